Background: an optimization exercise with open tools, aiming at small area, a short achievable clock period and few clock cycles. Do not read the settings as production practice.
RTL that was checked went through simulation tests only; none was proved equivalent to the original.
Runs are listed by start time; runs that overlapped did not see each other's results, and the first one shown may already differ from the original design.
The series may have gaps, and a smaller design here may also do less where the tests do not look.
For runs 3 to 7, 10 to 12, 14, 18 to 22, 32 and 33, only the layout was checked, not whether the RTL still works.

<file path="flow/run.sh">
#!/bin/bash
# synth_recipe.tcl (not shown) runs the flow's synth.tcl, then flattens the netlist and writes it again
# the make line also repeats each setting of config.mk as NAME=value (left out here)
make -C /OpenROAD-flow-scripts/flow DESIGN_CONFIG=/design/flow/config.mk WORK_HOME=/design/flow/orfs CLKGATE_MAP_FILE= SYNTH_SCRIPT=/design/flow/synth_recipe.tcl finish
</file>
<file path="flow/config.mk">
export PLATFORM = sky130hd
export DESIGN_NAME = avr_core
export DESIGN_NICKNAME = avr_core
export VERILOG_FILES = /design/flow/design.v
export SDC_FILE = /design/flow/constraint.sdc
export NUM_CORES = 4
export LEC_CHECK = 0
export CAP_MARGIN = 20
export CORE_MARGIN = 2
export CORE_UTILIZATION = 40
export SLEW_MARGIN = 20
</file>
<file path="flow/constraint.sdc">
create_clock -name core_clock -period 5.0 [get_ports {clk}]
set_input_delay 1.0000 -clock core_clock [delete_from_list [all_inputs] [get_ports {clk}]]
set_output_delay 1.0000 -clock core_clock [all_outputs]
set_load 0.01 [all_outputs]
</file>
<file path="flow/design.v">
package avr_core_pkg;
    typedef enum logic [2:0] {
        STAGE_IF  = 3'd0,
        STAGE_ID  = 3'd1,
        STAGE_EX  = 3'd2,
        STAGE_MEM = 3'd3,
        STAGE_WB  = 3'd4
    } stage_t;
    typedef enum logic [2:0] {
        ALU_NONE = 3'd0,
        ALU_ADD  = 3'd1,
        ALU_ADC  = 3'd2,
        ALU_SUB  = 3'd3,
        ALU_AND  = 3'd4,
        ALU_EOR  = 3'd5,
        ALU_OR   = 3'd6,
        ALU_NEG  = 3'd7
    } alu_op_t;
    typedef enum logic [2:0] {
        KIND_NOP = 3'd0,
        KIND_ALU = 3'd1,
        KIND_LDI = 3'd2,
        KIND_MOV = 3'd3,
        KIND_LD  = 3'd4,
        KIND_ST  = 3'd5
    } instr_kind_t;
    typedef struct packed {
        logic c;
        logic z;
        logic n;
        logic v;
    } sreg_t;
    typedef struct packed {
        instr_kind_t                kind;
        alu_op_t                    alu_op;
        logic [5-1:0] rd;
        logic [5-1:0] rr;
        logic [8-1:0]     imm;
        logic                       writes_rd;
    } decoded_t;
    typedef struct packed {
        logic                   rd_en;
        logic                   wr_en;
        logic [16-1:0] addr;
        logic [8-1:0] wdata;
    } mem_req_t;
endpackage
module instr_decoder (
    input  logic [16-1:0] instruction,
    output avr_core_pkg::decoded_t  decoded
);
    always_comb begin
        decoded.kind      = avr_core_pkg::KIND_NOP;
        decoded.alu_op    = avr_core_pkg::ALU_NONE;
        decoded.rd        = instruction[8:4];
        decoded.rr        = {instruction[9], instruction[3:0]};
        decoded.imm       = {instruction[11:8], instruction[3:0]};
        decoded.writes_rd = 1'b0;
        casez (instruction)
            16'b0000_11??_????_????: begin  
                decoded.kind      = avr_core_pkg::KIND_ALU;
                decoded.alu_op    = avr_core_pkg::ALU_ADD;
                decoded.writes_rd = 1'b1;
            end
            16'b0001_11??_????_????: begin  
                decoded.kind      = avr_core_pkg::KIND_ALU;
                decoded.alu_op    = avr_core_pkg::ALU_ADC;
                decoded.writes_rd = 1'b1;
            end
            16'b0001_10??_????_????: begin  
                decoded.kind      = avr_core_pkg::KIND_ALU;
                decoded.alu_op    = avr_core_pkg::ALU_SUB;
                decoded.writes_rd = 1'b1;
            end
            16'b0010_00??_????_????: begin  
                decoded.kind      = avr_core_pkg::KIND_ALU;
                decoded.alu_op    = avr_core_pkg::ALU_AND;
                decoded.writes_rd = 1'b1;
            end
            16'b0010_01??_????_????: begin  
                decoded.kind      = avr_core_pkg::KIND_ALU;
                decoded.alu_op    = avr_core_pkg::ALU_EOR;
                decoded.writes_rd = 1'b1;
            end
            16'b0010_10??_????_????: begin  
                decoded.kind      = avr_core_pkg::KIND_ALU;
                decoded.alu_op    = avr_core_pkg::ALU_OR;
                decoded.writes_rd = 1'b1;
            end
            16'b0010_11??_????_????: begin  
                decoded.kind      = avr_core_pkg::KIND_MOV;
                decoded.writes_rd = 1'b1;
            end
            16'b1110_????_????_????: begin
                decoded.kind      = avr_core_pkg::KIND_LDI;
                decoded.rd        = {1'b1, instruction[7:4]};
                decoded.writes_rd = 1'b1;
            end
            16'b1001_010?_????_0001: begin  
                decoded.kind      = avr_core_pkg::KIND_ALU;
                decoded.alu_op    = avr_core_pkg::ALU_NEG;
                decoded.writes_rd = 1'b1;
            end
            16'b1000_000?_????_0000: begin  
                decoded.kind      = avr_core_pkg::KIND_LD;
                decoded.writes_rd = 1'b1;
            end
            16'b1000_001?_????_0000: begin
                decoded.kind = avr_core_pkg::KIND_ST;
                decoded.rr   = instruction[8:4];
            end
            default: ;  
        endcase
    end
endmodule
module control_unit (
    input  logic                          clk,
    input  logic                          reset,
    input  logic [16-1:0]       instruction,
    output logic [10-1:0]          program_counter,
    output avr_core_pkg::stage_t          stage,
    output logic [5-1:0]    rd_addr,
    output logic [5-1:0]    rr_addr,
    input  logic [8-1:0]        rd_data,
    input  logic [8-1:0]        rr_data,
    input  logic [8-1:0]        zl_data,
    input  logic [8-1:0]        zh_data,
    output logic                          wr_en,
    output logic [5-1:0]    wr_addr,
    output logic [8-1:0]        wr_data,
    output avr_core_pkg::alu_op_t         alu_op,
    output logic [8-1:0]        alu_a,
    output logic [8-1:0]        alu_b,
    output avr_core_pkg::sreg_t           flags_in,
    input  logic [8-1:0]        alu_result,
    input  avr_core_pkg::sreg_t           flags_out,
    output avr_core_pkg::mem_req_t        mem_req,
    input  logic [8-1:0]        load_data
);
    avr_core_pkg::decoded_t     dec;
    avr_core_pkg::sreg_t        sreg;
    logic [16-1:0]    instr_buf;
    logic [8-1:0]     rd_buf;      
    logic [8-1:0]     rr_buf;
    logic [8-1:0]     result_buf;  
    logic [8-1:0]     load_buf;    
    instr_decoder i_decoder (
        .instruction (instr_buf),
        .decoded     (dec)
    );
    always_ff @(posedge clk or posedge reset) begin
        if (reset) begin
            stage           <= avr_core_pkg::STAGE_IF;
            program_counter <= '0;
            sreg            <= '0;
            instr_buf       <= '0;  
        end else begin
            case (stage)
                avr_core_pkg::STAGE_IF: begin
                    instr_buf <= instruction;
                    stage     <= avr_core_pkg::STAGE_ID;
                end
                avr_core_pkg::STAGE_ID:  stage <= avr_core_pkg::STAGE_EX;
                avr_core_pkg::STAGE_EX: begin
                    if (dec.kind == avr_core_pkg::KIND_ALU)
                        sreg <= flags_out;  
                    stage <= avr_core_pkg::STAGE_MEM;
                end
                avr_core_pkg::STAGE_MEM: stage <= avr_core_pkg::STAGE_WB;
                default: begin
                    program_counter <= program_counter + 1'b1;
                    stage           <= avr_core_pkg::STAGE_IF;
                end
            endcase
        end
    end
    always_ff @(posedge clk) begin
        if (stage == avr_core_pkg::STAGE_ID) begin
            rd_buf <= rd_data;
            rr_buf <= rr_data;
        end
        if (stage == avr_core_pkg::STAGE_EX)
            result_buf <= alu_result;
        if (stage == avr_core_pkg::STAGE_MEM)
            load_buf <= load_data;
    end
    assign rd_addr  = dec.rd;
    assign rr_addr  = dec.rr;
    assign alu_op   = dec.alu_op;
    assign alu_a    = rd_buf;
    assign alu_b    = rr_buf;
    assign flags_in = sreg;
    always_comb begin
        case (dec.kind)
            avr_core_pkg::KIND_ALU: wr_data = result_buf;
            avr_core_pkg::KIND_LDI: wr_data = dec.imm;
            avr_core_pkg::KIND_MOV: wr_data = rr_buf;
            avr_core_pkg::KIND_LD:  wr_data = load_buf;
            default:                wr_data = '0;
        endcase
    end
    assign wr_en   = (stage == avr_core_pkg::STAGE_WB) && dec.writes_rd;
    assign wr_addr = dec.rd;
    always_comb begin
        mem_req       = '0;
        mem_req.addr  = {zh_data, zl_data};
        mem_req.wdata = rr_buf;
        if (stage == avr_core_pkg::STAGE_MEM) begin
            mem_req.rd_en = (dec.kind == avr_core_pkg::KIND_LD);
            mem_req.wr_en = (dec.kind == avr_core_pkg::KIND_ST);
        end
    end
endmodule
module register_file (
    input  logic                       clk,
    input  logic                       reset,
    input  logic [5-1:0] rd_addr,
    input  logic [5-1:0] rr_addr,
    output logic [8-1:0]     rd_data,
    output logic [8-1:0]     rr_data,
    output logic [8-1:0]     zl_data,
    output logic [8-1:0]     zh_data,
    input  logic                       wr_en,
    input  logic [5-1:0] wr_addr,
    input  logic [8-1:0]     wr_data
);
    logic [8-1:0] regs [2**5];
    always_ff @(posedge clk or posedge reset) begin
        if (reset) begin
            for (int i = 0; i < 2**5; i++)
                regs[i] <= '0;
        end else if (wr_en) begin
            regs[wr_addr] <= wr_data;
        end
    end
    assign rd_data = regs[rd_addr];
    assign rr_data = regs[rr_addr];
    assign zl_data = regs[30];  
    assign zh_data = regs[31];
endmodule
module alu (
    input  avr_core_pkg::alu_op_t  op,
    input  logic [8-1:0] a,
    input  logic [8-1:0] b,
    input  avr_core_pkg::sreg_t    flags_in,
    output logic [8-1:0] result,
    output avr_core_pkg::sreg_t    flags_out
);
    logic [8:0] wide;  
    always_comb begin
        wide      = '0;
        flags_out = flags_in;
        case (op)
            avr_core_pkg::ALU_ADD: begin
                wide        = {1'b0, a} + {1'b0, b};
                flags_out.c = wide[8];
                flags_out.v = (a[8-1] == b[8-1]) &&
                              (wide[8-1] != a[8-1]);
            end
            avr_core_pkg::ALU_ADC: begin
                wide        = {1'b0, a} + {1'b0, b} + {{8{1'b0}}, flags_in.c};
                flags_out.c = wide[8];
                flags_out.v = (a[8-1] == b[8-1]) &&
                              (wide[8-1] != a[8-1]);
            end
            avr_core_pkg::ALU_SUB: begin
                wide        = {1'b0, a} - {1'b0, b};
                flags_out.c = wide[8];  
                flags_out.v = (a[8-1] != b[8-1]) &&
                              (wide[8-1] != a[8-1]);
            end
            avr_core_pkg::ALU_AND: begin
                wide        = {1'b0, a & b};
                flags_out.v = 1'b0;
            end
            avr_core_pkg::ALU_EOR: begin
                wide        = {1'b0, a ^ b};
                flags_out.v = 1'b0;
            end
            avr_core_pkg::ALU_OR: begin
                wide        = {1'b0, a | b};
                flags_out.v = 1'b0;
            end
            avr_core_pkg::ALU_NEG: begin
                wide        = {1'b0, -a};
                flags_out.c = (wide[8-1:0] != '0);
                flags_out.v = (wide[8-1:0] == {1'b1, {(8-1){1'b0}}});
            end
            default: ;  
        endcase
        if (op != avr_core_pkg::ALU_NONE) begin
            flags_out.z = (wide[8-1:0] == '0);
            flags_out.n = wide[8-1];
        end
    end
    assign result = wide[8-1:0];
endmodule
module data_bus_unit (
    input  avr_core_pkg::mem_req_t  mem_req,
    output logic [8-1:0]  load_data,
    output logic [16-1:0]  bus_addr,
    output logic [8-1:0]  bus_wdata,
    input  logic [8-1:0]  bus_rdata,
    output logic                    mem_we,
    output logic                    mem_oe
);
    logic in_window;
    assign in_window = (mem_req.addr >= 16'h0040) &&
                       (mem_req.addr <= 16'h00BF);
    assign bus_addr  = mem_req.addr;
    assign bus_wdata = mem_req.wdata;
    assign mem_we = mem_req.wr_en && in_window;  
    assign mem_oe = mem_req.rd_en && in_window;
    assign load_data = mem_oe ? bus_rdata : '0;
endmodule
module avr_core (
    input  logic                    clk,
    input  logic                    reset,
    output logic [10-1:0]    program_counter,
    input  logic [16-1:0] instruction,
    output logic [16-1:0]  bus_addr,
    output logic [8-1:0]  bus_wdata,
    input  logic [8-1:0]  bus_rdata,
    output logic                    mem_we,
    output logic                    mem_oe
);
    avr_core_pkg::stage_t         stage;
    logic [5-1:0]   rd_addr;
    logic [5-1:0]   rr_addr;
    logic [8-1:0]       rd_data;
    logic [8-1:0]       rr_data;
    logic [8-1:0]       zl_data;
    logic [8-1:0]       zh_data;
    logic                         wr_en;
    logic [5-1:0]   wr_addr;
    logic [8-1:0]       wr_data;
    avr_core_pkg::alu_op_t        alu_op;
    logic [8-1:0]       alu_a;
    logic [8-1:0]       alu_b;
    avr_core_pkg::sreg_t          flags_in;
    logic [8-1:0]       alu_result;
    avr_core_pkg::sreg_t          flags_out;
    avr_core_pkg::mem_req_t       mem_req;
    logic [8-1:0]       load_data;
    control_unit i_control (
        .clk             (clk),
        .reset           (reset),
        .instruction     (instruction),
        .program_counter (program_counter),
        .stage           (stage),
        .rd_addr         (rd_addr),
        .rr_addr         (rr_addr),
        .rd_data         (rd_data),
        .rr_data         (rr_data),
        .zl_data         (zl_data),
        .zh_data         (zh_data),
        .wr_en           (wr_en),
        .wr_addr         (wr_addr),
        .wr_data         (wr_data),
        .alu_op          (alu_op),
        .alu_a           (alu_a),
        .alu_b           (alu_b),
        .flags_in        (flags_in),
        .alu_result      (alu_result),
        .flags_out       (flags_out),
        .mem_req         (mem_req),
        .load_data       (load_data)
    );
    register_file i_regs (
        .clk     (clk),
        .reset   (reset),
        .rd_addr (rd_addr),
        .rr_addr (rr_addr),
        .rd_data (rd_data),
        .rr_data (rr_data),
        .zl_data (zl_data),
        .zh_data (zh_data),
        .wr_en   (wr_en),
        .wr_addr (wr_addr),
        .wr_data (wr_data)
    );
    alu i_alu (
        .op        (alu_op),
        .a         (alu_a),
        .b         (alu_b),
        .flags_in  (flags_in),
        .result    (alu_result),
        .flags_out (flags_out)
    );
    data_bus_unit i_bus (
        .mem_req   (mem_req),
        .load_data (load_data),
        .bus_addr  (bus_addr),
        .bus_wdata (bus_wdata),
        .bus_rdata (bus_rdata),
        .mem_we    (mem_we),
        .mem_oe    (mem_oe)
    );
endmodule
</file>
==> notes.md, run 1 <==
setup slack after layout=0.6382 ns; DR vias=17160; Max Slew Vio Count=0; CTS tree=done; Syn Inst Count=1874; run status=no timing/DRC/antenna violations; Post-synth top cells=dfrtp_1, nand2_1, nor2_1; min Tclk post-route=4.362 ns; CTS Buf Count=36; Synth Cell Area=0.01754 sq mm; Post-DRT Antenna Nets=0; async set or reset register ratio after synthesis=89.94%; met1 wire length=35840 um; Final nets=1991; count of final setup violators=0; actual slew at the worst max-slew pin=1.230 ns; die area=0.04555 sq mm; post-DR wirelength/cell=37.25 um; share of cells above drive strength 1=14.57%; Root Driver=clkbuf_16; vias in the first global route=16490; Max Freq=0.2293 GHz; Hold Fails Final Rpt=0; Worst Path Required=4.00 ns; Reg area=0.008118 sq mm; largest area contributor in the netlist=dfrtp_1; Synth cell types=81; Port Buf Inserts=61; syn nets=1930; Routed met3 length=10280 um; footprint of the multi-input gates=0.008934 sq mm; clock latency on the worst-skew pair=0.56 ns; core area=0.04317 sq mm; ys flop type=dfrtp_1; Post-CTS Hold Buffers=0; post-DP HPWL=71280 um; clk_skew=0.01654 ns; number of synthesized flops with an enable pin=32; Initial Utilization=40.64%; largest net degree at the start of global routing=96; metal2 WL=41400 um; critical path arrival=3.36 ns; synth warn=5; 1st-pass router iterations=9; DR vias/cell=6.722; hold slack=0.4786 ns; clock tree buffer depth=3; Post-Syn Area per Cell=9.362 sq um; setup TNS=0 ns; first-pass GRT wire length=131800 um; setup repair bufs after CTS=0; Max Cap Viol=0; Final Non-Filler Cells=2553; Max Used Layer=met4; fin crit share=87.24%; number of synthesized register bits=318; Total GRT Usage=42.19%; Yosys top cell area share=40.79%; Die X=213.4 um; Placed Instances=2482; top post-synthesis cells by area=dfrtp_1, nand2_1, edfxtp_1, mux2_2, o21ai_0; drt first-iter violations=2401; DRC viols=0; clock-pin slew on the worst setup and hold paths=0.06 ns; row count=76; CP endpoint kind=output port; DP Worst Slack=0.9774 ns; grt total ovfl=0; RD Place Congestion=1.104; RSZ-0062 raised after global routing=false; Seq/Total Area, Yosys=46.27%; initial antenna violation count=6; Setup CP Type=reg2out; PostCTS Resize Cnt=0; most common cell in the synthesized netlist=dfrtp_1; worst-path fanout max=19; Hold WC Path Type=reg2reg; Slew headroom=17.68%; R2R Setup Slk=0.80 ns; Ports=62; H-tree Lvls=2; Startpoint Class=flip-flop; clock sinks=318; routed wire length=95110 um; Filler cells=4160; area delta synth->final=16.45%; Die H=213.4 um
cells by family (layout without fill, tap and decap cells):
kind of cell | Yosys count | after routing | synth area share, %
buffers and inverters | 161 | 250 | 3.708
AOI/OAI and AO/OA | 562 | 562 | 21.57
and+or+nand+nor | 665 | 665 | 17.60
other | 0 | 5 | 0
adders and majority gates | 30 | 30 | 2.225
xor gates and xnor gates | 29 | 29 | 1.448
DFF | 318 | 318 | 46.27
muxes | 109 | 109 | 7.182
sequential cells by signal, summed over array words and instances (netlist names):
register and flops:
i_control.instr_buf 16, i_control.load_buf 8, i_control.program_counter 10, i_control.rd_buf 8
i_control.result_buf 8, i_control.rr_buf 8, i_control.sreg 1, i_control.stage 3
i_regs.regs 256
path summary, 6_finish.rpt:
kind | to | cells past startpoint | from
max | mem_oe | 6 | i_control.instr_buf[10]$_DFFE_PP0P_
max in group asynchronous | i_regs.regs[21][5]$_DFFE_PP0P_ | 4 | reset
min | i_control.program_counter[9]$_DFFE_PP0N_ | 1 | i_control.program_counter[9]$_DFFE_PP0N_
max reg2reg | i_control.rr_buf[0]$_DFFE_PP_ | 10 | i_control.instr_buf[10]$_DFFE_PP0P_
min in group asynchronous | i_regs.regs[27][7]$_DFFE_PP0P_ | 2 | reset
min reg2reg | i_control.program_counter[9]$_DFFE_PP0N_ | 1 | i_control.program_counter[9]$_DFFE_PP0N_
metal layers:
metal | vias up | GRT usage [%]
met4 | 0 | 27.80
li1 | 7100 | -
met5 | - | 0
met2 | 1222 | 64.53
met1 | 8468 | 52.17
met3 | 370 | 12.01
worst max-delay path: stages, from the launching register on:
cell and delay [ns]:
dfrtp_1 0.63, nor4_2 0.35, buf_4 0.26, nand3_1 0.16
or2_2 0.35, nor2_1 0.42, clkdlybuf4s50_1 0.63
cell usage in the layout (no fill, tap or decap), drive strengths merged, types with 19 or more instances in the layout:
master         synthesis  routed
a21oi                128     128
a221oi                19      19
a222oi                20      20
a22oi                 70      70
a31oi                 20      20
and3                  21      21
buf                   38      94
clkbuf                94      48
clkdlybuf4s50          0      61
dfrtp                286     286
edfxtp                32      32
ha                    28      28
inv                   29      31
mux2                  85      85
mux2i                 19      19
nand2                272     272
nand3                 70      70
nand4                 28      28
nor2                 150     150
nor3                  41      41
nor4                  24      24
o21ai                147     147
xnor2                 20      20
final cells by class:
type	instances	share of cell area [%]
multi-input cells	1395	43.73
flip-flops and latches	318	39.74
repair buffers	155	6.737
clock buffers	48	4.832
well taps	585	3.583
clock inverters	18	0.7717
inverters	29	0.5512
diodes	5	0.06124
per-stage QoR:
step / util, % / instance area, sq um
after detailed placement: 44.64 / 19270
final: 47.32 / 20430
after floorplan: - / 17550
after CTS: 47.29 / 20410
after global placement: 44.60 / 19260
after global routing: 47.29 / 20420
Testbench counts, summed over its fixed seeds: cycles 73,728.
Power of run 1 is not shown: the default activity estimate is doubtful for this run.
==> inputs of run 2 (changes only) <==
==> flow/design.v (replaced) <==
module instr_decoder (
    input  logic [16-1:0] instruction,
    output logic [3:0]              cls
);
    localparam logic [3:0] C_NOP = 4'd0, C_ADD = 4'd1, C_ADC = 4'd2, C_SUB = 4'd3,
                           C_AND = 4'd4, C_EOR = 4'd5, C_OR  = 4'd6, C_MOV = 4'd7,
                           C_LDI = 4'd8, C_NEG = 4'd9, C_LD  = 4'd10, C_ST = 4'd11;
    always_comb begin
        casez (instruction)
            16'b0000_11??_????_????: cls = C_ADD;
            16'b0001_11??_????_????: cls = C_ADC;
            16'b0001_10??_????_????: cls = C_SUB;
            16'b0010_00??_????_????: cls = C_AND;
            16'b0010_01??_????_????: cls = C_EOR;
            16'b0010_10??_????_????: cls = C_OR;
            16'b0010_11??_????_????: cls = C_MOV;
            16'b1110_????_????_????: cls = C_LDI;
            16'b1001_010?_????_0001: cls = C_NEG;
            16'b1000_000?_????_0000: cls = C_LD;
            16'b1000_001?_????_0000: cls = C_ST;
            default:                 cls = C_NOP;
        endcase
    end
endmodule
module register_file (
    input  logic                       clk,
    input  logic                       clear,
    input  logic [5-1:0] a_addr,
    input  logic [5-1:0] b_addr,
    output logic [8-1:0]     a_data,
    output logic [8-1:0]     b_data,
    output logic [8-1:0]     zl_data,
    output logic [8-1:0]     zh_data,
    input  logic                       wr_en,
    input  logic [5-1:0] wr_addr,
    input  logic [8-1:0]     wr_data
);
    logic [2**5-1:0][8-1:0] regs;
    logic [8-1:0] wd;
    assign wd = wr_data & {8{~clear}};
    always_ff @(posedge clk) begin
        for (int i = 0; i < 2**5; i++)
            if (clear || (wr_en && wr_addr == i[5-1:0]))
                regs[i] <= wd;
    end
    assign a_data  = regs[a_addr];
    assign b_data  = regs[b_addr];
    assign zl_data = regs[30];
    assign zh_data = regs[31];
endmodule
module alu (
    input  logic [1:0]             op,      
    input  logic [8-1:0] x,
    input  logic [8-1:0] y,
    input  logic                   cin,
    output logic [8-1:0] result,
    output logic                   cout
);
    logic [8:0] sum;
    assign sum = {1'b0, x} + {1'b0, y} + {{8{1'b0}}, cin};
    assign cout = sum[8];
    always_comb begin
        case (op)
            2'd0:    result = sum[8-1:0];
            2'd1:    result = x & y;
            2'd2:    result = x ^ y;
            default: result = x | y;
        endcase
    end
endmodule
module avr_core (
    input  logic                    clk,
    input  logic                    reset,
    output logic [10-1:0]    program_counter,
    input  logic [16-1:0] instruction,
    output logic [16-1:0]  bus_addr,
    output logic [8-1:0]  bus_wdata,
    input  logic [8-1:0]  bus_rdata,
    output logic                    mem_we,
    output logic                    mem_oe
);
    localparam logic [3:0] C_NOP = 4'd0, C_ADD = 4'd1, C_ADC = 4'd2, C_SUB = 4'd3,
                           C_AND = 4'd4, C_EOR = 4'd5, C_OR  = 4'd6, C_MOV = 4'd7,
                           C_LDI = 4'd8, C_NEG = 4'd9, C_LD  = 4'd10, C_ST = 4'd11;
    logic [3:0]  f_cls;
    logic [3:0]  r_cls;
    logic [11:0] r_raw;
    instr_decoder i_dec (
        .instruction (instruction),
        .cls         (f_cls)
    );
    always_ff @(posedge clk or posedge reset) begin
        if (reset) begin
            program_counter <= '0;
            r_cls           <= C_NOP;
        end else begin
            program_counter <= program_counter + 1'b1;
            r_cls           <= f_cls;
        end
    end
    always_ff @(posedge clk)
        r_raw <= instruction[11:0];
    logic [4:0] a_addr, b_addr;
    logic [7:0] a_data, b_data, zl, zh;
    logic [7:0] a_val, b_val;
    logic [7:0] e_result;
    logic       e_wr, e_ld, e_st, e_cupd;
    logic [4:0] e_rd;
    logic [7:0] e_x, e_y;
    logic [1:0] e_op;
    logic       e_cin1, e_cinc, e_cinv;
    logic       carry;
    assign a_addr = r_raw[8:4];
    assign b_addr = {r_raw[9], r_raw[3:0]};
    register_file i_regs (
        .clk     (clk),
        .clear   (reset),
        .a_addr  (a_addr),
        .b_addr  (b_addr),
        .a_data  (a_data),
        .b_data  (b_data),
        .zl_data (zl),
        .zh_data (zh),
        .wr_en   (e_wr),
        .wr_addr (e_rd),
        .wr_data (e_result)
    );
    assign a_val = (e_wr && e_rd == a_addr) ? e_result : a_data;
    assign b_val = (e_wr && e_rd == b_addr) ? e_result : b_data;
    logic r_wr, r_sum_ops, r_zero_x;
    assign r_wr = (r_cls != C_NOP) && (r_cls != C_ST);
    assign r_sum_ops = (r_cls == C_ADD) || (r_cls == C_ADC) || (r_cls == C_SUB) || (r_cls == C_NEG);
    assign r_zero_x  = (r_cls == C_NEG) || (r_cls == C_MOV) || (r_cls == C_LDI);
    always_ff @(posedge clk or posedge reset) begin
        if (reset) begin
            e_wr   <= 1'b0;
            e_ld   <= 1'b0;
            e_st   <= 1'b0;
            e_cupd <= 1'b0;
        end else begin
            e_wr   <= r_wr;
            e_ld   <= (r_cls == C_LD);
            e_st   <= (r_cls == C_ST);
            e_cupd <= r_sum_ops;
        end
    end
    always_ff @(posedge clk) begin
        e_rd   <= (r_cls == C_LDI) ? {1'b1, r_raw[7:4]} : r_raw[8:4];
        e_x    <= r_zero_x ? 8'h00 : a_val;
        case (r_cls)
            C_LDI:   e_y <= {r_raw[11:8], r_raw[3:0]};
            C_SUB:   e_y <= ~b_val;
            C_NEG:   e_y <= ~a_val;
            default: e_y <= b_val;
        endcase
        case (r_cls)
            C_AND:   e_op <= 2'd1;
            C_EOR:   e_op <= 2'd2;
            C_OR, C_MOV, C_LDI: e_op <= 2'd3;
            default: e_op <= 2'd0;
        endcase
        e_cin1 <= (r_cls == C_SUB) || (r_cls == C_NEG);
        e_cinc <= (r_cls == C_ADC);
        e_cinv <= (r_cls == C_SUB) || (r_cls == C_NEG);
    end
    logic [7:0] alu_result;
    logic       alu_cout;
    logic       zwin;
    alu i_alu (
        .op     (e_op),
        .x      (e_x),
        .y      (e_y),
        .cin    (e_cin1 | (e_cinc & carry)),
        .result (alu_result),
        .cout   (alu_cout)
    );
    assign zwin = (zh == 8'h00) && (zl[7] ^ zl[6]);
    assign e_result = e_ld ? (zwin ? bus_rdata : 8'h00) : alu_result;
    always_ff @(posedge clk or posedge reset) begin
        if (reset)
            carry <= 1'b0;
        else if (e_cupd)
            carry <= alu_cout ^ e_cinv;
    end
    assign bus_addr  = {zh, zl};
    assign bus_wdata = e_x;
    assign mem_we    = e_st & zwin;
    assign mem_oe    = e_ld & zwin;
endmodule
==> run 2 against run 1 <==
  * Sequential share of layout area grew 11 points
  * Via count shrank 48%
  * Routed wire length shrank 58%
  * Non-clock buffer count shrank 58
  * Highest routed layer unchanged
  * Maximum frequency grew 7.5%
==> notes.md, run 2 <==
setup TNS=0 ns (unchanged); Max Freq=0.2464 GHz (was 0.2293 GHz); vias in the first global route=8822 (was 16490); largest area contributor in the netlist=edfxtp_1 (was dfrtp_1); Worst path max stage delay=0.60 ns (was 0.63 ns); hold path cells=1 (unchanged); Ports=62 (unchanged); Filler cells=3239 (was 4160); die area=0.03962 sq mm (was 0.04555 sq mm); Post-CTS Hold Buffers=0 (unchanged); core area=0.03758 sq mm (was 0.04317 sq mm); CTS tree=done (unchanged); Cell Chain, Critical Path=or4_1, nor3_1, and2_1, clkdlybuf4s50_1 (was nor4_2, buf_4, nand3_1, or2_2, nor2_1, clkdlybuf4s50_1); Synth cell types=61 (was 81); DR vias/cell=5.847 (was 6.722); first-pass GRT wire length=59370 um (was 131800 um); Hold EP=program_counter[9]$_DFF_PP0_ (was i_control.program_counter[9]$_DFFE_PP0N_); Final nets=1028 (was 1991); run status=no timing/DRC/antenna violations (unchanged); Root Driver=clkbuf_16 (unchanged); Max Slew Vio Count=0 (unchanged); clock sinks=312 (was 318); most common cell in the synthesized netlist=edfxtp_1 (was dfrtp_1); Post-synth top cells=edfxtp_1, mux4_2, nand2_1 (was dfrtp_1, nand2_1, nor2_1); Yosys top cell area share=50.51% (was 40.79%); slowest CP cell=clkdlybuf4s50_1 (was dfrtp_1); ANT cells=0 (was 5); reg-to-reg startpoint=e_x[0]$_SDFF_PP0_ (was i_control.instr_buf[10]$_DFFE_PP0P_); top post-synthesis cells by area=edfxtp_1, mux4_2, dfxtp_1, dfrtp_1, mux2i_1 (was dfrtp_1, nand2_1, edfxtp_1, mux2_2, o21ai_0); Area after DPL=0.01641 sq mm (was 0.01927 sq mm); DRC viols=0 (unchanged); Seq/Total Area, Yosys=58.51% (was 46.27%); Hold Crit Start=program_counter[9]$_DFF_PP0_ (was i_control.program_counter[9]$_DFFE_PP0N_); Hold Fails Final Rpt=0 (unchanged); min Tclk post-route=4.059 ns (was 4.362 ns); actual slew at the worst max-slew pin=1.069 ns (was 1.230 ns); footprint of the multi-input gates=0.005841 sq mm (was 0.008934 sq mm); largest registers=i_regs.regs x256, r_raw x12, program_counter x10 (was i_regs.regs x256, i_control.instr_buf x16, i_control.program_counter x10); worst flop-to-flop path endpoint=i_regs.regs[142]$_DFFE_PP_ (was i_control.rr_buf[0]$_DFFE_PP_); routed wire length=39880 um (was 95110 um); hold slack=0.4737 ns (was 0.4786 ns); Max Cap Viol=0 (unchanged); Placed Instances=1457 (was 2482); clock latency on the worst-skew pair=0.51 ns (was 0.56 ns); Reg area=0.008916 sq mm (was 0.008118 sq mm); Die H=199.1 um (was 213.4 um); Final Non-Filler Cells=1519 (was 2553); H-tree Lvls=2 (unchanged); 1st-pass router iterations=8 (was 9); Startpoint Class=flip-flop (unchanged); Hold WC Path Type=reg2reg (unchanged); syn nets=970 (was 1930); async set or reset register ratio after synthesis=6.090% (was 89.94%); CTS Buf Count=35 (was 36); initial antenna violation count=0 (was 6); Slew headroom=28.15% (was 17.68%); Die X=199.1 um (was 213.4 um); critical path arrival=3.06 ns (was 3.36 ns); fin crit share=81.18% (was 87.24%); r2r worst-path depth=11 (was 10); Post-DRT Antenna Nets=0 (unchanged); PostCTS Resize Cnt=0 (unchanged); drt first-iter violations=829 (was 2401); clock tree buffer depth=3 (unchanged); largest net degree at the start of global routing=51 (was 96); Syn Inst Count=925 (was 1874); grt total ovfl=0 (unchanged); number of synthesized flops with an enable pin=256 (was 32); RD Place Congestion=0.8049 (was 1.104); post-DP HPWL=25960 um (was 71280 um); Total GRT Usage=20.64% (was 42.19%); Worst Path Required=4.00 ns (about the same); Initial Utilization=40.50% (was 40.64%); synth warn=4 (was 5); Port Buf Inserts=61 (unchanged); post-route cell area=0.01747 sq mm (was 0.02043 sq mm); share of cells above drive strength 1=25.69% (was 14.57%); clock-pin slew on the worst setup and hold paths=0.06 ns (about the same); Setup CP Type=reg2out (unchanged); RSZ-0062 raised after global routing=false (unchanged); largest register by flop count=i_regs.regs (unchanged); Synth Cell Area=0.01522 sq mm (was 0.01754 sq mm); CP endpoint kind=output port (unchanged); post-DR wirelength/cell=26.25 um (was 37.25 um); row count=71 (was 76); DR vias=8882 (was 17160); most common cell after layout, fill and taps aside=edfxtp_1 (was dfrtp_1); clk_skew=0.02213 ns (was 0.01654 ns); most frequent cells in the layout=edfxtp_1, mux4_2, clkdlybuf4s50_1 (was dfrtp_1, nand2_1, o21ai_0); ys flop type=edfxtp_1 (was dfrtp_1); worst-path fanout max=7 (was 19); setup repair bufs after CTS=0 (unchanged); count of final setup violators=0 (unchanged); area delta synth->final=14.79% (was 16.45%); R2R Setup Slk=1.73 ns (was 0.80 ns); number of synthesized register bits=312 (was 318); Post-Syn Area per Cell=16.45 sq um (was 9.362 sq um); max reg flops=256 (unchanged)
-- run 2: worst max path at each step --
| stage | startpoint | endpoint | slack, ns | cells after the start |
|---|---|---|---|---|
| final | i_regs.regs[253]$_DFFE_PP_ | mem_oe | 0.94 | 4 |
| after global routing | i_regs.regs[254]$_DFFE_PP_ | mem_oe | 0.83 | 4 |
| after CTS | i_regs.regs[253]$_DFFE_PP_ | mem_oe | 0.90 | 4 |
| after detailed placement | i_regs.regs[253]$_DFFE_PP_ | mem_oe | 1.44 | 4 |
| after global placement | i_regs.regs[252]$_DFFE_PP_ | mem_oe | 1.50 | 4 |
| after floorplan | e_x[0]$_SDFF_PP0_ | i_regs.regs[102]$_DFFE_PP_ | 1.49 | 10 |
-- run 2: cell type report --
type	instances	share of cell area, %
multi-input cells	508	33.43
well taps	511	3.660
flip-flops and latches	312	51.04
inverters	29	0.6231
clock buffers	45	5.408
repair buffers	97	5.185
clock inverters	17	0.6518
-- run 2: kinds of logic after synthesis --
logic type	after synthesis	synth area share [%]
and+or+nand+nor	175	5.837
buffers and inverters	105	3.289
AOI/OAI and AO/OA	103	4.341
xor gates and xnor gates	22	1.266
muxes	189	25.10
DFF	312	58.51
adders and majority gates	19	1.661
-- run 2: through the flow --
step | util (%) | setup slack (ns)
2_1_floorplan | - | 1.488
3_3_place_gp | 43.66 | 1.496
3_5_place_dp | 43.66 | 1.445
4_1_cts | 46.48 | 0.9009
5_1_grt | 46.49 | 0.8325
6_report | 46.49 | 0.9412
-- run 2: critical path, delay by kind of cell (launching register included) --
kind                   cells  cell delay, ns
buffers and inverters      1            0.60
DFF                        1            0.47
and+or+nand+nor            3            1.48
-- run 2: layer usage --
layer	routed length (um)	up-vias	GRT usage, %
li1	-	3853	-
met1	16920	4627	28.90
met2	19040	355	33.19
met3	2961	47	3.797
met4	956	0	5.804
met5	0	-	0
Testbench counts for the RTL of run 2, summed over its fixed seeds: cycles 14,816.
Power of run 2 is not shown: the default activity estimate is doubtful for this run.
==> inputs of run 3 (changes only) <==
--- a/flow/design.v
+++ b/flow/design.v
@@ -104,7 +104,7 @@
     logic [7:0] a_data, b_data, zl, zh;
     logic [7:0] a_val, b_val;
     logic [7:0] e_result;
-    logic       e_wr, e_ld, e_st, e_cupd;
+    logic       e_wr, e_ld, e_cupd;
     logic [4:0] e_rd;
     logic [7:0] e_x, e_y;
     logic [1:0] e_op;
@@ -135,12 +135,10 @@
         if (reset) begin
             e_wr   <= 1'b0;
             e_ld   <= 1'b0;
-            e_st   <= 1'b0;
             e_cupd <= 1'b0;
         end else begin
             e_wr   <= r_wr;
             e_ld   <= (r_cls == C_LD);
-            e_st   <= (r_cls == C_ST);
             e_cupd <= r_sum_ops;
         end
     end
@@ -165,7 +163,9 @@
     end
     logic [7:0] alu_result;
     logic       alu_cout;
-    logic       zwin;
+    logic [7:0] zl_new, zh_new;
+    logic       zwin_next;
+    logic       oe_q, we_q;
     alu i_alu (
         .op     (e_op),
         .x      (e_x),
@@ -174,8 +174,19 @@
         .result (alu_result),
         .cout   (alu_cout)
     );
-    assign zwin = (zh == 8'h00) && (zl[7] ^ zl[6]);
-    assign e_result = e_ld ? (zwin ? bus_rdata : 8'h00) : alu_result;
+    assign zl_new    = (e_wr && e_rd == 30) ? e_result : zl;
+    assign zh_new    = (e_wr && e_rd == 31) ? e_result : zh;
+    assign zwin_next = (zh_new == 8'h00) && (zl_new[7] ^ zl_new[6]);
+    always_ff @(posedge clk or posedge reset) begin
+        if (reset) begin
+            oe_q <= 1'b0;
+            we_q <= 1'b0;
+        end else begin
+            oe_q <= (r_cls == C_LD) && zwin_next;
+            we_q <= (r_cls == C_ST) && zwin_next;
+        end
+    end
+    assign e_result = e_ld ? (oe_q ? bus_rdata : 8'h00) : alu_result;
     always_ff @(posedge clk or posedge reset) begin
         if (reset)
             carry <= 1'b0;
@@ -184,6 +195,6 @@
     end
     assign bus_addr  = {zh, zl};
     assign bus_wdata = e_x;
-    assign mem_we    = e_st & zwin;
-    assign mem_oe    = e_ld & zwin;
-endmodule
+    assign mem_we    = we_q;
+    assign mem_oe    = oe_q;
+endmodule
--- a/flow/config.mk
+++ b/flow/config.mk
@@ -8,4 +8,5 @@
 export CAP_MARGIN = 20
 export CORE_MARGIN = 2
 export CORE_UTILIZATION = 40
+export SETUP_SLACK_MARGIN = 2.5
 export SLEW_MARGIN = 20
==> run 3 against run 2 <==
  * Still clean on timing, DRC and antenna
  * Register-to-register slack improved by 0.31 ns
  * Clock skew decreased by 0.010 ns
  * Maximum frequency increased by 37%
  * Critical path type is now reg2reg
  * Largest cell class unchanged
  * Highest routed layer unchanged
==> notes.md, run 3 <==
run status=no timing/DRC/antenna violations (unchanged); CTS tree=done (unchanged); worst-path fanout max=8 (was 7); Cell Chain, Critical Path=a21oi_4, fa_2, fa_1, inv_1, mux4_2, a22oi_2, buf_4, nor2_4, buf_12, buf_16 (was or4_1, nor3_1, and2_1, clkdlybuf4s50_1); Port Buf Inserts=61 (unchanged); RSZ-0062 raised after global routing=true (was false); vias in the first global route=10500 (was 8822); largest net degree at the start of global routing=38 (was 51); clock sinks=313 (was 312); ANT cells=0 (unchanged); core area=0.03856 sq mm (was 0.03758 sq mm); largest register by flop count=i_regs.regs (unchanged); H-tree Lvls=2 (unchanged); Synth cell types=71 (was 61); area delta synth->final=22.64% (was 14.79%); critical path arrival=3.22 ns (was 3.06 ns); Final nets=1215 (was 1028); number of synthesized flops with an enable pin=256 (unchanged); grt total ovfl=0 (unchanged); 1st-pass router iterations=5 (was 8); Max Freq=0.3382 GHz (was 0.2464 GHz); syn nets=1100 (was 970); CP endpoint kind=flip-flop (was output port); actual slew at the worst max-slew pin=1.145 ns (was 1.069 ns); count of final setup violators=0 (unchanged); Reg area=0.008954 sq mm (was 0.008916 sq mm); Filler cells=3306 (was 3239); footprint of the multi-input gates=0.006366 sq mm (was 0.005841 sq mm); Max Used Layer=met4 (unchanged); most common cell in the synthesized netlist=edfxtp_1 (unchanged); Initial Utilization=40.44% (was 40.50%); post-DR wirelength/cell=28.63 um (was 26.25 um); max reg flops=256 (unchanged); DR vias/cell=6.202 (was 5.847); metal2 WL=22750 um (was 19040 um); top post-synthesis cells by area=edfxtp_1, mux4_2, dfxtp_1, dfrtp_1, mux2i_1 (unchanged); largest area contributor in the netlist=edfxtp_1 (unchanged); most common cell after layout, fill and taps aside=edfxtp_1 (unchanged); Syn Inst Count=1055 (was 925); Max Slew Vio Count=0 (unchanged); Startpoint Class=flip-flop (unchanged); post-DP HPWL=29910 um (was 25960 um); largest registers=i_regs.regs x256, r_raw x12, program_counter x10 (unchanged); initial antenna violation count=3 (was 0); async set or reset register ratio after synthesis=6.390% (was 6.090%); number of synthesized register bits=313 (was 312); Setup CP Type=reg2reg (was reg2out); Post-CTS Hold Buffers=0 (unchanged); Seq/Total Area, Yosys=57.26% (was 58.51%); Hold Fails Final Rpt=0 (unchanged); DR vias=10630 (was 8882); share of cells above drive strength 1=29.18% (was 25.69%); Die H=201.4 um (was 199.1 um); fin crit share=59.14% (was 81.18%); met1 wire length=18840 um (was 16920 um); clock tree buffer depth=3 (unchanged); Worst path max stage delay=0.50 ns (was 0.60 ns); drt first-iter violations=1372 (was 829); clock-pin slew on the worst setup and hold paths=0.06 ns (about the same); CTS Buf Count=34 (was 35); Worst Path Required=5.26 ns (was 4.00 ns); Synth Cell Area=0.01559 sq mm (was 0.01522 sq mm); Post-DRT Antenna Nets=0 (unchanged); cell family with most CP delay=adder cells (was simple AND/OR/NAND/NOR gates); routed wire length=49080 um (was 39880 um); Slew headroom=22.89% (was 28.15%); DRC viols=0 (unchanged); row count=72 (was 71); Root Driver=clkbuf_16 (unchanged); worst path buffer plus inverter count=4 (was 1); Total GRT Usage=23.99% (was 20.64%); Post-synth top cells=edfxtp_1, mux4_2, nand2_1 (unchanged); Max Cap Viol=0 (unchanged); Hold WC Path Type=reg2reg (unchanged); ys flop type=edfxtp_1 (unchanged); Ports=62 (unchanged); Post-Syn Area per Cell=14.78 sq um (was 16.45 sq um); Yosys top cell area share=49.30% (was 50.51%); clk_skew=0.01213 ns (was 0.02213 ns); RD Place Congestion=0.8978 (was 0.8049); min Tclk post-route=2.957 ns (was 4.059 ns); first-pass GRT wire length=71440 um (was 59370 um); most frequent cells in the layout=edfxtp_1, mux4_2, nand2_1 (was edfxtp_1, mux4_2, clkdlybuf4s50_1); die area=0.04058 sq mm (was 0.03962 sq mm); Routed met3 length=5279 um (was 2961 um); setup TNS=0 ns (unchanged); synth warn=4 (unchanged); Die X=201.4 um (was 199.1 um); slowest CP cell=fa_1 (was clkdlybuf4s50_1); clock latency on the worst-skew pair=0.52 ns (was 0.51 ns)
[run 3: cell count changes in the layout (fill, tap and decap cells not counted), sizes merged, moves of 7 or more]
cell           change
buf               +60
mux4              -33
nor2              +28
o22ai             +23
nand3             +19
nand2             +18
a22oi             +15
mux2              +12
a21oi             +11
clkdlybuf4s50     -10
nand4              +7
[run 3: logic make-up (layout without fill, tap and decap cells)]
group	count (synthesis)	count (layout)	synth area share, %
flip-flops	313	313	57.26
buffers and inverters	111	249	3.739
XOR/XNOR	22	22	1.236
adder cells (fa/ha/maj)	19	19	1.621
multiplexers	170	170	20.73
AO/OA/AOI/OAI	154	154	6.821
AND/OR/NAND/NOR	266	269	8.594
[run 3: area by class of cell]
class	count	area share (%)
Multi-Input combinational cell	634	33.29
Sequential cell	313	46.82
Timing Repair Buffer	159	9.952
Inverter	28	0.6216
Clock buffer	43	5.064
Clock inverter	19	0.8636
Tap cell	518	3.389
[run 3: final timing paths]
check	startpoint	to	slack, ns	cells past startpoint
worst max-delay path	carry$_DFFE_PP0P_	i_regs.regs[129]$_DFFE_PP_	2.04	10
worst min-delay path	program_counter[9]$_DFF_PP0_	program_counter[9]$_DFF_PP0_	0.48	1
worst max register to register	carry$_DFFE_PP0P_	i_regs.regs[129]$_DFFE_PP_	2.04	10
worst min register to register	program_counter[9]$_DFF_PP0_	program_counter[9]$_DFF_PP0_	0.48	1
max in group asynchronous	reset	program_counter[1]$_DFF_PP0_	3.67	2
min in group asynchronous	reset	e_wr$_DFF_PP0_	1.07	2
[run 3: what timing repair did]
item	CTS	global route
pin swaps	11	9
endpoints found under the setup margin	514	246
gates cloned	8	3
setup buffers	57	14
resized for setup	65	31
hold endpoints to repair	0	0
[run 3: per-stage QoR]
stage | setup slack (ns) | utilization (%) | hold WS (ns) | cells | area, sq um
global route | 2.001 | 49.60 | 0.5001 | 1714 | 19120
detailed placement | 1.409 | 43.13 | 0.4702 | 1570 | 16630
global placement | 1.434 | 43.12 | 0.4625 | 1570 | 16630
CTS | 2.098 | 48.78 | 0.4794 | 1697 | 18810
floorplan | 2.296 | - | 0.3258 | 1055 | 15660
finish | 2.043 | 49.60 | 0.4810 | 1714 | 19120
[run 3: metal layers]
metal  global-route usage [%]  vias up
li1                         -     4427
met1                    32.49     5405
met2                    37.75      678
met3                    5.361      121
met4                    9.559        0
met5                        0        -
[run 3: worst reg2reg max path, cell delays in order, from the launching register on]
cell     delay (ns)
dfrtp_1        0.39
a21oi_4        0.09
fa_2           0.36
fa_1           0.50
inv_1          0.05
mux4_2         0.45
a22oi_2        0.26
buf_4          0.19
nor2_4         0.09
buf_12         0.21
buf_16         0.14
Power of run 3 is not shown: the default activity estimate is doubtful for this run.
==> inputs of run 4 (changes only) <==
--- a/flow/config.mk
+++ b/flow/config.mk
@@ -5,6 +5,7 @@
 export SDC_FILE = /design/flow/constraint.sdc
 export NUM_CORES = 4
 export LEC_CHECK = 0
+export ABC_CLOCK_PERIOD_IN_PS = 2500
 export CAP_MARGIN = 20
 export CORE_MARGIN = 2
 export CORE_UTILIZATION = 40
==> run 4 against run 3 <==
  * Die area unchanged
  * Design area unchanged
  * Utilization stayed put
  * Final cell count did not move
  * Routed wire length is the same
  * Register-to-register slack about the same
  * First-iteration DRC count unchanged
  * Critical path type unchanged
  * Largest cell class unchanged
==> notes.md, run 4 <==
run status=no timing/DRC/antenna violations (unchanged); Max Freq=0.3382 GHz (unchanged); clk_skew=0.01213 ns (unchanged); first-pass GRT wire length=71440 um (unchanged); post-DP HPWL=29910 um (unchanged); Slew headroom=22.89% (unchanged); Startpoint Class=flip-flop (unchanged); Port Buf Inserts=61 (unchanged); DP Worst Slack=1.409 ns (unchanged); actual slew at the worst max-slew pin=1.145 ns (unchanged); gr busiest metal=met2 (unchanged); routed wire length=49080 um (unchanged); Final nets=1215 (unchanged); most common cell after layout, fill and taps aside=edfxtp_1 (unchanged); RD Place Congestion=0.8978 (unchanged); most frequent cells in the layout=edfxtp_1, mux4_2, nand2_1 (unchanged); clock latency on the worst-skew pair=0.52 ns (about the same); Root Driver=clkbuf_16 (unchanged); number of synthesized flops with an enable pin=256 (unchanged); critical path arrival=3.22 ns (about the same); DR vias/cell=6.202 (unchanged); CTS tree=done (unchanged); ANT cells=0 (unchanged); grt total ovfl=0 (unchanged); Synth Cell Area=0.01559 sq mm (unchanged); area delta synth->final=22.64% (unchanged); H-tree Lvls=2 (unchanged); Post-Syn Area per Cell=14.78 sq um (unchanged); largest register by flop count=i_regs.regs (unchanged); initial antenna violation count=3 (unchanged); setup TNS=0 ns (unchanged); DR vias=10630 (unchanged); ys flop type=edfxtp_1 (unchanged); Total GRT Usage=23.99% (unchanged); Post-DRT Antenna Nets=0 (unchanged); max reg flops=256 (unchanged); fin crit share=59.14% (unchanged); clock-pin slew on the worst setup and hold paths=0.06 ns (about the same); Post-synth top cells=edfxtp_1, mux4_2, nand2_1 (unchanged); Die X=201.4 um (unchanged); met3 usage=5.361% (unchanged); vias in the first global route=10500 (unchanged); Syn Inst Count=1055 (unchanged); post-DR wirelength/cell=28.63 um (unchanged); Synth cell types=71 (unchanged); Setup CP Type=reg2reg (unchanged); die area=0.04058 sq mm (unchanged); largest net degree at the start of global routing=38 (unchanged); top post-synthesis cells by area=edfxtp_1, mux4_2, dfxtp_1, dfrtp_1, mux2i_1 (unchanged); drt first-iter violations=1372 (unchanged); 1st-pass router iterations=5 (unchanged); RSZ-0062 raised after global routing=true (unchanged); share of cells above drive strength 1=29.18% (unchanged); min Tclk post-route=2.957 ns (unchanged); Yosys top cell area share=49.30% (unchanged); CP endpoint kind=flip-flop (unchanged); DRC viols=0 (unchanged); Max Slew Vio Count=0 (unchanged); clock sinks=313 (unchanged); largest area contributor in the netlist=edfxtp_1 (unchanged); synth warn=4 (unchanged); number of synthesized register bits=313 (unchanged); Worst Path Required=5.26 ns (about the same); met1 Use GR=32.49% (unchanged); Max Cap Viol=0 (unchanged); most common cell in the synthesized netlist=edfxtp_1 (unchanged); count of final setup violators=0 (unchanged); Die H=201.4 um (unchanged); Seq/Total Area, Yosys=57.26% (unchanged); core area=0.03856 sq mm (unchanged); Hold Fails Final Rpt=0 (unchanged); Filler cells=3306 (unchanged); Ports=62 (unchanged); CTS Buf Count=34 (unchanged); Hold WC Path Type=reg2reg (unchanged); setup slack after layout=2.043 ns (unchanged); row count=72 (unchanged); Post-CTS Hold Buffers=0 (unchanged); async set or reset register ratio after synthesis=6.390% (unchanged); largest registers=i_regs.regs x256, r_raw x12, program_counter x10 (unchanged); clock tree buffer depth=3 (unchanged); Initial Utilization=40.44% (unchanged); worst-path fanout max=8 (unchanged); met2 global-route usage=37.75% (unchanged); syn nets=1100 (unchanged)
[run 4: cell families after synthesis]
kind of cell / Yosys count / synth area share (%)
DFF: 313 / 57.26
and+or+nand+nor: 266 / 8.594
muxes: 170 / 20.73
AOI/OAI and AO/OA: 154 / 6.821
buffers and inverters: 111 / 3.739
xor gates and xnor gates: 22 / 1.236
adders and majority gates: 19 / 1.621
[run 4: worst paths after layout]
check	to	start	slack, ns	cells after the start
max	i_regs.regs[129]$_DFFE_PP_	carry$_DFFE_PP0P_	2.04	10
max in group asynchronous	program_counter[1]$_DFF_PP0_	reset	3.67	2
max reg2reg	i_regs.regs[129]$_DFFE_PP_	carry$_DFFE_PP0P_	2.04	10
min in group asynchronous	e_wr$_DFF_PP0_	reset	1.07	2
min reg2reg	program_counter[9]$_DFF_PP0_	program_counter[9]$_DFF_PP0_	0.48	1
min	program_counter[9]$_DFF_PP0_	program_counter[9]$_DFF_PP0_	0.48	1
[run 4: worst max-delay path, stage by stage, from the launching register on]
cell     delay [ns]
dfrtp_1        0.39
a21oi_4        0.09
fa_2           0.36
fa_1           0.50
inv_1          0.05
mux4_2         0.45
a22oi_2        0.26
buf_4          0.19
nor2_4         0.08
buf_12         0.20
buf_16         0.14
[run 4: what timing repair did]
action,4_1_cts,5_1_grt
endpoints found under the setup margin,514,246
cloned,8,3
setup buffers,57,14
hold endpoints to repair,0,0
pin swaps,11,9
resized for setup,65,31
[run 4: metrics by stage]
step	hold slack [ns]	util [%]	std cells	area (sq um)
floorplan	0.3258	-	1055	15660
global placement	0.4625	43.12	1570	16630
detailed placement	0.4702	43.13	1570	16630
CTS	0.4794	48.78	1697	18810
global route	0.5001	49.60	1714	19120
finish	0.4810	49.60	1714	19120
[run 4: cell type report]
cell class              instances  area (sq um)  share of cell area (%)
clock buffers                  43         968.4                   5.064
inverters                      28         118.9                  0.6216
flip-flops and latches        313          8954                   46.82
repair buffers                159          1903                   9.952
clock inverters                19         165.2                  0.8636
well taps                     518         648.1                   3.389
multi-input cells             634          6366                   33.29
[run 4: routing by layer]
layer	part of all wire [%]	vias to the layer above	wire, um
li1	-	4427	-
met1	38	5405	18840
met2	46	678	22750
met3	11	121	5279
met4	4.5	0	2201
met5	0	-	0
Power of run 4 is not shown: the default activity estimate is doubtful for this run.
==> inputs of run 5 (changes only) <==
--- a/flow/design.v
+++ b/flow/design.v
@@ -31,17 +31,25 @@
     output logic [8-1:0]     b_data,
     output logic [8-1:0]     zl_data,
     output logic [8-1:0]     zh_data,
-    input  logic                       wr_en,
+    input  logic                       wr_en,      
     input  logic [5-1:0] wr_addr,
-    input  logic [8-1:0]     wr_data
+    input  logic [8-1:0]     wr_data,
+    input  logic                       zl_wr,
+    input  logic                       zh_wr,
+    input  logic [8-1:0]     z_data
 );
     logic [2**5-1:0][8-1:0] regs;
-    logic [8-1:0] wd;
+    logic [8-1:0] wd, zd;
     assign wd = wr_data & {8{~clear}};
+    assign zd = z_data & {8{~clear}};
     always_ff @(posedge clk) begin
-        for (int i = 0; i < 2**5; i++)
+        for (int i = 0; i < 30; i++)
             if (clear || (wr_en && wr_addr == i[5-1:0]))
                 regs[i] <= wd;
+        if (clear || zl_wr)
+            regs[30] <= zd;
+        if (clear || zh_wr)
+            regs[31] <= zd;
     end
     assign a_data  = regs[a_addr];
     assign b_data  = regs[b_addr];
@@ -49,7 +57,10 @@
     assign zh_data = regs[31];
 endmodule
 module alu (
-    input  logic [1:0]             op,      
+    input  logic                   sel_sum,
+    input  logic                   sel_and,
+    input  logic                   sel_xor,
+    input  logic                   sel_or,
     input  logic [8-1:0] x,
     input  logic [8-1:0] y,
     input  logic                   cin,
@@ -57,16 +68,12 @@
     output logic                   cout
 );
     logic [8:0] sum;
-    assign sum = {1'b0, x} + {1'b0, y} + {{8{1'b0}}, cin};
+    assign sum  = {1'b0, x} + {1'b0, y} + {{8{1'b0}}, cin};
     assign cout = sum[8];
-    always_comb begin
-        case (op)
-            2'd0:    result = sum[8-1:0];
-            2'd1:    result = x & y;
-            2'd2:    result = x ^ y;
-            default: result = x | y;
-        endcase
-    end
+    assign result = ({8{sel_sum}} & sum[8-1:0])
+                  | ({8{sel_and}} & (x & y))
+                  | ({8{sel_xor}} & (x ^ y))
+                  | ({8{sel_or}}  & (x | y));
 endmodule
 module avr_core (
     input  logic                    clk,
@@ -104,12 +111,16 @@
     logic [7:0] a_data, b_data, zl, zh;
     logic [7:0] a_val, b_val;
     logic [7:0] e_result;
-    logic       e_wr, e_ld, e_cupd;
+    logic       e_wr, e_ld, e_st, e_cupd;
     logic [4:0] e_rd;
     logic [7:0] e_x, e_y;
-    logic [1:0] e_op;
+    logic       e_sel_sum, e_sel_and, e_sel_xor, e_sel_or;
     logic       e_cin1, e_cinc, e_cinv;
     logic       carry;
+    logic       w_wr;
+    logic [4:0] w_rd;
+    logic [7:0] w_data;
+    logic       e_wz;
     assign a_addr = r_raw[8:4];
     assign b_addr = {r_raw[9], r_raw[3:0]};
     register_file i_regs (
@@ -121,29 +132,40 @@
         .b_data  (b_data),
         .zl_data (zl),
         .zh_data (zh),
-        .wr_en   (e_wr),
-        .wr_addr (e_rd),
-        .wr_data (e_result)
+        .wr_en   (w_wr),
+        .wr_addr (w_rd),
+        .wr_data (w_data),
+        .zl_wr   (e_wr && e_rd == 30),
+        .zh_wr   (e_wr && e_rd == 31),
+        .z_data  (e_result)
     );
-    assign a_val = (e_wr && e_rd == a_addr) ? e_result : a_data;
-    assign b_val = (e_wr && e_rd == b_addr) ? e_result : b_data;
-    logic r_wr, r_sum_ops, r_zero_x;
-    assign r_wr = (r_cls != C_NOP) && (r_cls != C_ST);
+    always_comb begin
+        if (e_wr && e_rd == a_addr)      a_val = e_result;
+        else if (w_wr && w_rd == a_addr) a_val = w_data;
+        else                             a_val = a_data;
+        if (e_wr && e_rd == b_addr)      b_val = e_result;
+        else if (w_wr && w_rd == b_addr) b_val = w_data;
+        else                             b_val = b_data;
+    end
+    logic r_sum_ops, r_zero_x;
     assign r_sum_ops = (r_cls == C_ADD) || (r_cls == C_ADC) || (r_cls == C_SUB) || (r_cls == C_NEG);
     assign r_zero_x  = (r_cls == C_NEG) || (r_cls == C_MOV) || (r_cls == C_LDI);
     always_ff @(posedge clk or posedge reset) begin
         if (reset) begin
             e_wr   <= 1'b0;
             e_ld   <= 1'b0;
+            e_st   <= 1'b0;
             e_cupd <= 1'b0;
         end else begin
-            e_wr   <= r_wr;
+            e_wr   <= (r_cls != C_NOP) && (r_cls != C_ST);
             e_ld   <= (r_cls == C_LD);
+            e_st   <= (r_cls == C_ST);
             e_cupd <= r_sum_ops;
         end
     end
     always_ff @(posedge clk) begin
         e_rd   <= (r_cls == C_LDI) ? {1'b1, r_raw[7:4]} : r_raw[8:4];
+        e_wz   <= (r_cls == C_LDI) ? (r_raw[7:5] == 3'b111) : (r_raw[8:5] == 4'b1111);
         e_x    <= r_zero_x ? 8'h00 : a_val;
         case (r_cls)
             C_LDI:   e_y <= {r_raw[11:8], r_raw[3:0]};
@@ -151,42 +173,41 @@
             C_NEG:   e_y <= ~a_val;
             default: e_y <= b_val;
         endcase
-        case (r_cls)
-            C_AND:   e_op <= 2'd1;
-            C_EOR:   e_op <= 2'd2;
-            C_OR, C_MOV, C_LDI: e_op <= 2'd3;
-            default: e_op <= 2'd0;
-        endcase
-        e_cin1 <= (r_cls == C_SUB) || (r_cls == C_NEG);
-        e_cinc <= (r_cls == C_ADC);
-        e_cinv <= (r_cls == C_SUB) || (r_cls == C_NEG);
+        e_sel_sum <= r_sum_ops;
+        e_sel_and <= (r_cls == C_AND);
+        e_sel_xor <= (r_cls == C_EOR);
+        e_sel_or  <= (r_cls == C_OR) || (r_cls == C_MOV) || (r_cls == C_LDI);
+        e_cin1    <= (r_cls == C_SUB) || (r_cls == C_NEG);
+        e_cinc    <= (r_cls == C_ADC);
+        e_cinv    <= (r_cls == C_SUB) || (r_cls == C_NEG);
     end
     logic [7:0] alu_result;
     logic       alu_cout;
-    logic [7:0] zl_new, zh_new;
-    logic       zwin_next;
-    logic       oe_q, we_q;
+    logic       zh_zero, zl_ok, zwin;
     alu i_alu (
-        .op     (e_op),
-        .x      (e_x),
-        .y      (e_y),
-        .cin    (e_cin1 | (e_cinc & carry)),
-        .result (alu_result),
-        .cout   (alu_cout)
+        .sel_sum (e_sel_sum),
+        .sel_and (e_sel_and),
+        .sel_xor (e_sel_xor),
+        .sel_or  (e_sel_or),
+        .x       (e_x),
+        .y       (e_y),
+        .cin     (e_cin1 | (e_cinc & carry)),
+        .result  (alu_result),
+        .cout    (alu_cout)
     );
-    assign zl_new    = (e_wr && e_rd == 30) ? e_result : zl;
-    assign zh_new    = (e_wr && e_rd == 31) ? e_result : zh;
-    assign zwin_next = (zh_new == 8'h00) && (zl_new[7] ^ zl_new[6]);
     always_ff @(posedge clk or posedge reset) begin
         if (reset) begin
-            oe_q <= 1'b0;
-            we_q <= 1'b0;
+            zh_zero <= 1'b1;
+            zl_ok   <= 1'b0;
         end else begin
-            oe_q <= (r_cls == C_LD) && zwin_next;
-            we_q <= (r_cls == C_ST) && zwin_next;
+            if (e_wr && e_rd == 31)
+                zh_zero <= (e_result == 8'h00);
+            if (e_wr && e_rd == 30)
+                zl_ok <= e_result[7] ^ e_result[6];
         end
     end
-    assign e_result = e_ld ? (oe_q ? bus_rdata : 8'h00) : alu_result;
+    assign zwin = zh_zero & zl_ok;
+    assign e_result = e_ld ? (bus_rdata & {8{zwin}}) : alu_result;
     always_ff @(posedge clk or posedge reset) begin
         if (reset)
             carry <= 1'b0;
@@ -195,6 +216,16 @@
     end
     assign bus_addr  = {zh, zl};
     assign bus_wdata = e_x;
-    assign mem_we    = we_q;
-    assign mem_oe    = oe_q;
-endmodule
+    assign mem_we    = e_st & zwin;
+    assign mem_oe    = e_ld & zwin;
+    always_ff @(posedge clk or posedge reset) begin
+        if (reset)
+            w_wr <= 1'b0;
+        else
+            w_wr <= e_wr && !e_wz;
+    end
+    always_ff @(posedge clk) begin
+        w_rd   <= e_rd;
+        w_data <= e_result;
+    end
+endmodule
--- a/flow/config.mk
+++ b/flow/config.mk
@@ -5,7 +5,6 @@
 export SDC_FILE = /design/flow/constraint.sdc
 export NUM_CORES = 4
 export LEC_CHECK = 0
-export ABC_CLOCK_PERIOD_IN_PS = 2500
 export CAP_MARGIN = 20
 export CORE_MARGIN = 2
 export CORE_UTILIZATION = 40
==> run 5 against run 4 <==
  * Global-route usage down 0.87 points
  * Register-to-register slack better by 0.12 ns
  * Clock skew up 0.0085 ns
  * Critical path depth down 2
  * Final cell count up 0.18%
  * Routed wire length down 1.1%
  * Die area up 4.7%
  * Maximum frequency up 4.4%
  * Highest routed layer unchanged
  * Synthesized area up 4.8%
  * Design area up 3.7%
  * Utilization down 0.68 points
  * Clock-buffer cell count up 6
==> notes.md, run 5 <==
DR vias=10410 (was 10630); drt first-iter violations=1361 (was 1372); Syn Inst Count=1054 (was 1055); vias in the first global route=10280 (was 10500); CTS tree=done (unchanged); actual slew at the worst max-slew pin=0.9030 ns (was 1.145 ns); CP endpoint kind=flip-flop (unchanged); clock tree buffer depth=3 (unchanged); met3 usage=4.699% (was 5.361%); Hold Fails Final Rpt=0 (unchanged); area delta synth->final=21.45% (was 22.64%); most common cell after layout, fill and taps aside=edfxtp_1 (unchanged); Yosys top cell area share=47.06% (was 49.30%); slowest CP cell=mux4_1 (was fa_1); CTS Buf Count=37 (was 34); largest registers=i_regs.regs x256, r_raw x12, program_counter x10 (unchanged); Max Slew Vio Count=0 (unchanged); synth warn=3 (was 4); routed wire length=48530 um (was 49080 um); critical path arrival=3.24 ns (was 3.22 ns); Placed Instances=1583 (was 1570); number of synthesized register bits=331 (was 313); syn nets=1100 (unchanged); gr busiest metal=met2 (unchanged); Final nets=1203 (was 1215); RD Place Congestion=0.9204 (was 0.8978); clock-pin slew on the worst setup and hold paths=0.06 ns (about the same); RSZ-0062 raised after global routing=true (unchanged); Max Freq=0.3531 GHz (was 0.3382 GHz); Cell Chain, Critical Path=buf_12, mux4_1, mux4_2, mux2_4, mux2i_1, mux2i_1, mux2i_1, a221o_1 (was a21oi_4, fa_2, fa_1, inv_1, mux4_2, a22oi_2, buf_4, nor2_4, buf_12, buf_16); post-DP HPWL=30820 um (was 29910 um); clock sinks=331 (was 313); largest area contributor in the netlist=edfxtp_1 (unchanged); Slew headroom=39.80% (was 22.89%); ys flop type=edfxtp_1 (unchanged); H-tree Lvls=2 (unchanged); Final Non-Filler Cells=1717 (was 1714); Synth cell types=74 (was 71); Post-Syn Area per Cell=15.50 sq um (was 14.78 sq um); Crit. Startpoint=r_raw[0]$_DFF_P_ (was carry$_DFFE_PP0P_); post-DR wirelength/cell=28.26 um (was 28.63 um); Filler cells=3400 (was 3306); top post-synthesis cells by area=edfxtp_1, mux4_2, dfxtp_1, mux2i_1, dfrtp_1 (was edfxtp_1, mux4_2, dfxtp_1, dfrtp_1, mux2i_1); Initial Utilization=40.28% (was 40.44%); first-pass GRT wire length=71150 um (was 71440 um); Worst path max stage delay=0.63 ns (was 0.50 ns); number of synthesized flops with an enable pin=256 (unchanged); Post-DRT Antenna Nets=0 (unchanged); CP dominant cell by count=mux2i_1; Synth Cell Area=0.01634 sq mm (was 0.01559 sq mm); largest net degree at the start of global routing=35 (was 38); setup TNS=0 ns (unchanged); Post-synth top cells=edfxtp_1, mux4_2, nand2_1 (unchanged); run status=no timing/DRC/antenna violations (unchanged); initial antenna violation count=1 (was 3); grt total ovfl=0 (unchanged); met2 global-route usage=36.73% (was 37.75%); DR vias/cell=6.062 (was 6.202); row count=74 (was 72); Root Driver=clkbuf_16 (unchanged); Die X=206.1 um (was 201.4 um); reg-to-reg startpoint=r_raw[0]$_DFF_P_ (was carry$_DFFE_PP0P_); count of final setup violators=0 (unchanged); Total GRT Usage=23.12% (was 23.99%); 1st-pass router iterations=6 (was 5); Seq/Total Area, Yosys=56.93% (was 57.26%); Hold WC Path Type=reg2reg (unchanged); fin crit share=56.64% (was 59.14%); core area=0.04055 sq mm (was 0.03856 sq mm); DRC viols=0 (unchanged); min Tclk post-route=2.832 ns (was 2.957 ns); share of cells above drive strength 1=33.11% (was 29.18%); Worst Path Required=5.41 ns (was 5.26 ns); max reg flops=256 (unchanged); async set or reset register ratio after synthesis=6.647% (was 6.390%); clk_skew=0.02068 ns (was 0.01213 ns); clock latency on the worst-skew pair=0.53 ns (was 0.52 ns); Max Cap Viol=0 (unchanged); Startpoint Class=flip-flop (unchanged); Ports=62 (unchanged); most common cell in the synthesized netlist=edfxtp_1 (unchanged); largest register by flop count=i_regs.regs (unchanged); Post-CTS Hold Buffers=0 (unchanged); hold slack=0.3821 ns (was 0.4810 ns); met1 Use GR=31.52% (was 32.49%); die area=0.04247 sq mm (was 0.04058 sq mm); Setup CP Type=reg2reg (unchanged); Port Buf Inserts=61 (unchanged); Die H=206.1 um (was 201.4 um); most frequent cells in the layout=edfxtp_1, mux4_2, nand2_1 (unchanged); Hold Crit Start=e_wz$_DFF_P_ (was program_counter[9]$_DFF_PP0_); worst-path fanout max=6 (was 8)
-- run 5: worst paths after layout --
| check | endpoint | cells past startpoint | slack, ns |
|---|---|---|---|
| worst max-delay path | e_y[6]$_DFF_P_ | 8 | 2.17 |
| worst min-delay path | w_wr$_DFF_PP0_ | 1 | 0.38 |
| worst max register to register | e_y[6]$_DFF_P_ | 8 | 2.17 |
| worst min register to register | w_wr$_DFF_PP0_ | 1 | 0.38 |
| max in group asynchronous | zh_zero$_DFFE_PP1P_ | 3 | 3.61 |
| min in group asynchronous | zl_ok$_DFFE_PP0P_ | 3 | 1.11 |
-- run 5: per-layer routing --
layer | wire length (um) | part of all wire [%]
met1 | 19750 | 41
met4 | 1992 | 4.1
met2 | 22870 | 47
met5 | 0 | 0
met3 | 3918 | 8.1
-- run 5: layout make-up --
| class | instances | area (sq um) | share of cell area [%] |
|---|---|---|---|
| Inverter | 37 | 143.9 | 0.7253 |
| Clock buffer | 49 | 1022 | 5.153 |
| Tap cell | 532 | 665.6 | 3.355 |
| Sequential cell | 331 | 9328 | 47.02 |
| Antenna cell | 1 | 2.502 | 0.01261 |
| Clock inverter | 17 | 192.7 | 0.9712 |
| Multi-Input combinational cell | 601 | 6798 | 34.26 |
| Timing Repair Buffer | 149 | 1687 | 8.502 |
-- run 5: critical path, delay by kind of cell, from the launching register on --
family,cells,cell delay (ns)
AO/OA/AOI/OAI,1,0.27
buffers and inverters,1,0.15
multiplexers,6,1.84
flip-flops,1,0.44
-- run 5: logic make-up after synthesis --
kind of cell / count (synthesis) / share of synthesized area [%]
AO/OA/AOI/OAI: 123 / 5.116
XOR/XNOR: 31 / 1.662
multiplexers: 202 / 23.78
flip-flops: 331 / 56.93
buffers and inverters: 122 / 4.121
AND/OR/NAND/NOR: 225 / 6.763
adder cells (fa/ha/maj): 20 / 1.624
-- run 5: metrics by stage --
step	setup slack (ns)	instance area, sq um	utilization (%)
finish	2.168	19840	48.92
global route	2.079	19840	48.91
CTS	2.181	19260	47.50
detailed placement	1.471	17320	42.71
global placement	1.560	17320	42.71
floorplan	2.337	16370	-
-- run 5: timing repair --
action / in CTS / in global routing
gates resized for setup: 96 / 83
gates cloned: 2 / 2
setup buffers: 40 / 22
pin swaps: 9 / 20
endpoints found under the setup margin: 292 / 143
Power of run 5 is not shown: the default activity estimate is doubtful for this run.
==> inputs of run 6 (changes only) <==
--- a/flow/config.mk
+++ b/flow/config.mk
@@ -8,5 +8,5 @@
 export CAP_MARGIN = 20
 export CORE_MARGIN = 2
 export CORE_UTILIZATION = 40
-export SETUP_SLACK_MARGIN = 2.5
+export SETUP_SLACK_MARGIN = 3.0
 export SLEW_MARGIN = 20
==> run 6 against run 5 <==
  * Highest routed layer is now met5
  * Via count is 2.5% higher
  * Global-route usage is 0.18 points higher
  * Synthesized area stayed put
  * Maximum frequency is 0.16% lower
  * Die area stayed put
  * Clock-buffer cell count is 6 higher
  * Critical path depth stayed put
  * Non-clock buffer count is 39 higher
  * Setup slack worse by 0.0044 ns
  * Synthesized cell count stayed put
  * Design area is 3.8% higher
==> notes.md, run 6 <==
run status=no timing/DRC/antenna violations (unchanged); ANT cells=0 (was 1); Initial Utilization=40.28% (unchanged); Worst path max stage delay=0.52 ns (was 0.63 ns); RD Place Congestion=0.8775 (was 0.9204); most common cell after layout, fill and taps aside=edfxtp_1 (unchanged); number of synthesized flops with an enable pin=256 (unchanged); hold slack=0.3818 ns (was 0.3821 ns); top post-synthesis cells by area=edfxtp_1, mux4_2, dfxtp_1, mux2i_1, dfrtp_1 (unchanged); die area=0.04247 sq mm (unchanged); largest area contributor in the netlist=edfxtp_1 (unchanged); async set or reset register ratio after synthesis=6.647% (unchanged); clock-pin slew on the worst setup and hold paths=0.06 ns (about the same); Die X=206.1 um (unchanged); area delta synth->final=26.02% (was 21.45%); Post-DRT Antenna Nets=0 (unchanged); actual slew at the worst max-slew pin=0.9123 ns (was 0.9030 ns); Startpoint Class=flip-flop (unchanged); Hold Fails Final Rpt=0 (unchanged); Max Cap Viol=0 (unchanged); Final nets=1247 (was 1203); synth warn=3 (unchanged); count of final setup violators=0 (unchanged); clock sinks=331 (unchanged); Seq/Total Area, Yosys=56.93% (unchanged); Worst Path Required=5.41 ns (about the same); footprint of the multi-input gates=0.007103 sq mm (was 0.006798 sq mm); Post-synth top cells=edfxtp_1, mux4_2, nand2_1 (unchanged); critical path arrival=3.24 ns (about the same); largest net degree at the start of global routing=45 (was 35); Slew headroom=39.18% (was 39.80%); worst-path fanout max=44 (was 6); drt first-iter violations=1086 (was 1361); Ports=62 (unchanged); initial antenna violation count=2 (was 1); ys flop type=edfxtp_1 (unchanged); Adder-Cell Fraction of Synth Area=1.624% (unchanged); Placed Instances=1588 (was 1583); Synth Cell Area=0.01634 sq mm (unchanged); first-pass GRT wire length=71020 um (was 71150 um); Synth cell types=74 (unchanged); DR vias/cell=6.057 (was 6.062); DRC viols=0 (unchanged); Hold WC Path Type=reg2reg (unchanged); Max Slew Vio Count=0 (unchanged); Root Driver=clkbuf_16 (unchanged); post-synthesis xor/xnor area fraction=1.662% (unchanged); 1st-pass router iterations=6 (unchanged); post-DR wirelength/cell=28.24 um (was 28.26 um); multiplexer share of the synthesized area=23.78% (unchanged); CP endpoint kind=flip-flop (unchanged); core area=0.04055 sq mm (unchanged); H-tree Lvls=2 (unchanged); most common cell in the synthesized netlist=edfxtp_1 (unchanged); DR vias=10670 (was 10410); clock latency on the worst-skew pair=0.52 ns (was 0.53 ns); Yosys top cell area share=47.06% (unchanged); largest register by flop count=i_regs.regs (unchanged); CTS Buf Count=38 (was 37); slowest CP cell=mux4_2 (was mux4_1); post-DP HPWL=30900 um (was 30820 um); Port Buf Inserts=61 (unchanged); fin crit share=56.73% (was 56.64%); max reg flops=256 (unchanged); share of cells above drive strength 1=40.60% (was 33.11%); Setup CP Type=reg2reg (unchanged); vias in the first global route=10470 (was 10280); Cell Chain, Critical Path=buf_12, mux4_1, mux4_2, mux2_4, mux2i_1, mux2i_2, mux2i_1, a221o_1 (was buf_12, mux4_1, mux4_2, mux2_4, mux2i_1, mux2i_1, mux2i_1, a221o_1); clk_skew=0.01905 ns (was 0.02068 ns); RSZ-0062 raised after global routing=true (unchanged); clock tree buffer depth=3 (unchanged); row count=74 (unchanged); Final Non-Filler Cells=1761 (was 1717); Post-Syn Area per Cell=15.50 sq um (unchanged); CTS tree=done (unchanged); Total GRT Usage=23.30% (was 23.12%); Max Freq=0.3525 GHz (was 0.3531 GHz); setup TNS=0 ns (unchanged); Syn Inst Count=1054 (unchanged); syn nets=1100 (unchanged); most frequent cells in the layout=edfxtp_1, mux4_2, buf_4 (was edfxtp_1, mux4_2, nand2_1); grt total ovfl=0 (unchanged); Filler cells=3303 (was 3400); Die H=206.1 um (unchanged); post-synthesis simple-gate area fraction=6.763% (unchanged); Reg area=0.009339 sq mm (was 0.009328 sq mm); number of synthesized register bits=331 (unchanged); min Tclk post-route=2.836 ns (was 2.832 ns); largest family of logic cells by synthesized area=multiplexers (unchanged); largest registers=i_regs.regs x256, r_raw x12, program_counter x10 (unchanged); post-synthesis compound-gate area fraction=5.116% (unchanged); CP dominant cell by count=mux2i_1 (unchanged); routed wire length=49730 um (was 48530 um)
[run 6: cell counts after synthesis]
Identical to the previous run, type by type.
[run 6: area by class of cell]
cell class	instances	area share [%]
Clock inverter	13	0.7354
Inverter	37	0.7658
Timing Repair Buffer	188	9.962
Sequential cell	331	45.37
Multi-Input combinational cell	604	34.50
Tap cell	532	3.233
Timing Repair inverter	1	0.04255
Clock buffer	55	5.391
[run 6: logic make-up after synthesis]
kind of cell / Yosys count
adders and majority gates: 20
buffers and inverters: 122
DFF: 331
and+or+nand+nor: 225
AOI/OAI and AO/OA: 123
xor gates and xnor gates: 31
muxes: 202
[run 6: metrics by stage]
stage                     area [sq um]  setup slack (ns)  utilization (%)
after global routing             20590             2.069            50.76
after floorplan                  16550             2.339                -
final                            20590             2.164            50.76
after detailed placement         17410             1.452            42.93
after global placement           17380             1.509            42.86
after CTS                        19950             2.150            49.19
[run 6: worst max-delay path, delay by kind of cell, from the launching register on]
| kind | cells | cell delay, ns |
|---|---|---|
| mux | 6 | 1.62 |
| flops | 1 | 0.49 |
| compound gates | 1 | 0.28 |
| buf+inv | 1 | 0.30 |
[run 6: per-layer routing]
| metal | GRT usage (%) | wire length [um] | up-vias |
|---|---|---|---|
| met5 | 0 | 9 | - |
| met4 | 8.571 | 2135 | 2 |
| met3 | 5.172 | 4531 | 129 |
| met2 | 38.31 | 23740 | 565 |
| met1 | 30.39 | 19320 | 5501 |
| li1 | - | - | 4470 |
[run 6: path summary, 6_finish.rpt]
check | end | cells past startpoint | from | slack (ns)
max | e_y[6]$_DFF_P_ | 8 | r_raw[1]$_DFF_P_ | 2.16
min | w_wr$_DFF_PP0_ | 1 | e_wz$_DFF_P_ | 0.38
max reg2reg | e_y[6]$_DFF_P_ | 8 | r_raw[1]$_DFF_P_ | 2.16
min reg2reg | w_wr$_DFF_PP0_ | 1 | e_wz$_DFF_P_ | 0.38
max in group asynchronous | zh_zero$_DFFE_PP1P_ | 5 | reset | 3.61
min in group asynchronous | w_wr$_DFF_PP0_ | 5 | reset | 1.09
[run 6: repair_timing]
action / 4_1_cts / 5_1_grt
resized for setup: 284 / 88
setup buffers: 66 / 28
gates cloned: 6 / 5
pin swaps: 3 / 23
hold buffers: 0 / 0
endpoints found under the setup margin: 566 / 223
Power of run 6 is not shown: the default activity estimate is doubtful for this run.
==> inputs of run 7 (changes only) <==
--- a/flow/design.v
+++ b/flow/design.v
@@ -51,8 +51,17 @@
         if (clear || zh_wr)
             regs[31] <= zd;
     end
-    assign a_data  = regs[a_addr];
-    assign b_data  = regs[b_addr];
+    logic [2**5-1:0] a_sel, b_sel;
+    always_comb begin
+        a_data = '0;
+        b_data = '0;
+        for (int i = 0; i < 2**5; i++) begin
+            a_sel[i] = (a_addr == i[5-1:0]);
+            b_sel[i] = (b_addr == i[5-1:0]);
+            a_data   = a_data | (regs[i] & {8{a_sel[i]}});
+            b_data   = b_data | (regs[i] & {8{b_sel[i]}});
+        end
+    end
     assign zl_data = regs[30];
     assign zh_data = regs[31];
 endmodule
--- a/flow/config.mk
+++ b/flow/config.mk
@@ -8,5 +8,5 @@
 export CAP_MARGIN = 20
 export CORE_MARGIN = 2
 export CORE_UTILIZATION = 40
-export SETUP_SLACK_MARGIN = 3.0
+export SETUP_SLACK_MARGIN = 2.5
 export SLEW_MARGIN = 20
==> run 7 against run 6 <==
  * Final cell count increased by 31%
  * Maximum frequency decreased by 7.2%
  * Sequential share of layout area decreased by 2.7 points
  * Non-clock buffer count increased by 98
  * Critical path type unchanged
  * Still clean on timing, DRC and antenna
==> notes.md, run 7 <==
ANT cells=0 (unchanged); DR vias=16020 (was 10670); CTS tree=done (unchanged); die area=0.04357 sq mm (was 0.04247 sq mm); worst path buffer plus inverter count=0 (was 1); CP Depth=12 (was 8); routed wire length=84170 um (was 49730 um); Post-DRT Antenna Nets=0 (unchanged); Filler cells=3616 (was 3303); syn nets=1595 (was 1100); critical path arrival=3.53 ns (was 3.24 ns); Max Freq=0.3272 GHz (was 0.3525 GHz); r2r worst-path depth=12 (was 8); Startpoint Class=flip-flop (unchanged); CP endpoint kind=flip-flop (unchanged); Ports=62 (unchanged); vias in the first global route=14930 (was 10470); H-tree Lvls=2 (unchanged); Hold Crit Start=e_wz$_DFF_P_ (unchanged); DRC viols=0 (unchanged); async set or reset register ratio after synthesis=6.647% (unchanged); Port Buf Inserts=61 (unchanged); Worst path max stage delay=0.41 ns (was 0.52 ns); largest registers=i_regs.regs x256, r_raw x12, program_counter x10 (unchanged); Slew headroom=33.50% (was 39.18%); most common cell after layout, fill and taps aside=edfxtp_1 (unchanged); synth warn=3 (unchanged); Syn Inst Count=1549 (was 1054); Final nets=1788 (was 1247); Hold WC Path Type=reg2reg (unchanged); largest net degree at the start of global routing=34 (was 45); Synth cell types=80 (was 74); CTS Buf Count=37 (was 38); Max Slew Vio Count=0 (unchanged); Crit. Startpoint=carry$_DFFE_PP0P_ (was r_raw[1]$_DFF_P_); clk_skew=0.02456 ns (was 0.01905 ns); Total GRT Usage=37.69% (was 23.30%); most common cell in the synthesized netlist=edfxtp_1 (unchanged); clock tree buffer depth=3 (unchanged); Synth Cell Area=0.01677 sq mm (was 0.01634 sq mm); ys flop type=edfxtp_1 (unchanged); top post-synthesis cells by area=edfxtp_1, nand3_1, dfxtp_1, dfrtp_1, and3_1 (was edfxtp_1, mux4_2, dfxtp_1, mux2i_1, dfrtp_1); Die X=208.7 um (was 206.1 um); worst-path fanout max=2 (was 44); Worst Path Required=5.48 ns (was 5.41 ns); Cell Chain, Critical Path=a21oi_2, fa_2, fa_2, nand2b_4, a21oi_4, o31ai_4, a2111oi_4, or3_4, ha_4, nand3_1, or4_1, o21ai_1 (was buf_12, mux4_1, mux4_2, mux2_4, mux2i_1, mux2i_2, mux2i_1, a221o_1); RSZ-0062 raised after global routing=true (unchanged); run status=no timing/DRC/antenna violations (unchanged); Seq/Total Area, Yosys=55.47% (was 56.93%); largest register by flop count=i_regs.regs (unchanged); drt first-iter violations=2970 (was 1086); Post-Syn Area per Cell=10.82 sq um (was 15.50 sq um); post-DR wirelength/cell=36.47 um (was 28.24 um); cell family with most CP delay=compound AO/OA/AOI/OAI gates (was multiplexers); share of cells above drive strength 1=27.59% (was 40.60%); area delta synth->final=30.69% (was 26.02%); count of final setup violators=0 (unchanged); CP dominant cell by count=fa_2 (was mux2i_1); row count=75 (was 74); post-DP HPWL=54720 um (was 30900 um); largest area contributor in the netlist=edfxtp_1 (unchanged); RD Place Congestion=1.048 (was 0.8775); number of synthesized register bits=331 (unchanged); Max Cap Viol=0 (unchanged); Setup CP Type=reg2reg (unchanged); actual slew at the worst max-slew pin=0.9954 ns (was 0.9123 ns); clock-pin slew on the worst setup and hold paths=0.06 ns (about the same); Yosys top cell area share=45.85% (was 47.06%); initial antenna violation count=2 (unchanged); core area=0.04167 sq mm (was 0.04055 sq mm); Die H=208.7 um (was 206.1 um); hold path cells=1 (unchanged); 1st-pass router iterations=6 (unchanged); first-pass GRT wire length=115500 um (was 71020 um); Initial Utilization=40.24% (was 40.28%); slowest CP cell=a2111oi_4 (was mux4_2); Hold Fails Final Rpt=0 (unchanged); number of synthesized flops with an enable pin=256 (unchanged); DR vias/cell=6.942 (was 6.057); Root Driver=clkbuf_16 (unchanged); most frequent cells in the layout=edfxtp_1, nand3_1, buf_4 (was edfxtp_1, mux4_2, buf_4); clock sinks=331 (unchanged); clock latency on the worst-skew pair=0.56 ns (was 0.52 ns); Post-synth top cells=edfxtp_1, nand3_1, nand2_1 (was edfxtp_1, mux4_2, nand2_1); reg-to-reg startpoint=carry$_DFFE_PP0P_ (was r_raw[1]$_DFF_P_); grt total ovfl=0 (unchanged); min Tclk post-route=3.056 ns (was 2.836 ns); max reg flops=256 (unchanged); fin crit share=61.12% (was 56.73%); setup TNS=0 ns (unchanged)
==> run 7: cell types whose count changed in the layout (fill, tap and decap cells not counted), moves of 16 or more <==
cell / before / now
nand2_4: 18 / 0
buf_4: 79 / 151
nand3_1: 21 / 227
mux4_2: 135 / 1
nand3_2: 2 / 18
mux2i_1: 35 / 13
clkdlybuf4s50_1: 24 / 42
and3_1: 2 / 63
nand4_1: 2 / 65
a22oi_1: 7 / 30
a32oi_1: 0 / 35
o21ai_0: 11 / 38
==> run 7: final timing paths <==
path / to / slack, ns
max: zh_zero$_DFFE_PP1P_ / 1.94
min: w_wr$_DFF_PP0_ / 0.37
max reg2reg: zh_zero$_DFFE_PP1P_ / 1.94
min reg2reg: w_wr$_DFF_PP0_ / 0.37
max in group asynchronous: zh_zero$_DFFE_PP1P_ / 3.41
min in group asynchronous: program_counter[0]$_DFF_PP0_ / 1.31
==> run 7: cells by family (layout without fill, tap and decap cells) <==
kind of cell / Yosys count / in the layout / share of synthesized area [%]
simple gates: 715 / 718 / 23.61
flops: 331 / 331 / 55.47
compound gates: 249 / 249 / 11.07
buf+inv: 175 / 392 / 4.791
xor+xnor: 30 / 30 / 1.567
mux: 29 / 29 / 1.918
fa+ha+maj: 20 / 20 / 1.582
==> run 7: area by class of cell <==
type                            instances  area, sq um  area share (%)
Sequential cell                       331         9345           42.65
Clock inverter                         20        203.9          0.9307
Tap cell                              539        674.4           3.078
Multi-Input combinational cell       1046         7605           34.70
Timing Repair Buffer                  286         2963           13.52
Clock buffer                           46        969.7           4.425
Inverter                               40        152.6          0.6966
==> run 7: per-stage QoR <==
step / cells / utilization, % / hold slack [ns] / area (sq um) / setup slack, ns
after floorplan: 1549 / - / 0.3258 / 16810 / 2.115
after global placement: 2081 / 43.29 / 0.3683 / 18040 / 1.424
after detailed placement: 2081 / 43.30 / 0.3704 / 18040 / 1.384
after CTS: 2272 / 50.76 / 0.3744 / 21150 / 1.958
after global routing: 2308 / 52.59 / 0.3891 / 21910 / 1.842
final: 2308 / 52.59 / 0.3740 / 21910 / 1.944
==> run 7: per-layer routing <==
metal  GRT usage (%)  wire length, um  vias up
li1                -                -     6395
met3           13.13            12220      441
met2           54.60            34520     1472
met1           47.12            29500     7712
met5          0.7786               34        -
met4           26.13             7896        2
==> run 7: timing repair <==
item                                    4_1_cts  5_1_grt
endpoints found under the setup margin      167      104
gates cloned                                  9        3
setup buffers                               116       33
gates resized for setup                     215       94
pin swaps                                    63       36
hold buffers                                  0        0
==> run 7: worst register-to-register path, stage by stage, from the launching register on <==
cell and delay, ns:
dfrtp_1 0.37, a21oi_2 0.07, fa_2 0.37, fa_2 0.38, nand2b_4 0.17, a21oi_4 0.18
o31ai_4 0.10, a2111oi_4 0.41, or3_4 0.22, ha_4 0.11, nand3_1 0.06, or4_1 0.41
o21ai_1 0.13
Power of run 7 is not shown: the default activity estimate is doubtful for this run.
==> inputs of run 8 (changes only) <==
--- a/flow/design.v
+++ b/flow/design.v
@@ -51,17 +51,8 @@
         if (clear || zh_wr)
             regs[31] <= zd;
     end
-    logic [2**5-1:0] a_sel, b_sel;
-    always_comb begin
-        a_data = '0;
-        b_data = '0;
-        for (int i = 0; i < 2**5; i++) begin
-            a_sel[i] = (a_addr == i[5-1:0]);
-            b_sel[i] = (b_addr == i[5-1:0]);
-            a_data   = a_data | (regs[i] & {8{a_sel[i]}});
-            b_data   = b_data | (regs[i] & {8{b_sel[i]}});
-        end
-    end
+    assign a_data  = regs[a_addr];
+    assign b_data  = regs[b_addr];
     assign zl_data = regs[30];
     assign zh_data = regs[31];
 endmodule
@@ -76,13 +67,32 @@
     output logic [8-1:0] result,
     output logic                   cout
 );
-    logic [8:0] sum;
-    assign sum  = {1'b0, x} + {1'b0, y} + {{8{1'b0}}, cin};
-    assign cout = sum[8];
-    assign result = ({8{sel_sum}} & sum[8-1:0])
-                  | ({8{sel_and}} & (x & y))
-                  | ({8{sel_xor}} & (x ^ y))
-                  | ({8{sel_or}}  & (x | y));
+    localparam int W = 8;
+    logic [W-1:0] g, p, gg, pp, gn, pn;
+    logic [W:0]   c;
+    always_comb begin
+        g  = x & y;
+        p  = x ^ y;
+        gg = g;
+        pp = p;
+        gg[0] = g[0] | (p[0] & cin);
+        for (int d = 1; d < W; d = d * 2) begin
+            gn = gg;
+            pn = pp;
+            for (int i = d; i < W; i++) begin
+                gn[i] = gg[i] | (pp[i] & gg[i-d]);
+                pn[i] = pp[i] & pp[i-d];
+            end
+            gg = gn;
+            pp = pn;
+        end
+        c = {gg, cin};
+    end
+    assign cout = c[W];
+    assign result = ({W{sel_sum}} & (p ^ c[W-1:0]))
+                  | ({W{sel_and}} & g)
+                  | ({W{sel_xor}} & p)
+                  | ({W{sel_or}}  & (p | g));
 endmodule
 module avr_core (
     input  logic                    clk,
==> run 8 against run 7 <==
  * Register-to-register slack gained 0.34 ns
  * Global-route usage decreased by 14 points
  * Final cell count shrank 21%
  * Routed wire length is 39% lower
  * Sequential share of layout area grew 3.5 points
  * Utilization decreased by 2.9 points
  * Maximum frequency rose by 12%
  * Design area shrank 7.6%
  * Synthesized area down 1.9%
  * Worst hold slack improved by 0.0012 ns
  * Clock-buffer cell count is 7 lower
==> notes.md, run 8 <==
largest area contributor in the netlist=edfxtp_1 (unchanged); Adder-Cell Fraction of Synth Area=1.613% (was 1.582%); CP endpoint kind=flip-flop (unchanged); footprint of the multi-input gates=0.006894 sq mm (was 0.007605 sq mm); area delta synth->final=23.08% (was 30.69%); setup slack after layout=2.282 ns (was 1.944 ns); clock tree buffer depth=3 (unchanged); routed wire length=51480 um (was 84170 um); clock-pin slew on the worst setup and hold paths=0.06 ns (about the same); Hold WC Path Type=reg2reg (unchanged); Root Driver=clkbuf_16 (unchanged); min Tclk post-route=2.718 ns (was 3.056 ns); Total GRT Usage=23.57% (was 37.69%); CTS tree=done (unchanged); post-DR wirelength/cell=28.35 um (was 36.47 um); max reg flops=256 (unchanged); grt total ovfl=0 (unchanged); drt first-iter violations=1653 (was 2970); largest net degree at the start of global routing=31 (was 34); Area after DPL=0.01758 sq mm (was 0.01804 sq mm); clock sinks=331 (unchanged); post-route cell area=0.02024 sq mm (was 0.02191 sq mm); Max Cap Viol=0 (unchanged); multiplexer share of the synthesized area=20.69% (was 1.918%); Post-CTS Hold Buffers=0 (unchanged); Worst Path Required=5.41 ns (was 5.48 ns); most common cell after layout, fill and taps aside=edfxtp_1 (unchanged); Max Freq=0.3679 GHz (was 0.3272 GHz); largest registers=i_regs.regs x256, r_raw x12, program_counter x10 (unchanged); initial antenna violation count=0 (was 2); Post-Syn Area per Cell=14.49 sq um (was 10.82 sq um); 1st-pass router iterations=6 (unchanged); number of synthesized register bits=331 (unchanged); H-tree Lvls=2 (unchanged); Ports=62 (unchanged); Reg area=0.009335 sq mm (was 0.009345 sq mm); clk_skew=0.02302 ns (was 0.02456 ns); Syn Inst Count=1135 (was 1549); ys flop type=edfxtp_1 (unchanged); RD Place Congestion=0.8974 (was 1.048); Max Slew Vio Count=0 (unchanged); Setup CP Type=reg2reg (unchanged); share of cells above drive strength 1=32.09% (was 27.59%); Seq/Total Area, Yosys=56.54% (was 55.47%); row count=74 (was 75); Final nets=1306 (was 1788); core area=0.04074 sq mm (was 0.04167 sq mm); worst-path fanout max=3 (was 2); largest family of logic cells by synthesized area=multiplexers (was simple AND/OR/NAND/NOR gates); Die H=206.8 um (was 208.7 um); first-pass GRT wire length=72770 um (was 115500 um); Die X=206.8 um (was 208.7 um); CTS Buf Count=35 (was 37); ANT cells=0 (unchanged); run status=no timing/DRC/antenna violations (unchanged); top post-synthesis cells by area=edfxtp_1, mux4_2, dfxtp_1, dfrtp_1, mux2i_1 (was edfxtp_1, nand3_1, dfxtp_1, dfrtp_1, and3_1); DP Worst Slack=1.848 ns (was 1.384 ns); vias in the first global route=10620 (was 14930); post-synthesis simple-gate area fraction=8.801% (was 23.61%); Port Buf Inserts=61 (unchanged); Post-synth top cells=edfxtp_1, mux4_2, nand2_1 (was edfxtp_1, nand3_1, nand2_1); Synth Cell Area=0.01645 sq mm (was 0.01677 sq mm); hold slack=0.3752 ns (was 0.3740 ns); most frequent cells in the layout=edfxtp_1, mux4_2, buf_4 (was edfxtp_1, nand3_1, buf_4); setup TNS=0 ns (unchanged); Startpoint Class=flip-flop (unchanged); Post-DRT Antenna Nets=0 (unchanged); post-DP HPWL=32810 um (was 54720 um); critical path arrival=3.13 ns (was 3.53 ns); Slew headroom=39.56% (was 33.50%); synth warn=4 (was 3); count of final setup violators=0 (unchanged); number of synthesized flops with an enable pin=256 (unchanged); most common cell in the synthesized netlist=edfxtp_1 (unchanged); clock latency on the worst-skew pair=0.52 ns (was 0.56 ns); Hold Fails Final Rpt=0 (unchanged); fin crit share=54.36% (was 61.12%); Synth cell types=73 (was 80); syn nets=1181 (was 1595); actual slew at the worst max-slew pin=0.9046 ns (was 0.9954 ns); DR vias=11330 (was 16020); post-synthesis xor/xnor area fraction=1.597% (was 1.567%); Yosys top cell area share=46.74% (was 45.85%); Filler cells=3408 (was 3616); DRC viols=0 (unchanged); largest register by flop count=i_regs.regs (unchanged); async set or reset register ratio after synthesis=6.647% (unchanged); DR vias/cell=6.241 (was 6.942); RSZ-0062 raised after global routing=true (unchanged); die area=0.04276 sq mm (was 0.04357 sq mm); Initial Utilization=40.37% (was 40.24%); post-synthesis compound-gate area fraction=6.740% (was 11.07%)
run 8: cells by family (layout without fill, tap and decap cells):
family | Yosys count | count (layout)
XOR/XNOR | 30 | 30
multiplexers | 178 | 178
AND/OR/NAND/NOR | 283 | 283
adder cells (fa/ha/maj) | 20 | 20
AO/OA/AOI/OAI | 158 | 158
buffers and inverters | 135 | 284
flip-flops | 331 | 331
run 8: layout make-up:
cell class / count / share of cell area (%)
multi-input cells: 669 / 34.05
well taps: 532 / 3.288
clock inverters: 22 / 1.533
inverters: 41 / 0.7973
clock buffers: 39 / 4.611
repair buffers: 182 / 9.604
flip-flops and latches: 331 / 46.11
run 8: path summary, 6_finish.rpt:
kind                            slack [ns]  depth (start not counted)               from                   to
worst max-delay path                  2.28                         13  carry$_DFFE_PP0P_       e_y[1]$_DFF_P_
worst min-delay path                  0.38                          1       e_wz$_DFF_P_       w_wr$_DFF_PP0_
worst max register to register        2.28                         13  carry$_DFFE_PP0P_       e_y[1]$_DFF_P_
worst min register to register        0.38                          1       e_wz$_DFF_P_       w_wr$_DFF_PP0_
max in group asynchronous             3.31                          4              reset  zh_zero$_DFFE_PP1P_
min in group asynchronous             1.40                          4              reset    zl_ok$_DFFE_PP0P_
run 8: metal layers:
| metal | track usage [%] | vias up | routed length, um |
|---|---|---|---|
| met1 | 33.10 | 5797 | 20370 |
| li1 | - | 4720 | - |
| met2 | 38.16 | 682 | 24400 |
| met5 | 0 | - | 0 |
| met3 | 3.689 | 135 | 4732 |
| met4 | 6.814 | 0 | 1972 |
run 8: metrics by stage:
step	std cells	util [%]
detailed placement	1669	43.14
finish	1816	49.69
CTS	1782	48.19
floorplan	1135	-
global route	1816	49.69
global placement	1668	43.13
run 8: what timing repair did:
action	in CTS	in global routing
setup buffers	50	31
resized for setup	70	83
setup endpoints to repair	43	142
pin swaps	20	30
cloned	2	3
run 8: worst max-delay path, stage by stage, from the launching register on:
cell and delay (ns):
dfrtp_1 0.38, a21oi_2 0.18, fa_2 0.25, inv_2 0.04
fa_2 0.52, nand2_2 0.05, o21ai_2 0.06, a221o_1 0.14
a22oi_2 0.06, buf_6 0.13, buf_6 0.12, mux2_4 0.26
and2_4 0.16, a211o_1 0.25
Testbench counts for the RTL of run 8, summed over its fixed seeds: cycles 14,816.
Power of run 8 is not shown: the default activity estimate is doubtful for this run.
==> inputs of run 9 (changes only) <==
--- a/flow/config.mk
+++ b/flow/config.mk
@@ -8,5 +8,6 @@
 export CAP_MARGIN = 20
 export CORE_MARGIN = 2
 export CORE_UTILIZATION = 40
+export CTS_BUF_LIST = sky130_fd_sc_hd__clkbuf_4 sky130_fd_sc_hd__clkbuf_8
 export SETUP_SLACK_MARGIN = 2.5
 export SLEW_MARGIN = 20
==> run 9 against run 8 <==
  * Still clean
  * Final cell count grew 1.4%
  * Sequential share of layout area grew 0.53 points
  * Setup slack gained 0.010 ns
  * Maximum frequency grew 0.37%
  * Routed wire length shrank 0.83%
  * Design area shrank 1.1%
  * First-iteration DRC count grew 2.9%
  * Synthesized area is the same
  * Global-route usage grew 0.36 points
  * Via count shrank 0.58%
  * Critical path depth shrank 1
  * Utilization shrank 0.57 points
  * Largest cell class unchanged
==> notes.md, run 9 <==
run status=no timing/DRC/antenna violations (unchanged); first-pass GRT wire length=73370 um (was 72770 um); grt total ovfl=0 (unchanged); Max Slew Vio Count=0 (unchanged); Ports=62 (unchanged); Hold WC Path Type=reg2reg (unchanged); Hold Fails Final Rpt=0 (unchanged); most frequent cells in the layout=edfxtp_1, mux4_2, buf_4 (unchanged); Slew headroom=39.18% (was 39.56%); Hold Crit Start=e_wz$_DFF_P_ (unchanged); synth warn=4 (unchanged); DR vias=11270 (was 11330); largest area contributor in the netlist=edfxtp_1 (unchanged); CTS tree=done (unchanged); cell family with most CP delay=compound AO/OA/AOI/OAI gates (was adder cells); Port Buf Inserts=61 (unchanged); Area after DPL=0.01758 sq mm (unchanged); RSZ-0062 raised after global routing=true (unchanged); setup TNS=0 ns (unchanged); Startpoint Class=flip-flop (unchanged); Worst path max stage delay=0.43 ns (was 0.52 ns); syn nets=1181 (unchanged); slowest CP cell=fa_2 (unchanged); most common cell after layout, fill and taps aside=edfxtp_1 (unchanged); Worst Path Required=5.48 ns (was 5.41 ns); die area=0.04276 sq mm (unchanged); hold path cells=1 (unchanged); row count=74 (unchanged); RD Place Congestion=0.8974 (unchanged); post-DR wirelength/cell=27.73 um (was 28.35 um); Seq/Total Area, Yosys=56.54% (unchanged); area delta synth->final=21.68% (was 23.08%); clock sinks=331 (unchanged); Initial Utilization=40.37% (unchanged); Final Util=49.13% (was 49.69%); Final Non-Filler Cells=1841 (was 1816); largest register by flop count=i_regs.regs (unchanged); largest net degree at the start of global routing=31 (unchanged); critical path arrival=3.18 ns (was 3.13 ns); initial antenna violation count=0 (unchanged); clk_skew=0.02466 ns (was 0.02302 ns); min Tclk post-route=2.708 ns (was 2.718 ns); core area=0.04074 sq mm (unchanged); share of cells above drive strength 1=33.84% (was 32.09%); Root Driver=clkbuf_8 (was clkbuf_16); r2r worst-path depth=12 (was 13); fin crit share=54.16% (was 54.36%); Die H=206.8 um (unchanged); R2R Setup Slk=2.29 ns (was 2.28 ns); drt first-iter violations=1701 (was 1653); ANT cells=0 (unchanged); CP Depth=12 (was 13); 1st-pass router iterations=6 (unchanged); Placed Instances=1669 (unchanged); Final nets=1318 (was 1306); routed wire length=51050 um (was 51480 um); Total GRT Usage=23.93% (was 23.57%); Hold EP=w_wr$_DFF_PP0_ (unchanged); Max Freq=0.3693 GHz (was 0.3679 GHz); worst flop-to-flop path endpoint=e_y[1]$_DFF_P_ (unchanged); Post-DRT Antenna Nets=0 (unchanged); Post-Syn Area per Cell=14.49 sq um (unchanged); Cell Chain, Critical Path=inv_4, fa_2, inv_2, fa_2, nand2_2, o21ai_2, a221o_1, a22oi_2, buf_6, mux2i_1, o221ai_1, a211o_1 (was a21oi_2, fa_2, inv_2, fa_2, nand2_2, o21ai_2, a221o_1, a22oi_2, buf_6, buf_6, mux2_4, and2_4, a211o_1); Post-synth top cells=edfxtp_1, mux4_2, nand2_1 (unchanged); post-DP HPWL=32810 um (unchanged); reg-to-reg startpoint=e_x[0]$_SDFF_PP0_ (was carry$_DFFE_PP0P_); DRC viols=0 (unchanged); Yosys top cell area share=46.74% (unchanged); worst-path fanout max=3 (unchanged); number of synthesized flops with an enable pin=256 (unchanged); post-route cell area=0.02001 sq mm (was 0.02024 sq mm); number of synthesized register bits=331 (unchanged); largest registers=i_regs.regs x256, r_raw x12, program_counter x10 (unchanged); async set or reset register ratio after synthesis=6.647% (unchanged); actual slew at the worst max-slew pin=0.9104 ns (was 0.9046 ns); CTS Buf Count=53 (was 35); Die X=206.8 um (unchanged); clock tree buffer depth=3 (unchanged); Synth Cell Area=0.01645 sq mm (unchanged); clock-pin slew on the worst setup and hold paths=0.06 ns (about the same); CP endpoint kind=flip-flop (unchanged); Syn Inst Count=1135 (unchanged); most common cell in the synthesized netlist=edfxtp_1 (unchanged); Setup CP Type=reg2reg (unchanged); Max Cap Viol=0 (unchanged); max reg flops=256 (unchanged); ys flop type=edfxtp_1 (unchanged); Synth cell types=73 (unchanged); Post-CTS Hold Buffers=0 (unchanged); clock latency on the worst-skew pair=0.59 ns (was 0.52 ns); H-tree Lvls=2 (unchanged); vias in the first global route=10780 (was 10620); top post-synthesis cells by area=edfxtp_1, mux4_2, dfxtp_1, dfrtp_1, mux2i_1 (unchanged); DR vias/cell=6.121 (was 6.241); worst path buffer plus inverter count=3 (unchanged); CP dominant cell by count=fa_2; count of final setup violators=0 (unchanged)
-- run 9: cell counts after synthesis --
No cell type changed its count.
-- run 9: metrics by stage --
stage	setup slack, ns	hold slack, ns
final	2.292	0.4106
after global routing	2.194	0.4163
after CTS	2.313	0.3959
after detailed placement	1.848	0.3672
after global placement	1.901	0.3635
after floorplan	2.355	0.3258
-- run 9: repair_timing --
action	CTS	global route
endpoints found under the setup margin	59	33
resized for setup	113	72
pin swaps	21	33
cloned	4	1
setup buffers	56	19
-- run 9: final cells by class --
class / count / area, sq um
clock buffers: 70 / 894.6
clock inverters: 22 / 128.9
fillers: 3475 / 20720
inverters: 41 / 158.9
multi-input cells: 669 / 6955
flip-flops and latches: 331 / 9335
well taps: 532 / 665.6
repair buffers: 176 / 1876
-- run 9: worst reg2reg max path, stage by stage (launching register included) --
cell	delay [ns]
dfxtp_4	0.37
inv_4	0.04
fa_2	0.40
inv_2	0.07
fa_2	0.43
nand2_2	0.07
o21ai_2	0.05
a221o_1	0.28
a22oi_2	0.16
buf_6	0.15
mux2i_1	0.19
o221ai_1	0.15
a211o_1	0.24
-- run 9: layer usage --
metal	vias to the layer above	part of all wire, %	global-route usage (%)
li1	4737	-	-
met4	0	3.5	7.979
met5	-	0	0
met2	693	47	37.84
met1	5726	40	33.75
met3	112	9.3	4.066
-- run 9: worst max path at each step --
stage	startpoint	end	slack (ns)
3_5_place_dp	r_raw[4]$_DFF_P_	e_y[6]$_DFF_P_	1.85
4_1_cts	e_x[0]$_SDFF_PP0_	e_y[1]$_DFF_P_	2.31
3_3_place_gp	r_raw[4]$_DFF_P_	e_y[1]$_DFF_P_	1.90
5_1_grt	e_x[0]$_SDFF_PP0_	e_y[1]$_DFF_P_	2.19
2_1_floorplan	e_x[0]$_SDFF_PP0_	e_y[1]$_DFF_P_	2.36
6_report	e_x[0]$_SDFF_PP0_	e_y[1]$_DFF_P_	2.29
-- run 9: cell families after synthesis --
family          synth area share, %
compound gates                6.740
xor+xnor                      1.597
fa+ha+maj                     1.613
buf+inv                       4.016
flops                         56.54
mux                           20.69
simple gates                  8.801
Power of run 9 is not shown: the default activity estimate is doubtful for this run.
==> inputs of run 10 (changes only) <==
--- a/flow/design.v
+++ b/flow/design.v
@@ -61,18 +61,16 @@
     input  logic                   sel_and,
     input  logic                   sel_xor,
     input  logic                   sel_or,
-    input  logic [8-1:0] x,
-    input  logic [8-1:0] y,
+    input  logic [8-1:0] p,
+    input  logic [8-1:0] g,
     input  logic                   cin,
     output logic [8-1:0] result,
     output logic                   cout
 );
     localparam int W = 8;
-    logic [W-1:0] g, p, gg, pp, gn, pn;
+    logic [W-1:0] gg, pp, gn, pn;
     logic [W:0]   c;
     always_comb begin
-        g  = x & y;
-        p  = x ^ y;
         gg = g;
         pp = p;
         gg[0] = g[0] | (p[0] & cin);
@@ -130,11 +128,11 @@
     logic [7:0] a_data, b_data, zl, zh;
     logic [7:0] a_val, b_val;
     logic [7:0] e_result;
-    logic       e_wr, e_ld, e_st, e_cupd;
+    logic       e_wr, e_ld, e_cupd;
     logic [4:0] e_rd;
-    logic [7:0] e_x, e_y;
+    logic [7:0] e_p, e_g;
     logic       e_sel_sum, e_sel_and, e_sel_xor, e_sel_or;
-    logic       e_cin1, e_cinc, e_cinv;
+    logic       e_cin1, e_cinc;
     logic       carry;
     logic       w_wr;
     logic [4:0] w_rd;
@@ -166,77 +164,86 @@
         else if (w_wr && w_rd == b_addr) b_val = w_data;
         else                             b_val = b_data;
     end
-    logic r_sum_ops, r_zero_x;
+    logic       r_sum_ops, r_zero_x, r_zero_y;
+    logic [7:0] r_x, r_y;
     assign r_sum_ops = (r_cls == C_ADD) || (r_cls == C_ADC) || (r_cls == C_SUB) || (r_cls == C_NEG);
     assign r_zero_x  = (r_cls == C_NEG) || (r_cls == C_MOV) || (r_cls == C_LDI);
+    assign r_zero_y  = (r_cls == C_ST);
+    always_comb begin
+        r_x = r_zero_x ? 8'h00 : a_val;
+        case (r_cls)
+            C_LDI:   r_y = {r_raw[11:8], r_raw[3:0]};
+            C_SUB:   r_y = ~b_val;
+            C_NEG:   r_y = ~a_val;
+            C_ST:    r_y = 8'h00;
+            default: r_y = b_val;
+        endcase
+    end
     always_ff @(posedge clk or posedge reset) begin
         if (reset) begin
             e_wr   <= 1'b0;
             e_ld   <= 1'b0;
-            e_st   <= 1'b0;
             e_cupd <= 1'b0;
         end else begin
             e_wr   <= (r_cls != C_NOP) && (r_cls != C_ST);
             e_ld   <= (r_cls == C_LD);
-            e_st   <= (r_cls == C_ST);
             e_cupd <= r_sum_ops;
         end
     end
     always_ff @(posedge clk) begin
         e_rd   <= (r_cls == C_LDI) ? {1'b1, r_raw[7:4]} : r_raw[8:4];
         e_wz   <= (r_cls == C_LDI) ? (r_raw[7:5] == 3'b111) : (r_raw[8:5] == 4'b1111);
-        e_x    <= r_zero_x ? 8'h00 : a_val;
-        case (r_cls)
-            C_LDI:   e_y <= {r_raw[11:8], r_raw[3:0]};
-            C_SUB:   e_y <= ~b_val;
-            C_NEG:   e_y <= ~a_val;
-            default: e_y <= b_val;
-        endcase
+        e_p    <= r_x ^ r_y;
+        e_g    <= r_x & r_y;
         e_sel_sum <= r_sum_ops;
         e_sel_and <= (r_cls == C_AND);
-        e_sel_xor <= (r_cls == C_EOR);
-        e_sel_or  <= (r_cls == C_OR) || (r_cls == C_MOV) || (r_cls == C_LDI);
+        e_sel_xor <= (r_cls == C_EOR) || (r_cls == C_MOV) || (r_cls == C_LDI);
+        e_sel_or  <= (r_cls == C_OR);
         e_cin1    <= (r_cls == C_SUB) || (r_cls == C_NEG);
         e_cinc    <= (r_cls == C_ADC);
-        e_cinv    <= (r_cls == C_SUB) || (r_cls == C_NEG);
     end
     logic [7:0] alu_result;
     logic       alu_cout;
-    logic       zh_zero, zl_ok, zwin;
+    logic       zh_zero, zl_ok, zh_zero_n, zl_ok_n, zwin_n;
+    logic       oe_q, we_q;
     alu i_alu (
         .sel_sum (e_sel_sum),
         .sel_and (e_sel_and),
         .sel_xor (e_sel_xor),
         .sel_or  (e_sel_or),
-        .x       (e_x),
-        .y       (e_y),
+        .p       (e_p),
+        .g       (e_g),
         .cin     (e_cin1 | (e_cinc & carry)),
         .result  (alu_result),
         .cout    (alu_cout)
     );
+    assign zh_zero_n = (e_wr && e_rd == 31) ? (e_result == 8'h00) : zh_zero;
+    assign zl_ok_n   = (e_wr && e_rd == 30) ? (e_result[7] ^ e_result[6]) : zl_ok;
+    assign zwin_n    = zh_zero_n & zl_ok_n;
     always_ff @(posedge clk or posedge reset) begin
         if (reset) begin
             zh_zero <= 1'b1;
             zl_ok   <= 1'b0;
+            oe_q    <= 1'b0;
+            we_q    <= 1'b0;
         end else begin
-            if (e_wr && e_rd == 31)
-                zh_zero <= (e_result == 8'h00);
-            if (e_wr && e_rd == 30)
-                zl_ok <= e_result[7] ^ e_result[6];
-        end
-    end
-    assign zwin = zh_zero & zl_ok;
-    assign e_result = e_ld ? (bus_rdata & {8{zwin}}) : alu_result;
+            zh_zero <= zh_zero_n;
+            zl_ok   <= zl_ok_n;
+            oe_q    <= (r_cls == C_LD) && zwin_n;
+            we_q    <= (r_cls == C_ST) && zwin_n;
+        end
+    end
+    assign e_result = e_ld ? (bus_rdata & {8{oe_q}}) : alu_result;
     always_ff @(posedge clk or posedge reset) begin
         if (reset)
             carry <= 1'b0;
         else if (e_cupd)
-            carry <= alu_cout ^ e_cinv;
+            carry <= alu_cout ^ e_cin1;
     end
     assign bus_addr  = {zh, zl};
-    assign bus_wdata = e_x;
-    assign mem_we    = e_st & zwin;
-    assign mem_oe    = e_ld & zwin;
+    assign bus_wdata = e_p;
+    assign mem_we    = we_q;
+    assign mem_oe    = oe_q;
     always_ff @(posedge clk or posedge reset) begin
         if (reset)
             w_wr <= 1'b0;
==> run 10 against run 9 <==
  * Critical path type unchanged
  * Via count down 0.59%
  * Clock-buffer cell count unchanged
  * Synthesized cell count unchanged
  * Flip-flop and latch count up 1
  * Die area down 1.6%
  * First-iteration DRC count down 23%
  * Register-to-register slack worse by 0.61 ns
  * Still clean on timing, DRC and antenna
  * Critical endpoint is now e_p[3]$_DFF_P_
  * Synthesized area down 1.7%
==> notes.md, run 10 <==
vias in the first global route=11230 (was 10780); grt total ovfl=0 (unchanged); Max Freq=0.3017 GHz (was 0.3693 GHz); Initial Utilization=40.61% (was 40.37%); Setup CP Type=reg2reg (unchanged); Total GRT Usage=24.28% (was 23.93%); Startpoint Class=flip-flop (unchanged); async set or reset register ratio after synthesis=6.928% (was 6.647%); H-tree Lvls=2 (unchanged); post-DP HPWL=32660 um (was 32810 um); row count=73 (was 74); slowest CP cell=a21boi_2 (was fa_2); Final Util=48.80% (was 49.13%); Syn Inst Count=1135 (unchanged); Hold Fails Final Rpt=0 (unchanged); run status=no timing/DRC/antenna violations (unchanged); Cell Chain, Critical Path=a21o_1, ha_2, buf_4, buf_6, o211a_4, o21a_1, o31ai_1, a21boi_2, a22oi_2, mux2i_1, a221o_1, ha_1 (was inv_4, fa_2, inv_2, fa_2, nand2_2, o21ai_2, a221o_1, a22oi_2, buf_6, mux2i_1, o221ai_1, a211o_1); number of synthesized flops with an enable pin=256 (unchanged); min Tclk post-route=3.315 ns (was 2.708 ns); Max Cap Viol=0 (unchanged); drt first-iter violations=1307 (was 1701); ys flop type=edfxtp_1 (unchanged); Filler cells=3488 (was 3475); Max Used Layer=met4 (unchanged); 1st-pass router iterations=5 (was 6); Placed Instances=1650 (was 1669); die area=0.04206 sq mm (was 0.04276 sq mm); Max Slew Vio Count=0 (unchanged); Worst Path Required=5.50 ns (was 5.48 ns); worst flop-to-flop path endpoint=e_p[3]$_DFF_P_ (was e_y[1]$_DFF_P_); Post-CTS Hold Buffers=0 (unchanged); Port Buf Inserts=61 (unchanged); Yosys top cell area share=47.53% (was 46.74%); DRC viols=0 (unchanged); Seq/Total Area, Yosys=57.66% (was 56.54%); initial antenna violation count=0 (unchanged); actual slew at the worst max-slew pin=1.061 ns (was 0.9104 ns); clock sinks=332 (was 331); most common cell after layout, fill and taps aside=edfxtp_1 (unchanged); area delta synth->final=20.16% (was 21.68%); clock-pin slew on the worst setup and hold paths=0.06 ns (about the same); largest registers=i_regs.regs x256, r_raw x12, program_counter x10 (unchanged); largest net degree at the start of global routing=46 (was 31); Die X=205.1 um (was 206.8 um); Hold WC Path Type=reg2reg (unchanged); Synth Cell Area=0.01617 sq mm (was 0.01645 sq mm); share of cells above drive strength 1=29.55% (was 33.84%); Hold EP=w_wr$_DFF_PP0_ (unchanged); fin crit share=66.29% (was 54.16%); DR vias/cell=6.186 (was 6.121); Final nets=1282 (was 1318); RSZ-0062 raised after global routing=true (unchanged); Post-Syn Area per Cell=14.25 sq um (was 14.49 sq um); Final Non-Filler Cells=1811 (was 1841); core area=0.03982 sq mm (was 0.04074 sq mm); post-DR wirelength/cell=28.18 um (was 27.73 um); most frequent cells in the layout=edfxtp_1, mux4_2, nand2_1 (was edfxtp_1, mux4_2, buf_4); routed wire length=51040 um (was 51050 um); r2r worst-path depth=12 (unchanged); setup TNS=0 ns (unchanged); syn nets=1173 (was 1181); clock tree buffer depth=3 (unchanged); max reg flops=256 (unchanged); met1 wire length=20770 um (was 20430 um); Hold Crit Start=e_wz$_DFF_P_ (unchanged); cell family with most CP delay=compound AO/OA/AOI/OAI gates (unchanged); Post-synth top cells=edfxtp_1, mux4_2, nand2_1 (unchanged); Area after DPL=0.01723 sq mm (was 0.01758 sq mm); RD Place Congestion=0.9120 (was 0.8974); Worst path max stage delay=0.55 ns (was 0.43 ns); worst path buffer plus inverter count=2 (was 3); ANT cells=0 (unchanged); CTS tree=done (unchanged); R2R Setup Slk=1.69 ns (was 2.29 ns); CP endpoint kind=flip-flop (unchanged); Synth cell types=73 (unchanged); Root Driver=clkbuf_8 (unchanged); synth warn=4 (unchanged); worst-path fanout max=5 (was 3); critical path arrival=3.81 ns (was 3.18 ns); most common cell in the synthesized netlist=edfxtp_1 (unchanged); post-route cell area=0.01943 sq mm (was 0.02001 sq mm); number of synthesized register bits=332 (was 331); Routed met3 length=4781 um (was 4726 um); clock latency on the worst-skew pair=0.62 ns (was 0.59 ns); top post-synthesis cells by area=edfxtp_1, mux4_2, dfxtp_1, mux2i_1, dfrtp_1 (was edfxtp_1, mux4_2, dfxtp_1, dfrtp_1, mux2i_1); largest register by flop count=i_regs.regs (unchanged); largest area contributor in the netlist=edfxtp_1 (unchanged); Ports=62 (unchanged); Slew headroom=29.13% (was 39.18%); clk_skew=0.03352 ns (was 0.02466 ns); first-pass GRT wire length=74150 um (was 73370 um); Die H=205.1 um (was 206.8 um); Post-DRT Antenna Nets=0 (unchanged); DR vias=11200 (was 11270); hold path cells=1 (unchanged); reg-to-reg startpoint=carry$_DFFE_PP0P_ (was e_x[0]$_SDFF_PP0_); count of final setup violators=0 (unchanged); metal2 WL=23840 um (was 24100 um); CTS Buf Count=53 (unchanged)
run 10: stage by stage:
stage	setup WS (ns)	hold slack, ns
5_1_grt	1.593	0.3822
6_report	1.685	0.3771
3_5_place_dp	1.385	0.3680
2_1_floorplan	2.203	0.3258
4_1_cts	1.752	0.3759
3_3_place_gp	1.470	0.3690
run 10: timing repair:
action,CTS,global route
cloned,1,1
gates resized for setup,102,53
setup endpoints to repair,316,106
setup buffers,47,14
hold endpoints to repair,0,0
pin swaps,35,32
run 10: cell families (layout without fill, tap and decap cells):
group | count (synthesis) | count (layout) | synth area share (%)
xor+xnor | 30 | 30 | 1.625
flops | 332 | 332 | 57.66
fa+ha+maj | 12 | 12 | 0.9283
mux | 171 | 171 | 18.12
buf+inv | 107 | 258 | 3.543
simple gates | 273 | 273 | 8.688
compound gates | 210 | 210 | 9.439
run 10: final cells by class:
type	instances	area [sq um]	area share, %
sequential	332	9361	48.17
multi-input combinational	696	6766	34.82
timing repair buffer	144	1441	7.417
clock buffer	70	882.1	4.539
tap	525	656.9	3.380
clock inverter	27	259.0	1.333
inverter	17	66.31	0.3412
run 10: worst register-to-register path: cells and delay by family (launching register included):
| kind | cells | cell delay, ns |
|---|---|---|
| AO/OA/AOI/OAI | 7 | 1.95 |
| adder cells (fa/ha/maj) | 2 | 0.48 |
| buffers and inverters | 2 | 0.23 |
| multiplexers | 1 | 0.16 |
| flip-flops | 1 | 0.37 |
run 10: how the worst max path moves through the flow:
stage,to,start,depth (start not counted)
2_1_floorplan,we_q$_DFF_PP0_,carry$_DFFE_PP0P_,16
6_report,e_p[3]$_DFF_P_,carry$_DFFE_PP0P_,12
3_5_place_dp,i_regs.regs[168]$_DFFE_PP_,reset,4
3_3_place_gp,i_regs.regs[161]$_DFFE_PP_,reset,4
4_1_cts,we_q$_DFF_PP0_,carry$_DFFE_PP0P_,16
5_1_grt,e_p[3]$_DFF_P_,carry$_DFFE_PP0P_,12
run 10: metal layers:
layer	global-route usage, %	vias up
met5	0	-
met4	8.016	0
met3	5.122	116
met2	37.84	659
met1	33.95	5702
li1	-	4725
Power of run 10 is not shown: the default activity estimate is doubtful for this run.
==> inputs of run 11 (changes only) <==
--- a/flow/design.v
+++ b/flow/design.v
@@ -57,40 +57,42 @@
     assign zh_data = regs[31];
 endmodule
 module alu (
-    input  logic                   sel_sum,
+    input  logic                   arith,     
+    input  logic                   sel_sum,   
     input  logic                   sel_and,
-    input  logic                   sel_xor,
     input  logic                   sel_or,
-    input  logic [8-1:0] p,
-    input  logic [8-1:0] g,
+    input  logic [8-1:0] x,
+    input  logic [8-1:0] y,
     input  logic                   cin,
     output logic [8-1:0] result,
-    output logic                   cout
+    output logic                   cout,
+    output logic                   zero
 );
     localparam int W = 8;
-    logic [W-1:0] gg, pp, gn, pn;
-    logic [W:0]   c;
-    always_comb begin
-        gg = g;
-        pp = p;
-        gg[0] = g[0] | (p[0] & cin);
-        for (int d = 1; d < W; d = d * 2) begin
-            gn = gg;
-            pn = pp;
-            for (int i = d; i < W; i++) begin
-                gn[i] = gg[i] | (pp[i] & gg[i-d]);
-                pn[i] = pp[i] & pp[i-d];
-            end
-            gg = gn;
-            pp = pn;
-        end
-        c = {gg, cin};
+    logic [W:0]   c0, c1, c;
+    logic [W-1:0] s, g, t, p;
+    always_comb begin
+        g = x & y;
+        t = x | y;
+        c0[0] = 1'b0;
+        c1[0] = 1'b1;
+        for (int i = 0; i < W; i++) begin
+            c0[i+1] = g[i] | (t[i] & c0[i]);
+            c1[i+1] = g[i] | (t[i] & c1[i]);
+        end
+        c = cin ? c1 : c0;
+        for (int i = 0; i < W; i++)
+            s[i] = x[i] ^ (y[i] ^ (c[i] & arith));
     end
     assign cout = c[W];
-    assign result = ({W{sel_sum}} & (p ^ c[W-1:0]))
+    assign result = ({W{sel_sum}} & s)
                   | ({W{sel_and}} & g)
-                  | ({W{sel_xor}} & p)
-                  | ({W{sel_or}}  & (p | g));
+                  | ({W{sel_or}}  & t);
+    assign p = t & ~g;
+    assign zero = (sel_sum & arith  & (p == {t[W-2:0], cin}))
+                | (sel_sum & ~arith & (p == '0))
+                | (sel_and & (g == '0))
+                | (sel_or  & (t == '0));
 endmodule
 module avr_core (
     input  logic                    clk,
@@ -130,8 +132,8 @@
     logic [7:0] e_result;
     logic       e_wr, e_ld, e_cupd;
     logic [4:0] e_rd;
-    logic [7:0] e_p, e_g;
-    logic       e_sel_sum, e_sel_and, e_sel_xor, e_sel_or;
+    logic [7:0] e_x, e_y;
+    logic       e_arith, e_sel_sum, e_sel_and, e_sel_or;
     logic       e_cin1, e_cinc;
     logic       carry;
     logic       w_wr;
@@ -164,18 +166,16 @@
         else if (w_wr && w_rd == b_addr) b_val = w_data;
         else                             b_val = b_data;
     end
-    logic       r_sum_ops, r_zero_x, r_zero_y;
+    logic       r_sum_ops, r_zero_x;
     logic [7:0] r_x, r_y;
     assign r_sum_ops = (r_cls == C_ADD) || (r_cls == C_ADC) || (r_cls == C_SUB) || (r_cls == C_NEG);
     assign r_zero_x  = (r_cls == C_NEG) || (r_cls == C_MOV) || (r_cls == C_LDI);
-    assign r_zero_y  = (r_cls == C_ST);
     always_comb begin
         r_x = r_zero_x ? 8'h00 : a_val;
         case (r_cls)
             C_LDI:   r_y = {r_raw[11:8], r_raw[3:0]};
             C_SUB:   r_y = ~b_val;
             C_NEG:   r_y = ~a_val;
-            C_ST:    r_y = 8'h00;
             default: r_y = b_val;
         endcase
     end
@@ -193,31 +193,32 @@
     always_ff @(posedge clk) begin
         e_rd   <= (r_cls == C_LDI) ? {1'b1, r_raw[7:4]} : r_raw[8:4];
         e_wz   <= (r_cls == C_LDI) ? (r_raw[7:5] == 3'b111) : (r_raw[8:5] == 4'b1111);
-        e_p    <= r_x ^ r_y;
-        e_g    <= r_x & r_y;
-        e_sel_sum <= r_sum_ops;
+        e_x    <= r_x;
+        e_y    <= r_y;
+        e_arith   <= r_sum_ops;
+        e_sel_sum <= r_sum_ops || (r_cls == C_EOR) || (r_cls == C_MOV) || (r_cls == C_LDI);
         e_sel_and <= (r_cls == C_AND);
-        e_sel_xor <= (r_cls == C_EOR) || (r_cls == C_MOV) || (r_cls == C_LDI);
         e_sel_or  <= (r_cls == C_OR);
         e_cin1    <= (r_cls == C_SUB) || (r_cls == C_NEG);
         e_cinc    <= (r_cls == C_ADC);
     end
     logic [7:0] alu_result;
-    logic       alu_cout;
+    logic       alu_cout, alu_zero, e_zero;
     logic       zh_zero, zl_ok, zh_zero_n, zl_ok_n, zwin_n;
     logic       oe_q, we_q;
     alu i_alu (
+        .arith   (e_arith),
         .sel_sum (e_sel_sum),
         .sel_and (e_sel_and),
-        .sel_xor (e_sel_xor),
         .sel_or  (e_sel_or),
-        .p       (e_p),
-        .g       (e_g),
+        .x       (e_x),
+        .y       (e_y),
         .cin     (e_cin1 | (e_cinc & carry)),
         .result  (alu_result),
-        .cout    (alu_cout)
+        .cout    (alu_cout),
+        .zero    (alu_zero)
     );
-    assign zh_zero_n = (e_wr && e_rd == 31) ? (e_result == 8'h00) : zh_zero;
+    assign zh_zero_n = (e_wr && e_rd == 31) ? e_zero : zh_zero;
     assign zl_ok_n   = (e_wr && e_rd == 30) ? (e_result[7] ^ e_result[6]) : zl_ok;
     assign zwin_n    = zh_zero_n & zl_ok_n;
     always_ff @(posedge clk or posedge reset) begin
@@ -234,6 +235,7 @@
         end
     end
     assign e_result = e_ld ? (bus_rdata & {8{oe_q}}) : alu_result;
+    assign e_zero   = e_ld ? ((bus_rdata & {8{oe_q}}) == 8'h00) : alu_zero;
     always_ff @(posedge clk or posedge reset) begin
         if (reset)
             carry <= 1'b0;
@@ -241,7 +243,7 @@
             carry <= alu_cout ^ e_cin1;
     end
     assign bus_addr  = {zh, zl};
-    assign bus_wdata = e_p;
+    assign bus_wdata = e_x;
     assign mem_we    = we_q;
     assign mem_oe    = oe_q;
     always_ff @(posedge clk or posedge reset) begin
==> run 11 against run 10 <==
  * Highest routed layer unchanged
  * Sequential share of layout area fell by 2.0 points
  * Critical path depth fell by 3
  * Final cell count fell by 0.11%
  * Via count fell by 2.8%
==> notes.md, run 11 <==
run status=no timing/DRC/antenna violations (unchanged); H-tree Lvls=2 (unchanged); Hold EP=w_wr$_DFF_PP0_ (unchanged); routed wire length=49050 um (was 51040 um); top post-synthesis cells by area=edfxtp_1, mux4_2, dfxtp_1, dfrtp_1, mux4_1 (was edfxtp_1, mux4_2, dfxtp_1, mux2i_1, dfrtp_1); drt first-iter violations=1175 (was 1307); Post-Syn Area per Cell=15.21 sq um (was 14.25 sq um); Worst Path Required=5.53 ns (was 5.50 ns); max reg flops=256 (unchanged); area delta synth->final=23.16% (was 20.16%); Root Driver=clkbuf_8 (unchanged); syn nets=1129 (was 1173); worst flop-to-flop path endpoint=e_y[1]$_DFF_P_ (was e_p[3]$_DFF_P_); DR vias=10890 (was 11200); Max Cap Viol=0 (unchanged); Hold WC Path Type=reg2reg (unchanged); critical path arrival=3.25 ns (was 3.81 ns); number of synthesized register bits=332 (unchanged); post-DR wirelength/cell=27.11 um (was 28.18 um); post-DP HPWL=30530 um (was 32660 um); Ports=62 (unchanged); worst-path fanout max=10 (was 5); vias in the first global route=10830 (was 11230); Total GRT Usage=22.75% (was 24.28%); min Tclk post-route=2.727 ns (was 3.315 ns); largest register by flop count=i_regs.regs (unchanged); largest registers=i_regs.regs x256, r_raw x12, program_counter x10 (unchanged); Cell Chain, Critical Path=buf_16, mux4_2, mux4_2, mux2i_1, nand2_1, o211ai_1, o21ai_2, mux2i_1, a221o_1 (was a21o_1, ha_2, buf_4, buf_6, o211a_4, o21a_1, o31ai_1, a21boi_2, a22oi_2, mux2i_1, a221o_1, ha_1); Yosys top cell area share=46.57% (was 47.53%); CTS Buf Count=55 (was 53); Post-synth top cells=edfxtp_1, mux4_2, nand2_1 (unchanged); clock-pin slew on the worst setup and hold paths=0.06 ns (about the same); Slew headroom=31.40% (was 29.13%); share of cells above drive strength 1=37.38% (was 29.55%); 1st-pass router iterations=5 (unchanged); clk_skew=0.02747 ns (was 0.03352 ns); Initial Utilization=40.52% (was 40.61%); Worst path max stage delay=0.55 ns (about the same); setup TNS=0 ns (unchanged); row count=74 (was 73); first-pass GRT wire length=72140 um (was 74150 um); reg-to-reg startpoint=r_raw[0]$_DFF_P_ (was carry$_DFFE_PP0P_); number of synthesized flops with an enable pin=256 (unchanged); fin crit share=54.53% (was 66.29%); most frequent cells in the layout=edfxtp_1, mux4_2, nand2_1, buf_4, clkbuf_8 (was edfxtp_1, mux4_2, nand2_1); Setup CP Type=reg2reg (unchanged); Syn Inst Count=1085 (was 1135); RD Place Congestion=0.8904 (was 0.9120); hold path cells=1 (unchanged); most common cell after layout, fill and taps aside=edfxtp_1 (unchanged); cell family with most CP delay=multiplexers (was compound AO/OA/AOI/OAI gates); largest area contributor in the netlist=edfxtp_1 (unchanged); r2r worst-path depth=9 (was 12); async set or reset register ratio after synthesis=6.928% (unchanged); core area=0.04074 sq mm (was 0.03982 sq mm); Port Buf Inserts=61 (unchanged); Max Slew Vio Count=0 (unchanged); clock tree buffer depth=3 (unchanged); grt total ovfl=0 (unchanged); clock sinks=332 (unchanged); CTS tree=done (unchanged); synth warn=4 (unchanged); actual slew at the worst max-slew pin=1.018 ns (was 1.061 ns); Max Freq=0.3667 GHz (was 0.3017 GHz); die area=0.04290 sq mm (was 0.04206 sq mm); Post-DRT Antenna Nets=0 (unchanged); Synth Cell Area=0.01651 sq mm (was 0.01617 sq mm); RSZ-0062 raised after global routing=true (unchanged); worst path buffer plus inverter count=1 (was 2); Hold Fails Final Rpt=0 (unchanged); clock latency on the worst-skew pair=0.64 ns (was 0.62 ns); initial antenna violation count=0 (unchanged); most common cell in the synthesized netlist=edfxtp_1 (unchanged); Die X=207.1 um (was 205.1 um); Startpoint Class=flip-flop (unchanged); count of final setup violators=0 (unchanged); DR vias/cell=6.020 (was 6.186); ys flop type=edfxtp_1 (unchanged); Final nets=1274 (was 1282); Hold Crit Start=e_wz$_DFF_P_ (unchanged); largest net degree at the start of global routing=31 (was 46); Die H=207.1 um (was 205.1 um); R2R Setup Slk=2.27 ns (was 1.69 ns); Synth cell types=66 (was 73); Seq/Total Area, Yosys=56.50% (was 57.66%); CP endpoint kind=flip-flop (unchanged); slowest CP cell=mux4_2 (was a21boi_2); DRC viols=0 (unchanged)
[run 11: cell types whose count changed after synthesis, sizes merged, moves of 9 or more]
cell / before / now
inv: 17 / 32
nor4: 3 / 13
a22oi: 58 / 13
a32oi: 9 / 0
a22o: 9 / 0
mux4: 97 / 152
nand4: 19 / 7
mux2i: 70 / 26
nor2: 42 / 53
nor2b: 25 / 16
xor2: 7 / 26
[run 11: what timing repair did]
action / in CTS / in global routing
resized for setup: 144 / 59
gates cloned: 3 / 3
setup buffers: 55 / 17
pin swaps: 16 / 23
endpoints found under the setup margin: 84 / 84
hold buffers: 0 / 0
[run 11: through the flow]
stage	hold WS (ns)	util, %	setup slack [ns]	instance area (sq um)	instances
floorplan	0.3258	-	2.508	16530	1085
global placement	0.3729	43.16	1.605	17580	1626
detailed placement	0.3793	43.16	1.628	17580	1626
CTS	0.3868	48.74	2.277	19860	1787
global route	0.4063	49.89	2.221	20330	1808
finish	0.3820	49.90	2.273	20330	1809
[run 11: worst max-delay path by stage]
| stage | from | end | cells after the start |
|---|---|---|---|
| 2_1_floorplan | e_x[0]$_SDFF_PP0_ | e_y[6]$_DFF_P_ | 13 |
| 3_3_place_gp | r_raw[0]$_DFF_P_ | e_y[4]$_DFF_P_ | 9 |
| 3_5_place_dp | reset | i_regs.regs[226]$_DFFE_PP_ | 5 |
| 4_1_cts | r_raw[0]$_DFF_P_ | e_y[4]$_DFF_P_ | 10 |
| 5_1_grt | r_raw[0]$_DFF_P_ | e_y[1]$_DFF_P_ | 9 |
| 6_report | r_raw[0]$_DFF_P_ | e_y[1]$_DFF_P_ | 9 |
[run 11: layer usage]
metal  wire, um  track usage (%)
met1      19760            30.66
met3       4314            5.534
met5          0                0
met2      22970            35.02
met4       2002            10.39
[run 11: cell type report]
cell class / count / area, sq um
fill: 3432 / 20410
sequential: 332 / 9376
multi-input combinational: 636 / 7084
timing repair buffer: 173 / 1873
clock buffer: 79 / 980.9
tap: 532 / 665.6
clock inverter: 24 / 220.2
inverter: 32 / 125.1
antenna: 1 / 2.502
[run 11: worst register-to-register path: cells and delay by family (launching register included)]
family / cells / cell delay, ns
AO/OA/AOI/OAI: 3 / 0.50
buffers and inverters: 1 / 0.18
flip-flops: 1 / 0.45
multiplexers: 4 / 1.40
AND/OR/NAND/NOR: 1 / 0.09
[run 11: kinds of logic after synthesis]
| logic type | share of synthesized area, % |
|---|---|
| DFF | 56.50 |
| and+or+nand+nor | 7.603 |
| buffers and inverters | 3.836 |
| xor gates and xnor gates | 2.600 |
| muxes | 22.70 |
| adders and majority gates | 1.410 |
| AOI/OAI and AO/OA | 5.352 |
Power of run 11 is not shown: the default activity estimate is doubtful for this run.
==> inputs of run 12 (changes only) <==
--- a/flow/design.v
+++ b/flow/design.v
@@ -31,25 +31,17 @@
     output logic [8-1:0]     b_data,
     output logic [8-1:0]     zl_data,
     output logic [8-1:0]     zh_data,
-    input  logic                       wr_en,      
+    input  logic                       wr_en,
     input  logic [5-1:0] wr_addr,
-    input  logic [8-1:0]     wr_data,
-    input  logic                       zl_wr,
-    input  logic                       zh_wr,
-    input  logic [8-1:0]     z_data
+    input  logic [8-1:0]     wr_data
 );
     logic [2**5-1:0][8-1:0] regs;
-    logic [8-1:0] wd, zd;
+    logic [8-1:0] wd;
     assign wd = wr_data & {8{~clear}};
-    assign zd = z_data & {8{~clear}};
     always_ff @(posedge clk) begin
-        for (int i = 0; i < 30; i++)
+        for (int i = 0; i < 2**5; i++)
             if (clear || (wr_en && wr_addr == i[5-1:0]))
                 regs[i] <= wd;
-        if (clear || zl_wr)
-            regs[30] <= zd;
-        if (clear || zh_wr)
-            regs[31] <= zd;
     end
     assign a_data  = regs[a_addr];
     assign b_data  = regs[b_addr];
@@ -70,7 +62,7 @@
 );
     localparam int W = 8;
     logic [W:0]   c0, c1, c;
-    logic [W-1:0] s, g, t, p;
+    logic [W-1:0] s, g, t, k, zb;
     always_comb begin
         g = x & y;
         t = x | y;
@@ -88,9 +80,12 @@
     assign result = ({W{sel_sum}} & s)
                   | ({W{sel_and}} & g)
                   | ({W{sel_or}}  & t);
-    assign p = t & ~g;
-    assign zero = (sel_sum & arith  & (p == {t[W-2:0], cin}))
-                | (sel_sum & ~arith & (p == '0))
+    always_comb begin
+        k = {t[W-2:0], cin} & {W{arith}};
+        for (int i = 0; i < W; i++)
+            zb[i] = x[i] ^ (y[i] ^ k[i]);
+    end
+    assign zero = (sel_sum & (zb == '0))
                 | (sel_and & (g == '0))
                 | (sel_or  & (t == '0));
 endmodule
@@ -136,10 +131,6 @@
     logic       e_arith, e_sel_sum, e_sel_and, e_sel_or;
     logic       e_cin1, e_cinc;
     logic       carry;
-    logic       w_wr;
-    logic [4:0] w_rd;
-    logic [7:0] w_data;
-    logic       e_wz;
     assign a_addr = r_raw[8:4];
     assign b_addr = {r_raw[9], r_raw[3:0]};
     register_file i_regs (
@@ -151,21 +142,12 @@
         .b_data  (b_data),
         .zl_data (zl),
         .zh_data (zh),
-        .wr_en   (w_wr),
-        .wr_addr (w_rd),
-        .wr_data (w_data),
-        .zl_wr   (e_wr && e_rd == 30),
-        .zh_wr   (e_wr && e_rd == 31),
-        .z_data  (e_result)
+        .wr_en   (e_wr),
+        .wr_addr (e_rd),
+        .wr_data (e_result)
     );
-    always_comb begin
-        if (e_wr && e_rd == a_addr)      a_val = e_result;
-        else if (w_wr && w_rd == a_addr) a_val = w_data;
-        else                             a_val = a_data;
-        if (e_wr && e_rd == b_addr)      b_val = e_result;
-        else if (w_wr && w_rd == b_addr) b_val = w_data;
-        else                             b_val = b_data;
-    end
+    assign a_val = (e_wr && e_rd == a_addr) ? e_result : a_data;
+    assign b_val = (e_wr && e_rd == b_addr) ? e_result : b_data;
     logic       r_sum_ops, r_zero_x;
     logic [7:0] r_x, r_y;
     assign r_sum_ops = (r_cls == C_ADD) || (r_cls == C_ADC) || (r_cls == C_SUB) || (r_cls == C_NEG);
@@ -192,7 +174,6 @@
     end
     always_ff @(posedge clk) begin
         e_rd   <= (r_cls == C_LDI) ? {1'b1, r_raw[7:4]} : r_raw[8:4];
-        e_wz   <= (r_cls == C_LDI) ? (r_raw[7:5] == 3'b111) : (r_raw[8:5] == 4'b1111);
         e_x    <= r_x;
         e_y    <= r_y;
         e_arith   <= r_sum_ops;
@@ -246,14 +227,4 @@
     assign bus_wdata = e_x;
     assign mem_we    = we_q;
     assign mem_oe    = oe_q;
-    always_ff @(posedge clk or posedge reset) begin
-        if (reset)
-            w_wr <= 1'b0;
-        else
-            w_wr <= e_wr && !e_wz;
-    end
-    always_ff @(posedge clk) begin
-        w_rd   <= e_rd;
-        w_data <= e_result;
-    end
-endmodule
+endmodule
==> run 12 against run 11 <==
  * Global-route usage down 0.39 points
  * Synthesized area down 5.1%
  * Critical endpoint unchanged
  * Worst hold slack better by 0.053 ns
  * Utilization increased by 0.14 points
  * Largest cell class unchanged
  * Final cell count down 7.8%
  * Critical path depth unchanged
  * Flip-flop and latch count decreased by 15
  * Clock skew shrank 0.012 ns
  * Maximum frequency shrank 2.8%
  * Still clean on timing, DRC and antenna
==> notes.md, run 12 <==
Final nets=1134 (was 1274); RSZ-0062 raised after global routing=true (unchanged); RD Place Congestion=0.8736 (was 0.8904); Hold Fails Final Rpt=0 (unchanged); core area=0.03865 sq mm (was 0.04074 sq mm); max reg flops=256 (unchanged); most common cell in the synthesized netlist=edfxtp_1 (unchanged); most common cell after layout, fill and taps aside=edfxtp_1 (unchanged); Setup CP Type=reg2reg (unchanged); Initial Utilization=40.54% (was 40.52%); DR vias/cell=6.105 (was 6.020); die area=0.04077 sq mm (was 0.04290 sq mm); Seq/Total Area, Yosys=57.58% (was 56.50%); Startpoint Class=flip-flop (unchanged); cell family with most CP delay=multiplexers (unchanged); run status=no timing/DRC/antenna violations (unchanged); Post-DRT Antenna Nets=0 (unchanged); H-tree Lvls=2 (unchanged); first-pass GRT wire length=66570 um (was 72140 um); DP Worst Slack=1.596 ns (was 1.628 ns); critical path arrival=3.28 ns (was 3.25 ns); Cell Chain, Critical Path=buf_12, buf_16, mux4_2, mux4_2, nor2b_2, a211oi_2, a21oi_1, mux2i_1, a221o_1 (was buf_16, mux4_2, mux4_2, mux2i_1, nand2_1, o211ai_1, o21ai_2, mux2i_1, a221o_1); worst-path fanout max=7 (was 10); Filler cells=3200 (was 3432); fin crit share=56.11% (was 54.53%); largest area contributor in the netlist=edfxtp_1 (unchanged); Die H=201.9 um (was 207.1 um); DRC viols=0 (unchanged); CP endpoint kind=flip-flop (unchanged); Synth cell types=68 (was 66); area delta synth->final=23.44% (was 23.16%); async set or reset register ratio after synthesis=6.940% (was 6.928%); grt total ovfl=0 (unchanged); post-DR wirelength/cell=27.95 um (was 27.11 um); setup TNS=0 ns (unchanged); Root Driver=clkbuf_8 (unchanged); Hold WC Path Type=reg2reg (unchanged); Post-synth top cells=edfxtp_1, mux4_2, nand2_1 (unchanged); most frequent cells in the layout=edfxtp_1, mux4_2, clkbuf_8 (was edfxtp_1, mux4_2, nand2_1, buf_4, clkbuf_8); Synth Cell Area=0.01567 sq mm (was 0.01651 sq mm); synth warn=4 (unchanged); number of synthesized flops with an enable pin=256 (unchanged); Max Freq=0.3565 GHz (was 0.3667 GHz); CTS Buf Count=51 (was 55); initial antenna violation count=1 (was 0); Slew headroom=40.39% (was 31.40%); row count=72 (was 74); ys flop type=edfxtp_1 (unchanged); routed wire length=46590 um (was 49050 um); syn nets=1008 (was 1129); slowest CP cell=mux4_2 (unchanged); count of final setup violators=0 (unchanged); post-DP HPWL=27430 um (was 30530 um); Die X=201.9 um (was 207.1 um); vias in the first global route=10110 (was 10830); clock tree buffer depth=3 (unchanged); Max Slew Vio Count=0 (unchanged); Port Buf Inserts=61 (unchanged); top post-synthesis cells by area=edfxtp_1, mux4_2, dfxtp_1, dfrtp_1, nand2_1 (was edfxtp_1, mux4_2, dfxtp_1, dfrtp_1, mux4_1); Worst Path Required=5.48 ns (was 5.53 ns); 1st-pass router iterations=8 (was 5); largest register by flop count=i_regs.regs (unchanged); largest registers=i_regs.regs x256, r_raw x12, program_counter x10 (unchanged); clock sinks=317 (was 332); Syn Inst Count=981 (was 1085); number of synthesized register bits=317 (was 332); Worst path max stage delay=0.55 ns (about the same); Max Cap Viol=0 (unchanged); Total GRT Usage=22.36% (was 22.75%); actual slew at the worst max-slew pin=0.8881 ns (was 1.018 ns); min Tclk post-route=2.805 ns (was 2.727 ns); CP dominant cell by count=mux4_2; setup slack after layout=2.195 ns (was 2.273 ns); DR vias=10180 (was 10890); Yosys top cell area share=49.07% (was 46.57%); share of cells above drive strength 1=39.20% (was 37.38%); clock-pin slew on the worst setup and hold paths=0.07 ns (was 0.06 ns); clock latency on the worst-skew pair=0.60 ns (was 0.64 ns); largest net degree at the start of global routing=36 (was 31); clk_skew=0.01551 ns (was 0.02747 ns); Ports=62 (unchanged); Post-Syn Area per Cell=15.97 sq um (was 15.21 sq um); drt first-iter violations=1093 (was 1175); CTS tree=done (unchanged); worst path buffer plus inverter count=2 (was 1)
[run 12: cell types whose count changed in the layout (fill, tap and decap cells not counted), sizes merged, moves of 13 or more]
| cell | previous run | this run |
|---|---|---|
| inv | 33 | 7 |
| nand2 | 72 | 55 |
| ha | 17 | 1 |
| dfxtp | 53 | 39 |
| a21oi | 37 | 24 |
[run 12: worst reg2reg max path: stages, from the launching register on]
cell,delay [ns]
dfxtp_4,0.42
buf_12,0.13
buf_16,0.14
mux4_2,0.56
mux4_2,0.52
nor2b_2,0.21
a211oi_2,0.19
a21oi_1,0.09
mux2i_1,0.16
a221o_1,0.28
[run 12: final timing paths]
path                                       start                end  slack [ns]  cells past startpoint
worst max-delay path            r_raw[0]$_DFF_P_     e_y[1]$_DFF_P_        2.19                      9
worst min-delay path            e_cupd$_DFF_PP0_  carry$_DFFE_PP0P_        0.44                      1
worst max register to register  r_raw[0]$_DFF_P_     e_y[1]$_DFF_P_        2.19                      9
worst min register to register  e_cupd$_DFF_PP0_  carry$_DFFE_PP0P_        0.44                      1
max in group asynchronous                  reset  zh_zero$_DFF_PP1_        3.59                      3
min in group asynchronous                  reset     e_wr$_DFF_PP0_        1.06                      3
[run 12: cell type report]
type                            instances  area [sq um]  share of cell area (%)
Multi-Input combinational cell        569          6560                   33.92
Antenna cell                            1         2.502                 0.01294
Tap cell                              518         648.1                   3.351
Inverter                                7         26.28                  0.1359
Clock buffer                           82         984.7                   5.092
Sequential cell                       317          9074                   46.92
Timing Repair Buffer                  161          1978                   10.23
Clock inverter                         12         65.06                  0.3364
[run 12: routing by layer]
metal	share of wire [%]	routed length (um)	GRT usage, %
met5	0.028	13	0
met4	3.4	1566	7.274
met3	11	5206	6.192
met2	45	21170	34.29
met1	40	18640	31.02
[run 12: repair_timing]
| action | CTS | global route |
|---|---|---|
| pin swaps | 15 | 11 |
| cloned | 11 | 3 |
| setup buffers | 45 | 23 |
| setup endpoints to repair | 428 | 223 |
| endpoints found under the hold margin | 0 | 0 |
| hold buffers | 0 | 0 |
| resized for setup | 122 | 45 |
[run 12: per-stage QoR]
step           util (%)  instances  area [sq um]  hold WS, ns
6_report          50.04       1667         19340       0.4353
2_1_floorplan         -        981         15780       0.3258
3_5_place_dp      43.25       1490         16710       0.4429
4_1_cts           48.75       1640         18840       0.4338
5_1_grt           50.03       1666         19340       0.4622
3_3_place_gp      43.18       1487         16690       0.4261
[run 12: kinds of logic (layout without fill, tap and decap cells)]
family,count (synthesis),after routing,synth area share [%]
DFF,317,317,57.58
and+or+nand+nor,203,208,6.421
muxes,184,184,24.66
AOI/OAI and AO/OA,138,138,5.910
buffers and inverters,100,262,3.203
xor gates and xnor gates,35,35,1.957
adders and majority gates,4,4,0.2715
other,0,1,0
Power of run 12 is not shown: the default activity estimate is doubtful for this run.
==> inputs of run 13 (changes only) <==
--- a/flow/design.v
+++ b/flow/design.v
@@ -50,10 +50,13 @@
 endmodule
 module alu (
     input  logic                   arith,     
+    input  logic                   invx,      
+    input  logic                   invr,      
     input  logic                   sel_sum,   
     input  logic                   sel_and,
     input  logic                   sel_or,
-    input  logic [8-1:0] x,
+    input  logic                   sel_y,     
+    input  logic [8-1:0] x_in,
     input  logic [8-1:0] y,
     input  logic                   cin,
     output logic [8-1:0] result,
@@ -62,10 +65,12 @@
 );
     localparam int W = 8;
     logic [W:0]   c0, c1, c;
-    logic [W-1:0] s, g, t, k, zb;
+    logic [W-1:0] x, yr, s, g, t, k, zb;
     always_comb begin
-        g = x & y;
-        t = x | y;
+        x  = x_in ^ {W{invx}};
+        yr = y ^ {W{invr}};
+        g  = x & y;
+        t  = x | y;
         c0[0] = 1'b0;
         c1[0] = 1'b1;
         for (int i = 0; i < W; i++) begin
@@ -74,20 +79,22 @@
         end
         c = cin ? c1 : c0;
         for (int i = 0; i < W; i++)
-            s[i] = x[i] ^ (y[i] ^ (c[i] & arith));
+            s[i] = x[i] ^ (yr[i] ^ (c[i] & arith));
     end
     assign cout = c[W];
     assign result = ({W{sel_sum}} & s)
                   | ({W{sel_and}} & g)
-                  | ({W{sel_or}}  & t);
+                  | ({W{sel_or}}  & t)
+                  | ({W{sel_y}}   & y);
     always_comb begin
-        k = {t[W-2:0], cin} & {W{arith}};
+        k = {(invr ? g[W-2:0] : t[W-2:0]), cin} & {W{arith}};
         for (int i = 0; i < W; i++)
-            zb[i] = x[i] ^ (y[i] ^ k[i]);
+            zb[i] = x[i] ^ (yr[i] ^ k[i]);
     end
     assign zero = (sel_sum & (zb == '0))
                 | (sel_and & (g == '0))
-                | (sel_or  & (t == '0));
+                | (sel_or  & (t == '0))
+                | (sel_y   & (y == '0));
 endmodule
 module avr_core (
     input  logic                    clk,
@@ -128,7 +135,7 @@
     logic       e_wr, e_ld, e_cupd;
     logic [4:0] e_rd;
     logic [7:0] e_x, e_y;
-    logic       e_arith, e_sel_sum, e_sel_and, e_sel_or;
+    logic       e_arith, e_invx, e_invr, e_sel_sum, e_sel_and, e_sel_or, e_sel_y;
     logic       e_cin1, e_cinc;
     logic       carry;
     assign a_addr = r_raw[8:4];
@@ -148,19 +155,8 @@
     );
     assign a_val = (e_wr && e_rd == a_addr) ? e_result : a_data;
     assign b_val = (e_wr && e_rd == b_addr) ? e_result : b_data;
-    logic       r_sum_ops, r_zero_x;
-    logic [7:0] r_x, r_y;
+    logic       r_sum_ops;
     assign r_sum_ops = (r_cls == C_ADD) || (r_cls == C_ADC) || (r_cls == C_SUB) || (r_cls == C_NEG);
-    assign r_zero_x  = (r_cls == C_NEG) || (r_cls == C_MOV) || (r_cls == C_LDI);
-    always_comb begin
-        r_x = r_zero_x ? 8'h00 : a_val;
-        case (r_cls)
-            C_LDI:   r_y = {r_raw[11:8], r_raw[3:0]};
-            C_SUB:   r_y = ~b_val;
-            C_NEG:   r_y = ~a_val;
-            default: r_y = b_val;
-        endcase
-    end
     always_ff @(posedge clk or posedge reset) begin
         if (reset) begin
             e_wr   <= 1'b0;
@@ -174,13 +170,20 @@
     end
     always_ff @(posedge clk) begin
         e_rd   <= (r_cls == C_LDI) ? {1'b1, r_raw[7:4]} : r_raw[8:4];
-        e_x    <= r_x;
-        e_y    <= r_y;
+        e_x    <= a_val;
+        case (r_cls)
+            C_LDI:   e_y <= {r_raw[11:8], r_raw[3:0]};
+            C_NEG:   e_y <= 8'h00;
+            default: e_y <= b_val;
+        endcase
         e_arith   <= r_sum_ops;
-        e_sel_sum <= r_sum_ops || (r_cls == C_EOR) || (r_cls == C_MOV) || (r_cls == C_LDI);
+        e_invx    <= (r_cls == C_SUB) || (r_cls == C_NEG);
+        e_invr    <= (r_cls == C_SUB);
+        e_sel_sum <= r_sum_ops || (r_cls == C_EOR);
         e_sel_and <= (r_cls == C_AND);
         e_sel_or  <= (r_cls == C_OR);
-        e_cin1    <= (r_cls == C_SUB) || (r_cls == C_NEG);
+        e_sel_y   <= (r_cls == C_MOV) || (r_cls == C_LDI);
+        e_cin1    <= (r_cls == C_NEG);
         e_cinc    <= (r_cls == C_ADC);
     end
     logic [7:0] alu_result;
@@ -189,10 +192,13 @@
     logic       oe_q, we_q;
     alu i_alu (
         .arith   (e_arith),
+        .invx    (e_invx),
+        .invr    (e_invr),
         .sel_sum (e_sel_sum),
         .sel_and (e_sel_and),
         .sel_or  (e_sel_or),
-        .x       (e_x),
+        .sel_y   (e_sel_y),
+        .x_in    (e_x),
         .y       (e_y),
         .cin     (e_cin1 | (e_cinc & carry)),
         .result  (alu_result),
--- a/flow/config.mk
+++ b/flow/config.mk
@@ -9,5 +9,5 @@
 export CORE_MARGIN = 2
 export CORE_UTILIZATION = 40
 export CTS_BUF_LIST = sky130_fd_sc_hd__clkbuf_4 sky130_fd_sc_hd__clkbuf_8
-export SETUP_SLACK_MARGIN = 2.5
+export SETUP_SLACK_MARGIN = 3.0
 export SLEW_MARGIN = 20
==> run 13 against run 12 <==
  * Still clean
  * Global-route usage rose by 2.2 points
  * Maximum frequency rose by 3.3%
  * Routed wire length rose by 8.3%
  * Critical path depth rose by 3
  * Register-to-register slack improved by 0.09 ns
  * Die area rose by 2.2%
  * Critical endpoint is now we_q$_DFF_PP0_
==> notes.md, run 13 <==
Synth cell types=73 (was 68); clock-pin slew on the worst setup and hold paths=0.06 ns (was 0.07 ns); routed wire length=50460 um (was 46590 um); syn nets=1065 (was 1008); Final nets=1282 (was 1134); Root Driver=clkbuf_8 (unchanged); Startpoint Class=flip-flop (unchanged); Crit. Startpoint=e_invx$_DFF_P_ (was r_raw[0]$_DFF_P_); Worst Path Required=5.53 ns (was 5.48 ns); Syn Inst Count=1038 (was 981); initial antenna violation count=0 (was 1); clk_skew=0.04446 ns (was 0.01551 ns); reg-to-reg startpoint=e_invx$_DFF_P_ (was r_raw[0]$_DFF_P_); Port Buf Inserts=61 (unchanged); post-DR wirelength/cell=27.68 um (was 27.95 um); RSZ-0062 raised after global routing=true (unchanged); core area=0.03964 sq mm (was 0.03865 sq mm); Die H=204.1 um (was 201.9 um); DRC viols=0 (unchanged); CTS Buf Count=53 (was 51); Initial Utilization=40.42% (was 40.54%); CTS tree=done (unchanged); row count=73 (was 72); synth warn=4 (unchanged); Post-DRT Antenna Nets=0 (unchanged); count of final setup violators=0 (unchanged); min Tclk post-route=2.715 ns (was 2.805 ns); area delta synth->final=30.72% (was 23.44%); Ports=62 (unchanged); H-tree Lvls=2 (unchanged); Die X=204.1 um (was 201.9 um); Cell Chain, Critical Path=buf_12, buf_12, xor2_4, or2_4, maj3_4, nand2_2, a2111o_1, a211oi_2, buf_4, a211oi_2, mux2_4, nor3_2 (was buf_12, buf_16, mux4_2, mux4_2, nor2b_2, a211oi_2, a21oi_1, mux2i_1, a221o_1); critical path arrival=3.25 ns (was 3.28 ns); Hold WC Path Type=reg2reg (unchanged); run status=no timing/DRC/antenna violations (unchanged); clock tree buffer depth=3 (unchanged); clock latency on the worst-skew pair=0.65 ns (was 0.60 ns); Total GRT Usage=24.55% (was 22.36%); vias in the first global route=11030 (was 10110); post-DP HPWL=28960 um (was 27430 um); Setup CP Type=reg2reg (unchanged); Slew headroom=45.07% (was 40.39%); largest registers=i_regs.regs x256, r_raw x12, program_counter x10 (unchanged); ys flop type=edfxtp_1 (unchanged); Hold Crit Start=e_cupd$_DFF_PP0_ (unchanged); max reg flops=256 (unchanged); worst path buffer plus inverter count=3 (was 2); Post-CTS Hold Buffers=0 (unchanged); RD Place Congestion=0.9055 (was 0.8736); largest net degree at the start of global routing=38 (was 36); most frequent cells in the layout=edfxtp_1, mux4_2, buf_4 (was edfxtp_1, mux4_2, clkbuf_8); setup TNS=0 ns (unchanged); clock sinks=320 (was 317); Worst path max stage delay=0.43 ns (was 0.55 ns); top post-synthesis cells by area=edfxtp_1, mux4_2, dfxtp_1, dfrtp_1, nand2_1 (unchanged); Yosys top cell area share=47.98% (was 49.07%); Seq/Total Area, Yosys=56.67% (was 57.58%); most common cell after layout, fill and taps aside=edfxtp_1 (unchanged); Max Freq=0.3684 GHz (was 0.3565 GHz); Post-Syn Area per Cell=15.44 sq um (was 15.97 sq um); Max Cap Viol=0 (unchanged); Synth Cell Area=0.01602 sq mm (was 0.01567 sq mm); grt total ovfl=0 (unchanged); cell family with most CP delay=compound AO/OA/AOI/OAI gates (was multiplexers); drt first-iter violations=1121 (was 1093); ANT cells=0 (was 1); slowest CP cell=a2111o_1 (was mux4_2); largest register by flop count=i_regs.regs (unchanged); CP endpoint kind=flip-flop (unchanged); Filler cells=3212 (was 3200); most common cell in the synthesized netlist=edfxtp_1 (unchanged); share of cells above drive strength 1=48.84% (was 39.20%); Post-synth top cells=edfxtp_1, mux4_2, nand2_1 (unchanged); worst-path fanout max=5 (was 7); actual slew at the worst max-slew pin=0.8227 ns (was 0.8881 ns); largest area contributor in the netlist=edfxtp_1 (unchanged); DR vias/cell=6.033 (was 6.105); DR vias=11000 (was 10180); die area=0.04167 sq mm (was 0.04077 sq mm); number of synthesized flops with an enable pin=256 (unchanged); async set or reset register ratio after synthesis=6.875% (was 6.940%); first-pass GRT wire length=73590 um (was 66570 um); Hold Fails Final Rpt=0 (unchanged); Max Slew Vio Count=0 (unchanged); fin crit share=54.30% (was 56.11%); number of synthesized register bits=320 (was 317); 1st-pass router iterations=6 (was 8)
[run 13: cell types whose count changed in the layout (fill, tap and decap cells not counted), moves of 9 or more]
cell / previous run / this run
dlygate4sd2_1: 34 / 0
buf_2: 0 / 26
clkinv_2: 3 / 13
buf_4: 49 / 97
nand2_1: 55 / 67
buf_16: 10 / 19
buf_6: 8 / 40
nand2_2: 0 / 19
[run 13: what timing repair did]
item / 4_1_cts / 5_1_grt
resized for setup: 321 / 46
setup buffers: 122 / 16
pin swaps: 41 / 19
endpoints found under the setup margin: 591 / 379
endpoints found under the hold margin: 0 / 0
cloned: 25 / 4
[run 13: metal layers]
layer / routed length (um) / global-route usage, %
met5: 0 / 0
met4: 2268 / 11.39
met3: 4410 / 5.469
met2: 24710 / 40.28
met1: 19080 / 31.14
[run 13: per-stage QoR]
step	setup WS [ns]	hold WS [ns]	area (sq um)	instances	util [%]
finish	2.285	0.4621	20940	1823	52.83
global route	2.205	0.4661	20940	1823	52.83
CTS	2.365	0.4586	20590	1803	51.94
detailed placement	1.474	0.4428	17220	1558	43.44
global placement	1.585	0.4429	17220	1558	43.43
floorplan	2.561	0.3290	16410	1038	-
[run 13: final cells by class]
type / instances / area, sq um / share of cell area [%]
multi-input combinational: 626 / 7146 / 34.12
clock buffer: 78 / 973.4 / 4.648
inverter: 12 / 47.55 / 0.2270
sequential: 320 / 9153 / 43.70
clock inverter: 20 / 175.2 / 0.8364
timing repair buffer: 242 / 2793 / 13.33
tap: 525 / 656.9 / 3.136
[run 13: logic make-up (layout without fill, tap and decap cells)]
group	Yosys count	in the layout	share of synthesized area (%)
flops	320	320	56.67
simple gates	236	248	7.231
mux	172	172	23.26
compound gates	146	146	6.107
buf+inv	104	352	3.124
xor+xnor	53	53	3.132
fa+ha+maj	7	7	0.4764
[run 13: worst register-to-register path: cells and delay by family, from the launching register on]
| family | cells | cell delay [ns] |
|---|---|---|
| mux | 1 | 0.33 |
| xor+xnor | 1 | 0.18 |
| simple gates | 3 | 0.33 |
| compound gates | 3 | 0.73 |
| buf+inv | 3 | 0.45 |
| flops | 1 | 0.38 |
| fa+ha+maj | 1 | 0.21 |
[run 13: final timing paths]
kind / end / slack (ns) / cells past startpoint
worst max-delay path: we_q$_DFF_PP0_ / 2.29 / 12
worst min-delay path: carry$_DFFE_PP0P_ / 0.46 / 1
worst max register to register: we_q$_DFF_PP0_ / 2.29 / 12
worst min register to register: carry$_DFFE_PP0P_ / 0.46 / 1
max in group asynchronous: zh_zero$_DFF_PP1_ / 3.39 / 4
min in group asynchronous: we_q$_DFF_PP0_ / 1.32 / 4
Testbench counts for the RTL of run 13, summed over its fixed seeds: cycles 14,816.
Power of run 13 is not shown: the default activity estimate is doubtful for this run.
==> inputs of run 14 (changes only) <==
--- a/flow/design.v
+++ b/flow/design.v
@@ -111,23 +111,18 @@
                            C_AND = 4'd4, C_EOR = 4'd5, C_OR  = 4'd6, C_MOV = 4'd7,
                            C_LDI = 4'd8, C_NEG = 4'd9, C_LD  = 4'd10, C_ST = 4'd11;
     logic [3:0]  f_cls;
-    logic [3:0]  r_cls;
-    logic [11:0] r_raw;
+    logic [11:0] f_raw;
     instr_decoder i_dec (
         .instruction (instruction),
         .cls         (f_cls)
     );
-    always_ff @(posedge clk or posedge reset) begin
-        if (reset) begin
+    assign f_raw = instruction[11:0];
+    always_ff @(posedge clk or posedge reset) begin
+        if (reset)
             program_counter <= '0;
-            r_cls           <= C_NOP;
-        end else begin
+        else
             program_counter <= program_counter + 1'b1;
-            r_cls           <= f_cls;
-        end
-    end
-    always_ff @(posedge clk)
-        r_raw <= instruction[11:0];
+    end
     logic [4:0] a_addr, b_addr;
     logic [7:0] a_data, b_data, zl, zh;
     logic [7:0] a_val, b_val;
@@ -138,8 +133,8 @@
     logic       e_arith, e_invx, e_invr, e_sel_sum, e_sel_and, e_sel_or, e_sel_y;
     logic       e_cin1, e_cinc;
     logic       carry;
-    assign a_addr = r_raw[8:4];
-    assign b_addr = {r_raw[9], r_raw[3:0]};
+    assign a_addr = f_raw[8:4];
+    assign b_addr = {f_raw[9], f_raw[3:0]};
     register_file i_regs (
         .clk     (clk),
         .clear   (reset),
@@ -155,36 +150,36 @@
     );
     assign a_val = (e_wr && e_rd == a_addr) ? e_result : a_data;
     assign b_val = (e_wr && e_rd == b_addr) ? e_result : b_data;
-    logic       r_sum_ops;
-    assign r_sum_ops = (r_cls == C_ADD) || (r_cls == C_ADC) || (r_cls == C_SUB) || (r_cls == C_NEG);
+    logic       f_sum_ops;
+    assign f_sum_ops = (f_cls == C_ADD) || (f_cls == C_ADC) || (f_cls == C_SUB) || (f_cls == C_NEG);
     always_ff @(posedge clk or posedge reset) begin
         if (reset) begin
             e_wr   <= 1'b0;
             e_ld   <= 1'b0;
             e_cupd <= 1'b0;
         end else begin
-            e_wr   <= (r_cls != C_NOP) && (r_cls != C_ST);
-            e_ld   <= (r_cls == C_LD);
-            e_cupd <= r_sum_ops;
+            e_wr   <= (f_cls != C_NOP) && (f_cls != C_ST);
+            e_ld   <= (f_cls == C_LD);
+            e_cupd <= f_sum_ops;
         end
     end
     always_ff @(posedge clk) begin
-        e_rd   <= (r_cls == C_LDI) ? {1'b1, r_raw[7:4]} : r_raw[8:4];
+        e_rd   <= (f_cls == C_LDI) ? {1'b1, f_raw[7:4]} : f_raw[8:4];
         e_x    <= a_val;
-        case (r_cls)
-            C_LDI:   e_y <= {r_raw[11:8], r_raw[3:0]};
+        case (f_cls)
+            C_LDI:   e_y <= {f_raw[11:8], f_raw[3:0]};
             C_NEG:   e_y <= 8'h00;
             default: e_y <= b_val;
         endcase
-        e_arith   <= r_sum_ops;
-        e_invx    <= (r_cls == C_SUB) || (r_cls == C_NEG);
-        e_invr    <= (r_cls == C_SUB);
-        e_sel_sum <= r_sum_ops || (r_cls == C_EOR);
-        e_sel_and <= (r_cls == C_AND);
-        e_sel_or  <= (r_cls == C_OR);
-        e_sel_y   <= (r_cls == C_MOV) || (r_cls == C_LDI);
-        e_cin1    <= (r_cls == C_NEG);
-        e_cinc    <= (r_cls == C_ADC);
+        e_arith   <= f_sum_ops;
+        e_invx    <= (f_cls == C_SUB) || (f_cls == C_NEG);
+        e_invr    <= (f_cls == C_SUB);
+        e_sel_sum <= f_sum_ops || (f_cls == C_EOR);
+        e_sel_and <= (f_cls == C_AND);
+        e_sel_or  <= (f_cls == C_OR);
+        e_sel_y   <= (f_cls == C_MOV) || (f_cls == C_LDI);
+        e_cin1    <= (f_cls == C_NEG);
+        e_cinc    <= (f_cls == C_ADC);
     end
     logic [7:0] alu_result;
     logic       alu_cout, alu_zero, e_zero;
@@ -217,8 +212,8 @@
         end else begin
             zh_zero <= zh_zero_n;
             zl_ok   <= zl_ok_n;
-            oe_q    <= (r_cls == C_LD) && zwin_n;
-            we_q    <= (r_cls == C_ST) && zwin_n;
+            oe_q    <= (f_cls == C_LD) && zwin_n;
+            we_q    <= (f_cls == C_ST) && zwin_n;
         end
     end
     assign e_result = e_ld ? (bus_rdata & {8{oe_q}}) : alu_result;
--- a/flow/config.mk
+++ b/flow/config.mk
@@ -9,5 +9,5 @@
 export CORE_MARGIN = 2
 export CORE_UTILIZATION = 40
 export CTS_BUF_LIST = sky130_fd_sc_hd__clkbuf_4 sky130_fd_sc_hd__clkbuf_8
-export SETUP_SLACK_MARGIN = 3.0
+export SETUP_SLACK_MARGIN = 2.5
 export SLEW_MARGIN = 20
==> run 14 against run 13 <==
  * Design area shrank 4.8%
  * Via count fell by 0.29%
  * Final cell count down 3.1%
  * Non-clock buffer count is 59 lower
  * Critical endpoint is now e_y[6]$_DFF_P_
==> notes.md, run 14 <==
run status=no timing/DRC/antenna violations (unchanged); Post-DRT Antenna Nets=0 (unchanged); number of synthesized register bits=304 (was 320); Startpoint Class=flip-flop (unchanged); Seq/Total Area, Yosys=55.22% (was 56.67%); share of cells above drive strength 1=40.51% (was 48.84%); Syn Inst Count=1060 (was 1038); most frequent cells in the layout=edfxtp_1, mux4_2, nand2_1 (was edfxtp_1, mux4_2, buf_4); Total GRT Usage=24.23% (was 24.55%); syn nets=1087 (was 1065); ANT cells=0 (unchanged); Hold Fails Final Rpt=0 (unchanged); largest area contributor in the netlist=edfxtp_1 (unchanged); multiplexer share of the synthesized area=23.74% (was 23.26%); Setup CP Type=reg2reg (unchanged); DRC viols=0 (unchanged); actual slew at the worst max-slew pin=0.8264 ns (was 0.8227 ns); top post-synthesis cells by area=edfxtp_1, mux4_2, dfxtp_1, dfrtp_1, nand2_1 (unchanged); clk_skew=0.02116 ns (was 0.04446 ns); DR vias=10970 (was 11000); Post-Syn Area per Cell=14.93 sq um (was 15.44 sq um); core area=0.03883 sq mm (was 0.03964 sq mm); clock latency on the worst-skew pair=0.58 ns (was 0.65 ns); post-DP HPWL=30550 um (was 28960 um); async set or reset register ratio after synthesis=5.921% (was 6.875%); Slew headroom=44.91% (was 45.07%); fin crit share=57.48% (was 54.30%); clock sinks=304 (was 320); Max Freq=0.3479 GHz (was 0.3684 GHz); post-DR wirelength/cell=28.96 um (was 27.68 um); largest net degree at the start of global routing=68 (was 38); Filler cells=3178 (was 3212); Crit. Startpoint=e_invx$_DFF_P_ (unchanged); Port Buf Inserts=61 (unchanged); count of final setup violators=0 (unchanged); Synth cell types=74 (was 73); 1st-pass router iterations=5 (was 6); Worst Path Required=5.51 ns (was 5.53 ns); hold path cells=1 (unchanged); Die H=202.9 um (was 204.1 um); Max Slew Vio Count=0 (unchanged); clock tree buffer depth=3 (unchanged); vias in the first global route=10570 (was 11030); min Tclk post-route=2.874 ns (was 2.715 ns); routed wire length=51170 um (was 50460 um); r2r worst-path depth=12 (unchanged); Root Driver=clkbuf_8 (unchanged); setup TNS=0 ns (unchanged); Hold Crit Start=program_counter[9]$_DFF_PP0_ (was e_cupd$_DFF_PP0_); row count=72 (was 73); largest registers=i_regs.regs x256, program_counter x10 (was i_regs.regs x256, r_raw x12, program_counter x10); DR vias/cell=6.207 (was 6.033); first-pass GRT wire length=72630 um (was 73590 um); die area=0.04118 sq mm (was 0.04167 sq mm); RD Place Congestion=0.8699 (was 0.9055); RSZ-0062 raised after global routing=true (unchanged); grt total ovfl=0 (unchanged); largest family of logic cells by synthesized area=multiplexers (unchanged); post-synthesis xor/xnor area fraction=3.075% (was 3.132%); max reg flops=256 (unchanged); synth warn=4 (unchanged); ys flop type=edfxtp_1 (unchanged); post-synthesis compound-gate area fraction=6.403% (was 6.107%); CTS Buf Count=50 (was 53); Final nets=1237 (was 1282); area delta synth->final=25.96% (was 30.72%); number of synthesized flops with an enable pin=256 (unchanged); most common cell in the synthesized netlist=edfxtp_1 (unchanged); most common cell after layout, fill and taps aside=edfxtp_1 (unchanged); worst flop-to-flop path endpoint=e_y[6]$_DFF_P_ (was we_q$_DFF_PP0_); R2R Setup Slk=2.13 ns (was 2.29 ns); post-synthesis simple-gate area fraction=7.708% (was 7.232%); Hold WC Path Type=reg2reg (unchanged); H-tree Lvls=2 (unchanged); Synth Cell Area=0.01583 sq mm (was 0.01602 sq mm); Die X=202.9 um (was 204.1 um); CTS tree=done (unchanged); Ports=62 (unchanged); CP endpoint kind=flip-flop (unchanged); critical path arrival=3.38 ns (was 3.25 ns); initial antenna violation count=0 (unchanged); crit path capture=e_y[6]$_DFF_P_ (was we_q$_DFF_PP0_); reg-to-reg startpoint=e_invx$_DFF_P_ (unchanged); Initial Utilization=40.76% (was 40.42%); Post-synth top cells=edfxtp_1, mux4_2, nand2_1 (unchanged); drt first-iter violations=1257 (was 1121); Adder-Cell Fraction of Synth Area=0.3320% (was 0.4764%); Max Cap Viol=0 (unchanged); worst-path fanout max=6 (was 5); largest register by flop count=i_regs.regs (unchanged); Yosys top cell area share=48.57% (was 47.98%); clock-pin slew on the worst setup and hold paths=0.06 ns (about the same)
-- run 14: layer usage --
layer  global-route usage (%)  part of all wire [%]  wire (um)  vias up
li1                         -                     -          -     4525
met1                    34.67                    40      20500     5727
met2                    38.21                    48      24320      607
met3                    4.494                   9.3       4750      108
met4                    6.648                   3.1       1597        0
met5                        0                     0          0        -
-- run 14: worst max-delay path: stages (launching register included) --
cell      delay (ns)
dfxtp_4         0.37
buf_12          0.13
buf_12          0.13
xor2_4          0.20
a22o_1          0.20
a211oi_2        0.06
o31ai_2         0.32
o21ai_2         0.18
or4_4           0.46
and3_4          0.23
buf_6           0.13
mux2_4          0.27
o21ai_2         0.11
-- run 14: timing repair --
action | CTS | global route
cloned | 17 | 7
pin swaps | 33 | 27
setup buffers | 69 | 25
resized for setup | 186 | 69
hold buffers | 0 | 0
setup endpoints to repair | 569 | 250
-- run 14: logic make-up (layout without fill, tap and decap cells) --
logic type / after synthesis / in the layout
and+or+nand+nor: 253 / 266
adders and majority gates: 5 / 5
DFF: 304 / 304
buffers and inverters: 116 / 292
xor gates and xnor gates: 50 / 50
AOI/OAI and AO/OA: 157 / 157
muxes: 175 / 175
-- run 14: per-stage QoR --
step	util (%)	std cells	setup slack (ns)	area, sq um	hold WS (ns)
6_report	51.35	1767	2.126	19940	0.4724
5_1_grt	51.35	1767	2.021	19940	0.4922
4_1_cts	49.69	1734	2.213	19290	0.4712
3_5_place_dp	43.49	1557	0.9936	16890	0.4654
3_3_place_gp	43.49	1557	1.045	16890	0.4656
2_1_floorplan	-	1060	2.160	16230	0.4958
-- run 14: worst min-delay path by stage --
stage,endpoint,slack (ns)
CTS,program_counter[9]$_DFF_PP0_,0.47
global route,program_counter[9]$_DFF_PP0_,0.49
finish,program_counter[9]$_DFF_PP0_,0.47
floorplan,zl_ok$_DFF_PP0_,0.50
detailed placement,program_counter[9]$_DFF_PP0_,0.47
global placement,program_counter[9]$_DFF_PP0_,0.47
-- run 14: layout make-up --
type,count,area (sq um),area share (%)
repair buffers,183,2181,10.94
multi-input cells,653,7337,36.80
flip-flops and latches,304,8792,44.10
clock buffers,59,755.7,3.791
clock inverters,32,147.6,0.7406
inverters,18,75.07,0.3766
well taps,518,648.1,3.251
Power of run 14 is not shown: the default activity estimate is doubtful for this run.
==> inputs of run 15 (changes only) <==
==> flow/design.v: back to that of run 13 <==
--- a/flow/config.mk
+++ b/flow/config.mk
@@ -9,5 +9,5 @@
 export CORE_MARGIN = 2
 export CORE_UTILIZATION = 40
 export CTS_BUF_LIST = sky130_fd_sc_hd__clkbuf_4 sky130_fd_sc_hd__clkbuf_8
-export SETUP_SLACK_MARGIN = 2.5
+export SETUP_SLACK_MARGIN = 2.0
 export SLEW_MARGIN = 20
==> run 15 against run 14 <==
  * Synthesized area grew 1.2%
  * Die area is 1.2% higher
  * Worst hold slack got worse by 0.023 ns
==> notes.md, run 15 <==
run status=no timing/DRC/antenna violations (unchanged); core area=0.03964 sq mm (was 0.03883 sq mm); clock-pin slew on the worst setup and hold paths=0.06 ns (about the same); vias in the first global route=10020 (was 10570); CTS Buf Count=54 (was 50); DR vias/cell=5.909 (was 6.207); max reg flops=256 (unchanged); Total GRT Usage=21.41% (was 24.23%); Hold Fails Final Rpt=0 (unchanged); Final nets=1135 (was 1237); post-DR wirelength/cell=26.32 um (was 28.96 um); Hold WC Path Type=reg2reg (unchanged); largest area contributor in the netlist=edfxtp_1 (unchanged); post-DP HPWL=28070 um (was 30550 um); top post-synthesis cells by area=edfxtp_1, mux4_2, dfxtp_1, dfrtp_1, nand2_1 (unchanged); drt first-iter violations=1052 (was 1257); row count=73 (was 72); most common cell in the synthesized netlist=edfxtp_1 (unchanged); area delta synth->final=15.31% (was 25.96%); DRC viols=0 (unchanged); most common cell after layout, fill and taps aside=edfxtp_1 (unchanged); largest net degree at the start of global routing=44 (was 68); first-pass GRT wire length=64830 um (was 72630 um); RD Place Congestion=0.9014 (was 0.8699); initial antenna violation count=0 (unchanged); Setup CP Type=reg2reg (unchanged); actual slew at the worst max-slew pin=0.8564 ns (was 0.8264 ns); Ports=62 (unchanged); Max Cap Viol=0 (unchanged); 1st-pass router iterations=5 (unchanged); Yosys top cell area share=47.98% (was 48.57%); Seq/Total Area, Yosys=56.67% (was 55.22%); Post-synth top cells=edfxtp_1, mux4_2, nand2_1 (unchanged); Die X=204.1 um (was 202.9 um); Synth cell types=73 (was 74); ys flop type=edfxtp_1 (unchanged); share of cells above drive strength 1=30.38% (was 40.51%); async set or reset register ratio after synthesis=6.875% (was 5.921%); DR vias=9910 (was 10970); clock latency on the worst-skew pair=0.62 ns (was 0.58 ns); Die H=204.1 um (was 202.9 um); ANT cells=0 (unchanged); syn nets=1065 (was 1087); Max Freq=0.3365 GHz (was 0.3479 GHz); worst-path fanout max=32 (was 6); min Tclk post-route=2.972 ns (was 2.874 ns); clock sinks=320 (was 304); synth warn=4 (unchanged); Startpoint Class=flip-flop (unchanged); setup TNS=0 ns (unchanged); largest register by flop count=i_regs.regs (unchanged); fin crit share=59.44% (was 57.48%); Initial Utilization=40.42% (was 40.76%); RSZ-0062 raised after global routing=true (unchanged); die area=0.04167 sq mm (was 0.04118 sq mm); Slew headroom=42.83% (was 44.91%); count of final setup violators=0 (unchanged); Worst Path Required=5.29 ns (was 5.51 ns); Post-DRT Antenna Nets=0 (unchanged); Syn Inst Count=1038 (was 1060); Port Buf Inserts=61 (unchanged); H-tree Lvls=2 (unchanged); number of synthesized flops with an enable pin=256 (unchanged); Post-Syn Area per Cell=15.44 sq um (was 14.93 sq um); Max Slew Vio Count=0 (unchanged); hold path cells=1 (unchanged); Synth Cell Area=0.01602 sq mm (was 0.01583 sq mm); critical path arrival=3.26 ns (was 3.38 ns); r2r worst-path depth=8 (was 12); most frequent cells in the layout=edfxtp_1, mux4_2, nand2_1 (unchanged); Root Driver=clkbuf_8 (unchanged); CP endpoint kind=flip-flop (unchanged); clk_skew=0.04567 ns (was 0.02116 ns); routed wire length=44150 um (was 51170 um); number of synthesized register bits=320 (was 304); grt total ovfl=0 (unchanged); largest registers=i_regs.regs x256, r_raw x12, program_counter x10 (was i_regs.regs x256, program_counter x10); CTS tree=done (unchanged); clock tree buffer depth=3 (unchanged)
[run 15: timing repair]
item                                    4_1_cts  5_1_grt
cloned                                        1        0
pin swaps                                     1        3
gates resized for setup                      12       14
hold buffers                                  0        0
setup buffers                                 2        4
endpoints found under the setup margin      274      218
[run 15: path summary, 6_finish.rpt]
check | startpoint | end | slack (ns)
worst min register to register | e_cupd$_DFF_PP0_ | carry$_DFFE_PP0P_ | 0.45
worst max register to register | e_x[5]$_DFF_P_ | i_regs.regs[79]$_DFFE_PP_ | 2.03
max in group asynchronous | reset | zh_zero$_DFF_PP1_ | 3.25
worst min-delay path | e_cupd$_DFF_PP0_ | carry$_DFFE_PP0P_ | 0.45
min in group asynchronous | reset | e_ld$_DFF_PP0_ | 1.46
worst max-delay path | e_x[5]$_DFF_P_ | i_regs.regs[79]$_DFFE_PP_ | 2.03
[run 15: stage by stage]
step / hold slack [ns] / utilization [%] / setup WS [ns] / instance area (sq um) / cells
2_1_floorplan: 0.3290 / - / 2.190 / 16030 / 1038
3_3_place_gp: 0.4497 / 43.28 / 1.075 / 17160 / 1570
3_5_place_dp: 0.4524 / 43.28 / 0.8838 / 17160 / 1570
4_1_cts: 0.4531 / 46.28 / 2.003 / 18340 / 1673
5_1_grt: 0.4816 / 46.60 / 1.949 / 18470 / 1677
6_report: 0.4493 / 46.60 / 2.028 / 18470 / 1677
[run 15: kinds of logic after synthesis]
logic type | after synthesis | synth area share (%)
compound gates | 146 | 6.107
xor+xnor | 53 | 3.132
fa+ha+maj | 7 | 0.4764
buf+inv | 104 | 3.124
flops | 320 | 56.67
mux | 172 | 23.26
simple gates | 236 | 7.231
[run 15: layout make-up]
cell class | instances | area (sq um)
Fill cell | 3438 | 21170
Sequential cell | 320 | 9106
Multi-Input combinational cell | 615 | 6550
Timing Repair Buffer | 105 | 998.5
Clock buffer | 77 | 978.4
Tap cell | 525 | 656.9
Clock inverter | 23 | 138.9
Inverter | 12 | 45.04
[run 15: metal layers]
metal  part of all wire [%]  GRT usage (%)  vias to the layer above
li1                       -              -                     4286
met1                     39          27.49                     5104
met2                     50          35.81                      425
met3                    7.3          4.002                       95
met4                    3.8          8.929                        0
met5                      0              0                        -
[run 15: worst max-delay path: stages, from the launching register on]
cell and delay (ns):
dfxtp_1 0.58, xor2_2 0.39, maj3_4 0.29, nand2_1 0.06, a2111o_1 0.43, a211oi_2 0.31, a21o_1 0.28, nor2_2 0.05
buf_4 0.24
Testbench counts for the RTL of run 15, summed over its fixed seeds: cycles 14,816.
Power of run 15 is not shown: the default activity estimate is doubtful for this run.
==> inputs of run 16 (changes only) <==
--- a/flow/config.mk
+++ b/flow/config.mk
@@ -9,5 +9,5 @@
 export CORE_MARGIN = 2
 export CORE_UTILIZATION = 40
 export CTS_BUF_LIST = sky130_fd_sc_hd__clkbuf_4 sky130_fd_sc_hd__clkbuf_8
-export SETUP_SLACK_MARGIN = 2.0
+export SETUP_SLACK_MARGIN = 2.5
 export SLEW_MARGIN = 20
==> run 16 against run 15 <==
  * Setup slack improved by 0.34 ns
  * Synthesized cell count is the same
  * Register-to-register slack better by 0.34 ns
  * Die area did not move
  * Critical path depth up 2
  * Critical path type unchanged
  * Critical endpoint is now i_regs.regs[7]$_DFFE_PP_
==> notes.md, run 16 <==
vias in the first global route=10500 (was 10020); Syn Inst Count=1038 (unchanged); RD Place Congestion=0.9076 (was 0.9014); area delta synth->final=23.80% (was 15.31%); slowest CP cell=a2111o_1 (was dfxtp_1); Seq/Total Area, Yosys=56.67% (unchanged); top post-synthesis cells by area=edfxtp_1, mux4_2, dfxtp_1, dfrtp_1, nand2_1 (unchanged); max reg flops=256 (unchanged); row count=73 (unchanged); DR vias/cell=6.002 (was 5.909); Max Freq=0.3796 GHz (was 0.3365 GHz); core area=0.03964 sq mm (unchanged); CP endpoint kind=flip-flop (unchanged); Final nets=1207 (was 1135); Max Cap Viol=0 (unchanged); most frequent cells in the layout=edfxtp_1, mux4_2, nand2_1 (unchanged); DRC viols=0 (unchanged); Post-synth top cells=edfxtp_1, mux4_2, nand2_1 (unchanged); initial antenna violation count=1 (was 0); clock sinks=320 (unchanged); ANT cells=0 (unchanged); Ports=62 (unchanged); clock latency on the worst-skew pair=0.63 ns (was 0.62 ns); async set or reset register ratio after synthesis=6.875% (unchanged); DR vias=10490 (was 9910); Initial Utilization=40.42% (unchanged); Yosys top cell area share=47.98% (unchanged); post-DR wirelength/cell=26.92 um (was 26.32 um); Port Buf Inserts=61 (unchanged); Setup CP Type=reg2reg (unchanged); largest register by flop count=i_regs.regs (unchanged); worst-path fanout max=16 (was 32); CTS tree=done (unchanged); Die X=204.1 um (unchanged); post-DP HPWL=27920 um (was 28070 um); syn nets=1065 (unchanged); CTS Buf Count=54 (unchanged); routed wire length=47040 um (was 44150 um); Hold Fails Final Rpt=0 (unchanged); H-tree Lvls=2 (unchanged); Slew headroom=28.53% (was 42.83%); run status=no timing/DRC/antenna violations (unchanged); synth warn=4 (unchanged); grt total ovfl=0 (unchanged); setup TNS=0 ns (unchanged); count of final setup violators=0 (unchanged); Synth cell types=73 (unchanged); Total GRT Usage=22.80% (was 21.41%); actual slew at the worst max-slew pin=1.061 ns (was 0.8564 ns); Root Driver=clkbuf_8 (unchanged); Post-DRT Antenna Nets=0 (unchanged); ys flop type=edfxtp_1 (unchanged); Worst Path Required=5.34 ns (was 5.29 ns); Final Util=50.03% (was 46.60%); fin crit share=52.69% (was 59.44%); largest registers=i_regs.regs x256, r_raw x12, program_counter x10 (unchanged); most common cell in the synthesized netlist=edfxtp_1 (unchanged); Max Slew Vio Count=0 (unchanged); Post-CTS Hold Buffers=0 (unchanged); die area=0.04167 sq mm (unchanged); first-pass GRT wire length=68970 um (was 64830 um); clk_skew=0.03679 ns (was 0.04567 ns); 1st-pass router iterations=6 (was 5); Post-Syn Area per Cell=15.44 sq um (unchanged); min Tclk post-route=2.635 ns (was 2.972 ns); Startpoint Class=flip-flop (unchanged); number of synthesized register bits=320 (unchanged); largest net degree at the start of global routing=36 (was 44); Worst path max stage delay=0.46 ns (was 0.58 ns); Hold WC Path Type=reg2reg (unchanged); number of synthesized flops with an enable pin=256 (unchanged); RSZ-0062 raised after global routing=true (unchanged); largest area contributor in the netlist=edfxtp_1 (unchanged); CP dominant cell by count=buf_12; critical path arrival=2.98 ns (was 3.26 ns); Cell Chain, Critical Path=buf_12, xor2_4, or2_4, maj3_4, nand2_1, a2111o_1, a211oi_4, a21o_4, nor2_4, buf_12 (was xor2_2, maj3_4, nand2_1, a2111o_1, a211oi_2, a21o_1, nor2_2, buf_4); clock tree buffer depth=3 (unchanged); share of cells above drive strength 1=38.71% (was 30.38%); drt first-iter violations=1090 (was 1052); Die H=204.1 um (unchanged); most common cell after layout, fill and taps aside=edfxtp_1 (unchanged); clock-pin slew on the worst setup and hold paths=0.06 ns (about the same); Synth Cell Area=0.01602 sq mm (unchanged)
==> run 16: critical path, delay by kind of cell (launching register included) <==
kind	cells	cell delay, ns
AOI/OAI and AO/OA	3	0.93
and+or+nand+nor	3	0.27
buffers and inverters	2	0.35
adders and majority gates	1	0.21
DFF	1	0.40
xor gates and xnor gates	1	0.20
==> run 16: kinds of logic after synthesis <==
logic type / Yosys count / share of synthesized area (%)
flops: 320 / 56.67
compound gates: 146 / 6.107
fa+ha+maj: 7 / 0.4764
simple gates: 236 / 7.231
xor+xnor: 53 / 3.132
mux: 172 / 23.26
buf+inv: 104 / 3.124
==> run 16: routing by layer <==
metal / share of wire (%) / GRT usage [%] / routed length [um] / vias to the layer above
met3: 8.5 / 4.416 / 4011 / 109
met2: 50 / 38.26 / 23380 / 542
met5: 0 / 0 / 0 / -
li1: - / - / - / 4442
met4: 3.6 / 8.126 / 1692 / 0
met1: 38 / 29.65 / 17950 / 5392
==> run 16: per-stage QoR <==
| step | setup WS [ns] | instance area [sq um] | std cells | hold WS [ns] |
|---|---|---|---|---|
| 2_1_floorplan | 2.477 | 16160 | 1038 | 0.3290 |
| 3_3_place_gp | 1.386 | 17220 | 1564 | 0.4425 |
| 3_5_place_dp | 1.329 | 17220 | 1564 | 0.4618 |
| 4_1_cts | 2.347 | 19480 | 1733 | 0.4630 |
| 5_1_grt | 2.263 | 19830 | 1747 | 0.4874 |
| 6_report | 2.365 | 19830 | 1747 | 0.4583 |
==> run 16: layout make-up <==
type | instances | area, sq um
inverters | 12 | 51.30
clock inverters | 18 | 88.84
clock buffers | 80 | 975.9
flip-flops and latches | 320 | 9146
well taps | 525 | 656.9
repair buffers | 173 | 1922
fillers | 3358 | 19810
multi-input cells | 619 | 6993
==> run 16: final timing paths <==
path	cells past startpoint	end	start	slack [ns]
setup / recovery	10	i_regs.regs[7]$_DFFE_PP_	e_invx$_DFF_P_	2.37
hold / removal	1	carry$_DFFE_PP0P_	e_cupd$_DFF_PP0_	0.46
setup reg to reg	10	i_regs.regs[7]$_DFFE_PP_	e_invx$_DFF_P_	2.37
hold reg to reg	1	carry$_DFFE_PP0P_	e_cupd$_DFF_PP0_	0.46
max in group asynchronous	3	zh_zero$_DFF_PP1_	reset	3.33
min in group asynchronous	3	e_wr$_DFF_PP0_	reset	1.37
==> run 16: repair_timing <==
item                                    4_1_cts  5_1_grt
cloned                                        9        1
pin swaps                                    23       10
resized for setup                           136       54
endpoints found under the setup margin      470      275
setup buffers                                62       13
Power of run 16 is not shown: the default activity estimate is doubtful for this run.
==> inputs of run 17 (changes only) <==
--- a/flow/config.mk
+++ b/flow/config.mk
@@ -7,7 +7,8 @@
 export LEC_CHECK = 0
 export CAP_MARGIN = 20
 export CORE_MARGIN = 2
-export CORE_UTILIZATION = 40
+export CORE_UTILIZATION = 65
 export CTS_BUF_LIST = sky130_fd_sc_hd__clkbuf_4 sky130_fd_sc_hd__clkbuf_8
+export PLACE_DENSITY = 0.75
 export SETUP_SLACK_MARGIN = 2.5
 export SLEW_MARGIN = 20
==> run 17 against run 16 <==
  * Still clean on timing, DRC and antenna
  * Utilization grew 31 points
  * Final cell count down 11%
  * Register-to-register slack lost 0.15 ns
  * Synthesized area unchanged
  * Flip-flop and latch count unchanged
  * Die area fell by 38%
  * Routed wire length decreased by 0.40%
  * Worst hold slack improved by 0.019 ns
  * Global-route usage increased by 13 points
==> notes.md, run 17 <==
run status=no timing/DRC/antenna violations (unchanged); min Tclk post-route=2.784 ns (was 2.635 ns); number of synthesized register bits=320 (unchanged); DR vias/cell=7.065 (was 6.002); routed wire length=46850 um (was 47040 um); synth warn=4 (unchanged); DR vias=10940 (was 10490); met2 global-route usage=56.46% (was 38.26%); fin crit share=55.69% (was 52.69%); post-DR wirelength/cell=30.26 um (was 26.92 um); post-DP HPWL=26270 um (was 27920 um); Post-synth top cells=edfxtp_1, mux4_2, nand2_1 (unchanged); RD Place Congestion=0.9224 (was 0.9076); largest registers=i_regs.regs x256, r_raw x12, program_counter x10 (unchanged); Yosys top cell area share=47.98% (unchanged); vias in the first global route=10880 (was 10500); grt total ovfl=0 (unchanged); core area=0.02425 sq mm (was 0.03964 sq mm); ANT cells=0 (unchanged); DP Worst Slack=1.257 ns (was 1.329 ns); Startpoint Class=flip-flop (unchanged); DRC viols=0 (unchanged); most frequent cells in the layout=edfxtp_1, mux4_2, nand2_1 (unchanged); Post-DRT Antenna Nets=0 (unchanged); share of cells above drive strength 1=40.03% (was 38.71%); Initial Utilization=66.07% (was 40.42%); clock-pin slew on the worst setup and hold paths=0.06 ns (about the same); drt first-iter violations=1524 (was 1090); Max Cap Viol=0 (unchanged); Post-CTS Hold Buffers=0 (unchanged); clock sinks=320 (unchanged); Synth cell types=73 (unchanged); 1st-pass router iterations=5 (was 6); largest register by flop count=i_regs.regs (unchanged); clock tree buffer depth=3 (unchanged); ys flop type=edfxtp_1 (unchanged); met3 usage=8.218% (was 4.416%); Max Slew Vio Count=0 (unchanged); Max Freq=0.3592 GHz (was 0.3796 GHz); critical path arrival=3.12 ns (was 2.98 ns); Seq/Total Area, Yosys=56.67% (unchanged); Worst Path Required=5.34 ns (about the same); syn nets=1065 (unchanged); CTS tree=done (unchanged); CTS Buf Count=50 (was 54); Port Buf Inserts=61 (unchanged); Synth Cell Area=0.01602 sq mm (unchanged); row count=57 (was 73); die area=0.02592 sq mm (was 0.04167 sq mm); gr busiest metal=met2 (unchanged); Setup CP Type=reg2reg (unchanged); top post-synthesis cells by area=edfxtp_1, mux4_2, dfxtp_1, dfrtp_1, nand2_1 (unchanged); first-pass GRT wire length=67920 um (was 68970 um); Syn Inst Count=1038 (unchanged); Post-Syn Area per Cell=15.44 sq um (unchanged); Die H=161 um (was 204.1 um); Slew headroom=25.33% (was 28.53%); Root Driver=clkbuf_8 (unchanged); max reg flops=256 (unchanged); Hold Fails Final Rpt=0 (unchanged); CP endpoint kind=flip-flop (unchanged); most common cell after layout, fill and taps aside=edfxtp_1 (unchanged); area delta synth->final=23.00% (was 23.80%); clock latency on the worst-skew pair=0.59 ns (was 0.63 ns); Ports=62 (unchanged); most common cell in the synthesized netlist=edfxtp_1 (unchanged); setup TNS=0 ns (unchanged); count of final setup violators=0 (unchanged); RSZ-0062 raised after global routing=true (unchanged); hold slack=0.4769 ns (was 0.4583 ns); worst-path fanout max=8 (was 16); initial antenna violation count=0 (was 1); largest area contributor in the netlist=edfxtp_1 (unchanged); async set or reset register ratio after synthesis=6.875% (unchanged); met1 Use GR=49.75% (was 29.65%); setup slack after layout=2.216 ns (was 2.365 ns); largest net degree at the start of global routing=37 (was 36); number of synthesized flops with an enable pin=256 (unchanged); clk_skew=0.02564 ns (was 0.03679 ns); R2R Setup Slk=2.22 ns (was 2.37 ns); H-tree Lvls=2 (unchanged); Final nets=1211 (was 1207); Total GRT Usage=36.04% (was 22.80%); Die X=161 um (was 204.1 um); Hold WC Path Type=reg2reg (unchanged); actual slew at the worst max-slew pin=1.119 ns (was 1.061 ns)
-- run 17: repair_timing --
item                                   CTS  global route
cloned                                  12             6
setup endpoints to repair              512           331
setup buffers                           46            39
endpoints found under the hold margin    0             0
gates resized for setup                129            64
pin swaps                               23            30
-- run 17: cells by family (layout without fill, tap and decap cells) --
kind of cell / after synthesis / count (layout) / synth area share [%]
AO/OA/AOI/OAI: 146 / 146 / 6.107
XOR/XNOR: 53 / 53 / 3.132
adder cells (fa/ha/maj): 7 / 7 / 0.4764
buffers and inverters: 104 / 284 / 3.124
flip-flops: 320 / 320 / 56.67
multiplexers: 172 / 172 / 23.26
AND/OR/NAND/NOR: 236 / 242 / 7.231
-- run 17: critical path, cell delays in order, from the launching register on --
cell and delay (ns):
dfxtp_4 0.42, buf_12 0.12, buf_12 0.12, xor2_4 0.19, or2_4 0.16, maj3_4 0.18
nor3_2 0.04, a2111o_1 0.40, a211oi_2 0.28, a21o_4 0.18, buf_6 0.10, nor2_4 0.04
buf_6 0.17, buf_16 0.13
-- run 17: stage by stage --
stage | instances | area (sq um) | utilization, %
after floorplan | 1038 | 16160 | -
after detailed placement | 1353 | 16910 | 69.72
after CTS | 1503 | 18940 | 78.13
final | 1548 | 19710 | 81.27
after global routing | 1548 | 19710 | 81.27
after global placement | 1353 | 16910 | 69.72
-- run 17: path summary, 6_finish.rpt --
path,startpoint,to,cells after the start
worst min-delay path,program_counter[9]$_DFF_PP0_,program_counter[9]$_DFF_PP0_,1
min in group asynchronous,reset,e_wr$_DFF_PP0_,3
max in group asynchronous,reset,zh_zero$_DFF_PP1_,3
worst min register to register,program_counter[9]$_DFF_PP0_,program_counter[9]$_DFF_PP0_,1
worst max register to register,e_invx$_DFF_P_,i_regs.regs[63]$_DFFE_PP_,13
worst max-delay path,e_invx$_DFF_P_,i_regs.regs[63]$_DFFE_PP_,13
-- run 17: metal layers --
metal  vias up  wire [um]
li1       4451          -
met1      5479      16390
met2       826      22510
met3       181       5501
met4         0       2449
met5         -          0
-- run 17: area by class of cell --
class                      instances  area (sq um)
sequential                       320          9143
inverter                          12         45.04
clock inverter                    21         133.9
clock buffer                      71         870.8
tap                              324         405.4
multi-input combinational        620          6994
timing repair buffer             180          2115
fill                            1260          4542
Power of run 17 is not shown: the default activity estimate is doubtful for this run.
==> inputs of run 18 (changes only) <==
--- a/flow/design.v
+++ b/flow/design.v
@@ -50,13 +50,12 @@
 endmodule
 module alu (
     input  logic                   arith,     
-    input  logic                   invx,      
     input  logic                   invr,      
     input  logic                   sel_sum,   
     input  logic                   sel_and,
     input  logic                   sel_or,
     input  logic                   sel_y,     
-    input  logic [8-1:0] x_in,
+    input  logic [8-1:0] x,         
     input  logic [8-1:0] y,
     input  logic                   cin,
     output logic [8-1:0] result,
@@ -65,9 +64,8 @@
 );
     localparam int W = 8;
     logic [W:0]   c0, c1, c;
-    logic [W-1:0] x, yr, s, g, t, k, zb;
+    logic [W-1:0] yr, s, g, t, k, zb;
     always_comb begin
-        x  = x_in ^ {W{invx}};
         yr = y ^ {W{invr}};
         g  = x & y;
         t  = x | y;
@@ -135,7 +133,7 @@
     logic       e_wr, e_ld, e_cupd;
     logic [4:0] e_rd;
     logic [7:0] e_x, e_y;
-    logic       e_arith, e_invx, e_invr, e_sel_sum, e_sel_and, e_sel_or, e_sel_y;
+    logic       e_arith, e_invr, e_sel_sum, e_sel_and, e_sel_or, e_sel_y;
     logic       e_cin1, e_cinc;
     logic       carry;
     assign a_addr = r_raw[8:4];
@@ -170,14 +168,13 @@
     end
     always_ff @(posedge clk) begin
         e_rd   <= (r_cls == C_LDI) ? {1'b1, r_raw[7:4]} : r_raw[8:4];
-        e_x    <= a_val;
+        e_x    <= a_val ^ {8{(r_cls == C_SUB) || (r_cls == C_NEG)}};
         case (r_cls)
             C_LDI:   e_y <= {r_raw[11:8], r_raw[3:0]};
             C_NEG:   e_y <= 8'h00;
             default: e_y <= b_val;
         endcase
         e_arith   <= r_sum_ops;
-        e_invx    <= (r_cls == C_SUB) || (r_cls == C_NEG);
         e_invr    <= (r_cls == C_SUB);
         e_sel_sum <= r_sum_ops || (r_cls == C_EOR);
         e_sel_and <= (r_cls == C_AND);
@@ -192,13 +189,12 @@
     logic       oe_q, we_q;
     alu i_alu (
         .arith   (e_arith),
-        .invx    (e_invx),
         .invr    (e_invr),
         .sel_sum (e_sel_sum),
         .sel_and (e_sel_and),
         .sel_or  (e_sel_or),
         .sel_y   (e_sel_y),
-        .x_in    (e_x),
+        .x       (e_x),
         .y       (e_y),
         .cin     (e_cin1 | (e_cinc & carry)),
         .result  (alu_result),
--- a/flow/config.mk
+++ b/flow/config.mk
@@ -7,8 +7,7 @@
 export LEC_CHECK = 0
 export CAP_MARGIN = 20
 export CORE_MARGIN = 2
-export CORE_UTILIZATION = 65
+export CORE_UTILIZATION = 40
 export CTS_BUF_LIST = sky130_fd_sc_hd__clkbuf_4 sky130_fd_sc_hd__clkbuf_8
-export PLACE_DENSITY = 0.75
 export SETUP_SLACK_MARGIN = 2.5
 export SLEW_MARGIN = 20
==> run 18 against run 17 <==
  * Final cell count rose by 10%
  * Non-clock buffer count fell by 4
  * Utilization is 31 points lower
  * Setup slack improved by 0.20 ns
  * Register-to-register slack gained 0.20 ns
  * Critical path type unchanged
  * Critical endpoint is now i_regs.regs[31]$_DFFE_PP_
==> notes.md, run 18 <==
run status=no timing/DRC/antenna violations (unchanged); clk_skew=0.02535 ns (was 0.02564 ns); DRC viols=0 (unchanged); share of cells above drive strength 1=39.43% (was 40.03%); ys flop type=edfxtp_1 (unchanged); drt first-iter violations=1000 (was 1524); Worst path max stage delay=0.42 ns (about the same); Filler cells=3223 (was 1260); CP endpoint kind=flip-flop (unchanged); Max Freq=0.3872 GHz (was 0.3592 GHz); routed wire length=47110 um (was 46850 um); async set or reset register ratio after synthesis=6.897% (was 6.875%); Area after DPL=0.01689 sq mm (was 0.01691 sq mm); actual slew at the worst max-slew pin=0.9767 ns (was 1.119 ns); first-pass GRT wire length=69230 um (was 67920 um); multiplexer share of the synthesized area=23.20% (was 23.26%); initial antenna violation count=0 (unchanged); cell family with most CP delay=buffers and inverters (was compound AO/OA/AOI/OAI gates); Root Driver=clkbuf_8 (unchanged); Max Slew Vio Count=0 (unchanged); post-route cell area=0.01969 sq mm (was 0.01971 sq mm); Post-synth top cells=edfxtp_1, mux4_2, nand2_1 (unchanged); largest net degree at the start of global routing=40 (was 37); critical path arrival=2.92 ns (was 3.12 ns); Crit. Startpoint=e_y[7]$_DFF_P_ (was e_invx$_DFF_P_); syn nets=1045 (was 1065); largest registers=i_regs.regs x256, r_raw x12, program_counter x10 (unchanged); setup TNS=0 ns (unchanged); vias in the first global route=10310 (was 10880); post-synthesis xor/xnor area fraction=3.062% (was 3.132%); clock tree buffer depth=3 (unchanged); Die H=203.1 um (was 161 um); Hold Fails Final Rpt=0 (unchanged); worst flop-to-flop path endpoint=i_regs.regs[31]$_DFFE_PP_ (was i_regs.regs[63]$_DFFE_PP_); DR vias=10380 (was 10940); die area=0.04125 sq mm (was 0.02592 sq mm); RD Place Congestion=0.8968 (was 0.9224); r2r worst-path depth=13 (unchanged); Worst Path Required=5.33 ns (was 5.34 ns); worst-path fanout max=8 (unchanged); Max Cap Viol=0 (unchanged); Initial Utilization=40.74% (was 66.07%); Die X=203.1 um (was 161 um); Adder-Cell Fraction of Synth Area=0.2683% (was 0.4764%); largest area contributor in the netlist=edfxtp_1 (unchanged); H-tree Lvls=2 (unchanged); Synth Cell Area=0.01586 sq mm (was 0.01602 sq mm); ANT cells=0 (unchanged); hold slack=0.4458 ns (was 0.4769 ns); Seq/Total Area, Yosys=57.14% (was 56.67%); clock-pin slew on the worst setup and hold paths=0.06 ns (about the same); count of final setup violators=0 (unchanged); Final nets=1178 (was 1211); Setup CP Type=reg2reg (unchanged); crit path capture=i_regs.regs[31]$_DFFE_PP_ (was i_regs.regs[63]$_DFFE_PP_); number of synthesized register bits=319 (was 320); CTS tree=done (unchanged); largest register by flop count=i_regs.regs (unchanged); Port Buf Inserts=61 (unchanged); reg-to-reg startpoint=e_y[7]$_DFF_P_ (was e_invx$_DFF_P_); Synth cell types=65 (was 73); top post-synthesis cells by area=edfxtp_1, mux4_2, dfxtp_1, dfrtp_1, nand2_1 (unchanged); Syn Inst Count=1018 (was 1038); Slew headroom=34.65% (was 25.33%); Hold WC Path Type=reg2reg (unchanged); most common cell after layout, fill and taps aside=edfxtp_1 (unchanged); Cell Chain, Critical Path=xor3_2, buf_4, buf_6, nand2_1, a21oi_1, a21oi_1, o211ai_1, buf_4, o31ai_4, nor2_2, buf_6, buf_4, buf_12 (was buf_12, buf_12, xor2_4, or2_4, maj3_4, nor3_2, a2111o_1, a211oi_2, a21o_4, buf_6, nor2_4, buf_6, buf_16); Ports=62 (unchanged); DR vias/cell=6.068 (was 7.065); R2R Setup Slk=2.42 ns (was 2.22 ns); fin crit share=51.66% (was 55.69%); Yosys top cell area share=48.48% (was 47.98%); Post-DRT Antenna Nets=0 (unchanged); post-synthesis simple-gate area fraction=6.873% (was 7.232%); largest family of logic cells by synthesized area=multiplexers (unchanged); CP dominant cell by count=buf_4; min Tclk post-route=2.583 ns (was 2.784 ns); worst path buffer plus inverter count=6 (was 5); number of synthesized flops with an enable pin=256 (unchanged); max reg flops=256 (unchanged); grt total ovfl=0 (unchanged); most common cell in the synthesized netlist=edfxtp_1 (unchanged); CTS Buf Count=52 (was 50); clock latency on the worst-skew pair=0.59 ns (about the same); RSZ-0062 raised after global routing=true (unchanged); row count=72 (was 57); CP Depth=13 (unchanged); post-DR wirelength/cell=27.55 um (was 30.26 um); clock sinks=319 (was 320); area delta synth->final=24.20% (was 23.00%); core area=0.03892 sq mm (was 0.02425 sq mm); post-synthesis compound-gate area fraction=6.045% (was 6.107%); slowest CP cell=xor3_2 (was dfxtp_4); Startpoint Class=flip-flop (unchanged); Post-Syn Area per Cell=15.57 sq um (was 15.44 sq um); Total GRT Usage=22.90% (was 36.04%); 1st-pass router iterations=7 (was 5); post-DP HPWL=28660 um (was 26270 um); synth warn=4 (unchanged); most frequent cells in the layout=edfxtp_1, mux4_2, nand2_1 (unchanged)
[run 18: cell count changes after synthesis, moves of 4 or more]
cell,delta
buf_2,+6
o21ai_0,-20
o21ai_1,+4
nand2_1,-9
mux2i_1,-7
a21oi_1,+9
nand2b_1,-4
buf_1,-4
[run 18: cell families after synthesis]
family / after synthesis
mux: 167
xor+xnor: 51
fa+ha+maj: 4
compound gates: 144
flops: 319
buf+inv: 110
simple gates: 223
[run 18: final cells by class]
cell class	count	area, sq um	share of cell area [%]
Clock buffer	70	882.1	4.480
Clock inverter	25	107.6	0.5464
Inverter	11	47.55	0.2415
Multi-Input combinational cell	591	6671	33.88
Sequential cell	319	9136	46.40
Tap cell	518	648.1	3.291
Timing Repair Buffer	176	2198	11.16
[run 18: how the worst min path moves through the flow]
stage               slack, ns  cells past startpoint           endpoint              from
finish                   0.45                      1  carry$_DFFE_PP0P_  e_cupd$_DFF_PP0_
global route             0.48                      1  carry$_DFFE_PP0P_  e_cupd$_DFF_PP0_
CTS                      0.45                      1  carry$_DFFE_PP0P_  e_cupd$_DFF_PP0_
detailed placement       0.44                      1  carry$_DFFE_PP0P_  e_cupd$_DFF_PP0_
global placement         0.45                      1  carry$_DFFE_PP0P_  e_cupd$_DFF_PP0_
floorplan                0.33                      0    e_rd[2]$_DFF_P_  r_raw[6]$_DFF_P_
[run 18: repair_timing]
item	in CTS	in global routing
gates cloned	13	4
endpoints found under the setup margin	388	271
resized for setup	139	56
hold buffers	0	0
setup buffers	51	24
pin swaps	26	36
[run 18: per-layer routing]
metal  global-route usage [%]  vias to the layer above  share of wire (%)
met2                    37.92                      490                 49
met4                    7.821                        0                4.2
met1                    31.02                     5397                 39
li1                         -                     4381                  -
met3                    3.547                      109                7.8
met5                        0                        -                  0
[run 18: stage by stage]
step | instances | util, % | setup slack, ns
2_1_floorplan | 1018 | - | 2.333
3_3_place_gp | 1522 | 43.39 | 1.637
3_5_place_dp | 1523 | 43.40 | 1.632
4_1_cts | 1682 | 49.16 | 2.403
5_1_grt | 1710 | 50.60 | 2.317
6_report | 1710 | 50.60 | 2.417
Power of run 18 is not shown: the default activity estimate is doubtful for this run.
==> inputs of run 19 (changes only) <==
==> flow/flow/run.sh (new file) <==
#!/bin/bash
# Standard layout, with plain buffers (instead of delay cells) on the ports.
# Synthesis runs first, exactly as the standard flow does it.
set -euo pipefail
bash standard.sh synth > synth.log 2>&1
export BUFFER_PORTS_ARGS="-buffer_cell sky130_fd_sc_hd__buf_2"
bash standard.sh finish > finish.log 2>&1
==> flow/standard.sh (new file) <==
#!/bin/bash
# synth_recipe.tcl (not shown) runs the flow's synth.tcl, then flattens the netlist and writes it again
# the make line also repeats each setting of config.mk as NAME=value (left out here)
make -C /OpenROAD-flow-scripts/flow DESIGN_CONFIG=/design/flow/config.mk WORK_HOME=/design/flow/orfs CLKGATE_MAP_FILE= SYNTH_SCRIPT=/design/flow/synth_recipe.tcl "${@:-finish}"
removed: flow/run.sh
==> run 19 against run 18 <==
  * Still clean on timing, DRC and antenna
  * Setup slack worse by 0.037 ns
  * First-iteration DRC count decreased by 9.5%
  * Worst hold slack better by 0.0060 ns
  * Critical path depth down 3
  * Clock-buffer cell count is 1 lower
  * Die area is the same
  * Critical endpoint is now i_regs.regs[71]$_DFFE_PP_
  * Highest routed layer is now met5
  * Utilization decreased by 0.67 points
  * Clock skew shrank 0.0046 ns
  * Non-clock buffer count fell by 17
  * Register-to-register slack worse by 0.04 ns
  * Design area shrank 1.3%
==> notes.md, run 19 <==
Total GRT Usage=22.76% (was 22.90%); CTS Buf Count=51 (was 52); DR vias/cell=6.103 (was 6.068); share of cells above drive strength 1=43.54% (was 39.43%); Synth cell types=65 (unchanged); Root Driver=clkbuf_8 (unchanged); Yosys top cell area share=48.48% (unchanged); Slew headroom=24.93% (was 34.65%); max reg flops=256 (unchanged); number of synthesized register bits=319 (unchanged); RSZ-0062 raised after global routing=true (unchanged); ANT cells=0 (unchanged); largest registers=i_regs.regs x256, r_raw x12, program_counter x10 (unchanged); clock-pin slew on the worst setup and hold paths=0.07 ns (was 0.06 ns); first-pass GRT wire length=68290 um (was 69230 um); Synth Cell Area=0.01586 sq mm (unchanged); DR vias=10340 (was 10380); Final nets=1161 (was 1178); Max Slew Vio Count=0 (unchanged); vias in the first global route=10110 (was 10310); row count=72 (unchanged); Max Cap Viol=0 (unchanged); Setup CP Type=reg2reg (unchanged); Hold Fails Final Rpt=0 (unchanged); largest register by flop count=i_regs.regs (unchanged); clock latency on the worst-skew pair=0.60 ns (was 0.59 ns); Post-DRT Antenna Nets=0 (unchanged); drt first-iter violations=905 (was 1000); Die X=203.1 um (unchanged); run status=no timing/DRC/antenna violations (unchanged); grt total ovfl=0 (unchanged); largest net degree at the start of global routing=55 (was 40); syn nets=1045 (unchanged); Max Freq=0.3817 GHz (was 0.3872 GHz); Startpoint Class=flip-flop (unchanged); most common cell in the synthesized netlist=edfxtp_1 (unchanged); count of final setup violators=0 (unchanged); Die H=203.1 um (unchanged); fin crit share=52.39% (was 51.66%); async set or reset register ratio after synthesis=6.897% (unchanged); Post-Syn Area per Cell=15.57 sq um (unchanged); min Tclk post-route=2.620 ns (was 2.583 ns); Post-synth top cells=edfxtp_1, mux4_2, nand2_1 (unchanged); post-DP HPWL=27760 um (was 28660 um); H-tree Lvls=2 (unchanged); DRC viols=0 (unchanged); Worst path max stage delay=0.45 ns (was 0.42 ns); Seq/Total Area, Yosys=57.14% (unchanged); worst-path fanout max=8 (unchanged); die area=0.04125 sq mm (unchanged); most frequent cells in the layout=edfxtp_1, mux4_2, nand2_1 (unchanged); area delta synth->final=22.55% (was 24.20%); CTS tree=done (unchanged); Initial Utilization=40.74% (unchanged); number of synthesized flops with an enable pin=256 (unchanged); Hold WC Path Type=reg2reg (unchanged); clock sinks=319 (unchanged); RD Place Congestion=0.8971 (was 0.8968); critical path arrival=3.08 ns (was 2.92 ns); top post-synthesis cells by area=edfxtp_1, mux4_2, dfxtp_1, dfrtp_1, nand2_1 (unchanged); Placed Instances=1522 (was 1523); clk_skew=0.02076 ns (was 0.02535 ns); slowest CP cell=xor3_2 (unchanged); Cell Chain, Critical Path=xor3_2, nand3_2, or3_1, a32o_1, a32oi_2, buf_4, o31ai_4, buf_12, nor2_4, clkbuf_16 (was xor3_2, buf_4, buf_6, nand2_1, a21oi_1, a21oi_1, o211ai_1, buf_4, o31ai_4, nor2_2, buf_6, buf_4, buf_12); Syn Inst Count=1018 (unchanged); initial antenna violation count=1 (was 0); core area=0.03892 sq mm (unchanged); CP endpoint kind=flip-flop (unchanged); Worst Path Required=5.46 ns (was 5.33 ns); Port Buf Inserts=61 (unchanged); actual slew at the worst max-slew pin=1.119 ns (was 0.9767 ns); synth warn=4 (unchanged); post-DR wirelength/cell=28.15 um (was 27.55 um); Ports=62 (unchanged); clock tree buffer depth=3 (unchanged); 1st-pass router iterations=5 (was 7); Final Non-Filler Cells=1694 (was 1710); most common cell after layout, fill and taps aside=edfxtp_1 (unchanged); ys flop type=edfxtp_1 (unchanged); setup TNS=0 ns (unchanged); largest area contributor in the netlist=edfxtp_1 (unchanged); routed wire length=47680 um (was 47110 um)
[run 19: cell counts after synthesis]
No cell type changed its count.
[run 19: cell type report]
cell class,count,area (sq um)
Fill cell,3251,19490
Timing Repair Buffer,159,1837
Inverter,11,43.79
Tap cell,518,648.1
Sequential cell,319,9124
Multi-Input combinational cell,592,6655
Clock buffer,69,874.6
Clock inverter,26,249.0
[run 19: metal layers]
layer  vias to the layer above  global-route usage (%)  share of wire (%)
met5                         -                       0              0.029
li1                       4335                       -                  -
met4                         2                   8.785                4.1
met1                      5344                   29.82                 38
met2                       545                   38.32                 50
met3                       112                   3.547                8.1
[run 19: path summary, 6_finish.rpt]
check,startpoint,end,slack [ns],cells after the start
setup / recovery,e_x[7]$_DFF_P_,i_regs.regs[71]$_DFFE_PP_,2.38,10
hold / removal,e_cupd$_DFF_PP0_,carry$_DFFE_PP0P_,0.45,1
setup reg to reg,e_x[7]$_DFF_P_,i_regs.regs[71]$_DFFE_PP_,2.38,10
hold reg to reg,e_cupd$_DFF_PP0_,carry$_DFFE_PP0P_,0.45,1
max in group asynchronous,reset,oe_q$_DFF_PP0_,3.77,2
min in group asynchronous,reset,we_q$_DFF_PP0_,0.81,2
[run 19: metrics by stage]
step	setup WS, ns	hold slack [ns]	util [%]	cell area [sq um]
floorplan	2.333	0.3258	-	15880
global route	2.309	0.4814	49.93	19430
detailed placement	1.617	0.4550	42.62	16580
global placement	1.649	0.4433	42.57	16570
finish	2.380	0.4519	49.93	19430
CTS	2.388	0.4624	48.57	18900
[run 19: timing repair]
item / CTS / global route
gates resized for setup: 86 / 56
setup buffers: 41 / 15
cloned: 13 / 7
setup endpoints to repair: 341 / 226
hold buffers: 0 / 0
pin swaps: 22 / 25
[run 19: cell families (layout without fill, tap and decap cells)]
| logic type | Yosys count | after routing | synth area share [%] |
|---|---|---|---|
| compound gates | 144 | 144 | 6.045 |
| flops | 319 | 319 | 57.14 |
| fa+ha+maj | 4 | 4 | 0.2683 |
| buf+inv | 110 | 265 | 3.409 |
| xor+xnor | 51 | 51 | 3.062 |
| simple gates | 223 | 226 | 6.873 |
| mux | 167 | 167 | 23.20 |
[run 19: critical path: cells and delay by family, from the launching register on]
| family | cells | cell delay [ns] |
|---|---|---|
| AND/OR/NAND/NOR | 3 | 0.62 |
| AO/OA/AOI/OAI | 3 | 0.54 |
| flip-flops | 1 | 0.35 |
| XOR/XNOR | 1 | 0.45 |
| buffers and inverters | 3 | 0.52 |
Power of run 19 is not shown: the default activity estimate is doubtful for this run.
==> inputs of run 20 (changes only) <==
--- a/flow/design.v
+++ b/flow/design.v
@@ -31,17 +31,25 @@
     output logic [8-1:0]     b_data,
     output logic [8-1:0]     zl_data,
     output logic [8-1:0]     zh_data,
-    input  logic                       wr_en,
+    input  logic                       wr_en,      
     input  logic [5-1:0] wr_addr,
-    input  logic [8-1:0]     wr_data
+    input  logic [8-1:0]     wr_data,
+    input  logic                       zl_wr,
+    input  logic                       zh_wr,
+    input  logic [8-1:0]     z_data
 );
     logic [2**5-1:0][8-1:0] regs;
-    logic [8-1:0] wd;
+    logic [8-1:0] wd, zd;
     assign wd = wr_data & {8{~clear}};
+    assign zd = z_data & {8{~clear}};
     always_ff @(posedge clk) begin
-        for (int i = 0; i < 2**5; i++)
+        for (int i = 0; i < 30; i++)
             if (clear || (wr_en && wr_addr == i[5-1:0]))
                 regs[i] <= wd;
+        if (clear || zl_wr)
+            regs[30] <= zd;
+        if (clear || zh_wr)
+            regs[31] <= zd;
     end
     assign a_data  = regs[a_addr];
     assign b_data  = regs[b_addr];
@@ -132,6 +140,10 @@
     logic [7:0] e_result;
     logic       e_wr, e_ld, e_cupd;
     logic [4:0] e_rd;
+    logic       e_wz;
+    logic       w_wr;
+    logic [4:0] w_rd;
+    logic [7:0] w_data;
     logic [7:0] e_x, e_y;
     logic       e_arith, e_invr, e_sel_sum, e_sel_and, e_sel_or, e_sel_y;
     logic       e_cin1, e_cinc;
@@ -147,12 +159,21 @@
         .b_data  (b_data),
         .zl_data (zl),
         .zh_data (zh),
-        .wr_en   (e_wr),
-        .wr_addr (e_rd),
-        .wr_data (e_result)
+        .wr_en   (w_wr),
+        .wr_addr (w_rd),
+        .wr_data (w_data),
+        .zl_wr   (e_wr && e_rd == 30),
+        .zh_wr   (e_wr && e_rd == 31),
+        .z_data  (e_result)
     );
-    assign a_val = (e_wr && e_rd == a_addr) ? e_result : a_data;
-    assign b_val = (e_wr && e_rd == b_addr) ? e_result : b_data;
+    always_comb begin
+        if (e_wr && e_rd == a_addr)      a_val = e_result;
+        else if (w_wr && w_rd == a_addr) a_val = w_data;
+        else                             a_val = a_data;
+        if (e_wr && e_rd == b_addr)      b_val = e_result;
+        else if (w_wr && w_rd == b_addr) b_val = w_data;
+        else                             b_val = b_data;
+    end
     logic       r_sum_ops;
     assign r_sum_ops = (r_cls == C_ADD) || (r_cls == C_ADC) || (r_cls == C_SUB) || (r_cls == C_NEG);
     always_ff @(posedge clk or posedge reset) begin
@@ -168,6 +189,7 @@
     end
     always_ff @(posedge clk) begin
         e_rd   <= (r_cls == C_LDI) ? {1'b1, r_raw[7:4]} : r_raw[8:4];
+        e_wz   <= (r_cls == C_LDI) ? (r_raw[7:5] == 3'b111) : (r_raw[8:5] == 4'b1111);
         e_x    <= a_val ^ {8{(r_cls == C_SUB) || (r_cls == C_NEG)}};
         case (r_cls)
             C_LDI:   e_y <= {r_raw[11:8], r_raw[3:0]};
@@ -229,4 +251,14 @@
     assign bus_wdata = e_x;
     assign mem_we    = we_q;
     assign mem_oe    = oe_q;
-endmodule
+    always_ff @(posedge clk or posedge reset) begin
+        if (reset)
+            w_wr <= 1'b0;
+        else
+            w_wr <= e_wr && !e_wz;
+    end
+    always_ff @(posedge clk) begin
+        w_rd   <= e_rd;
+        w_data <= e_result;
+    end
+endmodule
==> flow/run.sh (new file) <==
#!/bin/bash
# synth_recipe.tcl (not shown) runs the flow's synth.tcl, then flattens the netlist and writes it again
# the make line also repeats each setting of config.mk as NAME=value (left out here)
make -C /OpenROAD-flow-scripts/flow DESIGN_CONFIG=/design/flow/config.mk WORK_HOME=/design/flow/orfs CLKGATE_MAP_FILE= SYNTH_SCRIPT=/design/flow/synth_recipe.tcl finish
removed: flow/flow/run.sh
removed: flow/standard.sh
==> run 20 against run 19 <==
  * Final cell count is 7.3% higher
  * Flip-flop and latch count is 15 higher
  * Maximum frequency is 0.82% lower
  * Critical path depth is 1 lower
  * Design area is 3.4% higher
  * Die area is 5.4% higher
  * Largest cell class unchanged
==> notes.md, run 20 <==
most frequent cells in the layout=edfxtp_1, mux4_2, nand2_1 (unchanged); Post-synth top cells=edfxtp_1, mux4_2, nand2_1 (unchanged); largest register by flop count=i_regs.regs (unchanged); Synth Cell Area=0.01672 sq mm (was 0.01586 sq mm); Slew headroom=38.79% (was 24.93%); fin crit share=52.83% (was 52.39%); clock tree buffer depth=3 (unchanged); syn nets=1149 (was 1045); area delta synth->final=20.12% (was 22.55%); synth warn=4 (unchanged); slowest CP cell=mux4_2 (was xor3_2); reg-to-reg startpoint=r_raw[0]$_DFF_P_ (was e_x[7]$_DFF_P_); Max Slew Vio Count=0 (unchanged); post-DP HPWL=30940 um (was 27760 um); CTS tree=done (unchanged); H-tree Lvls=2 (unchanged); Hold WC Path Type=reg2reg (unchanged); Post-CTS Hold Buffers=0 (unchanged); most common cell after layout, fill and taps aside=edfxtp_1 (unchanged); count of final setup violators=0 (unchanged); Worst Path Required=5.48 ns (was 5.46 ns); RSZ-0062 raised after global routing=true (unchanged); ys flop type=edfxtp_1 (unchanged); Final nets=1267 (was 1161); Cell Chain, Critical Path=buf_12, buf_4, mux4_2, mux4_2, mux2i_1, nor2_1, a21oi_1, mux2i_1, a22o_1 (was xor3_2, nand3_2, or3_1, a32o_1, a32oi_2, buf_4, o31ai_4, buf_12, nor2_4, clkbuf_16); Ports=62 (unchanged); Yosys top cell area share=45.97% (was 48.48%); Seq/Total Area, Yosys=56.01% (was 57.14%); Initial Utilization=40.77% (was 40.74%); RD Place Congestion=0.8767 (was 0.8971); Startpoint Class=flip-flop (unchanged); Setup CP Type=reg2reg (unchanged); Die H=208.5 um (was 203.1 um); CTS Buf Count=54 (was 51); async set or reset register ratio after synthesis=6.886% (was 6.897%); Synth cell types=70 (was 65); Root Driver=clkbuf_8 (unchanged); post-DR wirelength/cell=26.65 um (was 28.15 um); Syn Inst Count=1122 (was 1018); critical path arrival=3.13 ns (was 3.08 ns); Post-Syn Area per Cell=14.90 sq um (was 15.57 sq um); largest net degree at the start of global routing=33 (was 55); setup TNS=0 ns (unchanged); ANT cells=0 (unchanged); grt total ovfl=0 (unchanged); core area=0.04102 sq mm (was 0.03892 sq mm); Hold Fails Final Rpt=0 (unchanged); Worst path max stage delay=0.56 ns (was 0.45 ns); Die X=208.5 um (was 203.1 um); DR vias=10930 (was 10340); DR vias/cell=6.011 (was 6.103); number of synthesized register bits=334 (was 319); Total GRT Usage=22.21% (was 22.76%); first-pass GRT wire length=71570 um (was 68290 um); actual slew at the worst max-slew pin=0.9140 ns (was 1.119 ns); largest area contributor in the netlist=edfxtp_1 (unchanged); R2R Setup Slk=2.36 ns (was 2.38 ns); largest registers=i_regs.regs x256, r_raw x12, program_counter x10 (unchanged); min Tclk post-route=2.641 ns (was 2.620 ns); Hold Crit Start=e_wz$_DFF_P_ (was e_cupd$_DFF_PP0_); DRC viols=0 (unchanged); most common cell in the synthesized netlist=edfxtp_1 (unchanged); initial antenna violation count=1 (unchanged); run status=no timing/DRC/antenna violations (unchanged); hold path cells=1 (unchanged); worst-path fanout max=5 (was 8); die area=0.04345 sq mm (was 0.04125 sq mm); 1st-pass router iterations=8 (was 5); row count=74 (was 72); Max Cap Viol=0 (unchanged); clock sinks=334 (was 319); clk_skew=0.03385 ns (was 0.02076 ns); Post-DRT Antenna Nets=0 (unchanged); top post-synthesis cells by area=edfxtp_1, mux4_2, dfxtp_1, dfrtp_1, xnor2_1 (was edfxtp_1, mux4_2, dfxtp_1, dfrtp_1, nand2_1); routed wire length=48450 um (was 47680 um); clock latency on the worst-skew pair=0.61 ns (was 0.60 ns); number of synthesized flops with an enable pin=256 (unchanged); Max Freq=0.3786 GHz (was 0.3817 GHz); Port Buf Inserts=61 (unchanged); vias in the first global route=10760 (was 10110); r2r worst-path depth=9 (was 10); share of cells above drive strength 1=34.06% (was 43.54%); Crit. Startpoint=r_raw[0]$_DFF_P_ (was e_x[7]$_DFF_P_); drt first-iter violations=1283 (was 905); clock-pin slew on the worst setup and hold paths=0.07 ns (about the same); CP endpoint kind=flip-flop (unchanged); max reg flops=256 (unchanged)
-- run 20: changes by cell type after synthesis, moves of 9 or more --
cell | previous run | this run
clkbuf_1 | 48 | 39
dfxtp_1 | 41 | 55
xnor2_1 | 26 | 37
nor2_1 | 32 | 46
mux2i_1 | 3 | 31
o21ai_0 | 27 | 38
-- run 20: layout make-up --
cell class              count  area, sq um
fillers                  3465        20930
flip-flops and latches    334         9445
repair buffers            164         1738
clock buffers              72        897.1
well taps                 532        665.6
clock inverters            30        187.7
multi-input cells         668         7082
inverters                  18        70.07
-- run 20: stage by stage --
step	area (sq um)	std cells	worst slack (ns)	util (%)	hold slack (ns)
floorplan	16720	1122	2.531	-	0.3258
global placement	17720	1639	1.792	43.20	0.3792
detailed placement	17800	1649	1.781	43.40	0.3831
CTS	19540	1789	2.351	47.63	0.3866
global route	20090	1818	2.254	48.97	0.4113
finish	20090	1818	2.359	48.97	0.3839
-- run 20: final timing paths --
kind	to
min	w_wr$_DFF_PP0_
min in group asynchronous	w_wr$_DFF_PP0_
max reg2reg	e_y[7]$_DFF_P_
min reg2reg	w_wr$_DFF_PP0_
max	e_y[7]$_DFF_P_
max in group asynchronous	zh_zero$_DFF_PP1_
-- run 20: critical path, delay by kind of cell, from the launching register on --
kind / cells / cell delay (ns)
simple gates: 1 / 0.06
compound gates: 2 / 0.39
flops: 1 / 0.42
buf+inv: 2 / 0.25
mux: 4 / 1.42
-- run 20: routing by layer --
layer  GRT usage [%]  routed length (um)  up-vias
met4           8.658                1758        2
met3           4.725                4417       98
li1                -                   -     4674
met1           30.41               19480     5574
met5               0                  13        -
met2           34.85               22780      580
-- run 20: timing repair --
item                       CTS  global route
pin swaps                    6            17
resized for setup          108            59
gates cloned                 5             2
setup endpoints to repair   82            40
setup buffers               33            27
-- run 20: logic make-up (layout without fill, tap and decap cells) --
logic type	count (synthesis)	in the layout	share of synthesized area, %
flops	334	334	56.01
simple gates	257	257	7.677
mux	188	188	22.95
compound gates	159	159	6.301
buf+inv	120	284	3.622
xor+xnor	60	60	3.188
fa+ha+maj	4	4	0.2544
Power of run 20 is not shown: the default activity estimate is doubtful for this run.
==> inputs of run 21 (changes only) <==
==> flow/design.v: back to that of run 18 <==
==> flow/flow/run.sh (new file) <==
#!/bin/bash
# Standard layout, with plain buffers (instead of delay cells) on the ports.
# Synthesis runs first, exactly as the standard flow does it.
set -euo pipefail
bash standard.sh synth > synth.log 2>&1
export BUFFER_PORTS_ARGS="-buffer_cell sky130_fd_sc_hd__buf_2"
bash standard.sh finish > finish.log 2>&1
==> flow/standard.sh (new file) <==
#!/bin/bash
# synth_recipe.tcl (not shown) runs the flow's synth.tcl, then flattens the netlist and writes it again
# the make line also repeats each setting of config.mk as NAME=value (left out here)
make -C /OpenROAD-flow-scripts/flow DESIGN_CONFIG=/design/flow/config.mk WORK_HOME=/design/flow/orfs CLKGATE_MAP_FILE= SYNTH_SCRIPT=/design/flow/synth_recipe.tcl "${@:-finish}"
--- a/flow/config.mk
+++ b/flow/config.mk
@@ -8,6 +8,8 @@
 export CAP_MARGIN = 20
 export CORE_MARGIN = 2
 export CORE_UTILIZATION = 40
-export CTS_BUF_LIST = sky130_fd_sc_hd__clkbuf_4 sky130_fd_sc_hd__clkbuf_8
+export CTS_BUF_LIST = sky130_fd_sc_hd__clkbuf_8 sky130_fd_sc_hd__clkbuf_16
+export CTS_CLUSTER_DIAMETER = 100
+export CTS_CLUSTER_SIZE = 30
 export SETUP_SLACK_MARGIN = 2.5
 export SLEW_MARGIN = 20
removed: flow/run.sh
==> run 21 against run 20 <==
  * Maximum frequency increased by 3.0%
  * Non-clock buffer count shrank 24
  * Die area down 5.1%
  * Still clean on timing, DRC and antenna
  * Synthesized area fell by 5.2%
  * Clock-buffer cell count down 57
  * Design area down 8.9%
==> notes.md, run 21 <==
run status=no timing/DRC/antenna violations (unchanged); Root Driver=clkbuf_16 (was clkbuf_8); Final nets=1105 (was 1267); DR vias/cell=6.143 (was 6.011); number of synthesized flops with an enable pin=256 (unchanged); top post-synthesis cells by area=edfxtp_1, mux4_2, dfxtp_1, dfrtp_1, nand2_1 (was edfxtp_1, mux4_2, dfxtp_1, dfrtp_1, xnor2_1); H-tree Lvls=1 (was 2); Adder-Cell Fraction of Synth Area=0.2683% (was 0.2544%); synth warn=4 (unchanged); actual slew at the worst max-slew pin=1.026 ns (was 0.9140 ns); Post-CTS Hold Buffers=0 (unchanged); count of final setup violators=0 (unchanged); clock sinks=319 (was 334); die area=0.04125 sq mm (was 0.04345 sq mm); vias in the first global route=9615 (was 10760); fin crit share=51.30% (was 52.83%); clock latency on the worst-skew pair=0.52 ns (was 0.61 ns); RD Place Congestion=0.8971 (was 0.8767); Final Non-Filler Cells=1604 (was 1818); Seq/Total Area, Yosys=57.14% (was 56.01%); drt first-iter violations=863 (was 1283); area delta synth->final=15.36% (was 20.12%); Syn Inst Count=1018 (was 1122); core area=0.03892 sq mm (was 0.04102 sq mm); ANT cells=0 (unchanged); number of synthesized register bits=319 (was 334); routed wire length=45500 um (was 48450 um); Die H=203.1 um (was 208.5 um); DP Worst Slack=1.617 ns (was 1.781 ns); worst-path fanout max=16 (was 5); r2r worst-path depth=10 (was 9); R2R Setup Slk=2.44 ns (was 2.36 ns); Filler cells=3343 (was 3465); multiplexer share of the synthesized area=23.20% (was 22.95%); post-DP HPWL=27760 um (was 30940 um); Synth cell types=65 (was 70); CP endpoint kind=flip-flop (unchanged); worst flop-to-flop path endpoint=i_regs.regs[255]$_DFFE_PP_ (was e_y[7]$_DFF_P_); row count=72 (was 74); syn nets=1045 (was 1149); Max Slew Vio Count=0 (unchanged); post-synthesis xor/xnor area fraction=3.062% (was 3.188%); post-DR wirelength/cell=28.37 um (was 26.65 um); first-pass GRT wire length=66140 um (was 71570 um); CTS tree=done (unchanged); largest register by flop count=i_regs.regs (unchanged); initial antenna violation count=0 (was 1); Initial Utilization=40.74% (was 40.77%); Placed Instances=1522 (was 1649); ys flop type=edfxtp_1 (unchanged); max reg flops=256 (unchanged); Total GRT Usage=22.05% (was 22.21%); largest family of logic cells by synthesized area=multiplexers (unchanged); RSZ-0062 raised after global routing=true (unchanged); post-synthesis compound-gate area fraction=6.045% (was 6.301%); Yosys top cell area share=48.48% (was 45.97%); async set or reset register ratio after synthesis=6.897% (was 6.886%); 1st-pass router iterations=7 (was 8); largest registers=i_regs.regs x256, r_raw x12, program_counter x10 (unchanged); clock-pin slew on the worst setup and hold paths=0.12 ns (was 0.07 ns); largest net degree at the start of global routing=55 (was 33); Hold EP=carry$_DFFE_PP0P_ (was w_wr$_DFF_PP0_); Max Freq=0.3899 GHz (was 0.3786 GHz); Hold WC Path Type=reg2reg (unchanged); min Tclk post-route=2.565 ns (was 2.641 ns); Worst Path Required=5.38 ns (was 5.48 ns); clk_skew=0.01657 ns (was 0.03385 ns); CTS Buf Count=14 (was 54); critical path arrival=2.95 ns (was 3.13 ns); DRC viols=0 (unchanged); share of cells above drive strength 1=38.40% (was 34.06%); grt total ovfl=0 (unchanged); footprint of the multi-input gates=0.006573 sq mm (was 0.007082 sq mm); Ports=62 (unchanged); clock tree buffer depth=3 (unchanged); Post-synth top cells=edfxtp_1, mux4_2, nand2_1 (unchanged); Hold Fails Final Rpt=0 (unchanged); Hold Crit Start=e_cupd$_DFF_PP0_ (was e_wz$_DFF_P_); Synth Cell Area=0.01586 sq mm (was 0.01672 sq mm); most common cell in the synthesized netlist=edfxtp_1 (unchanged); Reg area=0.009115 sq mm (was 0.009445 sq mm); Post-DRT Antenna Nets=0 (unchanged); hold path cells=1 (unchanged); Startpoint Class=flip-flop (unchanged); Post-Syn Area per Cell=15.57 sq um (was 14.90 sq um); largest area contributor in the netlist=edfxtp_1 (unchanged); Die X=203.1 um (was 208.5 um); Max Cap Viol=0 (unchanged); DR vias=9854 (was 10930); setup slack after layout=2.435 ns (was 2.359 ns); post-synthesis simple-gate area fraction=6.873% (was 7.677%); Setup CP Type=reg2reg (unchanged); most common cell after layout, fill and taps aside=edfxtp_1 (unchanged); Port Buf Inserts=61 (unchanged); setup TNS=0 ns (unchanged); Slew headroom=31.51% (was 38.79%); most frequent cells in the layout=edfxtp_1, mux4_2, nand2_1 (unchanged); reg-to-reg startpoint=e_x[7]$_DFF_P_ (was r_raw[0]$_DFF_P_)
-- run 21: per-stage QoR --
step           cell area, sq um  util, %  hold WS, ns
2_1_floorplan             15880        -       0.3258
3_3_place_gp              16570    42.57       0.4433
3_5_place_dp              16580    42.62       0.4550
4_1_cts                   18010    46.29       0.4713
5_1_grt                   18290    47.00       0.4903
6_report                  18290    47.00       0.4578
-- run 21: final cells by class --
type	instances	share of cell area, %
well taps	518	3.544
flip-flops and latches	319	49.84
clock inverters	9	0.2257
repair buffers	140	8.168
clock buffers	15	2.052
multi-input cells	592	35.94
inverters	11	0.2394
-- run 21: logic make-up after synthesis --
group / after synthesis
multiplexers: 167
AND/OR/NAND/NOR: 223
flip-flops: 319
XOR/XNOR: 51
adder cells (fa/ha/maj): 4
buffers and inverters: 110
AO/OA/AOI/OAI: 144
-- run 21: worst max-delay path by stage --
stage	start	to	slack [ns]	depth (start not counted)
final	e_x[7]$_DFF_P_	i_regs.regs[255]$_DFFE_PP_	2.44	10
after global routing	r_raw[4]$_DFF_P_	e_x[4]$_DFF_P_	2.39	8
after CTS	e_x[7]$_DFF_P_	i_regs.regs[7]$_DFFE_PP_	2.46	10
after detailed placement	e_invr$_DFF_P_	i_regs.regs[191]$_DFFE_PP_	1.62	8
after global placement	e_invr$_DFF_P_	i_regs.regs[175]$_DFFE_PP_	1.65	8
after floorplan	e_invr$_DFF_P_	i_regs.regs[103]$_DFFE_PP_	2.33	8
-- run 21: critical path, stage by stage, from the launching register on --
cell	delay, ns
dfxtp_4	0.38
xor3_2	0.45
nand3_2	0.10
or3_1	0.35
a32o_1	0.27
a32oi_2	0.20
buf_4	0.17
o31ai_4	0.08
buf_12	0.15
nor2_4	0.11
buf_12	0.15
-- run 21: routing by layer --
| metal | global-route usage [%] | share of wire (%) |
|---|---|---|
| met5 | 0 | 0 |
| met4 | 7.325 | 3.3 |
| met3 | 3.499 | 7.3 |
| met2 | 37.26 | 50 |
| met1 | 29.22 | 39 |
-- run 21: repair_timing --
item | 4_1_cts | 5_1_grt
resized for setup | 86 | 30
setup buffers | 31 | 13
gates cloned | 12 | 2
setup endpoints to repair | 467 | 242
pin swaps | 23 | 16
Power of run 21 is not shown: the default activity estimate is doubtful for this run.
==> inputs of run 22 (changes only) <==
--- a/flow/config.mk
+++ b/flow/config.mk
@@ -10,6 +10,6 @@
 export CORE_UTILIZATION = 40
 export CTS_BUF_LIST = sky130_fd_sc_hd__clkbuf_8 sky130_fd_sc_hd__clkbuf_16
 export CTS_CLUSTER_DIAMETER = 100
-export CTS_CLUSTER_SIZE = 30
+export CTS_CLUSTER_SIZE = 24
 export SETUP_SLACK_MARGIN = 2.5
 export SLEW_MARGIN = 20
==> run 22 against run 21 <==
  * Design area up 2.3%
  * Worst hold slack worse by 0.0015 ns
  * Register-to-register slack worse by 0.06 ns
  * Synthesized area unchanged
  * First-iteration DRC count up 15%
  * Critical path type unchanged
  * Highest routed layer unchanged
==> notes.md, run 22 <==
DRC viols=0 (unchanged); critical path arrival=3.03 ns (was 2.95 ns); Post-Syn Area per Cell=15.57 sq um (unchanged); row count=72 (unchanged); DR vias=9956 (was 9854); CP endpoint kind=flip-flop (unchanged); share of cells above drive strength 1=40.76% (was 38.40%); RD Place Congestion=0.8971 (unchanged); largest net degree at the start of global routing=55 (unchanged); Hold Crit Start=e_cupd$_DFF_PP0_ (unchanged); Root Driver=clkbuf_16 (unchanged); 1st-pass router iterations=5 (was 7); grt total ovfl=0 (unchanged); ys flop type=edfxtp_1 (unchanged); Port Buf Inserts=61 (unchanged); top post-synthesis cells by area=edfxtp_1, mux4_2, dfxtp_1, dfrtp_1, nand2_1 (unchanged); run status=no timing/DRC/antenna violations (unchanged); Initial Utilization=40.74% (unchanged); largest area contributor in the netlist=edfxtp_1 (unchanged); Crit. Startpoint=e_x[7]$_DFF_P_ (unchanged); clock latency on the worst-skew pair=0.53 ns (was 0.52 ns); min Tclk post-route=2.626 ns (was 2.565 ns); Total GRT Usage=21.92% (was 22.05%); most common cell after layout, fill and taps aside=edfxtp_1 (unchanged); Startpoint Class=flip-flop (unchanged); Syn Inst Count=1018 (unchanged); number of synthesized register bits=319 (unchanged); Synth Cell Area=0.01586 sq mm (unchanged); fin crit share=52.52% (was 51.30%); die area=0.04125 sq mm (unchanged); post-DP HPWL=27760 um (unchanged); worst-path fanout max=8 (was 16); initial antenna violation count=0 (unchanged); DR vias/cell=6.134 (was 6.143); number of synthesized flops with an enable pin=256 (unchanged); area delta synth->final=17.95% (was 15.36%); largest register by flop count=i_regs.regs (unchanged); Final nets=1120 (was 1105); actual slew at the worst max-slew pin=1.045 ns (was 1.026 ns); Max Slew Vio Count=0 (unchanged); max reg flops=256 (unchanged); Max Cap Viol=0 (unchanged); Max Freq=0.3808 GHz (was 0.3899 GHz); clock tree buffer depth=3 (unchanged); Seq/Total Area, Yosys=57.14% (unchanged); reg-to-reg startpoint=e_x[7]$_DFF_P_ (unchanged); async set or reset register ratio after synthesis=6.897% (unchanged); Post-DRT Antenna Nets=0 (unchanged); Ports=62 (unchanged); RSZ-0062 raised after global routing=true (unchanged); setup TNS=0 ns (unchanged); Slew headroom=30.05% (was 31.51%); Worst Path Required=5.40 ns (was 5.38 ns); clock-pin slew on the worst setup and hold paths=0.11 ns (was 0.12 ns); H-tree Lvls=1 (unchanged); post-DR wirelength/cell=28.09 um (was 28.37 um); CTS tree=done (unchanged); vias in the first global route=9792 (was 9615); routed wire length=45590 um (was 45500 um); CTS Buf Count=17 (was 14); Setup CP Type=reg2reg (unchanged); Die X=203.1 um (unchanged); Synth cell types=65 (unchanged); Hold WC Path Type=reg2reg (unchanged); syn nets=1045 (unchanged); core area=0.03892 sq mm (unchanged); count of final setup violators=0 (unchanged); Post-synth top cells=edfxtp_1, mux4_2, nand2_1 (unchanged); most frequent cells in the layout=edfxtp_1, mux4_2, nand2_1 (unchanged); Die H=203.1 um (unchanged); Post-CTS Hold Buffers=0 (unchanged); first-pass GRT wire length=65940 um (was 66140 um); largest registers=i_regs.regs x256, r_raw x12, program_counter x10 (unchanged); synth warn=4 (unchanged); clk_skew=0.03138 ns (was 0.01657 ns); Yosys top cell area share=48.48% (unchanged); drt first-iter violations=993 (was 863); clock sinks=319 (unchanged); most common cell in the synthesized netlist=edfxtp_1 (unchanged); Hold Fails Final Rpt=0 (unchanged)
run 22: per-stage QoR:
| stage | setup slack [ns] | area [sq um] | hold slack, ns | utilization [%] | instances |
|---|---|---|---|---|---|
| after floorplan | 2.333 | 15880 | 0.3258 | - | 1018 |
| after detailed placement | 1.617 | 16580 | 0.4550 | 42.62 | 1522 |
| final | 2.374 | 18700 | 0.4563 | 48.05 | 1623 |
| after global placement | 1.649 | 16570 | 0.4433 | 42.57 | 1521 |
| after CTS | 2.463 | 18250 | 0.4673 | 46.90 | 1605 |
| after global routing | 2.352 | 18700 | 0.4859 | 48.05 | 1622 |
run 22: cell type report:
class | instances | area (sq um)
diodes | 1 | 2.502
clock buffers | 17 | 425.4
clock inverters | 13 | 70.07
fillers | 3297 | 20220
inverters | 11 | 43.79
multi-input cells | 592 | 6694
flip-flops and latches | 319 | 9129
well taps | 518 | 648.1
repair buffers | 152 | 1689
run 22: worst paths after layout:
check	endpoint	slack, ns	depth (start not counted)
max	i_regs.regs[151]$_DFFE_PP_	2.37	10
min	carry$_DFFE_PP0P_	0.46	1
max reg2reg	i_regs.regs[151]$_DFFE_PP_	2.37	10
min reg2reg	carry$_DFFE_PP0P_	0.46	1
max in group asynchronous	oe_q$_DFF_PP0_	3.68	2
min in group asynchronous	zl_ok$_DFF_PP0_	0.86	2
run 22: timing repair:
item	CTS	global route
pin swaps	28	28
gates resized for setup	95	55
cloned	11	3
setup buffers	42	14
endpoints found under the setup margin	462	258
run 22: logic make-up (layout without fill, tap and decap cells):
group                      Yosys count  after routing  synth area share, %
AOI/OAI and AO/OA                  144            144                6.045
xor gates and xnor gates            51             51                3.062
adders and majority gates            4              4               0.2683
buffers and inverters              110            193                3.409
DFF                                319            319                57.14
muxes                              167            167                23.20
other                                0              1                    0
and+or+nand+nor                    223            226                6.873
run 22: routing by layer:
layer	track usage, %	share of wire, %
met3	3.740	7.8
met2	37.04	50
met4	7.795	3.8
met5	0	0
met1	28.67	39
run 22: worst max-delay path, cell delays in order, from the launching register on:
cell and delay, ns:
dfxtp_4 0.38, xor3_2 0.44, nand3_2 0.10, or3_1 0.36, a32o_1 0.27, a32oi_2 0.19, buf_4 0.18, o31ai_4 0.08
buf_12 0.16, nor2_4 0.17, clkbuf_16 0.18
Power of run 22 is not shown: the default activity estimate is doubtful for this run.
==> inputs of run 23 (changes only) <==
--- a/flow/design.v
+++ b/flow/design.v
@@ -109,23 +109,18 @@
                            C_AND = 4'd4, C_EOR = 4'd5, C_OR  = 4'd6, C_MOV = 4'd7,
                            C_LDI = 4'd8, C_NEG = 4'd9, C_LD  = 4'd10, C_ST = 4'd11;
     logic [3:0]  f_cls;
-    logic [3:0]  r_cls;
-    logic [11:0] r_raw;
+    logic [11:0] f_raw;
     instr_decoder i_dec (
         .instruction (instruction),
         .cls         (f_cls)
     );
-    always_ff @(posedge clk or posedge reset) begin
-        if (reset) begin
+    assign f_raw = instruction[11:0];
+    always_ff @(posedge clk or posedge reset) begin
+        if (reset)
             program_counter <= '0;
-            r_cls           <= C_NOP;
-        end else begin
+        else
             program_counter <= program_counter + 1'b1;
-            r_cls           <= f_cls;
-        end
-    end
-    always_ff @(posedge clk)
-        r_raw <= instruction[11:0];
+    end
     logic [4:0] a_addr, b_addr;
     logic [7:0] a_data, b_data, zl, zh;
     logic [7:0] a_val, b_val;
@@ -136,8 +131,8 @@
     logic       e_arith, e_invr, e_sel_sum, e_sel_and, e_sel_or, e_sel_y;
     logic       e_cin1, e_cinc;
     logic       carry;
-    assign a_addr = r_raw[8:4];
-    assign b_addr = {r_raw[9], r_raw[3:0]};
+    assign a_addr = f_raw[8:4];
+    assign b_addr = {f_raw[9], f_raw[3:0]};
     register_file i_regs (
         .clk     (clk),
         .clear   (reset),
@@ -153,35 +148,35 @@
     );
     assign a_val = (e_wr && e_rd == a_addr) ? e_result : a_data;
     assign b_val = (e_wr && e_rd == b_addr) ? e_result : b_data;
-    logic       r_sum_ops;
-    assign r_sum_ops = (r_cls == C_ADD) || (r_cls == C_ADC) || (r_cls == C_SUB) || (r_cls == C_NEG);
+    logic       f_sum_ops;
+    assign f_sum_ops = (f_cls == C_ADD) || (f_cls == C_ADC) || (f_cls == C_SUB) || (f_cls == C_NEG);
     always_ff @(posedge clk or posedge reset) begin
         if (reset) begin
             e_wr   <= 1'b0;
             e_ld   <= 1'b0;
             e_cupd <= 1'b0;
         end else begin
-            e_wr   <= (r_cls != C_NOP) && (r_cls != C_ST);
-            e_ld   <= (r_cls == C_LD);
-            e_cupd <= r_sum_ops;
+            e_wr   <= (f_cls != C_NOP) && (f_cls != C_ST);
+            e_ld   <= (f_cls == C_LD);
+            e_cupd <= f_sum_ops;
         end
     end
     always_ff @(posedge clk) begin
-        e_rd   <= (r_cls == C_LDI) ? {1'b1, r_raw[7:4]} : r_raw[8:4];
-        e_x    <= a_val ^ {8{(r_cls == C_SUB) || (r_cls == C_NEG)}};
-        case (r_cls)
-            C_LDI:   e_y <= {r_raw[11:8], r_raw[3:0]};
+        e_rd   <= (f_cls == C_LDI) ? {1'b1, f_raw[7:4]} : f_raw[8:4];
+        e_x    <= a_val ^ {8{(f_cls == C_SUB) || (f_cls == C_NEG)}};
+        case (f_cls)
+            C_LDI:   e_y <= {f_raw[11:8], f_raw[3:0]};
             C_NEG:   e_y <= 8'h00;
             default: e_y <= b_val;
         endcase
-        e_arith   <= r_sum_ops;
-        e_invr    <= (r_cls == C_SUB);
-        e_sel_sum <= r_sum_ops || (r_cls == C_EOR);
-        e_sel_and <= (r_cls == C_AND);
-        e_sel_or  <= (r_cls == C_OR);
-        e_sel_y   <= (r_cls == C_MOV) || (r_cls == C_LDI);
-        e_cin1    <= (r_cls == C_NEG);
-        e_cinc    <= (r_cls == C_ADC);
+        e_arith   <= f_sum_ops;
+        e_invr    <= (f_cls == C_SUB);
+        e_sel_sum <= f_sum_ops || (f_cls == C_EOR);
+        e_sel_and <= (f_cls == C_AND);
+        e_sel_or  <= (f_cls == C_OR);
+        e_sel_y   <= (f_cls == C_MOV) || (f_cls == C_LDI);
+        e_cin1    <= (f_cls == C_NEG);
+        e_cinc    <= (f_cls == C_ADC);
     end
     logic [7:0] alu_result;
     logic       alu_cout, alu_zero, e_zero;
@@ -213,8 +208,8 @@
         end else begin
             zh_zero <= zh_zero_n;
             zl_ok   <= zl_ok_n;
-            oe_q    <= (r_cls == C_LD) && zwin_n;
-            we_q    <= (r_cls == C_ST) && zwin_n;
+            oe_q    <= (f_cls == C_LD) && zwin_n;
+            we_q    <= (f_cls == C_ST) && zwin_n;
         end
     end
     assign e_result = e_ld ? (bus_rdata & {8{oe_q}}) : alu_result;
--- a/flow/config.mk
+++ b/flow/config.mk
@@ -10,6 +10,6 @@
 export CORE_UTILIZATION = 40
 export CTS_BUF_LIST = sky130_fd_sc_hd__clkbuf_8 sky130_fd_sc_hd__clkbuf_16
 export CTS_CLUSTER_DIAMETER = 100
-export CTS_CLUSTER_SIZE = 24
+export CTS_CLUSTER_SIZE = 30
 export SETUP_SLACK_MARGIN = 2.5
 export SLEW_MARGIN = 20
==> run 23 against run 22 <==
  * First-iteration DRC count decreased by 1.8%
  * Flip-flop and latch count fell by 16
  * Setup slack lost 0.013 ns
  * Non-clock buffer count down 25
  * Synthesized cell count is 3.3% lower
  * Maximum frequency shrank 0.49%
  * Global-route usage about the same
  * Final cell count fell by 3.8%
  * Routed wire length fell by 1.9%
  * Utilization is 1.7 points lower
  * Worst hold slack better by 0.0062 ns
  * Synthesized area fell by 2.2%
  * Critical path type is now in2reg
==> notes.md, run 23 <==
run status=no timing/DRC/antenna violations (unchanged); cell family with most CP delay=multiplexers (was simple AND/OR/NAND/NOR gates); clock latency on the worst-skew pair=0.54 ns (was 0.53 ns); core area=0.03847 sq mm (was 0.03892 sq mm); largest net degree at the start of global routing=68 (was 55); Slew headroom=39.19% (was 30.05%); ys flop type=edfxtp_1 (unchanged); clock tree buffer depth=3 (unchanged); post-synthesis compound-gate area fraction=6.584% (was 6.045%); min Tclk post-route=2.639 ns (was 2.626 ns); max reg flops=256 (unchanged); Hold Crit Start=e_cupd$_DFF_PP0_ (unchanged); setup slack after layout=2.361 ns (was 2.374 ns); clock sinks=303 (was 319); number of synthesized register bits=303 (was 319); CP endpoint kind=flip-flop (unchanged); CP Depth=9 (was 10); clock-pin slew on the worst setup and hold paths=0.12 ns (was 0.11 ns); Hold Fails Final Rpt=0 (unchanged); post-synthesis xor/xnor area fraction=3.203% (was 3.062%); first-pass GRT wire length=65500 um (was 65940 um); grt total ovfl=0 (unchanged); clk_skew=0.04444 ns (was 0.03138 ns); async set or reset register ratio after synthesis=5.941% (was 6.897%); number of synthesized flops with an enable pin=256 (unchanged); largest area contributor in the netlist=edfxtp_1 (unchanged); Port Buf Inserts=61 (unchanged); Root Driver=clkbuf_16 (unchanged); initial antenna violation count=1 (was 0); Initial Utilization=40.31% (was 40.74%); drt first-iter violations=975 (was 993); Adder-Cell Fraction of Synth Area=0.2098% (was 0.2683%); largest registers=i_regs.regs x256, program_counter x10 (was i_regs.regs x256, r_raw x12, program_counter x10); Syn Inst Count=984 (was 1018); fin crit share=52.78% (was 52.52%); Post-DRT Antenna Nets=0 (unchanged); Total GRT Usage=21.93% (was 21.92%); share of cells above drive strength 1=38.77% (was 40.76%); setup TNS=0 ns (unchanged); DRC viols=0 (unchanged); Ports=62 (unchanged); Placed Instances=1489 (was 1522); multiplexer share of the synthesized area=23.83% (was 23.20%); post-DR wirelength/cell=28.66 um (was 28.09 um); Die H=200.9 um (was 203.1 um); Final nets=1061 (was 1120); area delta synth->final=15.10% (was 17.95%); Worst path max stage delay=0.52 ns (was 0.44 ns); Filler cells=3315 (was 3297); R2R Setup Slk=2.50 ns (was 2.37 ns); H-tree Lvls=1 (unchanged); Hold EP=carry$_DFFE_PP0P_ (unchanged); row count=72 (unchanged); CTS tree=done (unchanged); Reg area=0.008758 sq mm (was 0.009129 sq mm); Seq/Total Area, Yosys=56.23% (was 57.14%); actual slew at the worst max-slew pin=0.9088 ns (was 1.045 ns); Max Freq=0.3789 GHz (was 0.3808 GHz); Post-Syn Area per Cell=15.76 sq um (was 15.57 sq um); vias in the first global route=9658 (was 9792); reg-to-reg startpoint=e_y[4]$_DFF_P_ (was e_x[7]$_DFF_P_); most common cell in the synthesized netlist=edfxtp_1 (unchanged); post-DP HPWL=27550 um (was 27760 um); Yosys top cell area share=49.57% (was 48.48%); RD Place Congestion=0.8852 (was 0.8971); Final Non-Filler Cells=1561 (was 1623); routed wire length=44740 um (was 45590 um); Max Cap Viol=0 (unchanged); die area=0.04036 sq mm (was 0.04125 sq mm); most common cell after layout, fill and taps aside=edfxtp_1 (unchanged); syn nets=1011 (was 1045); Startpoint Class=input port (was flip-flop); Worst Path Required=5.39 ns (was 5.40 ns); worst path buffer plus inverter count=3 (unchanged); worst-path fanout max=6 (was 8); Setup CP Type=in2reg (was reg2reg); critical path arrival=3.02 ns (was 3.03 ns); worst flop-to-flop path endpoint=i_regs.regs[188]$_DFFE_PP_ (was i_regs.regs[151]$_DFFE_PP_); RSZ-0062 raised after global routing=true (unchanged); r2r worst-path depth=8 (was 10); CP dominant cell by count=buf_16; hold slack=0.4625 ns (was 0.4563 ns); post-synthesis simple-gate area fraction=6.576% (was 6.873%); slowest CP cell=mux4_2 (was xor3_2); 1st-pass router iterations=6 (was 5); CTS Buf Count=14 (was 17); synth warn=4 (unchanged); largest family of logic cells by synthesized area=multiplexers (unchanged); DR vias/cell=6.222 (was 6.134); hold path cells=1 (unchanged); DR vias=9712 (was 9956); Die X=200.9 um (was 203.1 um); most frequent cells in the layout=edfxtp_1, mux4_2, nand2_1 (unchanged); Synth Cell Area=0.01551 sq mm (was 0.01586 sq mm); largest register by flop count=i_regs.regs (unchanged); Synth cell types=74 (was 65); count of final setup violators=0 (unchanged); Hold WC Path Type=reg2reg (unchanged); Max Slew Vio Count=0 (unchanged); Cell Chain, Critical Path=buf_16, buf_16, buf_16, mux4_2, mux4_2, nor2b_1, a211oi_1, a21oi_1, xor2_1 (was xor3_2, nand3_2, or3_1, a32o_1, a32oi_2, buf_4, o31ai_4, buf_12, nor2_4, clkbuf_16); footprint of the multi-input gates=0.006568 sq mm (was 0.006694 sq mm); top post-synthesis cells by area=edfxtp_1, mux4_2, dfxtp_1, dfrtp_1, xnor2_1 (was edfxtp_1, mux4_2, dfxtp_1, dfrtp_1, nand2_1); DP Worst Slack=1.104 ns (was 1.617 ns); Post-synth top cells=edfxtp_1, mux4_2, nand2_1 (unchanged)
run 23: changes by cell type in the layout (fill, tap and decap cells not counted), sizes merged, moves of 8 or more:
| cell | previous run | this run |
|---|---|---|
| dfxtp | 41 | 29 |
| xnor2 | 27 | 36 |
| nand2 | 78 | 67 |
| buf | 147 | 123 |
| nor2 | 35 | 27 |
| nor3 | 16 | 7 |
run 23: final cells by class:
| class | count | area share (%) |
|---|---|---|
| multi-input cells | 574 | 36.79 |
| clock buffers | 15 | 2.103 |
| clock inverters | 9 | 0.3295 |
| inverters | 14 | 0.3224 |
| well taps | 518 | 3.631 |
| repair buffers | 127 | 7.739 |
| flip-flops and latches | 303 | 49.07 |
| diodes | 1 | 0.01402 |
run 23: metrics by stage:
step,util (%),instance area (sq um)
after floorplan,-,15730
after global placement,42.26,16250
after detailed placement,42.27,16260
after CTS,45.43,17470
after global routing,46.40,17850
final,46.40,17850
run 23: worst max path at each step:
stage                               from             end  slack, ns
final                     instruction[4]  e_x[5]$_DFF_P_       2.36
after floorplan           instruction[0]  e_y[6]$_DFF_P_       2.13
after global placement    instruction[0]  e_y[4]$_DFF_P_       1.22
after detailed placement  instruction[0]  e_y[5]$_DFF_P_       1.10
after global routing      instruction[4]  e_x[7]$_DFF_P_       2.34
after CTS                 instruction[4]  e_x[3]$_DFF_P_       2.35
run 23: worst reg2reg max path: cells and delay by family, from the launching register on:
| kind | cells | cell delay [ns] |
|---|---|---|
| AND/OR/NAND/NOR | 3 | 0.71 |
| XOR/XNOR | 2 | 0.59 |
| AO/OA/AOI/OAI | 1 | 0.13 |
| buffers and inverters | 2 | 0.42 |
| flip-flops | 1 | 0.42 |
run 23: repair_timing:
action                                  4_1_cts  5_1_grt
gates resized for setup                      77       62
cloned                                       15        3
setup buffers                                14       15
endpoints found under the setup margin      279      379
pin swaps                                    13       13
hold buffers                                  0        0
run 23: metal layers:
layer / vias to the layer above / global-route usage (%) / part of all wire [%]
met5: - / 0 / 0
met4: 0 / 5.291 / 2.6
met3: 66 / 3.766 / 7.8
met2: 489 / 35.63 / 48
met1: 5072 / 30.97 / 41
li1: 4085 / - / -
run 23: logic make-up after synthesis:
logic type / count (synthesis)
flip-flops: 303
AO/OA/AOI/OAI: 149
adder cells (fa/ha/maj): 3
XOR/XNOR: 52
buffers and inverters: 109
multiplexers: 169
AND/OR/NAND/NOR: 199
Testbench counts for the RTL of run 23, summed over its fixed seeds: cycles 14,784.
Power of run 23 is not shown: the default activity estimate is doubtful for this run.
==> inputs of run 24 (changes only) <==
--- a/flow/config.mk
+++ b/flow/config.mk
@@ -9,7 +9,7 @@
 export CORE_MARGIN = 2
 export CORE_UTILIZATION = 40
 export CTS_BUF_LIST = sky130_fd_sc_hd__clkbuf_8 sky130_fd_sc_hd__clkbuf_16
-export CTS_CLUSTER_DIAMETER = 100
+export CTS_CLUSTER_DIAMETER = 60
 export CTS_CLUSTER_SIZE = 30
 export SETUP_SLACK_MARGIN = 2.5
 export SLEW_MARGIN = 20
==> run 24 against run 23 <==
  * Design area is 3.6% higher
  * Die area is the same
  * Synthesized area is the same
  * Utilization grew 1.7 points
  * Critical endpoint is now e_x[3]$_DFF_P_
  * Highest routed layer is now met5
==> notes.md, run 24 <==
post-synthesis compound-gate area fraction=6.584% (unchanged); clock sinks=303 (unchanged); DRC viols=0 (unchanged); Setup CP Type=in2reg (unchanged); min Tclk post-route=2.611 ns (was 2.639 ns); drt first-iter violations=1138 (was 975); largest area contributor in the netlist=edfxtp_1 (unchanged); most common cell after layout, fill and taps aside=edfxtp_1 (unchanged); worst path buffer plus inverter count=4 (was 3); vias in the first global route=9813 (was 9658); Post-DRT Antenna Nets=0 (unchanged); run status=no timing/DRC/antenna violations (unchanged); clk_skew=0.02522 ns (was 0.04444 ns); Seq/Total Area, Yosys=56.23% (unchanged); Placed Instances=1489 (unchanged); post-DR wirelength/cell=28.45 um (was 28.66 um); largest registers=i_regs.regs x256, program_counter x10 (unchanged); Area after DPL=0.01626 sq mm (unchanged); Initial Utilization=40.31% (unchanged); Worst path max stage delay=0.54 ns (was 0.52 ns); Startpoint Class=input port (unchanged); clock tree buffer depth=3 (unchanged); number of synthesized flops with an enable pin=256 (unchanged); Hold WC Path Type=reg2reg (unchanged); Synth cell types=74 (unchanged); max reg flops=256 (unchanged); initial antenna violation count=2 (was 1); die area=0.04036 sq mm (unchanged); most common cell in the synthesized netlist=edfxtp_1 (unchanged); clock latency on the worst-skew pair=0.56 ns (was 0.54 ns); grt total ovfl=0 (unchanged); critical path arrival=3.10 ns (was 3.02 ns); Die X=200.9 um (unchanged); Port Buf Inserts=61 (unchanged); RSZ-0062 raised after global routing=true (unchanged); worst-path fanout max=6 (unchanged); actual slew at the worst max-slew pin=0.9101 ns (was 0.9088 ns); Adder-Cell Fraction of Synth Area=0.2098% (unchanged); first-pass GRT wire length=65640 um (was 65500 um); Cell Chain, Critical Path=buf_16, buf_12, buf_12, buf_16, mux4_2, mux4_2, mux2i_2, nor2_1, a21oi_1, xnor2_1 (was buf_16, buf_16, buf_16, mux4_2, mux4_2, nor2b_1, a211oi_1, a21oi_1, xor2_1); count of final setup violators=0 (unchanged); CTS tree=done (unchanged); synth warn=4 (unchanged); multiplexer share of the synthesized area=23.83% (unchanged); fin crit share=52.22% (was 52.78%); ys flop type=edfxtp_1 (unchanged); Root Driver=clkbuf_16 (unchanged); largest family of logic cells by synthesized area=multiplexers (unchanged); Slew headroom=39.10% (was 39.19%); Synth Cell Area=0.01551 sq mm (unchanged); post-synthesis xor/xnor area fraction=3.203% (unchanged); number of synthesized register bits=303 (unchanged); 1st-pass router iterations=8 (was 6); largest net degree at the start of global routing=68 (unchanged); syn nets=1011 (unchanged); Final Util=48.07% (was 46.40%); Max Cap Viol=0 (unchanged); row count=72 (unchanged); H-tree Lvls=1 (unchanged); post-DP HPWL=27550 um (unchanged); most frequent cells in the layout=edfxtp_1, mux4_2, nand2_1 (unchanged); Post-Syn Area per Cell=15.76 sq um (unchanged); ANT cells=0 (was 1); Post-synth top cells=edfxtp_1, mux4_2, nand2_1 (unchanged); Syn Inst Count=984 (unchanged); CP endpoint kind=flip-flop (unchanged); setup TNS=0 ns (unchanged); Final Non-Filler Cells=1590 (was 1561); top post-synthesis cells by area=edfxtp_1, mux4_2, dfxtp_1, dfrtp_1, xnor2_1 (unchanged); Max Slew Vio Count=0 (unchanged); Total GRT Usage=21.96% (was 21.93%); DR vias=9847 (was 9712); Worst Path Required=5.49 ns (was 5.39 ns); Filler cells=3236 (was 3315); Ports=62 (unchanged); Die H=200.9 um (unchanged); clock-pin slew on the worst setup and hold paths=0.09 ns (was 0.12 ns); Hold Fails Final Rpt=0 (unchanged); CTS Buf Count=25 (was 14); RD Place Congestion=0.8852 (unchanged); Post-CTS Hold Buffers=0 (unchanged); post-synthesis simple-gate area fraction=6.576% (unchanged); post-route cell area=0.01849 sq mm (was 0.01785 sq mm); share of cells above drive strength 1=41.14% (was 38.77%); slowest CP cell=mux4_2 (unchanged); DR vias/cell=6.193 (was 6.222); async set or reset register ratio after synthesis=5.941% (unchanged); Max Freq=0.3830 GHz (was 0.3789 GHz); area delta synth->final=19.25% (was 15.10%); Yosys top cell area share=49.57% (unchanged); routed wire length=45240 um (was 44740 um); largest register by flop count=i_regs.regs (unchanged); core area=0.03847 sq mm (unchanged); Final nets=1080 (was 1061); cell family with most CP delay=multiplexers (unchanged)
run 24: cell types whose count changed in the layout (fill, tap and decap cells not counted), sizes merged:
cell,before,now
clkbuf,17,28
inv,22,27
buf,123,128
diode,1,0
bufbuf,2,4
clkinv,1,8
run 24: what timing repair did:
item / CTS / global route
setup endpoints to repair: 279 / 379
gates cloned: 15 / 3
pin swaps: 11 / 11
setup buffers: 11 / 26
gates resized for setup: 71 / 61
run 24: stage by stage:
step	hold WS (ns)	setup slack [ns]
2_1_floorplan	0.4181	2.134
3_3_place_gp	0.4268	1.218
3_5_place_dp	0.4332	1.104
4_1_cts	0.4450	2.368
5_1_grt	0.4603	2.360
6_report	0.4465	2.389
run 24: area by class of cell:
| cell class | count | area, sq um | share of cell area, % |
|---|---|---|---|
| clock buffer | 25 | 625.6 | 3.383 |
| clock inverter | 21 | 305.3 | 1.651 |
| inverter | 14 | 57.56 | 0.3112 |
| multi-input combinational | 574 | 6608 | 35.73 |
| sequential | 303 | 8757 | 47.35 |
| tap | 518 | 648.1 | 3.505 |
| timing repair buffer | 135 | 1491 | 8.065 |
run 24: cells by family after synthesis:
family,after synthesis
AO/OA/AOI/OAI,149
XOR/XNOR,52
adder cells (fa/ha/maj),3
buffers and inverters,109
flip-flops,303
multiplexers,169
AND/OR/NAND/NOR,199
run 24: metal layers:
layer,vias to the layer above,GRT usage (%),wire length [um]
met5,-,0,13
met4,2,5.265,1280
met3,86,4.448,4007
met2,526,35.53,21770
met1,5078,30.69,18160
li1,4155,-,-
run 24: final timing paths:
path	from	end	cells past startpoint	slack [ns]
setup / recovery	instruction[4]	e_x[3]$_DFF_P_	10	2.39
min in group asynchronous	reset	e_wr$_DFF_PP0_	2	0.69
hold reg to reg	e_cupd$_DFF_PP0_	carry$_DFFE_PP0P_	1	0.45
setup reg to reg	e_y[0]$_DFF_P_	i_regs.regs[240]$_DFFE_PP_	7	2.54
max in group asynchronous	reset	e_wr$_DFF_PP0_	2	3.86
hold / removal	e_cupd$_DFF_PP0_	carry$_DFFE_PP0P_	1	0.45
Power of run 24 is not shown: the default activity estimate is doubtful for this run.
==> inputs of run 25 (changes only) <==
--- a/flow/config.mk
+++ b/flow/config.mk
@@ -9,7 +9,7 @@
 export CORE_MARGIN = 2
 export CORE_UTILIZATION = 40
 export CTS_BUF_LIST = sky130_fd_sc_hd__clkbuf_8 sky130_fd_sc_hd__clkbuf_16
-export CTS_CLUSTER_DIAMETER = 60
-export CTS_CLUSTER_SIZE = 30
+export CTS_CLUSTER_DIAMETER = 100
+export CTS_CLUSTER_SIZE = 26
 export SETUP_SLACK_MARGIN = 2.5
 export SLEW_MARGIN = 20
==> run 25 against run 24 <==
  * Register-to-register slack better by 0.04 ns
  * Non-clock buffer count unchanged
  * Synthesized area unchanged
  * Die area unchanged
  * Maximum frequency down 0.79%
  * Critical path depth down 1
  * First-iteration DRC count down 11%
  * Clock skew down 0.0034 ns
  * Via count down 0.63%
  * Routed wire length down 0.52%
  * Final cell count down 1.3%
  * Utilization down 1.4 points
  * Critical endpoint unchanged
==> notes.md, run 25 <==
run status=no timing/DRC/antenna violations (unchanged); async set or reset register ratio after synthesis=5.941% (unchanged); Syn Inst Count=984 (unchanged); Slew headroom=40.49% (was 39.10%); drt first-iter violations=1015 (was 1138); worst flop-to-flop path endpoint=i_regs.regs[185]$_DFFE_PP_ (was i_regs.regs[240]$_DFFE_PP_); r2r worst-path depth=8 (was 7); top post-synthesis cells by area=edfxtp_1, mux4_2, dfxtp_1, dfrtp_1, xnor2_1 (unchanged); largest area contributor in the netlist=edfxtp_1 (unchanged); RSZ-0062 raised after global routing=true (unchanged); Initial Utilization=40.31% (unchanged); largest register by flop count=i_regs.regs (unchanged); clock tree buffer depth=3 (unchanged); CTS Buf Count=15 (was 25); cell family with most CP delay=multiplexers (unchanged); most frequent cells in the layout=edfxtp_1, mux4_2, buf_2 (was edfxtp_1, mux4_2, nand2_1); core area=0.03847 sq mm (unchanged); most common cell after layout, fill and taps aside=edfxtp_1 (unchanged); RD Place Congestion=0.8852 (unchanged); slowest CP cell=mux4_2 (unchanged); count of final setup violators=0 (unchanged); DR vias=9785 (was 9847); Die H=200.9 um (unchanged); max reg flops=256 (unchanged); clock sinks=303 (unchanged); clock-pin slew on the worst setup and hold paths=0.10 ns (was 0.09 ns); Root Driver=clkbuf_16 (unchanged); largest net degree at the start of global routing=54 (was 68); Post-Syn Area per Cell=15.76 sq um (unchanged); Worst path max stage delay=0.54 ns (about the same); fin crit share=52.64% (was 52.22%); Post-synth top cells=edfxtp_1, mux4_2, nand2_1 (unchanged); row count=72 (unchanged); number of synthesized flops with an enable pin=256 (unchanged); critical path arrival=3.07 ns (was 3.10 ns); Hold WC Path Type=reg2reg (unchanged); reg-to-reg startpoint=e_y[1]$_DFF_P_ (was e_y[0]$_DFF_P_); Ports=62 (unchanged); first-pass GRT wire length=65220 um (was 65640 um); Max Slew Vio Count=0 (unchanged); Hold Crit Start=e_cupd$_DFF_PP0_ (unchanged); worst path buffer plus inverter count=3 (was 4); area delta synth->final=15.82% (was 19.25%); H-tree Lvls=1 (unchanged); number of synthesized register bits=303 (unchanged); largest registers=i_regs.regs x256, program_counter x10 (unchanged); Die X=200.9 um (unchanged); Max Cap Viol=0 (unchanged); post-DR wirelength/cell=28.66 um (was 28.45 um); grt total ovfl=0 (unchanged); syn nets=1011 (unchanged); initial antenna violation count=4 (was 2); Post-DRT Antenna Nets=0 (unchanged); CP endpoint kind=flip-flop (unchanged); Port Buf Inserts=61 (unchanged); clk_skew=0.02177 ns (was 0.02522 ns); Total GRT Usage=21.87% (was 21.96%); Post-CTS Hold Buffers=0 (unchanged); worst-path fanout max=6 (unchanged); ys flop type=edfxtp_1 (unchanged); Synth cell types=74 (unchanged); DRC viols=0 (unchanged); CTS tree=done (unchanged); Yosys top cell area share=49.57% (unchanged); routed wire length=45000 um (was 45240 um); share of cells above drive strength 1=39.01% (was 41.14%); most common cell in the synthesized netlist=edfxtp_1 (unchanged); vias in the first global route=9685 (was 9813); Seq/Total Area, Yosys=56.23% (unchanged); die area=0.04036 sq mm (unchanged); Startpoint Class=input port (unchanged); R2R Setup Slk=2.58 ns (was 2.54 ns); clock latency on the worst-skew pair=0.51 ns (was 0.56 ns); DR vias/cell=6.232 (was 6.193); Hold EP=carry$_DFFE_PP0P_ (unchanged); synth warn=4 (unchanged); hold path cells=1 (unchanged); 1st-pass router iterations=5 (was 8); Setup CP Type=in2reg (unchanged); Max Freq=0.3800 GHz (was 0.3830 GHz); Hold Fails Final Rpt=0 (unchanged); Synth Cell Area=0.01551 sq mm (unchanged); setup TNS=0 ns (unchanged); Cell Chain, Critical Path=buf_16, buf_12, buf_16, mux4_2, mux4_2, mux2i_2, nor2_1, a21oi_1, xnor2_1 (was buf_16, buf_12, buf_12, buf_16, mux4_2, mux4_2, mux2i_2, nor2_1, a21oi_1, xnor2_1); Worst Path Required=5.44 ns (was 5.49 ns); Final nets=1070 (was 1080); post-DP HPWL=27550 um (unchanged); actual slew at the worst max-slew pin=0.8893 ns (was 0.9101 ns); min Tclk post-route=2.632 ns (was 2.611 ns)
run 25: how the worst max path moves through the flow:
stage                              start             end  slack, ns  cells past startpoint
after global routing      instruction[2]  e_y[5]$_DFF_P_       2.33                      7
after floorplan           instruction[0]  e_y[6]$_DFF_P_       2.13                      8
final                     instruction[4]  e_x[3]$_DFF_P_       2.37                      9
after CTS                 instruction[9]  e_y[5]$_DFF_P_       2.39                      7
after global placement    instruction[0]  e_y[4]$_DFF_P_       1.22                      6
after detailed placement  instruction[0]  e_y[5]$_DFF_P_       1.10                      7
run 25: routing by layer:
layer / global-route usage (%) / share of wire, % / up-vias / wire length, um
met2: 35.13 / 48 / 540 / 21650
met3: 3.896 / 8.6 / 91 / 3851
li1: - / - / 4101 / -
met5: 0 / 0.029 / - / 13
met4: 6.905 / 2.9 / 2 / 1295
met1: 30.45 / 40 / 5051 / 18190
run 25: cell type report:
type | instances | area (sq um)
repair buffers | 135 | 1508
clock buffers | 15 | 375.4
flip-flops and latches | 303 | 8756
inverters | 14 | 57.56
fillers | 3303 | 20510
well taps | 518 | 648.1
multi-input cells | 574 | 6569
clock inverters | 10 | 45.04
diodes | 1 | 2.502
run 25: what timing repair did:
action | CTS | global route
gates resized for setup | 76 | 58
setup endpoints to repair | 280 | 374
gates cloned | 15 | 3
setup buffers | 13 | 24
pin swaps | 11 | 17
run 25: through the flow:
step | utilization (%) | setup slack [ns] | area, sq um | std cells | hold WS [ns]
after global placement | 42.26 | 1.218 | 16250 | 1489 | 0.4268
after detailed placement | 42.27 | 1.104 | 16260 | 1489 | 0.4332
final | 46.69 | 2.368 | 17960 | 1570 | 0.4532
after CTS | 45.36 | 2.389 | 17450 | 1542 | 0.4475
after floorplan | - | 2.134 | 15730 | 984 | 0.4181
after global routing | 46.69 | 2.330 | 17960 | 1570 | 0.4635
run 25: logic make-up after synthesis:
logic type / Yosys count / synth area share [%]
fa+ha+maj: 3 / 0.2098
mux: 169 / 23.83
buf+inv: 109 / 3.373
compound gates: 149 / 6.584
xor+xnor: 52 / 3.203
simple gates: 199 / 6.576
flops: 303 / 56.23
Power of run 25 is not shown: the default activity estimate is doubtful for this run.
==> inputs of run 26 (changes only) <==
--- a/flow/config.mk
+++ b/flow/config.mk
@@ -11,5 +11,5 @@
 export CTS_BUF_LIST = sky130_fd_sc_hd__clkbuf_8 sky130_fd_sc_hd__clkbuf_16
 export CTS_CLUSTER_DIAMETER = 100
 export CTS_CLUSTER_SIZE = 26
-export SETUP_SLACK_MARGIN = 2.5
+export SETUP_SLACK_MARGIN = 2.7
 export SLEW_MARGIN = 20
==> run 26 against run 25 <==
  * Design area rose by 3.7%
  * Still clean on timing, DRC and antenna
  * Worst hold slack got worse by 0.010 ns
  * Setup slack improved by 0.080 ns
  * Register-to-register slack barely moved
  * Via count rose by 2.5%
  * Global-route usage rose by 0.73 points
  * First-iteration DRC count rose by 20%
  * Maximum frequency rose by 3.2%
  * Sequential share of layout area fell by 1.6 points
==> notes.md, run 26 <==
run status=no timing/DRC/antenna violations (unchanged); row count=72 (unchanged); initial antenna violation count=0 (was 4); RSZ-0062 raised after global routing=true (unchanged); number of synthesized register bits=303 (unchanged); ys flop type=edfxtp_1 (unchanged); Hold EP=carry$_DFFE_PP0P_ (unchanged); ANT cells=0 (was 1); reg-to-reg startpoint=e_wr$_DFF_PP0_ (was e_y[1]$_DFF_P_); Post-DRT Antenna Nets=0 (unchanged); most common cell in the synthesized netlist=edfxtp_1 (unchanged); clock latency on the worst-skew pair=0.51 ns (about the same); worst path buffer plus inverter count=2 (was 3); Hold WC Path Type=reg2reg (unchanged); CTS tree=done (unchanged); clock-pin slew on the worst setup and hold paths=0.11 ns (was 0.10 ns); max reg flops=256 (unchanged); post-DR wirelength/cell=28.85 um (was 28.66 um); DP Worst Slack=1.088 ns (was 1.104 ns); first-pass GRT wire length=67270 um (was 65220 um); Crit. Startpoint=instruction[4] (unchanged); Die X=200.9 um (unchanged); setup slack after layout=2.449 ns (was 2.368 ns); critical path arrival=2.95 ns (was 3.07 ns); top post-synthesis cells by area=edfxtp_1, mux4_2, dfxtp_1, dfrtp_1, xnor2_1 (unchanged); largest registers=i_regs.regs x256, program_counter x10 (unchanged); Synth Cell Area=0.01551 sq mm (unchanged); fin crit share=51.03% (was 52.64%); Hold Crit Start=e_cupd$_DFF_PP0_ (unchanged); Initial Utilization=40.31% (unchanged); Yosys top cell area share=49.57% (unchanged); DRC viols=0 (unchanged); Root Driver=clkbuf_16 (unchanged); share of cells above drive strength 1=42.65% (was 39.01%); core area=0.03847 sq mm (unchanged); Post-Syn Area per Cell=15.76 sq um (unchanged); H-tree Lvls=1 (unchanged); CP endpoint kind=flip-flop (unchanged); Worst path max stage delay=0.52 ns (was 0.54 ns); routed wire length=46120 um (was 45000 um); cell family with most CP delay=multiplexers (unchanged); setup TNS=0 ns (unchanged); synth warn=4 (unchanged); Cell Chain, Critical Path=buf_16, buf_16, mux4_2, mux4_2, mux2_4, nand2_4, o31ai_4, xor2_1 (was buf_16, buf_12, buf_16, mux4_2, mux4_2, mux2i_2, nor2_1, a21oi_1, xnor2_1); Max Freq=0.3919 GHz (was 0.3800 GHz); Post-synth top cells=edfxtp_1, mux4_2, nand2_1 (unchanged); number of synthesized flops with an enable pin=256 (unchanged); Port Buf Inserts=61 (unchanged); r2r worst-path depth=7 (was 8); RD Place Congestion=0.9248 (was 0.8852); Hold Fails Final Rpt=0 (unchanged); area delta synth->final=20.06% (was 15.82%); largest register by flop count=i_regs.regs (unchanged); Synth cell types=74 (unchanged); worst flop-to-flop path endpoint=oe_q$_DFF_PP0_ (was i_regs.regs[185]$_DFFE_PP_); Syn Inst Count=984 (unchanged); Worst Path Required=5.40 ns (was 5.44 ns); async set or reset register ratio after synthesis=5.941% (unchanged); clk_skew=0.02031 ns (was 0.02177 ns); count of final setup violators=0 (unchanged); Seq/Total Area, Yosys=56.23% (unchanged); most frequent cells in the layout=edfxtp_1, mux4_2, nand2_1 (was edfxtp_1, mux4_2, buf_2); 1st-pass router iterations=5 (unchanged); most common cell after layout, fill and taps aside=edfxtp_1 (unchanged); DR vias/cell=6.275 (was 6.232); Setup CP Type=in2reg (unchanged); DR vias=10030 (was 9785); die area=0.04036 sq mm (unchanged); hold path cells=1 (unchanged); worst-path fanout max=7 (was 6); actual slew at the worst max-slew pin=0.9621 ns (was 0.8893 ns); Max Slew Vio Count=0 (unchanged); Final nets=1100 (was 1070); Max Cap Viol=0 (unchanged); min Tclk post-route=2.551 ns (was 2.632 ns); Ports=62 (unchanged); post-DP HPWL=27870 um (was 27550 um); largest area contributor in the netlist=edfxtp_1 (unchanged); Slew headroom=35.62% (was 40.49%); clock sinks=303 (unchanged); hold slack=0.4427 ns (was 0.4532 ns); R2R Setup Slk=2.57 ns (was 2.58 ns); drt first-iter violations=1214 (was 1015); CTS Buf Count=15 (unchanged); Total GRT Usage=22.60% (was 21.87%); vias in the first global route=9753 (was 9685); largest net degree at the start of global routing=57 (was 54); clock tree buffer depth=3 (unchanged); slowest CP cell=mux4_2 (unchanged); syn nets=1011 (unchanged); Die H=200.9 um (unchanged); Startpoint Class=input port (unchanged); grt total ovfl=0 (unchanged)
==> run 26: cell counts after synthesis <==
Identical to the previous run, type by type.
==> run 26: worst max-delay path by stage <==
| stage | end | slack, ns | cells after the start |
|---|---|---|---|
| floorplan | e_y[6]$_DFF_P_ | 2.13 | 8 |
| finish | e_x[4]$_DFF_P_ | 2.45 | 8 |
| CTS | i_regs.regs[168]$_DFFE_PP_ | 2.40 | 7 |
| global placement | e_y[3]$_DFF_P_ | 1.11 | 8 |
| global route | e_x[3]$_DFF_P_ | 2.41 | 8 |
| detailed placement | e_y[5]$_DFF_P_ | 1.09 | 7 |
==> run 26: metal layers <==
metal,GRT usage [%],wire [um],part of all wire (%)
met1,32.52,19120,41
met2,35.37,21540,47
met3,4.854,4324,9.4
met4,5.317,1138,2.5
met5,0,0,0
==> run 26: what timing repair did <==
item,in CTS,in global routing
setup buffers,36,22
cloned,23,4
endpoints found under the setup margin,462,361
pin swaps,33,26
hold buffers,0,0
resized for setup,153,53
==> run 26: logic make-up (layout without fill, tap and decap cells) <==
group                      Yosys count  count (layout)  share of synthesized area, %
muxes                              169             169                         23.83
xor gates and xnor gates            52              52                         3.203
DFF                                303             303                         56.23
buffers and inverters              109             198                         3.373
AOI/OAI and AO/OA                  149             149                         6.584
and+or+nand+nor                    199             207                         6.576
adders and majority gates            3               3                        0.2098
==> run 26: cell type report <==
class | count | area, sq um
Multi-Input combinational cell | 580 | 6893
Clock buffer | 15 | 375.4
Tap cell | 518 | 648.1
Inverter | 14 | 71.32
Sequential cell | 303 | 8786
Fill cell | 3253 | 19850
Timing Repair Buffer | 159 | 1799
Clock inverter | 10 | 45.04
==> run 26: per-stage QoR <==
stage	util [%]	std cells	instance area, sq um
2_1_floorplan	-	984	15860
3_3_place_gp	42.49	1488	16350
3_5_place_dp	42.54	1489	16360
4_1_cts	47.16	1573	18140
5_1_grt	48.40	1599	18620
6_report	48.40	1599	18620
Power of run 26 is not shown: the default activity estimate is doubtful for this run.
==> inputs of run 27 (changes only) <==
--- a/flow/config.mk
+++ b/flow/config.mk
@@ -11,5 +11,6 @@
 export CTS_BUF_LIST = sky130_fd_sc_hd__clkbuf_8 sky130_fd_sc_hd__clkbuf_16
 export CTS_CLUSTER_DIAMETER = 100
 export CTS_CLUSTER_SIZE = 26
-export SETUP_SLACK_MARGIN = 2.7
+export PLACE_DENSITY = 0.8
+export SETUP_SLACK_MARGIN = 2.5
 export SLEW_MARGIN = 20
==> run 27 against run 26 <==
  * Still clean
  * First-iteration DRC count up 23%
  * Setup slack got worse by 0.017 ns
  * Routed wire length down 5.4%
  * Critical path depth is 1 higher
  * Clock skew up 0.0071 ns
==> notes.md, run 27 <==
slowest CP cell=mux4_2 (unchanged); Final Non-Filler Cells=1545 (was 1599); initial antenna violation count=3 (was 0); Reg area=0.008772 sq mm (was 0.008786 sq mm); worst-path fanout max=8 (was 7); Ports=62 (unchanged); R2R Setup Slk=2.49 ns (was 2.57 ns); clock-pin slew on the worst setup and hold paths=0.10 ns (was 0.11 ns); share of cells above drive strength 1=36.94% (was 42.65%); clock sinks=303 (unchanged); Die X=200.9 um (unchanged); most common cell in the synthesized netlist=edfxtp_1 (unchanged); routed wire length=43610 um (was 46120 um); Root Driver=clkbuf_16 (unchanged); post-DR wirelength/cell=28.23 um (was 28.85 um); Post-Syn Area per Cell=15.76 sq um (unchanged); CP endpoint kind=flip-flop (unchanged); vias in the first global route=9889 (was 9753); count of final setup violators=0 (unchanged); largest register by flop count=i_regs.regs (unchanged); Hold Fails Final Rpt=0 (unchanged); run status=no timing/DRC/antenna violations (unchanged); post-DP HPWL=27090 um (was 27870 um); Setup CP Type=in2reg (unchanged); DR vias/cell=6.489 (was 6.275); Worst Path Required=5.41 ns (was 5.40 ns); Hold WC Path Type=reg2reg (unchanged); Synth Cell Area=0.01551 sq mm (unchanged); drt first-iter violations=1488 (was 1214); core area=0.03847 sq mm (unchanged); largest area contributor in the netlist=edfxtp_1 (unchanged); critical path arrival=2.98 ns (was 2.95 ns); Max Cap Viol=0 (unchanged); footprint of the multi-input gates=0.006604 sq mm (was 0.006893 sq mm); Max Freq=0.3893 GHz (was 0.3919 GHz); Max Slew Vio Count=0 (unchanged); RD Place Congestion=0.9329 (was 0.9248); DR vias=10030 (about the same); Synth cell types=74 (unchanged); Startpoint Class=input port (unchanged); clk_skew=0.02742 ns (was 0.02031 ns); CTS tree=done (unchanged); RSZ-0062 raised after global routing=true (unchanged); H-tree Lvls=1 (unchanged); Post-synth top cells=edfxtp_1, mux4_2, nand2_1 (unchanged); Placed Instances=1486 (was 1489); clock tree buffer depth=3 (unchanged); Yosys top cell area share=49.57% (unchanged); Initial Utilization=40.31% (unchanged); row count=72 (unchanged); largest net degree at the start of global routing=54 (was 57); die area=0.04036 sq mm (unchanged); ys flop type=edfxtp_1 (unchanged); first-pass GRT wire length=63950 um (was 67270 um); number of synthesized flops with an enable pin=256 (unchanged); Die H=200.9 um (unchanged); fin crit share=51.38% (was 51.03%); actual slew at the worst max-slew pin=1.214 ns (was 0.9621 ns); synth warn=4 (unchanged); 1st-pass router iterations=8 (was 5); DRC viols=0 (unchanged); max reg flops=256 (unchanged); most common cell after layout, fill and taps aside=edfxtp_1 (unchanged); area delta synth->final=13.59% (was 20.06%); Worst path max stage delay=0.51 ns (was 0.52 ns); Total GRT Usage=20.96% (was 22.60%); setup TNS=0 ns (unchanged); Post-DRT Antenna Nets=0 (unchanged); Seq/Total Area, Yosys=56.23% (unchanged); async set or reset register ratio after synthesis=5.941% (unchanged); Port Buf Inserts=61 (unchanged); CTS Buf Count=15 (unchanged); number of synthesized register bits=303 (unchanged); largest registers=i_regs.regs x256, program_counter x10 (unchanged); most frequent cells in the layout=edfxtp_1, mux4_2, nand2_1 (unchanged); Filler cells=3232 (was 3253); clock latency on the worst-skew pair=0.52 ns (was 0.51 ns); min Tclk post-route=2.569 ns (was 2.551 ns); top post-synthesis cells by area=edfxtp_1, mux4_2, dfxtp_1, dfrtp_1, xnor2_1 (unchanged); Final nets=1044 (was 1100); Syn Inst Count=984 (unchanged); syn nets=1011 (unchanged); Slew headroom=18.52% (was 35.62%); grt total ovfl=0 (unchanged); Cell Chain, Critical Path=buf_16, buf_16, buf_12, mux4_2, mux4_2, mux2_4, nand2_2, o31ai_2, xor2_1 (was buf_16, buf_16, mux4_2, mux4_2, mux2_4, nand2_4, o31ai_4, xor2_1)
run 27: kinds of logic (layout without fill, tap and decap cells):
logic type | after synthesis | after routing | share of synthesized area (%)
other | 0 | 1 | 0
buffers and inverters | 109 | 147 | 3.373
adder cells (fa/ha/maj) | 3 | 3 | 0.2098
multiplexers | 169 | 169 | 23.83
AND/OR/NAND/NOR | 199 | 203 | 6.576
XOR/XNOR | 52 | 52 | 3.203
AO/OA/AOI/OAI | 149 | 149 | 6.584
flip-flops | 303 | 303 | 56.23
run 27: worst max-delay path: cells and delay by family:
| family | cells | cell delay [ns] |
|---|---|---|
| multiplexers | 3 | 1.31 |
| buffers and inverters | 3 | 0.39 |
| XOR/XNOR | 1 | 0.16 |
| AND/OR/NAND/NOR | 1 | 0.06 |
| AO/OA/AOI/OAI | 1 | 0.06 |
run 27: cell type report:
| cell class | instances | share of cell area [%] |
|---|---|---|
| diodes | 1 | 0.01421 |
| clock buffers | 16 | 2.209 |
| clock inverters | 10 | 0.2699 |
| inverters | 14 | 0.3268 |
| multi-input cells | 576 | 37.49 |
| flip-flops and latches | 303 | 49.80 |
| well taps | 518 | 3.680 |
| repair buffers | 107 | 6.208 |
run 27: routing by layer:
layer	global-route usage, %	wire length, um	part of all wire, %	vias to the layer above
met5	0	24	0.055	-
met4	6.005	1205	2.8	4
met3	6.088	6215	14	107
met2	33.03	20560	47	801
met1	28.44	15610	36	5050
li1	-	-	-	4063
run 27: worst paths after layout:
path | to | depth (start not counted) | start
max in group asynchronous | e_ld$_DFF_PP0_ | 2 | reset
max | e_x[4]$_DFF_P_ | 9 | instruction[4]
min in group asynchronous | e_wr$_DFF_PP0_ | 2 | reset
min | carry$_DFFE_PP0P_ | 1 | e_cupd$_DFF_PP0_
max reg2reg | oe_q$_DFF_PP0_ | 7 | e_x[5]$_DFF_P_
min reg2reg | carry$_DFFE_PP0P_ | 1 | e_cupd$_DFF_PP0_
run 27: timing repair:
item                                    CTS  global route
hold buffers                              0             0
setup buffers                             6            13
gates resized for setup                  85            52
endpoints found under the setup margin  303           253
hold endpoints to repair                  0             0
pin swaps                                 8            18
gates cloned                             10             3
run 27: stage by stage:
step	setup WS, ns	utilization (%)	hold WS (ns)	cell area [sq um]
detailed placement	1.125	42.17	0.4486	16220
floorplan	2.134	-	0.4181	15730
global route	2.379	45.79	0.4684	17610
global placement	1.163	42.14	0.4252	16210
finish	2.431	45.79	0.4565	17610
CTS	2.421	44.87	0.4603	17260
Power of run 27 is not shown: the default activity estimate is doubtful for this run.
==> inputs of run 28 (changes only) <==
--- a/flow/config.mk
+++ b/flow/config.mk
@@ -11,6 +11,7 @@
 export CTS_BUF_LIST = sky130_fd_sc_hd__clkbuf_8 sky130_fd_sc_hd__clkbuf_16
 export CTS_CLUSTER_DIAMETER = 100
 export CTS_CLUSTER_SIZE = 26
+export GPL_ROUTABILITY_DRIVEN = 0
 export PLACE_DENSITY = 0.8
 export SETUP_SLACK_MARGIN = 2.5
 export SLEW_MARGIN = 20
==> run 28 against run 27 <==
  * Design area rose by 0.74%
  * Synthesized area is the same
  * Register-to-register slack better by 0.05 ns
  * Critical path depth is 2 lower
  * Critical path type unchanged
  * Largest cell class unchanged
==> notes.md, run 28 <==
CP endpoint kind=flip-flop (unchanged); Seq/Total Area, Yosys=56.23% (unchanged); CTS tree=done (unchanged); Post-Syn Area per Cell=15.76 sq um (unchanged); post-DP HPWL=27310 um (was 27090 um); Post-synth top cells=edfxtp_1, mux4_2, nand2_1 (unchanged); synth warn=4 (unchanged); number of synthesized register bits=303 (unchanged); largest area contributor in the netlist=edfxtp_1 (unchanged); die area=0.04036 sq mm (unchanged); top post-synthesis cells by area=edfxtp_1, mux4_2, dfxtp_1, dfrtp_1, xnor2_1 (unchanged); Die X=200.9 um (unchanged); max reg flops=256 (unchanged); worst path buffer plus inverter count=1 (was 3); drt first-iter violations=1696 (was 1488); core area=0.03847 sq mm (unchanged); grt total ovfl=0 (unchanged); routed wire length=45300 um (was 43610 um); most common cell in the synthesized netlist=edfxtp_1 (unchanged); setup TNS=0 ns (unchanged); actual slew at the worst max-slew pin=1.126 ns (was 1.214 ns); Startpoint Class=input port (unchanged); number of synthesized flops with an enable pin=256 (unchanged); largest net degree at the start of global routing=54 (unchanged); run status=no timing/DRC/antenna violations (unchanged); CTS Buf Count=15 (unchanged); Initial Utilization=40.31% (unchanged); critical path arrival=2.98 ns (about the same); RSZ-0062 raised after global routing=true (unchanged); slowest CP cell=a2111oi_0 (was mux4_2); most common cell after layout, fill and taps aside=edfxtp_1 (unchanged); Final nets=1056 (was 1044); Root Driver=clkbuf_16 (unchanged); min Tclk post-route=2.528 ns (was 2.569 ns); DR vias=10340 (was 10030); Syn Inst Count=984 (unchanged); Worst Path Required=5.46 ns (was 5.41 ns); clock-pin slew on the worst setup and hold paths=0.10 ns (about the same); vias in the first global route=9826 (was 9889); post-DR wirelength/cell=29.06 um (was 28.23 um); async set or reset register ratio after synthesis=5.941% (unchanged); largest registers=i_regs.regs x256, program_counter x10 (unchanged); largest register by flop count=i_regs.regs (unchanged); clock latency on the worst-skew pair=0.52 ns (about the same); worst-path fanout max=16 (was 8); count of final setup violators=0 (unchanged); initial antenna violation count=2 (was 3); Die H=200.9 um (unchanged); Cell Chain, Critical Path=clkbuf_4, xor2_1, nor4_1, and3_4, a211oi_2, a2111oi_0, a21o_1 (was buf_16, buf_16, buf_12, mux4_2, mux4_2, mux2_4, nand2_2, o31ai_2, xor2_1); Filler cells=3183 (was 3232); Total GRT Usage=21.20% (was 20.96%); fin crit share=50.56% (was 51.38%); clock sinks=303 (unchanged); area delta synth->final=14.43% (was 13.59%); 1st-pass router iterations=5 (was 8); Hold Fails Final Rpt=0 (unchanged); Max Slew Vio Count=0 (unchanged); Setup CP Type=in2reg (unchanged); Max Freq=0.3956 GHz (was 0.3893 GHz); clk_skew=0.02400 ns (was 0.02742 ns); syn nets=1011 (unchanged); row count=72 (unchanged); most frequent cells in the layout=edfxtp_1, mux4_2, nand2_1 (unchanged); Worst path max stage delay=0.50 ns (was 0.51 ns); Hold WC Path Type=reg2reg (unchanged); Post-DRT Antenna Nets=0 (unchanged); ys flop type=edfxtp_1 (unchanged); Yosys top cell area share=49.57% (unchanged); Slew headroom=24.43% (was 18.52%); Max Cap Viol=0 (unchanged); Synth cell types=74 (unchanged); H-tree Lvls=1 (unchanged); share of cells above drive strength 1=37.61% (was 36.94%); first-pass GRT wire length=64540 um (was 63950 um); Ports=62 (unchanged); DRC viols=0 (unchanged); cell family with most CP delay=compound AO/OA/AOI/OAI gates (was multiplexers); clock tree buffer depth=3 (unchanged); DR vias/cell=6.629 (was 6.489); Synth Cell Area=0.01551 sq mm (unchanged); Port Buf Inserts=61 (unchanged)
run 28: cell counts after synthesis:
No cell type changed its count.
run 28: worst reg2reg max path, cell delays in order (launching register included):
cell	delay, ns
dfrtp_1	0.42
a21o_4	0.24
maj3_1	0.41
o221ai_1	0.26
xnor2_1	0.14
o221ai_2	0.44
and2_4	0.37
run 28: final timing paths:
path,slack [ns],from,cells after the start,to
max in group asynchronous,3.73,reset,2,e_ld$_DFF_PP0_
hold reg to reg,0.45,e_cupd$_DFF_PP0_,1,carry$_DFFE_PP0P_
hold / removal,0.45,e_cupd$_DFF_PP0_,1,carry$_DFFE_PP0P_
setup reg to reg,2.54,carry$_DFFE_PP0P_,6,i_regs.regs[162]$_DFFE_PP_
setup / recovery,2.47,instruction[3],7,e_y[5]$_DFF_P_
min in group asynchronous,0.85,reset,2,e_wr$_DFF_PP0_
run 28: stage by stage:
step                std cells  hold slack [ns]  area (sq um)  worst slack (ns)  util (%)
floorplan                 984           0.4181         15730             2.134         -
global placement         1479           0.4237         16180             1.196     42.05
detailed placement       1480           0.4371         16200             1.144     42.10
CTS                      1532           0.4510         17330             2.329     45.06
global route             1556           0.4661         17740             2.417     46.11
finish                   1559           0.4479         17740             2.472     46.13
run 28: cell type report:
class | count | area (sq um) | area share (%)
flip-flops and latches | 303 | 8767 | 49.41
inverters | 14 | 60.06 | 0.3385
repair buffers | 118 | 1199 | 6.755
multi-input cells | 577 | 6623 | 37.32
clock buffers | 16 | 400.4 | 2.256
well taps | 518 | 648.1 | 3.653
clock inverters | 9 | 37.54 | 0.2115
diodes | 4 | 10.01 | 0.05641
run 28: kinds of logic after synthesis:
family | share of synthesized area [%]
flip-flops | 56.23
XOR/XNOR | 3.203
AO/OA/AOI/OAI | 6.584
adder cells (fa/ha/maj) | 0.2098
AND/OR/NAND/NOR | 6.576
multiplexers | 23.83
buffers and inverters | 3.373
run 28: repair_timing:
action	4_1_cts	5_1_grt
hold buffers	0	0
gates cloned	11	5
gates resized for setup	92	44
setup endpoints to repair	294	275
setup buffers	16	18
pin swaps	10	18
run 28: routing by layer:
metal  up-vias  part of all wire [%]  GRT usage [%]
met3       129                    16          5.584
met2       899                    46          33.07
met4         0                   3.9          6.720
li1       4089                     -              -
met5         -                     0              0
met1      5218                    35          29.19
Power of run 28 is not shown: the default activity estimate is doubtful for this run.
==> inputs of run 29 (changes only) <==
--- a/flow/config.mk
+++ b/flow/config.mk
@@ -12,6 +12,6 @@
 export CTS_CLUSTER_DIAMETER = 100
 export CTS_CLUSTER_SIZE = 26
 export GPL_ROUTABILITY_DRIVEN = 0
-export PLACE_DENSITY = 0.8
+export PLACE_DENSITY = 0.9
 export SETUP_SLACK_MARGIN = 2.5
 export SLEW_MARGIN = 20
==> run 29 against run 28 <==
  * Non-clock buffer count increased by 2
  * Utilization grew 0.23 points
  * Setup slack worse by 0.11 ns
  * Highest routed layer is now met5
==> notes.md, run 29 <==
Startpoint Class=input port (unchanged); max reg flops=256 (unchanged); most frequent cells in the layout=edfxtp_1, mux4_2, nand2_1 (unchanged); share of cells above drive strength 1=37.94% (was 37.61%); R2R Setup Slk=2.50 ns (was 2.54 ns); RSZ-0062 raised after global routing=true (unchanged); H-tree Lvls=1 (unchanged); die area=0.04036 sq mm (unchanged); ys flop type=edfxtp_1 (unchanged); 1st-pass router iterations=7 (was 5); row count=72 (unchanged); largest register by flop count=i_regs.regs (unchanged); post-DP HPWL=27390 um (was 27310 um); DRC viols=0 (unchanged); Yosys top cell area share=49.57% (unchanged); Post-Syn Area per Cell=15.76 sq um (unchanged); vias in the first global route=10250 (was 9826); Hold WC Path Type=reg2reg (unchanged); critical path arrival=3.09 ns (was 2.98 ns); Synth cell types=74 (unchanged); syn nets=1011 (unchanged); clock-pin slew on the worst setup and hold paths=0.11 ns (was 0.10 ns); Port Buf Inserts=61 (unchanged); Hold Crit Start=e_cupd$_DFF_PP0_ (unchanged); Slew headroom=26.75% (was 24.43%); worst flop-to-flop path endpoint=i_regs.regs[190]$_DFFE_PP_ (was i_regs.regs[162]$_DFFE_PP_); reg-to-reg startpoint=e_y[1]$_DFF_P_ (was carry$_DFFE_PP0P_); Setup CP Type=in2reg (unchanged); r2r worst-path depth=8 (was 6); Placed Instances=1488 (was 1480); largest registers=i_regs.regs x256, program_counter x10 (unchanged); Die X=200.9 um (unchanged); clock sinks=303 (unchanged); Hold EP=carry$_DFFE_PP0P_ (unchanged); Total GRT Usage=21.30% (was 21.20%); Post-synth top cells=edfxtp_1, mux4_2, nand2_1 (unchanged); Final Non-Filler Cells=1561 (was 1559); drt first-iter violations=1587 (was 1696); Final Util=46.36% (was 46.13%); hold path cells=1 (unchanged); count of final setup violators=0 (unchanged); Worst Path Required=5.45 ns (was 5.46 ns); Hold Fails Final Rpt=0 (unchanged); Ports=62 (unchanged); Max Cap Viol=0 (unchanged); top post-synthesis cells by area=edfxtp_1, mux4_2, dfxtp_1, dfrtp_1, xnor2_1 (unchanged); largest area contributor in the netlist=edfxtp_1 (unchanged); actual slew at the worst max-slew pin=1.091 ns (was 1.126 ns); Root Driver=clkbuf_16 (unchanged); clk_skew=0.02102 ns (was 0.02400 ns); most common cell in the synthesized netlist=edfxtp_1 (unchanged); CTS tree=done (unchanged); CP endpoint kind=flip-flop (unchanged); number of synthesized register bits=303 (unchanged); clock latency on the worst-skew pair=0.52 ns (about the same); clock tree buffer depth=3 (unchanged); DR vias/cell=6.700 (was 6.629); post-DR wirelength/cell=29.01 um (was 29.06 um); number of synthesized flops with an enable pin=256 (unchanged); Synth Cell Area=0.01551 sq mm (unchanged); worst-path fanout max=5 (was 16); synth warn=4 (unchanged); async set or reset register ratio after synthesis=5.941% (unchanged); routed wire length=45290 um (was 45300 um); Post-DRT Antenna Nets=0 (unchanged); area delta synth->final=14.99% (was 14.43%); Area after DPL=0.01623 sq mm (was 0.01620 sq mm); DR vias=10460 (was 10340); Max Freq=0.3787 GHz (was 0.3956 GHz); first-pass GRT wire length=65630 um (was 64540 um); most common cell after layout, fill and taps aside=edfxtp_1 (unchanged); core area=0.03847 sq mm (unchanged); run status=no timing/DRC/antenna violations (unchanged); Final nets=1059 (was 1056); Syn Inst Count=984 (unchanged); largest net degree at the start of global routing=54 (unchanged); Seq/Total Area, Yosys=56.23% (unchanged); CTS Buf Count=15 (unchanged); Max Slew Vio Count=0 (unchanged); Initial Utilization=40.31% (unchanged); grt total ovfl=0 (unchanged); post-route cell area=0.01783 sq mm (was 0.01774 sq mm); initial antenna violation count=5 (was 2); min Tclk post-route=2.641 ns (was 2.528 ns); Die H=200.9 um (unchanged); fin crit share=52.82% (was 50.56%); setup TNS=0 ns (unchanged)
-- run 29: changes by cell type in the layout (fill, tap and decap cells not counted), moves of 3 or more --
cell	delta
buf_4	-3
a21oi_2	+5
o21ai_2	-5
o21ai_0	+7
a21oi_1	-5
buf_6	+4
buf_16	-3
buf_12	+3
-- run 29: through the flow --
step / hold slack, ns / setup WS, ns
finish: 0.4719 / 2.359
global route: 0.4999 / 2.323
CTS: 0.4727 / 2.352
detailed placement: 0.4580 / 1.126
global placement: 0.4265 / 1.198
floorplan: 0.4181 / 2.134
-- run 29: area by class of cell --
type / instances / area (sq um)
clock buffers: 15 / 375.4
clock inverters: 11 / 53.80
repair buffers: 120 / 1254
diodes: 2 / 5.005
flip-flops and latches: 303 / 8766
fillers: 3125 / 20630
well taps: 518 / 648.1
inverters: 14 / 57.56
multi-input cells: 578 / 6673
-- run 29: cell families after synthesis --
kind of cell	synth area share (%)
xor+xnor	3.203
mux	23.83
fa+ha+maj	0.2098
compound gates	6.584
buf+inv	3.373
simple gates	6.576
flops	56.23
-- run 29: routing by layer --
layer  track usage [%]  routed length (um)
met5                 0                  27
met3             5.666                6108
met1             27.48               15520
met4             7.751                2267
met2             34.78               21360
-- run 29: worst max-delay path, stage by stage --
cell,delay (ns)
buf_16,0.09
buf_16,0.12
buf_12,0.12
buf_16,0.12
mux4_2,0.53
mux4_2,0.54
mux2i_1,0.22
nor2_1,0.09
a21oi_2,0.13
xnor2_1,0.12
-- run 29: worst max path at each step --
stage | endpoint | cells after the start | from | slack (ns)
6_report | e_x[3]$_DFF_P_ | 10 | instruction[4] | 2.36
5_1_grt | e_x[3]$_DFF_P_ | 10 | instruction[4] | 2.32
4_1_cts | e_x[2]$_DFF_P_ | 10 | instruction[4] | 2.35
3_5_place_dp | e_y[3]$_DFF_P_ | 8 | instruction[0] | 1.13
3_3_place_gp | e_y[3]$_DFF_P_ | 8 | instruction[0] | 1.20
2_1_floorplan | e_y[6]$_DFF_P_ | 8 | instruction[0] | 2.13
-- run 29: what timing repair did --
action,CTS,global route
hold buffers,0,0
cloned,11,5
endpoints found under the setup margin,280,226
setup buffers,14,15
pin swaps,13,22
endpoints found under the hold margin,0,0
resized for setup,105,45
Power of run 29 is not shown: the default activity estimate is doubtful for this run.
==> inputs of run 30 (changes only) <==
--- a/flow/config.mk
+++ b/flow/config.mk
@@ -12,6 +12,5 @@
 export CTS_CLUSTER_DIAMETER = 100
 export CTS_CLUSTER_SIZE = 26
 export GPL_ROUTABILITY_DRIVEN = 0
-export PLACE_DENSITY = 0.9
 export SETUP_SLACK_MARGIN = 2.5
 export SLEW_MARGIN = 20
==> run 30 against run 29 <==
  * Maximum frequency increased by 5.3%
  * Flip-flop and latch count is the same
  * Critical path depth decreased by 2
  * First-iteration DRC count shrank 25%
  * Sequential share of layout area increased by 0.10 points
  * Clock-buffer cell count unchanged
==> notes.md, run 30 <==
Die X=200.9 um (unchanged); actual slew at the worst max-slew pin=1.080 ns (was 1.091 ns); Synth Cell Area=0.01551 sq mm (unchanged); post-DP HPWL=27840 um (was 27390 um); number of synthesized register bits=303 (unchanged); Port Buf Inserts=61 (unchanged); largest area contributor in the netlist=edfxtp_1 (unchanged); Post-CTS Hold Buffers=0 (unchanged); core area=0.03847 sq mm (unchanged); syn nets=1011 (unchanged); largest net degree at the start of global routing=54 (unchanged); area delta synth->final=14.70% (was 14.99%); initial antenna violation count=0 (was 5); Max Cap Viol=0 (unchanged); clock-pin slew on the worst setup and hold paths=0.10 ns (was 0.11 ns); first-pass GRT wire length=64450 um (was 65630 um); number of synthesized flops with an enable pin=256 (unchanged); slowest CP cell=mux4_2 (unchanged); critical path arrival=2.90 ns (was 3.09 ns); most common cell after layout, fill and taps aside=edfxtp_1 (unchanged); clock latency on the worst-skew pair=0.51 ns (was 0.52 ns); largest registers=i_regs.regs x256, program_counter x10 (unchanged); Hold WC Path Type=reg2reg (unchanged); die area=0.04036 sq mm (unchanged); most frequent cells in the layout=edfxtp_1, mux4_2, nand2_1 (unchanged); synth warn=4 (unchanged); clock tree buffer depth=3 (unchanged); post-DR wirelength/cell=28.06 um (was 29.01 um); min Tclk post-route=2.507 ns (was 2.641 ns); CTS Buf Count=15 (unchanged); drt first-iter violations=1198 (was 1587); CTS tree=done (unchanged); DR vias=9657 (was 10460); worst-path fanout max=6 (was 5); fin crit share=50.15% (was 52.82%); H-tree Lvls=1 (unchanged); share of cells above drive strength 1=37.73% (was 37.94%); Post-synth top cells=edfxtp_1, mux4_2, nand2_1 (unchanged); Cell Chain, Critical Path=buf_16, buf_16, mux4_2, mux4_2, mux2_4, nand2_2, o31ai_2, xor2_1 (was buf_16, buf_16, buf_12, buf_16, mux4_2, mux4_2, mux2i_1, nor2_1, a21oi_2, xnor2_1); CP endpoint kind=flip-flop (unchanged); largest register by flop count=i_regs.regs (unchanged); ys flop type=edfxtp_1 (unchanged); Seq/Total Area, Yosys=56.23% (unchanged); worst path buffer plus inverter count=2 (was 4); count of final setup violators=0 (unchanged); Yosys top cell area share=49.57% (unchanged); Slew headroom=27.54% (was 26.75%); async set or reset register ratio after synthesis=5.941% (unchanged); setup TNS=0 ns (unchanged); Worst Path Required=5.39 ns (was 5.45 ns); Startpoint Class=input port (unchanged); Max Slew Vio Count=0 (unchanged); clk_skew=0.02514 ns (was 0.02102 ns); Initial Utilization=40.31% (unchanged); Post-DRT Antenna Nets=0 (unchanged); Die H=200.9 um (unchanged); Setup CP Type=in2reg (unchanged); Synth cell types=74 (unchanged); Worst path max stage delay=0.55 ns (was 0.54 ns); RSZ-0062 raised after global routing=true (unchanged); Max Freq=0.3988 GHz (was 0.3787 GHz); clock sinks=303 (unchanged); max reg flops=256 (unchanged); grt total ovfl=0 (unchanged); vias in the first global route=9414 (was 10250); ANT cells=0 (was 2); row count=72 (unchanged); Post-Syn Area per Cell=15.76 sq um (unchanged); Final nets=1058 (was 1059); Total GRT Usage=21.57% (was 21.30%); most common cell in the synthesized netlist=edfxtp_1 (unchanged); Root Driver=clkbuf_16 (unchanged); Ports=62 (unchanged); 1st-pass router iterations=5 (was 7); Hold Fails Final Rpt=0 (unchanged); DRC viols=0 (unchanged); Syn Inst Count=984 (unchanged); run status=no timing/DRC/antenna violations (unchanged); top post-synthesis cells by area=edfxtp_1, mux4_2, dfxtp_1, dfrtp_1, xnor2_1 (unchanged); DR vias/cell=6.202 (was 6.700); cell family with most CP delay=multiplexers (unchanged); routed wire length=43690 um (was 45290 um)
[run 30: cell counts after synthesis]
Identical to the previous run, type by type.
[run 30: final cells by class]
cell class | count | area (sq um)
multi-input cells | 573 | 6569
inverters | 14 | 57.56
repair buffers | 124 | 1308
flip-flops and latches | 303 | 8762
well taps | 518 | 648.1
clock buffers | 15 | 375.4
clock inverters | 10 | 67.56
fillers | 3289 | 20680
[run 30: per-stage QoR]
stage | hold WS (ns) | instances | instance area [sq um] | worst slack, ns | util [%]
2_1_floorplan | 0.4181 | 984 | 15730 | 2.134 | -
5_1_grt | 0.4623 | 1557 | 17790 | 2.431 | 46.24
3_5_place_dp | 0.4267 | 1488 | 16260 | 1.053 | 42.27
6_report | 0.4418 | 1557 | 17790 | 2.493 | 46.24
3_3_place_gp | 0.4230 | 1487 | 16240 | 1.102 | 42.22
4_1_cts | 0.4428 | 1536 | 17440 | 2.439 | 45.33
[run 30: final timing paths]
path                             startpoint           endpoint  slack (ns)  cells after the start
setup / recovery             instruction[4]     e_x[4]$_DFF_P_        2.49                      8
hold / removal             e_cupd$_DFF_PP0_  carry$_DFFE_PP0P_        0.44                      1
setup reg to reg             e_x[5]$_DFF_P_     e_y[5]$_DFF_P_        2.54                      6
hold reg to reg            e_cupd$_DFF_PP0_  carry$_DFFE_PP0P_        0.44                      1
max in group asynchronous             reset     e_wr$_DFF_PP0_        3.92                      2
min in group asynchronous             reset  carry$_DFFE_PP0P_        0.70                      2
[run 30: timing repair]
item,in CTS,in global routing
endpoints found under the setup margin,280,229
setup buffers,10,20
gates cloned,13,1
pin swaps,14,12
resized for setup,86,43
[run 30: kinds of logic (layout without fill, tap and decap cells)]
logic type	after synthesis	after routing	share of synthesized area, %
DFF	303	303	56.23
and+or+nand+nor	199	200	6.576
muxes	169	169	23.83
AOI/OAI and AO/OA	149	149	6.584
buffers and inverters	109	163	3.373
xor gates and xnor gates	52	52	3.203
adders and majority gates	3	3	0.2098
[run 30: layer usage]
metal,part of all wire [%],global-route usage (%),routed length (um),vias up
li1,-,-,-,4078
met3,8.9,3.425,3897,50
met4,1.8,4.153,808,0
met5,0,0,0,-
met2,49,35.45,21290,500
met1,41,30.71,17700,5029
Power of run 30 is not shown: the default activity estimate is doubtful for this run.
==> inputs of run 31 (changes only) <==
==> flow/flow/run.sh (replaced) <==
#!/bin/bash
# Standard layout, with plain buffers (instead of delay cells) on the ports,
# and area recovery (downsizing non-critical cells) after global routing.
# Synthesis runs first, exactly as the standard flow does it.
set -euo pipefail
bash standard.sh synth > synth.log 2>&1
export BUFFER_PORTS_ARGS="-buffer_cell sky130_fd_sc_hd__buf_2"
export RECOVER_POWER=100
bash standard.sh finish > finish.log 2>&1
==> run 31 against run 30 <==
  * The layout now fails its checks (max-capacitance violations, max-slew violations)
  * Global-route usage did not move
  * Flip-flop and latch count did not move
  * Via count rose by 0.12%
  * Utilization fell by 1.1 points
  * Synthesized area did not move
  * Maximum frequency fell by 29%
  * Worst hold slack improved by 0.00067 ns
  * Clock skew fell by 0.0017 ns
  * Setup slack got worse by 1.0 ns
  * Register-to-register slack got worse by 1.0 ns
  * Critical endpoint is now i_regs.regs[222]$_DFFE_PP_
==> notes.md, run 31 <==
footprint of the multi-input gates=0.006377 sq mm (was 0.006569 sq mm); Worst Path Required=5.09 ns (was 5.39 ns); Routed met3 length=3775 um (was 3897 um); min Tclk post-route=3.508 ns (was 2.507 ns); actual slew at the worst max-slew pin=1.814 ns (was 1.080 ns); 1st-pass router iterations=5 (unchanged); post-route cell area=0.01737 sq mm (was 0.01779 sq mm); Seq/Total Area, Yosys=56.23% (unchanged); area delta synth->final=11.98% (was 14.70%); Post-DRT Antenna Nets=0 (unchanged); drt first-iter violations=1119 (was 1198); largest register by flop count=i_regs.regs (unchanged); Reg area=0.008746 sq mm (was 0.008762 sq mm); Total GRT Usage=21.57% (unchanged); DR vias/cell=6.210 (was 6.202); Setup CP Type=reg2reg (was in2reg); Max Freq=0.2850 GHz (was 0.3988 GHz); clock latency on the worst-skew pair=0.51 ns (about the same); metal2 WL=21290 um (unchanged); Slew headroom=-20.92% (was 27.54%); Post-Syn Area per Cell=15.76 sq um (unchanged); clk_skew=0.02346 ns (was 0.02514 ns); row count=72 (unchanged); DRC viols=0 (unchanged); Area after DPL=0.01626 sq mm (unchanged); fin crit share=70.17% (was 50.15%); share of cells above drive strength 1=28.87% (was 37.73%); synth warn=4 (unchanged); Die H=200.9 um (unchanged); Root Driver=clkbuf_16 (unchanged); first-pass GRT wire length=64450 um (unchanged); Syn Inst Count=984 (unchanged); routed wire length=43700 um (was 43690 um); Final Non-Filler Cells=1557 (unchanged); clock tree buffer depth=3 (unchanged); CTS Buf Count=15 (unchanged); max reg flops=256 (unchanged); setup TNS=0 ns (unchanged); Hold Fails Final Rpt=0 (unchanged); run status=finished with violations (was no timing/DRC/antenna violations); CTS tree=done (unchanged); number of synthesized flops with an enable pin=256 (unchanged); Post-CTS Hold Buffers=0 (unchanged); largest registers=i_regs.regs x256, program_counter x10 (unchanged); Die X=200.9 um (unchanged); Startpoint Class=flip-flop (was input port); Placed Instances=1488 (unchanged); setup slack after layout=1.492 ns (was 2.493 ns); ANT cells=0 (unchanged); Post-synth top cells=edfxtp_1, mux4_2, nand2_1 (unchanged); worst-path fanout max=32 (was 6); Max Cap Viol=8 (was 0); DR vias=9669 (was 9657); largest net degree at the start of global routing=54 (unchanged); core area=0.03847 sq mm (unchanged); initial antenna violation count=0 (unchanged); Ports=62 (unchanged); count of final setup violators=0 (unchanged); top post-synthesis cells by area=edfxtp_1, mux4_2, dfxtp_1, dfrtp_1, xnor2_1 (unchanged); post-DR wirelength/cell=28.06 um (about the same); Final nets=1058 (unchanged); ys flop type=edfxtp_1 (unchanged); RSZ-0062 raised after global routing=true (unchanged); number of synthesized register bits=303 (unchanged); DP Worst Slack=1.053 ns (unchanged); clock-pin slew on the worst setup and hold paths=0.10 ns (about the same); met1 wire length=17780 um (was 17700 um); Max Slew Vio Count=121 (was 0); die area=0.04036 sq mm (unchanged); most common cell in the synthesized netlist=edfxtp_1 (unchanged); SO Faults=max-capacitance violations, max-slew violations; syn nets=1011 (unchanged); async set or reset register ratio after synthesis=5.941% (unchanged); most common cell after layout, fill and taps aside=edfxtp_1 (unchanged); Hold WC Path Type=reg2reg (unchanged); grt total ovfl=0 (unchanged); critical path arrival=3.59 ns (was 2.90 ns); post-DP HPWL=27840 um (unchanged); largest area contributor in the netlist=edfxtp_1 (unchanged); H-tree Lvls=1 (unchanged); Synth cell types=74 (unchanged); Synth Cell Area=0.01551 sq mm (unchanged); most frequent cells in the layout=edfxtp_1, mux4_2, nand2_1 (unchanged); Yosys top cell area share=49.57% (unchanged); vias in the first global route=9414 (unchanged); Filler cells=3381 (was 3289); CP endpoint kind=flip-flop (unchanged); Initial Utilization=40.31% (unchanged); Port Buf Inserts=61 (unchanged); clock sinks=303 (unchanged); Max Used Layer=met4 (unchanged)
-- run 31: cell counts after synthesis --
No cell type changed its count.
-- run 31: cell families (layout without fill, tap and decap cells) --
family / count (synthesis) / after routing / share of synthesized area, %
xor+xnor: 52 / 52 / 3.203
fa+ha+maj: 3 / 3 / 0.2098
mux: 169 / 169 / 23.83
flops: 303 / 303 / 56.23
simple gates: 199 / 200 / 6.576
buf+inv: 109 / 163 / 3.373
compound gates: 149 / 149 / 6.584
-- run 31: what timing repair did --
item / in CTS / in global routing
setup buffers: 10 / 20
endpoints found under the setup margin: 280 / 229
pin swaps: 14 / 12
gates resized for setup: 86 / 43
gates cloned: 13 / 1
-- run 31: final timing paths --
| check | slack [ns] | cells after the start | start | endpoint |
|---|---|---|---|---|
| worst max-delay path | 1.49 | 8 | e_x[1]$_DFF_P_ | i_regs.regs[222]$_DFFE_PP_ |
| worst min-delay path | 0.44 | 1 | e_cupd$_DFF_PP0_ | carry$_DFFE_PP0P_ |
| worst max register to register | 1.49 | 8 | e_x[1]$_DFF_P_ | i_regs.regs[222]$_DFFE_PP_ |
| worst min register to register | 0.44 | 1 | e_cupd$_DFF_PP0_ | carry$_DFFE_PP0P_ |
| max in group asynchronous | 3.77 | 2 | reset | e_wr$_DFF_PP0_ |
| min in group asynchronous | 0.85 | 2 | reset | carry$_DFFE_PP0P_ |
-- run 31: critical path, cell delays in order, from the launching register on --
cell and delay (ns):
dfxtp_1 0.64, a31oi_1 0.09, o211ai_1 0.32, and3_1 0.33, a311o_1 0.22, o31ai_1 0.13
clkbuf_1 0.15, nor2_2 0.07, clkbuf_1 1.11
-- run 31: metal layers --
| metal | track usage (%) | vias up |
|---|---|---|
| met5 | 0 | - |
| met4 | 4.153 | 0 |
| met3 | 3.425 | 53 |
| met2 | 35.45 | 515 |
| met1 | 30.71 | 5013 |
| li1 | - | 4088 |
-- run 31: layout make-up --
cell class	instances	share of cell area [%]
clock buffer	15	2.162
sequential	303	50.36
inverter	14	0.3314
clock inverter	10	0.3891
tap	518	3.732
multi-input combinational	573	36.72
timing repair buffer	124	6.297
-- run 31: per-stage QoR --
step / hold WS (ns) / utilization, %
after global placement: 0.4230 / 42.22
after CTS: 0.4428 / 45.33
final: 0.4425 / 45.14
after detailed placement: 0.4267 / 42.27
after floorplan: 0.4181 / -
after global routing: 0.4623 / 45.14
Power of run 31 is not shown: the default activity estimate is doubtful for this run.
==> inputs of run 32 (changes only) <==
==> flow/design.v: back to that of run 18 <==
==> flow/flow/run.sh (replaced) <==
#!/bin/bash
# Standard layout, with plain buffers (instead of delay cells) on the ports.
# Synthesis runs first, exactly as the standard flow does it.
set -euo pipefail
bash standard.sh synth > synth.log 2>&1
export BUFFER_PORTS_ARGS="-buffer_cell sky130_fd_sc_hd__buf_2"
bash standard.sh finish > finish.log 2>&1
--- a/flow/config.mk
+++ b/flow/config.mk
@@ -12,5 +12,6 @@
 export CTS_CLUSTER_DIAMETER = 100
 export CTS_CLUSTER_SIZE = 26
 export GPL_ROUTABILITY_DRIVEN = 0
+export PLACE_DENSITY = 0.8
 export SETUP_SLACK_MARGIN = 2.5
 export SLEW_MARGIN = 20
==> run 32 against run 31 <==
  * The run now finishes clean
  * Utilization rose by 2.3 points
  * Setup slack improved by 0.90 ns
  * Global-route usage fell by 0.45 points
  * Die area rose by 2.2%
  * Via count rose by 8.0%
  * First-iteration DRC count rose by 34%
  * Clock-buffer cell count rose by 2
  * Sequential share of layout area fell by 1.0 points
  * Final cell count rose by 3.9%
  * Synthesized area rose by 2.2%
  * Critical path type unchanged
  * Highest routed layer unchanged
==> notes.md, run 32 <==
Yosys top cell area share=48.48% (was 49.57%); Seq/Total Area, Yosys=57.14% (was 56.23%); die area=0.04125 sq mm (was 0.04036 sq mm); Port Buf Inserts=61 (unchanged); async set or reset register ratio after synthesis=6.897% (was 5.941%); Initial Utilization=40.74% (was 40.31%); setup slack after layout=2.392 ns (was 1.492 ns); Setup CP Type=reg2reg (unchanged); clock-pin slew on the worst setup and hold paths=0.11 ns (was 0.10 ns); largest net degree at the start of global routing=55 (was 54); Final nets=1113 (was 1058); Syn Inst Count=1018 (was 984); max reg flops=256 (unchanged); post-DR wirelength/cell=27.93 um (was 28.06 um); syn nets=1045 (was 1011); row count=72 (unchanged); critical path arrival=3.04 ns (was 3.59 ns); count of final setup violators=0 (unchanged); worst flop-to-flop path endpoint=e_y[3]$_DFF_P_ (was i_regs.regs[222]$_DFFE_PP_); synth warn=4 (unchanged); initial antenna violation count=2 (was 0); drt first-iter violations=1503 (was 1119); run status=no timing/DRC/antenna violations (was finished with violations); Synth cell types=65 (was 74); Worst Path Required=5.43 ns (was 5.09 ns); vias in the first global route=9945 (was 9414); Synth Cell Area=0.01586 sq mm (was 0.01551 sq mm); RSZ-0062 raised after global routing=true (unchanged); number of synthesized flops with an enable pin=256 (unchanged); core area=0.03892 sq mm (was 0.03847 sq mm); fin crit share=52.17% (was 70.17%); Total GRT Usage=21.12% (was 21.57%); largest registers=i_regs.regs x256, r_raw x12, program_counter x10 (was i_regs.regs x256, program_counter x10); post-route cell area=0.01848 sq mm (was 0.01737 sq mm); ys flop type=edfxtp_1 (unchanged); DRC viols=0 (unchanged); Root Driver=clkbuf_16 (unchanged); setup TNS=0 ns (unchanged); first-pass GRT wire length=64870 um (was 64450 um); Post-DRT Antenna Nets=0 (unchanged); largest area contributor in the netlist=edfxtp_1 (unchanged); Hold Crit Start=e_cupd$_DFF_PP0_ (unchanged); most common cell after layout, fill and taps aside=edfxtp_1 (unchanged); DP Worst Slack=1.260 ns (was 1.053 ns); Max Freq=0.3834 GHz (was 0.2850 GHz); Hold EP=carry$_DFFE_PP0P_ (unchanged); Filler cells=3123 (was 3381); most common cell in the synthesized netlist=edfxtp_1 (unchanged); number of synthesized register bits=319 (was 303); Area after DPL=0.01653 sq mm (was 0.01626 sq mm); most frequent cells in the layout=edfxtp_1, mux4_2, nand2_1 (unchanged); Startpoint Class=flip-flop (unchanged); clock sinks=319 (was 303); CP dominant cell by count=mux4_2 (was clkbuf_1); R2R Setup Slk=2.39 ns (was 1.49 ns); CTS tree=done (unchanged); hold path cells=1 (unchanged); r2r worst-path depth=8 (unchanged); CP endpoint kind=flip-flop (unchanged); clock tree buffer depth=3 (unchanged); clock latency on the worst-skew pair=0.53 ns (was 0.51 ns); Die X=203.1 um (was 200.9 um); Max Slew Vio Count=0 (was 121); Hold Fails Final Rpt=0 (unchanged); actual slew at the worst max-slew pin=1.138 ns (was 1.814 ns); post-DP HPWL=26390 um (was 27840 um); worst-path fanout max=5 (was 32); clk_skew=0.02551 ns (was 0.02346 ns); area delta synth->final=16.56% (was 11.98%); 1st-pass router iterations=8 (was 5); Die H=203.1 um (was 200.9 um); grt total ovfl=0 (unchanged); share of cells above drive strength 1=39.51% (was 28.87%); Slew headroom=23.60% (was -20.92%); Cell Chain, Critical Path=buf_4, buf_16, mux4_2, mux4_2, nor2b_2, a211oi_2, a21oi_1, a22o_1 (was a31oi_1, o211ai_1, and3_1, a311o_1, o31ai_1, clkbuf_1, nor2_2, clkbuf_1); CTS Buf Count=16 (was 15); Ports=62 (unchanged); H-tree Lvls=1 (unchanged); slowest CP cell=mux4_2 (was clkbuf_1); DR vias=10440 (was 9669); routed wire length=45160 um (was 43700 um); Post-CTS Hold Buffers=0 (unchanged); top post-synthesis cells by area=edfxtp_1, mux4_2, dfxtp_1, dfrtp_1, nand2_1 (was edfxtp_1, mux4_2, dfxtp_1, dfrtp_1, xnor2_1); Worst path max stage delay=0.55 ns (was 1.11 ns); DR vias/cell=6.458 (was 6.210); Post-synth top cells=edfxtp_1, mux4_2, nand2_1 (unchanged); Hold WC Path Type=reg2reg (unchanged); Post-Syn Area per Cell=15.57 sq um (was 15.76 sq um); Max Cap Viol=0 (was 8); min Tclk post-route=2.608 ns (was 3.508 ns); reg-to-reg startpoint=r_raw[0]$_DFF_P_ (was e_x[1]$_DFF_P_); largest register by flop count=i_regs.regs (unchanged)
[run 32: cell types whose count changed in the layout (fill, tap and decap cells not counted), moves of 12 or more]
cell	change
o21ai_0	-18
buf_4	+26
clkbuf_1	-57
nand2_1	+12
buf_2	+42
buf_12	+13
[run 32: worst max-delay path by stage]
| stage | startpoint | endpoint | slack [ns] |
|---|---|---|---|
| after floorplan | e_invr$_DFF_P_ | i_regs.regs[103]$_DFFE_PP_ | 2.33 |
| after global placement | e_invr$_DFF_P_ | i_regs.regs[119]$_DFFE_PP_ | 1.43 |
| after detailed placement | e_invr$_DFF_P_ | i_regs.regs[119]$_DFFE_PP_ | 1.26 |
| after CTS | r_raw[0]$_DFF_P_ | e_y[1]$_DFF_P_ | 2.44 |
| after global routing | r_raw[0]$_DFF_P_ | e_y[3]$_DFF_P_ | 2.36 |
| final | r_raw[0]$_DFF_P_ | e_y[3]$_DFF_P_ | 2.39 |
[run 32: cells by family (layout without fill, tap and decap cells)]
logic type      count (synthesis)  in the layout  share of synthesized area (%)
buf+inv                       110            185                          3.409
xor+xnor                       51             51                          3.062
compound gates                144            144                          6.045
simple gates                  223            226                          6.873
flops                         319            319                          57.14
other cells                     0              3                              0
mux                           167            167                          23.20
fa+ha+maj                       4              4                         0.2683
[run 32: area by class of cell]
type / instances / area, sq um / share of cell area [%]
clock inverters: 11 / 56.30 / 0.3047
multi-input cells: 592 / 6726 / 36.40
clock buffers: 17 / 425.4 / 2.302
diodes: 3 / 7.507 / 0.04062
inverters: 11 / 43.79 / 0.2370
well taps: 518 / 648.1 / 3.507
repair buffers: 146 / 1450 / 7.847
flip-flops and latches: 319 / 9123 / 49.36
[run 32: critical path: cells and delay by family, from the launching register on]
| kind | cells | cell delay (ns) |
|---|---|---|
| flip-flops | 1 | 0.41 |
| multiplexers | 2 | 1.03 |
| buffers and inverters | 2 | 0.30 |
| AND/OR/NAND/NOR | 1 | 0.20 |
| AO/OA/AOI/OAI | 3 | 0.58 |
[run 32: layer usage]
| metal | vias up | GRT usage, % | part of all wire (%) |
|---|---|---|---|
| li1 | 4201 | - | - |
| met3 | 169 | 3.933 | 12 |
| met2 | 828 | 35.18 | 49 |
| met5 | - | 0 | 0 |
| met1 | 5244 | 27.15 | 33 |
| met4 | 0 | 9.228 | 5.9 |
[run 32: stage by stage]
stage | utilization (%) | std cells | hold WS [ns]
3_5_place_dp | 42.48 | 1517 | 0.4361
5_1_grt | 47.47 | 1615 | 0.4825
4_1_cts | 45.84 | 1586 | 0.4507
3_3_place_gp | 42.46 | 1517 | 0.4265
6_report | 47.49 | 1617 | 0.4494
2_1_floorplan | - | 1018 | 0.3258
[run 32: timing repair]
item	in CTS	in global routing
pin swaps	22	17
setup endpoints to repair	373	187
setup buffers	33	21
cloned	8	6
gates resized for setup	74	59
Power of run 32 is not shown: the default activity estimate is doubtful for this run.
==> inputs of run 33 (changes only) <==
--- a/flow/design.v
+++ b/flow/design.v
@@ -55,7 +55,7 @@
     input  logic                   sel_and,
     input  logic                   sel_or,
     input  logic                   sel_y,     
-    input  logic [8-1:0] x,         
+    input  logic [8-1:0] x,
     input  logic [8-1:0] y,
     input  logic                   cin,
     output logic [8-1:0] result,
@@ -109,23 +109,18 @@
                            C_AND = 4'd4, C_EOR = 4'd5, C_OR  = 4'd6, C_MOV = 4'd7,
                            C_LDI = 4'd8, C_NEG = 4'd9, C_LD  = 4'd10, C_ST = 4'd11;
     logic [3:0]  f_cls;
-    logic [3:0]  r_cls;
-    logic [11:0] r_raw;
+    logic [11:0] f_raw;
     instr_decoder i_dec (
         .instruction (instruction),
         .cls         (f_cls)
     );
-    always_ff @(posedge clk or posedge reset) begin
-        if (reset) begin
+    assign f_raw = instruction[11:0];
+    always_ff @(posedge clk or posedge reset) begin
+        if (reset)
             program_counter <= '0;
-            r_cls           <= C_NOP;
-        end else begin
+        else
             program_counter <= program_counter + 1'b1;
-            r_cls           <= f_cls;
-        end
-    end
-    always_ff @(posedge clk)
-        r_raw <= instruction[11:0];
+    end
     logic [4:0] a_addr, b_addr;
     logic [7:0] a_data, b_data, zl, zh;
     logic [7:0] a_val, b_val;
@@ -136,8 +131,8 @@
     logic       e_arith, e_invr, e_sel_sum, e_sel_and, e_sel_or, e_sel_y;
     logic       e_cin1, e_cinc;
     logic       carry;
-    assign a_addr = r_raw[8:4];
-    assign b_addr = {r_raw[9], r_raw[3:0]};
+    assign a_addr = f_raw[8:4];
+    assign b_addr = {f_raw[9], f_raw[3:0]};
     register_file i_regs (
         .clk     (clk),
         .clear   (reset),
@@ -153,35 +148,36 @@
     );
     assign a_val = (e_wr && e_rd == a_addr) ? e_result : a_data;
     assign b_val = (e_wr && e_rd == b_addr) ? e_result : b_data;
-    logic       r_sum_ops;
-    assign r_sum_ops = (r_cls == C_ADD) || (r_cls == C_ADC) || (r_cls == C_SUB) || (r_cls == C_NEG);
+    logic       f_sum_ops;
+    assign f_sum_ops = (f_cls == C_ADD) || (f_cls == C_ADC) || (f_cls == C_SUB) || (f_cls == C_NEG);
     always_ff @(posedge clk or posedge reset) begin
         if (reset) begin
             e_wr   <= 1'b0;
             e_ld   <= 1'b0;
             e_cupd <= 1'b0;
         end else begin
-            e_wr   <= (r_cls != C_NOP) && (r_cls != C_ST);
-            e_ld   <= (r_cls == C_LD);
-            e_cupd <= r_sum_ops;
+            e_wr   <= (f_cls != C_NOP) && (f_cls != C_ST);
+            e_ld   <= (f_cls == C_LD);
+            e_cupd <= f_sum_ops;
         end
     end
     always_ff @(posedge clk) begin
-        e_rd   <= (r_cls == C_LDI) ? {1'b1, r_raw[7:4]} : r_raw[8:4];
-        e_x    <= a_val ^ {8{(r_cls == C_SUB) || (r_cls == C_NEG)}};
-        case (r_cls)
-            C_LDI:   e_y <= {r_raw[11:8], r_raw[3:0]};
-            C_NEG:   e_y <= 8'h00;
+        e_rd   <= (f_cls == C_LDI) ? {1'b1, f_raw[7:4]} : f_raw[8:4];
+        e_x    <= a_val;
+        case (f_cls)
+            C_LDI:   e_y <= {f_raw[11:8], f_raw[3:0]};
+            C_NEG:   e_y <= 8'hFF;
+            C_SUB:   e_y <= ~b_val;
             default: e_y <= b_val;
         endcase
-        e_arith   <= r_sum_ops;
-        e_invr    <= (r_cls == C_SUB);
-        e_sel_sum <= r_sum_ops || (r_cls == C_EOR);
-        e_sel_and <= (r_cls == C_AND);
-        e_sel_or  <= (r_cls == C_OR);
-        e_sel_y   <= (r_cls == C_MOV) || (r_cls == C_LDI);
-        e_cin1    <= (r_cls == C_NEG);
-        e_cinc    <= (r_cls == C_ADC);
+        e_arith   <= f_sum_ops;
+        e_invr    <= (f_cls == C_NEG);
+        e_sel_sum <= f_sum_ops || (f_cls == C_EOR);
+        e_sel_and <= (f_cls == C_AND);
+        e_sel_or  <= (f_cls == C_OR);
+        e_sel_y   <= (f_cls == C_MOV) || (f_cls == C_LDI);
+        e_cin1    <= (f_cls == C_SUB);
+        e_cinc    <= (f_cls == C_ADC);
     end
     logic [7:0] alu_result;
     logic       alu_cout, alu_zero, e_zero;
@@ -213,8 +209,8 @@
         end else begin
             zh_zero <= zh_zero_n;
             zl_ok   <= zl_ok_n;
-            oe_q    <= (r_cls == C_LD) && zwin_n;
-            we_q    <= (r_cls == C_ST) && zwin_n;
+            oe_q    <= (f_cls == C_LD) && zwin_n;
+            we_q    <= (f_cls == C_ST) && zwin_n;
         end
     end
     assign e_result = e_ld ? (bus_rdata & {8{oe_q}}) : alu_result;
--- a/flow/config.mk
+++ b/flow/config.mk
@@ -12,6 +12,5 @@
 export CTS_CLUSTER_DIAMETER = 100
 export CTS_CLUSTER_SIZE = 26
 export GPL_ROUTABILITY_DRIVEN = 0
-export PLACE_DENSITY = 0.8
 export SETUP_SLACK_MARGIN = 2.5
 export SLEW_MARGIN = 20
==> run 33 against run 32 <==
  * Still clean on timing, DRC and antenna
  * Design area increased by 0.22%
  * Non-clock buffer count increased by 30
  * Maximum frequency down 1.5%
  * Routed wire length rose by 1.6%
  * Final cell count about the same
  * Critical path depth is 1 higher
  * Synthesized cell count down 2.8%
==> notes.md, run 33 <==
clock tree buffer depth=3 (unchanged); synth warn=4 (unchanged); hold path cells=1 (unchanged); min Tclk post-route=2.648 ns (was 2.608 ns); DR vias/cell=6.185 (was 6.458); ys flop type=edfxtp_1 (unchanged); core area=0.03856 sq mm (was 0.03892 sq mm); Post-CTS Hold Buffers=0 (unchanged); Seq/Total Area, Yosys=56.04% (was 57.14%); clock sinks=303 (was 319); largest net degree at the start of global routing=67 (was 55); Post-synth top cells=edfxtp_1, mux4_2, nand2_1 (unchanged); row count=72 (unchanged); post-DR wirelength/cell=28.41 um (was 27.93 um); most common cell in the synthesized netlist=edfxtp_1 (unchanged); Final nets=1117 (was 1113); number of synthesized flops with an enable pin=256 (unchanged); Setup CP Type=in2reg (was reg2reg); Die X=201.2 um (was 203.1 um); fin crit share=52.97% (was 52.17%); Max Cap Viol=0 (unchanged); vias in the first global route=9321 (was 9945); run status=no timing/DRC/antenna violations (unchanged); count of final setup violators=0 (unchanged); DRC viols=0 (unchanged); worst-path fanout max=8 (was 5); Die H=201.2 um (was 203.1 um); worst flop-to-flop path endpoint=i_regs.regs[22]$_DFFE_PP_ (was e_y[3]$_DFF_P_); share of cells above drive strength 1=42.35% (was 39.51%); Filler cells=3303 (was 3123); worst path buffer plus inverter count=3 (was 2); Synth cell types=81 (was 65); Yosys top cell area share=49.40% (was 48.48%); Total GRT Usage=21.29% (was 21.12%); r2r worst-path depth=9 (was 8); Worst path max stage delay=0.50 ns (was 0.55 ns); most common cell after layout, fill and taps aside=edfxtp_1 (unchanged); Hold WC Path Type=reg2reg (unchanged); Post-Syn Area per Cell=15.73 sq um (was 15.57 sq um); CTS tree=done (unchanged); ANT cells=0 (was 3); initial antenna violation count=0 (was 2); Post-DRT Antenna Nets=0 (unchanged); Synth Cell Area=0.01556 sq mm (was 0.01586 sq mm); max reg flops=256 (unchanged); die area=0.04049 sq mm (was 0.04125 sq mm); syn nets=1016 (was 1045); clock latency on the worst-skew pair=0.50 ns (was 0.53 ns); Ports=62 (unchanged); reg-to-reg startpoint=e_x[1]$_DFF_P_ (was r_raw[0]$_DFF_P_); RSZ-0062 raised after global routing=true (unchanged); slowest CP cell=mux4_2 (unchanged); largest registers=i_regs.regs x256, program_counter x10 (was i_regs.regs x256, r_raw x12, program_counter x10); number of synthesized register bits=303 (was 319); Hold Crit Start=e_cupd$_DFF_PP0_ (unchanged); 1st-pass router iterations=5 (was 8); routed wire length=45910 um (was 45160 um); cell family with most CP delay=multiplexers (unchanged); Startpoint Class=input port (was flip-flop); CP endpoint kind=flip-flop (unchanged); DR vias=9995 (was 10440); actual slew at the worst max-slew pin=0.7960 ns (was 1.138 ns); first-pass GRT wire length=63280 um (was 64870 um); grt total ovfl=0 (unchanged); Worst Path Required=5.40 ns (was 5.43 ns); Final Util=48.03% (was 47.49%); clk_skew=0.01418 ns (was 0.02551 ns); CTS Buf Count=15 (was 16); Max Slew Vio Count=0 (unchanged); post-DP HPWL=27030 um (was 26390 um); drt first-iter violations=988 (was 1503); most frequent cells in the layout=edfxtp_1, mux4_2, buf_4 (was edfxtp_1, mux4_2, nand2_1); Final Non-Filler Cells=1616 (was 1617); Cell Chain, Critical Path=buf_16, buf_12, buf_16, mux4_2, mux4_2, mux2_2, nand2_1, nand3_1, a21bo_1 (was buf_4, buf_16, mux4_2, mux4_2, nor2b_2, a211oi_2, a21oi_1, a22o_1); Initial Utilization=40.36% (was 40.74%); R2R Setup Slk=2.44 ns (was 2.39 ns); Hold Fails Final Rpt=0 (unchanged); async set or reset register ratio after synthesis=5.941% (was 6.897%); Max Freq=0.3776 GHz (was 0.3834 GHz); setup TNS=0 ns (unchanged); Syn Inst Count=989 (was 1018); H-tree Lvls=1 (unchanged); largest register by flop count=i_regs.regs (unchanged); largest area contributor in the netlist=edfxtp_1 (unchanged); clock-pin slew on the worst setup and hold paths=0.10 ns (was 0.11 ns); Slew headroom=46.94% (was 23.60%); critical path arrival=3.05 ns (was 3.04 ns); area delta synth->final=19.03% (was 16.56%); top post-synthesis cells by area=edfxtp_1, mux4_2, dfxtp_1, dfrtp_1, nand2_1 (unchanged); Placed Instances=1506 (was 1517); Root Driver=clkbuf_16 (unchanged); Hold EP=carry$_DFFE_PP0P_ (unchanged); Port Buf Inserts=61 (unchanged)
==> run 33: cell types whose count changed after synthesis, sizes merged, moves of 7 or more <==
cell,previous run,this run
a21oi,33,23
clkbuf,48,40
dfxtp,41,29
nand2,78,86
nor2,32,41
nor3,16,6
o21ai,31,45
o31ai,4,12
xnor2,27,20
==> run 33: logic make-up after synthesis <==
group	Yosys count	synth area share, %
flops	303	56.04
simple gates	208	6.256
mux	171	23.89
compound gates	152	7.004
buf+inv	109	3.812
xor+xnor	41	2.662
fa+ha+maj	5	0.3377
==> run 33: worst max-delay path by stage <==
stage / slack, ns / start / end / cells past startpoint
2_1_floorplan: 2.04 / instruction[0] / e_y[4]$_DFF_P_ / 10
3_3_place_gp: 1.46 / instruction[1] / e_y[7]$_DFF_P_ / 8
3_5_place_dp: 1.46 / instruction[1] / e_y[4]$_DFF_P_ / 8
4_1_cts: 2.38 / instruction[0] / e_y[5]$_DFF_P_ / 9
5_1_grt: 2.29 / instruction[0] / e_y[4]$_DFF_P_ / 10
6_report: 2.35 / instruction[0] / e_y[5]$_DFF_P_ / 9
==> run 33: final cells by class <==
type	instances	area [sq um]	share of cell area [%]
flip-flops and latches	303	8763	47.32
multi-input cells	579	6714	36.25
repair buffers	176	1911	10.32
well taps	518	648.1	3.500
clock buffers	15	375.4	2.027
inverters	15	63.81	0.3445
clock inverters	10	45.04	0.2432
==> run 33: layer usage <==
layer  global-route usage [%]  wire [um]
met1                    29.06      17800
met4                    7.327       1933
met3                    4.033       4289
met5                        0          0
met2                    34.44      21890
==> run 33: per-stage QoR <==
step                hold slack [ns]  setup slack [ns]  cell area [sq um]
floorplan                    0.4181             2.039              15740
global placement             0.4247             1.463              16310
detailed placement           0.4327             1.457              16330
CTS                          0.4461             2.381              17590
global route                 0.4575             2.286              18520
finish                       0.4542             2.352              18520
==> run 33: repair_timing <==
action                                  in CTS  in global routing
pin swaps                                   18                 30
cloned                                      13                 10
endpoints found under the setup margin     375                245
setup buffers                               16                 46
gates resized for setup                     91                 66
Power of run 33 is not shown: the default activity estimate is doubtful for this run.
==> inputs of run 34 (changes only) <==
--- a/flow/design.v
+++ b/flow/design.v
@@ -55,7 +55,7 @@
     input  logic                   sel_and,
     input  logic                   sel_or,
     input  logic                   sel_y,     
-    input  logic [8-1:0] x,
+    input  logic [8-1:0] x,         
     input  logic [8-1:0] y,
     input  logic                   cin,
     output logic [8-1:0] result,
@@ -163,20 +163,19 @@
     end
     always_ff @(posedge clk) begin
         e_rd   <= (f_cls == C_LDI) ? {1'b1, f_raw[7:4]} : f_raw[8:4];
-        e_x    <= a_val;
+        e_x    <= a_val ^ {8{(f_cls == C_SUB) || (f_cls == C_NEG)}};
         case (f_cls)
             C_LDI:   e_y <= {f_raw[11:8], f_raw[3:0]};
-            C_NEG:   e_y <= 8'hFF;
-            C_SUB:   e_y <= ~b_val;
+            C_NEG:   e_y <= 8'h00;
             default: e_y <= b_val;
         endcase
         e_arith   <= f_sum_ops;
-        e_invr    <= (f_cls == C_NEG);
+        e_invr    <= (f_cls == C_SUB);
         e_sel_sum <= f_sum_ops || (f_cls == C_EOR);
         e_sel_and <= (f_cls == C_AND);
         e_sel_or  <= (f_cls == C_OR);
         e_sel_y   <= (f_cls == C_MOV) || (f_cls == C_LDI);
-        e_cin1    <= (f_cls == C_SUB);
+        e_cin1    <= (f_cls == C_NEG);
         e_cinc    <= (f_cls == C_ADC);
     end
     logic [7:0] alu_result;
--- a/flow/config.mk
+++ b/flow/config.mk
@@ -12,5 +12,5 @@
 export CTS_CLUSTER_DIAMETER = 100
 export CTS_CLUSTER_SIZE = 26
 export GPL_ROUTABILITY_DRIVEN = 0
-export SETUP_SLACK_MARGIN = 2.5
+export SETUP_SLACK_MARGIN = 2.3
 export SLEW_MARGIN = 20
==> run 34 against run 33 <==
  * Critical path depth fell by 1
  * Register-to-register slack lost 0.05 ns
  * Clock skew grew 0.017 ns
  * Maximum frequency fell by 0.78%
  * Non-clock buffer count decreased by 78
  * Via count is 5.5% lower
  * Die area fell by 0.33%
  * Clock-buffer cell count unchanged
  * Critical endpoint is now e_x[3]$_DFF_P_
  * Routed wire length shrank 7.4%
==> notes.md, run 34 <==
run status=no timing/DRC/antenna violations (unchanged); top post-synthesis cells by area=edfxtp_1, mux4_2, dfxtp_1, dfrtp_1, xnor2_1 (was edfxtp_1, mux4_2, dfxtp_1, dfrtp_1, nand2_1); largest net degree at the start of global routing=68 (was 67); r2r worst-path depth=7 (was 9); 1st-pass router iterations=5 (unchanged); clock-pin slew on the worst setup and hold paths=0.10 ns (about the same); post-DR wirelength/cell=27.74 um (was 28.41 um); largest register by flop count=i_regs.regs (unchanged); clock latency on the worst-skew pair=0.52 ns (was 0.50 ns); CTS tree=done (unchanged); Ports=62 (unchanged); post-DP HPWL=27620 um (was 27030 um); Reg area=0.008748 sq mm (was 0.008763 sq mm); count of final setup violators=0 (unchanged); Cell Chain, Critical Path=buf_16, bufbuf_16, mux4_2, mux4_2, mux2i_2, nor2_1, a21oi_1, xnor2_1 (was buf_16, buf_12, buf_16, mux4_2, mux4_2, mux2_2, nand2_1, nand3_1, a21bo_1); Slew headroom=22.63% (was 46.94%); most common cell in the synthesized netlist=edfxtp_1 (unchanged); DR vias/cell=6.162 (was 6.185); Worst path max stage delay=0.50 ns (about the same); routed wire length=42530 um (was 45910 um); RSZ-0062 raised after global routing=true (unchanged); actual slew at the worst max-slew pin=1.153 ns (was 0.7960 ns); core area=0.03847 sq mm (was 0.03856 sq mm); Seq/Total Area, Yosys=56.23% (was 56.04%); max reg flops=256 (unchanged); DP Worst Slack=1.160 ns (was 1.457 ns); clock tree buffer depth=3 (unchanged); Max Freq=0.3746 GHz (was 0.3776 GHz); Crit. Startpoint=instruction[4] (was instruction[0]); first-pass GRT wire length=63310 um (was 63280 um); drt first-iter violations=1055 (was 988); Post-synth top cells=edfxtp_1, mux4_2, nand2_1 (unchanged); initial antenna violation count=1 (was 0); area delta synth->final=10.88% (was 19.03%); largest area contributor in the netlist=edfxtp_1 (unchanged); largest registers=i_regs.regs x256, program_counter x10 (unchanged); Max Cap Viol=0 (unchanged); Yosys top cell area share=49.57% (was 49.40%); setup slack after layout=2.331 ns (was 2.352 ns); Final nets=1033 (was 1117); syn nets=1011 (was 1016); row count=72 (unchanged); setup TNS=0 ns (unchanged); number of synthesized flops with an enable pin=256 (unchanged); Worst Path Required=5.44 ns (was 5.40 ns); Synth Cell Area=0.01551 sq mm (was 0.01556 sq mm); Die H=200.9 um (was 201.2 um); most frequent cells in the layout=edfxtp_1, mux4_2, nand2_1 (was edfxtp_1, mux4_2, buf_4); share of cells above drive strength 1=33.63% (was 42.35%); worst-path fanout max=18 (was 8); critical path arrival=3.11 ns (was 3.05 ns); vias in the first global route=9241 (was 9321); slowest CP cell=mux4_2 (unchanged); worst flop-to-flop path endpoint=i_regs.regs[194]$_DFFE_PP_ (was i_regs.regs[22]$_DFFE_PP_); most common cell after layout, fill and taps aside=edfxtp_1 (unchanged); Syn Inst Count=984 (was 989); clk_skew=0.03071 ns (was 0.01418 ns); Post-DRT Antenna Nets=0 (unchanged); Hold Crit Start=e_cupd$_DFF_PP0_ (unchanged); ys flop type=edfxtp_1 (unchanged); Post-Syn Area per Cell=15.76 sq um (was 15.73 sq um); DRC viols=0 (unchanged); H-tree Lvls=1 (unchanged); fin crit share=53.38% (was 52.97%); hold path cells=1 (unchanged); worst path buffer plus inverter count=2 (was 3); Filler cells=3367 (was 3303); CP endpoint kind=flip-flop (unchanged); number of synthesized register bits=303 (unchanged); CTS Buf Count=15 (unchanged); Hold Fails Final Rpt=0 (unchanged); Max Slew Vio Count=0 (unchanged); Hold EP=carry$_DFFE_PP0P_ (unchanged); Synth cell types=74 (was 81); synth warn=4 (unchanged); Hold WC Path Type=reg2reg (unchanged); R2R Setup Slk=2.39 ns (was 2.44 ns); Die X=200.9 um (was 201.2 um); CP dominant cell by count=mux4_2; grt total ovfl=0 (unchanged); DR vias=9446 (was 9995); footprint of the multi-input gates=0.006435 sq mm (was 0.006714 sq mm); clock sinks=303 (unchanged); Startpoint Class=input port (unchanged); reg-to-reg startpoint=carry$_DFFE_PP0P_ (was e_x[1]$_DFF_P_); Initial Utilization=40.31% (was 40.36%); cell family with most CP delay=multiplexers (unchanged); die area=0.04036 sq mm (was 0.04049 sq mm); Port Buf Inserts=61 (unchanged); Root Driver=clkbuf_16 (unchanged); Setup CP Type=in2reg (unchanged); async set or reset register ratio after synthesis=5.941% (unchanged); Total GRT Usage=21.02% (was 21.29%); min Tclk post-route=2.669 ns (was 2.648 ns)
[run 34: area by class of cell]
type | instances | share of cell area (%)
Sequential cell | 303 | 50.88
Clock buffer | 15 | 2.183
Inverter | 14 | 0.3202
Timing Repair Buffer | 98 | 5.159
Multi-Input combinational cell | 574 | 37.43
Antenna cell | 1 | 0.01455
Clock inverter | 10 | 0.2474
Tap cell | 518 | 3.769
[run 34: metal layers]
layer	track usage (%)	part of all wire (%)	up-vias
met3	3.019	8.0	54
met2	33.40	47	441
met4	4.921	2.1	0
met5	0	0	-
li1	-	-	4022
met1	30.82	43	4929
[run 34: worst register-to-register path: cells and delay by family, from the launching register on]
kind	cells	cell delay (ns)
AO/OA/AOI/OAI	3	0.88
adder cells (fa/ha/maj)	1	0.41
AND/OR/NAND/NOR	1	0.41
flip-flops	1	0.40
buffers and inverters	1	0.22
XOR/XNOR	1	0.13
[run 34: cells by family after synthesis]
kind of cell    count (synthesis)  share of synthesized area, %
compound gates                149                         6.584
simple gates                  199                         6.576
mux                           169                         23.83
fa+ha+maj                       3                        0.2098
flops                         303                         56.23
buf+inv                       109                         3.373
xor+xnor                       52                         3.203
[run 34: per-stage QoR]
step / instance area (sq um) / hold WS (ns) / utilization, % / std cells
floorplan: 15730 / 0.4181 / - / 984
global placement: 16220 / 0.4228 / 42.17 / 1488
detailed placement: 16250 / 0.4252 / 42.23 / 1489
CTS: 16940 / 0.4406 / 44.04 / 1519
global route: 17190 / 0.4480 / 44.69 / 1532
finish: 17190 / 0.4373 / 44.70 / 1533
[run 34: how the worst max path moves through the flow]
stage                     cells past startpoint             end  slack (ns)
after floorplan                               8  e_x[4]$_DFF_P_        2.12
after global placement                        8  e_x[7]$_DFF_P_        1.18
after detailed placement                      7  e_y[5]$_DFF_P_        1.16
after CTS                                     8  e_x[1]$_DFF_P_        2.32
after global routing                          8  e_x[1]$_DFF_P_        2.24
final                                         8  e_x[3]$_DFF_P_        2.33
[run 34: what timing repair did]
action,in CTS,in global routing
pin swaps,0,5
setup endpoints to repair,231,231
cloned,5,3
resized for setup,40,34
setup buffers,0,10
hold buffers,0,0
Testbench counts for the RTL of run 34, summed over its fixed seeds: cycles 14,784.
Power of run 34 is not shown: the default activity estimate is doubtful for this run.
==> inputs of run 35 (changes only) <==
--- a/flow/config.mk
+++ b/flow/config.mk
@@ -12,5 +12,5 @@
 export CTS_CLUSTER_DIAMETER = 100
 export CTS_CLUSTER_SIZE = 26
 export GPL_ROUTABILITY_DRIVEN = 0
-export SETUP_SLACK_MARGIN = 2.3
+export SETUP_SLACK_MARGIN = 2.7
 export SLEW_MARGIN = 20
==> run 35 against run 34 <==
  * Maximum frequency is 2.1% higher
  * Flip-flop and latch count is the same
  * Sequential share of layout area is 3.5 points lower
  * Highest routed layer unchanged
  * Critical path type unchanged
  * First-iteration DRC count up 11%
  * Largest cell class unchanged
  * Design area rose by 7.6%
  * Critical path depth is 1 higher
==> notes.md, run 35 <==
Seq/Total Area, Yosys=56.23% (unchanged); Post-synth top cells=edfxtp_1, mux4_2, nand2_1 (unchanged); Placed Instances=1483 (was 1489); async set or reset register ratio after synthesis=5.941% (unchanged); CTS Buf Count=15 (unchanged); top post-synthesis cells by area=edfxtp_1, mux4_2, dfxtp_1, dfrtp_1, xnor2_1 (unchanged); Synth cell types=74 (unchanged); die area=0.04036 sq mm (unchanged); Max Slew Vio Count=0 (unchanged); clock-pin slew on the worst setup and hold paths=0.10 ns (about the same); Syn Inst Count=984 (unchanged); Ports=62 (unchanged); Port Buf Inserts=61 (unchanged); H-tree Lvls=1 (unchanged); actual slew at the worst max-slew pin=0.9020 ns (was 1.153 ns); Initial Utilization=40.31% (unchanged); share of cells above drive strength 1=42.80% (was 33.63%); largest register by flop count=i_regs.regs (unchanged); first-pass GRT wire length=67010 um (was 63310 um); Worst Path Required=5.39 ns (was 5.44 ns); ys flop type=edfxtp_1 (unchanged); largest registers=i_regs.regs x256, program_counter x10 (unchanged); drt first-iter violations=1167 (was 1055); ANT cells=0 (was 1); Final Util=48.09% (was 44.70%); grt total ovfl=0 (unchanged); row count=72 (unchanged); Max Freq=0.3824 GHz (was 0.3746 GHz); min Tclk post-route=2.615 ns (was 2.669 ns); Post-DRT Antenna Nets=0 (unchanged); Die X=200.9 um (unchanged); syn nets=1011 (unchanged); clk_skew=0.01317 ns (was 0.03071 ns); Slew headroom=39.64% (was 22.63%); Max Cap Viol=0 (unchanged); DR vias=10090 (was 9446); Die H=200.9 um (unchanged); fin crit share=52.30% (was 53.38%); Synth Cell Area=0.01551 sq mm (unchanged); clock tree buffer depth=3 (unchanged); DRC viols=0 (unchanged); largest area contributor in the netlist=edfxtp_1 (unchanged); worst path buffer plus inverter count=3 (was 2); run status=no timing/DRC/antenna violations (unchanged); clock latency on the worst-skew pair=0.50 ns (was 0.52 ns); Hold Fails Final Rpt=0 (unchanged); CTS tree=done (unchanged); routed wire length=46150 um (was 42530 um); Yosys top cell area share=49.57% (unchanged); Final nets=1084 (was 1033); post-DP HPWL=27340 um (was 27620 um); initial antenna violation count=1 (unchanged); Root Driver=clkbuf_16 (unchanged); cell family with most CP delay=multiplexers (unchanged); Post-CTS Hold Buffers=0 (unchanged); Setup CP Type=in2reg (unchanged); Total GRT Usage=22.50% (was 21.02%); Cell Chain, Critical Path=buf_16, buf_6, buf_16, mux4_2, mux4_2, mux2_4, nand2_4, o31ai_4, xor2_1 (was buf_16, bufbuf_16, mux4_2, mux4_2, mux2i_2, nor2_1, a21oi_1, xnor2_1); Post-Syn Area per Cell=15.76 sq um (unchanged); Final Non-Filler Cells=1581 (was 1533); synth warn=4 (unchanged); Hold WC Path Type=reg2reg (unchanged); slowest CP cell=mux4_2 (unchanged); clock sinks=303 (unchanged); number of synthesized flops with an enable pin=256 (unchanged); RSZ-0062 raised after global routing=true (unchanged); setup TNS=0 ns (unchanged); largest net degree at the start of global routing=56 (was 68); most common cell in the synthesized netlist=edfxtp_1 (unchanged); area delta synth->final=19.30% (was 10.88%); most common cell after layout, fill and taps aside=edfxtp_1 (unchanged); CP endpoint kind=flip-flop (unchanged); Worst path max stage delay=0.52 ns (was 0.50 ns); 1st-pass router iterations=6 (was 5); core area=0.03847 sq mm (unchanged); worst-path fanout max=8 (was 18); Startpoint Class=input port (unchanged); most frequent cells in the layout=edfxtp_1, mux4_2, nand2_1 (unchanged); vias in the first global route=9742 (was 9241); max reg flops=256 (unchanged); critical path arrival=3.01 ns (was 3.11 ns); DR vias/cell=6.381 (was 6.162); count of final setup violators=0 (unchanged); post-DR wirelength/cell=29.19 um (was 27.74 um); number of synthesized register bits=303 (unchanged)
[run 35: stage by stage]
step                      instance area, sq um  worst slack [ns]  hold WS, ns
after floorplan                          15860             2.134       0.4181
after CTS                                18010             2.384       0.4458
final                                    18500             2.385       0.4478
after global routing                     18500             2.350       0.5058
after global placement                   16310             1.180       0.4270
after detailed placement                 16320             1.148       0.4321
[run 35: logic make-up after synthesis]
logic type	count (synthesis)	synth area share, %
DFF	303	56.23
AOI/OAI and AO/OA	149	6.584
and+or+nand+nor	199	6.576
xor gates and xnor gates	52	3.203
buffers and inverters	109	3.373
muxes	169	23.83
adders and majority gates	3	0.2098
[run 35: final timing paths]
kind / slack, ns / endpoint / cells after the start / start
worst max-delay path: 2.39 / e_x[4]$_DFF_P_ / 9 / instruction[4]
worst min-delay path: 0.45 / carry$_DFFE_PP0P_ / 1 / e_cupd$_DFF_PP0_
worst max register to register: 2.52 / i_regs.regs[6]$_DFFE_PP_ / 9 / e_x[6]$_DFF_P_
worst min register to register: 0.45 / carry$_DFFE_PP0P_ / 1 / e_cupd$_DFF_PP0_
max in group asynchronous: 3.80 / e_ld$_DFF_PP0_ / 2 / reset
min in group asynchronous: 0.81 / e_wr$_DFF_PP0_ / 2 / reset
[run 35: repair_timing]
action | CTS | global route
setup endpoints to repair | 458 | 277
pin swaps | 22 | 23
resized for setup | 134 | 52
cloned | 24 | 7
setup buffers | 27 | 17
[run 35: per-layer routing]
layer | global-route usage, % | vias to the layer above | wire (um)
li1 | - | 4159 | -
met1 | 31.93 | 5162 | 18080
met2 | 34.87 | 668 | 21190
met3 | 5.260 | 99 | 5396
met4 | 6.376 | 0 | 1479
met5 | 0 | - | 0
[run 35: area by class of cell]
class / instances / area, sq um
clock inverters: 8 / 57.56
repair buffers: 143 / 1734
clock buffers: 15 / 375.4
well taps: 518 / 648.1
inverters: 14 / 63.81
multi-input cells: 580 / 6847
fillers: 3241 / 19970
flip-flops and latches: 303 / 8775
[run 35: worst reg2reg max path: cells and delay by family (launching register included)]
| family | cells | cell delay, ns |
|---|---|---|
| AND/OR/NAND/NOR | 2 | 0.20 |
| flip-flops | 1 | 0.51 |
| buffers and inverters | 3 | 0.48 |
| AO/OA/AOI/OAI | 2 | 0.71 |
| XOR/XNOR | 2 | 0.33 |
Power of run 35 is not shown: the default activity estimate is doubtful for this run.
==> inputs of run 36 (changes only) <==
==> flow/config.mk (replaced) <==
export PLATFORM = sky130hd
export DESIGN_NAME = avr_core
export DESIGN_NICKNAME = avr_core
export VERILOG_FILES = /design/flow/design.v
export SDC_FILE = /design/flow/constraint.sdc
export NUM_CORES = 4
export LEC_CHECK = 0
export CAP_MARGIN = 5
export CORE_MARGIN = 2
export CORE_UTILIZATION = 40
export CTS_BUF_LIST = sky130_fd_sc_hd__clkbuf_8 sky130_fd_sc_hd__clkbuf_16
export CTS_CLUSTER_DIAMETER = 100
export CTS_CLUSTER_SIZE = 26
export GPL_ROUTABILITY_DRIVEN = 0
export SETUP_SLACK_MARGIN = 2.5
export SLEW_MARGIN = 5
==> run 36 against run 35 <==
  * Still clean on timing, DRC and antenna
  * Synthesized area is the same
  * Worst hold slack gained 0.010 ns
  * Critical path depth shrank 1
==> notes.md, run 36 <==
run status=no timing/DRC/antenna violations (unchanged); number of synthesized register bits=303 (unchanged); critical path arrival=2.96 ns (was 3.01 ns); actual slew at the worst max-slew pin=0.9906 ns (was 0.9020 ns); row count=72 (unchanged); most common cell in the synthesized netlist=edfxtp_1 (unchanged); Worst path max stage delay=0.52 ns (about the same); slowest CP cell=mux4_2 (unchanged); die area=0.04036 sq mm (unchanged); setup slack after layout=2.431 ns (was 2.385 ns); largest register by flop count=i_regs.regs (unchanged); Ports=62 (unchanged); worst flop-to-flop path endpoint=i_regs.regs[70]$_DFFE_PP_ (was i_regs.regs[6]$_DFFE_PP_); CTS tree=done (unchanged); Cell Chain, Critical Path=buf_16, buf_12, mux4_2, mux4_2, mux2_4, nand2_4, o31ai_4, xor2_1 (was buf_16, buf_6, buf_16, mux4_2, mux4_2, mux2_4, nand2_4, o31ai_4, xor2_1); vias in the first global route=9482 (was 9742); post-DP HPWL=27600 um (was 27340 um); DR vias=9649 (was 10090); DRC viols=0 (unchanged); metal2 WL=21070 um (was 21190 um); core area=0.03847 sq mm (unchanged); Startpoint Class=input port (unchanged); worst-path fanout max=8 (unchanged); ANT cells=0 (unchanged); syn nets=1011 (unchanged); clock tree buffer depth=3 (unchanged); met1 wire length=18400 um (was 18080 um); Port Buf Inserts=61 (unchanged); ys flop type=edfxtp_1 (unchanged); Filler cells=3281 (was 3241); Hold Fails Final Rpt=0 (unchanged); Total GRT Usage=21.66% (was 22.50%); Max Slew Vio Count=0 (unchanged); Reg area=0.008763 sq mm (was 0.008775 sq mm); r2r worst-path depth=9 (unchanged); synth warn=4 (unchanged); fin crit share=51.38% (was 52.30%); Crit. Startpoint=instruction[4] (unchanged); DP Worst Slack=1.042 ns (was 1.148 ns); Yosys top cell area share=49.57% (unchanged); Final nets=1053 (was 1084); Die H=200.9 um (unchanged); initial antenna violation count=0 (was 1); routed wire length=44130 um (was 46150 um); grt total ovfl=0 (unchanged); Hold WC Path Type=reg2reg (unchanged); clock latency on the worst-skew pair=0.51 ns (was 0.50 ns); largest area contributor in the netlist=edfxtp_1 (unchanged); H-tree Lvls=1 (unchanged); hold slack=0.4580 ns (was 0.4478 ns); clk_skew=0.01343 ns (was 0.01317 ns); min Tclk post-route=2.569 ns (was 2.615 ns); largest registers=i_regs.regs x256, program_counter x10 (unchanged); Max Freq=0.3893 GHz (was 0.3824 GHz); clock sinks=303 (unchanged); drt first-iter violations=1041 (was 1167); Post-DRT Antenna Nets=0 (unchanged); Max Used Layer=met4 (unchanged); RSZ-0062 raised after global routing=true (unchanged); CP endpoint kind=flip-flop (unchanged); largest net degree at the start of global routing=55 (was 56); cell family with most CP delay=multiplexers (unchanged); Initial Utilization=40.31% (unchanged); Syn Inst Count=984 (unchanged); Final Util=46.17% (was 48.09%); area delta synth->final=14.53% (was 19.30%); worst path buffer plus inverter count=2 (was 3); Die X=200.9 um (unchanged); post-DR wirelength/cell=28.44 um (was 29.19 um); async set or reset register ratio after synthesis=5.941% (unchanged); Seq/Total Area, Yosys=56.23% (unchanged); max reg flops=256 (unchanged); CTS Buf Count=15 (unchanged); Post-CTS Hold Buffers=0 (unchanged); Root Driver=clkbuf_16 (unchanged); footprint of the multi-input gates=0.006589 sq mm (was 0.006847 sq mm); R2R Setup Slk=2.57 ns (was 2.52 ns); CP Depth=8 (was 9); Setup CP Type=in2reg (unchanged); Slew headroom=33.51% (was 39.64%); Synth Cell Area=0.01551 sq mm (unchanged); first-pass GRT wire length=64780 um (was 67010 um); number of synthesized flops with an enable pin=256 (unchanged); crit path capture=e_x[4]$_DFF_P_ (unchanged); setup TNS=0 ns (unchanged); Routed met3 length=3439 um (was 5396 um); Post-Syn Area per Cell=15.76 sq um (unchanged); 1st-pass router iterations=5 (was 6); Post-synth top cells=edfxtp_1, mux4_2, nand2_1 (unchanged); Max Cap Viol=0 (unchanged); DR vias/cell=6.217 (was 6.381); Synth cell types=74 (unchanged); Worst Path Required=5.39 ns (about the same); most frequent cells in the layout=edfxtp_1, mux4_2, nand2_1 (unchanged); count of final setup violators=0 (unchanged); share of cells above drive strength 1=37.33% (was 42.80%); reg-to-reg startpoint=e_invr$_DFF_P_ (was e_x[6]$_DFF_P_); CP dominant cell by count=mux4_2; clock-pin slew on the worst setup and hold paths=0.10 ns (about the same); top post-synthesis cells by area=edfxtp_1, mux4_2, dfxtp_1, dfrtp_1, xnor2_1 (unchanged); most common cell after layout, fill and taps aside=edfxtp_1 (unchanged)
run 36: how the worst min path moves through the flow:
| stage | start | to | slack, ns | cells past startpoint |
|---|---|---|---|---|
| finish | e_cupd$_DFF_PP0_ | carry$_DFFE_PP0P_ | 0.46 | 1 |
| global route | e_cupd$_DFF_PP0_ | carry$_DFFE_PP0P_ | 0.47 | 1 |
| CTS | e_cupd$_DFF_PP0_ | carry$_DFFE_PP0P_ | 0.45 | 1 |
| detailed placement | e_cupd$_DFF_PP0_ | carry$_DFFE_PP0P_ | 0.43 | 1 |
| global placement | e_cupd$_DFF_PP0_ | carry$_DFFE_PP0P_ | 0.42 | 1 |
| floorplan | e_cupd$_DFF_PP0_ | carry$_DFFE_PP0P_ | 0.42 | 1 |
run 36: kinds of logic (layout without fill, tap and decap cells):
kind of cell | count (synthesis) | after routing | share of synthesized area [%]
adders and majority gates | 3 | 3 | 0.2098
muxes | 169 | 169 | 23.83
and+or+nand+nor | 199 | 201 | 6.576
xor gates and xnor gates | 52 | 52 | 3.203
AOI/OAI and AO/OA | 149 | 149 | 6.584
DFF | 303 | 303 | 56.23
buffers and inverters | 109 | 157 | 3.373
run 36: metal layers:
metal,GRT usage [%],vias to the layer above
li1,-,4072
met1,31.22,5046
met2,34.68,469
met3,2.906,62
met4,6.085,0
met5,0,-
run 36: area by class of cell:
class | count | share of cell area, %
Sequential cell | 303 | 49.34
Multi-Input combinational cell | 574 | 37.10
Timing Repair Buffer | 118 | 7.235
Tap cell | 518 | 3.649
Clock buffer | 15 | 2.113
Inverter | 14 | 0.3241
Clock inverter | 10 | 0.2395
run 36: what timing repair did:
item	4_1_cts	5_1_grt
pin swaps	11	16
gates resized for setup	78	50
setup endpoints to repair	281	205
setup buffers	10	12
gates cloned	16	2
run 36: per-stage QoR:
stage	cells	instance area (sq um)
finish	1552	17760
global route	1552	17760
CTS	1538	17420
detailed placement	1487	16240
global placement	1487	16240
floorplan	984	15730
Power of run 36 is not shown: the default activity estimate is doubtful for this run.
==> inputs of run 37 (changes only) <==
==> flow/config.mk (replaced) <==
export PLATFORM = sky130hd
export DESIGN_NAME = avr_core
export DESIGN_NICKNAME = avr_core
export VERILOG_FILES = /design/flow/design.v
export SDC_FILE = /design/flow/constraint.sdc
export NUM_CORES = 4
export LEC_CHECK = 0
export CAP_MARGIN = 20
export CORE_MARGIN = 2
export CORE_UTILIZATION = 40
export CTS_BUF_LIST = sky130_fd_sc_hd__clkbuf_8 sky130_fd_sc_hd__clkbuf_16
export CTS_CLUSTER_DIAMETER = 100
export CTS_CLUSTER_SIZE = 30
export GPL_ROUTABILITY_DRIVEN = 0
export SETUP_SLACK_MARGIN = 2.5
export SLEW_MARGIN = 20
==> run 37 against run 36 <==
  * Clock skew up 0.012 ns
  * Synthesized area unchanged
  * Global-route usage down 0.40 points
  * Worst hold slack better by 0.0029 ns
  * Highest routed layer unchanged
==> notes.md, run 37 <==
run status=no timing/DRC/antenna violations (unchanged); Final Non-Filler Cells=1566 (was 1552); 1st-pass router iterations=8 (was 5); Max Freq=0.3883 GHz (was 0.3893 GHz); Post-synth top cells=edfxtp_1, mux4_2, nand2_1 (unchanged); routed wire length=43860 um (was 44130 um); post-DP HPWL=27840 um (was 27600 um); core area=0.03847 sq mm (unchanged); Post-DRT Antenna Nets=0 (unchanged); Synth Cell Area=0.01551 sq mm (unchanged); critical path arrival=3.02 ns (was 2.96 ns); largest registers=i_regs.regs x256, program_counter x10 (unchanged); setup TNS=0 ns (unchanged); largest net degree at the start of global routing=54 (was 55); CTS Buf Count=14 (was 15); share of cells above drive strength 1=38.17% (was 37.33%); initial antenna violation count=0 (unchanged); Worst Path Required=5.45 ns (was 5.39 ns); most common cell in the synthesized netlist=edfxtp_1 (unchanged); multiplexer share of the synthesized area=23.83% (unchanged); area delta synth->final=15.63% (was 14.53%); most common cell after layout, fill and taps aside=edfxtp_1 (unchanged); Post-Syn Area per Cell=15.76 sq um (unchanged); Routed met3 length=3880 um (was 3439 um); Initial Utilization=40.31% (unchanged); RSZ-0062 raised after global routing=true (unchanged); Max Cap Viol=0 (unchanged); clock-pin slew on the worst setup and hold paths=0.11 ns (was 0.10 ns); Die X=200.9 um (unchanged); fin crit share=51.51% (was 51.38%); metal2 WL=21390 um (was 21070 um); Startpoint Class=input port (unchanged); count of final setup violators=0 (unchanged); Hold Fails Final Rpt=0 (unchanged); post-synthesis compound-gate area fraction=6.584% (unchanged); post-DR wirelength/cell=28.01 um (was 28.44 um); most frequent cells in the layout=edfxtp_1, mux4_2, nand2_1 (unchanged); Ports=62 (unchanged); DR vias/cell=6.187 (was 6.217); Yosys top cell area share=49.57% (unchanged); Final Util=46.61% (was 46.17%); max reg flops=256 (unchanged); Slew headroom=28.75% (was 33.51%); CTS tree=done (unchanged); Root Driver=clkbuf_16 (unchanged); post-synthesis xor/xnor area fraction=3.203% (unchanged); Placed Instances=1488 (was 1487); synth warn=4 (unchanged); drt first-iter violations=1115 (was 1041); Seq/Total Area, Yosys=56.23% (unchanged); first-pass GRT wire length=63760 um (was 64780 um); Syn Inst Count=984 (unchanged); largest family of logic cells by synthesized area=multiplexers (unchanged); DRC viols=0 (unchanged); clock sinks=303 (unchanged); Total GRT Usage=21.25% (was 21.66%); Setup CP Type=in2reg (unchanged); grt total ovfl=0 (unchanged); Max Used Layer=met4 (unchanged); Synth cell types=74 (unchanged); Area after DPL=0.01626 sq mm (was 0.01624 sq mm); async set or reset register ratio after synthesis=5.941% (unchanged); number of synthesized flops with an enable pin=256 (unchanged); largest register by flop count=i_regs.regs (unchanged); row count=72 (unchanged); clk_skew=0.02554 ns (was 0.01343 ns); top post-synthesis cells by area=edfxtp_1, mux4_2, dfxtp_1, dfrtp_1, xnor2_1 (unchanged); Die H=200.9 um (unchanged); CP endpoint kind=flip-flop (unchanged); ANT cells=0 (unchanged); actual slew at the worst max-slew pin=1.062 ns (was 0.9906 ns); DR vias=9689 (was 9649); Adder-Cell Fraction of Synth Area=0.2098% (unchanged); Max Slew Vio Count=0 (unchanged); ys flop type=edfxtp_1 (unchanged); min Tclk post-route=2.575 ns (was 2.569 ns); clock latency on the worst-skew pair=0.51 ns (about the same); post-route cell area=0.01793 sq mm (was 0.01776 sq mm); die area=0.04036 sq mm (unchanged); worst-path fanout max=6 (was 8); post-synthesis simple-gate area fraction=6.576% (unchanged); vias in the first global route=9407 (was 9482); clock tree buffer depth=3 (unchanged); Final nets=1067 (was 1053); met1 wire length=17770 um (was 18400 um); number of synthesized register bits=303 (unchanged); Hold WC Path Type=reg2reg (unchanged); largest area contributor in the netlist=edfxtp_1 (unchanged); syn nets=1011 (unchanged); H-tree Lvls=1 (unchanged); Port Buf Inserts=61 (unchanged)
## run 37: cell counts after synthesis
No cell type changed its count.
## run 37: kinds of logic after synthesis
kind of cell,after synthesis
adders and majority gates,3
buffers and inverters,109
AOI/OAI and AO/OA,149
DFF,303
xor gates and xnor gates,52
and+or+nand+nor,199
muxes,169
## run 37: metal layers
layer,up-vias,track usage (%)
met3,51,3.571
met2,520,35.10
met1,5023,30.08
met4,0,3.862
met5,-,0
li1,4095,-
## run 37: path summary, 6_finish.rpt
| path | start | end | slack [ns] | cells past startpoint |
|---|---|---|---|---|
| worst min-delay path | e_cupd$_DFF_PP0_ | carry$_DFFE_PP0P_ | 0.46 | 1 |
| worst min register to register | e_cupd$_DFF_PP0_ | carry$_DFFE_PP0P_ | 0.46 | 1 |
| max in group asynchronous | reset | e_wr$_DFF_PP0_ | 3.91 | 2 |
| min in group asynchronous | reset | e_cupd$_DFF_PP0_ | 0.70 | 2 |
| worst max register to register | e_y[5]$_DFF_P_ | i_regs.regs[181]$_DFFE_PP_ | 2.49 | 6 |
| worst max-delay path | instruction[4] | e_x[3]$_DFF_P_ | 2.42 | 9 |
## run 37: cell type report
class,instances,area [sq um]
fillers,3273,20540
flip-flops and latches,303,8768
multi-input cells,573,6569
repair buffers,134,1451
well taps,518,648.1
clock buffers,16,389.1
inverters,14,57.56
clock inverters,8,47.55
## run 37: worst max-delay path, stage by stage
cell and delay [ns]:
buf_16 0.13, buf_12 0.14, buf_16 0.14, mux4_2 0.51, mux4_2 0.54, mux2i_1 0.19, nor2_1 0.06, a21oi_1 0.16
xnor2_1 0.13
## run 37: timing repair
action                                 4_1_cts  5_1_grt
resized for setup                           82       49
setup buffers                               10       29
setup endpoints to repair                  281      198
hold buffers                                 0        0
pin swaps                                   15       18
endpoints found under the hold margin        0        0
gates cloned                                11        4
## run 37: through the flow
| stage | hold WS [ns] | worst slack, ns |
|---|---|---|
| 2_1_floorplan | 0.4181 | 2.134 |
| 3_3_place_gp | 0.4230 | 1.102 |
| 3_5_place_dp | 0.4267 | 1.053 |
| 4_1_cts | 0.4610 | 2.449 |
| 5_1_grt | 0.4815 | 2.365 |
| 6_report | 0.4609 | 2.425 |
Power of run 37 is not shown: the default activity estimate is doubtful for this run.
==> inputs of run 38 (changes only) <==
--- a/flow/config.mk
+++ b/flow/config.mk
@@ -5,12 +5,13 @@
 export SDC_FILE = /design/flow/constraint.sdc
 export NUM_CORES = 4
 export LEC_CHECK = 0
+export ABC_AREA = 1
 export CAP_MARGIN = 20
 export CORE_MARGIN = 2
 export CORE_UTILIZATION = 40
 export CTS_BUF_LIST = sky130_fd_sc_hd__clkbuf_8 sky130_fd_sc_hd__clkbuf_16
 export CTS_CLUSTER_DIAMETER = 100
-export CTS_CLUSTER_SIZE = 30
+export CTS_CLUSTER_SIZE = 26
 export GPL_ROUTABILITY_DRIVEN = 0
 export SETUP_SLACK_MARGIN = 2.5
 export SLEW_MARGIN = 20
==> run 38 against run 37 <==
  * Critical path depth increased by 1
  * Worst hold slack improved by 0.0014 ns
  * First-iteration DRC count increased by 60%
==> notes.md, run 38 <==
Final nets=1733 (was 1067); Max Cap Viol=0 (unchanged); reg-to-reg startpoint=e_y[3]$_DFF_P_ (was e_y[5]$_DFF_P_); share of cells above drive strength 1=12.89% (was 38.17%); most frequent cells in the layout=edfxtp_1, nand2_1, o21ai_0 (was edfxtp_1, mux4_2, nand2_1); largest net degree at the start of global routing=100 (was 54); CP dominant cell by count=o21ai_0; Die H=202.8 um (was 200.9 um); number of synthesized register bits=303 (unchanged); post-DP HPWL=33170 um (was 27840 um); worst flop-to-flop path endpoint=i_regs.regs[76]$_DFFE_PP_ (was i_regs.regs[181]$_DFFE_PP_); Max Slew Vio Count=0 (unchanged); Port Buf Inserts=61 (unchanged); run status=no timing/DRC/antenna violations (unchanged); post-DR wirelength/cell=24.26 um (was 28.01 um); Seq/Total Area, Yosys=55.13% (was 56.23%); Initial Utilization=40.73% (was 40.31%); Slew headroom=50.32% (was 28.75%); DRC viols=0 (unchanged); setup TNS=0 ns (unchanged); Reg area=0.008721 sq mm (was 0.008768 sq mm); footprint of the multi-input gates=0.006080 sq mm (was 0.006569 sq mm); DR vias=13730 (was 9689); Worst path max stage delay=0.35 ns (was 0.54 ns); min Tclk post-route=2.441 ns (was 2.575 ns); Hold WC Path Type=reg2reg (unchanged); most common cell in the synthesized netlist=edfxtp_1 (unchanged); post-route cell area=0.01760 sq mm (was 0.01793 sq mm); actual slew at the worst max-slew pin=0.7451 ns (was 1.062 ns); area delta synth->final=11.27% (was 15.63%); Syn Inst Count=1699 (was 984); first-pass GRT wire length=77660 um (was 63760 um); Die X=202.8 um (was 200.9 um); Synth cell types=57 (was 74); most common cell after layout, fill and taps aside=edfxtp_1 (unchanged); Hold EP=carry$_DFFE_PP0P_ (unchanged); CTS Buf Count=15 (was 14); fin crit share=48.82% (was 51.51%); Yosys top cell area share=48.61% (was 49.57%); slowest CP cell=buf_4 (was mux4_2); Crit. Startpoint=instruction[2] (was instruction[4]); worst-path fanout max=22 (was 6); Area after DPL=0.01639 sq mm (was 0.01626 sq mm); async set or reset register ratio after synthesis=5.941% (unchanged); CTS tree=done (unchanged); clock latency on the worst-skew pair=0.51 ns (about the same); Post-Syn Area per Cell=9.309 sq um (was 15.76 sq um); Filler cells=3621 (was 3273); clock sinks=303 (unchanged); vias in the first global route=12680 (was 9407); clk_skew=0.01840 ns (was 0.02554 ns); grt total ovfl=0 (unchanged); core area=0.03883 sq mm (was 0.03847 sq mm); H-tree Lvls=1 (unchanged); Ports=62 (unchanged); Hold Fails Final Rpt=0 (unchanged); die area=0.04114 sq mm (was 0.04036 sq mm); RSZ-0062 raised after global routing=false (was true); clock tree buffer depth=3 (unchanged); setup slack after layout=2.559 ns (was 2.425 ns); Post-DRT Antenna Nets=0 (unchanged); Worst Path Required=5.42 ns (was 5.45 ns); ys flop type=edfxtp_1 (unchanged); Setup CP Type=in2reg (unchanged); Post-synth top cells=edfxtp_1, nand2_1, o21ai_0 (was edfxtp_1, mux4_2, nand2_1); Max Freq=0.4097 GHz (was 0.3883 GHz); initial antenna violation count=0 (unchanged); routed wire length=54150 um (was 43860 um); ANT cells=0 (unchanged); Cell Chain, Critical Path=buf_4, clkinvlp_4, buf_4, nor2_4, nand2_1, nand3_1, o21ai_0, a21oi_1, o21ai_0, o21ai_0 (was buf_16, buf_12, buf_16, mux4_2, mux4_2, mux2i_1, nor2_1, a21oi_1, xnor2_1); Synth Cell Area=0.01582 sq mm (was 0.01551 sq mm); Hold Crit Start=e_cupd$_DFF_PP0_ (unchanged); Root Driver=clkbuf_16 (unchanged); drt first-iter violations=1785 (was 1115); largest register by flop count=i_regs.regs (unchanged); number of synthesized flops with an enable pin=256 (unchanged); count of final setup violators=0 (unchanged); R2R Setup Slk=2.65 ns (was 2.49 ns); synth warn=4 (unchanged); r2r worst-path depth=13 (was 6); top post-synthesis cells by area=edfxtp_1, o21ai_0, nand2_1, nand3_1, a21oi_1 (was edfxtp_1, mux4_2, dfxtp_1, dfrtp_1, xnor2_1); max reg flops=256 (unchanged); hold path cells=1 (unchanged); Startpoint Class=input port (unchanged); CP endpoint kind=flip-flop (unchanged); DR vias/cell=6.151 (was 6.187); 1st-pass router iterations=6 (was 8); largest registers=i_regs.regs x256, program_counter x10 (unchanged); Total GRT Usage=24.77% (was 21.25%); clock-pin slew on the worst setup and hold paths=0.10 ns (was 0.11 ns); largest area contributor in the netlist=edfxtp_1 (unchanged); DP Worst Slack=1.074 ns (was 1.053 ns); row count=72 (unchanged); syn nets=1726 (was 1011); critical path arrival=2.86 ns (was 3.02 ns)
[run 38: final cells by class]
class / count / area share (%)
inverter: 146 / 3.484
multi-input combinational: 1117 / 34.55
sequential: 303 / 49.56
clock inverter: 10 / 0.3199
clock buffer: 15 / 2.133
tap: 518 / 3.683
timing repair buffer: 123 / 6.278
[run 38: per-stage QoR]
step                hold slack, ns  instances  utilization (%)
detailed placement          0.4528       2179            42.22
global placement            0.4320       2179            42.22
CTS                         0.4666       2211            44.05
global route                0.4924       2232            45.32
finish                      0.4623       2232            45.32
floorplan                   0.4222       1699                -
[run 38: how the worst max path moves through the flow]
| stage | to | slack, ns | cells after the start |
|---|---|---|---|
| floorplan | i_regs.regs[10]$_DFFE_PP_ | 2.49 | 4 |
| global placement | e_y[6]$_DFF_P_ | 1.13 | 9 |
| detailed placement | e_y[6]$_DFF_P_ | 1.07 | 9 |
| CTS | i_regs.regs[227]$_DFFE_PP_ | 2.30 | 11 |
| global route | e_y[2]$_DFF_P_ | 2.49 | 11 |
| finish | e_y[6]$_DFF_P_ | 2.56 | 10 |
[run 38: worst max-delay path, delay by kind of cell]
kind	cells	cell delay, ns
compound gates	4	0.47
buf+inv	3	0.70
simple gates	3	0.65
[run 38: cell families (layout without fill, tap and decap cells)]
group                      Yosys count  count (layout)  share of synthesized area [%]
and+or+nand+nor                    568             569                          15.69
AOI/OAI and AO/OA                  511             511                          19.34
buffers and inverters              280             294                          7.674
DFF                                303             303                          55.13
adders and majority gates            1               1                        0.07910
xor gates and xnor gates            36              36                          2.089
[run 38: per-layer routing]
layer / part of all wire [%] / global-route usage (%)
met3: 11 / 4.703
met5: 0 / 0
met1: 39 / 33.67
met4: 4.5 / 9.698
met2: 46 / 39.25
[run 38: repair_timing]
action / in CTS / in global routing
pin swaps: 3 / 7
setup endpoints to repair: 275 / 448
gates resized for setup: 59 / 57
setup buffers: 7 / 14
hold buffers: 0 / 0
gates cloned: 0 / 7
Power of run 38 is not shown: the default activity estimate is doubtful for this run.
==> inputs of run 39 (changes only) <==
--- a/flow/config.mk
+++ b/flow/config.mk
@@ -13,5 +13,5 @@
 export CTS_CLUSTER_DIAMETER = 100
 export CTS_CLUSTER_SIZE = 26
 export GPL_ROUTABILITY_DRIVEN = 0
-export SETUP_SLACK_MARGIN = 2.5
+export SETUP_SLACK_MARGIN = 2.7
 export SLEW_MARGIN = 20
==> run 39 against run 38 <==
  * Still clean on timing, DRC and antenna
  * Clock-buffer cell count unchanged
  * Setup slack improved by 0.095 ns
  * Design area up 7.1%
  * Synthesized cell count did not move
==> notes.md, run 39 <==
RSZ-0062 raised after global routing=true (was false); Hold WC Path Type=reg2reg (unchanged); number of synthesized flops with an enable pin=256 (unchanged); Hold Fails Final Rpt=0 (unchanged); DR vias/cell=6.217 (was 6.151); CTS Buf Count=15 (unchanged); Post-DRT Antenna Nets=0 (unchanged); Post-CTS Hold Buffers=0 (unchanged); largest registers=i_regs.regs x256, program_counter x10 (unchanged); max reg flops=256 (unchanged); Root Driver=clkbuf_16 (unchanged); die area=0.04114 sq mm (unchanged); routed wire length=59500 um (was 54150 um); post-DP HPWL=34530 um (was 33170 um); Worst path max stage delay=0.53 ns (was 0.35 ns); setup slack after layout=2.655 ns (was 2.559 ns); row count=72 (unchanged); Max Slew Vio Count=0 (unchanged); actual slew at the worst max-slew pin=0.8925 ns (was 0.7451 ns); Syn Inst Count=1699 (unchanged); worst-path fanout max=19 (was 22); Seq/Total Area, Yosys=55.13% (unchanged); most frequent cells in the layout=edfxtp_1, nand2_1, o21ai_0 (unchanged); clock-pin slew on the worst setup and hold paths=0.10 ns (about the same); initial antenna violation count=0 (unchanged); post-route cell area=0.01885 sq mm (was 0.01760 sq mm); Port Buf Inserts=61 (unchanged); synth warn=4 (unchanged); Die H=202.8 um (unchanged); critical path arrival=2.49 ns (was 2.86 ns); largest register by flop count=i_regs.regs (unchanged); Synth Cell Area=0.01582 sq mm (unchanged); Total GRT Usage=26.35% (was 24.77%); clock latency on the worst-skew pair=0.53 ns (was 0.51 ns); Cell Chain, Critical Path=buf_2, clkinv_4, buf_16, o21ai_2 (was buf_4, clkinvlp_4, buf_4, nor2_4, nand2_1, nand3_1, o21ai_0, a21oi_1, o21ai_0, o21ai_0); largest area contributor in the netlist=edfxtp_1 (unchanged); Final nets=1794 (was 1733); H-tree Lvls=1 (unchanged); clock sinks=303 (unchanged); post-DR wirelength/cell=25.94 um (was 24.26 um); Post-synth top cells=edfxtp_1, nand2_1, o21ai_0 (unchanged); most common cell after layout, fill and taps aside=edfxtp_1 (unchanged); Yosys top cell area share=48.61% (unchanged); worst path buffer plus inverter count=3 (unchanged); Max Freq=0.4264 GHz (was 0.4097 GHz); share of cells above drive strength 1=18.98% (was 12.89%); fin crit share=46.91% (was 48.82%); vias in the first global route=13140 (was 12680); Initial Utilization=40.73% (unchanged); top post-synthesis cells by area=edfxtp_1, o21ai_0, nand2_1, nand3_1, a21oi_1 (unchanged); DP Worst Slack=1.528 ns (was 1.074 ns); Max Cap Viol=0 (unchanged); min Tclk post-route=2.345 ns (was 2.441 ns); clock tree buffer depth=3 (unchanged); async set or reset register ratio after synthesis=5.941% (unchanged); largest net degree at the start of global routing=90 (was 100); 1st-pass router iterations=9 (was 6); setup TNS=0 ns (unchanged); Slew headroom=40.10% (was 50.32%); CP endpoint kind=flip-flop (unchanged); area delta synth->final=19.22% (was 11.27%); first-pass GRT wire length=82100 um (was 77660 um); Post-Syn Area per Cell=9.309 sq um (unchanged); DRC viols=0 (unchanged); cell family with most CP delay=buffers and inverters (unchanged); ANT cells=0 (unchanged); Area after DPL=0.01652 sq mm (was 0.01639 sq mm); run status=no timing/DRC/antenna violations (unchanged); drt first-iter violations=2431 (was 1785); Synth cell types=57 (unchanged); core area=0.03883 sq mm (unchanged); CTS tree=done (unchanged); DR vias=14260 (was 13730); slowest CP cell=buf_2 (was buf_4); Worst Path Required=5.14 ns (was 5.42 ns); grt total ovfl=0 (unchanged); Die X=202.8 um (unchanged); hold slack=0.4467 ns (was 0.4623 ns); count of final setup violators=0 (unchanged); syn nets=1726 (unchanged); Ports=62 (unchanged); Setup CP Type=in2reg (unchanged); number of synthesized register bits=303 (unchanged); Filler cells=3493 (was 3621); ys flop type=edfxtp_1 (unchanged); most common cell in the synthesized netlist=edfxtp_1 (unchanged); Startpoint Class=input port (unchanged); clk_skew=0.03371 ns (was 0.01840 ns)
==> run 39: kinds of logic (layout without fill, tap and decap cells) <==
group / count (synthesis) / after routing / share of synthesized area (%)
flip-flops: 303 / 303 / 55.13
AO/OA/AOI/OAI: 511 / 511 / 19.34
AND/OR/NAND/NOR: 568 / 572 / 15.69
buffers and inverters: 280 / 353 / 7.674
XOR/XNOR: 36 / 36 / 2.089
adder cells (fa/ha/maj): 1 / 1 / 0.07910
==> run 39: repair_timing <==
item | CTS | global route
endpoints found under the setup margin | 511 | 295
resized for setup | 104 | 117
setup buffers | 32 | 29
gates cloned | 10 | 17
pin swaps | 15 | 33
==> run 39: through the flow <==
stage                     util [%]  cells
after global routing         48.56   2294
after floorplan                  -   1699
after detailed placement     42.55   2180
final                        48.56   2294
after CTS                    46.00   2248
after global placement       42.46   2179
==> run 39: routing by layer <==
| metal | vias up | part of all wire, % | GRT usage (%) |
|---|---|---|---|
| met1 | 6818 | 38 | 35.60 |
| li1 | 6209 | - | - |
| met3 | 212 | 12 | 4.575 |
| met4 | 2 | 5.0 | 12.25 |
| met2 | 1020 | 44 | 41.41 |
| met5 | - | 0.13 | 0 |
==> run 39: worst paths after layout <==
check	cells past startpoint	slack, ns	endpoint	from
min in group asynchronous	2	0.70	zl_ok$_DFF_PP0_	reset
min reg2reg	1	0.45	carry$_DFFE_PP0P_	e_cupd$_DFF_PP0_
max in group asynchronous	4	3.58	oe_q$_DFF_PP0_	reset
max	4	2.65	i_regs.regs[27]$_DFFE_PP_	reset
min	1	0.45	carry$_DFFE_PP0P_	e_cupd$_DFF_PP0_
max reg2reg	12	2.66	i_regs.regs[237]$_DFFE_PP_	carry$_DFFE_PP0P_
==> run 39: area by class of cell <==
type | instances | area, sq um | share of cell area, %
Inverter | 146 | 654.4 | 3.471
Timing Repair Buffer | 177 | 2004 | 10.63
Tap cell | 518 | 648.1 | 3.438
Clock buffer | 15 | 375.4 | 1.991
Sequential cell | 303 | 8747 | 46.39
Clock inverter | 11 | 53.80 | 0.2854
Timing Repair inverter | 4 | 42.54 | 0.2256
Multi-Input combinational cell | 1120 | 6329 | 33.57
Power of run 39 is not shown: the default activity estimate is doubtful for this run.
==> inputs of run 40 (changes only) <==
--- a/flow/config.mk
+++ b/flow/config.mk
@@ -13,5 +13,5 @@
 export CTS_CLUSTER_DIAMETER = 100
 export CTS_CLUSTER_SIZE = 26
 export GPL_ROUTABILITY_DRIVEN = 0
-export SETUP_SLACK_MARGIN = 2.7
+export SETUP_SLACK_MARGIN = 2.3
 export SLEW_MARGIN = 20
==> run 40 against run 39 <==
  * Still clean
  * Synthesized cell count is the same
  * Final cell count shrank 3.1%
  * Sequential share of layout area up 4.2 points
  * Routed wire length shrank 11%
  * Synthesized area is the same
  * Via count fell by 5.8%
  * Clock-buffer cell count up 2
  * Clock skew fell by 0.0052 ns
  * Worst hold slack improved by 0.0019 ns
  * Flip-flop and latch count is the same
  * Die area stayed put
  * Utilization is 4.2 points lower
  * Largest cell class unchanged
==> notes.md, run 40 <==
area delta synth->final=8.892% (was 19.22%); clock tree buffer depth=3 (unchanged); drt first-iter violations=1841 (was 2431); DR vias/cell=6.043 (was 6.217); Total GRT Usage=25.04% (was 26.35%); CP endpoint kind=flip-flop (unchanged); Synth cell types=57 (unchanged); async set or reset register ratio after synthesis=5.941% (unchanged); DRC viols=0 (unchanged); Die X=202.8 um (unchanged); Hold Fails Final Rpt=0 (unchanged); Ports=62 (unchanged); Final nets=1721 (was 1794); post-DP HPWL=34170 um (was 34530 um); actual slew at the worst max-slew pin=1.231 ns (was 0.8925 ns); multiplexer share of the synthesized area=0% (unchanged); clock-pin slew on the worst setup and hold paths=0.10 ns (about the same); largest net degree at the start of global routing=96 (was 90); Reg area=0.008721 sq mm (was 0.008747 sq mm); RSZ-0062 raised after global routing=true (unchanged); Die H=202.8 um (unchanged); run status=no timing/DRC/antenna violations (unchanged); most frequent cells in the layout=edfxtp_1, nand2_1, o21ai_0 (unchanged); ys flop type=edfxtp_1 (unchanged); Crit. Startpoint=instruction[5] (was reset); number of synthesized register bits=303 (unchanged); worst-path fanout max=48 (was 19); Max Freq=0.3822 GHz (was 0.4264 GHz); Syn Inst Count=1699 (unchanged); DR vias=13430 (was 14260); Post-DRT Antenna Nets=0 (unchanged); largest register by flop count=i_regs.regs (unchanged); core area=0.03883 sq mm (unchanged); max reg flops=256 (unchanged); grt total ovfl=0 (unchanged); Hold Crit Start=e_cupd$_DFF_PP0_ (unchanged); min Tclk post-route=2.616 ns (was 2.345 ns); fin crit share=52.33% (was 46.91%); count of final setup violators=0 (unchanged); Adder-Cell Fraction of Synth Area=0.07911% (unchanged); Initial Utilization=40.73% (unchanged); Startpoint Class=input port (unchanged); post-DR wirelength/cell=23.81 um (was 25.94 um); clock latency on the worst-skew pair=0.54 ns (was 0.53 ns); top post-synthesis cells by area=edfxtp_1, o21ai_0, nand2_1, nand3_1, a21oi_1 (unchanged); Hold WC Path Type=reg2reg (unchanged); most common cell after layout, fill and taps aside=edfxtp_1 (unchanged); Yosys top cell area share=48.61% (unchanged); number of synthesized flops with an enable pin=256 (unchanged); Post-Syn Area per Cell=9.309 sq um (unchanged); share of cells above drive strength 1=10.68% (was 18.98%); largest registers=i_regs.regs x256, program_counter x10 (unchanged); largest family of logic cells by synthesized area=compound AO/OA/AOI/OAI gates (unchanged); Post-CTS Hold Buffers=0 (unchanged); Worst Path Required=5.43 ns (was 5.14 ns); initial antenna violation count=0 (unchanged); largest area contributor in the netlist=edfxtp_1 (unchanged); die area=0.04114 sq mm (unchanged); post-synthesis xor/xnor area fraction=2.089% (unchanged); CTS tree=done (unchanged); ANT cells=0 (unchanged); Filler cells=3686 (was 3493); post-synthesis simple-gate area fraction=15.69% (unchanged); Post-synth top cells=edfxtp_1, nand2_1, o21ai_0 (unchanged); critical path arrival=3.05 ns (was 2.49 ns); Synth Cell Area=0.01582 sq mm (unchanged); vias in the first global route=12830 (was 13140); Root Driver=clkbuf_16 (unchanged); clock sinks=303 (unchanged); row count=72 (unchanged); Slew headroom=17.40% (was 40.10%); Seq/Total Area, Yosys=55.13% (unchanged); synth warn=4 (unchanged); reg-to-reg startpoint=e_invr$_DFF_P_ (was carry$_DFFE_PP0P_); setup TNS=0 ns (unchanged); clk_skew=0.02849 ns (was 0.03371 ns); first-pass GRT wire length=78340 um (was 82100 um); Max Slew Vio Count=0 (unchanged); Port Buf Inserts=61 (unchanged); routed wire length=52900 um (was 59500 um); footprint of the multi-input gates=0.005944 sq mm (was 0.006329 sq mm); Max Cap Viol=0 (unchanged); CTS Buf Count=16 (was 15); H-tree Lvls=1 (unchanged); Setup CP Type=in2reg (unchanged); post-synthesis compound-gate area fraction=19.34% (unchanged); syn nets=1726 (unchanged); most common cell in the synthesized netlist=edfxtp_1 (unchanged); 1st-pass router iterations=6 (was 9)
==> run 40: layer usage <==
layer  vias up  wire [um]  GRT usage, %
met3       136       5316         4.350
li1       6055          -             -
met1      6460      20770         33.35
met2       776      24450         40.61
met5         -          0             0
met4         0       2358         10.19
==> run 40: stage by stage <==
stage | setup slack, ns | utilization (%) | cell area (sq um) | hold WS (ns) | instances
2_1_floorplan | 2.475 | - | 15820 | 0.4222 | 1699
3_3_place_gp | 1.240 | 42.29 | 16420 | 0.4316 | 2181
3_5_place_dp | 1.194 | 42.30 | 16420 | 0.4401 | 2181
4_1_cts | 2.234 | 43.89 | 17040 | 0.4531 | 2212
5_1_grt | 2.269 | 44.35 | 17220 | 0.4966 | 2222
6_report | 2.384 | 44.35 | 17220 | 0.4487 | 2222
==> run 40: cell type report <==
cell class                 instances  share of cell area, %
timing repair buffer             111                  4.824
inverter                         146                  3.349
tap                              518                  3.763
clock inverter                    11                 0.4359
sequential                       303                  50.64
multi-input combinational       1116                  34.52
clock buffer                      17                  2.470
==> run 40: logic make-up after synthesis <==
| group | count (synthesis) |
|---|---|
| compound gates | 511 |
| flops | 303 |
| buf+inv | 280 |
| xor+xnor | 36 |
| fa+ha+maj | 1 |
| simple gates | 568 |
==> run 40: final timing paths <==
kind | depth (start not counted) | slack (ns) | end
worst max-delay path | 11 | 2.38 | e_x[5]$_DFF_P_
worst min-delay path | 1 | 0.45 | carry$_DFFE_PP0P_
worst max register to register | 8 | 2.44 | i_regs.regs[73]$_DFFE_PP_
worst min register to register | 1 | 0.45 | carry$_DFFE_PP0P_
max in group asynchronous | 3 | 3.33 | zh_zero$_DFF_PP1_
min in group asynchronous | 3 | 1.40 | e_wr$_DFF_PP0_
==> run 40: worst max-delay path: stages <==
cell and delay (ns):
buf_2 0.14, buf_4 0.55, o21ai_0 0.19, o221ai_1 0.23, nand2_1 0.10, nand2_1 0.11, o311ai_0 0.29, nand3_1 0.22
nand2_1 0.07, nand2_1 0.05, nand2_1 0.05
==> run 40: timing repair <==
item | 4_1_cts | 5_1_grt
cloned | 0 | 1
pin swaps | 1 | 4
setup buffers | 3 | 8
resized for setup | 26 | 23
endpoints found under the setup margin | 126 | 116
Power of run 40 is not shown: the default activity estimate is doubtful for this run.

## re-timing with driven ports
In the flow no input, the clock included, has a driving cell. The finished layouts below were timed again as built, in two steps. Step 1, drivers: a clkbuf_16 drives clk and a buf_2 each remaining input, both assumed. Step 2 also shifts input and output timing later by t, the mid clock arrival at the registers, as if the neighbouring blocks saw the same clock. Three values: ideal, step 1, step 2; two values: the first two.
run	shift t [ns]	slack for setup (ns)	clock arrival spread, ns	worst data-port slew with drivers (ns)	max-slew violations
run 1	0.611	0.638 / 0.578 / 0.802	0.017 / 0.017	0.05	0 / 0
run 2	0.555	0.941 / 0.888 / 1.443	0.023 / 0.023	0.04	0 / 0
run 3	0.562	2.043 / 2.043 / 1.959	0.012 / 0.013	0.05	0 / 0
run 4	0.562	2.043 / 2.043 / 1.959	0.012 / 0.013	0.05	0 / 0
run 5	0.573	2.168 / 2.168 / 2.168	0.021 / 0.021	0.05	0 / 0
run 6	0.573	2.164 / 2.164 / 2.164	0.020 / 0.021	0.05	0 / 0
run 7	0.605	1.944 / 1.944 / 1.786	0.026 / 0.026	0.05	0 / 0
run 8	0.564	2.282 / 2.282 / 2.048	0.023 / 0.023	0.04	0 / 0
run 9	0.631	2.292 / 2.292 / 1.962	0.033 / 0.033	0.04	0 / 0
run 10	0.657	1.685 / 1.685 / 1.685	0.041 / 0.041	0.05	0 / 0
run 11	0.675	2.273 / 2.273 / 1.900	0.029 / 0.029	0.05	0 / 0
run 12	0.643	2.195 / 2.195 / 1.944	0.015 / 0.015	0.06	0 / 0
run 13	0.678	2.285 / 2.285 / 2.123	0.045 / 0.045	0.06	0 / 0
run 14	0.615	2.126 / 2.126 / 1.720	0.021 / 0.021	0.23	0 / 0
run 15	0.649	2.028 / 2.028 / 1.876	0.052 / 0.053	0.03	0 / 0
run 16	0.655	2.365 / 2.365 / 1.914	0.038 / 0.037	0.04	0 / 0
run 17	0.628	2.216 / 2.216 / 1.774	0.026 / 0.026	0.04	0 / 0
run 18	0.631	2.417 / 2.417 / 1.897	0.025 / 0.026	0.06	0 / 0
run 19	0.639	2.380 / 2.380 / 1.828	0.021 / 0.021	0.06	0 / 0
run 20	0.637	2.359 / 2.359 / 2.033	0.034 / 0.034	0.04	0 / 0
run 21	0.555	2.435 / 2.435 / 1.947	0.018 / 0.018	0.06	0 / 0
run 22	0.562	2.374 / 2.374 / 1.953	0.031 / 0.031	0.07	0 / 0
run 23	0.565	2.361 / 2.278 / 1.713	0.044 / 0.044	0.33	0 / 0
run 24	0.601	2.389 / 2.212 / 1.610	0.026 / 0.025	0.37	0 / 0
run 25	0.552	2.368 / 2.155 / 1.602	0.025 / 0.025	0.33	0 / 0
run 26	0.545	2.449 / 2.070 / 1.525	0.020 / 0.020	0.53	0 / 0
run 27	0.556	2.431 / 2.232 / 1.675	0.027 / 0.027	0.33	0 / 0
run 28	0.559	2.472 / 2.243 / 1.684	0.024 / 0.024	0.37	0 / 0
run 29	0.557	2.359 / 2.259 / 1.701	0.023 / 0.023	0.34	0 / 0
run 30	0.552	2.493 / 2.221 / 1.669	0.026 / 0.026	0.38	0 / 0
run 31	0.550	1.492 / 1.418 / 0.868	0.024 / 0.024	0.39	121 / 139
run 32	0.570	2.392 / 2.392 / 1.888	0.027 / 0.026	0.09	0 / 0
run 33	0.553	2.352 / 2.321 / 1.768	0.019 / 0.018	0.18	0 / 0
run 34	0.550	2.331 / 2.202 / 1.652	0.032 / 0.032	0.18	0 / 0
run 35	0.548	2.385 / 2.110 / 1.562	0.015 / 0.015	0.60	0 / 0
run 36	0.551	2.431 / 2.179 / 1.628	0.014 / 0.014	0.45	0 / 0
run 37	0.550	2.425 / 2.195 / 1.645	0.025 / 0.026	0.36	0 / 0
run 38	0.558	2.559 / 2.580 / 2.021	0.021 / 0.021	0.08	0 / 0
run 39	0.569	2.655 / 2.563 / 1.994	0.034 / 0.034	0.28	0 / 0
run 40	0.575	2.384 / 2.415 / 1.840	0.028 / 0.028	0.06	0 / 0
The drivers bring new slew violations in run 31. The setup slack of run 26, which loses most, moves by -0.379 ns with the drivers and by -0.924 ns with both steps.
